Background: an optimization exercise with open tools, aiming at small area, a short achievable clock period and few clock cycles per item. Do not read the settings as production practice. At most, simulation tests tie the RTL to the original design; equivalence was not proved. Order is by start time. A run may have started before the one above it ended, and the first run may already hold edits. Some runs may be left out. An edit can pass the tests and still lose a function that they never use. Only the layout flow was run in runs 4 to 9, 17, 18, 21, 22, 28, 29 and 34; the RTL was not checked for function there. No activity file was given, so power comes from the tool's default toggle rates.

--- flow/config.mk ---
export PLATFORM = sky130hd
export DESIGN_NAME = mosaic_scroll_pixel_remap_core
export DESIGN_NICKNAME = mosaic_scroll_pixel_remap_core
export VERILOG_FILES = /design/flow/design.v
export SDC_FILE = /design/flow/constraint.sdc
export NUM_CORES = 4
export LEC_CHECK = 0
export CAP_MARGIN = 20
export CORE_MARGIN = 2
export CORE_UTILIZATION = 40
export SLEW_MARGIN = 20
--- flow/constraint.sdc ---
create_clock -name core_clock -period 5.5 [get_ports {clk}]
set_input_delay 1.1000 -clock core_clock [delete_from_list [all_inputs] [get_ports {clk}]]
set_output_delay 1.1000 -clock core_clock [all_outputs]
set_load 0.01 [all_outputs]
--- flow/design.v ---
package msr_pkg;
    localparam logic [9:0] MAX_WIDTH   = 10'd512;
    localparam logic [8:0] MAX_HEIGHT  = 9'd256;
    localparam logic [4:0] MOSAIC_MAX  = 5'd16;
    localparam int unsigned DIV_STEPS  = 3;
    localparam int unsigned DIV_STAGES = 3;
    localparam int unsigned PIPE_LATENCY = 6;
    localparam logic [2:0] CFG_FRAME_WIDTH    = 3'd0;
    localparam logic [2:0] CFG_FRAME_HEIGHT   = 3'd1;
    localparam logic [2:0] CFG_MARGIN_WIDTH   = 3'd2;
    localparam logic [2:0] CFG_BRIGHTNESS_NUM = 3'd3;
    localparam logic [2:0] CFG_BRIGHTNESS_DEN = 3'd4;
    localparam logic [2:0] CFG_EXTEND_TO_EDGE = 3'd5;
    localparam logic REQ_COORD  = 1'b0;
    localparam logic REQ_BRIGHT = 1'b1;
    typedef struct packed {
        logic        req_type;
        logic [8:0]  dest_x;
        logic [7:0]  dest_y;
        logic [4:0]  tile_size;
        logic [9:0]  cur_scroll_x;
        logic [9:0]  snap_scroll_x;
        logic [9:0]  cur_scroll_y;
        logic [9:0]  snap_scroll_y;
        logic        track_scroll;
        logic [31:0] pixel_in;
    } msr_req_t;
    typedef struct packed {
        logic        write_enable;
        logic [8:0]  source_x;
        logic [7:0]  source_y;
        logic [31:0] pixel_out;
    } msr_result_t;
    typedef struct packed {
        logic [9:0] w;
        logic [8:0] h;
        logic [8:0] m;
        logic [3:0] num;
        logic [3:0] den;
        logic       ext;
    } msr_cfg_t;
    typedef struct packed {
        logic [8:0] dq;
        logic [3:0] rem;
    } msr_lane_t;
    typedef struct packed {
        logic               req_type;
        logic               keep_px;
        logic [31:0]        pixel;
        logic               oob;
        logic               xneg;
        logic signed [10:0] xm;
        logic [7:0]         y;
        logic signed [9:0]  dx;
        logic signed [9:0]  dy;
        logic [4:0]         size;
        msr_lane_t          lane_x;
        msr_lane_t          lane_y;
        msr_lane_t          lane_c2;
        msr_lane_t          lane_c1;
        msr_lane_t          lane_c0;
    } msr_pipe_t;
    function automatic msr_lane_t div_step(input msr_lane_t l, input logic [4:0] d);
        msr_lane_t  r;
        logic [4:0] t;
        logic [4:0] nr;
        logic       ge;
        t     = {l.rem, l.dq[8]};
        ge    = (t >= d);
        nr    = ge ? (t - d) : t;
        r.rem = nr[3:0];
        r.dq  = {l.dq[7:0], ge};
        div_step = r;
    endfunction
endpackage
module msr_prep (
    input  logic              clk,
    input  logic              rst_n,
    input  logic              in_valid,
    input  msr_pkg::msr_req_t in_req,
    input  msr_pkg::msr_cfg_t cfg,
    output logic              out_valid,
    output msr_pkg::msr_pipe_t out_pipe
);
    logic               valid_reg;
    msr_pkg::msr_pipe_t          pipe_reg;
    msr_pkg::msr_pipe_t          pipe_next;
    logic [9:0]         dx_raw;
    logic [9:0]         dy_raw;
    logic signed [9:0]  dx;
    logic signed [9:0]  dy;
    logic signed [10:0] bx;
    logic signed [10:0] by;
    logic signed [10:0] xm;
    logic signed [10:0] xm_neg;
    logic [4:0]         size_sat;
    logic [11:0]        prod0;
    logic [11:0]        prod1;
    logic [11:0]        prod2;
    always_comb
    begin
        dx_raw = in_req.cur_scroll_x - in_req.snap_scroll_x;
        dy_raw = in_req.cur_scroll_y - in_req.snap_scroll_y;
        dx     = in_req.track_scroll ? signed'(dx_raw) : '0;
        dy     = in_req.track_scroll ? signed'(dy_raw) : '0;
        bx     = signed'({2'b00, in_req.dest_x}) + signed'({dx[9], dx});
        by     = signed'({3'b000, in_req.dest_y}) + signed'({dy[9], dy});
        xm     = signed'({2'b00, in_req.dest_x}) - signed'({2'b00, cfg.m});
        xm_neg = -xm;
        if (in_req.tile_size == 5'd0)
        begin
            size_sat = 5'd1;
        end
        else if (in_req.tile_size > msr_pkg::MOSAIC_MAX)
        begin
            size_sat = msr_pkg::MOSAIC_MAX;
        end
        else
        begin
            size_sat = in_req.tile_size;
        end
        prod0 = {4'b0000, in_req.pixel_in[7:0]}   * {8'h00, cfg.num};
        prod1 = {4'b0000, in_req.pixel_in[15:8]}  * {8'h00, cfg.num};
        prod2 = {4'b0000, in_req.pixel_in[23:16]} * {8'h00, cfg.num};
        pipe_next.req_type = in_req.req_type;
        pipe_next.keep_px  = (cfg.den == 4'd0) || (cfg.num >= cfg.den);
        pipe_next.pixel    = in_req.pixel_in;
        pipe_next.oob      = !cfg.ext && (bx[10] || by[10]
                             || (bx >= signed'({1'b0, cfg.w}))
                             || (by >= signed'({2'b00, cfg.h})));
        pipe_next.xneg     = xm[10];
        pipe_next.xm       = xm;
        pipe_next.y        = in_req.dest_y;
        pipe_next.dx       = dx;
        pipe_next.dy       = dy;
        pipe_next.size     = size_sat;
        pipe_next.lane_x.dq  = xm[10] ? xm_neg[8:0] : xm[8:0];
        pipe_next.lane_x.rem = '0;
        pipe_next.lane_y.dq  = {1'b0, in_req.dest_y};
        pipe_next.lane_y.rem = '0;
        pipe_next.lane_c0.dq  = prod0[8:0];
        pipe_next.lane_c0.rem = {1'b0, prod0[11:9]};
        pipe_next.lane_c1.dq  = prod1[8:0];
        pipe_next.lane_c1.rem = {1'b0, prod1[11:9]};
        pipe_next.lane_c2.dq  = prod2[8:0];
        pipe_next.lane_c2.rem = {1'b0, prod2[11:9]};
    end
    always_ff @(posedge clk or negedge rst_n)
    begin
        if (!rst_n)
        begin
            valid_reg <= 1'b0;
        end
        else
        begin
            valid_reg <= in_valid;
        end
    end
    always_ff @(posedge clk)
    begin
        pipe_reg <= pipe_next;
    end
    assign out_valid = valid_reg;
    assign out_pipe  = pipe_reg;
endmodule
module msr_div_stage (
    input  logic               clk,
    input  logic               rst_n,
    input  logic               in_valid,
    input  msr_pkg::msr_pipe_t in_pipe,
    input  logic [3:0]         den,
    output logic               out_valid,
    output msr_pkg::msr_pipe_t out_pipe
);
    logic      valid_reg;
    msr_pkg::msr_pipe_t pipe_reg;
    msr_pkg::msr_pipe_t pipe_next;
    always_comb
    begin
        pipe_next = in_pipe;
        for (int s = 0; s < msr_pkg::DIV_STEPS; s++)
        begin
            pipe_next.lane_x = msr_pkg::div_step(pipe_next.lane_x, pipe_next.size);
            pipe_next.lane_y = msr_pkg::div_step(pipe_next.lane_y, pipe_next.size);
            pipe_next.lane_c0 = msr_pkg::div_step(pipe_next.lane_c0, {1'b0, den});
            pipe_next.lane_c1 = msr_pkg::div_step(pipe_next.lane_c1, {1'b0, den});
            pipe_next.lane_c2 = msr_pkg::div_step(pipe_next.lane_c2, {1'b0, den});
        end
    end
    always_ff @(posedge clk or negedge rst_n)
    begin
        if (!rst_n)
        begin
            valid_reg <= 1'b0;
        end
        else
        begin
            valid_reg <= in_valid;
        end
    end
    always_ff @(posedge clk)
    begin
        pipe_reg <= pipe_next;
    end
    assign out_valid = valid_reg;
    assign out_pipe  = pipe_reg;
endmodule
module msr_finish (
    input  logic                 clk,
    input  logic                 rst_n,
    input  logic                 in_valid,
    input  msr_pkg::msr_pipe_t   in_pipe,
    input  msr_pkg::msr_cfg_t    cfg,
    output logic                 out_valid,
    output msr_pkg::msr_result_t out_result
);
    logic               a_valid_reg;
    logic               a_req_reg;
    logic               a_oob_reg;
    logic signed [11:0] a_sumx_reg;
    logic signed [10:0] a_sumy_reg;
    logic [31:0]        a_pixel_reg;
    logic [4:0]         radj;
    logic signed [11:0] gx;
    logic [7:0]         gy;
    logic signed [11:0] sumx_next;
    logic signed [10:0] sumy_next;
    logic [31:0]        pixel_next;
    logic               valid_reg;
    msr_pkg::msr_result_t        result_reg;
    msr_pkg::msr_result_t        result_next;
    logic [9:0]         w_m1;
    logic [8:0]         h_m1;
    logic [8:0]         sx;
    logic [7:0]         sy;
    always_comb
    begin
        if (in_pipe.xneg)
        begin
            radj = (in_pipe.lane_x.rem == 4'd0) ? 5'd0
                 : (in_pipe.size - {1'b0, in_pipe.lane_x.rem});
        end
        else
        begin
            radj = {1'b0, in_pipe.lane_x.rem};
        end
        gx        = signed'({in_pipe.xm[10], in_pipe.xm}) - signed'({7'd0, radj});
        sumx_next = gx + signed'({3'b000, cfg.m}) + signed'({{2{in_pipe.dx[9]}}, in_pipe.dx});
        gy        = in_pipe.y - {4'h0, in_pipe.lane_y.rem};
        sumy_next = signed'({3'b000, gy}) + signed'({in_pipe.dy[9], in_pipe.dy});
        if (in_pipe.keep_px)
        begin
            pixel_next = in_pipe.pixel;
        end
        else
        begin
            pixel_next = {in_pipe.pixel[31:24], in_pipe.lane_c2.dq[7:0],
                          in_pipe.lane_c1.dq[7:0], in_pipe.lane_c0.dq[7:0]};
        end
    end
    always_comb
    begin
        w_m1 = cfg.w - 10'd1;
        h_m1 = cfg.h - 9'd1;
        if (a_sumx_reg[11])
        begin
            sx = '0;
        end
        else if (a_sumx_reg[10:0] >= {1'b0, cfg.w})
        begin
            sx = w_m1[8:0];
        end
        else
        begin
            sx = a_sumx_reg[8:0];
        end
        if (a_sumy_reg[10])
        begin
            sy = '0;
        end
        else if (a_sumy_reg[9:0] >= {1'b0, cfg.h})
        begin
            sy = h_m1[7:0];
        end
        else
        begin
            sy = a_sumy_reg[7:0];
        end
        result_next = '0;
        if (a_req_reg == msr_pkg::REQ_BRIGHT)
        begin
            result_next.pixel_out = a_pixel_reg;
        end
        else if (!a_oob_reg)
        begin
            result_next.write_enable = 1'b1;
            result_next.source_x     = sx;
            result_next.source_y     = sy;
        end
    end
    always_ff @(posedge clk or negedge rst_n)
    begin
        if (!rst_n)
        begin
            a_valid_reg <= 1'b0;
            valid_reg   <= 1'b0;
        end
        else
        begin
            a_valid_reg <= in_valid;
            valid_reg   <= a_valid_reg;
        end
    end
    always_ff @(posedge clk)
    begin
        a_req_reg   <= in_pipe.req_type;
        a_oob_reg   <= in_pipe.oob;
        a_sumx_reg  <= sumx_next;
        a_sumy_reg  <= sumy_next;
        a_pixel_reg <= pixel_next;
        result_reg  <= result_next;
    end
    assign out_valid  = valid_reg;
    assign out_result = result_reg;
endmodule
module mosaic_scroll_pixel_remap_core (
    input  logic                 clk,
    input  logic                 rst_n,
    input  logic                 start,
    output logic                 busy,
    input  logic                 req_type,
    input  logic [8:0]           dest_x,
    input  logic [7:0]           dest_y,
    input  logic [4:0]           tile_size,
    input  logic [9:0]           cur_scroll_x,
    input  logic [9:0]           snap_scroll_x,
    input  logic [9:0]           cur_scroll_y,
    input  logic [9:0]           snap_scroll_y,
    input  logic                 track_scroll,
    input  logic [31:0]          pixel_in,
    output logic                 done,
    output logic                 write_enable,
    output logic [8:0]           source_x,
    output logic [7:0]           source_y,
    output logic [31:0]          pixel_out,
    input  logic                 cfg_we,
    input  logic [2:0]           cfg_index,
    input  logic [9:0]           cfg_data
);
    logic [9:0] frame_width_reg;
    logic [8:0] frame_height_reg;
    logic [8:0] margin_width_reg;
    logic [3:0] brightness_num_reg;
    logic [3:0] brightness_den_reg;
    logic       extend_to_edge_reg;
    msr_pkg::msr_cfg_t   cfg;
    logic                 stage_valid0, stage_valid1, stage_valid2, stage_valid3;
    msr_pkg::msr_pipe_t   stage_pipe0, stage_pipe1, stage_pipe2, stage_pipe3;
    logic       accept;
    msr_pkg::msr_req_t    req;
    msr_pkg::msr_result_t result;
    assign req = {req_type, dest_x, dest_y, tile_size, cur_scroll_x, snap_scroll_x,
                  cur_scroll_y, snap_scroll_y, track_scroll, pixel_in};
    assign write_enable = result.write_enable;
    assign source_x     = result.source_x;
    assign source_y     = result.source_y;
    assign pixel_out    = result.pixel_out;
    always_ff @(posedge clk or negedge rst_n)
    begin
        if (!rst_n)
        begin
            frame_width_reg    <= 10'd256;
            frame_height_reg   <= 9'd224;
            margin_width_reg   <= 9'd64;
            brightness_num_reg <= 4'd15;
            brightness_den_reg <= 4'd15;
            extend_to_edge_reg <= 1'b0;
        end
        else if (cfg_we)
        begin
            unique case (cfg_index)
                msr_pkg::CFG_FRAME_WIDTH:    frame_width_reg    <= cfg_data;
                msr_pkg::CFG_FRAME_HEIGHT:   frame_height_reg   <= cfg_data[8:0];
                msr_pkg::CFG_MARGIN_WIDTH:   margin_width_reg   <= cfg_data[8:0];
                msr_pkg::CFG_BRIGHTNESS_NUM: brightness_num_reg <= cfg_data[3:0];
                msr_pkg::CFG_BRIGHTNESS_DEN: brightness_den_reg <= cfg_data[3:0];
                msr_pkg::CFG_EXTEND_TO_EDGE: extend_to_edge_reg <= cfg_data[0];
                default:            ;   
            endcase
        end
    end
    always_comb
    begin
        if (frame_width_reg == 10'd0)
        begin
            cfg.w = 10'd1;
        end
        else if (frame_width_reg > msr_pkg::MAX_WIDTH)
        begin
            cfg.w = msr_pkg::MAX_WIDTH;
        end
        else
        begin
            cfg.w = frame_width_reg;
        end
        if (frame_height_reg == 9'd0)
        begin
            cfg.h = 9'd1;
        end
        else if (frame_height_reg > msr_pkg::MAX_HEIGHT)
        begin
            cfg.h = msr_pkg::MAX_HEIGHT;
        end
        else
        begin
            cfg.h = frame_height_reg;
        end
        cfg.m   = margin_width_reg;
        cfg.num = brightness_num_reg;
        cfg.den = brightness_den_reg;
        cfg.ext = extend_to_edge_reg;
    end
    assign busy   = 1'b0;
    assign accept = start && !busy;
    msr_prep u_prep (
        .clk       (clk),
        .rst_n     (rst_n),
        .in_valid  (accept),
        .in_req    (req),
        .cfg       (cfg),
        .out_valid (stage_valid0),
        .out_pipe  (stage_pipe0)
    );
    msr_div_stage u_div0 (
        .clk       (clk),
        .rst_n     (rst_n),
        .in_valid  (stage_valid0),
        .in_pipe   (stage_pipe0),
        .den       (cfg.den),
        .out_valid (stage_valid1),
        .out_pipe  (stage_pipe1)
    );
    msr_div_stage u_div1 (
        .clk       (clk),
        .rst_n     (rst_n),
        .in_valid  (stage_valid1),
        .in_pipe   (stage_pipe1),
        .den       (cfg.den),
        .out_valid (stage_valid2),
        .out_pipe  (stage_pipe2)
    );
    msr_div_stage u_div2 (
        .clk       (clk),
        .rst_n     (rst_n),
        .in_valid  (stage_valid2),
        .in_pipe   (stage_pipe2),
        .den       (cfg.den),
        .out_valid (stage_valid3),
        .out_pipe  (stage_pipe3)
    );
    msr_finish u_finish (
        .clk        (clk),
        .rst_n      (rst_n),
        .in_valid   (stage_valid3),
        .in_pipe    (stage_pipe3),
        .cfg        (cfg),
        .out_valid  (done),
        .out_result (result)
    );
endmodule
--- flow/run.sh ---
#!/bin/bash
# synth_recipe.tcl (not shown) runs the flow's synth.tcl, then flattens the netlist and writes it again
# the make line also repeats each setting of config.mk as NAME=value (left out here)
make -C /OpenROAD-flow-scripts/flow DESIGN_CONFIG=/design/flow/config.mk WORK_HOME=/design/flow/orfs CLKGATE_MAP_FILE= SYNTH_SCRIPT=/design/flow/synth_recipe.tcl finish
==> results of run 1 <==
through the flow:
stage               instances  hold slack, ps  setup TNS (ps)  instance area (µm²)  util [%]
CTS                      4022           316.8               0                35070     47.99
floorplan                2764           309.6          -49.49                29670         -
global route             4027           325.4         -0.8291                35150     48.09
finish                   4027           317.5               0                35150     48.09
detailed placement       3896           312.1          -62.76                32660     44.69
global placement         3896           309.8          -20.67                32660     44.69
repair_timing:
| item | in CTS | in global routing |
|---|---|---|
| setup buffers | 0 | 5 |
| setup endpoints to repair | 3 | 18 |
| gates resized for setup | 1 | 6 |
| hold buffers | 0 | 0 |
layer usage:
layer	track usage, %	up-vias
met3	2.865	102
met1	21.73	9567
met5	0	-
li1	-	9929
met4	5.843	0
met2	30.23	357
worst reg2reg max path: stages (launching register included):
cell and delay, ps:
dfstp_4 620, clkinvlp_4 120, buf_4 200, buf_4 150, ha_4 200, and4_1 200
nor3_2 260, nand3_2 190, o21ai_2 240, inv_1 100, ha_4 230, nor2b_1 130
o21ai_1 120, nand2b_1 100, a21oi_2 240, nand3_1 120, a32oi_2 250, ha_1 290
a21o_1 160, a21o_1 170, a21o_1 170, a311o_1 280, o31ai_2 90, inv_2 110
mux2_2 290
area by class of cell:
cell class | instances | area, µm²
inverter | 290 | 1092
tap | 959 | 1200
fill | 6603 | 37940
sequential | 633 | 12910
multi-input combinational | 1814 | 15590
clock buffer | 97 | 2026
timing repair buffer | 205 | 1942
clock inverter | 29 | 387.9
placed cells by master (no fill, tap or decap), drive strengths merged, types with 7 or more instances in the layout:
cell | netlist | layout
fa | 98 | 98
mux2i | 50 | 50
dfrtp | 30 | 30
a21boi | 11 | 11
mux2 | 112 | 112
nand3 | 23 | 23
o21a | 16 | 16
o211ai | 10 | 10
dfxtp | 590 | 590
clkinvlp | 0 | 8
a211oi | 27 | 27
o31ai | 10 | 10
inv | 288 | 292
a311oi | 7 | 7
and3 | 7 | 7
xnor2 | 104 | 104
nor2 | 107 | 107
nand2 | 156 | 156
a31o | 7 | 7
a21oi | 147 | 147
or3 | 9 | 9
nor3 | 30 | 30
bufinv | 0 | 7
nor2b | 34 | 34
a21o | 85 | 85
clkbuf | 21 | 97
xor2 | 57 | 57
or2 | 12 | 12
and2 | 88 | 88
nand2b | 40 | 40
nor4 | 11 | 11
clkinv | 2 | 12
ha | 364 | 364
o21ai | 108 | 108
clkdlybuf4s50 | 0 | 162
a31oi | 11 | 11
buf | 6 | 43
dfstp | 13 | 13
cells in the mapped netlist (4+ instances only):
cell type | n | area [µm²]
nand3_1 | 22 | 110.1
buf_1 | 4 | 15.01
or4_1 | 5 | 37.54
mux2i_1 | 50 | 500.5
a211oi_1 | 27 | 202.7
o31ai_1 | 9 | 67.56
nor4_1 | 11 | 68.82
a2111oi_0 | 4 | 35.03
o21ai_1 | 4 | 20.02
dfrtp_1 | 30 | 750.7
dfxtp_1 | 590 | 11810
nor2_1 | 107 | 401.6
mux2_2 | 112 | 1261
inv_1 | 287 | 1077
or2_2 | 12 | 75.07
dfstp_2 | 13 | 341.6
a21oi_1 | 147 | 735.7
o21bai_1 | 6 | 45.04
nand2_1 | 155 | 581.8
nor3_1 | 30 | 150.1
and2_1 | 87 | 544.3
ha_1 | 364 | 4554
nor2b_1 | 34 | 212.7
a31oi_1 | 11 | 68.82
xnor2_1 | 104 | 910.9
fa_1 | 98 | 1962
o21a_1 | 16 | 120.1
nand2b_1 | 40 | 250.2
a21o_1 | 85 | 638.1
clkbuf_1 | 21 | 78.83
or3_1 | 9 | 56.30
a21boi_0 | 11 | 82.58
a311oi_1 | 7 | 61.31
o21ai_0 | 104 | 520.5
nand4_1 | 6 | 37.54
o211ai_1 | 9 | 67.56
xor2_1 | 57 | 499.2
a31o_2 | 7 | 61.31
and3_1 | 7 | 43.79
cells by family after synthesis:
kind of cell / after synthesis / share of synthesized area, %
compound gates: 488 / 10.53
simple gates: 540 / 9.098
xor+xnor: 161 / 4.762
flops: 633 / 43.58
buf+inv: 317 / 4.057
fa+ha+maj: 462 / 22.01
other cells: 1 / 0.01266
mux: 162 / 5.950
worst paths after layout:
check	from	to	slack, ps	depth (start not counted)
setup / recovery	brightness_den_reg[1]	u_div1.pipe_reg[15]	350	24
hold / removal	u_div0.pipe_reg[22]	u_div1.pipe_reg[25]	320	0
setup reg to reg	brightness_den_reg[1]	u_div1.pipe_reg[15]	350	24
hold reg to reg	u_div0.pipe_reg[22]	u_div1.pipe_reg[25]	320	0
max in group asynchronous	rst_n	frame_height_reg[4]	4460	2
min in group asynchronous	rst_n	frame_width_reg[3]	610	2
power groups by stage:
stage / Combinational (W) / Clock, W / Sequential, W
floorplan: 0.0105 / 0 / 0.00651
global placement: 0.0129 / 0 / 0.00677
detailed placement: 0.0135 / 0 / 0.00679
CTS: 0.0136 / 0.00498 / 0.00671
global route: 0.0154 / 0.00516 / 0.00683
finish: 0.0136 / 0.00482 / 0.00669
==> metrics.cfg, run 1 <==
[outcome]
outcome=finished clean

[final_layout]
antennaDiodeCount=0
fin_nets=3589
area_delta_synth_final_pct=18.69
largest_reg_flops=127
drive_gt1_share_pct=10.69

[critical_path]
startpoint_type=flip-flop
crit_fanout=7
critPathTopFamily=compound AO/OA/AOI/OAI gates
worst_setup_path_end_kind=flip-flop
cpPeakStageDelay_ps=620
worstPathRequired_ps=5990
crit_top_cell=a21o_1
cp.buffers_inverters=5
arrival_ps=5640
slowest_stage=dfstp_4
path_class=flip-flop to flip-flop
crit_chain=clkinvlp_4, buf_4, buf_4, ha_4, and4_1, nor3_2, nand3_2, o21ai_2, inv_1, ha_4, nor2b_1, o21ai_1, nand2b_1, a21oi_2, nand3_1, a32oi_2, ha_1, a21o_1, a21o_1, a21o_1, a311o_1, o31ai_2, inv_2, mux2_2

[power]
sw_frac_of_total_pct=37.96
p_per_area_nw_per_um2=715.5
seq_power_share_pct=26.6
ir_drop_mv=0.3550
p_int_w=0.01560
power_w=0.02514
power.switching_w=0.009545
comb_power_share_pct=54.2
cellLeakagePower_nw=16.02
p_clk_share_pct=19.2

[routing]
drtIter0Drc=859
wl_met3_mm=2.571
met1Wirelength_mm=29.90
routed.top_layer=met4
drc=0
viasPerCell=4.955
postRouteAntennaNets=0
wl_met2_mm=31.74
drt-pass1-iter-count=16
vias=19955
wirelength_mm=65.69
wl_per_cell_um=16.31

[timing]
fin_ws_ps=346.8
finalHoldViolCount=0
relSlewSlack_pct=48.72
slew_violations=0
finalSetupViolCount=0
max_freq_mhz=194.1
fin_crit_ps=5153
period_share_pct=93.69
fin_skew_ps=15.51
tightest_slew_ps=769.2

[clocking]
worstSkewPairLatency_ps=600
path_clk_slew_ps=60
clock_tree.buffer_depth=3
cts.sink_count=633
htree_levels=3
clock-root-buffer=clkbuf_16
cts_tree=built
cts_buffers=70

[global_route]
grt.overflow.total=0
grt_pass1_vias=21066
gr-usage-all-layers_pct=17.34
antenna_found_initial=0
grt_max_degree=44
grt_first_pass_wirelength_mm=107.4

[logic_synthesis]
async_flop_share_pct=6.793
ys_seq_elements=633
syn_area_um2=29610
synth-edff-count=0
synth.distinct_cells=79
ys_warn_count=4
synth_fp_nets=3339
syn_avg_cell_area_um2=10.71
ys.flop_type=dfxtp_1
yosysSeqAreaShare_pct=43.58
synthCells=2764

[min_path]
hp-class=flip-flop to flip-flop

[floorplan]
core.rowCount=99
io_pins=165
die_y_um=276.1
start_util_pct=40.52
dieWidth_um=276.1
die_area_um2=76220
core_area_um2=73080

[place]
dp_slack_ps=-62.76
port-buffer-count=163
place_hpwl_mm=50.37
gp_congestion=0.8499

[run]
maxCapViolCount=0

Testbench counts, summed over its fixed seeds: cycles 13,184, items 12,800.
==> run 2, diff against run 1 <==
==> flow/design.v (replaced) <==
package msr_pkg;
    function automatic logic [11:0] div_step(input logic [3:0] r, input logic [7:0] q,
                                             input logic [3:0] dm);
        logic [4:0] t;
        logic [5:0] s;
        t = {r, q[7]};
        s = {1'b0, t} + {2'b01, ~dm};
        div_step = {s[5] ? s[3:0] : t[3:0], q[6:0], s[5]};
    endfunction
endpackage
module mosaic_scroll_pixel_remap_core (
    input  logic                 clk,
    input  logic                 rst_n,
    input  logic                 start,
    output logic                 busy,
    input  logic                 req_type,
    input  logic [8:0]           dest_x,
    input  logic [7:0]           dest_y,
    input  logic [4:0]           tile_size,
    input  logic [9:0]           cur_scroll_x,
    input  logic [9:0]           snap_scroll_x,
    input  logic [9:0]           cur_scroll_y,
    input  logic [9:0]           snap_scroll_y,
    input  logic                 track_scroll,
    input  logic [31:0]          pixel_in,
    output logic                 done,
    output logic                 write_enable,
    output logic [8:0]           source_x,
    output logic [7:0]           source_y,
    output logic [31:0]          pixel_out,
    input  logic                 cfg_we,
    input  logic [2:0]           cfg_index,
    input  logic [9:0]           cfg_data
);
    logic [8:0] wm1_reg;
    logic [7:0] hm1_reg;
    logic [8:0] m_reg;
    logic [3:0] num_reg;
    logic [3:0] dm1_reg;
    logic       ext_reg;
    logic       keep_reg;    
    always_ff @(posedge clk or negedge rst_n)
    begin
        if (!rst_n)
        begin
            wm1_reg  <= 9'd255;
            hm1_reg  <= 8'd223;
            m_reg    <= 9'd64;
            num_reg  <= 4'd15;
            dm1_reg  <= 4'd14;
            ext_reg  <= 1'b0;
            keep_reg <= 1'b1;
        end
        else if (cfg_we)
        begin
            case (cfg_index)
                3'd0: wm1_reg <= (cfg_data == 10'd0) ? 9'd0
                               : (cfg_data > 10'd512) ? 9'd511 : 9'(cfg_data - 10'd1);
                3'd1: hm1_reg <= (cfg_data[8:0] == 9'd0) ? 8'd0
                               : (cfg_data[8:0] > 9'd256) ? 8'd255 : 8'(cfg_data[8:0] - 9'd1);
                3'd2: m_reg   <= cfg_data[8:0];
                3'd3:
                begin
                    num_reg  <= cfg_data[3:0];
                    keep_reg <= (dm1_reg == 4'd15) || (cfg_data[3:0] > dm1_reg);
                end
                3'd4:
                begin
                    dm1_reg  <= cfg_data[3:0] - 4'd1;
                    keep_reg <= (cfg_data[3:0] == 4'd0) || (num_reg >= cfg_data[3:0]);
                end
                3'd5: ext_reg <= cfg_data[0];
                default: ;
            endcase
        end
    end
    logic [3:0] nb;
    logic [3:0] db;
    assign nb = {num_reg[3:1] & {3{!keep_reg}}, num_reg[0] | keep_reg};
    assign db = dm1_reg & {4{!keep_reg}};
    assign busy = 1'b0;
    logic [3:0]  sm1_e;
    logic [9:0]  dx_e;
    logic [9:0]  dy_e;
    logic [11:0] p0_e;
    logic [11:0] p1_e;
    logic [11:0] p2_e;
    logic [26:0] side_e;
    logic [3:0]  r0_e, r1_e, r2_e;
    logic [7:0]  q0_e, q1_e, q2_e;
    always_comb
    begin
        if (tile_size == 5'd0)
            sm1_e = 4'd0;
        else if (tile_size > 5'd16)
            sm1_e = 4'd15;
        else
            sm1_e = 4'(tile_size - 5'd1);
        dx_e = (cur_scroll_x - snap_scroll_x) & {10{track_scroll}};
        dy_e = (cur_scroll_y - snap_scroll_y) & {10{track_scroll}};
        p0_e = pixel_in[7:0]   * nb;
        p1_e = pixel_in[15:8]  * nb;
        p2_e = pixel_in[23:16] * nb;
        if (req_type)
        begin
            side_e = {db, 15'd0, pixel_in[31:24]};
            r0_e = p0_e[11:8];
            q0_e = p0_e[7:0];
            r1_e = p1_e[11:8];
            q1_e = p1_e[7:0];
            r2_e = p2_e[11:8];
            q2_e = p2_e[7:0];
        end
        else
        begin
            side_e = {sm1_e, 2'b00, dest_x[8], dy_e, dx_e};
            r0_e = {3'b000, dest_x[8] & (sm1_e != 4'd0)};
            q0_e = dest_x[7:0];
            r1_e = {3'b000, m_reg[8] & (sm1_e != 4'd0)};
            q1_e = m_reg[7:0];
            r2_e = 4'd0;
            q2_e = dest_y;
        end
    end
    logic        vld_1;
    logic        typ_1;
    logic [26:0] side_1;
    logic [3:0]  r0_1, r1_1, r2_1;
    logic [7:0]  q0_1, q1_1, q2_1;
    always_ff @(posedge clk or negedge rst_n)
    begin
        if (!rst_n)
            vld_1 <= 1'b0;
        else
            vld_1 <= start;
    end
    always_ff @(posedge clk)
    begin
        typ_1 <= req_type;
        side_1 <= side_e;
        r0_1 <= r0_e;
        q0_1 <= q0_e;
        r1_1 <= r1_e;
        q1_1 <= q1_e;
        r2_1 <= r2_e;
        q2_1 <= q2_e;
    end
    logic [3:0]  r0_1_0;
    logic [7:0]  q0_1_0;
    assign {r0_1_0, q0_1_0} = msr_pkg::div_step(r0_1, q0_1, side_1[26:23]);
    logic [3:0]  r1_1_0;
    logic [7:0]  q1_1_0;
    assign {r1_1_0, q1_1_0} = msr_pkg::div_step(r1_1, q1_1, side_1[26:23]);
    logic [3:0]  r2_1_0;
    logic [7:0]  q2_1_0;
    assign {r2_1_0, q2_1_0} = msr_pkg::div_step(r2_1, q2_1, side_1[26:23]);
    logic [3:0]  r0_1_1;
    logic [7:0]  q0_1_1;
    assign {r0_1_1, q0_1_1} = msr_pkg::div_step(r0_1_0, q0_1_0, side_1[26:23]);
    logic [3:0]  r1_1_1;
    logic [7:0]  q1_1_1;
    assign {r1_1_1, q1_1_1} = msr_pkg::div_step(r1_1_0, q1_1_0, side_1[26:23]);
    logic [3:0]  r2_1_1;
    logic [7:0]  q2_1_1;
    assign {r2_1_1, q2_1_1} = msr_pkg::div_step(r2_1_0, q2_1_0, side_1[26:23]);
    logic [10:0] bx_1;
    logic [10:0] by_1;
    logic        oob_1;
    logic [26:0] side_1n;
    always_comb
    begin
        bx_1  = {2'b00, side_1[20], q0_1} + {side_1[9], side_1[9:0]};
        by_1  = {3'b000, q2_1} + {side_1[19], side_1[19:10]};
        oob_1 = !ext_reg && (bx_1[10] || by_1[10]
                || (bx_1[9:0] > {1'b0, wm1_reg}) || (by_1[9:0] > {2'b00, hm1_reg}));
        if (typ_1)
            side_1n = side_1;
        else
            side_1n = {side_1[26:23], oob_1, by_1, bx_1};
    end
    logic        vld_2;
    logic        typ_2;
    logic [26:0] side_2;
    logic [3:0]  r0_2, r1_2, r2_2;
    logic [7:0]  q0_2, q1_2, q2_2;
    always_ff @(posedge clk or negedge rst_n)
    begin
        if (!rst_n)
            vld_2 <= 1'b0;
        else
            vld_2 <= vld_1;
    end
    always_ff @(posedge clk)
    begin
        typ_2 <= typ_1;
        side_2 <= side_1n;
        r0_2 <= r0_1_1;
        q0_2 <= q0_1_1;
        r1_2 <= r1_1_1;
        q1_2 <= q1_1_1;
        r2_2 <= r2_1_1;
        q2_2 <= q2_1_1;
    end
    logic [3:0]  r0_2_0;
    logic [7:0]  q0_2_0;
    assign {r0_2_0, q0_2_0} = msr_pkg::div_step(r0_2, q0_2, side_2[26:23]);
    logic [3:0]  r1_2_0;
    logic [7:0]  q1_2_0;
    assign {r1_2_0, q1_2_0} = msr_pkg::div_step(r1_2, q1_2, side_2[26:23]);
    logic [3:0]  r2_2_0;
    logic [7:0]  q2_2_0;
    assign {r2_2_0, q2_2_0} = msr_pkg::div_step(r2_2, q2_2, side_2[26:23]);
    logic [3:0]  r0_2_1;
    logic [7:0]  q0_2_1;
    assign {r0_2_1, q0_2_1} = msr_pkg::div_step(r0_2_0, q0_2_0, side_2[26:23]);
    logic [3:0]  r1_2_1;
    logic [7:0]  q1_2_1;
    assign {r1_2_1, q1_2_1} = msr_pkg::div_step(r1_2_0, q1_2_0, side_2[26:23]);
    logic [3:0]  r2_2_1;
    logic [7:0]  q2_2_1;
    assign {r2_2_1, q2_2_1} = msr_pkg::div_step(r2_2_0, q2_2_0, side_2[26:23]);
    logic        vld_3;
    logic        typ_3;
    logic [26:0] side_3;
    logic [3:0]  r0_3, r1_3, r2_3;
    logic [7:0]  q0_3, q1_3, q2_3;
    always_ff @(posedge clk or negedge rst_n)
    begin
        if (!rst_n)
            vld_3 <= 1'b0;
        else
            vld_3 <= vld_2;
    end
    always_ff @(posedge clk)
    begin
        typ_3 <= typ_2;
        side_3 <= side_2;
        r0_3 <= r0_2_1;
        q0_3 <= q0_2_1;
        r1_3 <= r1_2_1;
        q1_3 <= q1_2_1;
        r2_3 <= r2_2_1;
        q2_3 <= q2_2_1;
    end
    logic [3:0]  r0_3_0;
    logic [7:0]  q0_3_0;
    assign {r0_3_0, q0_3_0} = msr_pkg::div_step(r0_3, q0_3, side_3[26:23]);
    logic [3:0]  r1_3_0;
    logic [7:0]  q1_3_0;
    assign {r1_3_0, q1_3_0} = msr_pkg::div_step(r1_3, q1_3, side_3[26:23]);
    logic [3:0]  r2_3_0;
    logic [7:0]  q2_3_0;
    assign {r2_3_0, q2_3_0} = msr_pkg::div_step(r2_3, q2_3, side_3[26:23]);
    logic [3:0]  r0_3_1;
    logic [7:0]  q0_3_1;
    assign {r0_3_1, q0_3_1} = msr_pkg::div_step(r0_3_0, q0_3_0, side_3[26:23]);
    logic [3:0]  r1_3_1;
    logic [7:0]  q1_3_1;
    assign {r1_3_1, q1_3_1} = msr_pkg::div_step(r1_3_0, q1_3_0, side_3[26:23]);
    logic [3:0]  r2_3_1;
    logic [7:0]  q2_3_1;
    assign {r2_3_1, q2_3_1} = msr_pkg::div_step(r2_3_0, q2_3_0, side_3[26:23]);
    logic        vld_4;
    logic        typ_4;
    logic [26:0] side_4;
    logic [3:0]  r0_4, r1_4, r2_4;
    logic [7:0]  q0_4, q1_4, q2_4;
    always_ff @(posedge clk or negedge rst_n)
    begin
        if (!rst_n)
            vld_4 <= 1'b0;
        else
            vld_4 <= vld_3;
    end
    always_ff @(posedge clk)
    begin
        typ_4 <= typ_3;
        side_4 <= side_3;
        r0_4 <= r0_3_1;
        q0_4 <= q0_3_1;
        r1_4 <= r1_3_1;
        q1_4 <= q1_3_1;
        r2_4 <= r2_3_1;
        q2_4 <= q2_3_1;
    end
    logic [3:0]  r0_4_0;
    logic [7:0]  q0_4_0;
    assign {r0_4_0, q0_4_0} = msr_pkg::div_step(r0_4, q0_4, side_4[26:23]);
    logic [3:0]  r1_4_0;
    logic [7:0]  q1_4_0;
    assign {r1_4_0, q1_4_0} = msr_pkg::div_step(r1_4, q1_4, side_4[26:23]);
    logic [3:0]  r2_4_0;
    logic [7:0]  q2_4_0;
    assign {r2_4_0, q2_4_0} = msr_pkg::div_step(r2_4, q2_4, side_4[26:23]);
    logic [3:0]  r0_4_1;
    logic [7:0]  q0_4_1;
    assign {r0_4_1, q0_4_1} = msr_pkg::div_step(r0_4_0, q0_4_0, side_4[26:23]);
    logic [3:0]  r1_4_1;
    logic [7:0]  q1_4_1;
    assign {r1_4_1, q1_4_1} = msr_pkg::div_step(r1_4_0, q1_4_0, side_4[26:23]);
    logic [3:0]  r2_4_1;
    logic [7:0]  q2_4_1;
    assign {r2_4_1, q2_4_1} = msr_pkg::div_step(r2_4_0, q2_4_0, side_4[26:23]);
    logic        vld_5;
    logic        typ_5;
    logic [26:0] side_5;
    logic [3:0]  r0_5, r1_5, r2_5;
    logic [7:0]  q0_5, q1_5, q2_5;
    always_ff @(posedge clk or negedge rst_n)
    begin
        if (!rst_n)
            vld_5 <= 1'b0;
        else
            vld_5 <= vld_4;
    end
    always_ff @(posedge clk)
    begin
        typ_5 <= typ_4;
        side_5 <= side_4;
        r0_5 <= r0_4_1;
        q0_5 <= q0_4_1;
        r1_5 <= r1_4_1;
        q1_5 <= q1_4_1;
        r2_5 <= r2_4_1;
        q2_5 <= q2_4_1;
    end
    logic [4:0]  dab_f;
    logic [3:0]  fx_f;
    logic [10:0] ex_f;
    logic [10:0] ey_f;
    logic        negx_f, overx_f, negy_f, overy_f;
    logic [8:0]  sx_f;
    logic [7:0]  sy_f;
    logic [31:0] fin_f;
    logic        we_f;
    always_comb
    begin
        dab_f = {1'b0, r0_5} - {1'b0, r1_5};
        fx_f  = dab_f[4] ? (dab_f[3:0] + side_5[26:23] + 4'd1) : dab_f[3:0];
        ex_f    = side_5[10:0] + {2'b11, ~wm1_reg};
        ey_f    = side_5[21:11] + {3'b111, ~hm1_reg};
        negx_f  = side_5[10] || (side_5[9:4] == 6'd0 && side_5[3:0] < fx_f);
        overx_f = !ex_f[10] && (ex_f[9:4] != 6'd0 || ex_f[3:0] >= fx_f);
        negy_f  = side_5[21] || (side_5[20:15] == 6'd0 && side_5[14:11] < r2_5);
        overy_f = !ey_f[10] && (ey_f[9:4] != 6'd0 || ey_f[3:0] >= r2_5);
        if (overx_f)
            sx_f = wm1_reg;
        else if (negx_f)
            sx_f = 9'd0;
        else
            sx_f = side_5[8:0] - {5'd0, fx_f};
        if (overy_f)
            sy_f = hm1_reg;
        else if (negy_f)
            sy_f = 8'd0;
        else
            sy_f = side_5[18:11] - {4'd0, r2_5};
        we_f = !typ_5 && !side_5[22];
        if (typ_5)
            fin_f = {side_5[7:0], q2_5, q1_5, q0_5};
        else
            fin_f = {15'd0, sy_f, sx_f};
    end
    logic        vld_r;
    logic        typ_r;
    logic        we_r;
    logic [31:0] fin_r;
    always_ff @(posedge clk or negedge rst_n)
    begin
        if (!rst_n)
            vld_r <= 1'b0;
        else
            vld_r <= vld_5;
    end
    always_ff @(posedge clk)
    begin
        typ_r <= typ_5;
        we_r  <= we_f;
        fin_r <= fin_f;
    end
    assign done         = vld_r;
    assign write_enable = we_r;
    assign source_x     = fin_r[8:0] & {9{we_r}};
    assign source_y     = fin_r[16:9] & {8{we_r}};
    assign pixel_out    = fin_r & {32{typ_r}};
endmodule
--- a/flow/config.mk
+++ b/flow/config.mk
@@ -8,4 +8,5 @@
 export CAP_MARGIN = 20
 export CORE_MARGIN = 2
 export CORE_UTILIZATION = 40
+export SETUP_SLACK_MARGIN = 2.0
 export SLEW_MARGIN = 20
==> metrics.cfg, run 2 <==
[timing]
grt_setup_unrepaired=yes
slew_violations=0  ; unchanged
fin_crit_ps=3917  ; was 5153 ps
finalSetupViolCount=0  ; unchanged
finalHoldViolCount=0  ; unchanged
max_freq_mhz=255.3  ; was 194.1 MHz
period_share_pct=71.22  ; was 93.69%
fin_skew_ps=33.43  ; was 15.51 ps
fin_ws_ps=1583  ; was 346.8 ps
tightest_slew_ps=860.8  ; was 769.2 ps
setup-tns-final_ps=0  ; unchanged
relSlewSlack_pct=42.40  ; was 48.72%
hold_ws_ps=299.9  ; was 317.5 ps

[critical_path]
worstPathRequired_ps=6000  ; was 5990 ps
crit_top_cell=a21oi_2  ; was a21o_1
cp.buffers_inverters=3  ; was 5
cpPeakStageDelay_ps=590  ; was 620 ps
arrival_ps=4420  ; was 5640 ps
worst_setup_path_end_kind=flip-flop  ; unchanged
startpoint_type=flip-flop  ; unchanged
slowest_stage=fa_2  ; was dfstp_4
crit_chain=inv_1, ha_2, inv_2, fa_2, ha_4, a21o_1, a21oi_2, xnor2_1, nand2_1, xnor2_2, ha_1, a2111oi_2, o211ai_1, nor4_2, a21oi_2, nor3_4, buf_12, mux2i_1  ; was clkinvlp_4, buf_4, buf_4, ha_4, and4_1, nor3_2, nand3_2, o21ai_2, inv_1, ha_4, nor2b_1, o21ai_1, nand2b_1, a21oi_2, nand3_1, a32oi_2, ha_1, a21o_1, a21o_1, a21o_1, a311o_1, o31ai_2, inv_2, mux2_2
critPathTopFamily=adder cells  ; was compound AO/OA/AOI/OAI gates
crit_fanout=6  ; was 7
path_class=flip-flop to flip-flop  ; unchanged

[place]
port-buffer-count=163  ; unchanged
place_hpwl_mm=41.03  ; was 50.37 mm
placed_area_um2=23480  ; was 32,660 µm²
dp_slack_ps=818.1  ; was -62.76 ps
gp_congestion=0.8680  ; was 0.8499

[global_route]
grt_max_degree=45  ; was 44
gr-usage-all-layers_pct=19.93  ; was 17.34%
grt_pass1_vias=15608  ; was 21.07k
grt.overflow.total=0  ; unchanged
antenna_found_initial=3  ; was 0
grt_first_pass_wirelength_mm=84.28  ; was 107.4 mm

[logic_synthesis]
ys.flop_type=dfxtp_1  ; unchanged
ys_seq_elements=394  ; was 633
ys_warn_count=1  ; was 4
synth-edff-count=0  ; unchanged
synth_top_cell_by_area=dfxtp_1  ; unchanged
synth.distinct_cells=70  ; was 79
synthCells=2100  ; was 2,764
synth_fp_nets=2529  ; was 3,339
syn_avg_cell_area_um2=9.952  ; was 10.71 µm²
yosys-top-cells-area=dfxtp_1 34%, ha_1 15%, fa_1 6.7%, inv_1 3.9%, mux2_2 3.6%  ; was dfxtp_1 40%, ha_1 15%, fa_1 6.6%, mux2_2 4.3%, inv_1 3.6%
netlist.area_leader.share_pct=33.72  ; was 39.89%
synth_most_common_cell=dfxtp_1  ; unchanged
synth_common_cells=352 x dfxtp_1, 246 x ha_1, 217 x inv_1, 149 x nand2_1, 129 x a21oi_1  ; was 590 x dfxtp_1, 364 x ha_1, 287 x inv_1, 155 x nand2_1, 147 x a21oi_1
async_flop_share_pct=10.66  ; was 6.793%
syn_area_um2=20900  ; was 29,610 µm²
yosysSeqAreaShare_pct=38.89  ; was 43.58%

[clocking]
clock_tree.buffer_depth=3  ; unchanged
htree_levels=2  ; was 3
worstSkewPairLatency_ps=590  ; was 600 ps
path_clk_slew_ps=60  ; about the same
cts.sink_count=394  ; was 633
clock-root-buffer=clkbuf_16  ; unchanged
cts_tree=built  ; unchanged
cts_buffers=42  ; was 70
cts_hold_buf=0  ; unchanged

[power]
p_int_w=0.009939  ; was 0.01560 W
ir_drop_mv=0.2927  ; was 0.3550 mV
p_clk_share_pct=18.6  ; was 19.2%
p_per_area_nw_per_um2=604.4  ; was 715.5 nW/µm²
power_w=0.01602  ; was 0.02514 W
cellLeakagePower_nw=11.90  ; was 16.02 nW
sw_frac_of_total_pct=37.96  ; about the same
power.switching_w=0.006080  ; was 0.009545 W
comb_power_share_pct=53.0  ; was 54.2%
seq_power_share_pct=28.3  ; was 26.6%

[floorplan]
core.rowCount=83  ; was 99
die_y_um=232.6  ; was 276.1 µm
core_area_um2=51510  ; was 73,080 µm²
start_util_pct=40.57  ; was 40.52%
die_area_um2=54090  ; was 76,220 µm²
dieWidth_um=232.6  ; was 276.1 µm
io_pins=165  ; unchanged

[routing]
postRouteAntennaNets=0  ; unchanged
wl_per_cell_um=17.37  ; was 16.31 µm
viasPerCell=5.005  ; was 4.955
drt-pass1-iter-count=5  ; was 16
vias=15440  ; was 19.96k
drtIter0Drc=723  ; was 859
drc=0  ; unchanged
wirelength_mm=53.58  ; was 65.69 mm

[final_layout]
drive_gt1_share_pct=18.05  ; was 10.69%
area_delta_synth_final_pct=26.81  ; was 18.69%
final_common_cell=dfxtp_1  ; unchanged
fin_nets=2800  ; was 3,589
fin_area_um2=26500  ; was 35,150 µm²
largest_reg_flops=32  ; was 127
final_cell_mix=343 x dfxtp_1, 223 x ha_1, 199 x inv_1, 148 x clkdlybuf4s50_1, 132 x nand2_1  ; was 589 x dfxtp_1, 362 x ha_1, 286 x inv_1, 162 x clkdlybuf4s50_1, 155 x nand2_1

[run]
maxCapViolCount=0  ; unchanged

[outcome]
outcome=finished clean  ; unchanged

[min_path]
hp-class=flip-flop to flip-flop  ; unchanged

-- run 2: cell count changes after synthesis, sizes merged, moves of 36 or more --
cell and delta:
a21o -36, dfxtp -238, ha -118, mux2 -45, inv -71, nor2b +36
-- run 2: kinds of logic (layout without fill, tap and decap cells) --
| group | count (synthesis) | count (layout) | synth area share (%) |
|---|---|---|---|
| adder cells (fa/ha/maj) | 318 | 318 | 21.53 |
| AO/OA/AOI/OAI | 379 | 379 | 11.63 |
| AND/OR/NAND/NOR | 532 | 533 | 13.06 |
| buffers and inverters | 256 | 559 | 4.658 |
| XOR/XNOR | 121 | 121 | 5.071 |
| multiplexers | 99 | 99 | 5.143 |
| flip-flops | 394 | 394 | 38.89 |
| other | 1 | 2 | 0.01794 |
-- run 2: final timing paths --
kind | from | to | slack, ps | cells after the start
setup / recovery | r0_5[0] | fin_r[3] | 1580 | 18
hold / removal | q0_2[5] | q0_3[7] | 300 | 0
setup reg to reg | r0_5[0] | fin_r[3] | 1580 | 18
hold reg to reg | q0_2[5] | q0_3[7] | 300 | 0
max in group asynchronous | rst_n | wm1_reg[8] | 4550 | 1
min in group asynchronous | rst_n | vld_r | 530 | 1
-- run 2: cell type report --
cell class,count,area (µm²)
clock buffer,55,1170
inverter,217,839.6
sequential,394,8155
fill,4690,25010
timing repair buffer,265,2486
antenna,1,2.502
tap,680,850.8
multi-input combinational,1451,12670
clock inverter,22,325.3
-- run 2: timing repair --
action                                  4_1_cts  5_1_grt
endpoints found under the hold margin         0        0
resized for setup                           125       56
endpoints found under the setup margin      127       70
cloned                                        4        0
pin swaps                                    65       41
setup buffers                                66       27
-- run 2: per-layer routing --
metal	wire (µm)	share of wire [%]	GRT usage, %
met5	11	0.021	0
met4	1160	2.2	5.314
met3	2114	3.9	3.150
met2	25410	47	33.81
met1	24880	46	26.30
-- run 2: worst reg2reg max path: cells and delay by family, from the launching register on --
kind | cells | cell delay (ps)
buffers and inverters | 3 | 240
and+or+nand+nor | 3 | 620
muxes | 1 | 190
DFF | 1 | 300
AOI/OAI and AO/OA | 5 | 880
xor gates and xnor gates | 2 | 330
adders and majority gates | 4 | 1300
-- run 2: through the flow --
stage	util [%]	instances
final	51.45	3085
after global placement	45.58	2910
after floorplan	-	2100
after CTS	50.50	3057
after global routing	51.45	3085
after detailed placement	45.58	2910
-- run 2: power by group through the flow --
stage	logic [W]	registers (W)	clock network, W
after floorplan	0.00563	0.00426	0
after global placement	0.00705	0.00459	0
after detailed placement	0.00724	0.00461	0
after CTS	0.00811	0.00455	0.00306
after global routing	0.00952	0.00464	0.00317
final	0.00849	0.00454	0.00299
Testbench counts for the RTL of run 2, summed over its fixed seeds: cycles 13,184, items 12,800.
==> run 3, diff against run 2 <==
--- a/flow/config.mk
+++ b/flow/config.mk
@@ -8,5 +8,5 @@
 export CAP_MARGIN = 20
 export CORE_MARGIN = 2
 export CORE_UTILIZATION = 40
-export SETUP_SLACK_MARGIN = 2.0
+export SETUP_SLACK_MARGIN = 1.5
 export SLEW_MARGIN = 20
==> metrics.cfg, run 3 <==
[critical_path]
startpoint_type=flip-flop  ; unchanged
rr_worst_depth=19  ; was 18
r2r_slack_ps=1550  ; was 1580 ps
reg2reg_from=r1_5[0]  ; was r0_5[0]
worst_setup_path_end_kind=flip-flop  ; unchanged
path_class=flip-flop to flip-flop  ; unchanged
crit_fanout=9  ; was 6
worstPathRequired_ps=5930  ; was 6000 ps
rr_endpoint=fin_r[5]  ; was fin_r[3]
arrival_ps=4380  ; was 4420 ps

[outcome]
outcome=finished clean  ; unchanged

[logic_synthesis]
synth_top_cell_by_area=dfxtp_1  ; unchanged
syn_area_um2=20900  ; unchanged
synth-edff-count=0  ; unchanged
ys_seq_elements=394  ; unchanged
syn_avg_cell_area_um2=9.952  ; unchanged
synth_fp_nets=2529  ; unchanged
netlist.area_leader.share_pct=33.72  ; unchanged
synth_compound_area_share_pct=11.63  ; unchanged
synthMuxAreaShare_pct=5.143  ; unchanged
ys_warn_count=1  ; unchanged
synthCells=2100  ; unchanged
synthAdderAreaFrac_pct=21.53  ; unchanged
synth_common_cells=352 x dfxtp_1, 246 x ha_1, 217 x inv_1, 149 x nand2_1, 129 x a21oi_1  ; unchanged
ys.flop_type=dfxtp_1  ; unchanged
synth_most_common_cell=dfxtp_1  ; unchanged
async_flop_share_pct=10.66  ; unchanged
yosys.area_share.simple_pct=13.06  ; unchanged
synth_comb_area_leader=adder cells  ; unchanged
synth.distinct_cells=70  ; unchanged
post_synth_xor_area_fraction_pct=5.071  ; unchanged
yosysSeqAreaShare_pct=38.89  ; unchanged
yosys-top-cells-area=dfxtp_1 34%, ha_1 15%, fa_1 6.7%, inv_1 3.9%, mux2_2 3.6%  ; unchanged

[routing]
wirelength_mm=52.52  ; was 53.58 mm
viasPerCell=5.005  ; about the same
drtIter0Drc=751  ; was 723
drc=0  ; unchanged
postRouteAntennaNets=0  ; unchanged
drt-pass1-iter-count=5  ; unchanged
vias=15104  ; was 15.44k
wl_per_cell_um=17.40  ; was 17.37 µm

[global_route]
grt.overflow.total=0  ; unchanged
grt_max_degree=62  ; was 45
grt_first_pass_wirelength_mm=82.13  ; was 84.28 mm
gr-usage-all-layers_pct=19.45  ; was 19.93%
antenna_found_initial=3  ; unchanged
grt_pass1_vias=15234  ; was 15.61k

[final_layout]
drive_gt1_share_pct=13.13  ; was 18.05%
fin_area_um2=25430  ; was 26,500 µm²
largest_reg_flops=32  ; unchanged
area_delta_synth_final_pct=21.66  ; was 26.81%
final_cell_mix=345 x dfxtp_1, 242 x ha_1, 214 x inv_1, 152 x clkdlybuf4s50_1, 141 x nand2_1  ; was 343 x dfxtp_1, 223 x ha_1, 199 x inv_1, 148 x clkdlybuf4s50_1, 132 x nand2_1
nFillCells=4848  ; was 4,690
final_common_cell=dfxtp_1  ; unchanged
fin_nets=2734  ; was 2,800
antennaDiodeCount=0  ; was 1

[timing]
grt_setup_unrepaired=yes  ; unchanged
fin_skew_ps=17.15  ; was 33.43 ps
fin_crit_ps=3948  ; was 3917 ps
slew_violations=0  ; unchanged
finalHoldViolCount=0  ; unchanged
tightest_slew_ps=1096  ; was 860.8 ps
max_freq_mhz=253.3  ; was 255.3 MHz
period_share_pct=71.78  ; was 71.22%
relSlewSlack_pct=26.80  ; was 42.40%
finalSetupViolCount=0  ; unchanged
setup-tns-final_ps=0  ; unchanged

[clocking]
cts_tree=built  ; unchanged
cts_hold_buf=0  ; unchanged
path_clk_slew_ps=60  ; about the same
htree_levels=2  ; unchanged
clock_tree.buffer_depth=3  ; unchanged
worstSkewPairLatency_ps=560  ; was 590 ps
cts_buffers=41  ; was 42
cts.sink_count=394  ; unchanged
clock-root-buffer=clkbuf_16  ; unchanged

[floorplan]
dieWidth_um=232.6  ; unchanged
core.rowCount=83  ; unchanged
die_y_um=232.6  ; unchanged
die_area_um2=54090  ; unchanged
core_area_um2=51510  ; unchanged
io_pins=165  ; unchanged
start_util_pct=40.57  ; unchanged

[min_path]
hold_end=side_5[4]  ; was q0_3[7]
holdPathStages=0  ; unchanged
min_from=side_4[4]  ; was q0_2[5]
hp-class=flip-flop to flip-flop  ; unchanged

[power]
p_per_area_nw_per_um2=605.8  ; was 604.4 nW/µm²
cellLeakagePower_nw=11.59  ; was 11.90 nW
power_w=0.01540  ; was 0.01602 W
ir_drop_mv=0.3216  ; was 0.2927 mV

[place]
port-buffer-count=163  ; unchanged
gp_congestion=0.8692  ; was 0.8680
place_hpwl_mm=41.41  ; was 41.03 mm
placed_area_um2=23290  ; was 23,480 µm²

[run]
maxCapViolCount=0  ; unchanged

run 3: cell counts after synthesis:
Identical to the previous run, type by type.
run 3: kinds of logic after synthesis:
| group | count (synthesis) |
|---|---|
| adder cells (fa/ha/maj) | 318 |
| buffers and inverters | 256 |
| other | 1 |
| multiplexers | 99 |
| AO/OA/AOI/OAI | 379 |
| XOR/XNOR | 121 |
| AND/OR/NAND/NOR | 532 |
| flip-flops | 394 |
run 3: cell type report:
cell class                      instances  area [µm²]  share of cell area, %
Inverter                              217       814.5                  3.204
Multi-Input combinational cell       1450       12230                  48.11
Clock inverter                         20       221.5                 0.8710
Clock buffer                           56        1195                  4.700
Tap cell                              680       850.8                  3.346
Sequential cell                       394        8153                  32.07
Timing Repair Buffer                  201        1959                  7.706
run 3: how the worst max path moves through the flow:
stage / end / from / cells past startpoint
detailed placement: r2_1[3] / pixel_in[16] / 14
global route: fin_r[5] / r0_5[0] / 19
CTS: fin_r[7] / r0_5[0] / 18
floorplan: r0_1[3] / pixel_in[0] / 13
global placement: r0_1[3] / pixel_in[0] / 14
finish: fin_r[5] / r1_5[0] / 19
run 3: critical path, stage by stage (launching register included):
cell and delay (ps):
dfxtp_1 360, ha_4 140, inv_2 40, fa_2 580, ha_4 210, a21o_1 160, a21oi_2 150, xnor2_1 140
nand2_1 120, xnor2_2 200, buf_4 150, ha_1 320, o21ai_2 90, nand2_1 110, or3_1 360, nor3_1 150
nor3_1 60, buf_4 190, a22oi_1 190, mux2i_2 100
run 3: timing repair:
item / 4_1_cts / 5_1_grt
setup buffers: 8 / 19
gates cloned: 0 / 2
endpoints found under the setup margin: 70 / 62
pin swaps: 21 / 47
resized for setup: 56 / 77
run 3: power by group:
group          switching [W]  internal (W)
logic                0.00411       0.00386
clock network        0.00116       0.00172
registers           0.000629       0.00392
total                0.00590       0.00950
run 3: per-stage QoR:
step,std cells,hold WS (ps),setup slack [ps],util [%]
4_1_cts,2997,309.0,1439,48.54
3_3_place_gp,2913,310.2,760.2,45.22
6_report,3018,310.5,1552,49.36
5_1_grt,3018,325.7,1311,49.36
3_5_place_dp,2913,312.1,757.0,45.22
2_1_floorplan,2100,309.6,1507,-
run 3: metal layers:
metal	vias up	part of all wire (%)	GRT usage, %
li1	7544	-	-
met1	7149	46	25.93
met2	322	47	32.25
met3	85	4.6	2.904
met4	4	2.6	6.389
met5	-	0.051	0
==> run 4, diff against run 3 <==
--- a/flow/design.v
+++ b/flow/design.v
@@ -85,7 +85,10 @@
     logic [11:0] p0_e;
     logic [11:0] p1_e;
     logic [11:0] p2_e;
-    logic [26:0] side_e;
+    logic [27:0] side_e;
+    logic [9:0]  xm_e;
+    logic [10:0] bx_e;
+    logic [10:0] by_e;
     logic [3:0]  r0_e, r1_e, r2_e;
     logic [7:0]  q0_e, q1_e, q2_e;
     always_comb
@@ -98,12 +101,15 @@
             sm1_e = 4'(tile_size - 5'd1);
         dx_e = (cur_scroll_x - snap_scroll_x) & {10{track_scroll}};
         dy_e = (cur_scroll_y - snap_scroll_y) & {10{track_scroll}};
+        bx_e = {2'b00, dest_x} + {dx_e[9], dx_e};
+        by_e = {3'b000, dest_y} + {dy_e[9], dy_e};
+        xm_e = {1'b0, dest_x} - {1'b0, m_reg};
         p0_e = pixel_in[7:0]   * nb;
         p1_e = pixel_in[15:8]  * nb;
         p2_e = pixel_in[23:16] * nb;
         if (req_type)
         begin
-            side_e = {db, 15'd0, pixel_in[31:24]};
+            side_e = {db, 16'd0, pixel_in[31:24]};
             r0_e = p0_e[11:8];
             q0_e = p0_e[7:0];
             r1_e = p1_e[11:8];
@@ -113,18 +119,18 @@
         end
         else
         begin
-            side_e = {sm1_e, 2'b00, dest_x[8], dy_e, dx_e};
-            r0_e = {3'b000, dest_x[8] & (sm1_e != 4'd0)};
-            q0_e = dest_x[7:0];
-            r1_e = {3'b000, m_reg[8] & (sm1_e != 4'd0)};
-            q1_e = m_reg[7:0];
+            side_e = {sm1_e, xm_e[9], 1'b0, by_e, bx_e};
+            r0_e = {3'b000, (xm_e[8] ^ xm_e[9]) & (sm1_e != 4'd0)};
+            q0_e = xm_e[7:0] ^ {8{xm_e[9]}};
+            r1_e = 4'd0;
+            q1_e = 8'd0;
             r2_e = 4'd0;
             q2_e = dest_y;
         end
     end
     logic        vld_1;
     logic        typ_1;
-    logic [26:0] side_1;
+    logic [27:0] side_1;
     logic [3:0]  r0_1, r1_1, r2_1;
     logic [7:0]  q0_1, q1_1, q2_1;
     always_ff @(posedge clk or negedge rst_n)
@@ -147,40 +153,33 @@
     end
     logic [3:0]  r0_1_0;
     logic [7:0]  q0_1_0;
-    assign {r0_1_0, q0_1_0} = msr_pkg::div_step(r0_1, q0_1, side_1[26:23]);
+    assign {r0_1_0, q0_1_0} = msr_pkg::div_step(r0_1, q0_1, side_1[27:24]);
     logic [3:0]  r1_1_0;
     logic [7:0]  q1_1_0;
-    assign {r1_1_0, q1_1_0} = msr_pkg::div_step(r1_1, q1_1, side_1[26:23]);
+    assign {r1_1_0, q1_1_0} = msr_pkg::div_step(r1_1, q1_1, side_1[27:24]);
     logic [3:0]  r2_1_0;
     logic [7:0]  q2_1_0;
-    assign {r2_1_0, q2_1_0} = msr_pkg::div_step(r2_1, q2_1, side_1[26:23]);
+    assign {r2_1_0, q2_1_0} = msr_pkg::div_step(r2_1, q2_1, side_1[27:24]);
     logic [3:0]  r0_1_1;
     logic [7:0]  q0_1_1;
-    assign {r0_1_1, q0_1_1} = msr_pkg::div_step(r0_1_0, q0_1_0, side_1[26:23]);
+    assign {r0_1_1, q0_1_1} = msr_pkg::div_step(r0_1_0, q0_1_0, side_1[27:24]);
     logic [3:0]  r1_1_1;
     logic [7:0]  q1_1_1;
-    assign {r1_1_1, q1_1_1} = msr_pkg::div_step(r1_1_0, q1_1_0, side_1[26:23]);
+    assign {r1_1_1, q1_1_1} = msr_pkg::div_step(r1_1_0, q1_1_0, side_1[27:24]);
     logic [3:0]  r2_1_1;
     logic [7:0]  q2_1_1;
-    assign {r2_1_1, q2_1_1} = msr_pkg::div_step(r2_1_0, q2_1_0, side_1[26:23]);
-    logic [10:0] bx_1;
-    logic [10:0] by_1;
+    assign {r2_1_1, q2_1_1} = msr_pkg::div_step(r2_1_0, q2_1_0, side_1[27:24]);
     logic        oob_1;
-    logic [26:0] side_1n;
+    logic [27:0] side_1n;
     always_comb
     begin
-        bx_1  = {2'b00, side_1[20], q0_1} + {side_1[9], side_1[9:0]};
-        by_1  = {3'b000, q2_1} + {side_1[19], side_1[19:10]};
-        oob_1 = !ext_reg && (bx_1[10] || by_1[10]
-                || (bx_1[9:0] > {1'b0, wm1_reg}) || (by_1[9:0] > {2'b00, hm1_reg}));
-        if (typ_1)
-            side_1n = side_1;
-        else
-            side_1n = {side_1[26:23], oob_1, by_1, bx_1};
+        oob_1 = !ext_reg && (side_1[10] || side_1[21]
+                || (side_1[9:0] > {1'b0, wm1_reg}) || (side_1[20:11] > {2'b00, hm1_reg}));
+        side_1n = {side_1[27:23], oob_1 && !typ_1, side_1[21:0]};
     end
     logic        vld_2;
     logic        typ_2;
-    logic [26:0] side_2;
+    logic [27:0] side_2;
     logic [3:0]  r0_2, r1_2, r2_2;
     logic [7:0]  q0_2, q1_2, q2_2;
     always_ff @(posedge clk or negedge rst_n)
@@ -203,25 +202,25 @@
     end
     logic [3:0]  r0_2_0;
     logic [7:0]  q0_2_0;
-    assign {r0_2_0, q0_2_0} = msr_pkg::div_step(r0_2, q0_2, side_2[26:23]);
+    assign {r0_2_0, q0_2_0} = msr_pkg::div_step(r0_2, q0_2, side_2[27:24]);
     logic [3:0]  r1_2_0;
     logic [7:0]  q1_2_0;
-    assign {r1_2_0, q1_2_0} = msr_pkg::div_step(r1_2, q1_2, side_2[26:23]);
+    assign {r1_2_0, q1_2_0} = msr_pkg::div_step(r1_2, q1_2, side_2[27:24]);
     logic [3:0]  r2_2_0;
     logic [7:0]  q2_2_0;
-    assign {r2_2_0, q2_2_0} = msr_pkg::div_step(r2_2, q2_2, side_2[26:23]);
+    assign {r2_2_0, q2_2_0} = msr_pkg::div_step(r2_2, q2_2, side_2[27:24]);
     logic [3:0]  r0_2_1;
     logic [7:0]  q0_2_1;
-    assign {r0_2_1, q0_2_1} = msr_pkg::div_step(r0_2_0, q0_2_0, side_2[26:23]);
+    assign {r0_2_1, q0_2_1} = msr_pkg::div_step(r0_2_0, q0_2_0, side_2[27:24]);
     logic [3:0]  r1_2_1;
     logic [7:0]  q1_2_1;
-    assign {r1_2_1, q1_2_1} = msr_pkg::div_step(r1_2_0, q1_2_0, side_2[26:23]);
+    assign {r1_2_1, q1_2_1} = msr_pkg::div_step(r1_2_0, q1_2_0, side_2[27:24]);
     logic [3:0]  r2_2_1;
     logic [7:0]  q2_2_1;
-    assign {r2_2_1, q2_2_1} = msr_pkg::div_step(r2_2_0, q2_2_0, side_2[26:23]);
+    assign {r2_2_1, q2_2_1} = msr_pkg::div_step(r2_2_0, q2_2_0, side_2[27:24]);
     logic        vld_3;
     logic        typ_3;
-    logic [26:0] side_3;
+    logic [27:0] side_3;
     logic [3:0]  r0_3, r1_3, r2_3;
     logic [7:0]  q0_3, q1_3, q2_3;
     always_ff @(posedge clk or negedge rst_n)
@@ -244,25 +243,25 @@
     end
     logic [3:0]  r0_3_0;
     logic [7:0]  q0_3_0;
-    assign {r0_3_0, q0_3_0} = msr_pkg::div_step(r0_3, q0_3, side_3[26:23]);
+    assign {r0_3_0, q0_3_0} = msr_pkg::div_step(r0_3, q0_3, side_3[27:24]);
     logic [3:0]  r1_3_0;
     logic [7:0]  q1_3_0;
-    assign {r1_3_0, q1_3_0} = msr_pkg::div_step(r1_3, q1_3, side_3[26:23]);
+    assign {r1_3_0, q1_3_0} = msr_pkg::div_step(r1_3, q1_3, side_3[27:24]);
     logic [3:0]  r2_3_0;
     logic [7:0]  q2_3_0;
-    assign {r2_3_0, q2_3_0} = msr_pkg::div_step(r2_3, q2_3, side_3[26:23]);
+    assign {r2_3_0, q2_3_0} = msr_pkg::div_step(r2_3, q2_3, side_3[27:24]);
     logic [3:0]  r0_3_1;
     logic [7:0]  q0_3_1;
-    assign {r0_3_1, q0_3_1} = msr_pkg::div_step(r0_3_0, q0_3_0, side_3[26:23]);
+    assign {r0_3_1, q0_3_1} = msr_pkg::div_step(r0_3_0, q0_3_0, side_3[27:24]);
     logic [3:0]  r1_3_1;
     logic [7:0]  q1_3_1;
-    assign {r1_3_1, q1_3_1} = msr_pkg::div_step(r1_3_0, q1_3_0, side_3[26:23]);
+    assign {r1_3_1, q1_3_1} = msr_pkg::div_step(r1_3_0, q1_3_0, side_3[27:24]);
     logic [3:0]  r2_3_1;
     logic [7:0]  q2_3_1;
-    assign {r2_3_1, q2_3_1} = msr_pkg::div_step(r2_3_0, q2_3_0, side_3[26:23]);
+    assign {r2_3_1, q2_3_1} = msr_pkg::div_step(r2_3_0, q2_3_0, side_3[27:24]);
     logic        vld_4;
     logic        typ_4;
-    logic [26:0] side_4;
+    logic [27:0] side_4;
     logic [3:0]  r0_4, r1_4, r2_4;
     logic [7:0]  q0_4, q1_4, q2_4;
     always_ff @(posedge clk or negedge rst_n)
@@ -285,25 +284,25 @@
     end
     logic [3:0]  r0_4_0;
     logic [7:0]  q0_4_0;
-    assign {r0_4_0, q0_4_0} = msr_pkg::div_step(r0_4, q0_4, side_4[26:23]);
+    assign {r0_4_0, q0_4_0} = msr_pkg::div_step(r0_4, q0_4, side_4[27:24]);
     logic [3:0]  r1_4_0;
     logic [7:0]  q1_4_0;
-    assign {r1_4_0, q1_4_0} = msr_pkg::div_step(r1_4, q1_4, side_4[26:23]);
+    assign {r1_4_0, q1_4_0} = msr_pkg::div_step(r1_4, q1_4, side_4[27:24]);
     logic [3:0]  r2_4_0;
     logic [7:0]  q2_4_0;
-    assign {r2_4_0, q2_4_0} = msr_pkg::div_step(r2_4, q2_4, side_4[26:23]);
+    assign {r2_4_0, q2_4_0} = msr_pkg::div_step(r2_4, q2_4, side_4[27:24]);
     logic [3:0]  r0_4_1;
     logic [7:0]  q0_4_1;
-    assign {r0_4_1, q0_4_1} = msr_pkg::div_step(r0_4_0, q0_4_0, side_4[26:23]);
+    assign {r0_4_1, q0_4_1} = msr_pkg::div_step(r0_4_0, q0_4_0, side_4[27:24]);
     logic [3:0]  r1_4_1;
     logic [7:0]  q1_4_1;
-    assign {r1_4_1, q1_4_1} = msr_pkg::div_step(r1_4_0, q1_4_0, side_4[26:23]);
+    assign {r1_4_1, q1_4_1} = msr_pkg::div_step(r1_4_0, q1_4_0, side_4[27:24]);
     logic [3:0]  r2_4_1;
     logic [7:0]  q2_4_1;
-    assign {r2_4_1, q2_4_1} = msr_pkg::div_step(r2_4_0, q2_4_0, side_4[26:23]);
+    assign {r2_4_1, q2_4_1} = msr_pkg::div_step(r2_4_0, q2_4_0, side_4[27:24]);
     logic        vld_5;
     logic        typ_5;
-    logic [26:0] side_5;
+    logic [27:0] side_5;
     logic [3:0]  r0_5, r1_5, r2_5;
     logic [7:0]  q0_5, q1_5, q2_5;
     always_ff @(posedge clk or negedge rst_n)
@@ -324,7 +323,6 @@
         r2_5 <= r2_4_1;
         q2_5 <= q2_4_1;
     end
-    logic [4:0]  dab_f;
     logic [3:0]  fx_f;
     logic [10:0] ex_f;
     logic [10:0] ey_f;
@@ -335,8 +333,7 @@
     logic        we_f;
     always_comb
     begin
-        dab_f = {1'b0, r0_5} - {1'b0, r1_5};
-        fx_f  = dab_f[4] ? (dab_f[3:0] + side_5[26:23] + 4'd1) : dab_f[3:0];
+        fx_f  = side_5[23] ? (side_5[27:24] - r0_5) : r0_5;
         ex_f    = side_5[10:0] + {2'b11, ~wm1_reg};
         ey_f    = side_5[21:11] + {3'b111, ~hm1_reg};
         negx_f  = side_5[10] || (side_5[9:4] == 6'd0 && side_5[3:0] < fx_f);
--- a/flow/config.mk
+++ b/flow/config.mk
@@ -8,5 +8,5 @@
 export CAP_MARGIN = 20
 export CORE_MARGIN = 2
 export CORE_UTILIZATION = 40
-export SETUP_SLACK_MARGIN = 1.5
+export SETUP_SLACK_MARGIN = 1.8
 export SLEW_MARGIN = 20
==> metrics.cfg, run 4 <==
[outcome]
outcome=finished clean  ; unchanged

[timing]
finalHoldViolCount=0  ; unchanged
slew_violations=0  ; unchanged
fin_ws_ps=1720  ; was 1552 ps
tightest_slew_ps=970.7  ; was 1096 ps
grt_setup_unrepaired=yes  ; unchanged
finalSetupViolCount=0  ; unchanged
period_share_pct=68.73  ; was 71.78%
fin_skew_ps=21.12  ; was 17.15 ps
setup-tns-final_ps=0  ; unchanged
relSlewSlack_pct=35.28  ; was 26.80%
fin_crit_ps=3780  ; was 3948 ps
max_freq_mhz=264.6  ; was 253.3 MHz

[power]
cellLeakagePower_nw=11.90  ; was 11.59 nW
seq_power_share_pct=31.4  ; was 29.5%
p_int_w=0.008738  ; was 0.009504 W
p_clk_share_pct=22.0  ; was 18.7%
sw_frac_of_total_pct=36.15  ; was 38.30%
p_per_area_nw_per_um2=522.8  ; was 605.8 nW/µm²
power.switching_w=0.004948  ; was 0.005898 W
ir_drop_mv=0.2577  ; was 0.3216 mV
comb_power_share_pct=46.6  ; was 51.8%

[critical_path]
arrival_ps=4220  ; was 4380 ps
path_class=flip-flop to flip-flop  ; unchanged
cp.buffers_inverters=3  ; unchanged
r2r_slack_ps=1720  ; was 1550 ps
path_depth=16  ; was 19
reg2reg_from=num_reg[1]  ; was r1_5[0]
critPathTopFamily=adder cells  ; unchanged
startpoint_type=flip-flop  ; unchanged
worst_setup_path_end_kind=flip-flop  ; unchanged
crit_fanout=3  ; was 9
crit_chain=nor2b_4, buf_12, buf_12, nand2_4, fa_1, inv_1, fa_1, ha_1, a21o_1, a21oi_2, nor2b_1, o21a_1, o41ai_4, o21ai_2, xor2_1, and2_1  ; was ha_4, inv_2, fa_2, ha_4, a21o_1, a21oi_2, xnor2_1, nand2_1, xnor2_2, buf_4, ha_1, o21ai_2, nand2_1, or3_1, nor3_1, nor3_1, buf_4, a22oi_1, mux2i_2
worstPathRequired_ps=5940  ; was 5930 ps
rr_worst_depth=16  ; was 19
slowest_stage=dfstp_2  ; was fa_2
rr_endpoint=r2_1[3]  ; was fin_r[5]
cpPeakStageDelay_ps=550  ; was 580 ps

[logic_synthesis]
async_flop_share_pct=10.61  ; was 10.66%
syn_avg_cell_area_um2=9.875  ; was 9.952 µm²
synth_fp_nets=2557  ; was 2,529
netlist.area_leader.share_pct=33.74  ; was 33.72%
synth_most_common_cell=dfxtp_1  ; unchanged
ys.flop_type=dfxtp_1  ; unchanged
ys_warn_count=1  ; unchanged
synthCells=2127  ; was 2,100
syn_area_um2=21010  ; was 20,900 µm²
synth_top_cell_by_area=dfxtp_1  ; unchanged
yosysSeqAreaShare_pct=38.88  ; was 38.89%
synth_common_cells=354 x dfxtp_1, 248 x ha_1, 194 x inv_1, 157 x and2_1, 140 x nor2_1  ; was 352 x dfxtp_1, 246 x ha_1, 217 x inv_1, 149 x nand2_1, 129 x a21oi_1
yosys-top-cells-area=dfxtp_1 34%, ha_1 15%, fa_1 6.6%, and2_1 4.7%, inv_1 3.5%  ; was dfxtp_1 34%, ha_1 15%, fa_1 6.7%, inv_1 3.9%, mux2_2 3.6%
synth-edff-count=0  ; unchanged
ys_seq_elements=396  ; was 394
synth.distinct_cells=81  ; was 70

[clocking]
clock-root-buffer=clkbuf_16  ; unchanged
cts_buffers=43  ; was 41
path_clk_slew_ps=60  ; about the same
cts.sink_count=396  ; was 394
htree_levels=2  ; unchanged
worstSkewPairLatency_ps=570  ; was 560 ps
clock_tree.buffer_depth=3  ; unchanged
cts_tree=built  ; unchanged
cts_hold_buf=0  ; unchanged

[global_route]
grt_pass1_vias=15279  ; was 15.23k
grt_max_degree=53  ; was 62
grt.overflow.total=0  ; unchanged
grt_first_pass_wirelength_mm=79.50  ; was 82.13 mm
gr-usage-all-layers_pct=18.50  ; was 19.45%
antenna_found_initial=3  ; unchanged

[routing]
wirelength_mm=50.55  ; was 52.52 mm
drt-pass1-iter-count=5  ; unchanged
wl_per_cell_um=16.33  ; was 17.40 µm
drc=0  ; unchanged
viasPerCell=4.967  ; was 5.005
drtIter0Drc=750  ; was 751
vias=15372  ; was 15.10k
postRouteAntennaNets=0  ; unchanged

[min_path]
hp-class=flip-flop to flip-flop  ; unchanged
holdPathStages=0  ; unchanged
hold_end=q1_4[4]  ; was side_5[4]
min_from=q1_3[2]  ; was side_4[4]

[place]
gp_congestion=0.8334  ; was 0.8692
place_hpwl_mm=38.48  ; was 41.41 mm
dp_slack_ps=918.5  ; was 757.0 ps
port-buffer-count=163  ; unchanged
placed_area_um2=23480  ; was 23,290 µm²

[final_layout]
fin_area_um2=26180  ; was 25,430 µm²
final_cell_mix=352 x dfxtp_1, 234 x ha_1, 183 x inv_1, 153 x and2_1, 148 x clkdlybuf4s50_1  ; was 345 x dfxtp_1, 242 x ha_1, 214 x inv_1, 152 x clkdlybuf4s50_1, 141 x nand2_1
nFillCells=4665  ; was 4,848
drive_gt1_share_pct=14.10  ; was 13.13%
multi_input_area_um2=12540  ; was 12,230 µm²
post-route-util_pct=50.72  ; was 49.36%
area_delta_synth_final_pct=24.62  ; was 21.66%
regArea_um2=8170  ; was 8153 µm²
fin_nets=2808  ; was 2,734
final_common_cell=dfxtp_1  ; unchanged
largest_reg_flops=32  ; unchanged

[floorplan]
start_util_pct=40.70  ; was 40.57%
die_area_um2=54360  ; was 54,090 µm²
core_area_um2=51610  ; was 51,510 µm²
io_pins=165  ; unchanged
dieWidth_um=233.2  ; was 232.6 µm
core.rowCount=83  ; unchanged
die_y_um=233.2  ; was 232.6 µm

[run]
maxCapViolCount=0  ; unchanged

run 4: cell count changes in the layout (fill, tap and decap cells not counted), moves of 9 or more:
cell           change
nor2b_1           -23
mux2_2            -24
buf_4             +37
nand2_1           -19
a22oi_1           -11
dlygate4sd2_1     +10
and2_1            +58
a21oi_1           -28
inv_1             -31
mux2i_2            -9
or3_1             +11
nor2_1            +34
a221o_1           +17
o21ai_0           +10
run 4: logic make-up after synthesis:
family	share of synthesized area [%]
mux	2.871
fa+ha+maj	21.49
buf+inv	4.158
compound gates	12.15
flops	38.88
xor+xnor	4.753
simple gates	15.68
other cells	0.01785
run 4: cell type report:
cell class,instances,share of cell area [%]
diodes,3,0.02868
clock inverters,25,1.200
clock buffers,54,4.579
flip-flops and latches,396,31.21
multi-input cells,1500,47.92
inverters,194,2.839
repair buffers,243,8.967
well taps,680,3.250
run 4: how the worst max path moves through the flow:
stage	from	endpoint	slack [ps]
after floorplan	pixel_in[16]	r2_1[3]	1650
after global placement	pixel_in[10]	r1_1[3]	970
after detailed placement	pixel_in[10]	r1_1[3]	920
after CTS	num_reg[3]	r1_1[3]	1710
after global routing	num_reg[1]	r2_1[3]	1630
final	num_reg[1]	r2_1[3]	1720
run 4: stage by stage:
stage	power (W)	instances	hold WS, ps
floorplan	0.008487	2127	309.6
global placement	0.009881	2940	310.0
detailed placement	0.01007	2940	312.1
CTS	0.01341	3059	318.0
global route	0.01479	3093	326.2
finish	0.01369	3095	317.0
run 4: routing by layer:
metal / GRT usage (%) / share of wire (%) / vias up
met1: 24.28 / 46 / 7215
met3: 2.637 / 4.4 / 76
met2: 30.82 / 47 / 317
li1: - / - / 7764
met5: 0 / 0 / -
met4: 6.927 / 3.4 / 0
run 4: power by group through the flow:
stage / Combinational, W / Sequential, W / Clock, W
global placement: 0.00555 / 0.00433 / 0
global route: 0.00721 / 0.00439 / 0.00320
CTS: 0.00603 / 0.00430 / 0.00308
finish: 0.00638 / 0.00429 / 0.00301
floorplan: 0.00438 / 0.00411 / 0
detailed placement: 0.00571 / 0.00436 / 0
run 4: what timing repair did:
item / CTS / global route
gates cloned: 4 / 1
pin swaps: 22 / 62
resized for setup: 60 / 81
setup buffers: 36 / 32
setup endpoints to repair: 69 / 71
==> run 5, diff against run 4 <==
--- a/flow/design.v
+++ b/flow/design.v
@@ -7,6 +7,19 @@
         s = {1'b0, t} + {2'b01, ~dm};
         div_step = {s[5] ? s[3:0] : t[3:0], q[6:0], s[5]};
     endfunction
+    function automatic logic [11:0] mul8x4(input logic [7:0] c, input logic [3:0] n);
+        logic [11:0] a0, a1, a2, a3;
+        logic [11:0] s1, k1, s2, k2;
+        a0 = {4'd0, c & {8{n[0]}}};
+        a1 = {3'd0, c & {8{n[1]}}, 1'b0};
+        a2 = {2'd0, c & {8{n[2]}}, 2'b0};
+        a3 = {1'd0, c & {8{n[3]}}, 3'b0};
+        s1 = a0 ^ a1 ^ a2;
+        k1 = {((a0 & a1) | (a0 & a2) | (a1 & a2)), 1'b0};
+        s2 = s1 ^ k1 ^ a3;
+        k2 = {((s1 & k1) | (s1 & a3) | (k1 & a3)), 1'b0};
+        mul8x4 = s2 + k2;
+    endfunction
 endpackage
 module mosaic_scroll_pixel_remap_core (
     input  logic                 clk,
@@ -104,9 +117,9 @@
         bx_e = {2'b00, dest_x} + {dx_e[9], dx_e};
         by_e = {3'b000, dest_y} + {dy_e[9], dy_e};
         xm_e = {1'b0, dest_x} - {1'b0, m_reg};
-        p0_e = pixel_in[7:0]   * nb;
-        p1_e = pixel_in[15:8]  * nb;
-        p2_e = pixel_in[23:16] * nb;
+        p0_e = msr_pkg::mul8x4(pixel_in[7:0], nb);
+        p1_e = msr_pkg::mul8x4(pixel_in[15:8], nb);
+        p2_e = msr_pkg::mul8x4(pixel_in[23:16], nb);
         if (req_type)
         begin
             side_e = {db, 16'd0, pixel_in[31:24]};
==> metrics.cfg, run 5 <==
[logic_synthesis]
synthCells=2102  ; was 2,127
yosysSeqAreaShare_pct=39.73  ; was 38.88%
ys.flop_type=dfxtp_1  ; unchanged
synth_top_cell_by_area=dfxtp_1  ; unchanged
ys_seq_elements=396  ; unchanged
synth_common_cells=354 x dfxtp_1, 233 x ha_1, 187 x inv_1, 171 x nand2_1, 143 x nor2_1  ; was 354 x dfxtp_1, 248 x ha_1, 194 x inv_1, 157 x and2_1, 140 x nor2_1
syn_area_um2=20560  ; was 21,010 µm²
synth_fp_nets=2523  ; was 2,557
ys_warn_count=1  ; unchanged
synth_most_common_cell=dfxtp_1  ; unchanged
synth.distinct_cells=73  ; was 81
yosys-top-cells-area=dfxtp_1 34%, ha_1 14%, fa_1 7.3%, and2_1 3.6%, inv_1 3.4%  ; was dfxtp_1 34%, ha_1 15%, fa_1 6.6%, and2_1 4.7%, inv_1 3.5%
syn_avg_cell_area_um2=9.780  ; was 9.875 µm²
netlist.area_leader.share_pct=34.47  ; was 33.74%
synth-edff-count=0  ; unchanged
async_flop_share_pct=10.61  ; unchanged

[floorplan]
core_area_um2=51090  ; was 51,610 µm²
io_pins=165  ; unchanged
start_util_pct=40.24  ; was 40.70%
dieWidth_um=230.7  ; was 233.2 µm
die_area_um2=53220  ; was 54,360 µm²
core.rowCount=83  ; unchanged
die_y_um=230.7  ; was 233.2 µm

[final_layout]
fin_nets=2767  ; was 2,808
fin_area_um2=25570  ; was 26,180 µm²
final_cell_mix=353 x dfxtp_1, 222 x ha_1, 174 x inv_1, 162 x nand2_1, 144 x clkdlybuf4s50_1  ; was 352 x dfxtp_1, 234 x ha_1, 183 x inv_1, 153 x and2_1, 148 x clkdlybuf4s50_1
area_delta_synth_final_pct=24.39  ; was 24.62%
nFillCells=4686  ; was 4,665
drive_gt1_share_pct=14.29  ; was 14.10%
largest_reg_flops=32  ; unchanged
final_common_cell=dfxtp_1  ; unchanged

[global_route]
grt_first_pass_wirelength_mm=78.46  ; was 79.50 mm
gr-usage-all-layers_pct=18.46  ; was 18.50%
grt_max_degree=65  ; was 53
grt.overflow.total=0  ; unchanged
antenna_found_initial=3  ; unchanged
grt_pass1_vias=15157  ; was 15.28k

[power]
ir_drop_mv=0.2289  ; was 0.2577 mV
cellLeakagePower_nw=11.56  ; was 11.90 nW
power_w=0.01335  ; was 0.01369 W
p_per_area_nw_per_um2=521.9  ; was 522.8 nW/µm²

[critical_path]
critPathTopFamily=compound AO/OA/AOI/OAI gates  ; was adder cells
cp.buffers_inverters=2  ; was 3
worst_setup_path_end_kind=flip-flop  ; unchanged
r2r_slack_ps=1810  ; was 1720 ps
path_class=input pin to flip-flop  ; was flip-flop to flip-flop
crit_chain=clkdlybuf4s50_1, ha_2, fa_2, nand2b_4, inv_1, ha_1, a21o_1, a21oi_2, o21ai_0, a21oi_1, o21ai_2, a21o_1, a21oi_2, nor2_1, mux2_2  ; was nor2b_4, buf_12, buf_12, nand2_4, fa_1, inv_1, fa_1, ha_1, a21o_1, a21oi_2, nor2b_1, o21a_1, o41ai_4, o21ai_2, xor2_1, and2_1
cpPeakStageDelay_ps=520  ; was 550 ps
slowest_stage=fa_2  ; was dfstp_2
crit_fanout=2  ; was 3
startpoint_type=input pin  ; was flip-flop
worstPathRequired_ps=5920  ; was 5940 ps
arrival_ps=4140  ; was 4220 ps

[timing]
tightest_slew_ps=899.5  ; was 970.7 ps
fin_skew_ps=16.02  ; was 21.12 ps
period_share_pct=67.67  ; was 68.73%
hold_ws_ps=319.5  ; was 317.0 ps
finalSetupViolCount=0  ; unchanged
relSlewSlack_pct=39.95  ; was 35.28%
max_freq_mhz=268.7  ; was 264.6 MHz
slew_violations=0  ; unchanged
fin_crit_ps=3722  ; was 3780 ps
grt_setup_unrepaired=yes  ; unchanged
setup-tns-final_ps=0  ; unchanged
finalHoldViolCount=0  ; unchanged

[routing]
wl_per_cell_um=16.40  ; was 16.33 µm
drtIter0Drc=721  ; was 750
drt-pass1-iter-count=5  ; unchanged
postRouteAntennaNets=0  ; unchanged
drc=0  ; unchanged
vias=15121  ; was 15.37k
viasPerCell=4.938  ; was 4.967
wirelength_mm=50.22  ; was 50.55 mm

[clocking]
clock_tree.buffer_depth=3  ; unchanged
cts_tree=built  ; unchanged
clock-root-buffer=clkbuf_16  ; unchanged
htree_levels=2  ; unchanged
worstSkewPairLatency_ps=540  ; was 570 ps
cts.sink_count=396  ; unchanged
path_clk_slew_ps=60  ; about the same
cts_buffers=41  ; was 43

[place]
place_hpwl_mm=38.12  ; was 38.48 mm
port-buffer-count=163  ; unchanged
gp_congestion=0.8389  ; was 0.8334
placed_area_um2=22970  ; was 23,480 µm²

[min_path]
hp-class=flip-flop to flip-flop  ; unchanged

[outcome]
outcome=finished clean  ; unchanged

[run]
maxCapViolCount=0  ; unchanged

## run 5: power breakdown
part,switching [W],leakage (nW),total [W],internal (W)
Sequential,0.000489,3.43,0.00430,0.00381
Combinational,0.00318,7.44,0.00617,0.00299
Clock,0.00114,0.699,0.00288,0.00174
Total,0.00481,11.6,0.0133,0.00853
## run 5: final cells by class
cell class,count,area (µm²),area share (%)
multi-input combinational,1479,12080,47.26
sequential,396,8169,31.95
timing repair buffer,240,2311,9.037
clock buffer,55,1161,4.541
tap,680,850.8,3.327
inverter,188,720.7,2.818
clock inverter,21,267.8,1.047
antenna,3,7.507,0.02936
## run 5: metal layers
metal / track usage [%] / wire (µm)
met5: 0 / 0
met4: 7.319 / 2073
met3: 2.495 / 1706
met2: 31.12 / 23340
met1: 23.92 / 23100
## run 5: worst paths after layout
path / to / startpoint / cells after the start
min in group asynchronous: vld_1 / rst_n / 1
setup reg to reg: r1_1[2] / keep_reg / 16
hold reg to reg: side_5[22] / side_4[22] / 0
hold / removal: side_5[22] / side_4[22] / 0
setup / recovery: side_1[9] / snap_scroll_x[0] / 15
max in group asynchronous: ext_reg / rst_n / 1
## run 5: kinds of logic after synthesis
logic type	Yosys count	share of synthesized area (%)
other	1	0.01824
AND/OR/NAND/NOR	607	14.75
flip-flops	396	39.73
multiplexers	55	2.958
XOR/XNOR	104	4.431
AO/OA/AOI/OAI	402	12.35
buffers and inverters	227	4.169
adder cells (fa/ha/maj)	310	21.59
## run 5: per-stage QoR
| step | std cells | util, % | worst slack, ps |
|---|---|---|---|
| final | 3062 | 50.05 | 1778 |
| after global routing | 3062 | 50.05 | 1614 |
| after CTS | 3022 | 48.69 | 1765 |
| after detailed placement | 2913 | 44.96 | 1046 |
| after global placement | 2913 | 44.96 | 1137 |
| after floorplan | 2102 | - | 1753 |
## run 5: timing repair
item | 4_1_cts | 5_1_grt
hold buffers | 0 | 0
setup endpoints to repair | 69 | 68
setup buffers | 31 | 35
cloned | 2 | 2
resized for setup | 77 | 109
pin swaps | 39 | 88
==> run 6, diff against run 5 <==
--- a/flow/config.mk
+++ b/flow/config.mk
@@ -8,5 +8,6 @@
 export CAP_MARGIN = 20
 export CORE_MARGIN = 2
 export CORE_UTILIZATION = 40
+export CTS_BUF_LIST = sky130_fd_sc_hd__clkbuf_4 sky130_fd_sc_hd__clkbuf_8
 export SETUP_SLACK_MARGIN = 1.8
 export SLEW_MARGIN = 20
==> metrics.cfg, run 6 <==
[logic_synthesis]
synthCells=2102  ; unchanged
synth.distinct_cells=73  ; unchanged
yosysSeqAreaShare_pct=39.73  ; unchanged
synth-edff-count=0  ; unchanged
synth_common_cells=354 x dfxtp_1, 233 x ha_1, 187 x inv_1, 171 x nand2_1, 143 x nor2_1  ; unchanged
yosys.area_share.simple_pct=14.75  ; unchanged
synth_compound_area_share_pct=12.35  ; unchanged
synthMuxAreaShare_pct=2.958  ; unchanged
synth_top_cell_by_area=dfxtp_1  ; unchanged
yosys-top-cells-area=dfxtp_1 34%, ha_1 14%, fa_1 7.3%, and2_1 3.6%, inv_1 3.4%  ; unchanged
synth_most_common_cell=dfxtp_1  ; unchanged
netlist.area_leader.share_pct=34.47  ; unchanged
ys_seq_elements=396  ; unchanged
async_flop_share_pct=10.61  ; unchanged
ys_warn_count=1  ; unchanged
synthAdderAreaFrac_pct=21.59  ; unchanged
post_synth_xor_area_fraction_pct=4.431  ; unchanged
syn_avg_cell_area_um2=9.780  ; unchanged
synth_fp_nets=2523  ; unchanged
synth_comb_area_leader=adder cells  ; unchanged
syn_area_um2=20560  ; unchanged
ys.flop_type=dfxtp_1  ; unchanged

[min_path]
hold_end=typ_4  ; was side_5[22]
min_from=typ_3  ; was side_4[22]
holdPathStages=0  ; unchanged
hp-class=flip-flop to flip-flop  ; unchanged

[critical_path]
crit_fanout=4  ; was 2
arrival_ps=4200  ; was 4140 ps
cp-startpoint=pixel_in[17]  ; was snap_scroll_x[0]
critPathTopFamily=adder cells  ; was compound AO/OA/AOI/OAI gates
rr_endpoint=r0_1[2]  ; was r1_1[2]
worstPathRequired_ps=5990  ; was 5920 ps
r2r_slack_ps=1830  ; was 1810 ps
worst_setup_path_end_kind=flip-flop  ; unchanged
rr_worst_depth=16  ; unchanged
crit_chain=clkdlybuf4s50_1, nand2_2, fa_1, fa_1, inv_1, ha_2, fa_2, a21oi_2, nor2_1, nor2_1, nor2b_1, o21a_1, nor2_1, nor2b_1, o21ai_1, a21oi_1  ; was clkdlybuf4s50_1, ha_2, fa_2, nand2b_4, inv_1, ha_1, a21o_1, a21oi_2, o21ai_0, a21oi_1, o21ai_2, a21o_1, a21oi_2, nor2_1, mux2_2
startpoint_type=input pin  ; unchanged
slowest_stage=clkdlybuf4s50_1  ; was fa_2
crit_top_cell=nor2_1
reg2reg_from=keep_reg  ; unchanged
path_class=input pin to flip-flop  ; unchanged
cpPeakStageDelay_ps=530  ; was 520 ps
cp.buffers_inverters=2  ; unchanged

[floorplan]
start_util_pct=40.24  ; unchanged
core_area_um2=51090  ; unchanged
dieWidth_um=230.7  ; unchanged
core.rowCount=83  ; unchanged
die_y_um=230.7  ; unchanged
die_area_um2=53220  ; unchanged
io_pins=165  ; unchanged

[timing]
grt_setup_unrepaired=yes  ; unchanged
max_freq_mhz=269.4  ; was 268.7 MHz
slew_violations=0  ; unchanged
finalSetupViolCount=0  ; unchanged
setup-tns-final_ps=0  ; unchanged
fin_skew_ps=28.61  ; was 16.02 ps
fin_ws_ps=1788  ; was 1778 ps
tightest_slew_ps=902.6  ; was 899.5 ps
period_share_pct=67.49  ; was 67.67%
finalHoldViolCount=0  ; unchanged
relSlewSlack_pct=39.74  ; was 39.95%
fin_crit_ps=3712  ; was 3722 ps

[final_layout]
area_delta_synth_final_pct=23.46  ; was 24.39%
final_cell_count_no_fill=3088  ; was 3,062
final_common_cell=dfxtp_1  ; unchanged
final_cell_mix=353 x dfxtp_1, 222 x ha_1, 178 x inv_1, 165 x nand2_1, 153 x clkdlybuf4s50_1  ; was 353 x dfxtp_1, 222 x ha_1, 174 x inv_1, 162 x nand2_1, 144 x clkdlybuf4s50_1
largest_reg_flops=32  ; unchanged
fin_nets=2777  ; was 2,767
drive_gt1_share_pct=14.55  ; was 14.29%

[power]
p_per_area_nw_per_um2=518.6  ; was 521.9 nW/µm²
ir_drop_mv=0.2050  ; was 0.2289 mV
cellLeakagePower_nw=11.51  ; was 11.56 nW
power_w=0.01316  ; was 0.01335 W

[routing]
viasPerCell=4.908  ; was 4.938
drt-pass1-iter-count=5  ; unchanged
drc=0  ; unchanged
drtIter0Drc=723  ; was 721
wl_per_cell_um=16.28  ; was 16.40 µm
postRouteAntennaNets=0  ; unchanged
wirelength_mm=50.26  ; was 50.22 mm
vias=15155  ; was 15.12k

[global_route]
grt_first_pass_wirelength_mm=79.56  ; was 78.46 mm
grt_max_degree=65  ; unchanged
antenna_found_initial=2  ; was 3
grt.overflow.total=0  ; unchanged
gr-usage-all-layers_pct=18.92  ; was 18.46%
grt_pass1_vias=15331  ; was 15.16k

[clocking]
path_clk_slew_ps=70  ; was 60 ps
cts_buffers=67  ; was 41
cts.sink_count=396  ; unchanged
cts_hold_buf=0  ; unchanged
clock_tree.buffer_depth=3  ; unchanged
clock-root-buffer=clkbuf_8  ; was clkbuf_16
cts_tree=built  ; unchanged
htree_levels=3  ; was 2
worstSkewPairLatency_ps=640  ; was 540 ps

[place]
place_hpwl_mm=38.12  ; unchanged
place_inst=2913  ; unchanged
gp_congestion=0.8389  ; unchanged
dp_slack_ps=1046  ; unchanged
port-buffer-count=163  ; unchanged

[outcome]
outcome=finished clean  ; unchanged

[run]
maxCapViolCount=0  ; unchanged

[run 6: cell counts after synthesis]
Identical to the previous run, type by type.
[run 6: timing repair]
action	in CTS	in global routing
setup buffers	21	29
pin swaps	12	59
resized for setup	46	91
cloned	4	0
endpoints found under the setup margin	66	63
hold endpoints to repair	0	0
[run 6: cell type report]
class | instances | area, µm²
fillers | 4760 | 25710
flip-flops and latches | 396 | 8169
multi-input cells | 1479 | 11940
diodes | 2 | 5.005
clock inverters | 16 | 168.9
repair buffers | 224 | 2216
well taps | 680 | 850.8
clock buffers | 103 | 1311
inverters | 188 | 720.7
[run 6: power breakdown]
part / leakage, nW / internal [W] / switching [W]
clock: 0.771 / 0.00163 / 0.00118
combinational: 7.31 / 0.00291 / 0.00314
sequential: 3.43 / 0.00381 / 0.000482
[run 6: worst max-delay path by stage]
stage | endpoint | slack, ps | cells after the start
after floorplan | r0_1[2] | 1750 | 14
after global placement | side_1[9] | 1140 | 18
after detailed placement | side_1[10] | 1050 | 16
after CTS | r0_1[2] | 1720 | 16
after global routing | r2_1[3] | 1640 | 17
final | r2_1[3] | 1790 | 16
[run 6: logic make-up (layout without fill, tap and decap cells)]
group	count (synthesis)	after routing
and+or+nand+nor	607	607
DFF	396	396
buffers and inverters	227	531
muxes	55	55
AOI/OAI and AO/OA	402	402
other	1	3
adders and majority gates	310	310
xor gates and xnor gates	104	104
[run 6: per-layer routing]
metal / vias to the layer above / GRT usage [%] / wire [µm]
li1: 7630 / - / -
met4: 0 / 7.742 / 1659
met5: - / 0 / 0
met2: 337 / 31.78 / 23680
met1: 7088 / 24.12 / 22800
met3: 100 / 3.199 / 2118
[run 6: per-stage QoR]
| step | util [%] | cell area (µm²) | hold WS [ps] |
|---|---|---|---|
| finish | 49.67 | 25380 | 310.2 |
| detailed placement | 44.96 | 22970 | 312.1 |
| global route | 49.67 | 25380 | 302.3 |
| global placement | 44.96 | 22970 | 309.7 |
| CTS | 48.68 | 24870 | 298.9 |
| floorplan | - | 20600 | 309.6 |
==> run 7, diff against run 6 <==
--- a/flow/design.v
+++ b/flow/design.v
@@ -102,8 +102,7 @@
     logic [9:0]  xm_e;
     logic [10:0] bx_e;
     logic [10:0] by_e;
-    logic [3:0]  r0_e, r1_e, r2_e;
-    logic [7:0]  q0_e, q1_e, q2_e;
+    logic [8:0]  cu_e;
     always_comb
     begin
         if (tile_size == 5'd0)
@@ -121,31 +120,17 @@
         p1_e = msr_pkg::mul8x4(pixel_in[15:8], nb);
         p2_e = msr_pkg::mul8x4(pixel_in[23:16], nb);
         if (req_type)
-        begin
             side_e = {db, 16'd0, pixel_in[31:24]};
-            r0_e = p0_e[11:8];
-            q0_e = p0_e[7:0];
-            r1_e = p1_e[11:8];
-            q1_e = p1_e[7:0];
-            r2_e = p2_e[11:8];
-            q2_e = p2_e[7:0];
-        end
         else
-        begin
             side_e = {sm1_e, xm_e[9], 1'b0, by_e, bx_e};
-            r0_e = {3'b000, (xm_e[8] ^ xm_e[9]) & (sm1_e != 4'd0)};
-            q0_e = xm_e[7:0] ^ {8{xm_e[9]}};
-            r1_e = 4'd0;
-            q1_e = 8'd0;
-            r2_e = 4'd0;
-            q2_e = dest_y;
-        end
+        cu_e = xm_e[8:0] ^ {9{xm_e[9]}};
     end
     logic        vld_1;
     logic        typ_1;
     logic [27:0] side_1;
-    logic [3:0]  r0_1, r1_1, r2_1;
-    logic [7:0]  q0_1, q1_1, q2_1;
+    logic [11:0] p0_1, p1_1, p2_1;
+    logic [8:0]  cu_1;
+    logic [7:0]  cy_1;
     always_ff @(posedge clk or negedge rst_n)
     begin
         if (!rst_n)
@@ -155,14 +140,36 @@
     end
     always_ff @(posedge clk)
     begin
-        typ_1 <= req_type;
+        typ_1  <= req_type;
         side_1 <= side_e;
-        r0_1 <= r0_e;
-        q0_1 <= q0_e;
-        r1_1 <= r1_e;
-        q1_1 <= q1_e;
-        r2_1 <= r2_e;
-        q2_1 <= q2_e;
+        p0_1   <= p0_e;
+        p1_1   <= p1_e;
+        p2_1   <= p2_e;
+        cu_1   <= cu_e;
+        cy_1   <= dest_y;
+    end
+    logic [3:0]  r0_1, r1_1, r2_1;
+    logic [7:0]  q0_1, q1_1, q2_1;
+    always_comb
+    begin
+        if (typ_1)
+        begin
+            r0_1 = p0_1[11:8];
+            q0_1 = p0_1[7:0];
+            r1_1 = p1_1[11:8];
+            q1_1 = p1_1[7:0];
+            r2_1 = p2_1[11:8];
+            q2_1 = p2_1[7:0];
+        end
+        else
+        begin
+            r0_1 = {3'b000, cu_1[8] & (side_1[27:24] != 4'd0)};
+            q0_1 = cu_1[7:0];
+            r1_1 = 4'd0;
+            q1_1 = 8'd0;
+            r2_1 = 4'd0;
+            q2_1 = cy_1;
+        end
     end
     logic [3:0]  r0_1_0;
     logic [7:0]  q0_1_0;
@@ -342,7 +349,6 @@
     logic        negx_f, overx_f, negy_f, overy_f;
     logic [8:0]  sx_f;
     logic [7:0]  sy_f;
-    logic [31:0] fin_f;
     logic        we_f;
     always_comb
     begin
@@ -366,31 +372,29 @@
         else
             sy_f = side_5[18:11] - {4'd0, r2_5};
         we_f = !typ_5 && !side_5[22];
-        if (typ_5)
-            fin_f = {side_5[7:0], q2_5, q1_5, q0_5};
-        else
-            fin_f = {15'd0, sy_f, sx_f};
     end
-    logic        vld_r;
-    logic        typ_r;
+    logic        done_r;
     logic        we_r;
-    logic [31:0] fin_r;
+    logic [8:0]  sx_r;
+    logic [7:0]  sy_r;
+    logic [31:0] px_r;
     always_ff @(posedge clk or negedge rst_n)
     begin
         if (!rst_n)
-            vld_r <= 1'b0;
+            done_r <= 1'b0;
         else
-            vld_r <= vld_5;
+            done_r <= vld_5;
     end
     always_ff @(posedge clk)
     begin
-        typ_r <= typ_5;
-        we_r  <= we_f;
-        fin_r <= fin_f;
+        we_r <= we_f;
+        sx_r <= sx_f & {9{we_f}};
+        sy_r <= sy_f & {8{we_f}};
+        px_r <= typ_5 ? {side_5[7:0], q2_5, q1_5, q0_5} : 32'd0;
     end
-    assign done         = vld_r;
+    assign done         = done_r;
     assign write_enable = we_r;
-    assign source_x     = fin_r[8:0] & {9{we_r}};
-    assign source_y     = fin_r[16:9] & {8{we_r}};
-    assign pixel_out    = fin_r & {32{typ_r}};
+    assign source_x     = sx_r;
+    assign source_y     = sy_r;
+    assign pixel_out    = px_r;
 endmodule
--- a/flow/config.mk
+++ b/flow/config.mk
@@ -5,9 +5,9 @@
 export SDC_FILE = /design/flow/constraint.sdc
 export NUM_CORES = 4
 export LEC_CHECK = 0
+export ABC_AREA = 1
 export CAP_MARGIN = 20
 export CORE_MARGIN = 2
 export CORE_UTILIZATION = 40
-export CTS_BUF_LIST = sky130_fd_sc_hd__clkbuf_4 sky130_fd_sc_hd__clkbuf_8
-export SETUP_SLACK_MARGIN = 1.8
+export SETUP_SLACK_MARGIN = 2.0
 export SLEW_MARGIN = 20
==> metrics.cfg, run 7 <==
[timing]
fin_skew_ps=29.81  ; was 28.61 ps
setup-tns-final_ps=0  ; unchanged
finalSetupViolCount=0  ; unchanged
max_freq_mhz=283.1  ; was 269.4 MHz
fin_crit_ps=3532  ; was 3712 ps
period_share_pct=64.22  ; was 67.49%
finalHoldViolCount=0  ; unchanged
tightest_slew_ps=973.1  ; was 902.6 ps
grt_setup_unrepaired=yes  ; unchanged
fin_ws_ps=1968  ; was 1788 ps
slew_violations=0  ; unchanged
relSlewSlack_pct=35.06  ; was 39.74%

[global_route]
antenna_found_initial=5  ; was 2
grt_max_degree=43  ; was 65
grt_pass1_vias=16025  ; was 15.33k
gr-usage-all-layers_pct=18.28  ; was 18.92%
grt_first_pass_wirelength_mm=81.86  ; was 79.56 mm
grt.overflow.total=0  ; unchanged

[critical_path]
arrival_ps=3990  ; was 4200 ps
path_class=input pin to flip-flop  ; unchanged
worstPathRequired_ps=5960  ; was 5990 ps
r2r_slack_ps=2000  ; was 1830 ps
crit_fanout=4  ; unchanged
startpoint_type=input pin  ; unchanged
worst_setup_path_end_kind=flip-flop  ; unchanged

[routing]
drtIter0Drc=892  ; was 723
vias=16420  ; was 15.16k
postRouteAntennaNets=0  ; unchanged
viasPerCell=4.728  ; was 4.908
wl_per_cell_um=14.85  ; was 16.28 µm
drt-pass1-iter-count=6  ; was 5
drc=0  ; unchanged
wirelength_mm=51.59  ; was 50.26 mm

[floorplan]
start_util_pct=40.65  ; was 40.24%
die_y_um=235.6  ; was 230.7 µm
die_area_um2=55490  ; was 53,220 µm²
dieWidth_um=235.6  ; was 230.7 µm
core.rowCount=84  ; was 83
core_area_um2=52760  ; was 51,090 µm²
io_pins=165  ; unchanged

[logic_synthesis]
ys_seq_elements=429  ; was 396
yosys.area_share.simple_pct=17.76  ; was 14.75%
synth.distinct_cells=52  ; was 73
syn_area_um2=21450  ; was 20,560 µm²
synthAdderAreaFrac_pct=20.71  ; was 21.59%
syn_avg_cell_area_um2=8.532  ; was 9.780 µm²
yosysSeqAreaShare_pct=41.16  ; was 39.73%
synth_fp_nets=2937  ; was 2,523
synth-edff-count=0  ; unchanged
synth_comb_area_leader=adder cells  ; unchanged
synth_compound_area_share_pct=8.633  ; was 12.35%
async_flop_share_pct=9.790  ; was 10.61%
synth_common_cells=557 x nand2_1, 391 x inv_1, 387 x dfxtp_1, 235 x ha_1, 193 x nor2_1  ; was 354 x dfxtp_1, 233 x ha_1, 187 x inv_1, 171 x nand2_1, 143 x nor2_1
synthCells=2514  ; was 2,102
synth_most_common_cell=nand2_1  ; was dfxtp_1
synthMuxAreaShare_pct=0.5250  ; was 2.958%
yosys-top-cells-area=dfxtp_1 36%, ha_1 14%, nand2_1 9.7%, fa_1 7.0%, inv_1 6.8%  ; was dfxtp_1 34%, ha_1 14%, fa_1 7.3%, and2_1 3.6%, inv_1 3.4%
netlist.area_leader.share_pct=36.12  ; was 34.47%
post_synth_xor_area_fraction_pct=3.838  ; was 4.431%
ys.flop_type=dfxtp_1  ; unchanged
ys_warn_count=1  ; unchanged
synth_top_cell_by_area=dfxtp_1  ; unchanged

[final_layout]
area_delta_synth_final_pct=22.18  ; was 23.46%
drive_gt1_share_pct=10.38  ; was 14.55%
final_common_cell=nand2_1  ; was dfxtp_1
final_cell_mix=544 x nand2_1, 386 x dfxtp_1, 373 x inv_1, 224 x ha_1, 184 x nor2_1  ; was 353 x dfxtp_1, 222 x ha_1, 178 x inv_1, 165 x nand2_1, 153 x clkdlybuf4s50_1
largest_reg_flops=32  ; unchanged
fin_nets=3171  ; was 2,777

[place]
gp_congestion=0.8689  ; was 0.8389
place_hpwl_mm=40.16  ; was 38.12 mm
port-buffer-count=163  ; unchanged
dp_slack_ps=1210  ; was 1046 ps

[clocking]
htree_levels=2  ; was 3
cts_hold_buf=0  ; unchanged
clock-root-buffer=clkbuf_16  ; was clkbuf_8
worstSkewPairLatency_ps=580  ; was 640 ps
cts_buffers=45  ; was 67
cts_tree=built  ; unchanged
cts.sink_count=429  ; was 396
path_clk_slew_ps=60  ; was 70 ps
clock_tree.buffer_depth=3  ; unchanged

[power]
power_w=0.01322  ; was 0.01316 W
cellLeakagePower_nw=13.17  ; was 11.51 nW
p_per_area_nw_per_um2=504.4  ; was 518.6 nW/µm²
ir_drop_mv=0.2336  ; was 0.2050 mV

[min_path]
hp-class=flip-flop to flip-flop  ; unchanged

[run]
maxCapViolCount=0  ; unchanged

[outcome]
outcome=finished clean  ; unchanged

-- run 7: cell count changes in the layout (fill, tap and decap cells not counted), sizes merged, moves of 40 or more --
cell,before,now
nand2,171,564
inv,187,395
and2,117,0
nand3,9,105
nor2,143,204
nor2b,52,0
a21o,54,6
clkbuf,105,59
xnor2,69,29
-- run 7: power breakdown --
| part | switching (W) | total, W | internal, W |
|---|---|---|---|
| Clock | 0.00128 | 0.00310 | 0.00183 |
| Sequential | 0.000395 | 0.00447 | 0.00408 |
| Combinational | 0.00327 | 0.00564 | 0.00237 |
| Total | 0.00494 | 0.0132 | 0.00828 |
-- run 7: final timing paths --
| check | depth (start not counted) | from | to |
|---|---|---|---|
| setup / recovery | 15 | pixel_in[21] | p2_1[10] |
| hold / removal | 0 | q2_3[4] | q2_4[6] |
| setup reg to reg | 20 | keep_reg | p2_1[10] |
| hold reg to reg | 0 | q2_3[4] | q2_4[6] |
| max in group asynchronous | 1 | rst_n | wm1_reg[0] |
| min in group asynchronous | 1 | rst_n | vld_2 |
-- run 7: per-layer routing --
layer | global-route usage (%) | up-vias | wire (µm)
li1 | - | 8494 | -
met5 | 0 | - | 34
met1 | 24.70 | 7512 | 24500
met4 | 6.891 | 6 | 1527
met2 | 29.78 | 320 | 23400
met3 | 2.439 | 88 | 2128
-- run 7: worst max-delay path, stage by stage --
cell and delay (ps):
clkdlybuf4s50_1 510, nand2_1 100, fa_1 530, inv_1 50, fa_1 550, ha_4 240, a21oi_2 140, nand2_2 70
nand2_1 60, nand2_1 50, nand2_1 90, a21oi_2 80, o21ai_1 170, nand2_1 90, xor2_1 160
-- run 7: stage by stage --
step / instance area (µm²) / std cells / hold slack (ps) / utilization (%)
2_1_floorplan: 21480 / 2514 / 309.6 / -
3_3_place_gp: 23910 / 3348 / 309.6 / 45.32
3_5_place_dp: 23910 / 3348 / 312.1 / 45.32
4_1_cts: 25640 / 3444 / 306.5 / 48.60
5_1_grt: 26210 / 3473 / 317.5 / 49.67
6_report: 26210 / 3473 / 306.0 / 49.67
-- run 7: kinds of logic (layout without fill, tap and decap cells) --
logic type               count (synthesis)  in the layout
adder cells (fa/ha/maj)                310            310
XOR/XNOR                                91             91
AND/OR/NAND/NOR                        922            922
buffers and inverters                  418            688
AO/OA/AOI/OAI                          333            333
other                                    1              2
flip-flops                             429            429
multiplexers                            10             10
-- run 7: final cells by class --
type                       count  area (µm²)
fill                        5055       26550
antenna                        1       2.502
multi-input combinational   1667       11410
clock buffer                  58        1257
timing repair buffer         210        2068
inverter                     395        1509
sequential                   429        8830
clock inverter                25       270.3
tap                          688       860.8
-- run 7: what timing repair did --
action,in CTS,in global routing
setup buffers,13,27
gates resized for setup,22,110
endpoints found under the setup margin,35,39
pin swaps,6,55
cloned,0,1
==> run 8, diff against run 7 <==
==> flow/flow/run.sh (new file) <==
#!/bin/bash
# The standard layout (standard.sh, unchanged synthesis and steps),
# except that buffer_ports uses sky130_fd_sc_hd__buf_1 for the port buffers
# instead of the delay cell it picks by default. Every port is still buffered.
set -euo pipefail
export BUFFER_PORTS_ARGS="-buffer_cell sky130_fd_sc_hd__buf_1"
bash standard.sh > standard_flow.log 2>&1
==> flow/standard.sh (new file) <==
#!/bin/bash
# synth_recipe.tcl (not shown) runs the flow's synth.tcl, then flattens the netlist and writes it again
# the make line also repeats each setting of config.mk as NAME=value (left out here)
make -C /OpenROAD-flow-scripts/flow DESIGN_CONFIG=/design/flow/config.mk WORK_HOME=/design/flow/orfs CLKGATE_MAP_FILE= SYNTH_SCRIPT=/design/flow/synth_recipe.tcl "${@:-finish}"
--- a/flow/config.mk
+++ b/flow/config.mk
@@ -9,5 +9,6 @@
 export CAP_MARGIN = 20
 export CORE_MARGIN = 2
 export CORE_UTILIZATION = 40
+export CTS_BUF_LIST = sky130_fd_sc_hd__clkbuf_4 sky130_fd_sc_hd__clkbuf_8
 export SETUP_SLACK_MARGIN = 2.0
 export SLEW_MARGIN = 20
removed: flow/run.sh
==> metrics.cfg, run 8 <==
[power]
comb_power_share_pct=41.3  ; was 42.7%
sw_frac_of_total_pct=37.47  ; was 37.39%
ir_drop_mv=0.2086  ; was 0.2336 mV
p_clk_share_pct=24.4  ; was 23.5%
cellLeakagePower_nw=12.72  ; was 13.17 nW
power.switching_w=0.004890  ; was 0.004941 W
p_int_w=0.008159  ; was 0.008276 W
seq_power_share_pct=34.3  ; was 33.8%
p_per_area_nw_per_um2=519.7  ; was 504.4 nW/µm²

[final_layout]
final_common_cell=nand2_1  ; unchanged
fin_nets=3196  ; was 3,171
multi_input_area_um2=11220  ; was 11,410 µm²
largest_reg_flops=32  ; unchanged
regArea_um2=8833  ; was 8830 µm²
nFillCells=5153  ; was 5,055
area_delta_synth_final_pct=17.06  ; was 22.18%
final_cell_mix=544 x nand2_1, 385 x dfxtp_1, 380 x inv_1, 228 x ha_1, 191 x nor2_1  ; was 544 x nand2_1, 386 x dfxtp_1, 373 x inv_1, 224 x ha_1, 184 x nor2_1
drive_gt1_share_pct=10.64  ; was 10.38%

[logic_synthesis]
synth.distinct_cells=52  ; unchanged
syn_avg_cell_area_um2=8.532  ; unchanged
async_flop_share_pct=9.790  ; unchanged
synth_common_cells=557 x nand2_1, 391 x inv_1, 387 x dfxtp_1, 235 x ha_1, 193 x nor2_1  ; unchanged
synth-edff-count=0  ; unchanged
yosys-top-cells-area=dfxtp_1 36%, ha_1 14%, nand2_1 9.7%, fa_1 7.0%, inv_1 6.8%  ; unchanged
yosysSeqAreaShare_pct=41.16  ; unchanged
ys.flop_type=dfxtp_1  ; unchanged
synth_top_cell_by_area=dfxtp_1  ; unchanged
ys_seq_elements=429  ; unchanged
netlist.area_leader.share_pct=36.12  ; unchanged
syn_area_um2=21450  ; unchanged
synth_most_common_cell=nand2_1  ; unchanged
synthCells=2514  ; unchanged
ys_warn_count=1  ; unchanged
synth_fp_nets=2937  ; unchanged

[timing]
slew_violations=0  ; unchanged
tightest_slew_ps=982.9  ; was 973.1 ps
finalHoldViolCount=0  ; unchanged
period_share_pct=63.03  ; was 64.22%
max_freq_mhz=288.5  ; was 283.1 MHz
setup-tns-final_ps=0  ; unchanged
fin_crit_ps=3467  ; was 3532 ps
relSlewSlack_pct=34.40  ; was 35.06%
grt_setup_unrepaired=yes  ; unchanged
hold_ws_ps=313.1  ; was 306.0 ps
finalSetupViolCount=0  ; unchanged
fin_skew_ps=36.95  ; was 29.81 ps

[routing]
postRouteAntennaNets=0  ; unchanged
viasPerCell=4.713  ; was 4.728
wl_per_cell_um=14.33  ; was 14.85 µm
drc=0  ; unchanged
vias=16593  ; was 16.42k
drtIter0Drc=762  ; was 892
drt-pass1-iter-count=6  ; unchanged
wirelength_mm=50.46  ; was 51.59 mm

[min_path]
holdPathStages=0  ; unchanged
hp-class=flip-flop to flip-flop  ; unchanged
hold_end=q2_3[2]  ; was q2_4[6]
min_from=q2_2[0]  ; was q2_3[4]

[floorplan]
io_pins=165  ; unchanged
die_area_um2=55490  ; unchanged
core.rowCount=84  ; unchanged
core_area_um2=52760  ; unchanged
start_util_pct=40.65  ; unchanged
die_y_um=235.6  ; unchanged
dieWidth_um=235.6  ; unchanged

[clocking]
cts_buffers=71  ; was 45
cts_hold_buf=0  ; unchanged
worstSkewPairLatency_ps=630  ; was 580 ps
htree_levels=3  ; was 2
clock_tree.buffer_depth=3  ; unchanged
clock-root-buffer=clkbuf_8  ; was clkbuf_16
cts_tree=built  ; unchanged
cts.sink_count=429  ; unchanged
path_clk_slew_ps=70  ; was 60 ps

[critical_path]
rr_endpoint=p1_1[11]  ; was p2_1[10]
rr_worst_depth=17  ; was 20
slowest_stage=dfstp_2  ; was fa_1
reg2reg_from=num_reg[1]  ; was keep_reg
crit_chain=nand2_2, buf_6, clkinvlp_4, buf_12, nand2_1, fa_1, inv_1, fa_1, ha_2, fa_2, nand3_1, nand3_2, nand2_1, a21oi_1, nor2_1, o21ai_1, a21o_1  ; was clkdlybuf4s50_1, nand2_1, fa_1, inv_1, fa_1, ha_4, a21oi_2, nand2_2, nand2_1, nand2_1, nand2_1, a21oi_2, o21ai_1, nand2_1, xor2_1
crit_fanout=7  ; was 4
r2r_slack_ps=2030  ; was 2000 ps
startpoint_type=flip-flop  ; was input pin
worst_setup_path_end_kind=flip-flop  ; unchanged
path_class=flip-flop to flip-flop  ; was input pin to flip-flop
critPathTopFamily=adder cells  ; unchanged
worstPathRequired_ps=6030  ; was 5960 ps
cp.buffers_inverters=4  ; was 2
cpPeakStageDelay_ps=560  ; was 550 ps
arrival_ps=4000  ; was 3990 ps

[run]
maxCapViolCount=0  ; unchanged

[global_route]
antenna_found_initial=7  ; was 5
grt_max_degree=43  ; unchanged
grt_first_pass_wirelength_mm=80.65  ; was 81.86 mm
gr-usage-all-layers_pct=18.05  ; was 18.28%
grt.overflow.total=0  ; unchanged
grt_pass1_vias=16275  ; was 16.03k

[outcome]
outcome=finished clean  ; unchanged

[place]
port-buffer-count=163  ; unchanged
place_hpwl_mm=39.74  ; was 40.16 mm
gp_congestion=0.8707  ; was 0.8689

-- run 8: cell counts after synthesis --
Identical to the previous run, type by type.
-- run 8: layer usage --
| layer | GRT usage (%) | up-vias | part of all wire, % |
|---|---|---|---|
| met5 | 0 | - | 0.085 |
| met4 | 7.547 | 6 | 3.0 |
| li1 | - | 8546 | - |
| met1 | 23.80 | 7572 | 47 |
| met3 | 3.834 | 93 | 5.2 |
| met2 | 28.67 | 376 | 45 |
-- run 8: cells by family after synthesis --
logic type	count (synthesis)	share of synthesized area (%)
AO/OA/AOI/OAI	333	8.633
XOR/XNOR	91	3.838
adder cells (fa/ha/maj)	310	20.71
buffers and inverters	418	7.356
flip-flops	429	41.16
multiplexers	10	0.5250
other	1	0.01748
AND/OR/NAND/NOR	922	17.76
-- run 8: cell type report --
cell class | instances | area share, %
repair inverters | 1 | 0.02990
clock inverters | 26 | 1.440
multi-input cells | 1667 | 44.68
well taps | 688 | 3.429
repair buffers | 208 | 4.036
inverters | 395 | 5.995
flip-flops and latches | 429 | 35.18
clock buffers | 103 | 5.173
diodes | 4 | 0.03987
-- run 8: metrics by stage --
step           setup slack (ps)  power [W]  cells  utilization [%]  cell area (µm²)
2_1_floorplan              1998   0.008378   2514                -            21480
3_3_place_gp               1640   0.009500   3350            43.43            22910
3_5_place_dp               1563   0.009714   3350            43.43            22910
4_1_cts                    1984    0.01303   3490            46.84            24710
5_1_grt                    1865    0.01424   3520            47.58            25110
6_report                   2033    0.01305   3521            47.59            25110
-- run 8: worst reg2reg max path: cells and delay by family, from the launching register on --
family          cells  cell delay [ps]
compound gates      3              290
fa+ha+maj           4             1550
buf+inv             4              450
flops               1              560
simple gates        6              530
-- run 8: worst max-delay path by stage --
stage	start	endpoint	slack (ps)	cells past startpoint
after floorplan	pixel_in[3]	p0_1[11]	2000	13
after global placement	track_scroll	side_1[21]	1640	16
after detailed placement	track_scroll	side_1[21]	1560	16
after CTS	keep_reg	p2_1[11]	1980	18
after global routing	keep_reg	p1_1[11]	1870	18
final	num_reg[1]	p1_1[11]	2030	17
-- run 8: power by group through the flow --
stage,Sequential (W),Clock [W],Combinational [W]
2_1_floorplan,0.00442,0,0.00396
3_3_place_gp,0.00454,0,0.00496
3_5_place_dp,0.00455,0,0.00516
4_1_cts,0.00449,0.00329,0.00525
5_1_grt,0.00457,0.00343,0.00624
6_report,0.00448,0.00318,0.00539
-- run 8: timing repair --
item,4_1_cts,5_1_grt
pin swaps,1,23
resized for setup,10,51
cloned,1,1
setup buffers,10,26
setup endpoints to repair,26,30
==> run 9, diff against run 8 <==
==> flow/run.sh (new file) <==
#!/bin/bash
# synth_recipe.tcl (not shown) runs the flow's synth.tcl, then flattens the netlist and writes it again
# the make line also repeats each setting of config.mk as NAME=value (left out here)
make -C /OpenROAD-flow-scripts/flow DESIGN_CONFIG=/design/flow/config.mk WORK_HOME=/design/flow/orfs CLKGATE_MAP_FILE= SYNTH_SCRIPT=/design/flow/synth_recipe.tcl finish
removed: flow/flow/run.sh
removed: flow/standard.sh
==> metrics.cfg, run 9 <==
[logic_synthesis]
ys_seq_elements=429  ; unchanged
ys.flop_type=dfxtp_1  ; unchanged
synth_top_cell_by_area=dfxtp_1  ; unchanged
ys_warn_count=1  ; unchanged
synth-edff-count=0  ; unchanged
yosysSeqAreaShare_pct=41.16  ; unchanged
synth_common_cells=557 x nand2_1, 391 x inv_1, 387 x dfxtp_1, 235 x ha_1, 193 x nor2_1  ; unchanged
yosys-top-cells-area=dfxtp_1 36%, ha_1 14%, nand2_1 9.7%, fa_1 7.0%, inv_1 6.8%  ; unchanged
synthCells=2514  ; unchanged
synth_most_common_cell=nand2_1  ; unchanged
netlist.area_leader.share_pct=36.12  ; unchanged
synth_fp_nets=2937  ; unchanged
syn_area_um2=21450  ; unchanged
synth.distinct_cells=52  ; unchanged
async_flop_share_pct=9.790  ; unchanged
syn_avg_cell_area_um2=8.532  ; unchanged

[timing]
setup-tns-final_ps=0  ; unchanged
fin_skew_ps=28.65  ; was 36.95 ps
period_share_pct=64.82  ; was 63.03%
tightest_slew_ps=960.3  ; was 982.9 ps
hold_ws_ps=306.4  ; was 313.1 ps
finalHoldViolCount=0  ; unchanged
finalSetupViolCount=0  ; unchanged
slew_violations=0  ; unchanged
relSlewSlack_pct=35.91  ; was 34.40%
fin_crit_ps=3565  ; was 3467 ps
max_freq_mhz=280.5  ; was 288.5 MHz
grt_setup_unrepaired=yes  ; unchanged

[power]
ir_drop_mv=0.1651  ; was 0.2086 mV
cellLeakagePower_nw=13.12  ; was 12.72 nW
p_per_area_nw_per_um2=498.7  ; was 519.7 nW/µm²

[clocking]
cts_hold_buf=0  ; unchanged
cts_tree=built  ; unchanged
worstSkewPairLatency_ps=620  ; was 630 ps
clock-root-buffer=clkbuf_8  ; unchanged
path_clk_slew_ps=70  ; about the same
cts_buffers=70  ; was 71
htree_levels=3  ; unchanged
clock_tree.buffer_depth=3  ; unchanged
cts.sink_count=429  ; unchanged

[final_layout]
post-route-util_pct=49.35  ; was 47.59%
fin_nets=3190  ; was 3,196
largest_reg_flops=32  ; unchanged
final_cell_mix=548 x nand2_1, 386 x dfxtp_1, 374 x inv_1, 225 x ha_1, 187 x nor2_1  ; was 544 x nand2_1, 385 x dfxtp_1, 380 x inv_1, 228 x ha_1, 191 x nor2_1
final_common_cell=nand2_1  ; unchanged
drive_gt1_share_pct=11.14  ; was 10.64%
area_delta_synth_final_pct=21.40  ; was 17.06%
fin_area_um2=26040  ; was 25,110 µm²

[floorplan]
io_pins=165  ; unchanged
die_y_um=235.6  ; unchanged
start_util_pct=40.65  ; unchanged
core_area_um2=52760  ; unchanged
core.rowCount=84  ; unchanged
dieWidth_um=235.6  ; unchanged
die_area_um2=55490  ; unchanged

[critical_path]
crit_fanout=9  ; was 7
path_class=flip-flop to flip-flop  ; unchanged
worst_setup_path_end_kind=flip-flop  ; unchanged
arrival_ps=4050  ; was 4000 ps
worstPathRequired_ps=5990  ; was 6030 ps
startpoint_type=flip-flop  ; unchanged

[global_route]
grt.overflow.total=0  ; unchanged
grt_first_pass_wirelength_mm=82.39  ; was 80.65 mm
antenna_found_initial=6  ; was 7
gr-usage-all-layers_pct=18.40  ; was 18.05%
grt_max_degree=43  ; unchanged
grt_pass1_vias=16252  ; was 16.28k

[place]
gp_congestion=0.8689  ; was 0.8707
placed_area_um2=23910  ; was 22,910 µm²
place_hpwl_mm=40.16  ; was 39.74 mm
port-buffer-count=163  ; unchanged

[outcome]
outcome=finished clean  ; unchanged

[min_path]
hp-class=flip-flop to flip-flop  ; unchanged

[routing]
viasPerCell=4.693  ; was 4.713
drtIter0Drc=791  ; was 762
wirelength_mm=51.42  ; was 50.46 mm
drc=0  ; unchanged
postRouteAntennaNets=0  ; unchanged
drt-pass1-iter-count=5  ; was 6
wl_per_cell_um=14.66  ; was 14.33 µm
vias=16464  ; was 16.59k

[run]
maxCapViolCount=0  ; unchanged

==> run 9: cell counts after synthesis <==
No cell type changed its count.
==> run 9: worst paths after layout <==
kind | startpoint | endpoint | slack [ps] | depth (start not counted)
worst max-delay path | keep_reg | p0_1[10] | 1930 | 20
worst min-delay path | side_3[4] | side_4[4] | 310 | 0
worst max register to register | keep_reg | p0_1[10] | 1930 | 20
worst min register to register | side_3[4] | side_4[4] | 310 | 0
max in group asynchronous | rst_n | wm1_reg[4] | 4600 | 1
min in group asynchronous | rst_n | vld_5 | 490 | 1
==> run 9: stage by stage <==
step                      setup slack [ps]  total power, W  cells
final                                 1935         0.01298   3508
after global routing                  1746         0.01419   3508
after CTS                             1971         0.01300   3484
after detailed placement              1210        0.009899   3348
after global placement                1352        0.009673   3348
after floorplan                       1998        0.008378   2514
==> run 9: worst max-delay path, stage by stage, from the launching register on <==
cell and delay, ps:
dfstp_2 570, inv_4 60, nand2_2 60, buf_8 120, clkinvlp_4 100, buf_12 150, buf_4 130, nand2_1 70
fa_1 430, inv_2 70, fa_1 460, ha_4 260, a21oi_2 140, nand2_2 80, nand2_1 70, nand2_2 60
nand2_2 70, a21oi_2 70, o21ai_1 170, nand2_1 110, xor2_1 150
==> run 9: repair_timing <==
item	4_1_cts	5_1_grt
gates resized for setup	17	85
endpoints found under the setup margin	31	38
pin swaps	4	38
hold endpoints to repair	0	0
setup buffers	13	22
==> run 9: cell families (layout without fill, tap and decap cells) <==
group                    Yosys count  in the layout  synth area share (%)
AND/OR/NAND/NOR                  922            922                 17.76
buffers and inverters            418            722                 7.356
AO/OA/AOI/OAI                    333            333                 8.633
XOR/XNOR                          91             91                 3.838
other                              1              3               0.01748
multiplexers                      10             10                0.5250
adder cells (fa/ha/maj)          310            310                 20.71
flip-flops                       429            429                 41.16
==> run 9: routing by layer <==
| layer | vias to the layer above | wire length, µm | track usage, % |
|---|---|---|---|
| met2 | 312 | 23350 | 29.94 |
| met4 | 6 | 1328 | 6.891 |
| met1 | 7543 | 24680 | 24.60 |
| li1 | 8526 | - | - |
| met5 | - | 34 | 0 |
| met3 | 77 | 2029 | 2.955 |
==> run 9: cell type report <==
| class | count | area [µm²] |
|---|---|---|
| Antenna cell | 2 | 5.005 |
| Tap cell | 688 | 860.8 |
| Inverter | 395 | 1509 |
| Multi-Input combinational cell | 1667 | 11310 |
| Sequential cell | 429 | 8830 |
| Clock buffer | 103 | 1305 |
| Timing Repair Buffer | 204 | 1997 |
| Fill cell | 5053 | 26720 |
| Clock inverter | 20 | 221.5 |
==> run 9: power breakdown <==
| group | internal (W) | total (W) | leakage [nW] | switching, W |
|---|---|---|---|---|
| Sequential | 0.00408 | 0.00447 | 3.70 | 0.000394 |
| Combinational | 0.00232 | 0.00556 | 8.62 | 0.00323 |
| Clock | 0.00172 | 0.00295 | 0.799 | 0.00124 |
| Total | 0.00812 | 0.0130 | 13.1 | 0.00486 |
==> run 10, diff against run 9 <==
--- a/flow/design.v
+++ b/flow/design.v
@@ -52,6 +52,11 @@
     logic [3:0] dm1_reg;
     logic       ext_reg;
     logic       keep_reg;    
+    logic [3:0] nb_reg;      
+    logic       keep_n;
+    logic       keep_d;
+    assign keep_n = (dm1_reg == 4'd15) || (cfg_data[3:0] > dm1_reg);
+    assign keep_d = (cfg_data[3:0] == 4'd0) || (num_reg >= cfg_data[3:0]);
     always_ff @(posedge clk or negedge rst_n)
     begin
         if (!rst_n)
@@ -63,6 +68,7 @@
             dm1_reg  <= 4'd14;
             ext_reg  <= 1'b0;
             keep_reg <= 1'b1;
+            nb_reg   <= 4'd1;
         end
         else if (cfg_we)
         begin
@@ -75,12 +81,14 @@
                 3'd3:
                 begin
                     num_reg  <= cfg_data[3:0];
-                    keep_reg <= (dm1_reg == 4'd15) || (cfg_data[3:0] > dm1_reg);
+                    keep_reg <= keep_n;
+                    nb_reg   <= keep_n ? 4'd1 : cfg_data[3:0];
                 end
                 3'd4:
                 begin
                     dm1_reg  <= cfg_data[3:0] - 4'd1;
-                    keep_reg <= (cfg_data[3:0] == 4'd0) || (num_reg >= cfg_data[3:0]);
+                    keep_reg <= keep_d;
+                    nb_reg   <= keep_d ? 4'd1 : num_reg;
                 end
                 3'd5: ext_reg <= cfg_data[0];
                 default: ;
@@ -89,7 +97,7 @@
     end
     logic [3:0] nb;
     logic [3:0] db;
-    assign nb = {num_reg[3:1] & {3{!keep_reg}}, num_reg[0] | keep_reg};
+    assign nb = nb_reg;
     assign db = dm1_reg & {4{!keep_reg}};
     assign busy = 1'b0;
     logic [3:0]  sm1_e;
==> flow/flow/run.sh (new file) <==
#!/bin/bash
# The standard layout (standard.sh, unchanged synthesis and steps),
# except that buffer_ports uses sky130_fd_sc_hd__buf_1 for the port buffers
# instead of the delay cell it picks by default. Every port is still buffered.
set -euo pipefail
export BUFFER_PORTS_ARGS="-buffer_cell sky130_fd_sc_hd__buf_1"
bash standard.sh > standard_flow.log 2>&1
==> flow/standard.sh (new file) <==
#!/bin/bash
# synth_recipe.tcl (not shown) runs the flow's synth.tcl, then flattens the netlist and writes it again
# the make line also repeats each setting of config.mk as NAME=value (left out here)
make -C /OpenROAD-flow-scripts/flow DESIGN_CONFIG=/design/flow/config.mk WORK_HOME=/design/flow/orfs CLKGATE_MAP_FILE= SYNTH_SCRIPT=/design/flow/synth_recipe.tcl "${@:-finish}"
--- a/flow/config.mk
+++ b/flow/config.mk
@@ -10,5 +10,5 @@
 export CORE_MARGIN = 2
 export CORE_UTILIZATION = 40
 export CTS_BUF_LIST = sky130_fd_sc_hd__clkbuf_4 sky130_fd_sc_hd__clkbuf_8
-export SETUP_SLACK_MARGIN = 2.0
+export SETUP_SLACK_MARGIN = 2.3
 export SLEW_MARGIN = 20
removed: flow/run.sh
==> metrics.cfg, run 10 <==
[logic_synthesis]
synth_top_cell_by_area=dfxtp_1  ; unchanged
ys.flop_type=dfxtp_1  ; unchanged
synth_common_cells=613 x nand2_1, 425 x inv_1, 387 x dfxtp_1, 235 x ha_1, 147 x nor2_1  ; was 557 x nand2_1, 391 x inv_1, 387 x dfxtp_1, 235 x ha_1, 193 x nor2_1
ys_seq_elements=433  ; was 429
syn_avg_cell_area_um2=8.421  ; was 8.532 µm²
syn_area_um2=21760  ; was 21,450 µm²
synth_fp_nets=3007  ; was 2,937
synthMuxAreaShare_pct=0.5175  ; was 0.5250%
netlist.area_leader.share_pct=35.60  ; was 36.12%
async_flop_share_pct=10.62  ; was 9.790%
synth.distinct_cells=55  ; was 52
yosys-top-cells-area=dfxtp_1 36%, ha_1 14%, nand2_1 11%, inv_1 7.3%, fa_1 6.9%  ; was dfxtp_1 36%, ha_1 14%, nand2_1 9.7%, fa_1 7.0%, inv_1 6.8%
yosysSeqAreaShare_pct=41.04  ; was 41.16%
post_synth_xor_area_fraction_pct=3.381  ; was 3.838%
synthCells=2584  ; was 2,514
yosys.area_share.simple_pct=17.74  ; was 17.76%
synth_comb_area_leader=adder cells  ; unchanged
synth_most_common_cell=nand2_1  ; unchanged
ys_warn_count=1  ; unchanged
synthAdderAreaFrac_pct=20.41  ; was 20.71%
synth-edff-count=0  ; unchanged
synth_compound_area_share_pct=8.866  ; was 8.633%

[final_layout]
post-route-util_pct=47.45  ; was 49.35%
drive_gt1_share_pct=11.58  ; was 11.14%
final_cell_mix=604 x nand2_1, 407 x inv_1, 382 x dfxtp_1, 225 x ha_1, 161 x buf_1  ; was 548 x nand2_1, 386 x dfxtp_1, 374 x inv_1, 225 x ha_1, 187 x nor2_1
area_delta_synth_final_pct=17.34  ; was 21.40%
multi_input_area_um2=11460  ; was 11,310 µm²
final_common_cell=nand2_1  ; unchanged
largest_reg_flops=32  ; unchanged
regArea_um2=8955  ; was 8830 µm²
nFillCells=5207  ; was 5,053
fin_nets=3255  ; was 3,190

[run]
maxCapViolCount=0  ; unchanged

[floorplan]
dieWidth_um=237.2  ; was 235.6 µm
core_area_um2=53810  ; was 52,760 µm²
core.rowCount=85  ; was 84
die_y_um=237.2  ; was 235.6 µm
io_pins=165  ; unchanged
die_area_um2=56280  ; was 55,490 µm²
start_util_pct=40.44  ; was 40.65%

[clocking]
htree_levels=3  ; unchanged
cts_buffers=70  ; unchanged
clock_tree.buffer_depth=3  ; unchanged
cts_tree=built  ; unchanged
clock-root-buffer=clkbuf_8  ; unchanged
worstSkewPairLatency_ps=630  ; was 620 ps
path_clk_slew_ps=60  ; was 70 ps
cts.sink_count=433  ; was 429

[critical_path]
path_class=flip-flop to flip-flop  ; unchanged
worstPathRequired_ps=6000  ; was 5990 ps
startpoint_type=flip-flop  ; unchanged
rr_endpoint=p1_1[11]  ; was p0_1[10]
worst_setup_path_end_kind=flip-flop  ; unchanged
crit_fanout=7  ; was 9
rr_worst_depth=14  ; was 20
arrival_ps=3700  ; was 4050 ps
reg2reg_from=nb_reg[0]  ; was keep_reg
r2r_slack_ps=2290  ; was 1930 ps

[routing]
wirelength_mm=51.91  ; was 51.42 mm
drt-pass1-iter-count=5  ; unchanged
drc=0  ; unchanged
postRouteAntennaNets=0  ; unchanged
viasPerCell=4.709  ; was 4.693
wl_per_cell_um=14.48  ; was 14.66 µm
drtIter0Drc=810  ; was 791
vias=16885  ; was 16.46k

[timing]
grt_setup_unrepaired=yes  ; unchanged
tightest_slew_ps=980.8  ; was 960.3 ps
fin_crit_ps=3207  ; was 3565 ps
fin_skew_ps=40.02  ; was 28.65 ps
relSlewSlack_pct=34.54  ; was 35.91%
finalHoldViolCount=0  ; unchanged
slew_violations=0  ; unchanged
max_freq_mhz=311.8  ; was 280.5 MHz
setup-tns-final_ps=0  ; unchanged
finalSetupViolCount=0  ; unchanged
period_share_pct=58.31  ; was 64.82%

[place]
gp_congestion=0.8848  ; was 0.8689
place_hpwl_mm=39.92  ; was 40.16 mm
port-buffer-count=163  ; unchanged

[global_route]
antenna_found_initial=8  ; was 6
grt_max_degree=47  ; was 43
grt_pass1_vias=16757  ; was 16.25k
gr-usage-all-layers_pct=18.15  ; was 18.40%
grt_first_pass_wirelength_mm=82.17  ; was 82.39 mm
grt.overflow.total=0  ; unchanged

[power]
comb_power_share_pct=45.2  ; was 42.8%
power.switching_w=0.005370  ; was 0.004865 W
p_per_area_nw_per_um2=544.8  ; was 498.7 nW/µm²
p_int_w=0.008540  ; was 0.008120 W
p_clk_share_pct=21.5  ; was 22.7%
sw_frac_of_total_pct=38.60  ; was 37.46%
ir_drop_mv=0.1846  ; was 0.1651 mV
cellLeakagePower_nw=13.08  ; was 13.12 nW
seq_power_share_pct=33.3  ; was 34.5%

[min_path]
hold_end=side_3[5]  ; was side_4[4]
hp-class=flip-flop to flip-flop  ; unchanged
min_from=side_2[5]  ; was side_3[4]
holdPathStages=0  ; unchanged

[outcome]
outcome=finished clean  ; unchanged

==> run 10: cell count changes after synthesis, moves of 6 or more <==
| cell | previous run | this run |
|---|---|---|
| nor2_2 | 11 | 5 |
| clkbuf_1 | 18 | 25 |
| nor2_1 | 193 | 147 |
| nand2_1 | 557 | 613 |
| inv_1 | 391 | 425 |
==> run 10: area by class of cell <==
cell class / count / share of cell area, %
well taps: 696 / 3.411
repair buffers: 209 / 4.111
diodes: 5 / 0.04900
inverters: 428 / 6.444
flip-flops and latches: 433 / 35.07
clock inverters: 18 / 0.7938
clock buffers: 107 / 5.253
multi-input cells: 1690 / 44.87
==> run 10: worst max path at each step <==
| stage | end | cells after the start | from | slack [ps] |
|---|---|---|---|---|
| after floorplan | p0_1[11] | 13 | pixel_in[1] | 2120 |
| after global placement | p2_1[11] | 14 | pixel_in[17] | 1760 |
| after detailed placement | r0_2[3] | 19 | typ_1 | 1620 |
| after CTS | r0_2[3] | 19 | side_1[27] | 2290 |
| after global routing | p1_1[11] | 14 | nb_reg[0] | 2200 |
| final | p1_1[11] | 14 | nb_reg[0] | 2290 |
==> run 10: metrics by stage <==
| step | setup WS [ps] | instances | instance area, µm² | hold WS [ps] | power (W) |
|---|---|---|---|---|---|
| CTS | 2287 | 3560 | 25070 | 317.9 | 0.01381 |
| finish | 2293 | 3586 | 25530 | 318.6 | 0.01391 |
| floorplan | 2116 | 2584 | 21920 | 309.6 | 0.009178 |
| global placement | 1763 | 3418 | 23320 | 310.0 | 0.01039 |
| detailed placement | 1620 | 3418 | 23320 | 312.1 | 0.01065 |
| global route | 2199 | 3586 | 25530 | 323.0 | 0.01521 |
==> run 10: routing by layer <==
layer | part of all wire (%) | vias to the layer above | global-route usage, %
met3 | 4.4 | 93 | 2.926
met1 | 47 | 7694 | 23.80
met4 | 2.9 | 4 | 7.852
met5 | 0.044 | - | 0
li1 | - | 8730 | -
met2 | 45 | 364 | 29.62
==> run 10: logic make-up after synthesis <==
| logic type | count (synthesis) |
|---|---|
| simple gates | 940 |
| buf+inv | 461 |
| flops | 433 |
| compound gates | 345 |
| fa+ha+maj | 310 |
| xor+xnor | 84 |
| mux | 10 |
| other cells | 1 |
==> run 10: power groups by stage <==
| stage | sequential, W | combinational, W | clock [W] |
|---|---|---|---|
| after global placement | 0.00470 | 0.00568 | 0 |
| after floorplan | 0.00453 | 0.00465 | 0 |
| final | 0.00463 | 0.00628 | 0.00300 |
| after global routing | 0.00472 | 0.00727 | 0.00322 |
| after CTS | 0.00465 | 0.00607 | 0.00309 |
| after detailed placement | 0.00472 | 0.00593 | 0 |
==> run 10: what timing repair did <==
item	4_1_cts	5_1_grt
setup buffers	17	19
hold buffers	0	0
resized for setup	23	70
gates cloned	0	2
pin swaps	10	39
endpoints found under the setup margin	40	78
==> run 10: critical path, cell delays in order, from the launching register on <==
cell,delay [ps]
dfstp_4,650
buf_8,150
buf_12,110
nand2_1,40
inv_1,70
fa_1,410
fa_1,610
ha_4,230
a21oi_1,150
o21ai_2,90
nand2_1,70
nand2_1,60
a21oi_2,170
o21ai_1,70
a21o_1,170
Testbench counts for the RTL of run 10, summed over its fixed seeds: cycles 13,184, items 12,800.
==> run 11, diff against run 10 <==
--- a/flow/config.mk
+++ b/flow/config.mk
@@ -10,5 +10,5 @@
 export CORE_MARGIN = 2
 export CORE_UTILIZATION = 40
 export CTS_BUF_LIST = sky130_fd_sc_hd__clkbuf_4 sky130_fd_sc_hd__clkbuf_8
-export SETUP_SLACK_MARGIN = 2.3
+export SETUP_SLACK_MARGIN = 2.6
 export SLEW_MARGIN = 20
==> metrics.cfg, run 11 <==
[final_layout]
final_cell_mix=551 x nand2_1, 383 x inv_1, 379 x dfxtp_1, 198 x ha_1, 159 x buf_1  ; was 604 x nand2_1, 407 x inv_1, 382 x dfxtp_1, 225 x ha_1, 161 x buf_1
final_common_cell=nand2_1  ; unchanged
area_delta_synth_final_pct=24.74  ; was 17.34%
largest_reg_flops=32  ; unchanged
drive_gt1_share_pct=19.84  ; was 11.58%
fin_nets=3332  ; was 3,255
fin_area_um2=27140  ; was 25,530 µm²

[logic_synthesis]
yosysSeqAreaShare_pct=41.04  ; unchanged
netlist.area_leader.share_pct=35.60  ; unchanged
ys.flop_type=dfxtp_1  ; unchanged
yosys-top-cells-area=dfxtp_1 36%, ha_1 14%, nand2_1 11%, inv_1 7.3%, fa_1 6.9%  ; unchanged
synth_common_cells=613 x nand2_1, 425 x inv_1, 387 x dfxtp_1, 235 x ha_1, 147 x nor2_1  ; unchanged
synth.distinct_cells=55  ; unchanged
ys_seq_elements=433  ; unchanged
syn_avg_cell_area_um2=8.421  ; unchanged
synth_top_cell_by_area=dfxtp_1  ; unchanged
async_flop_share_pct=10.62  ; unchanged
synth-edff-count=0  ; unchanged
syn_area_um2=21760  ; unchanged
ys_warn_count=1  ; unchanged
synth_fp_nets=3007  ; unchanged
synthCells=2584  ; unchanged
synth_most_common_cell=nand2_1  ; unchanged

[routing]
vias=17555  ; was 16.89k
postRouteAntennaNets=0  ; unchanged
wirelength_mm=54.78  ; was 51.91 mm
drc=0  ; unchanged
wl_per_cell_um=14.95  ; was 14.48 µm
drtIter0Drc=872  ; was 810
viasPerCell=4.793  ; was 4.709
drt-pass1-iter-count=8  ; was 5

[power]
p_per_area_nw_per_um2=556.5  ; was 544.8 nW/µm²
ir_drop_mv=0.2112  ; was 0.1846 mV
cellLeakagePower_nw=13.56  ; was 13.08 nW

[timing]
setup-tns-final_ps=0  ; unchanged
grt_setup_unrepaired=yes  ; unchanged
max_freq_mhz=316.1  ; was 311.8 MHz
fin_skew_ps=18.96  ; was 40.02 ps
slew_violations=0  ; unchanged
relSlewSlack_pct=34.71  ; was 34.54%
finalHoldViolCount=0  ; unchanged
period_share_pct=57.51  ; was 58.31%
tightest_slew_ps=979.4  ; was 980.8 ps
finalSetupViolCount=0  ; unchanged
fin_crit_ps=3163  ; was 3207 ps

[floorplan]
start_util_pct=40.44  ; unchanged
die_y_um=237.2  ; unchanged
die_area_um2=56280  ; unchanged
dieWidth_um=237.2  ; unchanged
core.rowCount=85  ; unchanged
core_area_um2=53810  ; unchanged
io_pins=165  ; unchanged

[critical_path]
crit_top_cell=nand2_1  ; unchanged
slowest_stage=dfstp_4  ; unchanged
rr_worst_depth=16  ; was 14
startpoint_type=flip-flop  ; unchanged
path_class=flip-flop to flip-flop  ; unchanged
crit_chain=buf_12, buf_6, nand2_4, fa_1, inv_2, fa_1, ha_1, nand3_2, nand2_2, nand2_1, nand2_1, nand2_2, a21boi_2, o21ai_1, nand2_1, xor2_1  ; was buf_8, buf_12, nand2_1, inv_1, fa_1, fa_1, ha_4, a21oi_1, o21ai_2, nand2_1, nand2_1, a21oi_2, o21ai_1, a21o_1
worst_setup_path_end_kind=flip-flop  ; unchanged
arrival_ps=3680  ; was 3700 ps
crit_fanout=6  ; was 7
worstPathRequired_ps=6010  ; was 6000 ps
cpPeakStageDelay_ps=660  ; was 650 ps

[clocking]
htree_levels=3  ; unchanged
worstSkewPairLatency_ps=630  ; about the same
path_clk_slew_ps=60  ; about the same
cts_buffers=73  ; was 70
cts_tree=built  ; unchanged
clock_tree.buffer_depth=3  ; unchanged
cts.sink_count=433  ; unchanged
clock-root-buffer=clkbuf_8  ; unchanged

[global_route]
antenna_found_initial=7  ; was 8
grt_max_degree=47  ; unchanged
grt_first_pass_wirelength_mm=85.79  ; was 82.17 mm
grt.overflow.total=0  ; unchanged
gr-usage-all-layers_pct=18.98  ; was 18.15%
grt_pass1_vias=17241  ; was 16.76k

[min_path]
holdPathStages=0  ; unchanged
hp-class=flip-flop to flip-flop  ; unchanged

[place]
placed_area_um2=23380  ; was 23,320 µm²
gp_congestion=0.9297  ; was 0.8848
place_hpwl_mm=39.90  ; was 39.92 mm
port-buffer-count=163  ; unchanged

[outcome]
outcome=finished clean  ; unchanged

[run]
maxCapViolCount=0  ; unchanged

## run 11: cell counts after synthesis
No cell type changed its count.
## run 11: layer usage
metal,track usage [%],part of all wire (%),vias to the layer above
met1,23.58,44,8171
met2,32.04,48,376
met4,8.310,3.4,6
li1,-,-,8882
met5,0,0.075,-
met3,3.705,4.8,120
## run 11: area by class of cell
class	count	area [µm²]
Fill cell	5034	26670
Multi-Input combinational cell	1693	12380
Sequential cell	433	8961
Timing Repair Buffer	280	1710
Inverter	428	1673
Clock buffer	105	1339
Tap cell	696	870.8
Clock inverter	24	205.2
Antenna cell	4	10.01
## run 11: final timing paths
kind | from | to | slack (ps)
min in group asynchronous | rst_n | vld_1 | 550
max in group asynchronous | rst_n | nb_reg[2] | 4450
min | side_2[17] | side_3[17] | 320
max reg2reg | nb_reg[0] | p1_1[10] | 2340
min reg2reg | side_2[17] | side_3[17] | 320
max | nb_reg[0] | p1_1[10] | 2340
## run 11: power by group
group | leakage, nW | switching (W) | internal, W
sequential | 3.76 | 0.000450 | 0.00419
combinational | 8.99 | 0.00422 | 0.00329
clock | 0.815 | 0.00128 | 0.00168
total | 13.6 | 0.00595 | 0.00916
## run 11: worst max-delay path: cells and delay by family (launching register included)
family,cells,cell delay [ps]
flops,1,660
xor+xnor,1,140
fa+ha+maj,3,1310
buf+inv,3,310
simple gates,7,440
compound gates,2,190
## run 11: logic make-up (layout without fill, tap and decap cells)
logic type | after synthesis | count (layout) | share of synthesized area [%]
xor gates and xnor gates | 84 | 84 | 3.381
buffers and inverters | 461 | 837 | 8.032
adders and majority gates | 310 | 310 | 20.41
DFF | 433 | 433 | 41.04
other | 1 | 5 | 0.01723
AOI/OAI and AO/OA | 345 | 346 | 8.866
and+or+nand+nor | 940 | 942 | 17.74
muxes | 10 | 10 | 0.5175
## run 11: per-stage QoR
step	std cells	worst slack (ps)	hold slack [ps]	power [W]	util [%]
2_1_floorplan	2584	2116	309.6	0.009207	-
3_3_place_gp	3416	1801	309.7	0.01039	43.45
3_5_place_dp	3416	1721	312.1	0.01067	43.45
4_1_cts	3606	2368	319.4	0.01417	47.89
5_1_grt	3661	2193	325.2	0.01644	50.43
6_report	3663	2337	320.2	0.01511	50.44
## run 11: repair_timing
action                                  CTS  global route
endpoints found under the setup margin   99            94
setup buffers                            57            51
gates cloned                              4             2
pin swaps                                54           120
hold buffers                              0             0
resized for setup                        87           235
==> run 12, diff against run 11 <==
--- a/flow/config.mk
+++ b/flow/config.mk
@@ -8,7 +8,7 @@
 export ABC_AREA = 1
 export CAP_MARGIN = 20
 export CORE_MARGIN = 2
-export CORE_UTILIZATION = 40
+export CORE_UTILIZATION = 60
 export CTS_BUF_LIST = sky130_fd_sc_hd__clkbuf_4 sky130_fd_sc_hd__clkbuf_8
-export SETUP_SLACK_MARGIN = 2.6
+export SETUP_SLACK_MARGIN = 2.3
 export SLEW_MARGIN = 20
==> metrics.cfg, run 12 <==
[final_layout]
largest_reg_flops=32  ; unchanged
drive_gt1_share_pct=12.20  ; was 19.84%
area_delta_synth_final_pct=15.74  ; was 24.74%
final_cell_mix=594 x nand2_1, 405 x inv_1, 383 x dfxtp_1, 225 x ha_1, 157 x buf_1  ; was 551 x nand2_1, 383 x inv_1, 379 x dfxtp_1, 198 x ha_1, 159 x buf_1
nFillCells=2899  ; was 5,034
fin_nets=3258  ; was 3,332
post-route-util_pct=70.64  ; was 50.44%
regArea_um2=8954  ; was 8961 µm²
multi_input_area_um2=11490  ; was 12,380 µm²
final_common_cell=nand2_1  ; unchanged

[timing]
fin_skew_ps=30.32  ; was 18.96 ps
fin_crit_ps=3163  ; about the same
finalSetupViolCount=0  ; unchanged
setup-tns-final_ps=0  ; unchanged
max_freq_mhz=316.2  ; was 316.1 MHz
grt_setup_unrepaired=yes  ; unchanged
tightest_slew_ps=957.9  ; was 979.4 ps
hold_ws_ps=314.9  ; was 320.2 ps
period_share_pct=57.50  ; was 57.51%
finalHoldViolCount=0  ; unchanged
slew_violations=0  ; unchanged
relSlewSlack_pct=36.14  ; was 34.71%

[floorplan]
die_y_um=194.4  ; was 237.2 µm
dieWidth_um=194.4  ; was 237.2 µm
core.rowCount=69  ; was 85
start_util_pct=61.03  ; was 40.44%
core_area_um2=35660  ; was 53,810 µm²
die_area_um2=37810  ; was 56,280 µm²
io_pins=165  ; unchanged

[power]
p_int_w=0.008451  ; was 0.009155 W
sw_frac_of_total_pct=38.69  ; was 39.40%
comb_power_share_pct=46.3  ; was 49.7%
cellLeakagePower_nw=13.04  ; was 13.56 nW
p_clk_share_pct=20.1  ; was 19.6%
ir_drop_mv=0.2487  ; was 0.2112 mV
power.switching_w=0.005334  ; was 0.005952 W
p_per_area_nw_per_um2=547.3  ; was 556.5 nW/µm²
seq_power_share_pct=33.5  ; was 30.7%

[global_route]
grt_first_pass_wirelength_mm=78.63  ; was 85.79 mm
grt_max_degree=47  ; unchanged
antenna_found_initial=5  ; was 7
grt_pass1_vias=16391  ; was 17.24k
gr-usage-all-layers_pct=25.59  ; was 18.98%
grt.overflow.total=0  ; unchanged

[logic_synthesis]
ys.flop_type=dfxtp_1  ; unchanged
synth_top_cell_by_area=dfxtp_1  ; unchanged
syn_avg_cell_area_um2=8.421  ; unchanged
async_flop_share_pct=10.62  ; unchanged
ys_warn_count=1  ; unchanged
synth-edff-count=0  ; unchanged
synth_most_common_cell=nand2_1  ; unchanged
yosysSeqAreaShare_pct=41.04  ; unchanged
netlist.area_leader.share_pct=35.60  ; unchanged
synth_fp_nets=3007  ; unchanged
synthCells=2584  ; unchanged
yosys-top-cells-area=dfxtp_1 36%, ha_1 14%, nand2_1 11%, inv_1 7.3%, fa_1 6.9%  ; unchanged
ys_seq_elements=433  ; unchanged
syn_area_um2=21760  ; unchanged
synth.distinct_cells=55  ; unchanged
synth_common_cells=613 x nand2_1, 425 x inv_1, 387 x dfxtp_1, 235 x ha_1, 147 x nor2_1  ; unchanged

[critical_path]
rr_endpoint=p1_1[10]  ; unchanged
worstPathRequired_ps=5970  ; was 6010 ps
worst_setup_path_end_kind=flip-flop  ; unchanged
critPathCapture=p1_1[10]  ; unchanged
arrival_ps=3630  ; was 3680 ps
rr_worst_depth=17  ; was 16
crit_chain=buf_8, buf_4, nand2_1, fa_1, inv_1, fa_1, ha_2, buf_4, nand3_1, nand2_1, nand2_1, nand2_1, nand2_2, a21boi_2, o21ai_1, nand2_1, xor2_1  ; was buf_12, buf_6, nand2_4, fa_1, inv_2, fa_1, ha_1, nand3_2, nand2_2, nand2_1, nand2_1, nand2_2, a21boi_2, o21ai_1, nand2_1, xor2_1
r2r_slack_ps=2340  ; about the same
slowest_stage=dfstp_4  ; unchanged
crit_top_cell=nand2_1  ; unchanged
crit_fanout=7  ; was 6
path_class=flip-flop to flip-flop  ; unchanged
startpoint_type=flip-flop  ; unchanged
reg2reg_from=nb_reg[0]  ; unchanged
cpPeakStageDelay_ps=660  ; about the same
cp-startpoint=nb_reg[0]  ; unchanged

[routing]
viasPerCell=5.081  ; was 4.793
postRouteAntennaNets=0  ; unchanged
vias=17015  ; was 17.56k
drt-pass1-iter-count=24  ; was 8
wl_met2_mm=21.75  ; was 26.27 mm
wl_met3_mm=2.294  ; was 2.617 mm
met1Wirelength_mm=23.34  ; was 23.98 mm
routed.top_layer=met5  ; unchanged
drtIter0Drc=816  ; was 872
drc=0  ; unchanged
wirelength_mm=48.69  ; was 54.78 mm
wl_per_cell_um=14.54  ; was 14.95 µm

[clocking]
clock-root-buffer=clkbuf_8  ; unchanged
clock_tree.buffer_depth=3  ; unchanged
cts_buffers=67  ; was 73
cts.sink_count=433  ; unchanged
worstSkewPairLatency_ps=600  ; was 630 ps
htree_levels=3  ; unchanged
path_clk_slew_ps=70  ; was 60 ps
cts_tree=built  ; unchanged

[place]
gp_congestion=0.9161  ; was 0.9297
place_hpwl_mm=36.93  ; was 39.90 mm
port-buffer-count=163  ; unchanged

[outcome]
outcome=finished clean  ; unchanged

[min_path]
hp-class=flip-flop to flip-flop  ; unchanged
holdPathStages=0  ; unchanged

[run]
maxCapViolCount=0  ; unchanged

## run 12: cell count changes in the layout (fill, tap and decap cells not counted), sizes merged
| cell | delta |
|---|---|
| nand3 | -1 |
| clkinvlp | -2 |
| buf | -67 |
| nand2 | -1 |
| clkinv | -10 |
| bufbuf | -2 |
| a31oi | -1 |
| diode | -1 |
| clkbuf | +4 |
| inv | +2 |
## run 12: routing by layer
| layer | GRT usage, % | vias up |
|---|---|---|
| li1 | - | 8715 |
| met1 | 35.42 | 7798 |
| met2 | 40.70 | 403 |
| met3 | 4.147 | 95 |
| met4 | 9.117 | 4 |
| met5 | 0 | - |
## run 12: cell families after synthesis
group	after synthesis	share of synthesized area [%]
other	1	0.01723
flip-flops	433	41.04
XOR/XNOR	84	3.381
multiplexers	10	0.5175
AND/OR/NAND/NOR	940	17.74
adder cells (fa/ha/maj)	310	20.41
buffers and inverters	461	8.032
AO/OA/AOI/OAI	345	8.866
## run 12: final cells by class
cell class / count / share of cell area [%]
sequential: 433 / 35.55
multi-input combinational: 1690 / 45.63
antenna: 3 / 0.02981
tap: 461 / 2.290
timing repair buffer: 215 / 4.312
clock inverter: 14 / 0.5614
inverter: 428 / 6.513
clock buffer: 105 / 5.117
## run 12: what timing repair did
item | 4_1_cts | 5_1_grt
resized for setup | 21 | 89
hold buffers | 0 | 0
cloned | 0 | 1
pin swaps | 6 | 56
setup endpoints to repair | 38 | 78
setup buffers | 17 | 29
## run 12: how the worst min path moves through the flow
stage,from,to,slack (ps)
after floorplan,q0_2[0],q0_3[2],310
after global placement,typ_3,typ_4,310
after detailed placement,q1_3[0],q1_4[2],310
after CTS,side_3[7],side_4[7],310
after global routing,side_3[7],side_4[7],310
final,side_3[7],side_4[7],310
## run 12: per-stage QoR
| stage | std cells | cell area, µm² | worst slack [ps] | power (W) |
|---|---|---|---|---|
| global route | 3348 | 25180 | 2214 | 0.01504 |
| global placement | 3180 | 23000 | 1801 | 0.01030 |
| detailed placement | 3180 | 23000 | 1695 | 0.01057 |
| finish | 3349 | 25190 | 2337 | 0.01378 |
| floorplan | 2584 | 21920 | 2116 | 0.009178 |
| CTS | 3316 | 24640 | 2230 | 0.01349 |
## run 12: critical path: cells and delay by family (launching register included)
kind | cells | cell delay [ps]
AO/OA/AOI/OAI | 2 | 220
buffers and inverters | 4 | 470
flip-flops | 1 | 660
adder cells (fa/ha/maj) | 3 | 1070
XOR/XNOR | 1 | 130
AND/OR/NAND/NOR | 7 | 510
## run 12: power by group through the flow
stage | Combinational (W) | Sequential, W | Clock (W)
2_1_floorplan | 0.00465 | 0.00453 | 0
3_3_place_gp | 0.00562 | 0.00468 | 0
3_5_place_dp | 0.00586 | 0.00471 | 0
4_1_cts | 0.00602 | 0.00463 | 0.00284
5_1_grt | 0.00735 | 0.00471 | 0.00298
6_report | 0.00639 | 0.00462 | 0.00277
==> run 13, diff against run 12 <==
==> flow/flow/run.sh (replaced) <==
#!/bin/bash
# The standard layout (standard.sh, unchanged synthesis and steps),
# with two changes to how the layout is made:
#  - buffer_ports buffers every input and output port with
#    sky130_fd_sc_hd__buf_1 instead of the delay cell it picks by default;
#  - clock tree synthesis does not add dummy loads.
set -euo pipefail
export BUFFER_PORTS_ARGS="-buffer_cell sky130_fd_sc_hd__buf_1"
export CTS_ARGS="-sink_clustering_enable -repair_clock_nets -dont_use_dummy_load -buf_list {sky130_fd_sc_hd__clkbuf_4 sky130_fd_sc_hd__clkbuf_8}"
bash standard.sh > standard_flow.log 2>&1
--- a/flow/config.mk
+++ b/flow/config.mk
@@ -8,7 +8,6 @@
 export ABC_AREA = 1
 export CAP_MARGIN = 20
 export CORE_MARGIN = 2
-export CORE_UTILIZATION = 60
-export CTS_BUF_LIST = sky130_fd_sc_hd__clkbuf_4 sky130_fd_sc_hd__clkbuf_8
+export CORE_UTILIZATION = 40
 export SETUP_SLACK_MARGIN = 2.3
 export SLEW_MARGIN = 20
==> metrics.cfg, run 13 <==
[outcome]
outcome=finished clean  ; unchanged

[critical_path]
rr_endpoint=p2_1[11]  ; was p1_1[10]
path_class=input pin to flip-flop  ; was flip-flop to flip-flop
worstPathRequired_ps=6060  ; was 5970 ps
slowest_stage=fa_1  ; was dfstp_4
critPathCapture=p2_1[11]  ; was p1_1[10]
rr_worst_depth=14  ; was 17
startpoint_type=input pin  ; was flip-flop
reg2reg_from=nb_reg[0]  ; unchanged
crit_chain=buf_1, nand2_4, fa_1, inv_1, fa_1, ha_2, inv_2, fa_2, o21ai_2, nand2_1, nand2_1, a21oi_2, o21ai_1, a21o_1  ; was buf_8, buf_4, nand2_1, fa_1, inv_1, fa_1, ha_2, buf_4, nand3_1, nand2_1, nand2_1, nand2_1, nand2_2, a21boi_2, o21ai_1, nand2_1, xor2_1
crit_fanout=4  ; was 7
cp.buffers_inverters=3  ; was 4
path_depth=14  ; was 17
arrival_ps=3730  ; was 3630 ps
cp-startpoint=pixel_in[17]  ; was nb_reg[0]
r2r_slack_ps=2340  ; about the same
critPathTopFamily=adder cells  ; unchanged
cpPeakStageDelay_ps=530  ; was 660 ps
worst_setup_path_end_kind=flip-flop  ; unchanged

[routing]
viasPerCell=4.780  ; was 5.081
drt-pass1-iter-count=5  ; was 24
wirelength_mm=51.90  ; was 48.69 mm
drc=0  ; unchanged
postRouteAntennaNets=0  ; unchanged
drtIter0Drc=864  ; was 816
vias=16906  ; was 17.02k
wl_per_cell_um=14.67  ; was 14.54 µm

[place]
port-buffer-count=163  ; unchanged
place_hpwl_mm=39.92  ; was 36.93 mm
gp_congestion=0.8848  ; was 0.9161

[global_route]
grt_pass1_vias=16701  ; was 16.39k
grt.overflow.total=0  ; unchanged
grt_max_degree=47  ; unchanged
gr-usage-all-layers_pct=18.11  ; was 25.59%
antenna_found_initial=8  ; was 5
grt_first_pass_wirelength_mm=81.92  ; was 78.63 mm

[clocking]
cts_buffers=70  ; was 67
worstSkewPairLatency_ps=620  ; was 600 ps
cts.sink_count=433  ; unchanged
cts_tree=built  ; unchanged
clock_tree.buffer_depth=3  ; unchanged
path_clk_slew_ps=50  ; was 70 ps
cts_hold_buf=0  ; unchanged
htree_levels=3  ; unchanged
clock-root-buffer=clkbuf_8  ; unchanged

[floorplan]
core.rowCount=85  ; was 69
io_pins=165  ; unchanged
die_area_um2=56280  ; was 37,810 µm²
die_y_um=237.2  ; was 194.4 µm
dieWidth_um=237.2  ; was 194.4 µm
start_util_pct=40.44  ; was 61.03%
core_area_um2=53810  ; was 35,660 µm²

[logic_synthesis]
ys_warn_count=1  ; unchanged
synth_fp_nets=3007  ; unchanged
ys.flop_type=dfxtp_1  ; unchanged
netlist.area_leader.share_pct=35.60  ; unchanged
synth.distinct_cells=55  ; unchanged
synthCells=2584  ; unchanged
yosys-top-cells-area=dfxtp_1 36%, ha_1 14%, nand2_1 11%, inv_1 7.3%, fa_1 6.9%  ; unchanged
synth_common_cells=613 x nand2_1, 425 x inv_1, 387 x dfxtp_1, 235 x ha_1, 147 x nor2_1  ; unchanged
synth_most_common_cell=nand2_1  ; unchanged
ys_seq_elements=433  ; unchanged
synth-edff-count=0  ; unchanged
yosysSeqAreaShare_pct=41.04  ; unchanged
syn_area_um2=21760  ; unchanged
async_flop_share_pct=10.62  ; unchanged
synth_top_cell_by_area=dfxtp_1  ; unchanged
syn_avg_cell_area_um2=8.421  ; unchanged

[power]
power.switching_w=0.005222  ; was 0.005334 W
comb_power_share_pct=47.9  ; was 46.3%
p_int_w=0.007915  ; was 0.008451 W
sw_frac_of_total_pct=39.75  ; was 38.69%
seq_power_share_pct=35.3  ; was 33.5%
cellLeakagePower_nw=12.79  ; was 13.04 nW
ir_drop_mv=0.1899  ; was 0.2487 mV
p_clk_share_pct=16.8  ; was 20.1%
p_per_area_nw_per_um2=524.8  ; was 547.3 nW/µm²
power_w=0.01314  ; was 0.01378 W

[timing]
tightest_slew_ps=1000  ; was 957.9 ps
slew_violations=0  ; unchanged
grt_setup_unrepaired=yes  ; unchanged
relSlewSlack_pct=33.26  ; was 36.14%
max_freq_mhz=315.6  ; was 316.2 MHz
fin_skew_ps=56.72  ; was 30.32 ps
setup-tns-final_ps=0  ; unchanged
finalHoldViolCount=0  ; unchanged
fin_crit_ps=3168  ; was 3163 ps
period_share_pct=57.61  ; was 57.50%
finalSetupViolCount=0  ; unchanged

[final_layout]
area_delta_synth_final_pct=15.05  ; was 15.74%
largest_reg_flops=32  ; unchanged
nFillCells=5230  ; was 2,899
final_cell_mix=602 x nand2_1, 405 x inv_1, 382 x dfxtp_1, 225 x ha_1, 161 x buf_1  ; was 594 x nand2_1, 405 x inv_1, 383 x dfxtp_1, 225 x ha_1, 157 x buf_1
post-route-util_pct=46.52  ; was 70.64%
drive_gt1_share_pct=10.44  ; was 12.20%
fin_nets=3261  ; was 3,258
final_common_cell=nand2_1  ; unchanged

[run]
maxCapViolCount=0  ; unchanged

[min_path]
hp-class=flip-flop to flip-flop  ; unchanged

-- run 13: power groups by stage --
stage	clock, W	combinational (W)	sequential, W
after global placement	0	0.00568	0.00470
after CTS	0.00231	0.00607	0.00465
after global routing	0.00242	0.00728	0.00473
after floorplan	0	0.00465	0.00453
after detailed placement	0	0.00593	0.00472
final	0.00221	0.00629	0.00463
-- run 13: per-layer routing --
metal	wire (µm)	vias to the layer above	global-route usage [%]
li1	-	8686	-
met1	24300	7726	23.76
met2	23620	388	29.57
met3	2414	102	2.938
met4	1531	4	7.776
met5	23	-	0
-- run 13: how the worst min path moves through the flow --
stage                     slack (ps)  cells past startpoint        end      start
after floorplan                  310                      0    q0_3[2]    q0_2[0]
after global placement           310                      0  side_5[4]  side_4[4]
after detailed placement         310                      0    q0_5[7]    q0_4[5]
after CTS                        310                      0  side_3[5]  side_2[5]
after global routing             320                      0    q2_5[6]    q2_4[4]
final                            310                      0  side_3[5]  side_2[5]
-- run 13: worst reg2reg max path, cell delays in order, from the launching register on --
cell	delay, ps
dfstp_4	650
buf_8	150
nand2_2	70
fa_1	470
inv_1	50
fa_1	500
ha_2	200
inv_2	40
fa_2	350
o21ai_2	170
nand2_1	70
nand2_1	80
a21oi_2	70
o21ai_1	110
a21o_1	120
-- run 13: cell type report --
| type | count | area (µm²) | area share (%) |
|---|---|---|---|
| antenna | 5 | 12.51 | 0.04998 |
| clock buffer | 70 | 963.4 | 3.848 |
| timing repair buffer | 214 | 1087 | 4.343 |
| sequential | 433 | 8955 | 35.77 |
| multi-input combinational | 1691 | 11500 | 45.94 |
| tap | 696 | 870.8 | 3.478 |
| inverter | 428 | 1645 | 6.572 |
-- run 13: repair_timing --
| action | 4_1_cts | 5_1_grt |
|---|---|---|
| endpoints found under the setup margin | 40 | 67 |
| gates cloned | 0 | 3 |
| setup buffers | 18 | 23 |
| resized for setup | 24 | 82 |
| pin swaps | 10 | 48 |
-- run 13: logic make-up (layout without fill, tap and decap cells) --
logic type	after synthesis	after routing	share of synthesized area, %
other cells	1	6	0.01723
flops	433	433	41.04
mux	10	10	0.5175
fa+ha+maj	310	310	20.41
xor+xnor	84	84	3.381
compound gates	345	345	8.866
buf+inv	461	712	8.032
simple gates	940	941	17.74
-- run 13: per-stage QoR --
stage / cells / area [µm²] / hold slack, ps / worst slack (ps)
finish: 3537 / 25040 / 307.7 / 2332
global route: 3537 / 25040 / 318.3 / 2196
detailed placement: 3418 / 23320 / 312.1 / 1620
global placement: 3418 / 23320 / 310.0 / 1763
floorplan: 2584 / 21920 / 309.6 / 2116
CTS: 3506 / 24510 / 307.7 / 2287
==> run 14, diff against run 13 <==
==> flow/flow/run.sh (replaced) <==
#!/bin/bash
# The standard layout (standard.sh, unchanged synthesis and steps),
# with two changes to how the layout is made:
#  - buffer_ports buffers every input and output port with
#    sky130_fd_sc_hd__buf_1 instead of the delay cell it picks by default;
#  - clock tree synthesis does not add dummy loads, and clusters up to 18 sinks per leaf buffer.
set -euo pipefail
export BUFFER_PORTS_ARGS="-buffer_cell sky130_fd_sc_hd__buf_1"
export CTS_ARGS="-sink_clustering_enable -repair_clock_nets -dont_use_dummy_load -sink_clustering_size 18 -sink_clustering_max_diameter 60 -buf_list {sky130_fd_sc_hd__clkbuf_8}"
bash standard.sh > standard_flow.log 2>&1
==> metrics.cfg, run 14 <==
[logic_synthesis]
synth-edff-count=0  ; unchanged
yosysSeqAreaShare_pct=41.04  ; unchanged
syn_area_um2=21760  ; unchanged
yosys-top-cells-area=dfxtp_1 36%, ha_1 14%, nand2_1 11%, inv_1 7.3%, fa_1 6.9%  ; unchanged
async_flop_share_pct=10.62  ; unchanged
synth_fp_nets=3007  ; unchanged
ys_warn_count=1  ; unchanged
synth_top_cell_by_area=dfxtp_1  ; unchanged
synth.distinct_cells=55  ; unchanged
syn_avg_cell_area_um2=8.421  ; unchanged
ys_seq_elements=433  ; unchanged
ys.flop_type=dfxtp_1  ; unchanged
synthCells=2584  ; unchanged
synth_most_common_cell=nand2_1  ; unchanged
synth_common_cells=613 x nand2_1, 425 x inv_1, 387 x dfxtp_1, 235 x ha_1, 147 x nor2_1  ; unchanged
netlist.area_leader.share_pct=35.60  ; unchanged

[floorplan]
start_util_pct=40.44  ; unchanged
core_area_um2=53810  ; unchanged
die_area_um2=56280  ; unchanged
io_pins=165  ; unchanged
dieWidth_um=237.2  ; unchanged
die_y_um=237.2  ; unchanged
core.rowCount=85  ; unchanged

[critical_path]
path_class=flip-flop to flip-flop  ; was input pin to flip-flop
worstPathRequired_ps=6040  ; was 6060 ps
startpoint_type=flip-flop  ; was input pin
arrival_ps=3770  ; was 3730 ps
crit_fanout=6  ; was 4
slowest_stage=dfstp_4  ; was fa_1
cpPeakStageDelay_ps=670  ; was 530 ps
reg2reg_from=nb_reg[0]  ; unchanged
cp-startpoint=nb_reg[0]  ; was pixel_in[17]
crit_chain=buf_12, nand2_4, fa_1, inv_2, fa_1, ha_2, inv_2, fa_2, o21ai_2, nand2_1, nand2_1, a21oi_2, o21ai_1, a21o_1  ; was buf_1, nand2_4, fa_1, inv_1, fa_1, ha_2, inv_2, fa_2, o21ai_2, nand2_1, nand2_1, a21oi_2, o21ai_1, a21o_1
worst_setup_path_end_kind=flip-flop  ; unchanged

[power]
p_per_area_nw_per_um2=506.8  ; was 524.8 nW/µm²
sw_frac_of_total_pct=40.93  ; was 39.75%
cellLeakagePower_nw=12.51  ; was 12.79 nW
p_int_w=0.007343  ; was 0.007915 W
ir_drop_mv=0.1724  ; was 0.1899 mV
seq_power_share_pct=37.2  ; was 35.3%
comb_power_share_pct=50.5  ; was 47.9%
p_clk_share_pct=12.3  ; was 16.8%
power_w=0.01243  ; was 0.01314 W
power.switching_w=0.005087  ; was 0.005222 W

[timing]
fin_crit_ps=3238  ; was 3168 ps
setup-tns-final_ps=0  ; unchanged
slew_violations=0  ; unchanged
grt_setup_unrepaired=yes  ; unchanged
tightest_slew_ps=1013  ; was 1000 ps
fin_skew_ps=59.99  ; was 56.72 ps
finalHoldViolCount=0  ; unchanged
period_share_pct=58.87  ; was 57.61%
relSlewSlack_pct=32.41  ; was 33.26%
finalSetupViolCount=0  ; unchanged
max_freq_mhz=308.8  ; was 315.6 MHz

[min_path]
hp-class=flip-flop to flip-flop  ; unchanged
min_from=q0_4[0]  ; was side_2[5]

[final_layout]
final_cell_mix=601 x nand2_1, 405 x inv_1, 381 x dfxtp_1, 224 x ha_1, 160 x buf_1  ; was 602 x nand2_1, 405 x inv_1, 382 x dfxtp_1, 225 x ha_1, 161 x buf_1
largest_reg_flops=32  ; unchanged
fin_area_um2=24530  ; was 25,040 µm²
final_common_cell=nand2_1  ; unchanged
fin_nets=3220  ; was 3,261
nFillCells=5256  ; was 5,230
area_delta_synth_final_pct=12.71  ; was 15.05%
drive_gt1_share_pct=9.410  ; was 10.44%

[clocking]
cts_hold_buf=0  ; unchanged
clock-root-buffer=clkbuf_8  ; unchanged
cts_buffers=35  ; was 70
worstSkewPairLatency_ps=630  ; was 620 ps
cts.sink_count=433  ; unchanged
clock_tree.buffer_depth=3  ; unchanged
htree_levels=2  ; was 3
cts_tree=built  ; unchanged
path_clk_slew_ps=110  ; was 50 ps

[place]
gp_congestion=0.8848  ; unchanged
placed_area_um2=23320  ; unchanged
place_hpwl_mm=39.92  ; unchanged
port-buffer-count=163  ; unchanged

[global_route]
gr-usage-all-layers_pct=17.85  ; was 18.11%
grt_pass1_vias=16416  ; was 16.70k
antenna_found_initial=7  ; was 8
grt_first_pass_wirelength_mm=81.04  ; was 81.92 mm
grt_max_degree=47  ; unchanged
grt.overflow.total=0  ; unchanged

[outcome]
outcome=finished clean  ; unchanged

[routing]
vias=16687  ; was 16.91k
postRouteAntennaNets=0  ; unchanged
drc=0  ; unchanged
viasPerCell=4.773  ; was 4.780
drt-pass1-iter-count=5  ; unchanged
wirelength_mm=51.05  ; was 51.90 mm
drtIter0Drc=949  ; was 864
wl_per_cell_um=14.60  ; was 14.67 µm

[run]
maxCapViolCount=0  ; unchanged

==> run 14: cell counts after synthesis <==
No cell type changed its count.
==> run 14: worst max-delay path: cells and delay by family (launching register included) <==
kind,cells,cell delay (ps)
fa+ha+maj,4,1620
flops,1,670
compound gates,4,460
buf+inv,3,220
simple gates,3,180
==> run 14: layout make-up <==
type                            count  area [µm²]  area share, %
Multi-Input combinational cell   1692       11520          46.97
Sequential cell                   433        8956          36.52
Inverter                          428        1645          6.709
Timing Repair Buffer              207        1040          4.239
Tap cell                          696       870.8          3.551
Clock buffer                       35       481.7          1.964
Antenna cell                        5       12.51        0.05102
==> run 14: what timing repair did <==
| action | 4_1_cts | 5_1_grt |
|---|---|---|
| resized for setup | 23 | 93 |
| pin swaps | 7 | 53 |
| setup buffers | 15 | 19 |
| gates cloned | 1 | 3 |
| endpoints found under the setup margin | 41 | 73 |
==> run 14: per-layer routing <==
| layer | track usage (%) | up-vias | part of all wire (%) |
|---|---|---|---|
| met1 | 23.88 | 7641 | 47 |
| met2 | 29.33 | 348 | 45 |
| met4 | 6.918 | 4 | 3.1 |
| met3 | 2.392 | 85 | 4.1 |
| met5 | 0 | - | 0.045 |
| li1 | - | 8609 | - |
==> run 14: power groups by stage <==
stage	sequential (W)	clock [W]	combinational (W)
after floorplan	0.00453	0	0.00465
after global placement	0.00470	0	0.00568
after detailed placement	0.00472	0	0.00593
after CTS	0.00464	0.00161	0.00607
after global routing	0.00472	0.00170	0.00728
final	0.00463	0.00152	0.00628
==> run 14: worst paths after layout <==
check	endpoint	slack, ps	depth (start not counted)
worst max-delay path	p2_1[11]	2260	14
worst min-delay path	q0_5[2]	300	0
worst max register to register	p2_1[11]	2260	14
worst min register to register	q0_5[2]	300	0
max in group asynchronous	nb_reg[2]	4420	2
min in group asynchronous	hm1_reg[5]	570	2
==> run 14: logic make-up after synthesis <==
group / synth area share, %
DFF: 41.04
and+or+nand+nor: 17.74
muxes: 0.5175
buffers and inverters: 8.032
other: 0.01723
AOI/OAI and AO/OA: 8.866
xor gates and xnor gates: 3.381
adders and majority gates: 20.41
==> run 14: through the flow <==
stage | cells | hold WS (ps) | utilization (%) | setup WS, ps
after floorplan | 2584 | 309.6 | - | 2116
after global placement | 3418 | 310.0 | 43.34 | 1763
after detailed placement | 3418 | 312.1 | 43.34 | 1620
after CTS | 3469 | 305.3 | 44.64 | 2259
after global routing | 3496 | 310.7 | 45.58 | 2125
final | 3496 | 304.9 | 45.58 | 2262
==> run 15, diff against run 14 <==
==> flow/flow/run.sh (replaced) <==
#!/bin/bash
# The standard layout (standard.sh, unchanged synthesis and steps),
# with two changes to how the layout is made:
#  - buffer_ports buffers every input and output port with
#    sky130_fd_sc_hd__buf_1 instead of the delay cell it picks by default;
#  - clock tree synthesis does not add dummy loads, and clusters up to 16 sinks per leaf buffer.
set -euo pipefail
export BUFFER_PORTS_ARGS="-buffer_cell sky130_fd_sc_hd__buf_1"
export CTS_ARGS="-sink_clustering_enable -repair_clock_nets -dont_use_dummy_load -sink_clustering_size 16 -sink_clustering_max_diameter 60 -buf_list {sky130_fd_sc_hd__clkbuf_8}"
bash standard.sh > standard_flow.log 2>&1
==> metrics.cfg, run 15 <==
[outcome]
outcome=finished clean  ; unchanged

[logic_synthesis]
ys_warn_count=1  ; unchanged
synth_fp_nets=3007  ; unchanged
async_flop_share_pct=10.62  ; unchanged
ys_seq_elements=433  ; unchanged
syn_avg_cell_area_um2=8.421  ; unchanged
ys.flop_type=dfxtp_1  ; unchanged
yosys-top-cells-area=dfxtp_1 36%, ha_1 14%, nand2_1 11%, inv_1 7.3%, fa_1 6.9%  ; unchanged
synth_most_common_cell=nand2_1  ; unchanged
synth_common_cells=613 x nand2_1, 425 x inv_1, 387 x dfxtp_1, 235 x ha_1, 147 x nor2_1  ; unchanged
syn_area_um2=21760  ; unchanged
synth_top_cell_by_area=dfxtp_1  ; unchanged
netlist.area_leader.share_pct=35.60  ; unchanged
synth.distinct_cells=55  ; unchanged
synth-edff-count=0  ; unchanged
synthCells=2584  ; unchanged
yosysSeqAreaShare_pct=41.04  ; unchanged

[floorplan]
die_area_um2=56280  ; unchanged
io_pins=165  ; unchanged
start_util_pct=40.44  ; unchanged
dieWidth_um=237.2  ; unchanged
core.rowCount=85  ; unchanged
core_area_um2=53810  ; unchanged
die_y_um=237.2  ; unchanged

[place]
port-buffer-count=163  ; unchanged
place_hpwl_mm=39.92  ; unchanged
gp_congestion=0.8848  ; unchanged

[power]
power.switching_w=0.005122  ; was 0.005087 W
ir_drop_mv=0.1804  ; was 0.1724 mV
p_int_w=0.007429  ; was 0.007343 W
comb_power_share_pct=50.6  ; was 50.5%
sw_frac_of_total_pct=40.81  ; was 40.93%
seq_power_share_pct=36.9  ; was 37.2%
p_clk_share_pct=12.4  ; was 12.3%
p_per_area_nw_per_um2=509.9  ; was 506.8 nW/µm²
cellLeakagePower_nw=12.57  ; was 12.51 nW

[final_layout]
final_cell_mix=598 x nand2_1, 402 x inv_1, 381 x dfxtp_1, 224 x ha_1, 161 x buf_1  ; was 601 x nand2_1, 405 x inv_1, 381 x dfxtp_1, 224 x ha_1, 160 x buf_1
final_common_cell=nand2_1  ; unchanged
fin_nets=3231  ; was 3,220
nFillCells=5231  ; was 5,256
drive_gt1_share_pct=9.836  ; was 9.410%
area_delta_synth_final_pct=13.12  ; was 12.71%
largest_reg_flops=32  ; unchanged

[timing]
grt_setup_unrepaired=yes  ; unchanged
max_freq_mhz=313.9  ; was 308.8 MHz
relSlewSlack_pct=33.67  ; was 32.41%
finalSetupViolCount=0  ; unchanged
setup-tns-final_ps=0  ; unchanged
finalHoldViolCount=0  ; unchanged
period_share_pct=57.91  ; was 58.87%
tightest_slew_ps=993.9  ; was 1013 ps
fin_skew_ps=69.58  ; was 59.99 ps
slew_violations=0  ; unchanged
hold_ws_ps=295.5  ; was 304.9 ps
fin_crit_ps=3185  ; was 3238 ps

[min_path]
hp-class=flip-flop to flip-flop  ; unchanged

[critical_path]
crit_chain=buf_12, nand2_4, fa_1, inv_2, fa_1, ha_2, inv_2, fa_2, o21ai_2, nand2_1, nand2_1, a21oi_2, o21ai_1, a21o_1  ; unchanged
crit_fanout=6  ; unchanged
startpoint_type=flip-flop  ; unchanged
worst_setup_path_end_kind=flip-flop  ; unchanged
arrival_ps=3750  ; was 3770 ps
worstPathRequired_ps=6060  ; was 6040 ps
slowest_stage=dfstp_4  ; unchanged
cpPeakStageDelay_ps=720  ; was 670 ps
path_class=flip-flop to flip-flop  ; unchanged

[global_route]
grt.overflow.total=0  ; unchanged
antenna_found_initial=6  ; was 7
grt_max_degree=47  ; unchanged
grt_pass1_vias=16491  ; was 16.42k
grt_first_pass_wirelength_mm=81.41  ; was 81.04 mm
gr-usage-all-layers_pct=17.88  ; was 17.85%

[routing]
wl_met3_mm=2.267  ; was 2.075 mm
viasPerCell=4.764  ; was 4.773
drtIter0Drc=912  ; was 949
met1Wirelength_mm=24.16  ; was 24.24 mm
vias=16702  ; was 16.69k
drc=0  ; unchanged
postRouteAntennaNets=0  ; unchanged
routed.top_layer=met5  ; unchanged
drt-pass1-iter-count=5  ; unchanged
wirelength_mm=51.34  ; was 51.05 mm
wl_per_cell_um=14.64  ; was 14.60 µm
wl_met2_mm=23.39  ; was 23.15 mm

[clocking]
clock-root-buffer=clkbuf_8  ; unchanged
cts_tree=built  ; unchanged
cts_buffers=37  ; was 35
clock_tree.buffer_depth=3  ; unchanged
htree_levels=2  ; unchanged
path_clk_slew_ps=90  ; was 110 ps
cts.sink_count=433  ; unchanged
worstSkewPairLatency_ps=610  ; was 630 ps

[run]
maxCapViolCount=0  ; unchanged

run 15: cell types whose count changed in the layout (fill, tap and decap cells not counted), moves of 2 or more:
cell	before	now
buf_4	37	46
inv_1	405	402
inv_2	13	16
nand2_1	601	598
nand2_2	14	17
clkbuf_8	35	37
run 15: cell type report:
class / instances / area [µm²] / share of cell area [%]
multi-input cells: 1691 / 11510 / 46.77
diodes: 4 / 10.01 / 0.04066
flip-flops and latches: 433 / 8956 / 36.38
inverters: 428 / 1645 / 6.684
well taps: 696 / 870.8 / 3.538
clock buffers: 37 / 509.2 / 2.069
repair buffers: 217 / 1110 / 4.509
run 15: through the flow:
step | power [W] | setup slack (ps) | std cells | utilization [%] | instance area (µm²)
CTS | 0.01239 | 2287 | 3477 | 44.76 | 24090
finish | 0.01255 | 2315 | 3506 | 45.74 | 24610
global route | 0.01382 | 2128 | 3506 | 45.74 | 24610
global placement | 0.01039 | 1763 | 3418 | 43.34 | 23320
detailed placement | 0.01065 | 1620 | 3418 | 43.34 | 23320
floorplan | 0.009178 | 2116 | 2584 | - | 21920
run 15: kinds of logic (layout without fill, tap and decap cells):
group / Yosys count / after routing / share of synthesized area (%)
simple gates: 940 / 941 / 17.74
buf+inv: 461 / 682 / 8.032
flops: 433 / 433 / 41.04
compound gates: 345 / 345 / 8.866
fa+ha+maj: 310 / 310 / 20.41
xor+xnor: 84 / 84 / 3.381
mux: 10 / 10 / 0.5175
other cells: 1 / 5 / 0.01723
run 15: worst paths after layout:
| kind | startpoint | end | slack [ps] | cells after the start |
|---|---|---|---|---|
| setup / recovery | nb_reg[0] | p1_1[11] | 2310 | 14 |
| hold / removal | q1_3[3] | q1_4[5] | 300 | 0 |
| setup reg to reg | nb_reg[0] | p1_1[11] | 2310 | 14 |
| hold reg to reg | q1_3[3] | q1_4[5] | 300 | 0 |
| max in group asynchronous | rst_n | nb_reg[1] | 4430 | 2 |
| min in group asynchronous | rst_n | done_r | 590 | 2 |
run 15: critical path, delay by kind of cell, from the launching register on:
kind / cells / cell delay, ps
fa+ha+maj: 4 / 1510
compound gates: 4 / 460
flops: 1 / 720
simple gates: 3 / 190
buf+inv: 3 / 240
run 15: what timing repair did:
item                                    4_1_cts  5_1_grt
cloned                                        0        3
resized for setup                            28       90
endpoints found under the setup margin       41       77
setup buffers                                22       22
pin swaps                                    18       53
hold buffers                                  0        0
run 15: power by group through the flow:
stage / combinational, W / sequential (W) / clock [W]
floorplan: 0.00465 / 0.00453 / 0
global placement: 0.00568 / 0.00470 / 0
detailed placement: 0.00593 / 0.00472 / 0
CTS: 0.00610 / 0.00464 / 0.00164
global route: 0.00735 / 0.00472 / 0.00174
finish: 0.00635 / 0.00463 / 0.00156
run 15: routing by layer:
metal  global-route usage (%)  up-vias
met1                    23.85     7651
li1                         -     8624
met2                    29.81      336
met5                        0        -
met3                    2.822       87
met4                    5.413        4
==> run 16, diff against run 15 <==
--- a/flow/config.mk
+++ b/flow/config.mk
@@ -9,5 +9,5 @@
 export CAP_MARGIN = 20
 export CORE_MARGIN = 2
 export CORE_UTILIZATION = 40
-export SETUP_SLACK_MARGIN = 2.3
+export SETUP_SLACK_MARGIN = 2.0
 export SLEW_MARGIN = 20
==> metrics.cfg, run 16 <==
[logic_synthesis]
ys_seq_elements=433  ; unchanged
yosys.area_share.simple_pct=17.74  ; unchanged
ys_warn_count=1  ; unchanged
ys.flop_type=dfxtp_1  ; unchanged
async_flop_share_pct=10.62  ; unchanged
synth_most_common_cell=nand2_1  ; unchanged
syn_area_um2=21760  ; unchanged
synthAdderAreaFrac_pct=20.41  ; unchanged
syn_avg_cell_area_um2=8.421  ; unchanged
netlist.area_leader.share_pct=35.60  ; unchanged
synth_compound_area_share_pct=8.866  ; unchanged
synth.distinct_cells=55  ; unchanged
synth_comb_area_leader=adder cells  ; unchanged
synth_top_cell_by_area=dfxtp_1  ; unchanged
synthCells=2584  ; unchanged
synth-edff-count=0  ; unchanged
synthMuxAreaShare_pct=0.5175  ; unchanged
yosys-top-cells-area=dfxtp_1 36%, ha_1 14%, nand2_1 11%, inv_1 7.3%, fa_1 6.9%  ; unchanged
synth_common_cells=613 x nand2_1, 425 x inv_1, 387 x dfxtp_1, 235 x ha_1, 147 x nor2_1  ; unchanged
yosysSeqAreaShare_pct=41.04  ; unchanged
synth_fp_nets=3007  ; unchanged
post_synth_xor_area_fraction_pct=3.381  ; unchanged

[power]
p_clk_share_pct=13.0  ; was 12.4%
ir_drop_mv=0.1872  ; was 0.1804 mV
p_int_w=0.007239  ; was 0.007429 W
comb_power_share_pct=49.1  ; was 50.6%
seq_power_share_pct=37.9  ; was 36.9%
sw_frac_of_total_pct=40.77  ; was 40.81%
power.switching_w=0.004984  ; was 0.005122 W
p_per_area_nw_per_um2=510.2  ; was 509.9 nW/µm²
cellLeakagePower_nw=12.35  ; was 12.57 nW
power_w=0.01222  ; was 0.01255 W

[critical_path]
cpPeakStageDelay_ps=640  ; was 720 ps
path_class=flip-flop to flip-flop  ; unchanged
arrival_ps=3870  ; was 3750 ps
crit_fanout=7  ; was 6
cp-startpoint=nb_reg[0]  ; unchanged
crit_top_cell=nand2_1
crit_chain=buf_4, nand2_1, fa_1, inv_1, fa_1, ha_4, a21oi_1, nand2_1, nand2_1, nand2_1, nand2_1, a21boi_0, o21ai_0, nand2_1, xor2_1  ; was buf_12, nand2_4, fa_1, inv_2, fa_1, ha_2, inv_2, fa_2, o21ai_2, nand2_1, nand2_1, a21oi_2, o21ai_1, a21o_1
worstPathRequired_ps=6000  ; was 6060 ps
reg2reg_from=nb_reg[0]  ; unchanged
slowest_stage=dfstp_4  ; unchanged
worst_setup_path_end_kind=flip-flop  ; unchanged
startpoint_type=flip-flop  ; unchanged

[routing]
drt-pass1-iter-count=5  ; unchanged
wl_per_cell_um=14.58  ; was 14.64 µm
vias=16529  ; was 16.70k
drtIter0Drc=810  ; was 912
viasPerCell=4.762  ; was 4.764
postRouteAntennaNets=0  ; unchanged
drc=0  ; unchanged
wirelength_mm=50.62  ; was 51.34 mm

[timing]
max_freq_mhz=296.5  ; was 313.9 MHz
grt_setup_unrepaired=no  ; was yes
slew_violations=0  ; unchanged
fin_crit_ps=3373  ; was 3185 ps
tightest_slew_ps=1060  ; was 993.9 ps
fin_ws_ps=2127  ; was 2315 ps
finalHoldViolCount=0  ; unchanged
setup-tns-final_ps=0  ; unchanged
finalSetupViolCount=0  ; unchanged
period_share_pct=61.33  ; was 57.91%
fin_skew_ps=56.01  ; was 69.58 ps
relSlewSlack_pct=29.24  ; was 33.67%

[floorplan]
die_area_um2=56280  ; unchanged
start_util_pct=40.44  ; unchanged
dieWidth_um=237.2  ; unchanged
io_pins=165  ; unchanged
core_area_um2=53810  ; unchanged
die_y_um=237.2  ; unchanged
core.rowCount=85  ; unchanged

[final_layout]
drive_gt1_share_pct=5.590  ; was 9.836%
post-route-util_pct=44.52  ; was 45.74%
final_cell_mix=613 x nand2_1, 420 x inv_1, 385 x dfxtp_1, 231 x ha_1, 160 x buf_1  ; was 598 x nand2_1, 402 x inv_1, 381 x dfxtp_1, 224 x ha_1, 161 x buf_1
largest_reg_flops=32  ; unchanged
final_common_cell=nand2_1  ; unchanged
fin_nets=3198  ; was 3,231
area_delta_synth_final_pct=10.10  ; was 13.12%

[clocking]
cts_buffers=38  ; was 37
htree_levels=2  ; unchanged
cts_hold_buf=0  ; unchanged
clock_tree.buffer_depth=3  ; unchanged
cts.sink_count=433  ; unchanged
clock-root-buffer=clkbuf_8  ; unchanged
path_clk_slew_ps=100  ; was 90 ps
cts_tree=built  ; unchanged
worstSkewPairLatency_ps=610  ; about the same

[place]
place_hpwl_mm=40.24  ; was 39.92 mm
port-buffer-count=163  ; unchanged
gp_congestion=0.9078  ; was 0.8848
dp_slack_ps=1480  ; was 1620 ps

[global_route]
gr-usage-all-layers_pct=17.98  ; was 17.88%
grt_pass1_vias=16293  ; was 16.49k
grt_first_pass_wirelength_mm=81.31  ; was 81.41 mm
antenna_found_initial=4  ; was 6
grt_max_degree=47  ; unchanged
grt.overflow.total=0  ; unchanged

[min_path]
hp-class=flip-flop to flip-flop  ; unchanged
min_from=side_3[24]  ; was q1_3[3]

[outcome]
outcome=finished clean  ; unchanged

[run]
maxCapViolCount=0  ; unchanged

==> run 16: changes by cell type in the layout (fill, tap and decap cells not counted), moves of 11 or more <==
cell and delta:
buf_4 -28, inv_2 -14, nand2_2 -11, o21ai_0 +18
a21oi_2 -13, nand2_1 +15, inv_1 +18, a21oi_1 +13
==> run 16: logic make-up after synthesis <==
family          count (synthesis)
compound gates                345
xor+xnor                       84
fa+ha+maj                     310
buf+inv                       461
flops                         433
mux                            10
other cells                     1
simple gates                  940
==> run 16: power by group through the flow <==
stage | Clock [W] | Combinational (W) | Sequential (W)
floorplan | 0 | 0.00456 | 0.00453
global placement | 0 | 0.00558 | 0.00471
detailed placement | 0 | 0.00583 | 0.00473
finish | 0.00159 | 0.00600 | 0.00463
global route | 0.00180 | 0.00698 | 0.00473
CTS | 0.00168 | 0.00590 | 0.00465
==> run 16: worst max-delay path: cells and delay by family (launching register included) <==
family / cells / cell delay (ps)
buffers and inverters: 2 / 250
and+or+nand+nor: 6 / 450
xor gates and xnor gates: 1 / 140
AOI/OAI and AO/OA: 3 / 430
DFF: 1 / 640
adders and majority gates: 3 / 1360
==> run 16: routing by layer <==
metal | part of all wire (%) | up-vias | GRT usage [%]
met5 | 0.022 | - | 0
met4 | 3.1 | 2 | 6.766
met3 | 5.7 | 94 | 3.031
met2 | 44 | 328 | 28.63
met1 | 47 | 7561 | 24.48
li1 | - | 8544 | -
==> run 16: final cells by class <==
| cell class | instances | area, µm² |
|---|---|---|
| Antenna cell | 2 | 5.005 |
| Clock buffer | 38 | 523.0 |
| Fill cell | 5368 | 29850 |
| Inverter | 428 | 1627 |
| Multi-Input combinational cell | 1690 | 11180 |
| Sequential cell | 433 | 8944 |
| Tap cell | 696 | 870.8 |
| Timing Repair Buffer | 184 | 805.8 |
==> run 16: final timing paths <==
| check | depth (start not counted) | slack (ps) | to |
|---|---|---|---|
| min | 0 | 320 | side_4[24] |
| max in group asynchronous | 2 | 4420 | nb_reg[2] |
| max | 15 | 2130 | p2_1[10] |
| min in group asynchronous | 2 | 590 | vld_4 |
| max reg2reg | 15 | 2130 | p2_1[10] |
| min reg2reg | 0 | 320 | side_4[24] |
==> run 16: stage by stage <==
stage | area (µm²) | hold WS (ps) | cells
detailed placement | 23160 | 312.1 | 3415
global placement | 23160 | 310.4 | 3415
CTS | 23740 | 320.6 | 3456
floorplan | 21780 | 309.6 | 2584
finish | 23960 | 323.1 | 3471
global route | 23960 | 323.9 | 3470
==> run 16: repair_timing <==
action / CTS / global route
hold endpoints to repair: 0 / 0
endpoints found under the setup margin: 18 / 34
gates resized for setup: 9 / 25
setup buffers: 3 / 13
pin swaps: 0 / 0
==> run 17, diff against run 16 <==
--- a/flow/design.v
+++ b/flow/design.v
@@ -7,18 +7,31 @@
         s = {1'b0, t} + {2'b01, ~dm};
         div_step = {s[5] ? s[3:0] : t[3:0], q[6:0], s[5]};
     endfunction
-    function automatic logic [11:0] mul8x4(input logic [7:0] c, input logic [3:0] n);
-        logic [11:0] a0, a1, a2, a3;
-        logic [11:0] s1, k1, s2, k2;
-        a0 = {4'd0, c & {8{n[0]}}};
-        a1 = {3'd0, c & {8{n[1]}}, 1'b0};
-        a2 = {2'd0, c & {8{n[2]}}, 2'b0};
-        a3 = {1'd0, c & {8{n[3]}}, 3'b0};
-        s1 = a0 ^ a1 ^ a2;
-        k1 = {((a0 & a1) | (a0 & a2) | (a1 & a2)), 1'b0};
-        s2 = s1 ^ k1 ^ a3;
-        k2 = {((s1 & k1) | (s1 & a3) | (k1 & a3)), 1'b0};
-        mul8x4 = s2 + k2;
+    function automatic logic [6:0] booth_ctl(input logic [3:0] n);
+        booth_ctl = {n[3],
+                     n[3] & !(n[2] & n[1]),
+                     (!n[3] & n[2] & n[1]) | (n[3] & !n[2] & !n[1]),
+                     n[2] ^ n[1],
+                     n[1],
+                     n[1] & !n[0],
+                     n[0]};
+    endfunction
+    function automatic logic [11:0] mul_booth(input logic [7:0] c, input logic [6:0] bc);
+        logic [8:0]  m0;
+        logic [8:0]  m1;
+        logic [11:0] a;
+        logic [11:0] b;
+        logic [11:0] k;
+        logic [11:0] s;
+        logic [11:0] cy;
+        m0 = ({9{bc[0]}} & {1'b0, c}) | ({9{bc[1]}} & {c, 1'b0});
+        m1 = ({9{bc[3]}} & {1'b0, c}) | ({9{bc[4]}} & {c, 1'b0});
+        a  = {3'b000, m0} ^ {12{bc[2]}};
+        b  = {1'b0, m1, 2'b00} ^ {{10{bc[5]}}, 2'b00};
+        k  = {c & {8{bc[6]}}, 1'b0, bc[5], 1'b0, bc[2]};
+        s  = a ^ b ^ k;
+        cy = {(a[10:0] & b[10:0]) | (a[10:0] & k[10:0]) | (b[10:0] & k[10:0]), 1'b0};
+        mul_booth = s + cy;
     endfunction
 endpackage
 module mosaic_scroll_pixel_remap_core (
@@ -52,7 +65,7 @@
     logic [3:0] dm1_reg;
     logic       ext_reg;
     logic       keep_reg;    
-    logic [3:0] nb_reg;      
+    logic [6:0] bc_reg;      
     logic       keep_n;
     logic       keep_d;
     assign keep_n = (dm1_reg == 4'd15) || (cfg_data[3:0] > dm1_reg);
@@ -68,7 +81,7 @@
             dm1_reg  <= 4'd14;
             ext_reg  <= 1'b0;
             keep_reg <= 1'b1;
-            nb_reg   <= 4'd1;
+            bc_reg   <= msr_pkg::booth_ctl(4'd1);
         end
         else if (cfg_we)
         begin
@@ -82,22 +95,20 @@
                 begin
                     num_reg  <= cfg_data[3:0];
                     keep_reg <= keep_n;
-                    nb_reg   <= keep_n ? 4'd1 : cfg_data[3:0];
+                    bc_reg   <= msr_pkg::booth_ctl(keep_n ? 4'd1 : cfg_data[3:0]);
                 end
                 3'd4:
                 begin
                     dm1_reg  <= cfg_data[3:0] - 4'd1;
                     keep_reg <= keep_d;
-                    nb_reg   <= keep_d ? 4'd1 : num_reg;
+                    bc_reg   <= msr_pkg::booth_ctl(keep_d ? 4'd1 : num_reg);
                 end
                 3'd5: ext_reg <= cfg_data[0];
                 default: ;
             endcase
         end
     end
-    logic [3:0] nb;
     logic [3:0] db;
-    assign nb = nb_reg;
     assign db = dm1_reg & {4{!keep_reg}};
     assign busy = 1'b0;
     logic [3:0]  sm1_e;
@@ -124,9 +135,9 @@
         bx_e = {2'b00, dest_x} + {dx_e[9], dx_e};
         by_e = {3'b000, dest_y} + {dy_e[9], dy_e};
         xm_e = {1'b0, dest_x} - {1'b0, m_reg};
-        p0_e = msr_pkg::mul8x4(pixel_in[7:0], nb);
-        p1_e = msr_pkg::mul8x4(pixel_in[15:8], nb);
-        p2_e = msr_pkg::mul8x4(pixel_in[23:16], nb);
+        p0_e = msr_pkg::mul_booth(pixel_in[7:0], bc_reg);
+        p1_e = msr_pkg::mul_booth(pixel_in[15:8], bc_reg);
+        p2_e = msr_pkg::mul_booth(pixel_in[23:16], bc_reg);
         if (req_type)
             side_e = {db, 16'd0, pixel_in[31:24]};
         else
--- a/flow/config.mk
+++ b/flow/config.mk
@@ -9,5 +9,5 @@
 export CAP_MARGIN = 20
 export CORE_MARGIN = 2
 export CORE_UTILIZATION = 40
-export SETUP_SLACK_MARGIN = 2.0
+export SETUP_SLACK_MARGIN = 2.4
 export SLEW_MARGIN = 20
==> metrics.cfg, run 17 <==
[routing]
wl_per_cell_um=14.73  ; was 14.58 µm
postRouteAntennaNets=0  ; unchanged
drt-pass1-iter-count=5  ; unchanged
wirelength_mm=54.57  ; was 50.62 mm
drtIter0Drc=870  ; was 810
viasPerCell=4.805  ; was 4.762
drc=0  ; unchanged
vias=17804  ; was 16.53k

[logic_synthesis]
ys.flop_type=dfxtp_1  ; unchanged
synth.distinct_cells=54  ; was 55
synth_fp_nets=3118  ; was 3,007
synth_top_cell_by_area=dfxtp_1  ; unchanged
async_flop_share_pct=11.24  ; was 10.62%
syn_avg_cell_area_um2=8.318  ; was 8.421 µm²
synthCells=2714  ; was 2,584
yosys-top-cells-area=dfxtp_1 34%, ha_1 13%, nand2_1 10%, inv_1 6.6%, fa_1 4.8%  ; was dfxtp_1 36%, ha_1 14%, nand2_1 11%, inv_1 7.3%, fa_1 6.9%
netlist.area_leader.share_pct=34.32  ; was 35.60%
synth_common_cells=605 x nand2_1, 396 x inv_1, 387 x dfxtp_1, 237 x ha_1, 180 x nor2_1  ; was 613 x nand2_1, 425 x inv_1, 387 x dfxtp_1, 235 x ha_1, 147 x nor2_1
ys_seq_elements=436  ; was 433
ys_warn_count=1  ; unchanged
syn_area_um2=22580  ; was 21,760 µm²
yosysSeqAreaShare_pct=39.89  ; was 41.04%
synth_most_common_cell=nand2_1  ; unchanged
synth-edff-count=0  ; unchanged

[clocking]
path_clk_slew_ps=100  ; about the same
cts.sink_count=436  ; was 433
clock-root-buffer=clkbuf_8  ; unchanged
htree_levels=2  ; unchanged
cts_hold_buf=0  ; unchanged
clock_tree.buffer_depth=3  ; unchanged
cts_tree=built  ; unchanged
cts_buffers=41  ; was 38
worstSkewPairLatency_ps=620  ; was 610 ps

[final_layout]
area_delta_synth_final_pct=13.34  ; was 10.10%
fin_nets=3354  ; was 3,198
final_common_cell=nand2_1  ; unchanged
nFillCells=5547  ; was 5,368
final_cell_mix=595 x nand2_1, 379 x dfxtp_1, 375 x inv_1, 225 x ha_1, 174 x nor2_1  ; was 613 x nand2_1, 420 x inv_1, 385 x dfxtp_1, 231 x ha_1, 160 x buf_1
largest_reg_flops=32  ; unchanged
drive_gt1_share_pct=10.01  ; was 5.590%

[critical_path]
crit_chain=buf_12, inv_8, nand3_2, nand2_2, ha_1, a21o_1, a31oi_1, nor2_1, nor2_2, nor2_1, a31oi_2, ha_4, a21oi_2, nand2_2, a21oi_2, nand2_2, buf_4, nand2_1, nand2_1  ; was buf_4, nand2_1, fa_1, inv_1, fa_1, ha_4, a21oi_1, nand2_1, nand2_1, nand2_1, nand2_1, a21boi_0, o21ai_0, nand2_1, xor2_1
rr_worst_depth=19  ; was 15
worst_setup_path_end_kind=flip-flop  ; unchanged
crit_top_cell=nand2_2  ; was nand2_1
arrival_ps=3550  ; was 3870 ps
path_depth=19  ; was 15
cpPeakStageDelay_ps=380  ; was 640 ps
worstPathRequired_ps=6010  ; was 6000 ps
cp.buffers_inverters=3  ; was 2
startpoint_type=flip-flop  ; unchanged
slowest_stage=dfxtp_4  ; was dfstp_4
r2r_slack_ps=2460  ; was 2130 ps
reg2reg_from=typ_1  ; was nb_reg[0]
crit_fanout=18  ; was 7
rr_endpoint=r0_2[1]  ; was p2_1[10]
path_class=flip-flop to flip-flop  ; unchanged
critPathTopFamily=compound AO/OA/AOI/OAI gates  ; was adder cells

[timing]
slew_violations=0  ; unchanged
setup-tns-final_ps=0  ; unchanged
relSlewSlack_pct=36.61  ; was 29.24%
fin_skew_ps=72.49  ; was 56.01 ps
fin_crit_ps=3037  ; was 3373 ps
period_share_pct=55.22  ; was 61.33%
max_freq_mhz=329.3  ; was 296.5 MHz
tightest_slew_ps=949.8  ; was 1060 ps
finalSetupViolCount=0  ; unchanged
hold_ws_ps=293.5  ; was 323.1 ps
finalHoldViolCount=0  ; unchanged
grt_setup_unrepaired=yes  ; was no

[power]
ir_drop_mv=0.2484  ; was 0.1872 mV
p_per_area_nw_per_um2=568.1  ; was 510.2 nW/µm²
cellLeakagePower_nw=12.62  ; was 12.35 nW
p_int_w=0.008275  ; was 0.007239 W
power_w=0.01454  ; was 0.01222 W
seq_power_share_pct=32.5  ; was 37.9%
sw_frac_of_total_pct=43.07  ; was 40.77%
p_clk_share_pct=11.5  ; was 13.0%
power.switching_w=0.006261  ; was 0.004984 W
comb_power_share_pct=56.1  ; was 49.1%

[floorplan]
dieWidth_um=241.6  ; was 237.2 µm
core.rowCount=87  ; was 85
start_util_pct=40.27  ; was 40.44%
io_pins=165  ; unchanged
core_area_um2=56060  ; was 53,810 µm²
die_y_um=241.6  ; was 237.2 µm
die_area_um2=58350  ; was 56,280 µm²

[min_path]
hold_end=q0_4[6]  ; was side_4[24]
min_from=q0_3[4]  ; was side_3[24]
hp-class=flip-flop to flip-flop  ; unchanged
holdPathStages=0  ; unchanged

[global_route]
grt_max_degree=50  ; was 47
grt_first_pass_wirelength_mm=86.62  ; was 81.31 mm
grt.overflow.total=0  ; unchanged
grt_pass1_vias=17204  ; was 16.29k
antenna_found_initial=0  ; was 4
gr-usage-all-layers_pct=18.11  ; was 17.98%

[place]
port-buffer-count=163  ; unchanged
place_hpwl_mm=42.95  ; was 40.24 mm
gp_congestion=0.9009  ; was 0.9078

[outcome]
outcome=finished clean  ; unchanged

[run]
maxCapViolCount=0  ; unchanged

run 17: cell count changes in the layout (fill, tap and decap cells not counted), moves of 9 or more:
cell,delta
xor2_1,+53
nand3_1,+10
nor2_2,+11
inv_2,+9
nand2_2,+9
fa_1,-20
nand2_1,-18
o22ai_1,+39
buf_4,+39
inv_1,-45
xnor2_1,+14
a21oi_2,+15
nor2_1,+29
run 17: layout make-up:
type	instances	area (µm²)	share of cell area, %
multi-input cells	1841	12310	48.09
flip-flops and latches	436	9035	35.31
inverters	405	1612	6.298
repair buffers	223	1107	4.328
well taps	756	945.9	3.697
clock buffers	41	564.3	2.205
repair inverters	2	15.01	0.05868
diodes	1	2.502	0.009780
run 17: worst register-to-register path, cell delays in order, from the launching register on:
cell and delay (ps):
dfxtp_4 380, buf_12 150, inv_8 70, nand3_2 100, nand2_2 70, ha_1 180
a21o_1 170, a31oi_1 180, nor2_1 100, nor2_2 190, nor2_1 100, a31oi_2 250
ha_4 260, a21oi_2 150, nand2_2 80, a21oi_2 160, nand2_2 90, buf_4 150
nand2_1 70, nand2_1 60
run 17: kinds of logic (layout without fill, tap and decap cells):
| family | after synthesis | count (layout) | synth area share [%] |
|---|---|---|---|
| DFF | 436 | 436 | 39.89 |
| and+or+nand+nor | 975 | 975 | 17.87 |
| other | 1 | 2 | 0.01661 |
| xor gates and xnor gates | 156 | 156 | 6.318 |
| buffers and inverters | 437 | 671 | 7.321 |
| muxes | 11 | 11 | 0.5432 |
| AOI/OAI and AO/OA | 407 | 407 | 10.11 |
| adders and majority gates | 291 | 291 | 17.92 |
run 17: how the worst max path moves through the flow:
stage	slack (ps)	to	startpoint
final	2460	r0_2[1]	typ_1
after global routing	2310	r0_2[1]	side_1[26]
after CTS	2400	p1_1[9]	bc_reg[4]
after detailed placement	1630	r0_2[3]	typ_1
after global placement	1810	side_1[7]	cur_scroll_x[0]
after floorplan	2210	side_1[7]	cur_scroll_x[0]
run 17: repair_timing:
item / 4_1_cts / 5_1_grt
endpoints found under the setup margin: 62 / 88
pin swaps: 3 / 23
resized for setup: 29 / 101
setup buffers: 15 / 38
cloned: 3 / 0
run 17: power groups by stage:
stage | clock network, W | registers (W) | logic (W)
after floorplan | 0 | 0.00463 | 0.00596
after detailed placement | 0 | 0.00479 | 0.00758
after global routing | 0.00187 | 0.00481 | 0.00935
after CTS | 0.00175 | 0.00472 | 0.00772
final | 0.00167 | 0.00472 | 0.00815
after global placement | 0 | 0.00478 | 0.00733
run 17: through the flow:
| stage | setup WS, ps | utilization, % | area, µm² | std cells |
|---|---|---|---|---|
| 5_1_grt | 2312 | 45.64 | 25580 | 3704 |
| 2_1_floorplan | 2208 | - | 22700 | 2714 |
| 4_1_cts | 2401 | 44.52 | 24960 | 3666 |
| 3_3_place_gp | 1810 | 43.11 | 24170 | 3607 |
| 6_report | 2463 | 45.64 | 25590 | 3705 |
| 3_5_place_dp | 1629 | 43.11 | 24170 | 3607 |
run 17: metal layers:
layer  global-route usage (%)  part of all wire, %  up-vias
met4                    6.997                  3.3        0
met1                    24.44                   48     8221
met5                        0                    0        -
met2                    29.18                   45      304
li1                         -                    -     9179
met3                    2.764                  3.8      100
==> run 18, diff against run 17 <==
--- a/flow/config.mk
+++ b/flow/config.mk
@@ -9,5 +9,5 @@
 export CAP_MARGIN = 20
 export CORE_MARGIN = 2
 export CORE_UTILIZATION = 40
-export SETUP_SLACK_MARGIN = 2.4
+export SETUP_SLACK_MARGIN = 2.6
 export SLEW_MARGIN = 20
==> metrics.cfg, run 18 <==
[logic_synthesis]
synthCells=2714  ; unchanged
syn_avg_cell_area_um2=8.318  ; unchanged
ys_seq_elements=436  ; unchanged
synthMuxAreaShare_pct=0.5431  ; unchanged
ys_warn_count=1  ; unchanged
syn_area_um2=22580  ; unchanged
synth_most_common_cell=nand2_1  ; unchanged
synthAdderAreaFrac_pct=17.92  ; unchanged
ys.flop_type=dfxtp_1  ; unchanged
synth.distinct_cells=54  ; unchanged
synth_common_cells=605 x nand2_1, 396 x inv_1, 387 x dfxtp_1, 237 x ha_1, 180 x nor2_1  ; unchanged
yosys.area_share.simple_pct=17.87  ; unchanged
synth_fp_nets=3118  ; unchanged
synth_compound_area_share_pct=10.11  ; unchanged
post_synth_xor_area_fraction_pct=6.318  ; unchanged
yosysSeqAreaShare_pct=39.89  ; unchanged
synth_comb_area_leader=adder cells  ; unchanged
synth-edff-count=0  ; unchanged
async_flop_share_pct=11.24  ; unchanged
netlist.area_leader.share_pct=34.32  ; unchanged
yosys-top-cells-area=dfxtp_1 34%, ha_1 13%, nand2_1 10%, inv_1 6.6%, fa_1 4.8%  ; unchanged
synth_top_cell_by_area=dfxtp_1  ; unchanged

[timing]
fin_skew_ps=62.87  ; was 72.49 ps
setup-tns-final_ps=0  ; unchanged
max_freq_mhz=333.5  ; was 329.3 MHz
slew_violations=0  ; unchanged
fin_crit_ps=2998  ; was 3037 ps
finalSetupViolCount=0  ; unchanged
relSlewSlack_pct=38.38  ; was 36.61%
grt_setup_unrepaired=yes  ; unchanged
fin_ws_ps=2502  ; was 2463 ps
period_share_pct=54.52  ; was 55.22%
tightest_slew_ps=919.3  ; was 949.8 ps
finalHoldViolCount=0  ; unchanged

[global_route]
grt.overflow.total=0  ; unchanged
gr-usage-all-layers_pct=18.11  ; about the same
grt_max_degree=50  ; unchanged
antenna_found_initial=2  ; was 0
grt_first_pass_wirelength_mm=87.31  ; was 86.62 mm
grt_pass1_vias=17619  ; was 17.20k

[floorplan]
die_area_um2=58350  ; unchanged
core_area_um2=56060  ; unchanged
io_pins=165  ; unchanged
core.rowCount=87  ; unchanged
dieWidth_um=241.6  ; unchanged
start_util_pct=40.27  ; unchanged
die_y_um=241.6  ; unchanged

[critical_path]
crit_fanout=4  ; was 18
rr_worst_depth=19  ; unchanged
startpoint_type=input pin  ; was flip-flop
path_class=input pin to flip-flop  ; was flip-flop to flip-flop
worst_setup_path_end_kind=flip-flop  ; unchanged
worstPathRequired_ps=6000  ; was 6010 ps
arrival_ps=3500  ; was 3550 ps

[clocking]
clock_tree.buffer_depth=3  ; unchanged
cts.sink_count=436  ; unchanged
cts_buffers=42  ; was 41
clock-root-buffer=clkbuf_8  ; unchanged
cts_tree=built  ; unchanged
htree_levels=2  ; unchanged
path_clk_slew_ps=90  ; was 100 ps
worstSkewPairLatency_ps=610  ; was 620 ps

[final_layout]
final_cell_mix=567 x nand2_1, 380 x dfxtp_1, 336 x inv_1, 193 x ha_1, 164 x nor2_1  ; was 595 x nand2_1, 379 x dfxtp_1, 375 x inv_1, 225 x ha_1, 174 x nor2_1
largest_reg_flops=32  ; unchanged
final_common_cell=nand2_1  ; unchanged
nFillCells=5393  ; was 5,547
fin_area_um2=26880  ; was 25,590 µm²
area_delta_synth_final_pct=19.08  ; was 13.34%
drive_gt1_share_pct=17.09  ; was 10.01%
fin_nets=3407  ; was 3,354

[run]
maxCapViolCount=0  ; unchanged

[outcome]
outcome=finished clean  ; unchanged

[routing]
drt-pass1-iter-count=5  ; unchanged
drc=0  ; unchanged
vias=18271  ; was 17.80k
drtIter0Drc=1075  ; was 870
wirelength_mm=56.29  ; was 54.57 mm
postRouteAntennaNets=0  ; unchanged
wl_per_cell_um=14.98  ; was 14.73 µm
viasPerCell=4.862  ; was 4.805

[place]
dp_slack_ps=1510  ; was 1629 ps
placed_area_um2=24330  ; was 24,170 µm²
place_hpwl_mm=42.34  ; was 42.95 mm
gp_congestion=0.8877  ; was 0.9009
port-buffer-count=163  ; unchanged

[power]
cellLeakagePower_nw=12.94  ; was 12.62 nW
p_per_area_nw_per_um2=578.7  ; was 568.1 nW/µm²
ir_drop_mv=0.2802  ; was 0.2484 mV

[min_path]
hp-class=flip-flop to flip-flop  ; unchanged
holdPathStages=0  ; unchanged

==> run 18: cell counts after synthesis <==
Identical to the previous run, type by type.
==> run 18: routing by layer <==
layer | global-route usage (%) | vias to the layer above | share of wire (%)
met5 | 0 | - | 0.020
met4 | 5.791 | 2 | 2.2
met3 | 2.531 | 87 | 3.9
met2 | 30.16 | 401 | 47
met1 | 24.23 | 8482 | 47
li1 | - | 9299 | -
==> run 18: stage by stage <==
| step | hold WS (ps) | power, W | instances | utilization [%] |
|---|---|---|---|---|
| 2_1_floorplan | 309.6 | 0.01087 | 2714 | - |
| 3_3_place_gp | 310.0 | 0.01240 | 3606 | 43.40 |
| 3_5_place_dp | 312.1 | 0.01266 | 3606 | 43.40 |
| 4_1_cts | 260.2 | 0.01475 | 3703 | 45.70 |
| 5_1_grt | 289.3 | 0.01699 | 3758 | 47.95 |
| 6_report | 275.3 | 0.01556 | 3758 | 47.95 |
==> run 18: power by group <==
part / total [W] / internal, W / leakage [nW] / switching, W
Combinational: 0.00913 / 0.00394 / 8.84 / 0.00519
Sequential: 0.00474 / 0.00426 / 3.79 / 0.000481
Clock: 0.00169 / 0.000680 / 0.302 / 0.00101
Total: 0.0156 / 0.00888 / 12.9 / 0.00667
==> run 18: timing repair <==
item | CTS | global route
endpoints found under the setup margin | 103 | 83
pin swaps | 29 | 85
hold endpoints to repair | 0 | 0
cloned | 3 | 6
hold buffers | 0 | 0
setup buffers | 52 | 48
gates resized for setup | 76 | 220
==> run 18: final timing paths <==
kind / start / endpoint / slack [ps]
min in group asynchronous: rst_n / wm1_reg[8] / 580
max in group asynchronous: rst_n / bc_reg[1] / 4360
setup / recovery: snap_scroll_x[0] / side_1[7] / 2500
setup reg to reg: typ_1 / r0_2[3] / 2550
hold reg to reg: side_3[0] / side_4[0] / 280
hold / removal: side_3[0] / side_4[0] / 280
==> run 18: worst max-delay path, cell delays in order <==
cell and delay (ps):
buf_2 110, ha_4 170, fa_2 380, nor2_2 130
o21ai_2 80, a21boi_2 180, o21ai_1 100, nand2_1 110
o21ai_2 60, a21oi_2 180, ha_4 250, inv_2 50
o21ai_2 60, o21bai_4 170, or2_4 230, nand3_2 50
nand2_1 60
==> run 18: cell type report <==
type	count	area, µm²	share of cell area [%]
repair buffers	270	1535	5.711
clock buffers	42	578.1	2.150
repair inverters	4	25.02	0.09308
flip-flops and latches	436	9032	33.60
well taps	756	945.9	3.519
inverters	405	1609	5.985
diodes	1	2.502	0.009308
multi-input cells	1844	13160	48.93
==> run 18: kinds of logic after synthesis <==
group | count (synthesis)
xor+xnor | 156
simple gates | 975
compound gates | 407
other cells | 1
fa+ha+maj | 291
buf+inv | 437
mux | 11
flops | 436
==> run 19, diff against run 18 <==
==> flow/design.v: back to that of run 10 <==
--- a/flow/config.mk
+++ b/flow/config.mk
@@ -9,5 +9,5 @@
 export CAP_MARGIN = 20
 export CORE_MARGIN = 2
 export CORE_UTILIZATION = 40
-export SETUP_SLACK_MARGIN = 2.6
+export SETUP_SLACK_MARGIN = 2.15
 export SLEW_MARGIN = 20
==> metrics.cfg, run 19 <==
[final_layout]
regArea_um2=8950  ; was 9032 µm²
largest_reg_flops=32  ; unchanged
final_common_cell=nand2_1  ; unchanged
final_cell_mix=609 x nand2_1, 414 x inv_1, 384 x dfxtp_1, 227 x ha_1, 161 x buf_1  ; was 567 x nand2_1, 380 x dfxtp_1, 336 x inv_1, 193 x ha_1, 164 x nor2_1
fin_nets=3206  ; was 3,407
area_delta_synth_final_pct=10.99  ; was 19.08%
drive_gt1_share_pct=6.616  ; was 17.09%
nFillCells=5373  ; was 5,393
multi_input_area_um2=11280  ; was 13,160 µm²

[min_path]
hp-class=flip-flop to flip-flop  ; unchanged
min_from=q1_3[3]  ; was side_3[0]

[logic_synthesis]
synth-edff-count=0  ; unchanged
ys_seq_elements=433  ; was 436
ys.flop_type=dfxtp_1  ; unchanged
synth_most_common_cell=nand2_1  ; unchanged
synth_common_cells=613 x nand2_1, 425 x inv_1, 387 x dfxtp_1, 235 x ha_1, 147 x nor2_1  ; was 605 x nand2_1, 396 x inv_1, 387 x dfxtp_1, 237 x ha_1, 180 x nor2_1
yosysSeqAreaShare_pct=41.04  ; was 39.89%
synth_fp_nets=3007  ; was 3,118
netlist.area_leader.share_pct=35.60  ; was 34.32%
yosys-top-cells-area=dfxtp_1 36%, ha_1 14%, nand2_1 11%, inv_1 7.3%, fa_1 6.9%  ; was dfxtp_1 34%, ha_1 13%, nand2_1 10%, inv_1 6.6%, fa_1 4.8%
synth.distinct_cells=55  ; was 54
async_flop_share_pct=10.62  ; was 11.24%
syn_area_um2=21760  ; was 22,580 µm²
synthCells=2584  ; was 2,714
ys_warn_count=1  ; unchanged
syn_avg_cell_area_um2=8.421  ; was 8.318 µm²
synth_top_cell_by_area=dfxtp_1  ; unchanged

[place]
port-buffer-count=163  ; unchanged
gp_congestion=0.8939  ; was 0.8877
place_hpwl_mm=39.92  ; was 42.34 mm

[clocking]
cts_buffers=38  ; was 42
cts.sink_count=433  ; was 436
worstSkewPairLatency_ps=620  ; was 610 ps
cts_hold_buf=0  ; unchanged
clock_tree.buffer_depth=3  ; unchanged
path_clk_slew_ps=90  ; about the same
clock-root-buffer=clkbuf_8  ; unchanged
htree_levels=2  ; unchanged
cts_tree=built  ; unchanged

[timing]
relSlewSlack_pct=33.76  ; was 38.38%
max_freq_mhz=313.2  ; was 333.5 MHz
fin_crit_ps=3193  ; was 2998 ps
hold_ws_ps=278.6  ; was 275.3 ps
grt_setup_unrepaired=yes  ; unchanged
slew_violations=0  ; unchanged
fin_skew_ps=59.69  ; was 62.87 ps
finalSetupViolCount=0  ; unchanged
setup-tns-final_ps=0  ; unchanged
finalHoldViolCount=0  ; unchanged
tightest_slew_ps=992.6  ; was 919.3 ps
period_share_pct=58.05  ; was 54.52%

[critical_path]
crit_fanout=6  ; was 4
startpoint_type=flip-flop  ; was input pin
r2r_slack_ps=2310  ; was 2550 ps
cpPeakStageDelay_ps=670  ; was 380 ps
worstPathRequired_ps=6010  ; was 6000 ps
arrival_ps=3700  ; was 3500 ps
reg2reg_from=nb_reg[0]  ; was typ_1
cp-startpoint=nb_reg[0]  ; was snap_scroll_x[0]
path_class=flip-flop to flip-flop  ; was input pin to flip-flop
worst_setup_path_end_kind=flip-flop  ; unchanged
crit_chain=buf_12, nand2_1, fa_1, inv_1, fa_1, ha_4, a21oi_1, nand2_1, nand2_1, nand2_1, nand2_1, a21boi_1, o21ai_0, nand2_1, xor2_1  ; was buf_2, ha_4, fa_2, nor2_2, o21ai_2, a21boi_2, o21ai_1, nand2_1, o21ai_2, a21oi_2, ha_4, inv_2, o21ai_2, o21bai_4, or2_4, nand3_2, nand2_1
crit_top_cell=nand2_1  ; was o21ai_2
slowest_stage=dfstp_4  ; was fa_2

[power]
sw_frac_of_total_pct=40.71  ; was 42.89%
p_clk_share_pct=12.9  ; was 10.8%
cellLeakagePower_nw=12.41  ; was 12.94 nW
seq_power_share_pct=37.6  ; was 30.5%
p_int_w=0.007281  ; was 0.008885 W
comb_power_share_pct=49.5  ; was 58.7%
p_per_area_nw_per_um2=508.5  ; was 578.7 nW/µm²
power.switching_w=0.005000  ; was 0.006674 W
ir_drop_mv=0.1609  ; was 0.2802 mV

[floorplan]
dieWidth_um=237.2  ; was 241.6 µm
die_area_um2=56280  ; was 58,350 µm²
start_util_pct=40.44  ; was 40.27%
core_area_um2=53810  ; was 56,060 µm²
io_pins=165  ; unchanged
die_y_um=237.2  ; was 241.6 µm
core.rowCount=85  ; was 87

[global_route]
grt_pass1_vias=16401  ; was 17.62k
antenna_found_initial=6  ; was 2
gr-usage-all-layers_pct=17.71  ; was 18.11%
grt_first_pass_wirelength_mm=80.76  ; was 87.31 mm
grt.overflow.total=0  ; unchanged
grt_max_degree=47  ; was 50

[routing]
drc=0  ; unchanged
viasPerCell=4.742  ; was 4.862
wl_per_cell_um=14.46  ; was 14.98 µm
wl_met3_mm=2.341  ; was 2.220 mm
drtIter0Drc=696  ; was 1,075
wirelength_mm=50.32  ; was 56.29 mm
postRouteAntennaNets=0  ; unchanged
drt-pass1-iter-count=6  ; was 5
vias=16502  ; was 18.27k
wl_met2_mm=22.49  ; was 26.42 mm
routed.top_layer=met5  ; unchanged
met1Wirelength_mm=23.94  ; was 26.42 mm

[run]
maxCapViolCount=0  ; unchanged

[outcome]
outcome=finished clean  ; unchanged

## run 19: per-layer routing
metal | vias to the layer above | GRT usage, %
met5 | - | 0
met4 | 6 | 6.651
met3 | 92 | 2.450
met2 | 317 | 28.84
met1 | 7510 | 23.93
li1 | 8577 | -
## run 19: area by class of cell
cell class | count | area share [%]
multi-input combinational | 1690 | 46.70
sequential | 433 | 37.06
inverter | 428 | 6.755
timing repair buffer | 192 | 3.689
tap | 696 | 3.606
clock buffer | 38 | 2.165
antenna | 3 | 0.03108
## run 19: metrics by stage
step | worst slack (ps) | util [%] | instance area [µm²] | cells | total power (W)
after floorplan | 2116 | - | 21870 | 2584 | 0.009161
after global placement | 1787 | 43.24 | 23270 | 3417 | 0.01037
after detailed placement | 1683 | 43.24 | 23270 | 3417 | 0.01064
after CTS | 2150 | 44.32 | 23850 | 3459 | 0.01229
after global routing | 2099 | 44.88 | 24150 | 3480 | 0.01359
final | 2307 | 44.88 | 24150 | 3480 | 0.01228
## run 19: critical path, delay by kind of cell, from the launching register on
kind	cells	cell delay [ps]
compound gates	3	390
xor+xnor	1	140
fa+ha+maj	3	1280
buf+inv	2	180
flops	1	670
simple gates	6	420
## run 19: cell families (layout without fill, tap and decap cells)
| family | count (synthesis) | after routing | synth area share (%) |
|---|---|---|---|
| compound gates | 345 | 345 | 8.866 |
| xor+xnor | 84 | 84 | 3.381 |
| flops | 433 | 433 | 41.04 |
| buf+inv | 461 | 658 | 8.032 |
| other cells | 1 | 4 | 0.01723 |
| simple gates | 940 | 940 | 17.74 |
| fa+ha+maj | 310 | 310 | 20.41 |
| mux | 10 | 10 | 0.5175 |
## run 19: power by group through the flow
stage | Clock (W) | Combinational (W) | Sequential (W)
4_1_cts | 0.00167 | 0.00599 | 0.00464
5_1_grt | 0.00177 | 0.00711 | 0.00471
3_5_place_dp | 0 | 0.00594 | 0.00470
3_3_place_gp | 0 | 0.00568 | 0.00469
2_1_floorplan | 0 | 0.00464 | 0.00453
6_report | 0.00158 | 0.00608 | 0.00462
## run 19: what timing repair did
action,4_1_cts,5_1_grt
pin swaps,0,2
endpoints found under the setup margin,18,61
gates resized for setup,12,40
cloned,0,1
setup buffers,4,17
## run 19: worst paths after layout
kind	cells after the start	end
setup / recovery	15	p2_1[10]
hold / removal	0	q1_4[5]
setup reg to reg	15	p2_1[10]
hold reg to reg	0	q1_4[5]
max in group asynchronous	2	nb_reg[1]
min in group asynchronous	2	done_r
Testbench counts for the RTL of run 19, summed over its fixed seeds: cycles 13,184, items 12,800.
==> run 20, diff against run 19 <==
==> flow/flow/run.sh (replaced) <==
#!/bin/bash
# The standard layout (standard.sh, unchanged synthesis and steps),
# with two changes to how the layout is made:
#  - buffer_ports buffers every input and output port with
#    sky130_fd_sc_hd__buf_1 instead of the delay cell it picks by default;
#  - clock tree synthesis does not add dummy loads, and clusters up to 30 sinks per leaf buffer.
set -euo pipefail
export BUFFER_PORTS_ARGS="-buffer_cell sky130_fd_sc_hd__buf_1"
export CTS_ARGS="-sink_clustering_enable -repair_clock_nets -dont_use_dummy_load -sink_clustering_size 30 -sink_clustering_max_diameter 80 -buf_list {sky130_fd_sc_hd__clkbuf_16}"
bash standard.sh > standard_flow.log 2>&1
==> metrics.cfg, run 20 <==
[logic_synthesis]
syn_avg_cell_area_um2=8.421  ; unchanged
synth-edff-count=0  ; unchanged
synth_fp_nets=3007  ; unchanged
yosys-top-cells-area=dfxtp_1 36%, ha_1 14%, nand2_1 11%, inv_1 7.3%, fa_1 6.9%  ; unchanged
synth.distinct_cells=55  ; unchanged
ys_warn_count=1  ; unchanged
yosysSeqAreaShare_pct=41.04  ; unchanged
ys.flop_type=dfxtp_1  ; unchanged
synth_top_cell_by_area=dfxtp_1  ; unchanged
ys_seq_elements=433  ; unchanged
synthCells=2584  ; unchanged
synth_common_cells=613 x nand2_1, 425 x inv_1, 387 x dfxtp_1, 235 x ha_1, 147 x nor2_1  ; unchanged
async_flop_share_pct=10.62  ; unchanged
syn_area_um2=21760  ; unchanged
synth_most_common_cell=nand2_1  ; unchanged
netlist.area_leader.share_pct=35.60  ; unchanged

[routing]
drt-pass1-iter-count=5  ; was 6
routed.top_layer=met5  ; unchanged
wl_met2_mm=22.68  ; was 22.49 mm
vias=16436  ; was 16.50k
wl_met3_mm=1.973  ; was 2.341 mm
wirelength_mm=50.09  ; was 50.32 mm
postRouteAntennaNets=0  ; unchanged
met1Wirelength_mm=24.21  ; was 23.94 mm
drtIter0Drc=804  ; was 696
wl_per_cell_um=14.46  ; about the same
drc=0  ; unchanged
viasPerCell=4.743  ; was 4.742

[timing]
fin_skew_ps=65.84  ; was 59.69 ps
period_share_pct=58.25  ; was 58.05%
max_freq_mhz=312.1  ; was 313.2 MHz
finalSetupViolCount=0  ; unchanged
fin_crit_ps=3204  ; was 3193 ps
fin_ws_ps=2296  ; was 2307 ps
setup-tns-final_ps=0  ; unchanged
tightest_slew_ps=994.3  ; was 992.6 ps
hold_ws_ps=301.5  ; was 278.6 ps
grt_setup_unrepaired=yes  ; unchanged
slew_violations=0  ; unchanged
finalHoldViolCount=0  ; unchanged
relSlewSlack_pct=33.64  ; was 33.76%

[power]
p_per_area_nw_per_um2=509.9  ; was 508.5 nW/µm²
power_w=0.01235  ; was 0.01228 W
cellLeakagePower_nw=12.42  ; was 12.41 nW
ir_drop_mv=0.2311  ; was 0.1609 mV

[floorplan]
dieWidth_um=237.2  ; unchanged
io_pins=165  ; unchanged
start_util_pct=40.44  ; unchanged
die_y_um=237.2  ; unchanged
die_area_um2=56280  ; unchanged
core.rowCount=85  ; unchanged
core_area_um2=53810  ; unchanged

[clocking]
cts_hold_buf=0  ; unchanged
clock-root-buffer=clkbuf_16  ; was clkbuf_8
cts_tree=built  ; unchanged
htree_levels=1  ; was 2
cts.sink_count=433  ; unchanged
cts_buffers=22  ; was 38
clock_tree.buffer_depth=3  ; unchanged
path_clk_slew_ps=100  ; was 90 ps
worstSkewPairLatency_ps=560  ; was 620 ps

[critical_path]
worst_setup_path_end_kind=flip-flop  ; unchanged
r2r_slack_ps=2300  ; was 2310 ps
rr_worst_depth=15  ; unchanged
path_class=flip-flop to flip-flop  ; unchanged
worstPathRequired_ps=5930  ; was 6010 ps
rr_endpoint=p0_1[10]  ; was p2_1[10]
reg2reg_from=nb_reg[0]  ; unchanged
cp-startpoint=nb_reg[0]  ; unchanged
startpoint_type=flip-flop  ; unchanged
crit_fanout=6  ; unchanged
arrival_ps=3640  ; was 3700 ps

[final_layout]
largest_reg_flops=32  ; unchanged
final_common_cell=nand2_1  ; unchanged
fin_area_um2=24220  ; was 24,150 µm²
drive_gt1_share_pct=6.469  ; was 6.616%
fin_nets=3192  ; was 3,206
area_delta_synth_final_pct=11.30  ; was 10.99%
final_cell_mix=608 x nand2_1, 413 x inv_1, 384 x dfxtp_1, 228 x ha_1, 161 x buf_1  ; was 609 x nand2_1, 414 x inv_1, 384 x dfxtp_1, 227 x ha_1, 161 x buf_1

[min_path]
min_from=q1_2[3]  ; was q1_3[3]
hold_end=q1_3[5]  ; was q1_4[5]
hp-class=flip-flop to flip-flop  ; unchanged
holdPathStages=0  ; unchanged

[outcome]
outcome=finished clean  ; unchanged

[place]
port-buffer-count=163  ; unchanged
gp_congestion=0.8939  ; unchanged
place_hpwl_mm=39.92  ; unchanged
placed_area_um2=23270  ; unchanged
dp_slack_ps=1683  ; unchanged

[global_route]
grt_max_degree=47  ; unchanged
grt_first_pass_wirelength_mm=80.52  ; was 80.76 mm
grt_pass1_vias=16293  ; was 16.40k
grt.overflow.total=0  ; unchanged
antenna_found_initial=6  ; unchanged
gr-usage-all-layers_pct=17.51  ; was 17.71%

[run]
maxCapViolCount=0  ; unchanged

run 20: power by group:
group | internal, W | leakage (nW) | switching, W
logic | 0.00249 | 8.39 | 0.00360
clock network | 0.000715 | 0.271 | 0.000925
registers | 0.00417 | 3.76 | 0.000443
run 20: metrics by stage:
stage / cells / util (%)
2_1_floorplan: 2584 / -
3_3_place_gp: 3417 / 43.24
3_5_place_dp: 3417 / 43.24
4_1_cts: 3445 / 44.39
5_1_grt: 3465 / 45.01
6_report: 3465 / 45.01
run 20: kinds of logic (layout without fill, tap and decap cells):
logic type	after synthesis	in the layout	synth area share, %
XOR/XNOR	84	84	3.381
flip-flops	433	433	41.04
adder cells (fa/ha/maj)	310	310	20.41
buffers and inverters	461	644	8.032
other	1	3	0.01723
multiplexers	10	10	0.5175
AND/OR/NAND/NOR	940	940	17.74
AO/OA/AOI/OAI	345	345	8.866
run 20: worst max-delay path by stage:
stage                 to  slack (ps)  cells past startpoint
2_1_floorplan   p0_1[11]        2120                     13
3_3_place_gp    p1_1[11]        1790                     14
3_5_place_dp   side_1[8]        1680                     16
4_1_cts          r0_2[2]        2160                     18
5_1_grt         p0_1[10]        2100                     15
6_report        p0_1[10]        2300                     15
run 20: layer usage:
metal	GRT usage, %	up-vias
li1	-	8545
met1	24.14	7544
met2	28.97	279
met3	2.009	62
met4	5.051	6
met5	0	-
run 20: layout make-up:
cell class                      instances  area, µm²
Sequential cell                       433       8950
Timing Repair Buffer                  194      905.9
Fill cell                            5353      29590
Multi-Input combinational cell       1690      11310
Antenna cell                            2      5.005
Tap cell                              696      870.8
Inverter                              428       1632
Clock buffer                           22      550.5
run 20: critical path, cell delays in order (launching register included):
cell and delay (ps):
dfstp_4 670, buf_12 130, nand2_1 70, fa_1 550, inv_1 50, fa_1 520, ha_4 220, a21oi_1 140
nand2_1 110, nand2_1 70, nand2_1 50, nand2_1 80, a21boi_1 90, o21ai_1 120, nand2_1 70, xor2_1 140
run 20: timing repair:
action,4_1_cts,5_1_grt
setup endpoints to repair,16,59
pin swaps,0,16
gates resized for setup,9,53
setup buffers,6,17
cloned,0,1
==> run 21, diff against run 20 <==
--- a/flow/design.v
+++ b/flow/design.v
@@ -7,18 +7,31 @@
         s = {1'b0, t} + {2'b01, ~dm};
         div_step = {s[5] ? s[3:0] : t[3:0], q[6:0], s[5]};
     endfunction
-    function automatic logic [11:0] mul8x4(input logic [7:0] c, input logic [3:0] n);
-        logic [11:0] a0, a1, a2, a3;
-        logic [11:0] s1, k1, s2, k2;
-        a0 = {4'd0, c & {8{n[0]}}};
-        a1 = {3'd0, c & {8{n[1]}}, 1'b0};
-        a2 = {2'd0, c & {8{n[2]}}, 2'b0};
-        a3 = {1'd0, c & {8{n[3]}}, 3'b0};
-        s1 = a0 ^ a1 ^ a2;
-        k1 = {((a0 & a1) | (a0 & a2) | (a1 & a2)), 1'b0};
-        s2 = s1 ^ k1 ^ a3;
-        k2 = {((s1 & k1) | (s1 & a3) | (k1 & a3)), 1'b0};
-        mul8x4 = s2 + k2;
+    function automatic logic [6:0] booth_ctl(input logic [3:0] n);
+        booth_ctl = {n[3],
+                     n[3] & !(n[2] & n[1]),
+                     (!n[3] & n[2] & n[1]) | (n[3] & !n[2] & !n[1]),
+                     n[2] ^ n[1],
+                     n[1],
+                     n[1] & !n[0],
+                     n[0]};
+    endfunction
+    function automatic logic [11:0] mul_booth(input logic [7:0] c, input logic [6:0] bc);
+        logic [8:0]  m0;
+        logic [8:0]  m1;
+        logic [11:0] a;
+        logic [11:0] b;
+        logic [11:0] k;
+        logic [11:0] s;
+        logic [11:0] cy;
+        m0 = ({9{bc[0]}} & {1'b0, c}) | ({9{bc[1]}} & {c, 1'b0});
+        m1 = ({9{bc[3]}} & {1'b0, c}) | ({9{bc[4]}} & {c, 1'b0});
+        a  = {3'b000, m0} ^ {12{bc[2]}};
+        b  = {1'b0, m1, 2'b00} ^ {{10{bc[5]}}, 2'b00};
+        k  = {c & {8{bc[6]}}, 1'b0, bc[5], 1'b0, bc[2]};
+        s  = a ^ b ^ k;
+        cy = {(a[10:0] & b[10:0]) | (a[10:0] & k[10:0]) | (b[10:0] & k[10:0]), 1'b0};
+        mul_booth = s + cy;
     endfunction
 endpackage
 module mosaic_scroll_pixel_remap_core (
@@ -52,7 +65,7 @@
     logic [3:0] dm1_reg;
     logic       ext_reg;
     logic       keep_reg;    
-    logic [3:0] nb_reg;      
+    logic [6:0] bc_reg;      
     logic       keep_n;
     logic       keep_d;
     assign keep_n = (dm1_reg == 4'd15) || (cfg_data[3:0] > dm1_reg);
@@ -68,7 +81,7 @@
             dm1_reg  <= 4'd14;
             ext_reg  <= 1'b0;
             keep_reg <= 1'b1;
-            nb_reg   <= 4'd1;
+            bc_reg   <= msr_pkg::booth_ctl(4'd1);
         end
         else if (cfg_we)
         begin
@@ -82,22 +95,20 @@
                 begin
                     num_reg  <= cfg_data[3:0];
                     keep_reg <= keep_n;
-                    nb_reg   <= keep_n ? 4'd1 : cfg_data[3:0];
+                    bc_reg   <= msr_pkg::booth_ctl(keep_n ? 4'd1 : cfg_data[3:0]);
                 end
                 3'd4:
                 begin
                     dm1_reg  <= cfg_data[3:0] - 4'd1;
                     keep_reg <= keep_d;
-                    nb_reg   <= keep_d ? 4'd1 : num_reg;
+                    bc_reg   <= msr_pkg::booth_ctl(keep_d ? 4'd1 : num_reg);
                 end
                 3'd5: ext_reg <= cfg_data[0];
                 default: ;
             endcase
         end
     end
-    logic [3:0] nb;
     logic [3:0] db;
-    assign nb = nb_reg;
     assign db = dm1_reg & {4{!keep_reg}};
     assign busy = 1'b0;
     logic [3:0]  sm1_e;
@@ -124,17 +135,20 @@
         bx_e = {2'b00, dest_x} + {dx_e[9], dx_e};
         by_e = {3'b000, dest_y} + {dy_e[9], dy_e};
         xm_e = {1'b0, dest_x} - {1'b0, m_reg};
-        p0_e = msr_pkg::mul8x4(pixel_in[7:0], nb);
-        p1_e = msr_pkg::mul8x4(pixel_in[15:8], nb);
-        p2_e = msr_pkg::mul8x4(pixel_in[23:16], nb);
+        p0_e = msr_pkg::mul_booth(pixel_in[7:0], bc_reg);
+        p1_e = msr_pkg::mul_booth(pixel_in[15:8], bc_reg);
+        p2_e = msr_pkg::mul_booth(pixel_in[23:16], bc_reg);
         if (req_type)
             side_e = {db, 16'd0, pixel_in[31:24]};
         else
             side_e = {sm1_e, xm_e[9], 1'b0, by_e, bx_e};
-        cu_e = xm_e[8:0] ^ {9{xm_e[9]}};
+        cu_e = {(xm_e[8] ^ xm_e[9]) & (sm1_e != 4'd0), xm_e[7:0] ^ {8{xm_e[9]}}};
     end
     logic        vld_1;
     logic        typ_1;
+    logic        sel0_1;     
+    logic        sel1_1;     
+    logic        sel2_1;
     logic [27:0] side_1;
     logic [11:0] p0_1, p1_1, p2_1;
     logic [8:0]  cu_1;
@@ -149,6 +163,9 @@
     always_ff @(posedge clk)
     begin
         typ_1  <= req_type;
+        sel0_1 <= req_type & start;
+        sel1_1 <= req_type | !start;
+        sel2_1 <= req_type ^ !start;
         side_1 <= side_e;
         p0_1   <= p0_e;
         p1_1   <= p1_e;
@@ -160,24 +177,12 @@
     logic [7:0]  q0_1, q1_1, q2_1;
     always_comb
     begin
-        if (typ_1)
-        begin
-            r0_1 = p0_1[11:8];
-            q0_1 = p0_1[7:0];
-            r1_1 = p1_1[11:8];
-            q1_1 = p1_1[7:0];
-            r2_1 = p2_1[11:8];
-            q2_1 = p2_1[7:0];
-        end
-        else
-        begin
-            r0_1 = {3'b000, cu_1[8] & (side_1[27:24] != 4'd0)};
-            q0_1 = cu_1[7:0];
-            r1_1 = 4'd0;
-            q1_1 = 8'd0;
-            r2_1 = 4'd0;
-            q2_1 = cy_1;
-        end
+        r0_1 = sel0_1 ? p0_1[11:8] : {3'b000, cu_1[8]};
+        q0_1 = sel0_1 ? p0_1[7:0] : cu_1[7:0];
+        r1_1 = sel1_1 ? p1_1[11:8] : 4'd0;
+        q1_1 = sel1_1 ? p1_1[7:0] : 8'd0;
+        r2_1 = sel2_1 ? p2_1[11:8] : 4'd0;
+        q2_1 = sel2_1 ? p2_1[7:0] : cy_1;
     end
     logic [3:0]  r0_1_0;
     logic [7:0]  q0_1_0;
==> flow/flow/run.sh (replaced) <==
#!/bin/bash
# The standard layout (standard.sh, unchanged synthesis and steps),
# with two changes to how the layout is made:
#  - buffer_ports buffers every input and output port with
#    sky130_fd_sc_hd__buf_1 instead of the delay cell it picks by default;
#  - clock tree synthesis does not add dummy loads, and clusters up to 16 sinks per leaf buffer.
set -euo pipefail
export BUFFER_PORTS_ARGS="-buffer_cell sky130_fd_sc_hd__buf_1"
export CTS_ARGS="-sink_clustering_enable -repair_clock_nets -dont_use_dummy_load -sink_clustering_size 16 -sink_clustering_max_diameter 60 -buf_list {sky130_fd_sc_hd__clkbuf_8}"
bash standard.sh > standard_flow.log 2>&1
--- a/flow/config.mk
+++ b/flow/config.mk
@@ -9,5 +9,5 @@
 export CAP_MARGIN = 20
 export CORE_MARGIN = 2
 export CORE_UTILIZATION = 40
-export SETUP_SLACK_MARGIN = 2.15
+export SETUP_SLACK_MARGIN = 2.4
 export SLEW_MARGIN = 20
==> metrics.cfg, run 21 <==
[outcome]
outcome=finished clean  ; unchanged

[clocking]
path_clk_slew_ps=100  ; about the same
worstSkewPairLatency_ps=620  ; was 560 ps
htree_levels=2  ; was 1
clock-root-buffer=clkbuf_8  ; was clkbuf_16
cts_buffers=37  ; was 22
cts_tree=built  ; unchanged
cts.sink_count=439  ; was 433
cts_hold_buf=0  ; unchanged
clock_tree.buffer_depth=3  ; unchanged

[final_layout]
multi_input_area_um2=12410  ; was 11,310 µm²
largest_reg_flops=32  ; unchanged
drive_gt1_share_pct=11.50  ; was 6.469%
final_cell_mix=525 x nand2_1, 381 x dfxtp_1, 362 x inv_1, 217 x ha_1, 163 x nor2_1  ; was 608 x nand2_1, 413 x inv_1, 384 x dfxtp_1, 228 x ha_1, 161 x buf_1
final_cell_count_no_fill=3627  ; was 3,465
final_common_cell=nand2_1  ; unchanged
nFillCells=5418  ; was 5,353
fin_nets=3275  ; was 3,192
area_delta_synth_final_pct=13.15  ; was 11.30%
regArea_um2=9095  ; was 8950 µm²

[logic_synthesis]
synthCells=2653  ; was 2,584
synth_common_cells=538 x nand2_1, 390 x dfxtp_1, 389 x inv_1, 236 x ha_1, 165 x nor2_1  ; was 613 x nand2_1, 425 x inv_1, 387 x dfxtp_1, 235 x ha_1, 147 x nor2_1
ys_warn_count=1  ; unchanged
ys.flop_type=dfxtp_1  ; unchanged
ys_seq_elements=439  ; was 433
yosysSeqAreaShare_pct=40.14  ; was 41.04%
syn_area_um2=22580  ; was 21,760 µm²
async_flop_share_pct=11.16  ; was 10.62%
yosys-top-cells-area=dfxtp_1 35%, ha_1 13%, nand2_1 8.9%, inv_1 6.5%, fa_1 4.8%  ; was dfxtp_1 36%, ha_1 14%, nand2_1 11%, inv_1 7.3%, fa_1 6.9%
synth_top_cell_by_area=dfxtp_1  ; unchanged
synth_most_common_cell=nand2_1  ; unchanged
synth.distinct_cells=66  ; was 55
syn_avg_cell_area_um2=8.512  ; was 8.421 µm²
synth_fp_nets=3056  ; was 3,007
synth-edff-count=0  ; unchanged
netlist.area_leader.share_pct=34.57  ; was 35.60%

[timing]
max_freq_mhz=328.8  ; was 312.1 MHz
fin_skew_ps=60.75  ; was 65.84 ps
tightest_slew_ps=956.6  ; was 994.3 ps
finalHoldViolCount=0  ; unchanged
slew_violations=0  ; unchanged
fin_crit_ps=3041  ; was 3204 ps
relSlewSlack_pct=35.80  ; was 33.64%
fin_ws_ps=2459  ; was 2296 ps
grt_setup_unrepaired=yes  ; unchanged
hold_ws_ps=303.1  ; was 301.5 ps
finalSetupViolCount=0  ; unchanged
setup-tns-final_ps=0  ; unchanged
period_share_pct=55.29  ; was 58.25%

[power]
ir_drop_mv=0.2326  ; was 0.2311 mV
power_w=0.01508  ; was 0.01235 W
cellLeakagePower_nw=12.38  ; was 12.42 nW
p_per_area_nw_per_um2=590.1  ; was 509.9 nW/µm²

[run]
maxCapViolCount=0  ; unchanged

[routing]
met1Wirelength_mm=25.43  ; was 24.21 mm
wl_per_cell_um=15.10  ; was 14.46 µm
wl_met3_mm=1.887  ; was 1.973 mm
drc=0  ; unchanged
vias=17493  ; was 16.44k
viasPerCell=4.823  ; was 4.743
postRouteAntennaNets=0  ; unchanged
routed.top_layer=met5  ; unchanged
wl_met2_mm=25.94  ; was 22.68 mm
drtIter0Drc=886  ; was 804
drt-pass1-iter-count=5  ; unchanged
wirelength_mm=54.78  ; was 50.09 mm

[critical_path]
worst_setup_path_end_kind=flip-flop  ; unchanged
r2r_slack_ps=2460  ; was 2300 ps
worstPathRequired_ps=6000  ; was 5930 ps
rr_worst_depth=15  ; unchanged
cp-startpoint=bc_reg[4]  ; was nb_reg[0]
path_class=flip-flop to flip-flop  ; unchanged
reg2reg_from=bc_reg[4]  ; was nb_reg[0]
rr_endpoint=p0_1[11]  ; was p0_1[10]
startpoint_type=flip-flop  ; unchanged
crit_fanout=7  ; was 6
arrival_ps=3540  ; was 3640 ps

[floorplan]
io_pins=165  ; unchanged
start_util_pct=40.28  ; was 40.44%
core.rowCount=87  ; was 85
core_area_um2=56060  ; was 53,810 µm²
die_y_um=241.6  ; was 237.2 µm
dieWidth_um=241.6  ; was 237.2 µm
die_area_um2=58370  ; was 56,280 µm²

[global_route]
grt_first_pass_wirelength_mm=87.37  ; was 80.52 mm
grt_max_degree=50  ; was 47
grt.overflow.total=0  ; unchanged
grt_pass1_vias=17232  ; was 16.29k
antenna_found_initial=7  ; was 6
gr-usage-all-layers_pct=18.33  ; was 17.51%

[min_path]
holdPathStages=0  ; unchanged
hp-class=flip-flop to flip-flop  ; unchanged
min_from=side_3[0]  ; was q1_2[3]
hold_end=side_4[0]  ; was q1_3[5]

[place]
dp_slack_ps=1653  ; was 1683 ps
place_inst=3542  ; was 3,417
gp_congestion=0.8824  ; was 0.8939
port-buffer-count=163  ; unchanged
place_hpwl_mm=43.29  ; was 39.92 mm

run 21: cell types whose count changed in the layout (fill, tap and decap cells not counted), sizes merged, moves of 7 or more:
cell	previous run	this run
a21boi	11	3
buf	191	208
clkbuf	25	40
clkinvlp	4	11
fa	75	54
inv	423	392
mux2	10	26
nand2	622	546
nand3	102	123
nor2	152	183
o22ai	16	61
xnor2	27	46
xor2	57	104
run 21: routing by layer:
layer | up-vias | track usage (%)
met4 | 12 | 6.211
li1 | 8990 | -
met1 | 8119 | 23.81
met5 | - | 0
met2 | 272 | 31.08
met3 | 100 | 2.741
run 21: final cells by class:
cell class / count / area share, %
multi-input cells: 1778 / 48.57
well taps: 756 / 3.702
repair inverters: 4 / 0.1175
inverters: 401 / 6.136
repair buffers: 211 / 3.878
diodes: 1 / 0.009793
clock buffers: 37 / 1.993
flip-flops and latches: 439 / 35.59
run 21: repair_timing:
item | CTS | global route
gates resized for setup | 20 | 107
endpoints found under the hold margin | 0 | 0
pin swaps | 0 | 24
setup buffers | 15 | 28
gates cloned | 2 | 2
endpoints found under the setup margin | 38 | 57
run 21: metrics by stage:
stage / instance area, µm² / utilization, %
after floorplan: 22880 / -
after global placement: 24320 / 43.38
after detailed placement: 24320 / 43.38
after CTS: 25000 / 44.59
after global routing: 25550 / 45.58
final: 25550 / 45.58
run 21: logic make-up (layout without fill, tap and decap cells):
family | after synthesis | count (layout) | share of synthesized area, %
fa+ha+maj | 290 | 290 | 17.86
simple gates | 916 | 916 | 17.31
xor+xnor | 150 | 150 | 5.934
flops | 439 | 439 | 40.14
buf+inv | 436 | 653 | 7.391
other cells | 1 | 2 | 0.01661
compound gates | 395 | 395 | 10.05
mux | 26 | 26 | 1.296
run 21: worst max-delay path by stage:
stage / slack, ps / cells after the start / endpoint
floorplan: 2200 / 19 / side_1[20]
global placement: 1750 / 22 / side_1[20]
detailed placement: 1650 / 14 / side_1[10]
CTS: 2340 / 15 / p0_1[11]
global route: 2270 / 15 / p0_1[11]
finish: 2460 / 15 / p0_1[11]
run 21: power by group:
group          switching (W)  internal, W  total, W
Sequential          0.000502      0.00430   0.00480
Combinational        0.00506      0.00363   0.00869
Clock               0.000978     0.000604   0.00158
Total                0.00654      0.00854    0.0151
run 21: critical path, cell delays in order (launching register included):
cell        delay [ps]
dfrtp_2            480
clkinvlp_4         130
buf_6              150
o22ai_2            190
xor2_1             240
fa_1               480
inv_2               80
ha_4               210
a21oi_4            120
nand2_2             90
a31oi_4            190
o21ai_2             90
a21oi_2            130
nor2_1              60
nor2_1             120
xor2_1             150
==> run 22, diff against run 21 <==
--- a/flow/config.mk
+++ b/flow/config.mk
@@ -9,5 +9,5 @@
 export CAP_MARGIN = 20
 export CORE_MARGIN = 2
 export CORE_UTILIZATION = 40
-export SETUP_SLACK_MARGIN = 2.4
+export SETUP_SLACK_MARGIN = 2.5
 export SLEW_MARGIN = 20
==> metrics.cfg, run 22 <==
[place]
place_hpwl_mm=43.26  ; was 43.29 mm
gp_congestion=0.9106  ; was 0.8824
port-buffer-count=163  ; unchanged

[floorplan]
die_y_um=241.6  ; unchanged
core_area_um2=56060  ; unchanged
core.rowCount=87  ; unchanged
io_pins=165  ; unchanged
die_area_um2=58370  ; unchanged
start_util_pct=40.28  ; unchanged
dieWidth_um=241.6  ; unchanged

[power]
power_w=0.01536  ; was 0.01508 W
cellLeakagePower_nw=12.46  ; was 12.38 nW
ir_drop_mv=0.2652  ; was 0.2326 mV
p_per_area_nw_per_um2=590.6  ; was 590.1 nW/µm²

[global_route]
grt_max_degree=50  ; unchanged
grt_pass1_vias=17393  ; was 17.23k
gr-usage-all-layers_pct=18.35  ; was 18.33%
antenna_found_initial=8  ; was 7
grt.overflow.total=0  ; unchanged
grt_first_pass_wirelength_mm=87.35  ; was 87.37 mm

[clocking]
htree_levels=2  ; unchanged
clock-root-buffer=clkbuf_8  ; unchanged
cts.sink_count=439  ; unchanged
cts_buffers=40  ; was 37
cts_hold_buf=0  ; unchanged
worstSkewPairLatency_ps=610  ; was 620 ps
clock_tree.buffer_depth=3  ; unchanged
path_clk_slew_ps=90  ; was 100 ps
cts_tree=built  ; unchanged

[critical_path]
startpoint_type=input pin  ; was flip-flop
r2r_slack_ps=2530  ; was 2460 ps
crit_chain=buf_1, inv_4, o22ai_4, xor2_2, fa_1, inv_2, ha_4, a21oi_1, nand2_1, a31oi_4, o21ai_2, a21oi_1, nor2_1, nor2_1, xor2_1  ; was clkinvlp_4, buf_6, o22ai_2, xor2_1, fa_1, inv_2, ha_4, a21oi_4, nand2_2, a31oi_4, o21ai_2, a21oi_2, nor2_1, nor2_1, xor2_1
arrival_ps=3490  ; was 3540 ps
cpPeakStageDelay_ps=560  ; was 480 ps
path_class=input pin to flip-flop  ; was flip-flop to flip-flop
worst_setup_path_end_kind=flip-flop  ; unchanged
crit_fanout=5  ; was 7
worstPathRequired_ps=5980  ; was 6000 ps
slowest_stage=fa_1  ; was dfrtp_2

[logic_synthesis]
ys_seq_elements=439  ; unchanged
syn_area_um2=22580  ; unchanged
synthCells=2653  ; unchanged
netlist.area_leader.share_pct=34.57  ; unchanged
syn_avg_cell_area_um2=8.512  ; unchanged
ys.flop_type=dfxtp_1  ; unchanged
synth_common_cells=538 x nand2_1, 390 x dfxtp_1, 389 x inv_1, 236 x ha_1, 165 x nor2_1  ; unchanged
synth_most_common_cell=nand2_1  ; unchanged
synth_top_cell_by_area=dfxtp_1  ; unchanged
synth-edff-count=0  ; unchanged
ys_warn_count=1  ; unchanged
synth.distinct_cells=66  ; unchanged
yosysSeqAreaShare_pct=40.14  ; unchanged
async_flop_share_pct=11.16  ; unchanged
synth_fp_nets=3056  ; unchanged
yosys-top-cells-area=dfxtp_1 35%, ha_1 13%, nand2_1 8.9%, inv_1 6.5%, fa_1 4.8%  ; unchanged

[timing]
grt_setup_unrepaired=yes  ; unchanged
tightest_slew_ps=776.4  ; was 956.6 ps
max_freq_mhz=332.0  ; was 328.8 MHz
slew_violations=0  ; unchanged
setup-tns-final_ps=0  ; unchanged
period_share_pct=54.77  ; was 55.29%
relSlewSlack_pct=47.67  ; was 35.80%
finalSetupViolCount=0  ; unchanged
fin_crit_ps=3012  ; was 3041 ps
fin_skew_ps=65.80  ; was 60.75 ps
finalHoldViolCount=0  ; unchanged

[final_layout]
final_cell_mix=518 x nand2_1, 382 x dfxtp_1, 336 x inv_1, 211 x ha_1, 160 x nor2_1  ; was 525 x nand2_1, 381 x dfxtp_1, 362 x inv_1, 217 x ha_1, 163 x nor2_1
largest_reg_flops=32  ; unchanged
drive_gt1_share_pct=14.36  ; was 11.50%
area_delta_synth_final_pct=15.15  ; was 13.15%
nFillCells=5370  ; was 5,418
final_common_cell=nand2_1  ; unchanged
fin_nets=3281  ; was 3,275

[routing]
viasPerCell=4.836  ; was 4.823
drc=0  ; unchanged
postRouteAntennaNets=0  ; unchanged
drtIter0Drc=971  ; was 886
wl_per_cell_um=15.25  ; was 15.10 µm
vias=17582  ; was 17.49k
drt-pass1-iter-count=5  ; unchanged
wirelength_mm=55.46  ; was 54.78 mm

[run]
maxCapViolCount=0  ; unchanged

[outcome]
outcome=finished clean  ; unchanged

[min_path]
hp-class=flip-flop to flip-flop  ; unchanged

## run 22: metrics by stage
stage	setup slack [ps]	utilization, %	instances	area (µm²)	hold slack (ps)
after detailed placement	1650	43.54	3542	24410	312.1
after CTS	2438	45.07	3609	25270	290.7
after global placement	1778	43.54	3542	24410	310.3
final	2488	46.39	3636	26000	291.5
after floorplan	2201	-	2653	22980	309.6
after global routing	2378	46.38	3634	26000	294.8
## run 22: where the power goes
group	switching, W	internal, W
combinational	0.00516	0.00374
sequential	0.000498	0.00430
clock	0.00100	0.000650
total	0.00666	0.00869
## run 22: repair_timing
| action | 4_1_cts | 5_1_grt |
|---|---|---|
| pin swaps | 3 | 48 |
| cloned | 3 | 3 |
| resized for setup | 39 | 153 |
| setup buffers | 24 | 20 |
| setup endpoints to repair | 57 | 69 |
| hold endpoints to repair | 0 | 0 |
## run 22: area by class of cell
type,count,area (µm²),share of cell area [%]
timing repair inverter,5,35.03,0.1347
tap,756,945.9,3.638
sequential,439,9096,34.98
antenna,4,10.01,0.03849
clock buffer,40,550.5,2.117
inverter,401,1609,6.188
timing repair buffer,212,1015,3.902
multi-input combinational,1779,12740,49.00
## run 22: final timing paths
path	cells after the start	to	from
worst max register to register	14	p0_1[11]	bc_reg[0]
max in group asynchronous	2	bc_reg[5]	rst_n
worst min-delay path	0	side_3[18]	side_2[18]
worst max-delay path	15	p0_1[11]	pixel_in[3]
min in group asynchronous	2	bc_reg[2]	rst_n
worst min register to register	0	side_3[18]	side_2[18]
## run 22: routing by layer
layer  vias to the layer above  global-route usage [%]  share of wire (%)
met2                       270                   31.41                 48
met5                         -                       0              0.097
met1                      8198                   23.59                 46
li1                       9006                       -                  -
met3                       100                   2.486                3.3
met4                         8                   6.704                3.1
## run 22: cells by family after synthesis
| family | Yosys count | synth area share (%) |
|---|---|---|
| adders and majority gates | 290 | 17.86 |
| AOI/OAI and AO/OA | 395 | 10.05 |
| and+or+nand+nor | 916 | 17.31 |
| xor gates and xnor gates | 150 | 5.934 |
| other | 1 | 0.01661 |
| buffers and inverters | 436 | 7.391 |
| muxes | 26 | 1.296 |
| DFF | 439 | 40.14 |
## run 22: worst max-delay path, delay by kind of cell
| family | cells | cell delay [ps] |
|---|---|---|
| AOI/OAI and AO/OA | 5 | 740 |
| xor gates and xnor gates | 2 | 240 |
| adders and majority gates | 2 | 790 |
| buffers and inverters | 3 | 330 |
| and+or+nand+nor | 3 | 300 |
==> run 23, diff against run 22 <==
==> flow/design.v: back to that of run 10 <==
==> flow/flow/run.sh (replaced) <==
#!/bin/bash
# The standard layout (standard.sh, unchanged synthesis and steps),
# with two changes to how the layout is made:
#  - buffer_ports buffers every input and output port with
#    sky130_fd_sc_hd__buf_1 instead of the delay cell it picks by default;
#  - clock tree synthesis does not add dummy loads, and clusters up to 16 sinks per leaf buffer;
#  - after global routing, cells off the critical paths are downsized (RECOVER_POWER).
set -euo pipefail
export BUFFER_PORTS_ARGS="-buffer_cell sky130_fd_sc_hd__buf_1"
export CTS_ARGS="-sink_clustering_enable -repair_clock_nets -dont_use_dummy_load -sink_clustering_size 16 -sink_clustering_max_diameter 60 -buf_list {sky130_fd_sc_hd__clkbuf_8}"
export RECOVER_POWER=100
bash standard.sh > standard_flow.log 2>&1
--- a/flow/config.mk
+++ b/flow/config.mk
@@ -9,5 +9,5 @@
 export CAP_MARGIN = 20
 export CORE_MARGIN = 2
 export CORE_UTILIZATION = 40
-export SETUP_SLACK_MARGIN = 2.5
+export SETUP_SLACK_MARGIN = 2.15
 export SLEW_MARGIN = 20
==> metrics.cfg, run 23 <==
[floorplan]
dieWidth_um=237.2  ; was 241.6 µm
io_pins=165  ; unchanged
die_y_um=237.2  ; was 241.6 µm
die_area_um2=56280  ; was 58,370 µm²
core_area_um2=53810  ; was 56,060 µm²
core.rowCount=85  ; was 87
start_util_pct=40.44  ; was 40.28%

[timing]
grt_setup_unrepaired=yes  ; unchanged
finalHoldViolCount=0  ; unchanged
fin_skew_ps=58.14  ; was 65.80 ps
max_freq_mhz=248.6  ; was 332.0 MHz
finalSetupViolCount=0  ; unchanged
setup-tns-final_ps=0  ; unchanged
fin_crit_ps=4022  ; was 3012 ps
period_share_pct=73.12  ; was 54.77%
relSlewSlack_pct=-84.94  ; was 47.67%
tightest_slew_ps=2774  ; was 776.4 ps
slew_violations=100  ; was 0
fin_ws_ps=1478  ; was 2488 ps

[global_route]
antenna_found_initial=6  ; was 8
grt_pass1_vias=16401  ; was 17.39k
gr-usage-all-layers_pct=17.71  ; was 18.35%
grt_max_degree=47  ; was 50
grt_first_pass_wirelength_mm=80.76  ; was 87.35 mm
grt.overflow.total=0  ; unchanged

[routing]
drc=0  ; unchanged
drtIter0Drc=786  ; was 971
viasPerCell=4.738  ; was 4.836
wirelength_mm=50.37  ; was 55.46 mm
vias=16489  ; was 17.58k
wl_per_cell_um=14.48  ; was 15.25 µm
drt-pass1-iter-count=5  ; unchanged
postRouteAntennaNets=0  ; unchanged

[logic_synthesis]
synth_top_cell_by_area=dfxtp_1  ; unchanged
synth.distinct_cells=55  ; was 66
ys.flop_type=dfxtp_1  ; unchanged
synth_common_cells=613 x nand2_1, 425 x inv_1, 387 x dfxtp_1, 235 x ha_1, 147 x nor2_1  ; was 538 x nand2_1, 390 x dfxtp_1, 389 x inv_1, 236 x ha_1, 165 x nor2_1
yosys-top-cells-area=dfxtp_1 36%, ha_1 14%, nand2_1 11%, inv_1 7.3%, fa_1 6.9%  ; was dfxtp_1 35%, ha_1 13%, nand2_1 8.9%, inv_1 6.5%, fa_1 4.8%
syn_area_um2=21760  ; was 22,580 µm²
synth_fp_nets=3007  ; was 3,056
syn_avg_cell_area_um2=8.421  ; was 8.512 µm²
synth_most_common_cell=nand2_1  ; unchanged
synthCells=2584  ; was 2,653
ys_seq_elements=433  ; was 439
synth-edff-count=0  ; unchanged
async_flop_share_pct=10.62  ; was 11.16%
ys_warn_count=1  ; unchanged
netlist.area_leader.share_pct=35.60  ; was 34.57%
yosysSeqAreaShare_pct=41.04  ; was 40.14%

[critical_path]
cp-startpoint=typ_1  ; was pixel_in[3]
path_depth=17  ; was 15
worstPathRequired_ps=5970  ; was 5980 ps
cp.buffers_inverters=2  ; was 3
reg2reg_from=typ_1  ; was bc_reg[0]
cpPeakStageDelay_ps=560  ; about the same
critPathCapture=r0_2[2]  ; was p0_1[11]
path_class=flip-flop to flip-flop  ; was input pin to flip-flop
arrival_ps=4490  ; was 3490 ps
rr_endpoint=r0_2[2]  ; was p0_1[11]
crit_fanout=17  ; was 5
r2r_slack_ps=1480  ; was 2530 ps
rr_worst_depth=17  ; was 14
startpoint_type=flip-flop  ; was input pin
slowest_stage=clkinvlp_2  ; was fa_1
critPathTopFamily=simple AND/OR/NAND/NOR gates  ; was adder cells
crit_chain=clkinvlp_2, nand3_1, nand2_1, ha_1, a21o_1, a31oi_1, nor2_1, nor2_1, nor2_1, a31oi_1, ha_4, a21oi_1, nand2_1, a21oi_1, nand2_1, inv_1, o21ai_0  ; was buf_1, inv_4, o22ai_4, xor2_2, fa_1, inv_2, ha_4, a21oi_1, nand2_1, a31oi_4, o21ai_2, a21oi_1, nor2_1, nor2_1, xor2_1
worst_setup_path_end_kind=flip-flop  ; unchanged

[clocking]
worstSkewPairLatency_ps=620  ; was 610 ps
clock-root-buffer=clkbuf_8  ; unchanged
htree_levels=2  ; unchanged
cts_buffers=38  ; was 40
path_clk_slew_ps=90  ; about the same
clock_tree.buffer_depth=3  ; unchanged
cts.sink_count=433  ; was 439
cts_tree=built  ; unchanged

[final_layout]
largest_reg_flops=32  ; unchanged
drive_gt1_share_pct=4.998  ; was 14.36%
area_delta_synth_final_pct=10.04  ; was 15.15%
fin_nets=3206  ; was 3,281
final_common_cell=nand2_1  ; unchanged
final_cell_mix=612 x nand2_1, 417 x inv_1, 387 x dfxtp_1, 230 x ha_1, 160 x buf_1  ; was 518 x nand2_1, 382 x dfxtp_1, 336 x inv_1, 211 x ha_1, 160 x nor2_1

[place]
port-buffer-count=163  ; unchanged
gp_congestion=0.8939  ; was 0.9106
dp_slack_ps=1683  ; was 1650 ps
place_hpwl_mm=39.92  ; was 43.26 mm

[outcome]
outcome=finished with violations  ; was finished clean
failed_checks=capacitance limit, slew limit

[power]
p_per_area_nw_per_um2=507.6  ; was 590.6 nW/µm²
cellLeakagePower_nw=12.32  ; was 12.46 nW
ir_drop_mv=0.1587  ; was 0.2652 mV

[min_path]
hp-class=flip-flop to flip-flop  ; unchanged

[run]
maxCapViolCount=3  ; was 0

-- run 23: cell type report --
type	count	area, µm²
clock buffer	38	523.0
antenna	3	7.507
sequential	433	8941
multi-input combinational	1690	11180
tap	696	870.8
inverter	428	1623
timing repair buffer	192	802.0
fill	5413	29870
-- run 23: stage by stage --
step	cell area, µm²	utilization, %	power (W)	cells	hold WS (ps)
final	23950	44.50	0.01216	3480	279.8
after floorplan	21870	-	0.009161	2584	309.6
after detailed placement	23270	43.24	0.01064	3417	312.1
after CTS	23850	44.32	0.01229	3459	278.8
after global placement	23270	43.24	0.01037	3417	309.6
after global routing	23950	44.50	0.01346	3480	286.7
-- run 23: worst min path at each step --
stage / startpoint / to / cells after the start
6_report: q1_3[3] / q1_4[5] / 0
5_1_grt: q0_3[3] / q0_4[5] / 0
4_1_cts: q1_3[3] / q1_4[5] / 0
3_5_place_dp: q0_3[5] / q0_4[7] / 0
3_3_place_gp: side_3[5] / side_4[5] / 0
2_1_floorplan: q0_2[0] / q0_3[2] / 0
-- run 23: per-layer routing --
layer / wire length (µm) / global-route usage, %
met3: 2243 / 2.450
met2: 22520 / 28.84
met4: 1533 / 6.651
met5: 41 / 0
met1: 24030 / 23.93
-- run 23: power breakdown --
| part | switching [W] | internal, W |
|---|---|---|
| clock | 0.000970 | 0.000619 |
| sequential | 0.000436 | 0.00417 |
| combinational | 0.00354 | 0.00241 |
| total | 0.00495 | 0.00721 |
-- run 23: cell families after synthesis --
group	Yosys count	synth area share, %
xor gates and xnor gates	84	3.381
and+or+nand+nor	940	17.74
buffers and inverters	461	8.032
AOI/OAI and AO/OA	345	8.866
adders and majority gates	310	20.41
other	1	0.01723
muxes	10	0.5175
DFF	433	41.04
-- run 23: what timing repair did --
action / CTS / global route
hold buffers: 0 / 0
gates resized for setup: 12 / 40
pin swaps: 0 / 2
gates cloned: 0 / 1
setup buffers: 4 / 17
endpoints found under the setup margin: 18 / 61
Testbench counts for the RTL of run 23, summed over its fixed seeds: cycles 13,184, items 12,800.
==> run 24, diff against run 23 <==
==> flow/flow/run.sh (replaced) <==
#!/bin/bash
# The standard layout (standard.sh, unchanged synthesis and steps),
# with two changes to how the layout is made:
#  - buffer_ports buffers every input and output port with
#    sky130_fd_sc_hd__buf_1 instead of the delay cell it picks by default;
#  - clock tree synthesis does not add dummy loads, and clusters up to 16 sinks per leaf buffer.
set -euo pipefail
export BUFFER_PORTS_ARGS="-buffer_cell sky130_fd_sc_hd__buf_1"
export CTS_ARGS="-sink_clustering_enable -repair_clock_nets -dont_use_dummy_load -sink_clustering_size 16 -sink_clustering_max_diameter 60 -buf_list {sky130_fd_sc_hd__clkbuf_8}"
bash standard.sh > standard_flow.log 2>&1
--- a/flow/config.mk
+++ b/flow/config.mk
@@ -9,5 +9,6 @@
 export CAP_MARGIN = 20
 export CORE_MARGIN = 2
 export CORE_UTILIZATION = 40
+export GPL_TIMING_DRIVEN = 0
 export SETUP_SLACK_MARGIN = 2.15
 export SLEW_MARGIN = 20
==> metrics.cfg, run 24 <==
[final_layout]
drive_gt1_share_pct=7.569  ; was 4.998%
fin_nets=3239  ; was 3,206
nFillCells=5343  ; was 5,413
largest_reg_flops=32  ; unchanged
final_common_cell=nand2_1  ; unchanged
fin_area_um2=24390  ; was 23,950 µm²
regArea_um2=8939  ; was 8941 µm²
final_cell_mix=605 x nand2_1, 413 x inv_1, 384 x dfxtp_1, 228 x ha_1, 162 x buf_1  ; was 612 x nand2_1, 417 x inv_1, 387 x dfxtp_1, 230 x ha_1, 160 x buf_1
area_delta_synth_final_pct=12.07  ; was 10.04%
multi_input_area_um2=11300  ; was 11,180 µm²

[clocking]
clock_tree.buffer_depth=3  ; unchanged
htree_levels=2  ; unchanged
cts.sink_count=433  ; unchanged
clock-root-buffer=clkbuf_8  ; unchanged
cts_buffers=36  ; was 38
cts_hold_buf=0  ; unchanged
path_clk_slew_ps=100  ; was 90 ps
cts_tree=built  ; unchanged
worstSkewPairLatency_ps=630  ; was 620 ps

[routing]
vias=16544  ; was 16.49k
postRouteAntennaNets=0  ; unchanged
wl_per_cell_um=14.48  ; about the same
drt-pass1-iter-count=6  ; was 5
drtIter0Drc=797  ; was 786
viasPerCell=4.708  ; was 4.738
drc=0  ; unchanged
wirelength_mm=50.89  ; was 50.37 mm

[floorplan]
die_y_um=237.2  ; unchanged
start_util_pct=40.44  ; unchanged
die_area_um2=56280  ; unchanged
dieWidth_um=237.2  ; unchanged
core_area_um2=53810  ; unchanged
core.rowCount=85  ; unchanged
io_pins=165  ; unchanged

[logic_synthesis]
ys_seq_elements=433  ; unchanged
synth_most_common_cell=nand2_1  ; unchanged
synthCells=2584  ; unchanged
syn_avg_cell_area_um2=8.421  ; unchanged
syn_area_um2=21760  ; unchanged
synth.distinct_cells=55  ; unchanged
async_flop_share_pct=10.62  ; unchanged
synth_fp_nets=3007  ; unchanged
yosys-top-cells-area=dfxtp_1 36%, ha_1 14%, nand2_1 11%, inv_1 7.3%, fa_1 6.9%  ; unchanged
ys.flop_type=dfxtp_1  ; unchanged
synth_top_cell_by_area=dfxtp_1  ; unchanged
ys_warn_count=1  ; unchanged
synth_common_cells=613 x nand2_1, 425 x inv_1, 387 x dfxtp_1, 235 x ha_1, 147 x nor2_1  ; unchanged
yosysSeqAreaShare_pct=41.04  ; unchanged
netlist.area_leader.share_pct=35.60  ; unchanged
synth-edff-count=0  ; unchanged

[timing]
setup-tns-final_ps=0  ; unchanged
tightest_slew_ps=679.0  ; was 2774 ps
max_freq_mhz=310.1  ; was 248.6 MHz
hold_ws_ps=299.5  ; was 279.8 ps
fin_crit_ps=3225  ; was 4022 ps
grt_setup_unrepaired=yes  ; unchanged
finalSetupViolCount=0  ; unchanged
period_share_pct=58.64  ; was 73.12%
slew_violations=0  ; was 100
finalHoldViolCount=0  ; unchanged
relSlewSlack_pct=54.74  ; was -84.94%
fin_skew_ps=80.69  ; was 58.14 ps

[run]
maxCapViolCount=0  ; was 3

[critical_path]
startpoint_type=flip-flop  ; unchanged
worst_setup_path_end_kind=flip-flop  ; unchanged
crit_fanout=5  ; was 17
arrival_ps=3760  ; was 4490 ps
path_class=flip-flop to flip-flop  ; unchanged
worstPathRequired_ps=6030  ; was 5970 ps

[min_path]
hp-class=flip-flop to flip-flop  ; unchanged

[global_route]
grt_pass1_vias=16176  ; was 16.40k
gr-usage-all-layers_pct=17.91  ; was 17.71%
grt_first_pass_wirelength_mm=81.06  ; was 80.76 mm
grt.overflow.total=0  ; unchanged
antenna_found_initial=6  ; unchanged
grt_max_degree=32  ; was 47

[power]
ir_drop_mv=0.1902  ; was 0.1587 mV
cellLeakagePower_nw=12.54  ; was 12.32 nW
p_per_area_nw_per_um2=507.9  ; was 507.6 nW/µm²

[outcome]
outcome=finished clean  ; was finished with violations

[place]
placed_area_um2=23370  ; was 23,270 µm²
gp_congestion=0.8853  ; was 0.8939
place_hpwl_mm=41.56  ; was 39.92 mm
port-buffer-count=162  ; was 163

## run 24: where the power goes
part           switching [W]  internal (W)
clock network       0.000942      0.000587
logic                0.00367       0.00261
registers           0.000412       0.00417
total                0.00502       0.00737
## run 24: kinds of logic (layout without fill, tap and decap cells)
kind of cell / Yosys count / after routing / synth area share, %
compound gates: 345 / 345 / 8.866
buf+inv: 461 / 691 / 8.032
other cells: 1 / 5 / 0.01723
fa+ha+maj: 310 / 310 / 20.41
xor+xnor: 84 / 84 / 3.381
simple gates: 940 / 940 / 17.74
flops: 433 / 433 / 41.04
mux: 10 / 10 / 0.5175
## run 24: metrics by stage
stage	total power, W	instances	setup WS (ps)	utilization [%]
floorplan	0.009161	2584	2116	-
global placement	0.01038	3442	1477	43.39
detailed placement	0.01065	3443	1417	43.43
CTS	0.01228	3482	2161	44.57
global route	0.01367	3514	2120	45.32
finish	0.01239	3514	2275	45.32
## run 24: worst max-delay path, stage by stage, from the launching register on
cell     delay [ps]
dfstp_2         570
buf_12          130
buf_6           130
nand2_1          70
fa_1            480
inv_1            50
fa_1            480
ha_2            180
inv_2            40
fa_2            380
o21ai_2         170
nand2_1          70
nand2_1          80
a21oi_2          70
o21ai_1         130
a21o_1          130
## run 24: worst paths after layout
path	from	endpoint	slack [ps]	cells past startpoint
worst max register to register	nb_reg[0]	p0_1[11]	2270	15
min in group asynchronous	rst_n	hm1_reg[5]	410	1
worst min-delay path	side_3[9]	side_4[9]	300	0
max in group asynchronous	rst_n	wm1_reg[5]	4420	2
worst max-delay path	nb_reg[0]	p0_1[11]	2270	15
worst min register to register	side_3[9]	side_4[9]	300	0
## run 24: final cells by class
type,count,share of cell area (%)
antenna,4,0.04104
sequential,433,36.65
buffer,33,1.011
inverter,428,6.654
clock buffer,36,2.032
timing repair buffer,194,3.694
tap,696,3.571
multi-input combinational,1690,46.34
## run 24: metal layers
layer	wire length, µm	track usage (%)	share of wire (%)
met1	23980	24.05	47
met2	22880	28.98	45
met3	2225	2.601	4.4
met4	1779	7.338	3.5
met5	36	0	0.071
## run 24: timing repair
action / 4_1_cts / 5_1_grt
cloned: 0 / 3
endpoints found under the hold margin: 0 / 0
setup buffers: 3 / 25
gates resized for setup: 34 / 55
endpoints found under the setup margin: 39 / 54
pin swaps: 1 / 24
==> run 25, diff against run 24 <==
--- a/flow/config.mk
+++ b/flow/config.mk
@@ -8,7 +8,6 @@
 export ABC_AREA = 1
 export CAP_MARGIN = 20
 export CORE_MARGIN = 2
-export CORE_UTILIZATION = 40
-export GPL_TIMING_DRIVEN = 0
+export CORE_UTILIZATION = 50
 export SETUP_SLACK_MARGIN = 2.15
 export SLEW_MARGIN = 20
==> metrics.cfg, run 25 <==
[outcome]
outcome=finished clean  ; unchanged

[timing]
fin_skew_ps=32.96  ; was 80.69 ps
finalSetupViolCount=0  ; unchanged
finalHoldViolCount=0  ; unchanged
setup-tns-final_ps=0  ; unchanged
period_share_pct=59.35  ; was 58.64%
slew_violations=0  ; unchanged
fin_crit_ps=3265  ; was 3225 ps
relSlewSlack_pct=40.64  ; was 54.74%
hold_ws_ps=323.5  ; was 299.5 ps
grt_setup_unrepaired=yes  ; unchanged
tightest_slew_ps=889.4  ; was 679.0 ps
max_freq_mhz=306.3  ; was 310.1 MHz

[final_layout]
nFillCells=4063  ; was 5,343
largest_reg_flops=32  ; unchanged
multi_input_area_um2=11260  ; was 11,300 µm²
area_delta_synth_final_pct=10.36  ; was 12.07%
fin_nets=3209  ; was 3,239
drive_gt1_share_pct=6.717  ; was 7.569%
final_cell_mix=610 x nand2_1, 413 x inv_1, 384 x dfxtp_1, 228 x ha_1, 161 x buf_1  ; was 605 x nand2_1, 413 x inv_1, 384 x dfxtp_1, 228 x ha_1, 162 x buf_1
regArea_um2=8947  ; was 8939 µm²
final_common_cell=nand2_1  ; unchanged

[critical_path]
r2r_slack_ps=2240  ; was 2270 ps
rr_worst_depth=14  ; was 15
path_class=flip-flop to flip-flop  ; unchanged
crit_fanout=7  ; was 5
arrival_ps=3760  ; about the same
crit_top_cell=nand2_1  ; unchanged
crit_chain=buf_4, nand2_1, fa_1, inv_1, fa_1, ha_2, inv_2, fa_2, o21ai_2, nand2_1, nand2_1, a21oi_2, o21ai_1, a21o_1  ; was buf_12, buf_6, nand2_1, fa_1, inv_1, fa_1, ha_2, inv_2, fa_2, o21ai_2, nand2_1, nand2_1, a21oi_2, o21ai_1, a21o_1
cpPeakStageDelay_ps=650  ; was 570 ps
slowest_stage=dfstp_4  ; was dfstp_2
startpoint_type=flip-flop  ; unchanged
worstPathRequired_ps=6000  ; was 6030 ps
worst_setup_path_end_kind=flip-flop  ; unchanged

[logic_synthesis]
synth_common_cells=613 x nand2_1, 425 x inv_1, 387 x dfxtp_1, 235 x ha_1, 147 x nor2_1  ; unchanged
synth-edff-count=0  ; unchanged
synthCells=2584  ; unchanged
yosysSeqAreaShare_pct=41.04  ; unchanged
synth_most_common_cell=nand2_1  ; unchanged
ys.flop_type=dfxtp_1  ; unchanged
ys_seq_elements=433  ; unchanged
netlist.area_leader.share_pct=35.60  ; unchanged
syn_avg_cell_area_um2=8.421  ; unchanged
synth_fp_nets=3007  ; unchanged
synth_top_cell_by_area=dfxtp_1  ; unchanged
async_flop_share_pct=10.62  ; unchanged
yosys-top-cells-area=dfxtp_1 36%, ha_1 14%, nand2_1 11%, inv_1 7.3%, fa_1 6.9%  ; unchanged
syn_area_um2=21760  ; unchanged
ys_warn_count=1  ; unchanged
synth.distinct_cells=55  ; unchanged

[floorplan]
start_util_pct=50.63  ; was 40.44%
core_area_um2=42980  ; was 53,810 µm²
io_pins=165  ; unchanged
die_area_um2=45210  ; was 56,280 µm²
die_y_um=212.6  ; was 237.2 µm
core.rowCount=76  ; was 85
dieWidth_um=212.6  ; was 237.2 µm

[clocking]
cts_buffers=36  ; unchanged
worstSkewPairLatency_ps=570  ; was 630 ps
clock_tree.buffer_depth=3  ; unchanged
path_clk_slew_ps=100  ; about the same
cts.sink_count=433  ; unchanged
cts_tree=built  ; unchanged
clock-root-buffer=clkbuf_8  ; unchanged
htree_levels=2  ; unchanged

[routing]
drc=0  ; unchanged
drtIter0Drc=763  ; was 797
wl_per_cell_um=14.43  ; was 14.48 µm
postRouteAntennaNets=0  ; unchanged
vias=16430  ; was 16.54k
wirelength_mm=48.68  ; was 50.89 mm
drt-pass1-iter-count=5  ; was 6
viasPerCell=4.871  ; was 4.708

[power]
ir_drop_mv=0.2131  ; was 0.1902 mV
p_per_area_nw_per_um2=508.2  ; was 507.9 nW/µm²
cellLeakagePower_nw=12.42  ; was 12.54 nW

[place]
place_hpwl_mm=38.16  ; was 41.56 mm
port-buffer-count=163  ; was 162
gp_congestion=0.9008  ; was 0.8853

[min_path]
holdPathStages=0  ; unchanged
hp-class=flip-flop to flip-flop  ; unchanged

[global_route]
gr-usage-all-layers_pct=21.51  ; was 17.91%
grt.overflow.total=0  ; unchanged
antenna_found_initial=9  ; was 6
grt_first_pass_wirelength_mm=77.43  ; was 81.06 mm
grt_pass1_vias=15803  ; was 16.18k
grt_max_degree=47  ; was 32

[run]
maxCapViolCount=0  ; unchanged

[run 25: repair_timing]
item / in CTS / in global routing
hold buffers: 0 / 0
setup buffers: 5 / 20
gates resized for setup: 9 / 36
gates cloned: 0 / 1
endpoints found under the setup margin: 21 / 44
pin swaps: 0 / 2
[run 25: critical path, delay by kind of cell (launching register included)]
family                     cells  cell delay [ps]
DFF                            1              650
buffers and inverters          3              290
and+or+nand+nor                3              240
adders and majority gates      4             1550
AOI/OAI and AO/OA              4              480
[run 25: cell families after synthesis]
group | share of synthesized area (%)
flip-flops | 41.04
other | 0.01723
AND/OR/NAND/NOR | 17.74
AO/OA/AOI/OAI | 8.866
adder cells (fa/ha/maj) | 20.41
multiplexers | 0.5175
buffers and inverters | 8.032
XOR/XNOR | 3.381
[run 25: per-layer routing]
metal	global-route usage, %	wire length, µm	share of wire, %	vias up
met4	6.655	1171	2.4	2
met3	2.496	2064	4.2	75
li1	-	-	-	8573
met5	0	16	0.033	-
met2	33.47	20930	43	352
met1	31.27	24500	50	7428
[run 25: final timing paths]
kind / from / endpoint
max in group asynchronous: rst_n / nb_reg[1]
worst max register to register: nb_reg[0] / p0_1[11]
worst min-delay path: side_3[7] / side_4[7]
worst min register to register: side_3[7] / side_4[7]
min in group asynchronous: rst_n / hm1_reg[5]
worst max-delay path: nb_reg[0] / p0_1[11]
[run 25: area by class of cell]
type / instances / share of cell area, %
antenna: 4 / 0.04168
clock buffer: 36 / 2.063
inverter: 428 / 6.773
multi-input combinational: 1690 / 46.91
sequential: 433 / 37.26
tap: 585 / 3.048
timing repair buffer: 197 / 3.908
[run 25: through the flow]
| stage | area (µm²) | cells | worst slack, ps | utilization [%] | power, W |
|---|---|---|---|---|---|
| finish | 24010 | 3373 | 2236 | 55.87 | 0.01220 |
| detailed placement | 23140 | 3307 | 1671 | 53.83 | 0.01059 |
| global route | 24010 | 3373 | 2096 | 55.87 | 0.01349 |
| CTS | 23700 | 3348 | 2179 | 55.14 | 0.01220 |
| floorplan | 21870 | 2584 | 2116 | - | 0.009161 |
| global placement | 23140 | 3307 | 1763 | 53.83 | 0.01034 |
[run 25: report_power, final]
part	switching, W	internal, W
Combinational	0.00358	0.00249
Sequential	0.000420	0.00417
Clock	0.000955	0.000589
Total	0.00495	0.00725
==> run 26, diff against run 25 <==
--- a/flow/design.v
+++ b/flow/design.v
@@ -173,18 +173,20 @@
         begin
             r0_1 = {3'b000, cu_1[8] & (side_1[27:24] != 4'd0)};
             q0_1 = cu_1[7:0];
-            r1_1 = 4'd0;
-            q1_1 = 8'd0;
+            r1_1 = {side_1[23], side_1[21:19]};
+            q1_1 = side_1[18:11];
             r2_1 = 4'd0;
             q2_1 = cy_1;
         end
     end
+    logic [3:0]  dl1_1;
+    assign dl1_1 = side_1[27:24] | {4{!typ_1}};
     logic [3:0]  r0_1_0;
     logic [7:0]  q0_1_0;
     assign {r0_1_0, q0_1_0} = msr_pkg::div_step(r0_1, q0_1, side_1[27:24]);
     logic [3:0]  r1_1_0;
     logic [7:0]  q1_1_0;
-    assign {r1_1_0, q1_1_0} = msr_pkg::div_step(r1_1, q1_1, side_1[27:24]);
+    assign {r1_1_0, q1_1_0} = msr_pkg::div_step(r1_1, q1_1, dl1_1);
     logic [3:0]  r2_1_0;
     logic [7:0]  q2_1_0;
     assign {r2_1_0, q2_1_0} = msr_pkg::div_step(r2_1, q2_1, side_1[27:24]);
@@ -193,21 +195,24 @@
     assign {r0_1_1, q0_1_1} = msr_pkg::div_step(r0_1_0, q0_1_0, side_1[27:24]);
     logic [3:0]  r1_1_1;
     logic [7:0]  q1_1_1;
-    assign {r1_1_1, q1_1_1} = msr_pkg::div_step(r1_1_0, q1_1_0, side_1[27:24]);
+    assign {r1_1_1, q1_1_1} = msr_pkg::div_step(r1_1_0, q1_1_0, dl1_1);
     logic [3:0]  r2_1_1;
     logic [7:0]  q2_1_1;
     assign {r2_1_1, q2_1_1} = msr_pkg::div_step(r2_1_0, q2_1_0, side_1[27:24]);
     logic        oob_1;
-    logic [27:0] side_1n;
+    logic [15:0] side_1n;
     always_comb
     begin
         oob_1 = !ext_reg && (side_1[10] || side_1[21]
                 || (side_1[9:0] > {1'b0, wm1_reg}) || (side_1[20:11] > {2'b00, hm1_reg}));
-        side_1n = {side_1[27:23], oob_1 && !typ_1, side_1[21:0]};
+        if (typ_1)
+            side_1n = {side_1[27:24], 4'd0, side_1[7:0]};
+        else
+            side_1n = {side_1[27:24], oob_1, side_1[10:0]};
     end
     logic        vld_2;
     logic        typ_2;
-    logic [27:0] side_2;
+    logic [15:0] side_2;
     logic [3:0]  r0_2, r1_2, r2_2;
     logic [7:0]  q0_2, q1_2, q2_2;
     always_ff @(posedge clk or negedge rst_n)
@@ -228,27 +233,29 @@
         r2_2 <= r2_1_1;
         q2_2 <= q2_1_1;
     end
+    logic [3:0]  dl1_2;
+    assign dl1_2 = side_2[15:12] | {4{!typ_2}};
     logic [3:0]  r0_2_0;
     logic [7:0]  q0_2_0;
-    assign {r0_2_0, q0_2_0} = msr_pkg::div_step(r0_2, q0_2, side_2[27:24]);
+    assign {r0_2_0, q0_2_0} = msr_pkg::div_step(r0_2, q0_2, side_2[15:12]);
     logic [3:0]  r1_2_0;
     logic [7:0]  q1_2_0;
-    assign {r1_2_0, q1_2_0} = msr_pkg::div_step(r1_2, q1_2, side_2[27:24]);
+    assign {r1_2_0, q1_2_0} = msr_pkg::div_step(r1_2, q1_2, dl1_2);
     logic [3:0]  r2_2_0;
     logic [7:0]  q2_2_0;
-    assign {r2_2_0, q2_2_0} = msr_pkg::div_step(r2_2, q2_2, side_2[27:24]);
+    assign {r2_2_0, q2_2_0} = msr_pkg::div_step(r2_2, q2_2, side_2[15:12]);
     logic [3:0]  r0_2_1;
     logic [7:0]  q0_2_1;
-    assign {r0_2_1, q0_2_1} = msr_pkg::div_step(r0_2_0, q0_2_0, side_2[27:24]);
+    assign {r0_2_1, q0_2_1} = msr_pkg::div_step(r0_2_0, q0_2_0, side_2[15:12]);
     logic [3:0]  r1_2_1;
     logic [7:0]  q1_2_1;
-    assign {r1_2_1, q1_2_1} = msr_pkg::div_step(r1_2_0, q1_2_0, side_2[27:24]);
+    assign {r1_2_1, q1_2_1} = msr_pkg::div_step(r1_2_0, q1_2_0, dl1_2);
     logic [3:0]  r2_2_1;
     logic [7:0]  q2_2_1;
-    assign {r2_2_1, q2_2_1} = msr_pkg::div_step(r2_2_0, q2_2_0, side_2[27:24]);
+    assign {r2_2_1, q2_2_1} = msr_pkg::div_step(r2_2_0, q2_2_0, side_2[15:12]);
     logic        vld_3;
     logic        typ_3;
-    logic [27:0] side_3;
+    logic [15:0] side_3;
     logic [3:0]  r0_3, r1_3, r2_3;
     logic [7:0]  q0_3, q1_3, q2_3;
     always_ff @(posedge clk or negedge rst_n)
@@ -269,27 +276,29 @@
         r2_3 <= r2_2_1;
         q2_3 <= q2_2_1;
     end
+    logic [3:0]  dl1_3;
+    assign dl1_3 = side_3[15:12] | {4{!typ_3}};
     logic [3:0]  r0_3_0;
     logic [7:0]  q0_3_0;
-    assign {r0_3_0, q0_3_0} = msr_pkg::div_step(r0_3, q0_3, side_3[27:24]);
+    assign {r0_3_0, q0_3_0} = msr_pkg::div_step(r0_3, q0_3, side_3[15:12]);
     logic [3:0]  r1_3_0;
     logic [7:0]  q1_3_0;
-    assign {r1_3_0, q1_3_0} = msr_pkg::div_step(r1_3, q1_3, side_3[27:24]);
+    assign {r1_3_0, q1_3_0} = msr_pkg::div_step(r1_3, q1_3, dl1_3);
     logic [3:0]  r2_3_0;
     logic [7:0]  q2_3_0;
-    assign {r2_3_0, q2_3_0} = msr_pkg::div_step(r2_3, q2_3, side_3[27:24]);
+    assign {r2_3_0, q2_3_0} = msr_pkg::div_step(r2_3, q2_3, side_3[15:12]);
     logic [3:0]  r0_3_1;
     logic [7:0]  q0_3_1;
-    assign {r0_3_1, q0_3_1} = msr_pkg::div_step(r0_3_0, q0_3_0, side_3[27:24]);
+    assign {r0_3_1, q0_3_1} = msr_pkg::div_step(r0_3_0, q0_3_0, side_3[15:12]);
     logic [3:0]  r1_3_1;
     logic [7:0]  q1_3_1;
-    assign {r1_3_1, q1_3_1} = msr_pkg::div_step(r1_3_0, q1_3_0, side_3[27:24]);
+    assign {r1_3_1, q1_3_1} = msr_pkg::div_step(r1_3_0, q1_3_0, dl1_3);
     logic [3:0]  r2_3_1;
     logic [7:0]  q2_3_1;
-    assign {r2_3_1, q2_3_1} = msr_pkg::div_step(r2_3_0, q2_3_0, side_3[27:24]);
+    assign {r2_3_1, q2_3_1} = msr_pkg::div_step(r2_3_0, q2_3_0, side_3[15:12]);
     logic        vld_4;
     logic        typ_4;
-    logic [27:0] side_4;
+    logic [15:0] side_4;
     logic [3:0]  r0_4, r1_4, r2_4;
     logic [7:0]  q0_4, q1_4, q2_4;
     always_ff @(posedge clk or negedge rst_n)
@@ -310,27 +319,29 @@
         r2_4 <= r2_3_1;
         q2_4 <= q2_3_1;
     end
+    logic [3:0]  dl1_4;
+    assign dl1_4 = side_4[15:12] | {4{!typ_4}};
     logic [3:0]  r0_4_0;
     logic [7:0]  q0_4_0;
-    assign {r0_4_0, q0_4_0} = msr_pkg::div_step(r0_4, q0_4, side_4[27:24]);
+    assign {r0_4_0, q0_4_0} = msr_pkg::div_step(r0_4, q0_4, side_4[15:12]);
     logic [3:0]  r1_4_0;
     logic [7:0]  q1_4_0;
-    assign {r1_4_0, q1_4_0} = msr_pkg::div_step(r1_4, q1_4, side_4[27:24]);
+    assign {r1_4_0, q1_4_0} = msr_pkg::div_step(r1_4, q1_4, dl1_4);
     logic [3:0]  r2_4_0;
     logic [7:0]  q2_4_0;
-    assign {r2_4_0, q2_4_0} = msr_pkg::div_step(r2_4, q2_4, side_4[27:24]);
+    assign {r2_4_0, q2_4_0} = msr_pkg::div_step(r2_4, q2_4, side_4[15:12]);
     logic [3:0]  r0_4_1;
     logic [7:0]  q0_4_1;
-    assign {r0_4_1, q0_4_1} = msr_pkg::div_step(r0_4_0, q0_4_0, side_4[27:24]);
+    assign {r0_4_1, q0_4_1} = msr_pkg::div_step(r0_4_0, q0_4_0, side_4[15:12]);
     logic [3:0]  r1_4_1;
     logic [7:0]  q1_4_1;
-    assign {r1_4_1, q1_4_1} = msr_pkg::div_step(r1_4_0, q1_4_0, side_4[27:24]);
+    assign {r1_4_1, q1_4_1} = msr_pkg::div_step(r1_4_0, q1_4_0, dl1_4);
     logic [3:0]  r2_4_1;
     logic [7:0]  q2_4_1;
-    assign {r2_4_1, q2_4_1} = msr_pkg::div_step(r2_4_0, q2_4_0, side_4[27:24]);
+    assign {r2_4_1, q2_4_1} = msr_pkg::div_step(r2_4_0, q2_4_0, side_4[15:12]);
     logic        vld_5;
     logic        typ_5;
-    logic [27:0] side_5;
+    logic [15:0] side_5;
     logic [3:0]  r0_5, r1_5, r2_5;
     logic [7:0]  q0_5, q1_5, q2_5;
     always_ff @(posedge clk or negedge rst_n)
@@ -358,28 +369,32 @@
     logic [8:0]  sx_f;
     logic [7:0]  sy_f;
     logic        we_f;
+    logic [10:0] bx_f;
+    logic [10:0] by_f;
     always_comb
     begin
-        fx_f  = side_5[23] ? (side_5[27:24] - r0_5) : r0_5;
-        ex_f    = side_5[10:0] + {2'b11, ~wm1_reg};
-        ey_f    = side_5[21:11] + {3'b111, ~hm1_reg};
-        negx_f  = side_5[10] || (side_5[9:4] == 6'd0 && side_5[3:0] < fx_f);
+        bx_f = side_5[10:0];
+        by_f = {q1_5[6:0], r1_5};
+        fx_f  = q1_5[7] ? (side_5[15:12] - r0_5) : r0_5;
+        ex_f    = bx_f + {2'b11, ~wm1_reg};
+        ey_f    = by_f + {3'b111, ~hm1_reg};
+        negx_f  = bx_f[10] || (bx_f[9:4] == 6'd0 && bx_f[3:0] < fx_f);
         overx_f = !ex_f[10] && (ex_f[9:4] != 6'd0 || ex_f[3:0] >= fx_f);
-        negy_f  = side_5[21] || (side_5[20:15] == 6'd0 && side_5[14:11] < r2_5);
+        negy_f  = by_f[10] || (by_f[9:4] == 6'd0 && by_f[3:0] < r2_5);
         overy_f = !ey_f[10] && (ey_f[9:4] != 6'd0 || ey_f[3:0] >= r2_5);
         if (overx_f)
             sx_f = wm1_reg;
         else if (negx_f)
             sx_f = 9'd0;
         else
-            sx_f = side_5[8:0] - {5'd0, fx_f};
+            sx_f = bx_f[8:0] - {5'd0, fx_f};
         if (overy_f)
             sy_f = hm1_reg;
         else if (negy_f)
             sy_f = 8'd0;
         else
-            sy_f = side_5[18:11] - {4'd0, r2_5};
-        we_f = !typ_5 && !side_5[22];
+            sy_f = by_f[7:0] - {4'd0, r2_5};
+        we_f = !typ_5 && !side_5[11];
     end
     logic        done_r;
     logic        we_r;
--- a/flow/config.mk
+++ b/flow/config.mk
@@ -8,6 +8,6 @@
 export ABC_AREA = 1
 export CAP_MARGIN = 20
 export CORE_MARGIN = 2
-export CORE_UTILIZATION = 50
-export SETUP_SLACK_MARGIN = 2.15
+export CORE_UTILIZATION = 40
+export SETUP_SLACK_MARGIN = 2.3
 export SLEW_MARGIN = 20
==> metrics.cfg, run 26 <==
[logic_synthesis]
syn_avg_cell_area_um2=8.086  ; was 8.421 µm²
yosys-top-cells-area=dfxtp_1 32%, ha_1 14%, nand2_1 11%, inv_1 7.9%, fa_1 7.2%  ; was dfxtp_1 36%, ha_1 14%, nand2_1 11%, inv_1 7.3%, fa_1 6.9%
syn_area_um2=21180  ; was 21,760 µm²
synth_top_cell_by_area=dfxtp_1  ; unchanged
synth.distinct_cells=49  ; was 55
ys_warn_count=1  ; unchanged
synthCells=2620  ; was 2,584
netlist.area_leader.share_pct=32.41  ; was 35.60%
synth-edff-count=0  ; unchanged
ys.flop_type=dfxtp_1  ; unchanged
synth_most_common_cell=nand2_1  ; unchanged
async_flop_share_pct=11.83  ; was 10.62%
synth_fp_nets=3045  ; was 3,007
ys_seq_elements=389  ; was 433
yosysSeqAreaShare_pct=38.00  ; was 41.04%
synth_common_cells=648 x nand2_1, 444 x inv_1, 343 x dfxtp_1, 236 x ha_1, 169 x nor2_1  ; was 613 x nand2_1, 425 x inv_1, 387 x dfxtp_1, 235 x ha_1, 147 x nor2_1

[critical_path]
cp.buffers_inverters=6  ; was 3
path_depth=13  ; was 14
crit_fanout=6  ; was 7
worst_setup_path_end_kind=flip-flop  ; unchanged
arrival_ps=3770  ; was 3760 ps
startpoint_type=flip-flop  ; unchanged
worstPathRequired_ps=6030  ; was 6000 ps
critPathTopFamily=adder cells  ; unchanged
rr_worst_depth=13  ; was 14
crit_chain=buf_8, nand2_4, fa_1, inv_1, fa_1, ha_2, inv_2, fa_2, o21ai_2, buf_4, buf_4, buf_4, xor2_1  ; was buf_4, nand2_1, fa_1, inv_1, fa_1, ha_2, inv_2, fa_2, o21ai_2, nand2_1, nand2_1, a21oi_2, o21ai_1, a21o_1
cpPeakStageDelay_ps=720  ; was 650 ps
slowest_stage=dfstp_4  ; unchanged
path_class=flip-flop to flip-flop  ; unchanged
crit_top_cell=buf_4  ; was nand2_1

[routing]
drt-pass1-iter-count=7  ; was 5
wirelength_mm=51.64  ; was 48.68 mm
wl_per_cell_um=14.62  ; was 14.43 µm
wl_met2_mm=24.55  ; was 20.93 mm
drtIter0Drc=801  ; was 763
drc=0  ; unchanged
postRouteAntennaNets=0  ; unchanged
routed.top_layer=met5  ; unchanged
vias=16849  ; was 16.43k
met1Wirelength_mm=23.60  ; was 24.50 mm
wl_met3_mm=2.028  ; was 2.064 mm
viasPerCell=4.769  ; was 4.871

[timing]
fin_skew_ps=57.68  ; was 32.96 ps
slew_violations=0  ; unchanged
relSlewSlack_pct=50.99  ; was 40.64%
finalSetupViolCount=0  ; unchanged
tightest_slew_ps=728.5  ; was 889.4 ps
period_share_pct=58.86  ; was 59.35%
hold_ws_ps=296.3  ; was 323.5 ps
fin_crit_ps=3237  ; was 3265 ps
setup-tns-final_ps=0  ; unchanged
max_freq_mhz=308.9  ; was 306.3 MHz
finalHoldViolCount=0  ; unchanged
grt_setup_unrepaired=yes  ; unchanged

[final_layout]
final_cell_mix=626 x nand2_1, 424 x inv_1, 339 x dfxtp_1, 224 x ha_1, 163 x nor2_1  ; was 610 x nand2_1, 413 x inv_1, 384 x dfxtp_1, 228 x ha_1, 161 x buf_1
drive_gt1_share_pct=9.638  ; was 6.717%
area_delta_synth_final_pct=13.34  ; was 10.36%
largest_reg_flops=32  ; unchanged
nFillCells=5116  ; was 4,063
fin_nets=3270  ; was 3,209
final_common_cell=nand2_1  ; unchanged

[floorplan]
die_area_um2=54820  ; was 45,210 µm²
start_util_pct=40.39  ; was 50.63%
die_y_um=234.1  ; was 212.6 µm
core_area_um2=52450  ; was 42,980 µm²
dieWidth_um=234.1  ; was 212.6 µm
core.rowCount=84  ; was 76
io_pins=165  ; unchanged

[min_path]
hp-class=flip-flop to flip-flop  ; unchanged
holdPathStages=0  ; unchanged

[clocking]
cts.sink_count=389  ; was 433
cts_hold_buf=0  ; unchanged
cts_buffers=37  ; was 36
worstSkewPairLatency_ps=620  ; was 570 ps
path_clk_slew_ps=100  ; about the same
clock-root-buffer=clkbuf_8  ; unchanged
cts_tree=built  ; unchanged
htree_levels=2  ; unchanged
clock_tree.buffer_depth=3  ; unchanged

[global_route]
gr-usage-all-layers_pct=18.90  ; was 21.51%
grt_max_degree=47  ; unchanged
grt.overflow.total=0  ; unchanged
grt_pass1_vias=16520  ; was 15.80k
antenna_found_initial=3  ; was 9
grt_first_pass_wirelength_mm=82.37  ; was 77.43 mm

[place]
gp_congestion=0.8927  ; was 0.9008
port-buffer-count=163  ; unchanged
place_hpwl_mm=40.23  ; was 38.16 mm

[power]
cellLeakagePower_nw=12.35  ; was 12.42 nW
p_per_area_nw_per_um2=519.5  ; was 508.2 nW/µm²
ir_drop_mv=0.1904  ; was 0.2131 mV

[outcome]
outcome=finished clean  ; unchanged

[run]
maxCapViolCount=0  ; unchanged

run 26: changes by cell type after synthesis, moves of 4 or more:
cell     before  now
a21oi_1     136  148
dfxtp_1     387  343
inv_1       425  444
mux2_2       10    6
nand2_1     613  648
nand3_1     101   89
nand3_2       1    5
nor2_1      147  169
o21a_1        8    4
o21ai_0     117  128
xor2_1       57   64
run 26: path summary, 6_finish.rpt:
| check | from | slack, ps | end |
|---|---|---|---|
| setup / recovery | nb_reg[0] | 2260 | p0_1[7] |
| hold / removal | q1_2[2] | 300 | q1_3[4] |
| setup reg to reg | nb_reg[0] | 2260 | p0_1[7] |
| hold reg to reg | q1_2[2] | 300 | q1_3[4] |
| max in group asynchronous | rst_n | 4450 | nb_reg[1] |
| min in group asynchronous | rst_n | 560 | vld_2 |
run 26: cell type report:
type	instances	area [µm²]	area share (%)
sequential	389	8066	33.60
tap	688	860.8	3.585
multi-input combinational	1744	11720	48.81
timing repair buffer	222	1127	4.695
antenna	2	5.005	0.02084
clock buffer	37	509.2	2.121
inverter	451	1723	7.176
run 26: report_power, final:
part           switching [W]  leakage, nW  internal (W)
clock               0.000912        0.266      0.000601
sequential          0.000474         3.39       0.00382
combinational        0.00392         8.70       0.00274
run 26: routing by layer:
metal / vias to the layer above / global-route usage [%]
met5: - / 0
met4: 2 / 5.914
met3: 86 / 2.845
met2: 275 / 32.43
met1: 7781 / 24.40
li1: 8705 / -
run 26: cells by family (layout without fill, tap and decap cells):
group / count (synthesis) / count (layout) / synth area share (%)
simple gates: 979 / 979 / 18.82
buf+inv: 487 / 710 / 8.747
fa+ha+maj: 312 / 312 / 21.12
compound gates: 354 / 354 / 9.137
mux: 6 / 6 / 0.3189
xor+xnor: 92 / 92 / 3.839
other cells: 1 / 3 / 0.01770
flops: 389 / 389 / 38.00
run 26: per-stage QoR:
stage	instances	area (µm²)	total power (W)	worst slack (ps)	util (%)
4_1_cts	3504	23530	0.01236	2228	44.87
5_1_grt	3533	24010	0.01379	2124	45.78
3_3_place_gp	3444	22740	0.01036	1793	43.37
6_report	3533	24010	0.01247	2263	45.78
2_1_floorplan	2620	21360	0.009031	2116	-
3_5_place_dp	3444	22750	0.01062	1708	43.37
run 26: what timing repair did:
item	4_1_cts	5_1_grt
gates resized for setup	35	78
setup buffers	23	26
cloned	0	1
endpoints found under the setup margin	37	64
pin swaps	16	43
run 26: worst reg2reg max path, stage by stage, from the launching register on:
cell,delay [ps]
dfstp_4,720
buf_8,180
nand2_4,60
fa_1,480
inv_1,50
fa_1,480
ha_2,190
inv_2,40
fa_2,360
o21ai_2,150
buf_4,130
buf_4,90
buf_4,90
xor2_1,150
Testbench counts for the RTL of run 26, summed over its fixed seeds: cycles 13,184, items 12,800.
==> run 27, diff against run 26 <==
--- a/flow/config.mk
+++ b/flow/config.mk
@@ -9,5 +9,5 @@
 export CAP_MARGIN = 20
 export CORE_MARGIN = 2
 export CORE_UTILIZATION = 40
-export SETUP_SLACK_MARGIN = 2.3
+export SETUP_SLACK_MARGIN = 2.15
 export SLEW_MARGIN = 20
==> metrics.cfg, run 27 <==
[logic_synthesis]
synth_fp_nets=3045  ; unchanged
netlist.area_leader.share_pct=32.41  ; unchanged
yosysSeqAreaShare_pct=38.00  ; unchanged
synthCells=2620  ; unchanged
synth_most_common_cell=nand2_1  ; unchanged
synth-edff-count=0  ; unchanged
syn_area_um2=21180  ; unchanged
ys.flop_type=dfxtp_1  ; unchanged
yosys-top-cells-area=dfxtp_1 32%, ha_1 14%, nand2_1 11%, inv_1 7.9%, fa_1 7.2%  ; unchanged
synth_top_cell_by_area=dfxtp_1  ; unchanged
synth.distinct_cells=49  ; unchanged
async_flop_share_pct=11.83  ; unchanged
ys_warn_count=1  ; unchanged
syn_avg_cell_area_um2=8.086  ; unchanged
synth_common_cells=648 x nand2_1, 444 x inv_1, 343 x dfxtp_1, 236 x ha_1, 169 x nor2_1  ; unchanged
ys_seq_elements=389  ; unchanged

[floorplan]
dieWidth_um=234.1  ; unchanged
die_y_um=234.1  ; unchanged
die_area_um2=54820  ; unchanged
io_pins=165  ; unchanged
start_util_pct=40.39  ; unchanged
core_area_um2=52450  ; unchanged
core.rowCount=84  ; unchanged

[critical_path]
rr_endpoint=p1_1[11]  ; was p0_1[7]
r2r_slack_ps=2250  ; was 2260 ps
cp-startpoint=nb_reg[0]  ; unchanged
path_class=flip-flop to flip-flop  ; unchanged
worstPathRequired_ps=6060  ; was 6030 ps
reg2reg_from=nb_reg[0]  ; unchanged
startpoint_type=flip-flop  ; unchanged
crit_fanout=7  ; was 6
worst_setup_path_end_kind=flip-flop  ; unchanged
rr_worst_depth=14  ; was 13
critPathCapture=p1_1[11]  ; was p0_1[7]
arrival_ps=3810  ; was 3770 ps

[place]
place_hpwl_mm=39.72  ; was 40.23 mm
port-buffer-count=163  ; unchanged
dp_slack_ps=1591  ; was 1708 ps
placed_area_um2=22670  ; was 22,750 µm²
gp_congestion=0.8726  ; was 0.8927

[routing]
drc=0  ; unchanged
wirelength_mm=49.63  ; was 51.64 mm
wl_met2_mm=23.60  ; was 24.55 mm
met1Wirelength_mm=22.89  ; was 23.60 mm
drtIter0Drc=837  ; was 801
drt-pass1-iter-count=5  ; was 7
wl_per_cell_um=14.23  ; was 14.62 µm
postRouteAntennaNets=0  ; unchanged
routed.top_layer=met4  ; was met5
vias=16609  ; was 16.85k
wl_met3_mm=1.905  ; was 2.028 mm
viasPerCell=4.760  ; was 4.769

[final_layout]
drive_gt1_share_pct=5.964  ; was 9.638%
fin_area_um2=23340  ; was 24,010 µm²
final_cell_mix=641 x nand2_1, 435 x inv_1, 339 x dfxtp_1, 229 x ha_1, 166 x nor2_1  ; was 626 x nand2_1, 424 x inv_1, 339 x dfxtp_1, 224 x ha_1, 163 x nor2_1
nFillCells=5185  ; was 5,116
area_delta_synth_final_pct=10.19  ; was 13.34%
final_common_cell=nand2_1  ; unchanged
fin_nets=3227  ; was 3,270
largest_reg_flops=32  ; unchanged
post-route-util_pct=44.51  ; was 45.78%

[clocking]
cts_tree=built  ; unchanged
htree_levels=1  ; was 2
clock_tree.buffer_depth=3  ; unchanged
cts.sink_count=389  ; unchanged
path_clk_slew_ps=100  ; about the same
clock-root-buffer=clkbuf_8  ; unchanged
cts_buffers=31  ; was 37
worstSkewPairLatency_ps=640  ; was 620 ps

[timing]
fin_skew_ps=38.71  ; was 57.68 ps
setup-tns-final_ps=0  ; unchanged
max_freq_mhz=307.7  ; was 308.9 MHz
finalSetupViolCount=0  ; unchanged
fin_crit_ps=3250  ; was 3237 ps
tightest_slew_ps=747.5  ; was 728.5 ps
fin_ws_ps=2250  ; was 2263 ps
slew_violations=0  ; unchanged
relSlewSlack_pct=50.11  ; was 50.99%
period_share_pct=59.10  ; was 58.86%
finalHoldViolCount=0  ; unchanged
grt_setup_unrepaired=yes  ; unchanged

[global_route]
grt_first_pass_wirelength_mm=80.51  ; was 82.37 mm
grt_pass1_vias=16322  ; was 16.52k
grt.overflow.total=0  ; unchanged
antenna_found_initial=1  ; was 3
grt_max_degree=47  ; unchanged
gr-usage-all-layers_pct=18.12  ; was 18.90%

[power]
cellLeakagePower_nw=12.09  ; was 12.35 nW
p_int_w=0.006859  ; was 0.007166 W
p_clk_share_pct=11.3  ; was 12.1%
p_per_area_nw_per_um2=512.3  ; was 519.5 nW/µm²
comb_power_share_pct=52.5  ; was 53.4%
power.switching_w=0.005099  ; was 0.005308 W
ir_drop_mv=0.1974  ; was 0.1904 mV
sw_frac_of_total_pct=42.64  ; was 42.55%
seq_power_share_pct=36.2  ; was 34.4%
power_w=0.01196  ; was 0.01247 W

[min_path]
hp-class=flip-flop to flip-flop  ; unchanged

[outcome]
outcome=finished clean  ; unchanged

[run]
maxCapViolCount=0  ; unchanged

## run 27: what timing repair did
action	in CTS	in global routing
resized for setup	10	41
pin swaps	0	7
gates cloned	0	0
setup buffers	3	11
hold buffers	0	0
setup endpoints to repair	34	44
## run 27: worst max-delay path: stages, from the launching register on
cell     delay [ps]
dfstp_4         660
buf_12          140
nand2_1          70
fa_1            490
inv_1            50
fa_1            500
ha_2            190
inv_2            40
fa_2            370
o21ai_2         160
nand2_1          70
nand2_1          80
a21oi_2          70
o21ai_1         140
a21o_1          130
## run 27: logic make-up after synthesis
logic type | synth area share [%]
other cells | 0.01770
xor+xnor | 3.839
simple gates | 18.82
mux | 0.3189
flops | 38.00
fa+ha+maj | 21.12
compound gates | 9.137
buf+inv | 8.747
## run 27: stage by stage
stage / hold WS, ps / std cells
detailed placement: 312.1 / 3443
finish: 309.8 / 3489
floorplan: 309.6 / 2620
global placement: 310.4 / 3443
CTS: 311.4 / 3477
global route: 323.2 / 3489
## run 27: worst min path at each step
| stage | from | end | slack, ps | cells after the start |
|---|---|---|---|---|
| floorplan | q0_2[0] | q0_3[2] | 310 | 0 |
| global placement | side_3[7] | side_4[7] | 310 | 0 |
| detailed placement | q1_2[0] | q1_3[2] | 310 | 0 |
| CTS | q1_2[4] | q1_3[6] | 310 | 0 |
| global route | q0_4[1] | q0_5[3] | 320 | 0 |
| finish | q1_2[4] | q1_3[6] | 310 | 0 |
## run 27: routing by layer
layer | vias to the layer above | track usage (%)
met1 | 7625 | 23.61
met2 | 294 | 31.74
met5 | - | 0
met3 | 81 | 1.885
li1 | 8609 | -
met4 | 0 | 5.103
## run 27: power by group through the flow
stage          sequential [W]  combinational (W)  clock (W)
2_1_floorplan         0.00419            0.00483          0
3_3_place_gp          0.00440            0.00593          0
3_5_place_dp          0.00442            0.00615          0
4_1_cts               0.00435            0.00620    0.00143
5_1_grt               0.00442            0.00734    0.00153
6_report              0.00433            0.00628    0.00135
## run 27: final cells by class
type / count / area, µm² / area share, %
well taps: 688 / 860.8 / 3.688
clock buffers: 31 / 426.7 / 1.828
diodes: 1 / 2.502 / 0.01072
flip-flops and latches: 389 / 8068 / 34.56
repair buffers: 185 / 824.5 / 3.532
inverters: 451 / 1700 / 7.285
multi-input cells: 1744 / 11460 / 49.09
==> run 28, diff against run 27 <==
--- a/flow/design.v
+++ b/flow/design.v
@@ -7,18 +7,31 @@
         s = {1'b0, t} + {2'b01, ~dm};
         div_step = {s[5] ? s[3:0] : t[3:0], q[6:0], s[5]};
     endfunction
-    function automatic logic [11:0] mul8x4(input logic [7:0] c, input logic [3:0] n);
-        logic [11:0] a0, a1, a2, a3;
-        logic [11:0] s1, k1, s2, k2;
-        a0 = {4'd0, c & {8{n[0]}}};
-        a1 = {3'd0, c & {8{n[1]}}, 1'b0};
-        a2 = {2'd0, c & {8{n[2]}}, 2'b0};
-        a3 = {1'd0, c & {8{n[3]}}, 3'b0};
-        s1 = a0 ^ a1 ^ a2;
-        k1 = {((a0 & a1) | (a0 & a2) | (a1 & a2)), 1'b0};
-        s2 = s1 ^ k1 ^ a3;
-        k2 = {((s1 & k1) | (s1 & a3) | (k1 & a3)), 1'b0};
-        mul8x4 = s2 + k2;
+    function automatic logic [6:0] booth_ctl(input logic [3:0] n);
+        booth_ctl = {n[3],
+                     n[3] & !(n[2] & n[1]),
+                     (!n[3] & n[2] & n[1]) | (n[3] & !n[2] & !n[1]),
+                     n[2] ^ n[1],
+                     n[1],
+                     n[1] & !n[0],
+                     n[0]};
+    endfunction
+    function automatic logic [11:0] mul_booth(input logic [7:0] c, input logic [6:0] bc);
+        logic [8:0]  m0;
+        logic [8:0]  m1;
+        logic [11:0] a;
+        logic [11:0] b;
+        logic [11:0] k;
+        logic [11:0] s;
+        logic [11:0] cy;
+        m0 = ({9{bc[0]}} & {1'b0, c}) | ({9{bc[1]}} & {c, 1'b0});
+        m1 = ({9{bc[3]}} & {1'b0, c}) | ({9{bc[4]}} & {c, 1'b0});
+        a  = {3'b000, m0} ^ {12{bc[2]}};
+        b  = {1'b0, m1, 2'b00} ^ {{10{bc[5]}}, 2'b00};
+        k  = {c & {8{bc[6]}}, 1'b0, bc[5], 1'b0, bc[2]};
+        s  = a ^ b ^ k;
+        cy = {(a[10:0] & b[10:0]) | (a[10:0] & k[10:0]) | (b[10:0] & k[10:0]), 1'b0};
+        mul_booth = s + cy;
     endfunction
 endpackage
 module mosaic_scroll_pixel_remap_core (
@@ -52,7 +65,7 @@
     logic [3:0] dm1_reg;
     logic       ext_reg;
     logic       keep_reg;    
-    logic [3:0] nb_reg;      
+    logic [6:0] bc_reg;      
     logic       keep_n;
     logic       keep_d;
     assign keep_n = (dm1_reg == 4'd15) || (cfg_data[3:0] > dm1_reg);
@@ -68,7 +81,7 @@
             dm1_reg  <= 4'd14;
             ext_reg  <= 1'b0;
             keep_reg <= 1'b1;
-            nb_reg   <= 4'd1;
+            bc_reg   <= msr_pkg::booth_ctl(4'd1);
         end
         else if (cfg_we)
         begin
@@ -82,22 +95,20 @@
                 begin
                     num_reg  <= cfg_data[3:0];
                     keep_reg <= keep_n;
-                    nb_reg   <= keep_n ? 4'd1 : cfg_data[3:0];
+                    bc_reg   <= msr_pkg::booth_ctl(keep_n ? 4'd1 : cfg_data[3:0]);
                 end
                 3'd4:
                 begin
                     dm1_reg  <= cfg_data[3:0] - 4'd1;
                     keep_reg <= keep_d;
-                    nb_reg   <= keep_d ? 4'd1 : num_reg;
+                    bc_reg   <= msr_pkg::booth_ctl(keep_d ? 4'd1 : num_reg);
                 end
                 3'd5: ext_reg <= cfg_data[0];
                 default: ;
             endcase
         end
     end
-    logic [3:0] nb;
     logic [3:0] db;
-    assign nb = nb_reg;
     assign db = dm1_reg & {4{!keep_reg}};
     assign busy = 1'b0;
     logic [3:0]  sm1_e;
@@ -124,17 +135,20 @@
         bx_e = {2'b00, dest_x} + {dx_e[9], dx_e};
         by_e = {3'b000, dest_y} + {dy_e[9], dy_e};
         xm_e = {1'b0, dest_x} - {1'b0, m_reg};
-        p0_e = msr_pkg::mul8x4(pixel_in[7:0], nb);
-        p1_e = msr_pkg::mul8x4(pixel_in[15:8], nb);
-        p2_e = msr_pkg::mul8x4(pixel_in[23:16], nb);
+        p0_e = msr_pkg::mul_booth(pixel_in[7:0], bc_reg);
+        p1_e = msr_pkg::mul_booth(pixel_in[15:8], bc_reg);
+        p2_e = msr_pkg::mul_booth(pixel_in[23:16], bc_reg);
         if (req_type)
             side_e = {db, 16'd0, pixel_in[31:24]};
         else
             side_e = {sm1_e, xm_e[9], 1'b0, by_e, bx_e};
-        cu_e = xm_e[8:0] ^ {9{xm_e[9]}};
+        cu_e = {(xm_e[8] ^ xm_e[9]) & (sm1_e != 4'd0), xm_e[7:0] ^ {8{xm_e[9]}}};
     end
     logic        vld_1;
     logic        typ_1;
+    logic        sel0_1;     
+    logic        sel1_1;     
+    logic        sel2_1;
     logic [27:0] side_1;
     logic [11:0] p0_1, p1_1, p2_1;
     logic [8:0]  cu_1;
@@ -149,6 +163,9 @@
     always_ff @(posedge clk)
     begin
         typ_1  <= req_type;
+        sel0_1 <= req_type & start;
+        sel1_1 <= req_type | !start;
+        sel2_1 <= req_type ^ !start;
         side_1 <= side_e;
         p0_1   <= p0_e;
         p1_1   <= p1_e;
@@ -160,24 +177,12 @@
     logic [7:0]  q0_1, q1_1, q2_1;
     always_comb
     begin
-        if (typ_1)
-        begin
-            r0_1 = p0_1[11:8];
-            q0_1 = p0_1[7:0];
-            r1_1 = p1_1[11:8];
-            q1_1 = p1_1[7:0];
-            r2_1 = p2_1[11:8];
-            q2_1 = p2_1[7:0];
-        end
-        else
-        begin
-            r0_1 = {3'b000, cu_1[8] & (side_1[27:24] != 4'd0)};
-            q0_1 = cu_1[7:0];
-            r1_1 = {side_1[23], side_1[21:19]};
-            q1_1 = side_1[18:11];
-            r2_1 = 4'd0;
-            q2_1 = cy_1;
-        end
+        r0_1 = sel0_1 ? p0_1[11:8] : {3'b000, cu_1[8]};
+        q0_1 = sel0_1 ? p0_1[7:0] : cu_1[7:0];
+        r1_1 = sel1_1 ? p1_1[11:8] : {side_1[23], side_1[21:19]};
+        q1_1 = sel1_1 ? p1_1[7:0] : side_1[18:11];
+        r2_1 = sel2_1 ? p2_1[11:8] : 4'd0;
+        q2_1 = sel2_1 ? p2_1[7:0] : cy_1;
     end
     logic [3:0]  dl1_1;
     assign dl1_1 = side_1[27:24] | {4{!typ_1}};
--- a/flow/config.mk
+++ b/flow/config.mk
@@ -9,5 +9,5 @@
 export CAP_MARGIN = 20
 export CORE_MARGIN = 2
 export CORE_UTILIZATION = 40
-export SETUP_SLACK_MARGIN = 2.15
+export SETUP_SLACK_MARGIN = 2.3
 export SLEW_MARGIN = 20
==> metrics.cfg, run 28 <==
[timing]
finalHoldViolCount=0  ; unchanged
max_freq_mhz=318.6  ; was 307.7 MHz
grt_setup_unrepaired=yes  ; unchanged
fin_ws_ps=2361  ; was 2250 ps
fin_skew_ps=57.53  ; was 38.71 ps
finalSetupViolCount=0  ; unchanged
relSlewSlack_pct=35.84  ; was 50.11%
fin_crit_ps=3139  ; was 3250 ps
period_share_pct=57.07  ; was 59.10%
slew_violations=0  ; unchanged
setup-tns-final_ps=0  ; unchanged
tightest_slew_ps=958.8  ; was 747.5 ps

[global_route]
antenna_found_initial=2  ; was 1
grt.overflow.total=0  ; unchanged
grt_first_pass_wirelength_mm=89.42  ; was 80.51 mm
grt_max_degree=50  ; was 47
gr-usage-all-layers_pct=19.78  ; was 18.12%
grt_pass1_vias=17292  ; was 16.32k

[critical_path]
slowest_stage=dfstp_2  ; was dfstp_4
path_class=flip-flop to flip-flop  ; unchanged
crit_top_cell=nor2_1  ; was nand2_1
crit_chain=clkinvlp_4, buf_4, o22ai_4, xor2_2, fa_1, inv_1, ha_4, a21oi_2, nand2_2, a31oi_4, o21ai_2, a21oi_1, nor2_1, nor2_1, xor2_1  ; was buf_12, nand2_1, fa_1, inv_1, fa_1, ha_2, inv_2, fa_2, o21ai_2, nand2_1, nand2_1, a21oi_2, o21ai_1, a21o_1
startpoint_type=flip-flop  ; unchanged
arrival_ps=3680  ; was 3810 ps
cpPeakStageDelay_ps=650  ; was 660 ps
worstPathRequired_ps=6040  ; was 6060 ps
crit_fanout=6  ; was 7
worst_setup_path_end_kind=flip-flop  ; unchanged
r2r_slack_ps=2360  ; was 2250 ps

[clocking]
cts.sink_count=395  ; was 389
clock-root-buffer=clkbuf_8  ; unchanged
cts_tree=built  ; unchanged
worstSkewPairLatency_ps=610  ; was 640 ps
path_clk_slew_ps=90  ; was 100 ps
htree_levels=2  ; was 1
cts_hold_buf=0  ; unchanged
cts_buffers=40  ; was 31
clock_tree.buffer_depth=3  ; unchanged

[final_layout]
drive_gt1_share_pct=10.26  ; was 5.964%
area_delta_synth_final_pct=13.24  ; was 10.19%
final_common_cell=nand2_1  ; unchanged
final_cell_mix=550 x nand2_1, 387 x inv_1, 334 x dfxtp_1, 218 x ha_1, 189 x nor2_1  ; was 641 x nand2_1, 435 x inv_1, 339 x dfxtp_1, 229 x ha_1, 166 x nor2_1
fin_nets=3301  ; was 3,227
largest_reg_flops=32  ; unchanged
nFillCells=5276  ; was 5,185

[power]
cellLeakagePower_nw=12.20  ; was 12.09 nW
p_per_area_nw_per_um2=605.6  ; was 512.3 nW/µm²
comb_power_share_pct=59.1  ; was 52.5%
power.switching_w=0.006748  ; was 0.005099 W
sw_frac_of_total_pct=45.02  ; was 42.64%
p_int_w=0.008242  ; was 0.006859 W
ir_drop_mv=0.3161  ; was 0.1974 mV
power_w=0.01499  ; was 0.01196 W
p_clk_share_pct=10.5  ; was 11.3%
seq_power_share_pct=30.4  ; was 36.2%

[place]
place_hpwl_mm=44.78  ; was 39.72 mm
port-buffer-count=163  ; unchanged
dp_slack_ps=1743  ; was 1591 ps
gp_congestion=0.9418  ; was 0.8726

[floorplan]
die_area_um2=56530  ; was 54,820 µm²
io_pins=165  ; unchanged
core_area_um2=53920  ; was 52,450 µm²
dieWidth_um=237.8  ; was 234.1 µm
start_util_pct=40.54  ; was 40.39%
die_y_um=237.8  ; was 234.1 µm
core.rowCount=85  ; was 84

[logic_synthesis]
yosys-top-cells-area=dfxtp_1 32%, ha_1 14%, nand2_1 9.6%, inv_1 7.0%, fa_1 5.0%  ; was dfxtp_1 32%, ha_1 14%, nand2_1 11%, inv_1 7.9%, fa_1 7.2%
synthAdderAreaFrac_pct=18.60  ; was 21.12%
netlist.area_leader.share_pct=31.69  ; was 32.41%
synthMuxAreaShare_pct=1.288  ; was 0.3189%
synth_most_common_cell=nand2_1  ; unchanged
ys.flop_type=dfxtp_1  ; unchanged
ys_seq_elements=395  ; was 389
synth.distinct_cells=57  ; was 49
synth_compound_area_share_pct=10.75  ; was 9.137%
ys_warn_count=1  ; unchanged
synthCells=2672  ; was 2,620
synth-edff-count=0  ; unchanged
post_synth_xor_area_fraction_pct=6.079  ; was 3.839%
synth_fp_nets=3077  ; was 3,045
synth_top_cell_by_area=dfxtp_1  ; unchanged
syn_avg_cell_area_um2=8.181  ; was 8.086 µm²
yosysSeqAreaShare_pct=37.44  ; was 38.00%
yosys.area_share.simple_pct=18.00  ; was 18.82%
syn_area_um2=21860  ; was 21,180 µm²
async_flop_share_pct=12.41  ; was 11.83%
synth_comb_area_leader=adder cells  ; unchanged
synth_common_cells=557 x nand2_1, 409 x inv_1, 346 x dfxtp_1, 237 x ha_1, 194 x nor2_1  ; was 648 x nand2_1, 444 x inv_1, 343 x dfxtp_1, 236 x ha_1, 169 x nor2_1

[routing]
drtIter0Drc=889  ; was 837
wirelength_mm=56.20  ; was 49.63 mm
postRouteAntennaNets=0  ; unchanged
drt-pass1-iter-count=5  ; unchanged
vias=17671  ; was 16.61k
wl_per_cell_um=15.65  ; was 14.23 µm
drc=0  ; unchanged
viasPerCell=4.921  ; was 4.760

[run]
maxCapViolCount=0  ; unchanged

[min_path]
hp-class=flip-flop to flip-flop  ; unchanged

[outcome]
outcome=finished clean  ; unchanged

## run 28: worst paths after layout
check | startpoint | end | cells past startpoint
min | q1_2[3] | q1_3[5] | 0
min reg2reg | q1_2[3] | q1_3[5] | 0
min in group asynchronous | rst_n | bc_reg[1] | 2
max in group asynchronous | rst_n | bc_reg[6] | 2
max | bc_reg[0] | p2_1[11] | 15
max reg2reg | bc_reg[0] | p2_1[11] | 15
## run 28: power groups by stage
stage | Combinational, W | Sequential (W) | Clock (W)
after floorplan | 0.00654 | 0.00436 | 0
after global placement | 0.00814 | 0.00459 | 0
after detailed placement | 0.00836 | 0.00461 | 0
after CTS | 0.00846 | 0.00456 | 0.00167
after global routing | 0.0101 | 0.00465 | 0.00177
final | 0.00886 | 0.00455 | 0.00158
## run 28: logic make-up (layout without fill, tap and decap cells)
group,count (synthesis),count (layout)
other,1,2
XOR/XNOR,148,148
AND/OR/NAND/NOR,948,949
AO/OA/AOI/OAI,414,414
flip-flops,395,395
adder cells (fa/ha/maj),292,292
multiplexers,25,25
buffers and inverters,449,670
## run 28: final cells by class
type | count | area [µm²] | area share [%]
multi-input cells | 1829 | 12450 | 50.29
flip-flops and latches | 395 | 8213 | 33.18
inverters | 414 | 1612 | 6.511
repair buffers | 211 | 1018 | 4.115
well taps | 696 | 870.8 | 3.518
clock buffers | 40 | 550.5 | 2.224
repair inverters | 5 | 37.54 | 0.1516
diodes | 1 | 2.502 | 0.01011
## run 28: repair_timing
action / CTS / global route
setup buffers: 6 / 38
gates cloned: 4 / 2
gates resized for setup: 22 / 88
endpoints found under the setup margin: 31 / 55
pin swaps: 0 / 13
## run 28: routing by layer
metal	up-vias	wire length [µm]	global-route usage [%]
met5	-	0	0
met4	0	1740	6.327
met3	104	2465	2.752
met2	351	26700	34.00
met1	8144	25300	25.59
li1	9072	-	-
## run 28: worst max-delay path: cells and delay by family (launching register included)
family                     cells  cell delay [ps]
and+or+nand+nor                3              250
buffers and inverters          3              450
AOI/OAI and AO/OA              5              730
xor gates and xnor gates       2              260
adders and majority gates      2              770
DFF                            1              650
## run 28: through the flow
step / util (%) / cells / hold WS, ps / cell area [µm²]
detailed placement: 43.52 / 3500 / 312.1 / 23460
global placement: 43.52 / 3500 / 310.0 / 23460
global route: 45.91 / 3591 / 268.4 / 24750
floorplan: - / 2672 / 309.6 / 22110
CTS: 44.76 / 3550 / 277.5 / 24140
finish: 45.91 / 3591 / 286.5 / 24750
==> run 29, diff against run 28 <==
--- a/flow/config.mk
+++ b/flow/config.mk
@@ -9,5 +9,5 @@
 export CAP_MARGIN = 20
 export CORE_MARGIN = 2
 export CORE_UTILIZATION = 40
-export SETUP_SLACK_MARGIN = 2.3
+export SETUP_SLACK_MARGIN = 2.45
 export SLEW_MARGIN = 20
==> metrics.cfg, run 29 <==
[critical_path]
rr_worst_depth=15  ; unchanged
worstPathRequired_ps=5970  ; was 6040 ps
slowest_stage=fa_2  ; was dfstp_2
crit_top_cell=nand2_1  ; was nor2_1
path_depth=19  ; was 15
cp.buffers_inverters=5  ; was 3
arrival_ps=3540  ; was 3680 ps
startpoint_type=input pin  ; was flip-flop
critPathTopFamily=compound AO/OA/AOI/OAI gates  ; was adder cells
path_class=input pin to flip-flop  ; was flip-flop to flip-flop
worst_setup_path_end_kind=flip-flop  ; unchanged
crit_chain=buf_8, inv_8, ha_4, fa_2, inv_2, buf_4, o21ai_0, a21oi_1, ha_1, a21oi_2, nand2_2, a31oi_4, o21ai_1, nand2_1, inv_1, o21bai_1, nand2_1, nand2_1, nor2_1  ; was clkinvlp_4, buf_4, o22ai_4, xor2_2, fa_1, inv_1, ha_4, a21oi_2, nand2_2, a31oi_4, o21ai_2, a21oi_1, nor2_1, nor2_1, xor2_1
cpPeakStageDelay_ps=380  ; was 650 ps
crit_fanout=4  ; was 6
r2r_slack_ps=2500  ; was 2360 ps

[floorplan]
core.rowCount=85  ; unchanged
start_util_pct=40.54  ; unchanged
die_area_um2=56530  ; unchanged
core_area_um2=53920  ; unchanged
dieWidth_um=237.8  ; unchanged
die_y_um=237.8  ; unchanged
io_pins=165  ; unchanged

[place]
place_hpwl_mm=44.09  ; was 44.78 mm
port-buffer-count=163  ; unchanged
gp_congestion=0.8636  ; was 0.9418

[global_route]
grt_pass1_vias=17431  ; was 17.29k
grt_first_pass_wirelength_mm=88.73  ; was 89.42 mm
antenna_found_initial=1  ; was 2
grt.overflow.total=0  ; unchanged
grt_max_degree=50  ; unchanged
gr-usage-all-layers_pct=19.63  ; was 19.78%

[min_path]
holdPathStages=0  ; unchanged
hp-class=flip-flop to flip-flop  ; unchanged

[timing]
finalHoldViolCount=0  ; unchanged
fin_skew_ps=58.52  ; was 57.53 ps
finalSetupViolCount=0  ; unchanged
setup-tns-final_ps=0  ; unchanged
relSlewSlack_pct=28.60  ; was 35.84%
period_share_pct=55.75  ; was 57.07%
hold_ws_ps=291.8  ; was 286.5 ps
tightest_slew_ps=1067  ; was 958.8 ps
fin_crit_ps=3066  ; was 3139 ps
slew_violations=0  ; unchanged
grt_setup_unrepaired=yes  ; unchanged
max_freq_mhz=326.1  ; was 318.6 MHz

[logic_synthesis]
ys_seq_elements=395  ; unchanged
async_flop_share_pct=12.41  ; unchanged
yosys-top-cells-area=dfxtp_1 32%, ha_1 14%, nand2_1 9.6%, inv_1 7.0%, fa_1 5.0%  ; unchanged
synth_most_common_cell=nand2_1  ; unchanged
synthCells=2672  ; unchanged
synth_top_cell_by_area=dfxtp_1  ; unchanged
synth.distinct_cells=57  ; unchanged
syn_area_um2=21860  ; unchanged
ys.flop_type=dfxtp_1  ; unchanged
syn_avg_cell_area_um2=8.181  ; unchanged
netlist.area_leader.share_pct=31.69  ; unchanged
synth_common_cells=557 x nand2_1, 409 x inv_1, 346 x dfxtp_1, 237 x ha_1, 194 x nor2_1  ; unchanged
yosysSeqAreaShare_pct=37.44  ; unchanged
ys_warn_count=1  ; unchanged
synth-edff-count=0  ; unchanged
synth_fp_nets=3077  ; unchanged

[power]
cellLeakagePower_nw=12.36  ; was 12.20 nW
comb_power_share_pct=61.2  ; was 59.1%
p_clk_share_pct=9.6  ; was 10.5%
power.switching_w=0.007004  ; was 0.006748 W
p_int_w=0.008526  ; was 0.008242 W
p_per_area_nw_per_um2=610.1  ; was 605.6 nW/µm²
sw_frac_of_total_pct=45.10  ; was 45.02%
ir_drop_mv=0.3822  ; was 0.3161 mV
seq_power_share_pct=29.2  ; was 30.4%

[outcome]
outcome=finished clean  ; unchanged

[final_layout]
final_cell_mix=534 x nand2_1, 367 x inv_1, 333 x dfxtp_1, 206 x ha_1, 180 x nor2_1  ; was 550 x nand2_1, 387 x inv_1, 334 x dfxtp_1, 218 x ha_1, 189 x nor2_1
drive_gt1_share_pct=14.26  ; was 10.26%
nFillCells=5142  ; was 5,276
final_common_cell=nand2_1  ; unchanged
largest_reg_flops=32  ; unchanged
fin_nets=3324  ; was 3,301
area_delta_synth_final_pct=16.46  ; was 13.24%

[clocking]
clock_tree.buffer_depth=3  ; unchanged
htree_levels=2  ; unchanged
cts_tree=built  ; unchanged
worstSkewPairLatency_ps=610  ; about the same
path_clk_slew_ps=90  ; about the same
cts.sink_count=395  ; unchanged
cts_buffers=36  ; was 40
clock-root-buffer=clkbuf_8  ; unchanged

[routing]
postRouteAntennaNets=0  ; unchanged
drt-pass1-iter-count=8  ; was 5
vias=17895  ; was 17.67k
wirelength_mm=56.97  ; was 56.20 mm
drc=0  ; unchanged
wl_per_cell_um=15.76  ; was 15.65 µm
viasPerCell=4.952  ; was 4.921
drtIter0Drc=951  ; was 889

[run]
maxCapViolCount=0  ; unchanged

-- run 29: worst paths after layout --
check / to / start
max: side_1[20] / cur_scroll_y[0]
min: q0_3[2] / q0_2[0]
max reg2reg: p2_1[11] / bc_reg[4]
min reg2reg: q0_3[2] / q0_2[0]
max in group asynchronous: bc_reg[3] / rst_n
min in group asynchronous: dm1_reg[0] / rst_n
-- run 29: logic make-up (layout without fill, tap and decap cells) --
kind of cell / count (synthesis) / after routing / synth area share (%)
AOI/OAI and AO/OA: 414 / 414 / 10.75
xor gates and xnor gates: 148 / 148 / 6.079
adders and majority gates: 292 / 292 / 18.60
buffers and inverters: 449 / 691 / 7.825
DFF: 395 / 395 / 37.44
muxes: 25 / 25 / 1.288
other: 1 / 2 / 0.01716
and+or+nand+nor: 948 / 951 / 18.00
-- run 29: timing repair --
item / CTS / global route
gates resized for setup: 41 / 171
setup buffers: 22 / 43
gates cloned: 4 / 5
hold buffers: 0 / 0
pin swaps: 0 / 51
hold endpoints to repair: 0 / 0
endpoints found under the setup margin: 44 / 79
-- run 29: cell type report --
type	count	area [µm²]	area share, %
inverters	414	1617	6.350
clock buffers	36	495.5	1.946
multi-input cells	1831	12970	50.96
repair buffers	235	1234	4.846
flip-flops and latches	395	8220	32.29
well taps	696	870.8	3.421
repair inverters	6	45.04	0.1769
diodes	1	2.502	0.009830
-- run 29: metal layers --
layer,wire length (µm),global-route usage [%],part of all wire [%],vias up
met1,25210,24.75,44,8294
met3,2222,2.357,3.9,108
met4,1815,6.804,3.2,0
met5,0,0,0,-
met2,27720,34.58,49,371
li1,-,-,-,9122
-- run 29: worst register-to-register path: stages (launching register included) --
cell	delay [ps]
dfrtp_2	500
buf_12	170
clkinvlp_4	210
o22ai_2	250
xor2_1	110
fa_1	520
inv_1	70
ha_4	170
a21oi_1	140
inv_1	90
a31oi_4	170
o21ai_2	80
a21oi_1	130
nor2_1	50
nor2_1	130
xor2_1	150
-- run 29: power groups by stage --
| stage | logic, W | clock network [W] | registers, W |
|---|---|---|---|
| after floorplan | 0.00668 | 0 | 0.00436 |
| after global placement | 0.00830 | 0 | 0.00459 |
| after detailed placement | 0.00856 | 0 | 0.00460 |
| after CTS | 0.00878 | 0.00156 | 0.00454 |
| after global routing | 0.0108 | 0.00167 | 0.00464 |
| final | 0.00951 | 0.00148 | 0.00454 |
-- run 29: metrics by stage --
stage                     cell area (µm²)  cells  setup WS, ps  power, W  util [%]
after global placement              23590   3503          1763   0.01289     43.76
after detailed placement            23590   3503          1727   0.01316     43.76
final                               25460   3614          2434   0.01553     47.21
after CTS                           24420   3565          2451   0.01488     45.30
after global routing                25460   3614          2333   0.01710     47.21
after floorplan                     22210   2672          2225   0.01104         -
==> run 30, diff against run 29 <==
==> flow/design.v: back to that of run 26 <==
--- a/flow/config.mk
+++ b/flow/config.mk
@@ -9,5 +9,5 @@
 export CAP_MARGIN = 20
 export CORE_MARGIN = 2
 export CORE_UTILIZATION = 40
-export SETUP_SLACK_MARGIN = 2.45
+export SETUP_SLACK_MARGIN = 2.05
 export SLEW_MARGIN = 20
==> metrics.cfg, run 30 <==
[routing]
drtIter0Drc=857  ; was 951
wl_per_cell_um=14.46  ; was 15.76 µm
drc=0  ; unchanged
wirelength_mm=50.55  ; was 56.97 mm
viasPerCell=4.725  ; was 4.952
postRouteAntennaNets=0  ; unchanged
drt-pass1-iter-count=9  ; was 8
vias=16514  ; was 17.90k

[clocking]
clock_tree.buffer_depth=3  ; unchanged
htree_levels=2  ; unchanged
worstSkewPairLatency_ps=620  ; was 610 ps
cts_buffers=35  ; was 36
cts_tree=built  ; unchanged
path_clk_slew_ps=110  ; was 90 ps
clock-root-buffer=clkbuf_8  ; unchanged
cts_hold_buf=0  ; unchanged
cts.sink_count=389  ; was 395

[timing]
slew_violations=0  ; unchanged
grt_setup_unrepaired=yes  ; unchanged
finalHoldViolCount=0  ; unchanged
fin_skew_ps=40.82  ; was 58.52 ps
max_freq_mhz=301.6  ; was 326.1 MHz
tightest_slew_ps=772.8  ; was 1067 ps
finalSetupViolCount=0  ; unchanged
fin_ws_ps=2185  ; was 2434 ps
hold_ws_ps=304.2  ; was 291.8 ps
fin_crit_ps=3315  ; was 3066 ps
setup-tns-final_ps=0  ; unchanged
period_share_pct=60.28  ; was 55.75%
relSlewSlack_pct=48.29  ; was 28.60%

[critical_path]
crit_chain=buf_12, nand2_1, fa_1, inv_1, fa_1, ha_4, a21oi_1, nand2_1, nand2_1, nand2_1, nand2_1, a21boi_0, o21ai_1, nand2_1, xor2_1  ; was buf_8, inv_8, ha_4, fa_2, inv_2, buf_4, o21ai_0, a21oi_1, ha_1, a21oi_2, nand2_2, a31oi_4, o21ai_1, nand2_1, inv_1, o21bai_1, nand2_1, nand2_1, nor2_1
arrival_ps=3800  ; was 3540 ps
path_class=flip-flop to flip-flop  ; was input pin to flip-flop
startpoint_type=flip-flop  ; was input pin
worstPathRequired_ps=5990  ; was 5970 ps
reg2reg_from=nb_reg[0]  ; was bc_reg[4]
cpPeakStageDelay_ps=660  ; was 380 ps
slowest_stage=dfstp_4  ; was fa_2
crit_fanout=7  ; was 4
worst_setup_path_end_kind=flip-flop  ; unchanged
crit_top_cell=nand2_1  ; unchanged
rr_worst_depth=15  ; unchanged
r2r_slack_ps=2180  ; was 2500 ps
rr_endpoint=p1_1[10]  ; was p2_1[11]

[final_layout]
final_common_cell=nand2_1  ; unchanged
fin_area_um2=23360  ; was 25,460 µm²
largest_reg_flops=32  ; unchanged
area_delta_synth_final_pct=10.28  ; was 16.46%
fin_nets=3233  ; was 3,324
final_cell_mix=643 x nand2_1, 436 x inv_1, 342 x dfxtp_1, 232 x ha_1, 166 x nor2_1  ; was 534 x nand2_1, 367 x inv_1, 333 x dfxtp_1, 206 x ha_1, 180 x nor2_1
drive_gt1_share_pct=5.666  ; was 14.26%

[power]
cellLeakagePower_nw=12.11  ; was 12.36 nW
power_w=0.01208  ; was 0.01553 W
ir_drop_mv=0.1674  ; was 0.3822 mV
p_per_area_nw_per_um2=517.1  ; was 610.1 nW/µm²

[floorplan]
dieWidth_um=234.1  ; was 237.8 µm
die_y_um=234.1  ; was 237.8 µm
io_pins=165  ; unchanged
core.rowCount=84  ; was 85
core_area_um2=52450  ; was 53,920 µm²
die_area_um2=54820  ; was 56,530 µm²
start_util_pct=40.39  ; was 40.54%

[min_path]
hold_end=q1_4[7]  ; was q0_3[2]
holdPathStages=0  ; unchanged
min_from=q1_3[5]  ; was q0_2[0]
hp-class=flip-flop to flip-flop  ; unchanged

[logic_synthesis]
synth_common_cells=648 x nand2_1, 444 x inv_1, 343 x dfxtp_1, 236 x ha_1, 169 x nor2_1  ; was 557 x nand2_1, 409 x inv_1, 346 x dfxtp_1, 237 x ha_1, 194 x nor2_1
ys_warn_count=1  ; unchanged
synth-edff-count=0  ; unchanged
synth_most_common_cell=nand2_1  ; unchanged
ys_seq_elements=389  ; was 395
synth_fp_nets=3045  ; was 3,077
syn_avg_cell_area_um2=8.086  ; was 8.181 µm²
ys.flop_type=dfxtp_1  ; unchanged
async_flop_share_pct=11.83  ; was 12.41%
syn_area_um2=21180  ; was 21,860 µm²
yosysSeqAreaShare_pct=38.00  ; was 37.44%
yosys-top-cells-area=dfxtp_1 32%, ha_1 14%, nand2_1 11%, inv_1 7.9%, fa_1 7.2%  ; was dfxtp_1 32%, ha_1 14%, nand2_1 9.6%, inv_1 7.0%, fa_1 5.0%
netlist.area_leader.share_pct=32.41  ; was 31.69%
synthCells=2620  ; was 2,672
synth_top_cell_by_area=dfxtp_1  ; unchanged
synth.distinct_cells=49  ; was 57

[global_route]
antenna_found_initial=1  ; unchanged
grt_pass1_vias=16460  ; was 17.43k
grt.overflow.total=0  ; unchanged
grt_first_pass_wirelength_mm=81.28  ; was 88.73 mm
grt_max_degree=47  ; was 50
gr-usage-all-layers_pct=18.59  ; was 19.63%

[place]
dp_slack_ps=1642  ; was 1727 ps
gp_congestion=0.8809  ; was 0.8636
placed_area_um2=22600  ; was 23,590 µm²
place_hpwl_mm=39.93  ; was 44.09 mm
port-buffer-count=163  ; unchanged

[run]
maxCapViolCount=0  ; unchanged

[outcome]
outcome=finished clean  ; unchanged

==> run 30: cell types whose count changed after synthesis, sizes merged, moves of 21 or more <==
| cell | before | now |
|---|---|---|
| inv | 414 | 448 |
| o22ai | 60 | 15 |
| xor2 | 107 | 65 |
| nor2 | 199 | 175 |
| nand3 | 120 | 95 |
| nand2 | 565 | 651 |
| fa | 55 | 76 |
==> run 30: layer usage <==
metal / vias to the layer above / track usage [%] / part of all wire (%)
met5: - / 0 / 0
met3: 76 / 2.432 / 3.5
li1: 8612 / - / -
met1: 7570 / 24.04 / 46
met4: 0 / 6.171 / 2.7
met2: 256 / 31.96 / 48
==> run 30: worst max-delay path by stage <==
stage,startpoint,end
finish,nb_reg[0],p1_1[10]
global route,typ_1,r2_2[2]
CTS,side_1[27],r0_2[2]
detailed placement,pixel_in[13],p1_1[10]
global placement,pixel_in[21],p2_1[10]
floorplan,pixel_in[3],p0_1[11]
==> run 30: kinds of logic after synthesis <==
group / count (synthesis) / share of synthesized area, %
other cells: 1 / 0.01770
mux: 6 / 0.3189
fa+ha+maj: 312 / 21.12
flops: 389 / 38.00
xor+xnor: 92 / 3.839
buf+inv: 487 / 8.747
compound gates: 354 / 9.137
simple gates: 979 / 18.82
==> run 30: layout make-up <==
class / instances / area [µm²]
diodes: 1 / 2.502
clock buffers: 35 / 481.7
fillers: 5238 / 29080
inverters: 451 / 1700
multi-input cells: 1744 / 11420
flip-flops and latches: 389 / 8064
well taps: 688 / 860.8
repair buffers: 186 / 830.8
repair inverters: 1 / 5.005
==> run 30: repair_timing <==
action                                  4_1_cts  5_1_grt
endpoints found under the setup margin       25       35
gates resized for setup                      11       37
pin swaps                                     0        8
cloned                                        1        0
setup buffers                                 3       11
==> run 30: report_power, final <==
group	switching (W)	total (W)	internal, W
Combinational	0.00376	0.00629	0.00253
Clock	0.000905	0.00148	0.000571
Sequential	0.000496	0.00432	0.00382
Total	0.00516	0.0121	0.00692
==> run 30: stage by stage <==
stage                     std cells  utilization, %
after floorplan                2620               -
after global placement         3444           43.09
after detailed placement       3444           43.10
after CTS                      3483           44.11
after global routing           3495           44.54
final                          3495           44.54
==> run 30: critical path: cells and delay by family, from the launching register on <==
kind | cells | cell delay (ps)
fa+ha+maj | 3 | 1350
flops | 1 | 660
compound gates | 3 | 430
simple gates | 6 | 430
buf+inv | 2 | 200
xor+xnor | 1 | 140
Testbench counts for the RTL of run 30, summed over its fixed seeds: cycles 13,184, items 12,800.
==> run 31, diff against run 30 <==
--- a/flow/config.mk
+++ b/flow/config.mk
@@ -9,5 +9,5 @@
 export CAP_MARGIN = 20
 export CORE_MARGIN = 2
 export CORE_UTILIZATION = 40
-export SETUP_SLACK_MARGIN = 2.05
+export SETUP_SLACK_MARGIN = 2.25
 export SLEW_MARGIN = 20
==> metrics.cfg, run 31 <==
[logic_synthesis]
synth_most_common_cell=nand2_1  ; unchanged
async_flop_share_pct=11.83  ; unchanged
ys_seq_elements=389  ; unchanged
ys.flop_type=dfxtp_1  ; unchanged
synth_common_cells=648 x nand2_1, 444 x inv_1, 343 x dfxtp_1, 236 x ha_1, 169 x nor2_1  ; unchanged
synth_top_cell_by_area=dfxtp_1  ; unchanged
syn_avg_cell_area_um2=8.086  ; unchanged
synth_fp_nets=3045  ; unchanged
yosys-top-cells-area=dfxtp_1 32%, ha_1 14%, nand2_1 11%, inv_1 7.9%, fa_1 7.2%  ; unchanged
synthCells=2620  ; unchanged
netlist.area_leader.share_pct=32.41  ; unchanged
ys_warn_count=1  ; unchanged
yosysSeqAreaShare_pct=38.00  ; unchanged
synth.distinct_cells=49  ; unchanged
syn_area_um2=21180  ; unchanged
synth-edff-count=0  ; unchanged

[final_layout]
nFillCells=5215  ; was 5,238
drive_gt1_share_pct=8.082  ; was 5.666%
fin_nets=3248  ; was 3,233
area_delta_synth_final_pct=12.01  ; was 10.28%
final_cell_mix=637 x nand2_1, 429 x inv_1, 338 x dfxtp_1, 226 x ha_1  ; was 643 x nand2_1, 436 x inv_1, 342 x dfxtp_1, 232 x ha_1, 166 x nor2_1
regArea_um2=8066  ; was 8064 µm²
final_cell_count_no_fill=3512  ; was 3,495
post-route-util_pct=45.25  ; was 44.54%
final_common_cell=nand2_1  ; unchanged
largest_reg_flops=32  ; unchanged
multi_input_area_um2=11610  ; was 11,420 µm²

[timing]
setup-tns-final_ps=0  ; unchanged
finalHoldViolCount=0  ; unchanged
max_freq_mhz=312.4  ; was 301.6 MHz
period_share_pct=58.21  ; was 60.28%
grt_setup_unrepaired=yes  ; unchanged
slew_violations=0  ; unchanged
fin_crit_ps=3201  ; was 3315 ps
fin_ws_ps=2299  ; was 2185 ps
fin_skew_ps=73.54  ; was 40.82 ps
finalSetupViolCount=0  ; unchanged
relSlewSlack_pct=49.48  ; was 48.29%
tightest_slew_ps=755.1  ; was 772.8 ps

[clocking]
clock_tree.buffer_depth=3  ; unchanged
cts_buffers=34  ; was 35
worstSkewPairLatency_ps=610  ; was 620 ps
cts.sink_count=389  ; unchanged
clock-root-buffer=clkbuf_8  ; unchanged
htree_levels=2  ; unchanged
cts_tree=built  ; unchanged
path_clk_slew_ps=90  ; was 110 ps

[global_route]
grt_max_degree=47  ; unchanged
grt_first_pass_wirelength_mm=80.30  ; was 81.28 mm
gr-usage-all-layers_pct=18.36  ; was 18.59%
grt_pass1_vias=16149  ; was 16.46k
antenna_found_initial=3  ; was 1
grt.overflow.total=0  ; unchanged

[routing]
drtIter0Drc=837  ; was 857
viasPerCell=4.725  ; about the same
wl_per_cell_um=14.39  ; was 14.46 µm
drc=0  ; unchanged
wirelength_mm=50.54  ; was 50.55 mm
postRouteAntennaNets=0  ; unchanged
vias=16595  ; was 16.51k
drt-pass1-iter-count=5  ; was 9

[floorplan]
die_y_um=234.1  ; unchanged
dieWidth_um=234.1  ; unchanged
die_area_um2=54820  ; unchanged
core_area_um2=52450  ; unchanged
core.rowCount=84  ; unchanged
start_util_pct=40.39  ; unchanged
io_pins=165  ; unchanged

[critical_path]
worstPathRequired_ps=6030  ; was 5990 ps
crit_fanout=6  ; was 7
path_class=flip-flop to flip-flop  ; unchanged
arrival_ps=3730  ; was 3800 ps
worst_setup_path_end_kind=flip-flop  ; unchanged
startpoint_type=flip-flop  ; unchanged

[run]
maxCapViolCount=0  ; unchanged

[power]
p_per_area_nw_per_um2=516.4  ; was 517.1 nW/µm²
ir_drop_mv=0.1743  ; was 0.1674 mV
cellLeakagePower_nw=12.23  ; was 12.11 nW
power_w=0.01225  ; was 0.01208 W

[place]
gp_congestion=0.8884  ; was 0.8809
dp_slack_ps=1701  ; was 1642 ps
place_hpwl_mm=39.70  ; was 39.93 mm
port-buffer-count=163  ; unchanged
place_inst=3443  ; was 3,444

[min_path]
hp-class=flip-flop to flip-flop  ; unchanged

[outcome]
outcome=finished clean  ; unchanged

run 31: logic make-up (layout without fill, tap and decap cells):
kind of cell	count (synthesis)	after routing	share of synthesized area, %
flops	389	389	38.00
buf+inv	487	688	8.747
xor+xnor	92	92	3.839
simple gates	979	979	18.82
mux	6	6	0.3189
other cells	1	4	0.01770
fa+ha+maj	312	312	21.12
compound gates	354	354	9.137
run 31: worst paths after layout:
check	to	startpoint	depth (start not counted)	slack [ps]
worst min-delay path	q1_5[2]	q1_4[0]	0	300
max in group asynchronous	nb_reg[1]	rst_n	2	4450
worst max-delay path	p1_1[11]	nb_reg[0]	14	2300
worst min register to register	q1_5[2]	q1_4[0]	0	300
min in group asynchronous	dm1_reg[0]	rst_n	2	590
worst max register to register	p1_1[11]	nb_reg[0]	14	2300
run 31: where the power goes:
| part | leakage (nW) | internal [W] | total [W] | switching, W |
|---|---|---|---|---|
| logic | 8.59 | 0.00265 | 0.00650 | 0.00385 |
| clock network | 0.244 | 0.000555 | 0.00144 | 0.000889 |
| registers | 3.39 | 0.00382 | 0.00431 | 0.000486 |
| total | 12.2 | 0.00703 | 0.0123 | 0.00522 |
run 31: cell type report:
type	count	share of cell area (%)
Inverter	451	7.250
Multi-Input combinational cell	1744	48.95
Timing Repair Buffer	203	4.176
Sequential cell	389	33.99
Tap cell	688	3.628
Clock buffer	34	1.972
Antenna cell	3	0.03164
run 31: critical path: stages, from the launching register on:
cell     delay [ps]
dfstp_4         670
buf_12          150
nand2_4          50
fa_1            480
inv_1            50
fa_1            500
ha_2            190
inv_2            40
fa_2            400
o21ai_2         160
nand2_1          70
nand2_1          80
a21oi_2          70
o21ai_1         120
a21o_1          120
run 31: timing repair:
item                                    in CTS  in global routing
setup buffers                                3                 28
gates resized for setup                     20                 70
hold buffers                                 0                  0
endpoints found under the setup margin      37                 51
cloned                                       0                  1
pin swaps                                    0                 25
run 31: stage by stage:
stage,area (µm²),hold slack [ps]
6_report,23730,298.6
3_3_place_gp,22710,310.6
5_1_grt,23730,294.8
4_1_cts,23260,290.4
2_1_floorplan,21330,309.6
3_5_place_dp,22710,312.1
run 31: routing by layer:
metal	part of all wire, %	global-route usage [%]	vias up
met2	47	31.27	264
met1	47	24.03	7607
met4	2.6	5.815	0
li1	-	-	8643
met5	0	0	-
met3	3.6	2.517	81
==> run 32, diff against run 31 <==
--- a/flow/design.v
+++ b/flow/design.v
@@ -45,14 +45,14 @@
     input  logic [2:0]           cfg_index,
     input  logic [9:0]           cfg_data
 );
-    logic [8:0] wm1_reg;
-    logic [7:0] hm1_reg;
+    logic [8:0] nwm1_reg;
+    logic [7:0] nhm1_reg;
     logic [8:0] m_reg;
     logic [3:0] num_reg;
     logic [3:0] dm1_reg;
     logic       ext_reg;
     logic       keep_reg;    
-    logic [3:0] nb_reg;      
+    logic [3:0] nbx_reg;     
     logic       keep_n;
     logic       keep_d;
     assign keep_n = (dm1_reg == 4'd15) || (cfg_data[3:0] > dm1_reg);
@@ -61,34 +61,34 @@
     begin
         if (!rst_n)
         begin
-            wm1_reg  <= 9'd255;
-            hm1_reg  <= 8'd223;
+            nwm1_reg <= ~9'd255;
+            nhm1_reg <= ~8'd223;
             m_reg    <= 9'd64;
             num_reg  <= 4'd15;
             dm1_reg  <= 4'd14;
             ext_reg  <= 1'b0;
             keep_reg <= 1'b1;
-            nb_reg   <= 4'd1;
+            nbx_reg  <= 4'd0;
         end
         else if (cfg_we)
         begin
             case (cfg_index)
-                3'd0: wm1_reg <= (cfg_data == 10'd0) ? 9'd0
-                               : (cfg_data > 10'd512) ? 9'd511 : 9'(cfg_data - 10'd1);
-                3'd1: hm1_reg <= (cfg_data[8:0] == 9'd0) ? 8'd0
-                               : (cfg_data[8:0] > 9'd256) ? 8'd255 : 8'(cfg_data[8:0] - 9'd1);
+                3'd0: nwm1_reg <= ~((cfg_data == 10'd0) ? 9'd0
+                                : (cfg_data > 10'd512) ? 9'd511 : 9'(cfg_data - 10'd1));
+                3'd1: nhm1_reg <= ~((cfg_data[8:0] == 9'd0) ? 8'd0
+                                : (cfg_data[8:0] > 9'd256) ? 8'd255 : 8'(cfg_data[8:0] - 9'd1));
                 3'd2: m_reg   <= cfg_data[8:0];
                 3'd3:
                 begin
                     num_reg  <= cfg_data[3:0];
                     keep_reg <= keep_n;
-                    nb_reg   <= keep_n ? 4'd1 : cfg_data[3:0];
+                    nbx_reg  <= (keep_n ? 4'd1 : cfg_data[3:0]) ^ 4'd1;
                 end
                 3'd4:
                 begin
                     dm1_reg  <= cfg_data[3:0] - 4'd1;
                     keep_reg <= keep_d;
-                    nb_reg   <= keep_d ? 4'd1 : num_reg;
+                    nbx_reg  <= (keep_d ? 4'd1 : num_reg) ^ 4'd1;
                 end
                 3'd5: ext_reg <= cfg_data[0];
                 default: ;
@@ -97,7 +97,11 @@
     end
     logic [3:0] nb;
     logic [3:0] db;
-    assign nb = nb_reg;
+    logic [8:0] wm1_reg;
+    logic [7:0] hm1_reg;
+    assign nb      = nbx_reg ^ 4'd1;
+    assign wm1_reg = ~nwm1_reg;
+    assign hm1_reg = ~nhm1_reg;
     assign db = dm1_reg & {4{!keep_reg}};
     assign busy = 1'b0;
     logic [3:0]  sm1_e;
@@ -376,8 +380,8 @@
         bx_f = side_5[10:0];
         by_f = {q1_5[6:0], r1_5};
         fx_f  = q1_5[7] ? (side_5[15:12] - r0_5) : r0_5;
-        ex_f    = bx_f + {2'b11, ~wm1_reg};
-        ey_f    = by_f + {3'b111, ~hm1_reg};
+        ex_f    = bx_f + {2'b11, nwm1_reg};
+        ey_f    = by_f + {3'b111, nhm1_reg};
         negx_f  = bx_f[10] || (bx_f[9:4] == 6'd0 && bx_f[3:0] < fx_f);
         overx_f = !ex_f[10] && (ex_f[9:4] != 6'd0 || ex_f[3:0] >= fx_f);
         negy_f  = by_f[10] || (by_f[9:4] == 6'd0 && by_f[3:0] < r2_5);
--- a/flow/config.mk
+++ b/flow/config.mk
@@ -9,5 +9,5 @@
 export CAP_MARGIN = 20
 export CORE_MARGIN = 2
 export CORE_UTILIZATION = 40
-export SETUP_SLACK_MARGIN = 2.25
+export SETUP_SLACK_MARGIN = 2.3
 export SLEW_MARGIN = 20
==> metrics.cfg, run 32 <==
[outcome]
outcome=finished clean  ; unchanged

[timing]
finalSetupViolCount=0  ; unchanged
hold_ws_ps=304.5  ; was 298.6 ps
grt_setup_unrepaired=yes  ; unchanged
period_share_pct=56.33  ; was 58.21%
fin_skew_ps=53.75  ; was 73.54 ps
slew_violations=0  ; unchanged
fin_crit_ps=3098  ; was 3201 ps
setup-tns-final_ps=0  ; unchanged
tightest_slew_ps=659.6  ; was 755.1 ps
finalHoldViolCount=0  ; unchanged
relSlewSlack_pct=55.99  ; was 49.48%
max_freq_mhz=322.8  ; was 312.4 MHz
fin_ws_ps=2402  ; was 2299 ps

[critical_path]
crit_chain=inv_2, nand4_1, nand3_1, nand2_1, ha_1, a21o_1, a31oi_1, nor2_1, nor2_4, nor2_1, a31oi_1, ha_1, a21oi_1, nand2_1, a21oi_2, nand2_2, inv_2, nand2_1, o21ai_0  ; was buf_12, nand2_4, fa_1, inv_1, fa_1, ha_2, inv_2, fa_2, o21ai_2, nand2_1, nand2_1, a21oi_2, o21ai_1, a21o_1
cp-startpoint=side_1[26]  ; was nb_reg[0]
crit_top_cell=nand2_1
reg2reg_from=side_1[26]  ; was nb_reg[0]
cpPeakStageDelay_ps=360  ; was 670 ps
rr_endpoint=r0_2[3]  ; was p1_1[11]
worstPathRequired_ps=6000  ; was 6030 ps
crit_fanout=7  ; was 6
arrival_ps=3600  ; was 3730 ps
r2r_slack_ps=2400  ; was 2300 ps
worst_setup_path_end_kind=flip-flop  ; unchanged
rr_worst_depth=19  ; was 14
startpoint_type=flip-flop  ; unchanged
path_class=flip-flop to flip-flop  ; unchanged
slowest_stage=dfxtp_1  ; was dfstp_4

[global_route]
grt_first_pass_wirelength_mm=81.52  ; was 80.30 mm
antenna_found_initial=2  ; was 3
gr-usage-all-layers_pct=18.58  ; was 18.36%
grt_pass1_vias=16407  ; was 16.15k
grt.overflow.total=0  ; unchanged
grt_max_degree=47  ; unchanged

[final_layout]
drive_gt1_share_pct=7.039  ; was 8.082%
fin_nets=3254  ; was 3,248
final_cell_count_no_fill=3518  ; was 3,512
post-route-util_pct=45.17  ; was 45.25%
final_cell_mix=657 x nand2_1, 420 x inv_1, 339 x dfxtp_1, 222 x ha_1, 178 x nor2_1  ; was 637 x nand2_1, 429 x inv_1, 338 x dfxtp_1, 226 x ha_1
final_common_cell=nand2_1  ; unchanged
area_delta_synth_final_pct=11.71  ; was 12.01%
largest_reg_flops=32  ; unchanged

[logic_synthesis]
ys.flop_type=dfxtp_1  ; unchanged
syn_area_um2=21210  ; was 21,180 µm²
synth_common_cells=666 x nand2_1, 436 x inv_1, 343 x dfxtp_1, 236 x ha_1, 182 x nor2_1  ; was 648 x nand2_1, 444 x inv_1, 343 x dfxtp_1, 236 x ha_1, 169 x nor2_1
synth_most_common_cell=nand2_1  ; unchanged
synth_top_cell_by_area=dfxtp_1  ; unchanged
syn_avg_cell_area_um2=8.048  ; was 8.086 µm²
synthCells=2635  ; was 2,620
synth_fp_nets=3060  ; was 3,045
yosys-top-cells-area=dfxtp_1 32%, ha_1 14%, nand2_1 12%, inv_1 7.7%, fa_1 7.2%  ; was dfxtp_1 32%, ha_1 14%, nand2_1 11%, inv_1 7.9%, fa_1 7.2%
ys_seq_elements=389  ; unchanged
synth.distinct_cells=50  ; was 49
async_flop_share_pct=11.83  ; unchanged
netlist.area_leader.share_pct=32.38  ; was 32.41%
synth-edff-count=0  ; unchanged
ys_warn_count=1  ; unchanged
yosysSeqAreaShare_pct=37.87  ; was 38.00%

[clocking]
cts_buffers=34  ; unchanged
cts_hold_buf=0  ; unchanged
htree_levels=2  ; unchanged
clock_tree.buffer_depth=3  ; unchanged
path_clk_slew_ps=90  ; about the same
clock-root-buffer=clkbuf_8  ; unchanged
cts_tree=built  ; unchanged
cts.sink_count=389  ; unchanged
worstSkewPairLatency_ps=600  ; was 610 ps

[routing]
vias=16795  ; was 16.60k
viasPerCell=4.774  ; was 4.725
wirelength_mm=51.26  ; was 50.54 mm
wl_per_cell_um=14.57  ; was 14.39 µm
drtIter0Drc=788  ; was 837
drt-pass1-iter-count=5  ; unchanged
drc=0  ; unchanged
postRouteAntennaNets=0  ; unchanged

[place]
dp_slack_ps=1798  ; was 1701 ps
place_inst=3460  ; was 3,443
place_hpwl_mm=40.60  ; was 39.70 mm
port-buffer-count=163  ; unchanged
gp_congestion=0.8894  ; was 0.8884

[power]
p_per_area_nw_per_um2=494.5  ; was 516.4 nW/µm²
ir_drop_mv=0.1602  ; was 0.1743 mV
cellLeakagePower_nw=12.23  ; about the same

[floorplan]
io_pins=165  ; unchanged
dieWidth_um=234.3  ; was 234.1 µm
core_area_um2=52450  ; unchanged
start_util_pct=40.44  ; was 40.39%
core.rowCount=84  ; unchanged
die_y_um=234.3  ; was 234.1 µm
die_area_um2=54880  ; was 54,820 µm²

[min_path]
min_from=q2_3[1]  ; was q1_4[0]
hold_end=q2_4[3]  ; was q1_5[2]
hp-class=flip-flop to flip-flop  ; unchanged
holdPathStages=0  ; unchanged

[run]
maxCapViolCount=0  ; unchanged

==> run 32: cell types whose count changed after synthesis, sizes merged, moves of 11 or more <==
| cell | change |
|---|---|
| dfstp | -14 |
| o22ai | -11 |
| nand2 | +18 |
| nor2 | +13 |
| dfrtp | +14 |
==> run 32: where the power goes <==
part           switching [W]  leakage, nW  total [W]  internal [W]
Combinational        0.00359         8.57    0.00599       0.00241
Clock               0.000885        0.244    0.00144      0.000555
Sequential          0.000497         3.42    0.00428       0.00378
Total                0.00497         12.2     0.0117       0.00675
==> run 32: final cells by class <==
type | count | area [µm²]
diodes | 3 | 7.507
multi-input cells | 1772 | 11700
inverters | 439 | 1680
fillers | 5169 | 28760
well taps | 688 | 860.8
clock buffers | 34 | 467.9
flip-flops and latches | 389 | 8046
repair buffers | 193 | 923.4
==> run 32: layer usage <==
metal / up-vias / track usage [%] / routed length (µm)
met5: - / 0 / 0
met4: 0 / 6.448 / 1580
met3: 87 / 2.091 / 2026
met2: 321 / 31.74 / 24150
met1: 7698 / 24.31 / 23510
li1: 8689 / - / -
==> run 32: how the worst max path moves through the flow <==
stage / to / slack (ps) / cells after the start
detailed placement: p2_1[9] / 1800 / 13
global placement: side_1[7] / 1860 / 18
floorplan: p2_1[9] / 2140 / 12
CTS: r2_5[2] / 2320 / 16
global route: r0_2[3] / 2200 / 19
finish: r0_2[3] / 2400 / 19
==> run 32: cell families (layout without fill, tap and decap cells) <==
family / after synthesis / in the layout / share of synthesized area [%]
simple gates: 1013 / 1013 / 19.42
buf+inv: 475 / 666 / 8.579
flops: 389 / 389 / 37.87
compound gates: 346 / 347 / 8.821
fa+ha+maj: 312 / 312 / 21.10
xor+xnor: 93 / 93 / 3.876
mux: 6 / 6 / 0.3186
other cells: 1 / 4 / 0.01768
==> run 32: repair_timing <==
action	in CTS	in global routing
endpoints found under the hold margin	0	0
gates resized for setup	21	59
cloned	1	1
pin swaps	1	15
setup buffers	2	17
endpoints found under the setup margin	34	65
==> run 32: critical path: cells and delay by family, from the launching register on <==
kind | cells | cell delay, ps
adders and majority gates | 2 | 510
AOI/OAI and AO/OA | 6 | 960
and+or+nand+nor | 9 | 940
buffers and inverters | 2 | 230
DFF | 1 | 360
==> run 32: metrics by stage <==
| stage | area [µm²] | power [W] |
|---|---|---|
| global placement | 22760 | 0.009882 |
| floorplan | 21380 | 0.008612 |
| finish | 23690 | 0.01171 |
| detailed placement | 22760 | 0.01013 |
| global route | 23690 | 0.01294 |
| CTS | 23320 | 0.01165 |
Testbench counts for the RTL of run 32, summed over its fixed seeds: cycles 13,184, items 12,800.
==> run 33, diff against run 32 <==
--- a/flow/config.mk
+++ b/flow/config.mk
@@ -9,5 +9,5 @@
 export CAP_MARGIN = 20
 export CORE_MARGIN = 2
 export CORE_UTILIZATION = 40
-export SETUP_SLACK_MARGIN = 2.3
+export SETUP_SLACK_MARGIN = 2.15
 export SLEW_MARGIN = 20
==> metrics.cfg, run 33 <==
[clocking]
cts_hold_buf=0  ; unchanged
cts_buffers=35  ; was 34
clock-root-buffer=clkbuf_8  ; unchanged
cts_tree=built  ; unchanged
clock_tree.buffer_depth=3  ; unchanged
htree_levels=2  ; unchanged
worstSkewPairLatency_ps=610  ; was 600 ps
path_clk_slew_ps=100  ; was 90 ps
cts.sink_count=389  ; unchanged

[routing]
drc=0  ; unchanged
wl_per_cell_um=14.27  ; was 14.57 µm
viasPerCell=4.772  ; was 4.774
drt-pass1-iter-count=7  ; was 5
vias=16716  ; was 16.80k
drtIter0Drc=868  ; was 788
wirelength_mm=50.00  ; was 51.26 mm
postRouteAntennaNets=0  ; unchanged

[timing]
tightest_slew_ps=659.6  ; about the same
max_freq_mhz=317.0  ; was 322.8 MHz
finalSetupViolCount=0  ; unchanged
slew_violations=0  ; unchanged
grt_setup_unrepaired=yes  ; unchanged
fin_skew_ps=70.42  ; was 53.75 ps
fin_crit_ps=3154  ; was 3098 ps
period_share_pct=57.35  ; was 56.33%
setup-tns-final_ps=0  ; unchanged
hold_ws_ps=295.5  ; was 304.5 ps
relSlewSlack_pct=55.99  ; about the same
finalHoldViolCount=0  ; unchanged

[logic_synthesis]
synth-edff-count=0  ; unchanged
syn_avg_cell_area_um2=8.048  ; unchanged
ys.flop_type=dfxtp_1  ; unchanged
yosys-top-cells-area=dfxtp_1 32%, ha_1 14%, nand2_1 12%, inv_1 7.7%, fa_1 7.2%  ; unchanged
syn_area_um2=21210  ; unchanged
async_flop_share_pct=11.83  ; unchanged
synth_most_common_cell=nand2_1  ; unchanged
ys_warn_count=1  ; unchanged
synth.distinct_cells=50  ; unchanged
synthCells=2635  ; unchanged
synth_fp_nets=3060  ; unchanged
yosysSeqAreaShare_pct=37.87  ; unchanged
netlist.area_leader.share_pct=32.38  ; unchanged
ys_seq_elements=389  ; unchanged
synth_common_cells=666 x nand2_1, 436 x inv_1, 343 x dfxtp_1, 236 x ha_1, 182 x nor2_1  ; unchanged
synth_top_cell_by_area=dfxtp_1  ; unchanged

[power]
power_w=0.01156  ; was 0.01171 W
p_per_area_nw_per_um2=494.9  ; was 494.5 nW/µm²
ir_drop_mv=0.1565  ; was 0.1602 mV
cellLeakagePower_nw=12.14  ; was 12.23 nW

[final_layout]
final_common_cell=nand2_1  ; unchanged
largest_reg_flops=32  ; unchanged
final_cell_mix=661 x nand2_1, 427 x inv_1, 342 x dfxtp_1, 230 x ha_1, 181 x nor2_1  ; was 657 x nand2_1, 420 x inv_1, 339 x dfxtp_1, 222 x ha_1, 178 x nor2_1
drive_gt1_share_pct=5.224  ; was 7.039%
fin_nets=3241  ; was 3,254
area_delta_synth_final_pct=10.15  ; was 11.71%

[floorplan]
start_util_pct=40.44  ; unchanged
dieWidth_um=234.3  ; unchanged
die_area_um2=54880  ; unchanged
core.rowCount=84  ; unchanged
die_y_um=234.3  ; unchanged
io_pins=165  ; unchanged
core_area_um2=52450  ; unchanged

[global_route]
grt_pass1_vias=16171  ; was 16.41k
antenna_found_initial=1  ; was 2
grt_max_degree=47  ; unchanged
grt.overflow.total=0  ; unchanged
gr-usage-all-layers_pct=18.37  ; was 18.58%
grt_first_pass_wirelength_mm=80.33  ; was 81.52 mm

[critical_path]
path_class=flip-flop to flip-flop  ; unchanged
startpoint_type=flip-flop  ; unchanged
worstPathRequired_ps=5920  ; was 6000 ps
crit_fanout=16  ; was 7
worst_setup_path_end_kind=flip-flop  ; unchanged
arrival_ps=3570  ; was 3600 ps

[place]
port-buffer-count=163  ; unchanged
gp_congestion=0.8857  ; was 0.8894
place_hpwl_mm=40.02  ; was 40.60 mm

[run]
maxCapViolCount=0  ; unchanged

[outcome]
outcome=finished clean  ; unchanged

[min_path]
hp-class=flip-flop to flip-flop  ; unchanged

run 33: cell counts after synthesis:
Identical to the previous run, type by type.
run 33: path summary, 6_finish.rpt:
path                                 start           to  slack [ps]  cells after the start
worst max-delay path            nbx_reg[0]     p2_1[10]        2350                     16
worst min-delay path               q0_2[4]      q0_3[6]         300                      0
worst max register to register  nbx_reg[0]     p2_1[10]        2350                     16
worst min register to register     q0_2[4]      q0_3[6]         300                      0
max in group asynchronous            rst_n   nbx_reg[2]        4430                      2
min in group asynchronous            rst_n  nhm1_reg[3]         580                      2
run 33: metrics by stage:
stage | setup WS (ps) | utilization, % | instance area [µm²] | cells
floorplan | 2132 | - | 21280 | 2635
global placement | 1839 | 43.22 | 22670 | 3461
detailed placement | 1803 | 43.22 | 22670 | 3461
CTS | 2154 | 44.22 | 23190 | 3497
global route | 2104 | 44.54 | 23360 | 3503
finish | 2346 | 44.54 | 23360 | 3503
run 33: cell type report:
class	instances	area, µm²
well taps	688	860.8
fillers	5211	29090
flip-flops and latches	389	8038
clock buffers	35	481.7
repair buffers	180	778.2
inverters	439	1662
multi-input cells	1771	11540
diodes	1	2.502
run 33: critical path: stages, from the launching register on:
cell and delay [ps]:
dfrtp_1 370, buf_4 220, inv_6 140, nand2_1 90, fa_1 540, inv_1 60
fa_1 500, ha_1 310, nand3_1 100, nand2_1 80, nand2_1 60, nand2_1 40
nand2_1 50, nand2_1 70, a21oi_1 120, o21bai_1 80, xor2_1 140
run 33: timing repair:
action | in CTS | in global routing
pin swaps | 0 | 3
setup buffers | 1 | 4
gates cloned | 0 | 1
gates resized for setup | 14 | 40
endpoints found under the setup margin | 27 | 38
hold endpoints to repair | 0 | 0
run 33: where the power goes:
| part | switching (W) | internal [W] |
|---|---|---|
| combinational | 0.00350 | 0.00230 |
| clock | 0.000891 | 0.000570 |
| sequential | 0.000509 | 0.00378 |
| total | 0.00490 | 0.00666 |
run 33: routing by layer:
layer  track usage [%]  share of wire [%]  vias up
met5                 0                  0        -
met4             7.002                3.6        0
met3             2.395                4.1       91
met2             31.15                 47      322
met1             23.77                 46     7667
li1                  -                  -     8636
run 33: cells by family after synthesis:
logic type / after synthesis / share of synthesized area, %
flops: 389 / 37.87
other cells: 1 / 0.01768
xor+xnor: 93 / 3.876
fa+ha+maj: 312 / 21.10
simple gates: 1013 / 19.42
mux: 6 / 0.3186
compound gates: 346 / 8.821
buf+inv: 475 / 8.579
==> run 34, diff against run 33 <==
--- a/flow/design.v
+++ b/flow/design.v
@@ -135,10 +135,13 @@
             side_e = {db, 16'd0, pixel_in[31:24]};
         else
             side_e = {sm1_e, xm_e[9], 1'b0, by_e, bx_e};
-        cu_e = xm_e[8:0] ^ {9{xm_e[9]}};
+        cu_e = {(xm_e[8] ^ xm_e[9]) & (sm1_e != 4'd0), xm_e[7:0] ^ {8{xm_e[9]}}};
     end
     logic        vld_1;
     logic        typ_1;
+    logic        sel0_1;     
+    logic        sel1_1;     
+    logic        sel2_1;
     logic [27:0] side_1;
     logic [11:0] p0_1, p1_1, p2_1;
     logic [8:0]  cu_1;
@@ -153,6 +156,9 @@
     always_ff @(posedge clk)
     begin
         typ_1  <= req_type;
+        sel0_1 <= req_type & start;
+        sel1_1 <= req_type | !start;
+        sel2_1 <= req_type ^ !start;
         side_1 <= side_e;
         p0_1   <= p0_e;
         p1_1   <= p1_e;
@@ -164,24 +170,12 @@
     logic [7:0]  q0_1, q1_1, q2_1;
     always_comb
     begin
-        if (typ_1)
-        begin
-            r0_1 = p0_1[11:8];
-            q0_1 = p0_1[7:0];
-            r1_1 = p1_1[11:8];
-            q1_1 = p1_1[7:0];
-            r2_1 = p2_1[11:8];
-            q2_1 = p2_1[7:0];
-        end
-        else
-        begin
-            r0_1 = {3'b000, cu_1[8] & (side_1[27:24] != 4'd0)};
-            q0_1 = cu_1[7:0];
-            r1_1 = {side_1[23], side_1[21:19]};
-            q1_1 = side_1[18:11];
-            r2_1 = 4'd0;
-            q2_1 = cy_1;
-        end
+        r0_1 = sel0_1 ? p0_1[11:8] : {3'b000, cu_1[8]};
+        q0_1 = sel0_1 ? p0_1[7:0] : cu_1[7:0];
+        r1_1 = sel1_1 ? p1_1[11:8] : {side_1[23], side_1[21:19]};
+        q1_1 = sel1_1 ? p1_1[7:0] : side_1[18:11];
+        r2_1 = sel2_1 ? p2_1[11:8] : 4'd0;
+        q2_1 = sel2_1 ? p2_1[7:0] : cy_1;
     end
     logic [3:0]  dl1_1;
     assign dl1_1 = side_1[27:24] | {4{!typ_1}};
--- a/flow/config.mk
+++ b/flow/config.mk
@@ -9,5 +9,5 @@
 export CAP_MARGIN = 20
 export CORE_MARGIN = 2
 export CORE_UTILIZATION = 40
-export SETUP_SLACK_MARGIN = 2.15
+export SETUP_SLACK_MARGIN = 2.3
 export SLEW_MARGIN = 20
==> metrics.cfg, run 34 <==
[power]
cellLeakagePower_nw=12.12  ; was 12.14 nW
power_w=0.01240  ; was 0.01156 W
ir_drop_mv=0.2087  ; was 0.1565 mV
p_per_area_nw_per_um2=521.4  ; was 494.9 nW/µm²

[final_layout]
final_cell_mix=554 x nand2_1, 378 x inv_1, 338 x dfxtp_1, 222 x ha_1, 176 x nor2_1  ; was 661 x nand2_1, 427 x inv_1, 342 x dfxtp_1, 230 x ha_1, 181 x nor2_1
largest_reg_flops=32  ; unchanged
fin_nets=3186  ; was 3,241
drive_gt1_share_pct=9.601  ; was 5.224%
area_delta_synth_final_pct=12.89  ; was 10.15%
final_common_cell=nand2_1  ; unchanged

[logic_synthesis]
synth_top_cell_by_area=dfxtp_1  ; unchanged
synth-edff-count=0  ; unchanged
synthCells=2542  ; was 2,635
netlist.area_leader.share_pct=32.88  ; was 32.38%
syn_area_um2=21070  ; was 21,210 µm²
ys.flop_type=dfxtp_1  ; unchanged
syn_avg_cell_area_um2=8.288  ; was 8.048 µm²
synth_common_cells=577 x nand2_1, 399 x inv_1, 346 x dfxtp_1, 235 x ha_1, 182 x nor2_1  ; was 666 x nand2_1, 436 x inv_1, 343 x dfxtp_1, 236 x ha_1, 182 x nor2_1
synth.distinct_cells=52  ; was 50
yosys-top-cells-area=dfxtp_1 33%, ha_1 14%, nand2_1 10%, fa_1 7.2%, inv_1 7.1%  ; was dfxtp_1 32%, ha_1 14%, nand2_1 12%, inv_1 7.7%, fa_1 7.2%
synth_fp_nets=2966  ; was 3,060
yosysSeqAreaShare_pct=38.40  ; was 37.87%
async_flop_share_pct=11.73  ; was 11.83%
ys_seq_elements=392  ; was 389
synth_most_common_cell=nand2_1  ; unchanged
ys_warn_count=1  ; unchanged

[routing]
postRouteAntennaNets=0  ; unchanged
drc=0  ; unchanged
drt-pass1-iter-count=7  ; unchanged
drtIter0Drc=666  ; was 868
wl_per_cell_um=14.53  ; was 14.27 µm
vias=16473  ; was 16.72k
viasPerCell=4.775  ; was 4.772
wirelength_mm=50.14  ; was 50.00 mm

[clocking]
worstSkewPairLatency_ps=610  ; about the same
clock_tree.buffer_depth=3  ; unchanged
path_clk_slew_ps=90  ; was 100 ps
clock-root-buffer=clkbuf_8  ; unchanged
cts_buffers=35  ; unchanged
cts.sink_count=392  ; was 389
htree_levels=2  ; unchanged
cts_tree=built  ; unchanged

[critical_path]
worstPathRequired_ps=6020  ; was 5920 ps
startpoint_type=input pin  ; was flip-flop
path_class=input pin to flip-flop  ; was flip-flop to flip-flop
slowest_stage=fa_1  ; unchanged
crit_fanout=4  ; was 16
critPathTopFamily=adder cells  ; unchanged
worst_setup_path_end_kind=flip-flop  ; unchanged
crit_top_cell=nand2_1  ; unchanged
crit_chain=buf_1, nand2_1, fa_1, inv_1, fa_1, ha_4, a21oi_2, nand2_1, nand2_1, nand2_1, a21oi_2, inv_1, a21oi_1, nor2_1, nor2_1, xor2_1  ; was buf_4, inv_6, nand2_1, fa_1, inv_1, fa_1, ha_1, nand3_1, nand2_1, nand2_1, nand2_1, nand2_1, nand2_1, a21oi_1, o21bai_1, xor2_1
cpPeakStageDelay_ps=530  ; was 540 ps
arrival_ps=3740  ; was 3570 ps
cp.buffers_inverters=3  ; unchanged

[timing]
grt_setup_unrepaired=yes  ; unchanged
finalSetupViolCount=0  ; unchanged
fin_crit_ps=3221  ; was 3154 ps
period_share_pct=58.56  ; was 57.35%
finalHoldViolCount=0  ; unchanged
max_freq_mhz=310.5  ; was 317.0 MHz
tightest_slew_ps=946.6  ; was 659.6 ps
fin_ws_ps=2279  ; was 2346 ps
setup-tns-final_ps=0  ; unchanged
fin_skew_ps=55.92  ; was 70.42 ps
relSlewSlack_pct=36.89  ; was 55.99%
slew_violations=0  ; unchanged

[global_route]
grt_first_pass_wirelength_mm=79.81  ; was 80.33 mm
grt.overflow.total=0  ; unchanged
grt_pass1_vias=16015  ; was 16.17k
gr-usage-all-layers_pct=18.36  ; was 18.37%
antenna_found_initial=2  ; was 1
grt_max_degree=41  ; was 47

[place]
place_hpwl_mm=39.94  ; was 40.02 mm
gp_congestion=0.8946  ; was 0.8857
dp_slack_ps=1551  ; was 1803 ps
port-buffer-count=163  ; unchanged

[floorplan]
core_area_um2=52340  ; was 52,450 µm²
start_util_pct=40.25  ; was 40.44%
core.rowCount=84  ; unchanged
dieWidth_um=233.5  ; was 234.3 µm
die_area_um2=54520  ; was 54,880 µm²
io_pins=165  ; unchanged
die_y_um=233.5  ; was 234.3 µm

[outcome]
outcome=finished clean  ; unchanged

[run]
maxCapViolCount=0  ; unchanged

[min_path]
hp-class=flip-flop to flip-flop  ; unchanged

## run 34: cell types whose count changed in the layout (fill, tap and decap cells not counted), sizes merged, moves of 10 or more
cell / previous run / this run
a21oi: 158 / 147
inv: 438 / 398
o21ai: 130 / 120
nand2: 669 / 582
buf: 177 / 211
mux2: 6 / 24
## run 34: logic make-up after synthesis
kind of cell / Yosys count / share of synthesized area (%)
xor+xnor: 97 / 4.133
other cells: 1 / 0.01780
buf+inv: 438 / 7.892
compound gates: 341 / 8.884
simple gates: 938 / 18.21
fa+ha+maj: 311 / 21.18
mux: 24 / 1.283
flops: 392 / 38.40
## run 34: worst reg2reg max path: cells and delay by family (launching register included)
family	cells	cell delay, ps
buffers and inverters	4	560
adder cells (fa/ha/maj)	4	1440
AND/OR/NAND/NOR	5	370
AO/OA/AOI/OAI	3	370
flip-flops	1	420
## run 34: repair_timing
action,4_1_cts,5_1_grt
setup buffers,4,43
setup endpoints to repair,24,58
hold buffers,0,0
pin swaps,2,37
gates resized for setup,15,72
## run 34: metal layers
metal  track usage [%]  wire length, µm  up-vias
met5                 0                0        -
met4             7.061             1485        0
met3             1.965             1997       87
met2             31.08            23580      317
met1             24.04            23080     7529
li1                  -                -     8540
## run 34: through the flow
| stage | hold slack [ps] | instances | instance area [µm²] | util, % |
|---|---|---|---|---|
| global placement | 310.1 | 3366 | 22710 | 43.39 |
| detailed placement | 312.1 | 3366 | 22710 | 43.39 |
| CTS | 285.3 | 3405 | 23260 | 44.44 |
| floorplan | 309.6 | 2542 | 21340 | - |
| finish | 294.2 | 3450 | 23790 | 45.44 |
| global route | 296.4 | 3450 | 23790 | 45.44 |
## run 34: power breakdown
group | total (W) | internal [W] | switching, W
clock | 0.00145 | 0.000571 | 0.000883
sequential | 0.00441 | 0.00386 | 0.000556
combinational | 0.00654 | 0.00269 | 0.00385
## run 34: area by class of cell
| cell class | count | area, µm² |
|---|---|---|
| repair buffers | 215 | 1049 |
| multi-input cells | 1712 | 11720 |
| inverters | 406 | 1562 |
| well taps | 688 | 860.8 |
| clock buffers | 35 | 481.7 |
| diodes | 2 | 5.005 |
| fillers | 5219 | 28550 |
| flip-flops and latches | 392 | 8113 |
## run 34: worst paths after layout
check / slack, ps / start / cells after the start / to
max: 2280 / pixel_in[12] / 16 / p1_1[10]
min: 290 / side_2[10] / 0 / side_3[10]
max reg2reg: 2290 / nbx_reg[0] / 16 / p2_1[11]
min reg2reg: 290 / side_2[10] / 0 / side_3[10]
max in group asynchronous: 4350 / rst_n / 2 / nbx_reg[2]
min in group asynchronous: 330 / rst_n / 1 / vld_1
==> run 35, diff against run 34 <==
--- a/flow/design.v
+++ b/flow/design.v
@@ -135,13 +135,10 @@
             side_e = {db, 16'd0, pixel_in[31:24]};
         else
             side_e = {sm1_e, xm_e[9], 1'b0, by_e, bx_e};
-        cu_e = {(xm_e[8] ^ xm_e[9]) & (sm1_e != 4'd0), xm_e[7:0] ^ {8{xm_e[9]}}};
+        cu_e = xm_e[8:0] ^ {9{xm_e[9]}};
     end
     logic        vld_1;
     logic        typ_1;
-    logic        sel0_1;     
-    logic        sel1_1;     
-    logic        sel2_1;
     logic [27:0] side_1;
     logic [11:0] p0_1, p1_1, p2_1;
     logic [8:0]  cu_1;
@@ -156,9 +153,6 @@
     always_ff @(posedge clk)
     begin
         typ_1  <= req_type;
-        sel0_1 <= req_type & start;
-        sel1_1 <= req_type | !start;
-        sel2_1 <= req_type ^ !start;
         side_1 <= side_e;
         p0_1   <= p0_e;
         p1_1   <= p1_e;
@@ -170,12 +164,24 @@
     logic [7:0]  q0_1, q1_1, q2_1;
     always_comb
     begin
-        r0_1 = sel0_1 ? p0_1[11:8] : {3'b000, cu_1[8]};
-        q0_1 = sel0_1 ? p0_1[7:0] : cu_1[7:0];
-        r1_1 = sel1_1 ? p1_1[11:8] : {side_1[23], side_1[21:19]};
-        q1_1 = sel1_1 ? p1_1[7:0] : side_1[18:11];
-        r2_1 = sel2_1 ? p2_1[11:8] : 4'd0;
-        q2_1 = sel2_1 ? p2_1[7:0] : cy_1;
+        if (typ_1)
+        begin
+            r0_1 = p0_1[11:8];
+            q0_1 = p0_1[7:0];
+            r1_1 = p1_1[11:8];
+            q1_1 = p1_1[7:0];
+            r2_1 = p2_1[11:8];
+            q2_1 = p2_1[7:0];
+        end
+        else
+        begin
+            r0_1 = {3'b000, cu_1[8] & (side_1[27:24] != 4'd0)};
+            q0_1 = cu_1[7:0];
+            r1_1 = {side_1[23], side_1[21:19]};
+            q1_1 = side_1[18:11];
+            r2_1 = 4'd0;
+            q2_1 = cy_1;
+        end
     end
     logic [3:0]  dl1_1;
     assign dl1_1 = side_1[27:24] | {4{!typ_1}};
--- a/flow/config.mk
+++ b/flow/config.mk
@@ -7,7 +7,9 @@
 export LEC_CHECK = 0
 export ABC_AREA = 1
 export CAP_MARGIN = 20
+export CELL_PAD_IN_SITES_DETAIL_PLACEMENT = 0
+export CELL_PAD_IN_SITES_GLOBAL_PLACEMENT = 0
 export CORE_MARGIN = 2
 export CORE_UTILIZATION = 40
-export SETUP_SLACK_MARGIN = 2.3
+export SETUP_SLACK_MARGIN = 2.15
 export SLEW_MARGIN = 20
==> metrics.cfg, run 35 <==
[outcome]
outcome=finished clean  ; unchanged

[final_layout]
final_cell_count_no_fill=3503  ; was 3,450
final_cell_mix=661 x nand2_1, 427 x inv_1, 342 x dfxtp_1, 230 x ha_1, 181 x nor2_1  ; was 554 x nand2_1, 378 x inv_1, 338 x dfxtp_1, 222 x ha_1, 176 x nor2_1
fin_nets=3241  ; was 3,186
nFillCells=5211  ; was 5,219
largest_reg_flops=32  ; unchanged
post-route-util_pct=44.54  ; was 45.44%
drive_gt1_share_pct=5.224  ; was 9.601%
area_delta_synth_final_pct=10.15  ; was 12.89%
final_common_cell=nand2_1  ; unchanged

[place]
port-buffer-count=163  ; unchanged
dp_slack_ps=1803  ; was 1551 ps
place_hpwl_mm=40.02  ; was 39.94 mm
gp_congestion=0.8857  ; was 0.8946
place_inst=3461  ; was 3,366

[clocking]
worstSkewPairLatency_ps=610  ; about the same
path_clk_slew_ps=100  ; was 90 ps
cts_tree=built  ; unchanged
clock_tree.buffer_depth=3  ; unchanged
htree_levels=2  ; unchanged
clock-root-buffer=clkbuf_8  ; unchanged
cts_buffers=35  ; unchanged
cts.sink_count=389  ; was 392

[global_route]
grt_max_degree=47  ; was 41
gr-usage-all-layers_pct=18.37  ; was 18.36%
antenna_found_initial=1  ; was 2
grt.overflow.total=0  ; unchanged
grt_pass1_vias=16171  ; was 16.02k
grt_first_pass_wirelength_mm=80.33  ; was 79.81 mm

[routing]
postRouteAntennaNets=0  ; unchanged
wirelength_mm=50.00  ; was 50.14 mm
wl_per_cell_um=14.27  ; was 14.53 µm
drtIter0Drc=868  ; was 666
viasPerCell=4.772  ; was 4.775
drt-pass1-iter-count=7  ; unchanged
vias=16716  ; was 16.47k
drc=0  ; unchanged

[logic_synthesis]
synthAdderAreaFrac_pct=21.10  ; was 21.18%
async_flop_share_pct=11.83  ; was 11.73%
synth_comb_area_leader=adder cells  ; unchanged
synthCells=2635  ; was 2,542
yosys.area_share.simple_pct=19.42  ; was 18.21%
syn_area_um2=21210  ; was 21,070 µm²
synth_most_common_cell=nand2_1  ; unchanged
synth_top_cell_by_area=dfxtp_1  ; unchanged
ys_seq_elements=389  ; was 392
synth.distinct_cells=50  ; was 52
synth-edff-count=0  ; unchanged
netlist.area_leader.share_pct=32.38  ; was 32.88%
synth_common_cells=666 x nand2_1, 436 x inv_1, 343 x dfxtp_1, 236 x ha_1, 182 x nor2_1  ; was 577 x nand2_1, 399 x inv_1, 346 x dfxtp_1, 235 x ha_1, 182 x nor2_1
synth_fp_nets=3060  ; was 2,966
yosys-top-cells-area=dfxtp_1 32%, ha_1 14%, nand2_1 12%, inv_1 7.7%, fa_1 7.2%  ; was dfxtp_1 33%, ha_1 14%, nand2_1 10%, fa_1 7.2%, inv_1 7.1%
synth_compound_area_share_pct=8.821  ; was 8.884%
syn_avg_cell_area_um2=8.048  ; was 8.288 µm²
yosysSeqAreaShare_pct=37.87  ; was 38.40%
synthMuxAreaShare_pct=0.3186  ; was 1.283%
ys.flop_type=dfxtp_1  ; unchanged
post_synth_xor_area_fraction_pct=3.876  ; was 4.133%
ys_warn_count=1  ; unchanged

[floorplan]
io_pins=165  ; unchanged
core_area_um2=52450  ; was 52,340 µm²
dieWidth_um=234.3  ; was 233.5 µm
die_y_um=234.3  ; was 233.5 µm
core.rowCount=84  ; unchanged
start_util_pct=40.44  ; was 40.25%
die_area_um2=54880  ; was 54,520 µm²

[timing]
max_freq_mhz=317.0  ; was 310.5 MHz
period_share_pct=57.35  ; was 58.56%
finalHoldViolCount=0  ; unchanged
finalSetupViolCount=0  ; unchanged
fin_ws_ps=2346  ; was 2279 ps
setup-tns-final_ps=0  ; unchanged
grt_setup_unrepaired=yes  ; unchanged
tightest_slew_ps=659.6  ; was 946.6 ps
fin_skew_ps=70.42  ; was 55.92 ps
fin_crit_ps=3154  ; was 3221 ps
relSlewSlack_pct=55.99  ; was 36.89%
slew_violations=0  ; unchanged

[critical_path]
crit_top_cell=nand2_1  ; unchanged
crit_fanout=16  ; was 4
cpPeakStageDelay_ps=540  ; was 530 ps
slowest_stage=fa_1  ; unchanged
worstPathRequired_ps=5920  ; was 6020 ps
worst_setup_path_end_kind=flip-flop  ; unchanged
arrival_ps=3570  ; was 3740 ps
startpoint_type=flip-flop  ; was input pin
crit_chain=buf_4, inv_6, nand2_1, fa_1, inv_1, fa_1, ha_1, nand3_1, nand2_1, nand2_1, nand2_1, nand2_1, nand2_1, a21oi_1, o21bai_1, xor2_1  ; was buf_1, nand2_1, fa_1, inv_1, fa_1, ha_4, a21oi_2, nand2_1, nand2_1, nand2_1, a21oi_2, inv_1, a21oi_1, nor2_1, nor2_1, xor2_1
path_class=flip-flop to flip-flop  ; was input pin to flip-flop

[power]
p_int_w=0.006655  ; was 0.007112 W
power.switching_w=0.004905  ; was 0.005289 W
p_per_area_nw_per_um2=494.9  ; was 521.4 nW/µm²
p_clk_share_pct=12.6  ; was 11.7%
power_w=0.01156  ; was 0.01240 W
comb_power_share_pct=50.2  ; was 52.7%
seq_power_share_pct=37.1  ; was 35.6%
ir_drop_mv=0.1565  ; was 0.2087 mV
cellLeakagePower_nw=12.14  ; was 12.12 nW
sw_frac_of_total_pct=42.43  ; was 42.65%

[min_path]
hp-class=flip-flop to flip-flop  ; unchanged

[run]
maxCapViolCount=0  ; unchanged

run 35: path summary, 6_finish.rpt:
| path | start | endpoint | slack, ps | cells past startpoint |
|---|---|---|---|---|
| worst max-delay path | nbx_reg[0] | p2_1[10] | 2350 | 16 |
| worst max register to register | nbx_reg[0] | p2_1[10] | 2350 | 16 |
| min in group asynchronous | rst_n | nhm1_reg[3] | 580 | 2 |
| max in group asynchronous | rst_n | nbx_reg[2] | 4430 | 2 |
| worst min register to register | q0_2[4] | q0_3[6] | 300 | 0 |
| worst min-delay path | q0_2[4] | q0_3[6] | 300 | 0 |
run 35: area by class of cell:
type	instances	area, µm²	share of cell area, %
inverter	439	1662	7.113
sequential	389	8038	34.41
tap	688	860.8	3.685
antenna	1	2.502	0.01071
multi-input combinational	1771	11540	49.39
clock buffer	35	481.7	2.062
timing repair buffer	180	778.2	3.332
run 35: worst max-delay path: cells and delay by family (launching register included):
kind / cells / cell delay (ps)
AOI/OAI and AO/OA: 2 / 200
xor gates and xnor gates: 1 / 140
adders and majority gates: 3 / 1350
buffers and inverters: 3 / 420
DFF: 1 / 370
and+or+nand+nor: 7 / 490
run 35: per-stage QoR:
step	area [µm²]	hold WS, ps
2_1_floorplan	21280	309.6
3_3_place_gp	22670	309.8
3_5_place_dp	22670	312.1
4_1_cts	23190	294.7
5_1_grt	23360	291.0
6_report	23360	295.5
run 35: power by group through the flow:
stage          sequential [W]  combinational [W]  clock, W
2_1_floorplan         0.00416            0.00441         0
5_1_grt               0.00439            0.00675   0.00163
3_3_place_gp          0.00434            0.00549         0
3_5_place_dp          0.00436            0.00570         0
6_report              0.00429            0.00581   0.00146
4_1_cts               0.00430            0.00575   0.00154
run 35: cell families (layout without fill, tap and decap cells):
kind of cell,Yosys count,in the layout
adder cells (fa/ha/maj),312,312
XOR/XNOR,93,93
AND/OR/NAND/NOR,1013,1013
AO/OA/AOI/OAI,346,346
multiplexers,6,6
flip-flops,389,389
other,1,2
buffers and inverters,475,654
run 35: metal layers:
| layer | up-vias | GRT usage, % | wire [µm] |
|---|---|---|---|
| met2 | 322 | 31.15 | 23310 |
| met4 | 0 | 7.002 | 1780 |
| met5 | - | 0 | 0 |
| met1 | 7667 | 23.77 | 22840 |
| met3 | 91 | 2.395 | 2071 |
| li1 | 8636 | - | - |
run 35: timing repair:
item,CTS,global route
setup buffers,1,4
hold buffers,0,0
cloned,0,1
resized for setup,14,40
pin swaps,0,3
endpoints found under the setup margin,27,38
Testbench counts for the RTL of run 35, summed over its fixed seeds: cycles 13,184, items 12,800.
==> run 36, diff against run 35 <==
--- a/flow/config.mk
+++ b/flow/config.mk
@@ -7,9 +7,8 @@
 export LEC_CHECK = 0
 export ABC_AREA = 1
 export CAP_MARGIN = 20
-export CELL_PAD_IN_SITES_DETAIL_PLACEMENT = 0
-export CELL_PAD_IN_SITES_GLOBAL_PLACEMENT = 0
 export CORE_MARGIN = 2
 export CORE_UTILIZATION = 40
+export PLACE_DENSITY = 0.75
 export SETUP_SLACK_MARGIN = 2.15
 export SLEW_MARGIN = 20
==> metrics.cfg, run 36 <==
[floorplan]
start_util_pct=40.44  ; unchanged
core.rowCount=84  ; unchanged
dieWidth_um=234.3  ; unchanged
die_y_um=234.3  ; unchanged
core_area_um2=52450  ; unchanged
die_area_um2=54880  ; unchanged
io_pins=165  ; unchanged

[final_layout]
multi_input_area_um2=11510  ; was 11,540 µm²
post-route-util_pct=44.47  ; was 44.54%
largest_reg_flops=32  ; unchanged
regArea_um2=8043  ; was 8038 µm²
final_cell_mix=664 x nand2_1, 427 x inv_1, 340 x dfxtp_1, 230 x ha_1, 181 x nor2_1  ; was 661 x nand2_1, 427 x inv_1, 342 x dfxtp_1, 230 x ha_1, 181 x nor2_1
antennaDiodeCount=0  ; was 1
final_common_cell=nand2_1  ; unchanged
fin_area_um2=23320  ; was 23,360 µm²
drive_gt1_share_pct=5.119  ; was 5.224%
area_delta_synth_final_pct=9.977  ; was 10.15%
fin_nets=3240  ; was 3,241
nFillCells=5175  ; was 5,211

[critical_path]
arrival_ps=3670  ; was 3570 ps
slowest_stage=fa_1  ; unchanged
cp.buffers_inverters=5  ; was 3
crit_top_cell=nand2_1  ; unchanged
path_depth=17  ; was 16
cpPeakStageDelay_ps=510  ; was 540 ps
worst_setup_path_end_kind=flip-flop  ; unchanged
rr_worst_depth=17  ; was 16
crit_fanout=17  ; was 16
critPathTopFamily=adder cells  ; unchanged
crit_chain=buf_6, clkinvlp_2, buf_4, nand2_1, fa_1, inv_1, fa_1, ha_2, inv_1, fa_2, o21ai_2, nand2_1, nand2_1, a21oi_2, nor2_1, o21ai_0, nand2_1  ; was buf_4, inv_6, nand2_1, fa_1, inv_1, fa_1, ha_1, nand3_1, nand2_1, nand2_1, nand2_1, nand2_1, nand2_1, a21oi_1, o21bai_1, xor2_1
r2r_slack_ps=2360  ; was 2350 ps
startpoint_type=flip-flop  ; unchanged
path_class=flip-flop to flip-flop  ; unchanged
worstPathRequired_ps=6030  ; was 5920 ps

[timing]
slew_violations=0  ; unchanged
tightest_slew_ps=727.5  ; was 659.6 ps
finalHoldViolCount=0  ; unchanged
finalSetupViolCount=0  ; unchanged
fin_ws_ps=2362  ; was 2346 ps
relSlewSlack_pct=51.05  ; was 55.99%
max_freq_mhz=318.7  ; was 317.0 MHz
setup-tns-final_ps=0  ; unchanged
fin_crit_ps=3138  ; was 3154 ps
fin_skew_ps=58.63  ; was 70.42 ps
grt_setup_unrepaired=yes  ; unchanged
period_share_pct=57.06  ; was 57.35%

[logic_synthesis]
synth_most_common_cell=nand2_1  ; unchanged
ys_warn_count=1  ; unchanged
async_flop_share_pct=11.83  ; unchanged
syn_avg_cell_area_um2=8.048  ; unchanged
yosysSeqAreaShare_pct=37.87  ; unchanged
netlist.area_leader.share_pct=32.38  ; unchanged
syn_area_um2=21210  ; unchanged
synth_top_cell_by_area=dfxtp_1  ; unchanged
synth_fp_nets=3060  ; unchanged
synth.distinct_cells=50  ; unchanged
synth_common_cells=666 x nand2_1, 436 x inv_1, 343 x dfxtp_1, 236 x ha_1, 182 x nor2_1  ; unchanged
synth-edff-count=0  ; unchanged
synthCells=2635  ; unchanged
yosys-top-cells-area=dfxtp_1 32%, ha_1 14%, nand2_1 12%, inv_1 7.7%, fa_1 7.2%  ; unchanged
ys_seq_elements=389  ; unchanged
ys.flop_type=dfxtp_1  ; unchanged

[clocking]
cts_hold_buf=0  ; unchanged
htree_levels=2  ; unchanged
cts.sink_count=389  ; unchanged
cts_buffers=35  ; unchanged
cts_tree=built  ; unchanged
clock_tree.buffer_depth=3  ; unchanged
path_clk_slew_ps=90  ; was 100 ps
worstSkewPairLatency_ps=580  ; was 610 ps
clock-root-buffer=clkbuf_8  ; unchanged

[power]
cellLeakagePower_nw=12.12  ; was 12.14 nW
power_w=0.01140  ; was 0.01156 W
p_per_area_nw_per_um2=488.8  ; was 494.9 nW/µm²
ir_drop_mv=0.1682  ; was 0.1565 mV

[global_route]
grt_first_pass_wirelength_mm=77.00  ; was 80.33 mm
use_met3_pct=2.286  ; was 2.395%
grt_max_degree=47  ; unchanged
grt_pass1_vias=15549  ; was 16.17k
gr-usage-all-layers_pct=17.34  ; was 18.37%
grt.overflow.total=0  ; unchanged
top_usage_layer=met2  ; unchanged
met2_usage_pct=29.71  ; was 31.15%
use_met1_pct=22.70  ; was 23.77%
antenna_found_initial=0  ; was 1

[routing]
vias=16534  ; was 16.72k
drtIter0Drc=670  ; was 868
drc=0  ; unchanged
viasPerCell=4.723  ; was 4.772
drt-pass1-iter-count=5  ; was 7
wl_per_cell_um=13.50  ; was 14.27 µm
wirelength_mm=47.27  ; was 50.00 mm
postRouteAntennaNets=0  ; unchanged

[place]
place_hpwl_mm=37.58  ; was 40.02 mm
dp_slack_ps=1794  ; was 1803 ps
gp_congestion=0.9022  ; was 0.8857
placed_area_um2=22650  ; was 22,670 µm²
port-buffer-count=163  ; unchanged

[run]
maxCapViolCount=0  ; unchanged

[min_path]
hp-class=flip-flop to flip-flop  ; unchanged
holdPathStages=0  ; unchanged

[outcome]
outcome=finished clean  ; unchanged

[run 36: cell counts after synthesis]
Identical to the previous run, type by type.
[run 36: cells by family (layout without fill, tap and decap cells)]
logic type / after synthesis / count (layout) / synth area share, %
AND/OR/NAND/NOR: 1013 / 1013 / 19.42
buffers and inverters: 475 / 653 / 8.579
flip-flops: 389 / 389 / 37.87
AO/OA/AOI/OAI: 346 / 346 / 8.821
adder cells (fa/ha/maj): 312 / 312 / 21.10
XOR/XNOR: 93 / 93 / 3.876
multiplexers: 6 / 6 / 0.3186
other: 1 / 1 / 0.01768
[run 36: per-layer routing]
metal  wire length, µm  share of wire (%)  vias to the layer above
li1                  -                  -                     8657
met1             21790                 46                     7540
met3              1908                4.0                       69
met2             22270                 47                      268
met5                 0                  0                        -
met4              1301                2.8                        0
[run 36: cell type report]
type	count	area share, %
timing repair inverter	1	0.02146
clock buffer	35	2.065
multi-input combinational	1771	49.36
tap	688	3.691
inverter	439	7.119
sequential	389	34.48
timing repair buffer	178	3.256
[run 36: final timing paths]
| path | to | startpoint |
|---|---|---|
| min in group asynchronous | vld_5 | rst_n |
| min reg2reg | vld_5 | vld_4 |
| max reg2reg | p0_1[11] | nbx_reg[0] |
| min | vld_5 | vld_4 |
| max | p0_1[11] | nbx_reg[0] |
| max in group asynchronous | nbx_reg[1] | rst_n |
[run 36: report_power, final]
group	switching (W)	internal (W)
logic	0.00340	0.00227
clock network	0.000878	0.000571
registers	0.000496	0.00378
[run 36: timing repair]
item,CTS,global route
pin swaps,0,3
gates resized for setup,9,39
setup endpoints to repair,27,41
gates cloned,0,2
setup buffers,1,5
[run 36: metrics by stage]
stage               hold slack, ps  cells
floorplan                    309.6   2635
global route                 300.2   3501
global placement             309.8   3458
finish                       294.7   3501
CTS                          269.3   3494
detailed placement           312.1   3458

==> what the ideal ports hide <==
In the flow no input, the clock included, has a driving cell. The finished layouts below were timed again as built, in two steps. Step 1 sets driving cells, clkbuf_16 on the clock port and buf_2 on the other inputs (assumed; they add their load-dependent delay and slew). Step 2 times the ports against the registers' clock, not the clock port: input delays grow and output delays shrink by t, the midpoint of the rising clock arrivals with the driver on. a / b / c = no drivers / after step 1 / after step 2; a / b = the first two.
| run | t, ns | setup WS [ns] | hold WS [ns] | worst slew at a driven data input, ns |
|---|---|---|---|---|
| run 1 | 0.656 | 0.347 / 0.347 / -0.093 | 0.317 / 0.317 / 0.317 | 0.09 |
| run 2 | 0.625 | 1.583 / 1.583 / 1.233 | 0.300 / 0.300 / 0.300 | 0.15 |
| run 3 | 0.610 | 1.552 / 1.552 / 1.075 | 0.311 / 0.311 / 0.311 | 0.10 |
| run 4 | 0.606 | 1.720 / 1.720 / 1.283 | 0.317 / 0.317 / 0.317 | 0.10 |
| run 5 | 0.582 | 1.778 / 1.808 / 1.226 | 0.320 / 0.320 / 0.320 | 0.08 |
| run 6 | 0.672 | 1.788 / 1.815 / 1.142 | 0.310 / 0.310 / 0.310 | 0.08 |
| run 7 | 0.616 | 1.968 / 1.994 / 1.378 | 0.306 / 0.306 / 0.306 | 0.10 |
| run 8 | 0.663 | 2.033 / 2.033 / 1.664 | 0.313 / 0.313 / 0.313 | 0.11 |
| run 9 | 0.657 | 1.935 / 1.935 / 1.373 | 0.306 / 0.306 / 0.306 | 0.10 |
| run 10 | 0.664 | 2.293 / 2.293 / 1.718 | 0.319 / 0.319 / 0.319 | 0.09 |
| run 11 | 0.670 | 2.337 / 2.337 / 1.745 | 0.320 / 0.320 / 0.320 | 0.11 |
| run 12 | 0.624 | 2.337 / 2.337 / 1.780 | 0.315 / 0.315 / 0.315 | 0.08 |
| run 13 | 0.639 | 2.332 / 2.343 / 1.719 | 0.308 / 0.308 / 0.308 | 0.09 |
| run 14 | 0.640 | 2.262 / 2.262 / 1.737 | 0.305 / 0.305 / 0.305 | 0.09 |
| run 15 | 0.627 | 2.315 / 2.315 / 1.749 | 0.296 / 0.296 / 0.296 | 0.09 |
| run 16 | 0.629 | 2.127 / 2.127 / 1.629 | 0.323 / 0.323 / 0.323 | 0.11 |
| run 17 | 0.651 | 2.463 / 2.463 / 1.934 | 0.294 / 0.294 / 0.294 | 0.08 |
| run 18 | 0.657 | 2.502 / 2.523 / 1.866 | 0.275 / 0.275 / 0.275 | 0.07 |
| run 19 | 0.639 | 2.307 / 2.307 / 1.739 | 0.279 / 0.279 / 0.279 | 0.10 |
| run 20 | 0.582 | 2.296 / 2.296 / 1.758 | 0.301 / 0.301 / 0.301 | 0.10 |
| run 21 | 0.644 | 2.459 / 2.459 / 1.894 | 0.303 / 0.303 / 0.303 | 0.10 |
| run 22 | 0.638 | 2.488 / 2.516 / 1.878 | 0.292 / 0.292 / 0.292 | 0.09 |
| run 23 | 0.641 | 1.478 / 1.478 / 1.471 | 0.280 / 0.280 / 0.280 | 0.10 |
| run 24 | 0.625 | 2.275 / 2.275 / 1.730 | 0.299 / 0.299 / 0.299 | 0.08 |
| run 25 | 0.605 | 2.236 / 2.236 / 1.707 | 0.324 / 0.324 / 0.324 | 0.08 |
| run 26 | 0.643 | 2.263 / 2.263 / 1.730 | 0.296 / 0.296 / 0.296 | 0.08 |
| run 27 | 0.671 | 2.250 / 2.250 / 1.670 | 0.310 / 0.310 / 0.310 | 0.07 |
| run 28 | 0.641 | 2.361 / 2.361 / 1.839 | 0.286 / 0.286 / 0.286 | 0.09 |
| run 29 | 0.631 | 2.434 / 2.437 / 1.807 | 0.292 / 0.292 / 0.292 | 0.06 |
| run 30 | 0.645 | 2.185 / 2.185 / 1.682 | 0.304 / 0.304 / 0.304 | 0.06 |
| run 31 | 0.631 | 2.299 / 2.299 / 1.752 | 0.299 / 0.299 / 0.299 | 0.08 |
| run 32 | 0.619 | 2.402 / 2.402 / 1.852 | 0.304 / 0.304 / 0.304 | 0.07 |
| run 33 | 0.631 | 2.346 / 2.346 / 1.794 | 0.296 / 0.296 / 0.296 | 0.08 |
| run 34 | 0.627 | 2.279 / 2.288 / 1.676 | 0.294 / 0.294 / 0.294 | 0.07 |
| run 35 | 0.631 | 2.346 / 2.346 / 1.794 | 0.296 / 0.296 / 0.296 | 0.08 |
| run 36 | 0.599 | 2.362 / 2.362 / 1.791 | 0.295 / 0.295 / 0.295 | 0.09 |
Met with ideal ports but missed after step 2: setup timing in run 1. The setup slack of run 6, which loses most, moves by +0.027 ns with the drivers and by -0.646 ns with both steps. Setup slack includes reset recovery checks.
